Source: an optimization exercise on an open RTL-to-GDS flow (aim: small area, a short achievable clock period and few clock cycles). Production flows keep margins and buffers that such runs may drop. Function was checked by simulation only, so behaviour that the tests miss may differ from the original. Runs are listed by start time; runs that overlapped did not see each other's results, and the first one shown may already differ from the original design. Some runs may be left out. An edit can pass the tests and still lose a function that they never use. Power figures rest on the tool's default switching activity, not on a simulated workload.

<file path="flow/design.v">
`default_nettype none
module mlp_layer_sequencer #(
    parameter int N_IN  = 784,
    parameter int N_OUT = 10,
    parameter int DW    = 32,
    parameter int FRAC  = 24,
    parameter int ACCW  = 74,
    parameter int RELU  = 1,
    localparam int c_iw = (N_IN > 1) ? $clog2(N_IN) : 1,
    localparam int c_ww = (N_IN * N_OUT > 1) ? $clog2(N_IN * N_OUT) : 1,
    localparam int c_ow = (N_OUT > 1) ? $clog2(N_OUT) : 1
) (
    input  logic            clk,
    input  logic            rst_n,
    input  logic            start,
    output logic            busy,
    output logic            done,
    output logic            sat,
    output logic            rd_en,
    output logic [c_iw-1:0] in_addr,
    output logic [c_ww-1:0] w_addr,
    output logic [c_ow-1:0] b_addr,
    input  logic [DW-1:0]   in_data,
    input  logic [DW-1:0]   w_data,
    input  logic [DW-1:0]   b_data,
    output logic            out_we,
    output logic [c_ow-1:0] out_addr,
    output logic [DW-1:0]   out_data
);
    typedef enum logic [2:0] {
        S_IDLE  = 3'd0,
        S_MAC   = 3'd1,
        S_DRAIN = 3'd2,
        S_WRITE = 3'd3,
        S_DONE  = 3'd4
    } state_t;
    localparam logic [c_iw-1:0]        c_last_i = c_iw'(N_IN - 1);
    localparam logic [c_ow-1:0]        c_last_j = c_ow'(N_OUT - 1);
    localparam logic signed [ACCW-1:0] c_max    = ACCW'({1'b0, {(DW-1){1'b1}}});
    localparam logic signed [ACCW-1:0] c_min    = ~c_max;
    state_t                 r_state;
    logic                   r_vld;
    logic                   r_vfirst;
    logic signed [ACCW-1:0] r_acc;
    logic signed [2*DW-1:0] w_prod;
    logic signed [ACCW-1:0] w_prod_x;
    logic signed [ACCW-1:0] w_bias_x;
    logic signed [ACCW-1:0] w_acc_next;
    logic signed [ACCW-1:0] w_shift;
    logic [DW-1:0]          w_result;
    logic                   w_clamp;
    assign w_prod     = $signed(in_data) * $signed(w_data);
    assign w_prod_x   = ACCW'(w_prod);
    assign w_bias_x   = ACCW'($signed(b_data)) <<< FRAC;
    assign w_acc_next = (r_vfirst ? w_bias_x : r_acc) + w_prod_x;
    assign w_shift    = w_acc_next >>> FRAC;
    always_comb begin
        w_clamp  = 1'b0;
        w_result = w_shift[DW-1:0];
        if (w_shift > c_max) begin
            w_result = c_max[DW-1:0];
            w_clamp  = 1'b1;
        end else if (w_shift < c_min) begin
            w_result = c_min[DW-1:0];
            w_clamp  = 1'b1;
        end
        if (RELU != 0 && w_result[DW-1]) begin
            w_result = '0;
        end
    end
    always_ff @(posedge clk) begin
        if (!rst_n) begin
            r_vld    <= 1'b0;
            r_vfirst <= 1'b0;
            r_acc    <= '0;
        end else begin
            r_vld    <= rd_en;
            r_vfirst <= rd_en && (in_addr == '0);
            if (r_vld) begin
                r_acc <= w_acc_next;
            end
        end
    end
    always_ff @(posedge clk) begin
        if (!rst_n) begin
            r_state  <= S_IDLE;
            busy     <= 1'b0;
            done     <= 1'b0;
            sat      <= 1'b0;
            rd_en    <= 1'b0;
            in_addr  <= '0;
            w_addr   <= '0;
            b_addr   <= '0;
            out_we   <= 1'b0;
            out_addr <= '0;
            out_data <= '0;
        end else begin
            case (r_state)
                S_IDLE: begin
                    if (start) begin
                        r_state <= S_MAC;
                        busy    <= 1'b1;
                        sat     <= 1'b0;
                        rd_en   <= 1'b1;
                        in_addr <= '0;
                        w_addr  <= '0;
                        b_addr  <= '0;
                    end
                end
                S_MAC: begin
                    if (in_addr == c_last_i) begin
                        r_state <= S_DRAIN;
                        rd_en   <= 1'b0;
                    end else begin
                        in_addr <= in_addr + c_iw'(1);
                        w_addr  <= w_addr + c_ww'(1);
                    end
                end
                S_DRAIN: begin
                    r_state  <= S_WRITE;
                    out_we   <= 1'b1;
                    out_addr <= b_addr;
                    out_data <= w_result;
                    sat      <= sat | w_clamp;
                end
                S_WRITE: begin
                    out_we <= 1'b0;
                    if (b_addr == c_last_j) begin
                        r_state <= S_DONE;
                        done    <= 1'b1;
                    end else begin
                        r_state <= S_MAC;
                        rd_en   <= 1'b1;
                        in_addr <= '0;
                        w_addr  <= w_addr + c_ww'(1);
                        b_addr  <= b_addr + c_ow'(1);
                    end
                end
                S_DONE: begin
                    r_state <= S_IDLE;
                    done    <= 1'b0;
                    busy    <= 1'b0;
                end
                default: r_state <= S_IDLE;
            endcase
        end
    end
endmodule
`default_nettype wire
</file>
<file path="flow/run.sh">
#!/bin/bash
# synth_recipe.tcl (not shown) runs the flow's synth.tcl, then flattens the netlist and writes it again
# the make line also repeats each setting of config.mk as NAME=value (left out here)
make -C /OpenROAD-flow-scripts/flow DESIGN_CONFIG=/design/flow/config.mk WORK_HOME=/design/flow/orfs CLKGATE_MAP_FILE= SYNTH_SCRIPT=/design/flow/synth_recipe.tcl finish
</file>
<file path="flow/config.mk">
export PLATFORM = sky130hd
export DESIGN_NAME = mlp_layer_sequencer
export DESIGN_NICKNAME = mlp_layer_sequencer
export VERILOG_FILES = /design/flow/design.v
export SDC_FILE = /design/flow/constraint.sdc
export NUM_CORES = 4
export LEC_CHECK = 0
export CAP_MARGIN = 20
export CORE_MARGIN = 2
export CORE_UTILIZATION = 40
export SLEW_MARGIN = 20
</file>
<file path="flow/constraint.sdc">
create_clock -name core_clock -period 11.0 [get_ports {clk}]
set_input_delay 2.2000 -clock core_clock [delete_from_list [all_inputs] [get_ports {clk}]]
set_output_delay 2.2000 -clock core_clock [all_outputs]
set_load 0.01 [all_outputs]
</file>
==> impl_metrics.tcl, run 1 <==
set metrics [dict create \
    clk_pin_slew_worst_paths_ns 0.06 \
    worstSetupPathDepth 32 \
    max-cap-violations 0 \
    vias 35800 \
    ys_ff_latch 146 \
    holdWs_ns 0.466 \
    tritoncts "built" \
    dp_slack_ns -0.195 \
    synth_edf_count 0 \
    synth_warnings 1 \
    die-area_mm2 0.127 \
    synth_top_area_share_pct 52.4 \
    antenna_found_initial 2 \
    clock_sinks 146 \
    hold_path_class "flip-flop to flip-flop" \
    die_y_um 356 \
    worst_r2r_path_depth 31 \
    synth_area_mm2 0.0496 \
    synth_xor_area_share_pct 1.67 \
    htree_levels 4 \
    ys_seq_area_share_pct 5.89 \
    drive_above_1_share_pct 8.66 \
    synthArstFlopShare_pct 0 \
    yosysTopAreaCell "fa_1" \
    synth_mux_area_share_pct 2.09 \
    grt_setup_unrepaired "no" \
    cp_common_cell "fa_1" \
    worstPathRequired_ns 11.31 \
    synthTopCellsByArea "fa_1 52%, inv_1 9.6%, and2_1 6.3%" \
    hold_depth 2 \
    finalSetupViolCount 0 \
    finalCoreUtilization_pct 46.0 \
    cts_buffers 17 \
    post-route-period-util_pct 97.0 \
    arrival_ns 10.98 \
    synthAdderAreaFrac_pct 58.6 \
    start_kind "input pin" \
    drt_pre_antenna_iters 7 \
    synthToLayoutAreaGrowth_pct 14.4 \
    gp_congestion 0.929 \
    grt_max_degree 104 \
    dieWidth_um 356 \
    finalClockSkew_ns 0.0109 \
    gr-usage-all-layers_pct 22.0 \
    ios 167 \
    synth_compound_area_share_pct 4.73 \
    start_util_pct 40.2 \
    yosysUniqueCellTypes 71 \
    grt_pass1_wl_um 218000 \
    outcome "no timing/DRC/antenna violations" \
    avgSynthCellArea_um2 9.32 \
    routed_wl_um 134000 \
    yosys_most_used_dff "dfxtp_1" \
    synth_simple_gate_area_share_pct 15.3 \
    fillers 11900 \
    vias_per_cell 4.92 \
    crit_type "input pin to flip-flop" \
    worst_pin_slew_ns 0.973 \
    drc 0 \
    drv_slew 0 \
    max_slew_margin_pct 35.1 \
    cp.buffers_inverters 10 \
    overflow 0 \
    clock_latency_ns 0.43 \
    layout_min_cycle_time_ns 10.67 \
    initialDrtViolationCount 1733 \
    crit_fanout 32 \
    detailed_place_hpwl_um 117000 \
    cts-root-buf "clkbuf_16" \
    cp_top_family "adder cells" \
    synth_comb_area_leader "adder cells" \
    wire_per_inst_um 18.3 \
    rows 129 \
    clk_path_buf_depth 2 \
    layout_setup_ws_ns 0.330 \
    io_buffers 165 \
    finalHoldViolCount 0 \
    layout.nets 7278 \
    crit_slowest_cell "fa_1" \
    ant_nets 0 \
    cpPeakStageDelay_ns 0.53 \
    core_mm2 0.123 \
    synth_fp_nets 6968 \
    synth_cells 5325 \
    setup.worst_path.end_class "flip-flop" \
    grt_pass1_vias 39800 \
    fmax_ghz 0.0937 \
]
## registers in the layout, summed over array words and instances, names as in the netlist
register	flops
r_vld	1
w_addr	13
done	1
out_data	31
b_addr	4
out_we	1
in_addr	10
r_state	3
sat	1
out_addr	4
busy	1
r_acc	74
r_vfirst	1
rd_en	1
## per-stage QoR
stage	instances	setup TNS, ns	cell area (um^2)
after global routing	7285	0	56800
after detailed placement	7253	-5.37	56200
final	7285	0	56800
after CTS	7284	0	56700
after floorplan	5325	0	49600
after global placement	7253	-2.46	56200
## timing repair
action / in CTS / in global routing
gates resized for setup: 0 / 12
endpoints found under the setup margin: 0 / 32
hold endpoints to repair: 0 / 0
setup buffers: 0 / 0
hold buffers: 0 / 0
## Yosys cell counts, drive strengths merged, types with 3 or more instances
library cell,count
o211ai,7
nor4,9
o21a,11
a21o,22
and2,497
or2,5
xnor2,43
a21boi,10
clkbuf,256
nand2b,8
a221oi,4
a211oi,13
and3,12
nor2b,128
mux2,5
nand2,667
nor2,106
mux2i,98
o31ai,11
dfxtp,146
a21oi,150
nand4,29
a22oi,4
o21bai,14
nor3,21
nand3,25
inv,1263
o21ai,91
o311ai,3
a311oi,3
o211a,3
ha,244
a31oi,12
buf,17
and4,6
or3,7
xor2,51
fa,1300
## per-layer routing
| metal | vias to the layer above | track usage [%] | share of wire, % |
|---|---|---|---|
| met4 | 0 | 6.84 | 3.5 |
| met5 | - | 0 | 0 |
| met3 | 190 | 1.66 | 3.0 |
| met2 | 743 | 40.7 | 54 |
| li1 | 16100 | - | - |
| met1 | 18800 | 27.3 | 40 |
## logic make-up (layout without fill, tap and decap cells)
family,Yosys count,after routing
AOI/OAI and AO/OA,373,373
other,1,2
adders and majority gates,1544,1544
and+or+nand+nor,1528,1528
muxes,103,103
buffers and inverters,1536,1858
xor gates and xnor gates,94,94
DFF,146,146
## layout make-up
| class | instances | area [um^2] | area share (%) |
|---|---|---|---|
| Clock inverter | 12 | 108 | 0.189 |
| Antenna cell | 1 | 2.50 | 0.00441 |
| Timing Repair Buffer | 564 | 5550 | 9.77 |
| Sequential cell | 146 | 2930 | 5.16 |
| Multi-Input combinational cell | 3643 | 41000 | 72.1 |
| Clock buffer | 19 | 443 | 0.780 |
| Inverter | 1263 | 4750 | 8.36 |
| Tap cell | 1637 | 2050 | 3.61 |
## layout by cell type (no fill, tap or decap), types with 5 or more instances in the layout
cell type / synthesis / final
o31ai_1: 9 / 8
a21oi_1: 129 / 126
nand2_1: 667 / 665
ha_1: 244 / 244
dfxtp_1: 146 / 144
nor4_1: 8 / 7
a21o_1: 22 / 22
a211oi_1: 13 / 13
clkbuf_16: 0 / 17
buf_4: 1 / 328
and4_1: 6 / 6
fa_1: 1300 / 1299
o21ai_0: 84 / 84
xnor2_1: 43 / 43
or3_1: 7 / 7
a31oi_1: 11 / 11
xor2_1: 50 / 50
and3_1: 12 / 12
buf_12: 0 / 72
o21bai_1: 14 / 14
clkdlybuf4s50_1: 0 / 164
mux2i_1: 98 / 98
mux2_2: 5 / 5
o21a_1: 11 / 11
a21boi_0: 10 / 10
o211ai_1: 7 / 7
and2_1: 497 / 497
a21oi_2: 21 / 24
nor2b_1: 128 / 128
nand4_1: 29 / 29
nand2b_1: 8 / 8
nand3_1: 25 / 25
inv_1: 1263 / 1261
nor3_1: 21 / 19
nor2_1: 106 / 104
## worst paths after layout
check         startpoint           to  slack [ns]
max            w_data[0]  out_data[2]        0.33
min          out_addr[3]  out_addr[3]        0.47
max reg2reg     r_vfirst  out_data[2]        1.56
min reg2reg  out_addr[3]  out_addr[3]        0.47
## worst reg2reg max path: cells and delay by family (launching register included)
family	cells	cell delay [ns]
AO/OA/AOI/OAI	7	1.61
adder cells (fa/ha/maj)	9	4.39
buffers and inverters	9	1.17
flip-flops	1	0.64
multiplexers	2	0.77
AND/OR/NAND/NOR	4	0.75
Testbench counts, summed over its fixed seeds: cycles 188,680.
Power of run 1 is not shown: default switching activity piles up to over one toggle a cycle in this logic, so the estimate is an artifact.
--- run 2: outline of the changes from run 1 ---
flow/design.v: 149 -> 2904 lines; modules unchanged: 0
  mlp_layer_sequencer: edited, 147 -> 2902 lines, shown in part
==> module mlp_layer_sequencer as of run 2, first 54 of 2902 lines <==
module mlp_layer_sequencer #(
    parameter int N_IN  = 784,
    parameter int N_OUT = 10,
    parameter int DW    = 32,
    parameter int FRAC  = 24,
    parameter int ACCW  = 74,
    parameter int RELU  = 1,
    localparam int c_iw = (N_IN > 1) ? $clog2(N_IN) : 1,
    localparam int c_ww = (N_IN * N_OUT > 1) ? $clog2(N_IN * N_OUT) : 1,
    localparam int c_ow = (N_OUT > 1) ? $clog2(N_OUT) : 1
) (
    input  logic            clk,
    input  logic            rst_n,
    input  logic            start,
    output logic            busy,
    output logic            done,
    output logic            sat,
    output logic            rd_en,
    output logic [c_iw-1:0] in_addr,
    output logic [c_ww-1:0] w_addr,
    output logic [c_ow-1:0] b_addr,
    input  logic [DW-1:0]   in_data,
    input  logic [DW-1:0]   w_data,
    input  logic [DW-1:0]   b_data,
    output logic            out_we,
    output logic [c_ow-1:0] out_addr,
    output logic [DW-1:0]   out_data
);
    logic       first1, first2;      
    logic       last1, last2, last3;  
    logic       in_last;
    logic [30:0] r_out;
    assign in_last = (in_addr == c_iw'(N_IN - 1));
    always_ff @(posedge clk) begin
        if (!rst_n) begin
            busy     <= 1'b0;
            done     <= 1'b0;
            sat      <= 1'b0;
            rd_en    <= 1'b0;
            in_addr  <= '0;
            w_addr   <= '0;
            b_addr   <= '0;
            out_we   <= 1'b0;
            out_addr <= '0;
            first1   <= 1'b0;
            first2   <= 1'b0;
            last1    <= 1'b0;
            last2    <= 1'b0;
            last3    <= 1'b0;
        end else begin
            first1 <= rd_en & (in_addr == '0);
            first2 <= first1;
            last1  <= rd_en & in_last;
            last2  <= last1;
==> impl_metrics.tcl, run 2 <==
set metrics [dict create \
    outcome "no timing/DRC/antenna violations" \
    max_slew_margin_pct 29.6 \
    clock_latency_ns 0.64 \
    fmax_ghz 0.179 \
    grt_max_degree 78 \
    post-route-period-util_pct 50.8 \
    clock_sinks 332 \
    antenna_cells 0 \
    die-area_mm2 0.0958 \
    finalHoldViolCount 0 \
    worstSetupPathDepth 12 \
    setup.worst_path.start "neg_r[14]" \
    vias 29600 \
    setup.worst_path.end_class "flip-flop" \
    worst_r2r_path_depth 12 \
    path_cells "clkinv_1, buf_4, xnor2_1, fa_1, fa_1, inv_1, fa_1, inv_1, fa_1, fa_1, inv_1, fa_1" \
    cp_top_family "adder cells" \
    vias_per_cell 5.68 \
    ant_nets 0 \
    drv_slew 0 \
    die_y_um 310 \
    cts-root-buf "clkbuf_16" \
    cts_resized 0 \
    io_buffers 165 \
    detailed_place_hpwl_um 88200 \
    synth_top_area_share_pct 30.0 \
    clk_pin_slew_worst_paths_ns 0.06 \
    cp.buffers_inverters 5 \
    top_regs "r_c (74), r_s (74)" \
    core_mm2 0.0929 \
    final_cell_mix "628 x inv_1, 559 x fa_1, 498 x a22oi_1" \
    cp_common_cell "fa_1" \
    synth_edf_count 0 \
    arrival_ns 6.09 \
    dp_slack_ns 5.48 \
    overflow 0 \
    synthToLayoutAreaGrowth_pct 11.1 \
    layout.nets 4731 \
    ys_seq_area_share_pct 17.8 \
    dieWidth_um 310 \
    routed_wl_um 131000 \
    gr-usage-all-layers_pct 27.5 \
    wire_per_inst_um 25.2 \
    crit_fanout 15 \
    gp_congestion 0.940 \
    min_from "last1" \
    ctsHoldBuffers 0 \
    grt_pass1_vias 30800 \
    timing.rr.start "neg_r[14]" \
    start_util_pct 40.2 \
    synthTopCellsByCount "628 x inv_1, 559 x fa_1, 498 x a22oi_1, 348 x xnor2_1, 332 x dfxtp_1" \
    drc 0 \
    yosysTopAreaCell "fa_1" \
    worst_pin_slew_ns 1.05 \
    initialDrtViolationCount 3470 \
    clk_path_buf_depth 3 \
    finalSetupViolCount 0 \
    grt_setup_unrepaired "no" \
    tritoncts "built" \
    setup_tns_ns 0 \
    layout_setup_ws_ns 5.41 \
    yosysUniqueCellTypes 79 \
    crit_type "flip-flop to flip-flop" \
    cpPeakStageDelay_ns 0.99 \
    grt_pass1_wl_um 197000 \
    crit_slowest_cell "dfxtp_1" \
    post_cts_buffers 0 \
    synth_fp_nets 4758 \
    worstPathRequired_ns 11.50 \
    synth_area_mm2 0.0373 \
    avgSynthCellArea_um2 9.46 \
    rows 112 \
    ios 167 \
    synth.most_common_cell "inv_1" \
    finalClockSkew_ns 0.0479 \
    layout_commonest_cell "inv_1" \
    antenna_found_initial 0 \
    r2r_end "r_c[39]" \
    cts_buffers 42 \
    drt_pre_antenna_iters 6 \
    synthArstFlopShare_pct 0 \
    hold_path_class "flip-flop to flip-flop" \
    synthTopCellsByArea "fa_1 30%, dfxtp_1 18%, a22oi_1 10%" \
    start_kind "flip-flop" \
    htree_levels 2 \
    ys_ff_latch 332 \
    critical_path.endpoint "r_c[39]" \
    synth_warnings 2 \
    max-cap-violations 0 \
    yosys_most_used_dff "dfxtp_1" \
    layout_min_cycle_time_ns 5.59 \
    drive_above_1_share_pct 5.54 \
    r2r_setup_slack_ns 5.41 \
    synth_cells 3948 \
]
==> run 2: changes by cell type after synthesis, sizes merged, moves of 202 or more <==
cell | before | now
a22oi | 4 | 498
and2 | 497 | 8
xnor2 | 43 | 348
nand2 | 667 | 136
xor2 | 51 | 253
inv | 1263 | 630
fa | 1300 | 559
==> run 2: cell type report <==
cell class                      count  area (um^2)
Fill cell                        8962        51400
Clock inverter                     24          317
Multi-Input combinational cell   2663        27100
Tap cell                         1254         1570
Timing Repair Buffer              251         2300
Clock buffer                       52         1150
Inverter                          631         2370
Sequential cell                   332         6670
==> run 2: how the worst min path moves through the flow <==
stage               endpoint  slack [ns]  cells past startpoint
finish                 last2        0.44                      1
global route          first2        0.46                      1
CTS                    last2        0.44                      1
detailed placement    first2        0.42                      1
global placement      first2        0.42                      1
floorplan             first2        0.41                      1
==> run 2: logic make-up (layout without fill, tap and decap cells) <==
family	after synthesis	after routing	share of synthesized area (%)
buffers and inverters	953	958	9.68
AO/OA/AOI/OAI	827	827	15.7
adder cells (fa/ha/maj)	711	711	35.1
XOR/XNOR	601	601	14.1
AND/OR/NAND/NOR	490	490	6.72
flip-flops	332	332	17.8
multiplexers	33	33	0.908
other	1	1	0.0100
==> run 2: through the flow <==
stage | std cells | hold slack, ns | cell area, um^2 | util, %
floorplan | 3948 | 0.412 | 37300 | -
detailed placement | 5131 | 0.422 | 40000 | 43.1
finish | 5207 | 0.438 | 41500 | 44.6
global placement | 5131 | 0.421 | 40000 | 43.1
CTS | 5207 | 0.442 | 41500 | 44.6
global route | 5207 | 0.457 | 41500 | 44.6
==> run 2: per-layer routing <==
| layer | GRT usage (%) | up-vias | share of wire (%) |
|---|---|---|---|
| li1 | - | 12700 | - |
| met1 | 37.8 | 14500 | 41 |
| met2 | 41.0 | 2017 | 42 |
| met3 | 7.57 | 363 | 12 |
| met4 | 10.6 | 2 | 4.1 |
| met5 | 0.607 | - | 0.040 |
Testbench counts for the RTL of run 2, summed over its fixed seeds: cycles 188,272.
Power of run 2 is not shown: the default activity estimate is doubtful for this run.
--- run 3: outline of the changes from run 2 ---
flow/design.v: 2904 -> 2305 lines; modules unchanged: 0
  mlp_layer_sequencer: edited, 2902 -> 2284 lines, shown in part
  mlp_fa: new, 10 lines
  mlp_ha: new, 9 lines
==> module mlp_layer_sequencer as of run 3, first 54 of 2284 lines <==
module mlp_layer_sequencer #(
    parameter int N_IN  = 784,
    parameter int N_OUT = 10,
    parameter int DW    = 32,
    parameter int FRAC  = 24,
    parameter int ACCW  = 74,
    parameter int RELU  = 1,
    localparam int c_iw = (N_IN > 1) ? $clog2(N_IN) : 1,
    localparam int c_ww = (N_IN * N_OUT > 1) ? $clog2(N_IN * N_OUT) : 1,
    localparam int c_ow = (N_OUT > 1) ? $clog2(N_OUT) : 1
) (
    input  logic            clk,
    input  logic            rst_n,
    input  logic            start,
    output logic            busy,
    output logic            done,
    output logic            sat,
    output logic            rd_en,
    output logic [c_iw-1:0] in_addr,
    output logic [c_ww-1:0] w_addr,
    output logic [c_ow-1:0] b_addr,
    input  logic [DW-1:0]   in_data,
    input  logic [DW-1:0]   w_data,
    input  logic [DW-1:0]   b_data,
    output logic            out_we,
    output logic [c_ow-1:0] out_addr,
    output logic [DW-1:0]   out_data
);
    logic       first1, first2;      
    logic       last1, last2, last3;  
    logic       in_last;
    logic [30:0] r_out;
    assign in_last = (in_addr == c_iw'(N_IN - 1));
    always_ff @(posedge clk) begin
        if (!rst_n) begin
            busy     <= 1'b0;
            done     <= 1'b0;
            sat      <= 1'b0;
            rd_en    <= 1'b0;
            in_addr  <= '0;
            w_addr   <= '0;
            b_addr   <= '0;
            out_we   <= 1'b0;
            out_addr <= '0;
            first1   <= 1'b0;
            first2   <= 1'b0;
            last1    <= 1'b0;
            last2    <= 1'b0;
            last3    <= 1'b0;
        end else begin
            first1 <= rd_en & (in_addr == '0);
            first2 <= first1;
            last1  <= rd_en & in_last;
            last2  <= last1;
==> module mlp_fa as of run 3 <==
module mlp_fa (
    input  logic a,
    input  logic b,
    input  logic c,
    output logic s,
    output logic co
);
    assign s  = a ^ b ^ c;
    assign co = (a & b) | (a & c) | (b & c);
endmodule
==> module mlp_ha as of run 3 <==
module mlp_ha (
    input  logic a,
    input  logic b,
    output logic s,
    output logic co
);
    assign s  = a ^ b;
    assign co = a & b;
endmodule
--- a/flow/config.mk
+++ b/flow/config.mk
@@ -8,4 +8,6 @@
 export CAP_MARGIN = 20
 export CORE_MARGIN = 2
 export CORE_UTILIZATION = 40
+export SETUP_SLACK_MARGIN = 5
 export SLEW_MARGIN = 20
+export SYNTH_HIERARCHICAL = 1
==> impl_metrics.tcl, run 3 <==
set metrics [dict create \
    wire_per_inst_um 26.7 \
    clk_path_buf_depth 3 \
    dieWidth_um 302 \
    post_cts_buffers 0 \
    r2r_end "r_c[37]" \
    routed_wl_um 122000 \
    yosysTopAreaCell "fa_1" \
    yosysUniqueCellTypes 70 \
    fillers 8215 \
    htree_levels 2 \
    crit_slowest_cell "buf_4" \
    antenna_found_initial 1 \
    arrival_ns 5.17 \
    finalHoldViolCount 0 \
    setup.worst_path.start "first2" \
    vias_per_cell 6.07 \
    core_mm2 0.0882 \
    avgSynthCellArea_um2 10.4 \
    ys_seq_area_share_pct 18.7 \
    synth.most_common_cell "xnor2_1" \
    overflow 0 \
    grt_pass1_wl_um 185000 \
    setup.worst_path.end_class "flip-flop" \
    hold_depth 1 \
    grt_use_met1_pct 36.4 \
    max_slew_margin_pct 20.9 \
    crit_type "flip-flop to flip-flop" \
    synth_area_mm2 0.0356 \
    detailed_place_hpwl_um 80800 \
    synth_top_area_share_pct 31.5 \
    hold_path_class "flip-flop to flip-flop" \
    top_regs "r_c (74), r_s (74)" \
    tritoncts "built" \
    drt_pre_antenna_iters 7 \
    die-area_mm2 0.0913 \
    synth_warnings 8 \
    fmax_ghz 0.214 \
    grt_max_degree 67 \
    layout_min_cycle_time_ns 4.68 \
    rows 109 \
    layout.nets 4194 \
    ctsHoldBuffers 0 \
    holdWs_ns 0.444 \
    yosys_most_used_dff "dfxtp_1" \
    regArea_mm2 0.00669 \
    finalClockSkew_ns 0.0298 \
    busiest_layer "met2" \
    gp_congestion 0.961 \
    synthArstFlopShare_pct 0 \
    path_cells "buf_4, mux2_2, fa_1, fa_1, fa_1, fa_1, fa_1, fa_1" \
    cp_top_family "adder cells" \
    synthToLayoutAreaGrowth_pct 11.1 \
    synth_cells 3428 \
    ys_ff_latch 332 \
    gr-usage-all-layers_pct 26.9 \
    cts_buffers 43 \
    crit_fanout 66 \
    timing.rr.start "first2" \
    io_buffers 165 \
    drv_slew 0 \
    grt_pass1_vias 29300 \
    die_y_um 302 \
    worst_r2r_path_depth 8 \
    clock_latency_ns 0.63 \
    clock_sinks 332 \
    antenna_cells 0 \
    post-route-period-util_pct 42.6 \
    final_cell_mix "560 x xnor2_1, 559 x fa_1, 497 x a22oi_1" \
    multi_input_area_mm2 0.0275 \
    min_from "last2" \
    worstPathRequired_ns 11.49 \
    cts-root-buf "clkbuf_16" \
    setup_tns_ns 0 \
    max-cap-violations 0 \
    initialDrtViolationCount 3189 \
    grt_setup_unrepaired "no" \
    synth_edf_count 0 \
    cts_resized 0 \
    cp.buffers_inverters 1 \
    vias 27800 \
    cp_common_cell "fa_1" \
    ant_nets 0 \
    start_kind "flip-flop" \
    gr-usage-met3_pct 7.16 \
    use_met2_pct 40.6 \
    hold_path_end "last3" \
    cpPeakStageDelay_ns 0.65 \
    outcome "no timing/DRC/antenna violations" \
    drive_above_1_share_pct 7.70 \
    worst_pin_slew_ns 1.19 \
    finalSetupViolCount 0 \
    synthTopCellsByCount "561 x xnor2_1, 559 x fa_1, 497 x a22oi_1, 332 x dfxtp_1, 275 x clkbuf_1" \
    synth_fp_nets 4239 \
    drc 0 \
    start_util_pct 40.3 \
    layout_commonest_cell "xnor2_1" \
    clk_pin_slew_worst_paths_ns 0.06 \
    synthTopCellsByArea "fa_1 31%, dfxtp_1 19%, xnor2_1 14%" \
    r2r_setup_slack_ns 6.32 \
    ios 167 \
]
## run 3: cell types whose count changed in the layout (fill, tap and decap cells not counted), sizes merged, moves of 13 or more
| cell | change |
|---|---|
| nand3b | +13 |
| nor2b | +35 |
| mux2i | -22 |
| a21oi | +42 |
| inv | -584 |
| nand2b | -19 |
| nand2 | -13 |
| mux2 | +25 |
| a21boi | -28 |
| xor2 | -219 |
| xnor2 | +213 |
| buf | -19 |
## run 3: metal layers
| metal | vias up | wire length (um) |
|---|---|---|
| met3 | 347 | 13700 |
| met2 | 1742 | 53100 |
| li1 | 11700 | - |
| met1 | 14000 | 50300 |
| met5 | - | 0 |
| met4 | 0 | 5120 |
## run 3: cells by family (layout without fill, tap and decap cells)
logic type | after synthesis | count (layout) | synth area share (%)
simple gates | 534 | 534 | 7.96
other cells | 1 | 1 | 0.0105
xor+xnor | 595 | 595 | 14.7
buf+inv | 371 | 359 | 4.01
mux | 36 | 36 | 1.13
compound gates | 847 | 847 | 16.7
fa+ha+maj | 712 | 712 | 36.9
flops | 332 | 332 | 18.7
## run 3: worst max-delay path by stage
| stage | to | slack [ns] | depth (start not counted) |
|---|---|---|---|
| 5_1_grt | r_out[21] | 6.00 | 13 |
| 4_1_cts | r_c[38] | 6.36 | 8 |
| 2_1_floorplan | r_c[30] | 6.76 | 9 |
| 3_3_place_gp | r_out[21] | 6.38 | 12 |
| 3_5_place_dp | r_out[21] | 6.38 | 12 |
| 6_report | r_c[37] | 6.32 | 8 |
## run 3: Yosys stat by module, one instance, submodules excluded
module               copies in the design  cells
mlp_layer_sequencer                     1   2810
mlp_fa                                559      1
mlp_ha                                 59      1
## run 3: stage by stage
step | utilization [%] | setup WS [ns] | cells | instance area, um^2
after floorplan | - | 6.76 | 3428 | 35600
final | 44.8 | 6.32 | 4581 | 39500
after CTS | 44.7 | 6.36 | 4580 | 39500
after detailed placement | 43.0 | 6.38 | 4502 | 38000
after global routing | 44.8 | 6.00 | 4581 | 39500
after global placement | 43.0 | 6.38 | 4502 | 38000
## run 3: final cells by class
type | count | share of cell area (%)
multi-input combinational | 2725 | 69.6
sequential | 332 | 16.9
timing repair buffer | 232 | 5.51
tap | 1165 | 3.69
clock buffer | 56 | 2.97
clock inverter | 22 | 0.786
inverter | 49 | 0.466
Testbench counts for the RTL of run 3, summed over its fixed seeds: cycles 188,272.
Power of run 3 is not shown: the default activity estimate is doubtful for this run.
## Run 4: large edit since run 3, in outline
flow/design.v: 2305 -> 2349 lines; modules unchanged: 2
  mlp_layer_sequencer: edited, 2284 -> 2287 lines, shown in part
  mlp_fx: new, 12 lines
  mlp_fy: new, 14 lines
  mlp_x2: new, 3 lines
  mlp_mj: new, 3 lines
  mlp_nd: new, 3 lines
  mlp_nr: new, 3 lines
  mlp_mi: new, 3 lines
==> module mlp_layer_sequencer as of run 4, first 54 of 2287 lines <==
module mlp_layer_sequencer #(
    parameter int N_IN  = 784,
    parameter int N_OUT = 10,
    parameter int DW    = 32,
    parameter int FRAC  = 24,
    parameter int ACCW  = 74,
    parameter int RELU  = 1,
    localparam int c_iw = (N_IN > 1) ? $clog2(N_IN) : 1,
    localparam int c_ww = (N_IN * N_OUT > 1) ? $clog2(N_IN * N_OUT) : 1,
    localparam int c_ow = (N_OUT > 1) ? $clog2(N_OUT) : 1
) (
    input  logic            clk,
    input  logic            rst_n,
    input  logic            start,
    output logic            busy,
    output logic            done,
    output logic            sat,
    output logic            rd_en,
    output logic [c_iw-1:0] in_addr,
    output logic [c_ww-1:0] w_addr,
    output logic [c_ow-1:0] b_addr,
    input  logic [DW-1:0]   in_data,
    input  logic [DW-1:0]   w_data,
    input  logic [DW-1:0]   b_data,
    output logic            out_we,
    output logic [c_ow-1:0] out_addr,
    output logic [DW-1:0]   out_data
);
    logic       first1, first2;      
    logic       last1, last2, last3;  
    logic       in_last;
    logic [30:0] r_out;
    assign in_last = (in_addr == c_iw'(N_IN - 1));
    always_ff @(posedge clk) begin
        if (!rst_n) begin
            busy     <= 1'b0;
            done     <= 1'b0;
            sat      <= 1'b0;
            rd_en    <= 1'b0;
            in_addr  <= '0;
            w_addr   <= '0;
            b_addr   <= '0;
            out_we   <= 1'b0;
            out_addr <= '0;
            first1   <= 1'b0;
            first2   <= 1'b0;
            last1    <= 1'b0;
            last2    <= 1'b0;
            last3    <= 1'b0;
        end else begin
            first1 <= rd_en & (in_addr == '0);
            first2 <= first1;
            last1  <= rd_en & in_last;
            last2  <= last1;
==> module mlp_fx as of run 4 <==
module mlp_fx (
    input  logic a,
    input  logic b,
    input  logic c,
    output logic s,
    output logic co
);
    logic t;
    mlp_x2 u_x0 (.a(a), .b(b), .y(t));
    mlp_x2 u_x1 (.a(t), .b(c), .y(s));
    mlp_mj u_mj (.a(a), .b(b), .c(c), .y(co));
endmodule
==> module mlp_fy as of run 4 <==
module mlp_fy (
    input  logic a,
    input  logic b,
    input  logic c,
    output logic s,
    output logic co
);
    logic t, g_n, p_n;
    mlp_x2 u_x0 (.a(a), .b(b), .y(t));
    mlp_x2 u_x1 (.a(t), .b(c), .y(s));
    mlp_nd u_nd (.a(a), .b(b), .y(g_n));
    mlp_nr u_nr (.a(a), .b(b), .y(p_n));
    mlp_mi u_mi (.s(c), .a0(g_n), .a1(p_n), .y(co));
endmodule
==> module mlp_x2 as of run 4 <==
module mlp_x2 (input logic a, input logic b, output logic y);
    assign y = a ^ b;
endmodule
==> module mlp_mj as of run 4 <==
module mlp_mj (input logic a, input logic b, input logic c, output logic y);
    assign y = (a & b) | (a & c) | (b & c);
endmodule
==> module mlp_nd as of run 4 <==
module mlp_nd (input logic a, input logic b, output logic y);
    assign y = ~(a & b);
endmodule
==> module mlp_nr as of run 4 <==
module mlp_nr (input logic a, input logic b, output logic y);
    assign y = ~(a | b);
endmodule
==> module mlp_mi as of run 4 <==
module mlp_mi (input logic s, input logic a0, input logic a1, output logic y);
    assign y = ~(s ? a1 : a0);
endmodule
--- a/flow/config.mk
+++ b/flow/config.mk
@@ -9,5 +9,5 @@
 export CORE_MARGIN = 2
 export CORE_UTILIZATION = 40
 export SETUP_SLACK_MARGIN = 5
-export SLEW_MARGIN = 20
+export SLEW_MARGIN = 80
 export SYNTH_HIERARCHICAL = 1
==> impl_metrics.tcl, run 4 <==
set metrics [dict create \
    synth_top_area_share_pct 19.7 \
    r2r_setup_slack_ns 6.42 \
    rows 112 \
    htree_levels 2 \
    synth_cells 4029 \
    dieWidth_um 311 \
    fmax_ghz 0.218 \
    synth_warnings 8 \
    worst_r2r_path_depth 16 \
    grt_setup_unrepaired "no" \
    synth.most_common_cell "xnor2_1" \
    io_buffers 165 \
    synthTopCellsByArea "fa_1 20%, dfxtp_1 16%, xnor2_1 13%" \
    final_cell_mix "515 x xnor2_1, 500 x a22oi_1, 371 x fa_1" \
    synth_edf_count 0 \
    dp_slack_ns 6.47 \
    tritoncts "built" \
    synth_area_mm2 0.0377 \
    drive_above_1_share_pct 21.9 \
    finalSetupViolCount 0 \
    gr-usage-all-layers_pct 28.8 \
    top_regs "r_c (74), r_s (74), a_r (32)" \
    gp_congestion 1.00 \
    clk_path_buf_depth 3 \
    vias 33400 \
    drt_pre_antenna_iters 6 \
    hold_path_class "flip-flop to flip-flop" \
    yosysUniqueCellTypes 81 \
    outcome "no timing/DRC/antenna violations" \
    finalClockSkew_ns 0.0387 \
    wire_per_inst_um 26.6 \
    vias_per_cell 6.15 \
    overflow 0 \
    start_kind "flip-flop" \
    clk_pin_slew_worst_paths_ns 0.06 \
    start_util_pct 40.4 \
    die-area_mm2 0.0968 \
    synthToLayoutAreaGrowth_pct 27.0 \
    layout_commonest_cell "xnor2_1" \
    ios 167 \
    post_cts_buffers 0 \
    core_mm2 0.0933 \
    synthArstFlopShare_pct 0 \
    grt_max_degree 47 \
    crit_type "flip-flop to flip-flop" \
    clock_sinks 301 \
    detailed_place_hpwl_um 110000 \
    r2r_end "r_out[2]" \
    max-cap-violations 0 \
    synth_fp_nets 4653 \
    yosysTopAreaCell "fa_1" \
    hold_path_end "last3" \
    clock_latency_ns 0.61 \
    cts_buffers 40 \
    yosys_most_used_dff "dfxtp_1" \
    grt_pass1_wl_um 214000 \
    layout_min_cycle_time_ns 4.58 \
    synthTopCellsByCount "558 x xnor2_1, 501 x a22oi_1, 407 x xor2_1, 372 x fa_1, 301 x dfxtp_1" \
    cts-root-buf "clkbuf_16" \
    ctsHoldBuffers 0 \
    cts_resized 0 \
    grt_pass1_vias 34000 \
    min_from "last2" \
    drc 0 \
    finalHoldViolCount 0 \
    finalNonFillerCells 5436 \
    layout.nets 4776 \
    timing.rr.start "r_c[51]" \
    ys_ff_latch 301 \
    hold_depth 1 \
    avgSynthCellArea_um2 9.36 \
    routed_wl_um 144000 \
    antenna_cells 0 \
    antenna_found_initial 3 \
    post-route-period-util_pct 41.6 \
    dp_cells 5336 \
    ys_seq_area_share_pct 16.0 \
    arrival_ns 5.12 \
    die_y_um 311 \
    drv_slew 0 \
    crit_fanout 12 \
    initialDrtViolationCount 3510 \
    setup.worst_path.end_class "flip-flop" \
    ant_nets 0 \
    worstPathRequired_ns 11.54 \
    setup_tns_ns 0 \
    layout_setup_ws_ns 6.42 \
]
[run 4: how the worst max path moves through the flow]
stage,from,end,cells after the start
after global placement,r_s[8],r_out[25],12
after CTS,r_s[52],r_out[2],16
after detailed placement,r_s[52],r_out[12],16
final,r_c[51],r_out[2],16
after global routing,r_c[51],r_out[2],16
after floorplan,neg_r[7],r_c[37],11
[run 4: logic make-up (layout without fill, tap and decap cells)]
group | after synthesis | count (layout) | synth area share, %
mux | 133 | 133 | 3.63
buf+inv | 378 | 531 | 3.95
other cells | 1 | 1 | 0.00994
simple gates | 770 | 770 | 10.2
compound gates | 863 | 863 | 16.3
flops | 301 | 301 | 16.0
fa+ha+maj | 618 | 618 | 27.6
xor+xnor | 965 | 965 | 22.4
[run 4: modules after synthesis (local to each module, per instance), excerpt]
| module | flops+latches | cells | area (um^2) |
|---|---|---|---|
| mlp_ha | 0 | 1 | 12.5 |
| mlp_nr | 0 | 1 | 3.75 |
| mlp_fa | 0 | 1 | 20.0 |
| mlp_layer_sequencer | 301 | 2849 | 23600 |
| mlp_mi | 0 | 1 | 10.0 |
| mlp_mj | 0 | 1 | 11.3 |
| mlp_nd | 0 | 1 | 3.75 |
[run 4: per-stage QoR]
| step | util, % | hold slack, ns | cell area [um^2] |
|---|---|---|---|
| after floorplan | - | 0.412 | 37700 |
| after global placement | 43.1 | 0.414 | 40200 |
| after detailed placement | 48.1 | 0.416 | 44900 |
| final | 51.3 | 0.430 | 47900 |
| after CTS | 49.6 | 0.430 | 46300 |
| after global routing | 51.3 | 0.451 | 47900 |
[run 4: final cells by class]
cell class                      count  area [um^2]
Fill cell                        8346        45400
Multi-Input combinational cell   3350        33000
Sequential cell                   301         6100
Timing Repair Buffer              416         5660
Tap cell                         1254         1570
Clock buffer                       54         1150
Clock inverter                     18          233
Inverter                           43          169
[run 4: metal layers]
layer,up-vias,routed length (um),GRT usage (%)
met2,2250,66100,46.6
met4,4,9130,16.1
li1,14100,-,-
met5,-,27,0
met3,551,13900,5.93
met1,16500,55100,35.9
[run 4: critical path, cell delays in order (launching register included)]
cell	delay, ns
dfxtp_1	0.32
ha_2	0.47
nand4_1	0.25
nor4_2	0.38
clkdlybuf4s25_1	0.38
clkdlybuf4s50_1	0.52
nand2_1	0.10
o2bb2ai_1	0.22
o211ai_1	0.17
nand3_2	0.20
a2111oi_4	0.09
clkdlybuf4s50_1	0.53
xnor2_4	0.24
nand2_4	0.15
buf_6	0.19
buf_6	0.15
o2bb2ai_1	0.15
Testbench counts for the RTL of run 4, summed over its fixed seeds: cycles 188,272.
Power of run 4 is not shown: default switching activity piles up to over one toggle a cycle in this logic, so the estimate is an artifact.
==> inputs of run 5 (changes only) <==
--- a/flow/design.v
+++ b/flow/design.v
@@ -27,21 +27,43 @@
     output logic [c_ow-1:0] out_addr,
     output logic [DW-1:0]   out_data
 );
-    logic       first1, first2;      
-    logic       last1, last2, last3;  
-    logic       in_last;
+    logic        rst_q;
+    logic        accept;
+    logic        first1, first2;       
+    logic        last1, last2, last3;  
+    logic        in_last;
+    logic        wr;
     logic [30:0] r_out;
     assign in_last = (in_addr == c_iw'(N_IN - 1));
+    assign accept  = rst_n & start & ~busy;
+    assign wr      = last3 & rst_q;
+    always_ff @(posedge clk) begin
+        rst_q <= rst_n;
+    end
     always_ff @(posedge clk) begin
         if (!rst_n) begin
-            busy     <= 1'b0;
-            done     <= 1'b0;
-            sat      <= 1'b0;
+            busy   <= 1'b0;
+            done   <= 1'b0;
+            out_we <= 1'b0;
+            sat    <= 1'b0;
+        end else begin
+            out_we <= wr;
+            done   <= wr & (out_addr == c_ow'(N_OUT - 1));
+            if (done) busy <= 1'b0;
+            if (accept) begin
+                busy <= 1'b1;
+                sat  <= 1'b0;
+            end else if (wr) begin
+                sat  <= sat | w_clamp;
+            end
+        end
+    end
+    always_ff @(posedge clk) begin
+        if (!rst_q) begin
             rd_en    <= 1'b0;
             in_addr  <= '0;
             w_addr   <= '0;
             b_addr   <= '0;
-            out_we   <= 1'b0;
             out_addr <= '0;
             first1   <= 1'b0;
             first2   <= 1'b0;
@@ -54,10 +76,7 @@
             last1  <= rd_en & in_last;
             last2  <= last1;
             last3  <= last2;
-            out_we <= last3;
-            done   <= last3 & (out_addr == c_ow'(N_OUT - 1));
             if (out_we) out_addr <= out_addr + c_ow'(1);
-            if (last3) sat <= sat | w_clamp;
             if (rd_en) begin
                 in_addr <= in_last ? '0 : in_addr + c_iw'(1);
                 w_addr  <= w_addr + c_ww'(1);
@@ -67,19 +86,12 @@
                 end
             end
             if (done) begin
-                busy <= 1'b0;
-                done <= 1'b0;
-            end
-            if (!busy && start) begin
-                busy     <= 1'b1;
-                sat      <= 1'b0;
-                rd_en    <= 1'b1;
-                in_addr  <= '0;
                 w_addr   <= '0;
                 b_addr   <= '0;
                 out_addr <= '0;
             end
         end
+        if (accept) rd_en <= 1'b1;
     end
     logic [31:0] a_r;
     logic        b31_r;
--- a/flow/config.mk
+++ b/flow/config.mk
@@ -5,9 +5,9 @@
 export SDC_FILE = /design/flow/constraint.sdc
 export NUM_CORES = 4
 export LEC_CHECK = 0
-export CAP_MARGIN = 20
+export CAP_MARGIN = 60
 export CORE_MARGIN = 2
-export CORE_UTILIZATION = 40
+export CORE_UTILIZATION = 60
 export SETUP_SLACK_MARGIN = 5
-export SLEW_MARGIN = 80
+export SLEW_MARGIN = 20
 export SYNTH_HIERARCHICAL = 1
==> impl_metrics.tcl, run 5 <==
set metrics [dict create \
    hold_depth 1 \
    yosys_most_used_dff "dfxtp_1" \
    r2r_setup_slack_ns 6.18 \
    grt_max_degree 53 \
    die-area_mm2 0.0646 \
    post-route-period-util_pct 43.8 \
    synth.most_common_cell "xnor2_1" \
    grt_setup_unrepaired "no" \
    rows 91 \
    grt_pass1_wl_um 203000 \
    min_from "last2" \
    clock_sinks 302 \
    worst_r2r_path_depth 14 \
    ys_ff_latch 302 \
    initialDrtViolationCount 4328 \
    vias 33400 \
    layout_commonest_cell "xnor2_1" \
    max-cap-violations 0 \
    post_cts_buffers 0 \
    synthArstFlopShare_pct 0 \
    clk_path_buf_depth 3 \
    dieWidth_um 254 \
    ctsHoldBuffers 0 \
    finalClockSkew_ns 0.0251 \
    outcome "no timing/DRC/antenna violations" \
    cts-root-buf "clkbuf_16" \
    routed_wl_um 137000 \
    tritoncts "built" \
    hold_path_end "last3" \
    finalHoldViolCount 0 \
    ys_seq_area_share_pct 16.1 \
    drt_pre_antenna_iters 12 \
    clk_pin_slew_worst_paths_ns 0.06 \
    finalCoreUtilization_pct 67.3 \
    gr-usage-all-layers_pct 41.9 \
    avgSynthCellArea_um2 9.26 \
    crit_type "flip-flop to flip-flop" \
    worstPathRequired_ns 11.43 \
    synth_edf_count 0 \
    layout.nets 4668 \
    wire_per_inst_um 27.8 \
    cts_buffers 38 \
    synth_area_mm2 0.0375 \
    grt_pass1_vias 34500 \
    setup.worst_path.end_class "flip-flop" \
    io_buffers 165 \
    start_util_pct 60.7 \
    ant_nets 0 \
    fmax_ghz 0.207 \
    synthTopCellsByArea "fa_1 20%, dfxtp_1 16%, xnor2_1 13%" \
    top_regs "r_c (74), r_s (74), a_r (32)" \
    synthToLayoutAreaGrowth_pct 10.8 \
    detailed_place_hpwl_um 96200 \
    synth_warnings 8 \
    vias_per_cell 6.80 \
    synth_top_area_share_pct 19.8 \
    synthTopCellsByCount "555 x xnor2_1, 497 x a22oi_1, 409 x xor2_1, 372 x fa_1, 302 x dfxtp_1" \
    clock_latency_ns 0.59 \
    start_kind "flip-flop" \
    path_cells "buf_4, o21ai_0, xnor2_1, inv_1, fa_1, xor2_1, xor2_1, nor2_1, mux2i_1, nor2_1, mux2i_1, xor2_1, xor2_1, xor2_1" \
    cts_resized 0 \
    finalSetupViolCount 0 \
    htree_levels 2 \
    die_y_um 254 \
    core_mm2 0.0618 \
    drc 0 \
    arrival_ns 5.25 \
    crit_slowest_cell "xor2_1" \
    antenna_found_initial 1 \
    max_slew_margin_pct 56.7 \
    overflow 0 \
    timing.rr.start "one_r[2]" \
    final_cell_mix "555 x xnor2_1, 497 x a22oi_1, 409 x xor2_1" \
    hold_path_class "flip-flop to flip-flop" \
    yosysTopAreaCell "fa_1" \
    yosysUniqueCellTypes 75 \
    layout_min_cycle_time_ns 4.82 \
    synth_fp_nets 4678 \
    cp_common_cell "xor2_1" \
    worst_pin_slew_ns 0.632 \
    gp_congestion 1.02 \
    synth_cells 4054 \
    setup_tns_ns 0 \
    cpPeakStageDelay_ns 0.50 \
    r2r_end "r_c[40]" \
    drive_above_1_share_pct 9.07 \
    holdWs_ns 0.441 \
    crit_fanout 33 \
    ios 167 \
    drv_slew 0 \
]
run 5: cell count changes in the layout (fill, tap and decap cells not counted), sizes merged, moves of 8 or more:
cell     before  now
inv          46   70
o22ai         2   33
clkbuf       64   46
nor3         54   20
or3           4   14
o21ai        98  109
buf         229  115
nand4        49   38
o2bb2ai      29    0
o21a         15    7
nor2        199  223
run 5: kinds of logic after synthesis:
kind of cell	after synthesis	share of synthesized area [%]
flops	302	16.1
buf+inv	399	4.06
mux	131	3.60
other cells	1	0.00999
xor+xnor	964	22.5
simple gates	772	9.96
fa+ha+maj	618	27.7
compound gates	867	16.0
run 5: modules after synthesis (local to each module, per instance), a selection:
module,area (um^2),cells inside,flops+latches
mlp_ha,12.5,1,0
mlp_fa,20.0,1,0
mlp_nr,3.75,1,0
mlp_x2,8.76,1,0
mlp_mi,10.0,1,0
mlp_nd,3.75,1,0
mlp_mj,11.3,1,0
mlp_layer_sequencer,23400,2874,302
run 5: layer usage:
layer | global-route usage (%) | part of all wire, %
met1 | 53.7 | 38
met2 | 62.7 | 42
met3 | 15.0 | 14
met4 | 20.3 | 5.3
met5 | 0 | 0
run 5: worst max path at each step:
stage	start	end	slack [ns]	cells past startpoint
after floorplan	neg_r[7]	r_c[37]	7.32	11
after global placement	one_r[3]	r_c[42]	6.62	12
after detailed placement	one_r[3]	r_c[42]	6.54	12
after CTS	one_r[3]	r_c[42]	6.55	12
after global routing	a_r[31]	r_c[42]	6.16	12
final	one_r[2]	r_c[40]	6.18	14
run 5: area by class of cell:
| type | count | area [um^2] |
|---|---|---|
| Clock buffer | 46 | 1020 |
| Tap cell | 837 | 1050 |
| Clock inverter | 20 | 196 |
| Multi-Input combinational cell | 3353 | 30000 |
| Sequential cell | 302 | 6080 |
| Antenna cell | 1 | 2.50 |
| Timing Repair Buffer | 282 | 3030 |
| Inverter | 67 | 251 |
| Fill cell | 4986 | 20200 |
run 5: through the flow:
step / std cells / cell area [um^2] / setup slack [ns]
floorplan: 4054 / 37500 / 7.32
global placement: 4797 / 39500 / 6.62
detailed placement: 4838 / 40400 / 6.54
CTS: 4904 / 41600 / 6.55
global route: 4907 / 41600 / 6.16
finish: 4908 / 41600 / 6.18
run 5: worst max-delay path, delay by kind of cell (launching register included):
family	cells	cell delay (ns)
DFF	1	0.30
xor gates and xnor gates	6	2.02
muxes	2	0.73
adders and majority gates	1	0.49
AOI/OAI and AO/OA	1	0.27
buffers and inverters	2	0.63
and+or+nand+nor	2	0.21
Testbench counts for the RTL of run 5, summed over its fixed seeds: cycles 188,272.
Power of run 5 is left out for the same reason.
==> inputs of run 6 (changes only) <==
==> flow/flow/run.sh (new file) <==
#!/bin/bash
# Layout flow: the standard ORFS flow, except that ports are buffered with
# plain buffers and the resizer may not use the delay cells.
set -euo pipefail
DLY="sky130_fd_sc_hd__clkdlybuf4s15_1 sky130_fd_sc_hd__clkdlybuf4s15_2 \
sky130_fd_sc_hd__clkdlybuf4s18_1 sky130_fd_sc_hd__clkdlybuf4s18_2 \
sky130_fd_sc_hd__clkdlybuf4s25_1 sky130_fd_sc_hd__clkdlybuf4s25_2 \
sky130_fd_sc_hd__clkdlybuf4s50_1 sky130_fd_sc_hd__clkdlybuf4s50_2 \
sky130_fd_sc_hd__dlygate4sd1_1 sky130_fd_sc_hd__dlygate4sd2_1 sky130_fd_sc_hd__dlygate4sd3_1 \
sky130_fd_sc_hd__dlymetal6s2s_1 sky130_fd_sc_hd__dlymetal6s4s_1 sky130_fd_sc_hd__dlymetal6s6s_1"
export DONT_USE_CELLS="$DLY"
export BUFFER_PORTS_ARGS="-buffer_cell sky130_fd_sc_hd__buf_2"
bash standard.sh > flow_make.log 2>&1
==> flow/standard.sh (new file) <==
#!/bin/bash
# synth_recipe.tcl (not shown) runs the flow's synth.tcl, then flattens the netlist and writes it again
# the make line also repeats each setting of config.mk as NAME=value (left out here)
make -C /OpenROAD-flow-scripts/flow DESIGN_CONFIG=/design/flow/config.mk WORK_HOME=/design/flow/orfs CLKGATE_MAP_FILE= SYNTH_SCRIPT=/design/flow/synth_recipe.tcl "${@:-finish}"
removed: flow/run.sh
==> impl_metrics.tcl, run 6 <==
set metrics [dict create \
    clock_latency_ns 0.60 \
    finalHoldViolCount 0 \
    synth_fp_nets 4678 \
    synth_warnings 8 \
    max_slew_margin_pct 55.0 \
    die_y_um 254 \
    layout_commonest_cell "xnor2_1" \
    start_util_pct 60.7 \
    start_kind "flip-flop" \
    regArea_mm2 0.00609 \
    synth_mux_area_share_pct 3.60 \
    tritoncts "built" \
    synthAdderAreaFrac_pct 27.7 \
    setup.worst_path.end_class "flip-flop" \
    drc 0 \
    ys_ff_latch 302 \
    ant_nets 0 \
    outcome "no timing/DRC/antenna violations" \
    worst_r2r_path_depth 13 \
    clk_path_buf_depth 3 \
    gr-usage-all-layers_pct 40.6 \
    synth_compound_area_share_pct 16.0 \
    clock_sinks 302 \
    cpPeakStageDelay_ns 0.63 \
    die-area_mm2 0.0646 \
    cts_buffers 40 \
    worstPathRequired_ns 11.42 \
    synthArstFlopShare_pct 0 \
    dp_slack_ns 6.56 \
    antenna_cells 0 \
    avgSynthCellArea_um2 9.26 \
    ys_seq_area_share_pct 16.1 \
    multi_input_area_mm2 0.0300 \
    path_cells "buf_4, o21ai_0, xnor2_1, inv_1, fa_1, xor2_1, xor2_1, mux2i_1, nor2_1, mux2i_1, xor2_1, xor2_1, xor2_1" \
    arrival_ns 5.24 \
    htree_levels 2 \
    initialDrtViolationCount 4226 \
    final_cell_mix "555 x xnor2_1, 497 x a22oi_1, 409 x xor2_1" \
    layout_min_cycle_time_ns 4.82 \
    cp_common_cell "xor2_1" \
    crit_slowest_cell "fa_1" \
    synthTopCellsByArea "fa_1 20%, dfxtp_1 16%, xnor2_1 13%" \
    max-cap-violations 0 \
    finalClockSkew_ns 0.0416 \
    ios 167 \
    io_buffers 165 \
    grt_setup_unrepaired "no" \
    fillers 5167 \
    overflow 0 \
    synth_area_mm2 0.0375 \
    rows 91 \
    worstSetupPathDepth 13 \
    grt_pass1_vias 33900 \
    hold_path_class "flip-flop to flip-flop" \
    detailed_place_hpwl_um 93500 \
    crit_fanout 33 \
    finalSetupViolCount 0 \
    yosysUniqueCellTypes 75 \
    fmax_ghz 0.207 \
    cp.buffers_inverters 2 \
    grt_pass1_wl_um 198000 \
    gp_congestion 1.02 \
    ctsHoldBuffers 0 \
    drt_pre_antenna_iters 8 \
    synth_edf_count 0 \
    drv_slew 0 \
    wire_per_inst_um 26.9 \
    dieWidth_um 254 \
    synth_top_area_share_pct 19.8 \
    layout_setup_ws_ns 6.18 \
    clk_pin_slew_worst_paths_ns 0.06 \
    antenna_found_initial 3 \
    cts-root-buf "clkbuf_16" \
    worst_pin_slew_ns 0.675 \
    setup_tns_ns 0 \
    vias_per_cell 6.69 \
    cp_top_family "XOR/XNOR gates" \
    synthToLayoutAreaGrowth_pct 8.77 \
    synth_xor_area_share_pct 22.5 \
    top_regs "r_c (74), r_s (74), a_r (32)" \
    yosys_most_used_dff "dfxtp_1" \
    vias 32800 \
    synthTopCellsByCount "555 x xnor2_1, 497 x a22oi_1, 409 x xor2_1, 372 x fa_1, 302 x dfxtp_1" \
    post_cts_buffers 0 \
    layout.nets 4666 \
    yosysTopAreaCell "fa_1" \
    grt_max_degree 54 \
    synth_comb_area_leader "adder cells" \
    synth_simple_gate_area_share_pct 9.96 \
    cts_resized 0 \
    crit_type "flip-flop to flip-flop" \
    post-route-period-util_pct 43.8 \
    drive_above_1_share_pct 13.2 \
    core_mm2 0.0618 \
    hold_depth 1 \
    routed_wl_um 132000 \
    synth.most_common_cell "xnor2_1" \
    synth_cells 4054 \
]
-- run 6: cell counts after synthesis --
Identical to the previous run, type by type.
-- run 6: area by class of cell --
| class | count | share of cell area, % |
|---|---|---|
| Clock buffer | 50 | 2.72 |
| Clock inverter | 21 | 0.589 |
| Inverter | 67 | 0.616 |
| Multi-Input combinational cell | 3353 | 73.4 |
| Sequential cell | 302 | 14.9 |
| Tap cell | 837 | 2.57 |
| Timing Repair Buffer | 278 | 5.21 |
-- run 6: per-layer routing --
layer	wire, um	vias to the layer above	track usage [%]	part of all wire, %
li1	-	13900	-	-
met1	51000	16000	51.8	39
met2	57600	2334	62.3	44
met3	17400	562	13.4	13
met4	6260	6	18.7	4.7
met5	40	-	0	0.030
-- run 6: cell families (layout without fill, tap and decap cells) --
group	Yosys count	count (layout)
DFF	302	302
AOI/OAI and AO/OA	867	867
xor gates and xnor gates	964	964
muxes	131	131
buffers and inverters	399	416
adders and majority gates	618	618
other	1	1
and+or+nand+nor	772	772
-- run 6: final timing paths --
kind              startpoint      end  slack (ns)
setup / recovery    one_r[2]  r_c[39]        6.18
hold / removal        first1   first2        0.44
setup reg to reg    one_r[2]  r_c[39]        6.18
hold reg to reg       first1   first2        0.44
-- run 6: through the flow --
step	hold slack, ns	cell area [um^2]	utilization, %	std cells
floorplan	0.412	37500	-	4054
detailed placement	0.425	39500	63.8	4836
global route	0.454	40800	66.0	4908
global placement	0.419	38700	62.6	4796
finish	0.436	40800	66.0	4908
CTS	0.441	40800	66.0	4907
-- run 6: Yosys stat by module, one instance, submodules excluded, a selection --
| module | times used | flip-flops and latches |
|---|---|---|
| mlp_ha | 59 | 0 |
| mlp_mj | 93 | 0 |
| mlp_fa | 372 | 0 |
| mlp_nr | 94 | 0 |
| mlp_nd | 94 | 0 |
| mlp_mi | 94 | 0 |
| mlp_layer_sequencer | 1 | 302 |
| mlp_x2 | 374 | 0 |
-- run 6: worst register-to-register path, cell delays in order (launching register included) --
cell and delay (ns):
dfxtp_1 0.30, buf_4 0.44, o21ai_0 0.24, xnor2_1 0.47, inv_1 0.15, fa_1 0.63
xor2_1 0.20, xor2_1 0.30, mux2i_1 0.46, nor2_1 0.10, mux2i_1 0.31, xor2_1 0.29
xor2_1 0.20, xor2_1 0.55
Power of run 6 is left out for the same reason.
==> inputs of run 7 (changes only) <==
--- a/flow/flow/run.sh
+++ b/flow/flow/run.sh
@@ -10,4 +10,5 @@
 sky130_fd_sc_hd__dlymetal6s2s_1 sky130_fd_sc_hd__dlymetal6s4s_1 sky130_fd_sc_hd__dlymetal6s6s_1"
 export DONT_USE_CELLS="$DLY"
 export BUFFER_PORTS_ARGS="-buffer_cell sky130_fd_sc_hd__buf_2"
-bash standard.sh > flow_make.log 2>&1
+# Timing repair aims 7.3 ns below the clock period (the period itself is unchanged).
+bash standard.sh finish SETUP_SLACK_MARGIN=7.3 > flow_make.log 2>&1
--- a/flow/config.mk
+++ b/flow/config.mk
@@ -5,9 +5,8 @@
 export SDC_FILE = /design/flow/constraint.sdc
 export NUM_CORES = 4
 export LEC_CHECK = 0
-export CAP_MARGIN = 60
+export CAP_MARGIN = 20
 export CORE_MARGIN = 2
 export CORE_UTILIZATION = 60
-export SETUP_SLACK_MARGIN = 5
 export SLEW_MARGIN = 20
 export SYNTH_HIERARCHICAL = 1
==> impl_metrics.tcl, run 7 <==
set metrics [dict create \
    ys_seq_area_share_pct 16.1 \
    synth_xor_area_share_pct 22.5 \
    cts-root-buf "clkbuf_16" \
    dp_cells 4796 \
    max_slew_margin_pct 49.8 \
    gr-usage-all-layers_pct 41.9 \
    cp_top_family "XOR/XNOR gates" \
    finalClockSkew_ns 0.0326 \
    timing.rr.start "first2" \
    yosys_most_used_dff "dfxtp_1" \
    layout_commonest_cell "xnor2_1" \
    initialDrtViolationCount 5574 \
    post-route-period-util_pct 34.7 \
    detailed_place_hpwl_um 89100 \
    synthTopCellsByArea "fa_1 20%, dfxtp_1 16%, xnor2_1 13%" \
    cp_common_cell "xor2_1" \
    ys_ff_latch 302 \
    synthAdderAreaFrac_pct 27.7 \
    clk_path_buf_depth 3 \
    r2r_end "r_c[42]" \
    grt_pass1_wl_um 204000 \
    ant_nets 0 \
    vias_per_cell 7.04 \
    dieWidth_um 254 \
    drive_above_1_share_pct 23.7 \
    crit_type "flip-flop to flip-flop" \
    synth_simple_gate_area_share_pct 9.96 \
    hold_path_class "flip-flop to flip-flop" \
    ios 167 \
    crit_slowest_cell "fa_1" \
    path_cells "buf_16, mux2_2, fa_1, fa_1, xor2_1, xor2_1, xor2_1, xor2_2, xor2_1, xor2_1" \
    synth_fp_nets 4678 \
    synthTopCellsByCount "555 x xnor2_1, 497 x a22oi_1, 409 x xor2_1, 372 x fa_1, 302 x dfxtp_1" \
    synth_edf_count 0 \
    arrival_ns 4.30 \
    vias 35500 \
    crit_fanout 12 \
    synth_cells 4054 \
    htree_levels 2 \
    drc 0 \
    regArea_mm2 0.00620 \
    worst_r2r_path_depth 10 \
    fillers 4466 \
    synthToLayoutAreaGrowth_pct 20.8 \
    cp.buffers_inverters 1 \
    finalSetupViolCount 0 \
    core_mm2 0.0618 \
    clock_sinks 302 \
    synth_compound_area_share_pct 16.0 \
    layout_min_cycle_time_ns 3.82 \
    grt_max_degree 50 \
    yosysUniqueCellTypes 75 \
    top_regs "r_c (74), r_s (74), a_r (32)" \
    wire_per_inst_um 29.9 \
    start_util_pct 60.7 \
    dpl_cell_area_mm2 0.0387 \
    synth_area_mm2 0.0375 \
    clk_pin_slew_worst_paths_ns 0.06 \
    multi_input_area_mm2 0.0318 \
    worstPathRequired_ns 11.48 \
    synthArstFlopShare_pct 0 \
    synth.most_common_cell "xnor2_1" \
    start_kind "flip-flop" \
    outcome "no timing/DRC/antenna violations" \
    antenna_found_initial 5 \
    grt_setup_unrepaired "yes" \
    fmax_ghz 0.262 \
    setup_tns_ns 0 \
    cts_buffers 39 \
    hold_depth 1 \
    r2r_setup_slack_ns 7.18 \
    die_y_um 254 \
    min_from "last1" \
    finalNonFillerCells 5048 \
    synth_comb_area_leader "adder cells" \
    die-area_mm2 0.0646 \
    routed_wl_um 151000 \
    finalHoldViolCount 0 \
    layout.nets 4799 \
    setup.worst_path.end_class "flip-flop" \
    grt_pass1_vias 34300 \
    overflow 0 \
    holdWs_ns 0.433 \
    hold_path_end "last2" \
    cpPeakStageDelay_ns 0.50 \
    worst_pin_slew_ns 0.745 \
    yosysTopAreaCell "fa_1" \
    gp_congestion 1.02 \
    io_buffers 165 \
    tritoncts "built" \
    final_cell_mix "549 x xnor2_1, 489 x a22oi_1, 358 x fa_1" \
    drv_slew 0 \
    avgSynthCellArea_um2 9.26 \
    synth_mux_area_share_pct 3.60 \
    drt_pre_antenna_iters 10 \
    synth_warnings 8 \
    max-cap-violations 0 \
    synth_top_area_share_pct 19.8 \
    clock_latency_ns 0.60 \
    rows 91 \
    final_cell_area_mm2 0.0453 \
]
==> run 7: cell count changes in the layout (fill, tap and decap cells not counted), moves of 37 or more <==
cell,change
ha_1,-40
xor2_2,+67
xor2_1,-73
mux2i_2,+41
buf_12,+55
buf_4,+37
mux2i_1,-55
==> run 7: per-layer routing <==
metal | share of wire, % | vias up | global-route usage [%]
met3 | 15 | 959 | 15.0
met5 | 0.12 | - | 0.386
met4 | 6.7 | 10 | 19.8
met2 | 42 | 3206 | 63.6
met1 | 36 | 17200 | 53.1
li1 | - | 14200 | -
==> run 7: layout make-up <==
class,count,area share (%)
diodes,6,0.0331
multi-input cells,3353,70.2
clock inverters,22,0.834
well taps,837,2.31
clock buffers,49,2.39
inverters,67,0.555
flip-flops and latches,302,13.7
repair buffers,412,10.0
==> run 7: stage by stage <==
stage          util, %  worst slack [ns]
2_1_floorplan        -              7.32
3_3_place_gp      62.6              6.63
3_5_place_dp      62.6              6.50
4_1_cts           67.4              7.27
5_1_grt           73.3              7.11
6_report          73.3              7.18
==> run 7: worst max path at each step <==
stage | slack [ns] | cells after the start | to | start
2_1_floorplan | 7.32 | 11 | r_c[37] | neg_r[7]
3_3_place_gp | 6.63 | 11 | r_c[39] | first2
3_5_place_dp | 6.50 | 11 | r_c[39] | first2
4_1_cts | 7.27 | 14 | sat | r_s[3]
5_1_grt | 7.11 | 15 | sat | r_c[56]
6_report | 7.18 | 10 | r_c[42] | first2
==> run 7: cell families (layout without fill, tap and decap cells) <==
logic type	after synthesis	after routing
other	1	7
and+or+nand+nor	772	772
DFF	302	302
xor gates and xnor gates	964	964
buffers and inverters	399	550
adders and majority gates	618	618
AOI/OAI and AO/OA	867	867
muxes	131	131
==> run 7: Yosys stat by module (local to each module, per instance), a selection <==
module / area, um^2 / cells / flip-flops and latches
mlp_mj: 11.3 / 1 / 0
mlp_mi: 10.0 / 1 / 0
mlp_nd: 3.75 / 1 / 0
mlp_fa: 20.0 / 1 / 0
mlp_x2: 8.76 / 1 / 0
mlp_ha: 12.5 / 1 / 0
mlp_layer_sequencer: 23400 / 2874 / 302
mlp_nr: 3.75 / 1 / 0
==> run 7: repair_timing <==
item | in CTS | in global routing
gates resized for setup | 214 | 441
gates cloned | 7 | 31
setup endpoints to repair | 102 | 78
endpoints found under the hold margin | 0 | 0
pin swaps | 38 | 129
hold buffers | 0 | 0
setup buffers | 39 | 98
==> run 7: worst register-to-register path, cell delays in order (launching register included) <==
cell,delay [ns]
dfxtp_4,0.49
buf_16,0.22
mux2_2,0.45
fa_1,0.51
fa_1,0.43
xor2_1,0.21
xor2_1,0.32
xor2_1,0.27
xor2_2,0.31
xor2_1,0.24
xor2_1,0.27
Power of run 7 is left out for the same reason.
## Run 8: large edit since run 7, in outline
flow/design.v: 2361 -> 2802 lines; modules unchanged: 9
  mlp_layer_sequencer: edited, 2299 -> 2740 lines, shown in part
==> module mlp_layer_sequencer, changes in run 8, first 48 of 4791 lines <==
@@ -28,14 +28,14 @@
 );
     logic        rst_q;
     logic        accept;
-    logic        first1, first2;       
-    logic        last1, last2, last3;  
+    logic        first1, first2, first3;      
+    logic        last1, last2, last3, last4;  
     logic        in_last;
     logic        wr;
     logic [30:0] r_out;
     assign in_last = (in_addr == c_iw'(N_IN - 1));
     assign accept  = rst_n & start & ~busy;
-    assign wr      = last3 & rst_q;
+    assign wr      = last4 & rst_q;
     always_ff @(posedge clk) begin
         rst_q <= rst_n;
     end
@@ -66,15 +66,19 @@
             out_addr <= '0;
             first1   <= 1'b0;
             first2   <= 1'b0;
+            first3   <= 1'b0;
             last1    <= 1'b0;
             last2    <= 1'b0;
             last3    <= 1'b0;
+            last4    <= 1'b0;
         end else begin
             first1 <= rd_en & (in_addr == '0);
             first2 <= first1;
+            first3 <= first2;
             last1  <= rd_en & in_last;
             last2  <= last1;
             last3  <= last2;
+            last4  <= last3;
             if (out_we) out_addr <= out_addr + c_ow'(1);
             if (rd_en) begin
                 in_addr <= in_last ? '0 : in_addr + c_iw'(1);
@@ -129,2156 +133,2593 @@
     assign pp_8 = pp[8];   assign pp_9 = pp[9];   assign pp_10 = pp[10]; assign pp_11 = pp[11];
     assign pp_12 = pp[12]; assign pp_13 = pp[13]; assign pp_14 = pp[14]; assign pp_15 = pp[15];
     logic [73:0] r_s, r_c, srow, crow, s_nx, c_nx;
-    assign srow[0] = r_s[0] & ~first2;
-    assign srow[1] = r_s[1] & ~first2;
-    assign srow[2] = r_s[2] & ~first2;
-    assign srow[3] = r_s[3] & ~first2;
-    assign srow[4] = r_s[4] & ~first2;
-    assign srow[5] = r_s[5] & ~first2;
==> impl_metrics.tcl, run 8 <==
set metrics [dict create \
    yosys_most_used_dff "dfxtp_1" \
    setup.worst_path.end_class "flip-flop" \
    multi_input_area_mm2 0.0303 \
    rows 95 \
    drt_pre_antenna_iters 7 \
    layout_commonest_cell "xnor2_1" \
    synth.most_common_cell "xnor2_1" \
    core_mm2 0.0670 \
    ctsHoldBuffers 0 \
    cts-root-buf "clkbuf_16" \
    setup_tns_ns 0 \
    hold_path_end "last3" \
    avgSynthCellArea_um2 10.4 \
    synthToLayoutAreaGrowth_pct 10.7 \
    grt_pass1_wl_um 204000 \
    arrival_ns 4.18 \
    drv_slew 0 \
    top_regs "r_c (74), r_s (74)" \
    grt_pass1_vias 33900 \
    gr-usage-all-layers_pct 38.1 \
    drc 0 \
    regArea_mm2 0.00994 \
    hold_path_class "flip-flop to flip-flop" \
    io_buffers 165 \
    synth_warnings 8 \
    start_util_pct 60.5 \
    die-area_mm2 0.0697 \
    worst_r2r_path_depth 7 \
    detailed_place_hpwl_um 93800 \
    grt_max_degree 75 \
    ios 167 \
    fmax_ghz 0.271 \
    clk_path_buf_depth 3 \
    timing.rr.start "one_r[13]" \
    antenna_found_initial 3 \
    vias 32300 \
    cts_buffers 55 \
    final_cell_mix "550 x xnor2_1, 511 x fa_1, 500 x a22oi_1" \
    crit_fanout 33 \
    max-cap-violations 0 \
    clock_sinks 492 \
    finalHoldViolCount 0 \
    tritoncts "built" \
    grt_setup_unrepaired "yes" \
    finalClockSkew_ns 0.0312 \
    layout.nets 4659 \
    overflow 0 \
    crit_type "flip-flop to flip-flop" \
    worst_pin_slew_ns 1.09 \
    drive_above_1_share_pct 17.3 \
    max_slew_margin_pct 27.2 \
    yosysTopAreaCell "fa_1" \
    synthTopCellsByCount "550 x xnor2_1, 511 x fa_1, 502 x a22oi_1, 492 x dfxtp_1, 283 x clkbuf_1" \
    r2r_setup_slack_ns 7.31 \
    min_from "last2" \
    ys_seq_area_share_pct 24.3 \
    synth_edf_count 0 \
    synthTopCellsByArea "fa_1 25%, dfxtp_1 24%, xnor2_1 12%" \
    ant_nets 0 \
    yosysUniqueCellTypes 80 \
    post-route-period-util_pct 33.6 \
    outcome "no timing/DRC/antenna violations" \
    worstPathRequired_ns 11.49 \
    ys_ff_latch 492 \
    synth_cells 3882 \
    die_y_um 264 \
    initialDrtViolationCount 3592 \
    htree_levels 2 \
    layout_min_cycle_time_ns 3.69 \
    hold_depth 1 \
    routed_wl_um 135000 \
    clock_latency_ns 0.64 \
    r2r_end "ph1_r[48]" \
    synth_area_mm2 0.0406 \
    start_kind "flip-flop" \
    wire_per_inst_um 28.4 \
    finalSetupViolCount 0 \
    synth_fp_nets 4690 \
    vias_per_cell 6.78 \
    synth_top_area_share_pct 25.2 \
    dieWidth_um 264 \
    fillers 5175 \
    gp_congestion 1.01 \
    synthArstFlopShare_pct 0 \
    clk_pin_slew_worst_paths_ns 0.06 \
]
==> run 8: logic make-up after synthesis <==
kind of cell | Yosys count | share of synthesized area [%]
muxes | 35 | 0.962
and+or+nand+nor | 637 | 8.20
other | 1 | 0.00924
adders and majority gates | 757 | 32.7
AOI/OAI and AO/OA | 896 | 15.5
xor gates and xnor gates | 681 | 14.7
buffers and inverters | 383 | 3.66
DFF | 492 | 24.3
==> run 8: how the worst max path moves through the flow <==
stage	start	to	slack [ns]
floorplan	r_s[29]	r_out[29]	7.82
global placement	r_s[58]	r_out[26]	6.31
detailed placement	r_s[20]	r_out[26]	6.31
CTS	r_s[27]	r_out[25]	7.27
global route	r_s[19]	r_out[26]	7.27
finish	one_r[13]	ph1_r[48]	7.31
==> run 8: what timing repair did <==
item	4_1_cts	5_1_grt
hold endpoints to repair	0	0
setup buffers	18	17
pin swaps	14	36
setup endpoints to repair	33	33
gates cloned	2	0
gates resized for setup	88	148
==> run 8: final cells by class <==
class	instances	area share [%]
tap	873	2.43
sequential	492	22.1
clock inverter	29	0.838
clock buffer	69	3.34
antenna	2	0.0111
multi-input combinational	3009	67.5
inverter	42	0.351
timing repair buffer	251	3.39
==> run 8: metrics by stage <==
stage / cells / hold slack (ns) / utilization, % / instance area, um^2 / worst slack, ns
3_5_place_dp: 4629 / 0.421 / 62.1 / 41600 / 6.31
2_1_floorplan: 3882 / 0.329 / - / 40600 / 7.82
3_3_place_gp: 4628 / 0.417 / 62.0 / 41600 / 6.31
6_report: 4767 / 0.434 / 67.0 / 44900 / 7.31
5_1_grt: 4765 / 0.460 / 67.0 / 44900 / 7.27
4_1_cts: 4747 / 0.440 / 65.7 / 44000 / 7.27
==> run 8: worst max-delay path, stage by stage (launching register included) <==
cell and delay (ns):
dfxtp_2 1.04, a22oi_1 0.25, xnor2_1 0.21, fa_1 0.46, fa_1 0.46, fa_1 0.46
xor2_1 0.21, xor2_1 0.41
==> run 8: per-module statistics from Yosys, one instance, submodules excluded, excerpt <==
module               times used  flip-flops and latches
mlp_layer_sequencer           1                     492
mlp_fa                      511                       0
mlp_ha                      104                       0
mlp_mj                       48                       0
mlp_x2                       96                       0
==> run 8: layer usage <==
metal | routed length [um] | up-vias | global-route usage (%)
li1 | - | 13400 | -
met1 | 53500 | 16100 | 49.8
met2 | 60700 | 2304 | 59.7
met3 | 15400 | 486 | 11.0
met4 | 5660 | 0 | 15.4
met5 | 0 | - | 0
Testbench counts for the RTL of run 8, summed over its fixed seeds: cycles 188,296.
Power of run 8 is not shown: the default activity estimate is doubtful for this run.
==> inputs of run 9 (changes only) <==
--- a/flow/design.v
+++ b/flow/design.v
@@ -30,13 +30,13 @@
     logic        rst_q;
     logic        accept;
     logic        first1, first2, first3;      
-    logic        last1, last2, last3, last4;  
+    logic        last1, last2, last3, last4, last5;  
     logic        in_last;
     logic        wr;
     logic [30:0] r_out;
     assign in_last = (in_addr == c_iw'(N_IN - 1));
     assign accept  = rst_n & start & ~busy;
-    assign wr      = last4 & rst_q;
+    assign wr      = last5 & rst_q;
     always_ff @(posedge clk) begin
         rst_q <= rst_n;
     end
@@ -54,7 +54,7 @@
                 busy <= 1'b1;
                 sat  <= 1'b0;
             end else if (wr) begin
-                sat  <= sat | w_clamp;
+                sat  <= sat | r_clp;
             end
         end
     end
@@ -72,6 +72,7 @@
             last2    <= 1'b0;
             last3    <= 1'b0;
             last4    <= 1'b0;
+            last5    <= 1'b0;
         end else begin
             first1 <= rd_en & (in_addr == '0);
             first2 <= first1;
@@ -80,6 +81,7 @@
             last2  <= last1;
             last3  <= last2;
             last4  <= last3;
+            last5  <= last4;
             if (out_we) out_addr <= out_addr + c_ow'(1);
             if (rd_en) begin
                 in_addr <= in_last ? '0 : in_addr + c_iw'(1);
@@ -2726,14 +2728,18 @@
         r_c <= c_nx;
     end
     logic [73:0] w_sum;
-    logic        w_clamp;
-    logic        w_ovf;
-    assign w_sum   = r_s + r_c;
-    assign w_ovf   = |w_sum[72:55];
-    assign w_clamp = w_sum[73] ? ~(&w_sum[72:55]) : w_ovf;
+    logic [30:0] r_sum;
+    logic        r_neg, r_ovf, r_clp;
+    assign w_sum = r_s + r_c;
     always_ff @(posedge clk) begin
-        if (last4)
-            r_out <= w_sum[73] ? 31'd0 : (w_ovf ? {31{1'b1}} : w_sum[54:24]);
+        r_sum <= w_sum[54:24];
+        r_neg <= w_sum[73];
+        r_ovf <= ~w_sum[73] & (|w_sum[72:55]);
+        r_clp <= w_sum[73] ? ~(&w_sum[72:55]) : (|w_sum[72:55]);
+    end
+    always_ff @(posedge clk) begin
+        if (last5)
+            r_out <= r_neg ? 31'd0 : (r_ovf ? {31{1'b1}} : r_sum);
         else
             r_out <= b_data[30:0];
     end
--- a/flow/flow/run.sh
+++ b/flow/flow/run.sh
@@ -10,5 +10,5 @@
 sky130_fd_sc_hd__dlymetal6s2s_1 sky130_fd_sc_hd__dlymetal6s4s_1 sky130_fd_sc_hd__dlymetal6s6s_1"
 export DONT_USE_CELLS="$DLY"
 export BUFFER_PORTS_ARGS="-buffer_cell sky130_fd_sc_hd__buf_2"
-# Timing repair aims 7.3 ns below the clock period (the period itself is unchanged).
-bash standard.sh finish SETUP_SLACK_MARGIN=7.3 > flow_make.log 2>&1
+# Timing repair aims 7.5 ns below the clock period (the period itself is unchanged).
+bash standard.sh finish SETUP_SLACK_MARGIN=7.5 > flow_make.log 2>&1
--- a/flow/config.mk
+++ b/flow/config.mk
@@ -8,5 +8,6 @@
 export CAP_MARGIN = 20
 export CORE_MARGIN = 2
 export CORE_UTILIZATION = 60
+export CTS_BUF_LIST = sky130_fd_sc_hd__clkbuf_8
 export SLEW_MARGIN = 20
 export SYNTH_HIERARCHICAL = 1
==> impl_metrics.tcl, run 9 <==
set metrics [dict create \
    yosys_most_used_dff "dfxtp_1" \
    vias_per_cell 6.48 \
    start_util_pct 60.6 \
    synth_warnings 8 \
    drt_pre_antenna_iters 6 \
    max_slew_margin_pct 32.6 \
    crit_type "flip-flop to flip-flop" \
    max-cap-violations 0 \
    outcome "no timing/DRC/antenna violations" \
    grt_max_degree 58 \
    rows 95 \
    final_cell_mix "556 x xnor2_1, 511 x fa_1, 498 x a22oi_1" \
    setup.worst_path.start "r_s[61]" \
    clk_pin_slew_worst_paths_ns 0.06 \
    synth_edf_count 0 \
    post-route-period-util_pct 33.3 \
    drv_slew 0 \
    min_from "first2" \
    synthTopCellsByArea "dfxtp_1 26%, fa_1 25%, xnor2_1 12%" \
    layout.nets 4609 \
    top_regs "r_c (74), r_s (74)" \
    synth.most_common_cell "xnor2_1" \
    finalClockSkew_ns 0.0371 \
    ctsHoldBuffers 0 \
    yosysTopAreaCell "dfxtp_1" \
    clock_latency_ns 0.72 \
    synthArstFlopShare_pct 0 \
    path_cells "ha_1, a21o_1, a21o_1, a221oi_2, buf_4, nand2_1, or4_4, a21o_1, a22oi_1, o211ai_1, or4b_4, nor4b_4, mux2i_1" \
    synthToLayoutAreaGrowth_pct 10.1 \
    drc 0 \
    cp.buffers_inverters 1 \
    r2r_setup_slack_ns 7.34 \
    wire_per_inst_um 26.4 \
    tritoncts "built" \
    routed_wl_um 126000 \
    gp_congestion 0.925 \
    overflow 0 \
    clk_path_buf_depth 3 \
    timing.rr.start "r_s[61]" \
    drive_above_1_share_pct 18.9 \
    ys_seq_area_share_pct 25.9 \
    finalHoldViolCount 0 \
    start_kind "flip-flop" \
    vias 30800 \
    cp_top_family "simple AND/OR/NAND/NOR gates" \
    synth_top_area_share_pct 25.9 \
    finalSetupViolCount 0 \
    arrival_ns 4.26 \
    io_buffers 165 \
    ys_ff_latch 527 \
    crit_slowest_cell "or4b_4" \
    cp_common_cell "a21o_1" \
    crit_fanout 8 \
    detailed_place_hpwl_um 83900 \
    worst_pin_slew_ns 1.01 \
    layout_commonest_cell "xnor2_1" \
    setup_tns_ns 0 \
    ios 167 \
    final_cell_area_mm2 0.0448 \
    avgSynthCellArea_um2 10.7 \
    synth_cells 3797 \
    fmax_ghz 0.273 \
    initialDrtViolationCount 3191 \
    setup.worst_path.end_class "flip-flop" \
    die-area_mm2 0.0699 \
    worstPathRequired_ns 11.60 \
    ant_nets 0 \
    synth_area_mm2 0.0407 \
    grt_pass1_wl_um 193000 \
    grt_setup_unrepaired "yes" \
    cts-root-buf "clkbuf_8" \
    cpPeakStageDelay_ns 0.58 \
    dieWidth_um 264 \
    synthTopCellsByCount "556 x xnor2_1, 527 x dfxtp_1, 511 x fa_1, 499 x a22oi_1, 278 x clkbuf_1" \
    dpl_cell_area_mm2 0.0418 \
    layout_min_cycle_time_ns 3.66 \
    core_mm2 0.0672 \
    antenna_found_initial 3 \
    gr-usage-all-layers_pct 35.9 \
    cts_buffers 92 \
    grt_pass1_vias 33200 \
    hold_path_class "flip-flop to flip-flop" \
    clock_sinks 527 \
    yosysUniqueCellTypes 72 \
    synth_fp_nets 4605 \
    htree_levels 3 \
    die_y_um 264 \
]
-- run 9: logic make-up after synthesis --
family	share of synthesized area (%)
AO/OA/AOI/OAI	13.7
XOR/XNOR	14.9
adder cells (fa/ha/maj)	32.6
buffers and inverters	3.46
flip-flops	25.9
multiplexers	1.87
other	0.00922
AND/OR/NAND/NOR	7.51
-- run 9: area by class of cell --
class	count	area [um^2]
antenna	2	5.00
clock buffer	105	1450
clock inverter	66	591
fill	5344	22400
inverter	43	161
multi-input combinational	2899	29300
sequential	527	10800
tap	873	1090
timing repair buffer	238	1410
-- run 9: worst register-to-register path, cell delays in order (launching register included) --
cell and delay (ns):
dfxtp_1 0.31, ha_1 0.41, a21o_1 0.21, a21o_1 0.20, a221oi_2 0.21, buf_4 0.18, nand2_1 0.06, or4_4 0.43
a21o_1 0.19, a22oi_1 0.22, o211ai_1 0.14, or4b_4 0.58, nor4b_4 0.31, mux2i_1 0.11
-- run 9: stage by stage --
stage	utilization, %	hold slack, ns	setup WS [ns]	std cells
2_1_floorplan	-	0.329	7.63	3797
3_3_place_gp	62.2	0.423	7.02	4561
3_5_place_dp	62.3	0.422	7.01	4561
4_1_cts	66.2	0.441	7.41	4748
5_1_grt	66.7	0.459	7.28	4752
6_report	66.7	0.437	7.34	4753
-- run 9: Yosys stat by module, one instance, submodules excluded, excerpt --
| module | cells | copies in the design | cell area (um^2) | flip-flops and latches |
|---|---|---|---|---|
| mlp_mj | 1 | 48 | 11.3 | 0 |
| mlp_layer_sequencer | 3038 | 1 | 27800 | 527 |
| mlp_fa | 1 | 511 | 20.0 | 0 |
| mlp_ha | 1 | 104 | 12.5 | 0 |
| mlp_x2 | 1 | 96 | 8.76 | 0 |
-- run 9: final timing paths --
check,to,cells after the start
max reg2reg,r_clp,13
min reg2reg,first3,1
min,first3,1
max,r_clp,13
-- run 9: timing repair --
| action | CTS | global route |
|---|---|---|
| pin swaps | 27 | 13 |
| setup endpoints to repair | 64 | 28 |
| gates resized for setup | 142 | 80 |
| setup buffers | 16 | 3 |
| endpoints found under the hold margin | 0 | 0 |
-- run 9: routing by layer --
layer / share of wire [%] / vias to the layer above / track usage (%)
met5: 0 / - / 0.0693
met2: 44 / 2003 / 55.4
met3: 11 / 424 / 9.20
li1: - / 13100 / -
met1: 41 / 15300 / 48.2
met4: 3.9 / 0 / 15.1
Testbench counts for the RTL of run 9, summed over its fixed seeds: cycles 188,320.
Power of run 9 is not shown: the default activity estimate is doubtful for this run.
==> inputs of run 10 (changes only) <==
--- a/flow/design.v
+++ b/flow/design.v
@@ -2729,13 +2729,15 @@
     end
     logic [73:0] w_sum;
     logic [30:0] r_sum;
+    logic [73:55] r_hi;
     logic        r_neg, r_ovf, r_clp;
     assign w_sum = r_s + r_c;
+    assign r_neg = r_hi[73];
+    assign r_ovf = ~r_hi[73] & (|r_hi[72:55]);
+    assign r_clp = r_hi[73] ? ~(&r_hi[72:55]) : (|r_hi[72:55]);
     always_ff @(posedge clk) begin
         r_sum <= w_sum[54:24];
-        r_neg <= w_sum[73];
-        r_ovf <= ~w_sum[73] & (|w_sum[72:55]);
-        r_clp <= w_sum[73] ? ~(&w_sum[72:55]) : (|w_sum[72:55]);
+        r_hi  <= w_sum[73:55];
     end
     always_ff @(posedge clk) begin
         if (last5)
--- a/flow/flow/run.sh
+++ b/flow/flow/run.sh
@@ -11,4 +11,6 @@
 export DONT_USE_CELLS="$DLY"
 export BUFFER_PORTS_ARGS="-buffer_cell sky130_fd_sc_hd__buf_2"
 # Timing repair aims 7.5 ns below the clock period (the period itself is unchanged).
-bash standard.sh finish SETUP_SLACK_MARGIN=7.5 > flow_make.log 2>&1
+# Clock tree synthesis as in ORFS's cts.tcl, without dummy balancing loads.
+CTS="-sink_clustering_enable -repair_clock_nets -dont_use_dummy_load"
+bash standard.sh finish SETUP_SLACK_MARGIN=7.5 "CTS_ARGS=$CTS" > flow_make.log 2>&1
--- a/flow/config.mk
+++ b/flow/config.mk
@@ -8,6 +8,5 @@
 export CAP_MARGIN = 20
 export CORE_MARGIN = 2
 export CORE_UTILIZATION = 60
-export CTS_BUF_LIST = sky130_fd_sc_hd__clkbuf_8
 export SLEW_MARGIN = 20
 export SYNTH_HIERARCHICAL = 1
==> impl_metrics.tcl, run 10 <==
set metrics [dict create \
    top_regs "r_c (74), r_s (74)" \
    overflow 0 \
    arrival_ns 1.28 \
    dieWidth_um 264 \
    synth_warnings 8 \
    final_cell_mix "554 x xnor2_1, 511 x fa_1, 498 x a22oi_1" \
    die-area_mm2 0.0697 \
    layout_min_cycle_time_ns 3.48 \
    synthToLayoutAreaGrowth_pct 6.87 \
    path_cells "buf_2" \
    crit_type "flip-flop to output pin" \
    cp.buffers_inverters 1 \
    clk_pin_slew_worst_paths_ns 0.05 \
    hold_depth 1 \
    drt_pre_antenna_iters 7 \
    outcome "no timing/DRC/antenna violations" \
    yosys_most_used_dff "dfxtp_1" \
    vias 29500 \
    gr-usage-all-layers_pct 34.3 \
    avgSynthCellArea_um2 10.9 \
    clock_latency_ns 0.64 \
    grt_pass1_vias 31400 \
    timing.rr.start "one_r[6]" \
    r2r_setup_slack_ns 7.53 \
    wire_per_inst_um 26.3 \
    ant_nets 0 \
    crit_slowest_cell "dfxtp_1" \
    setup.worst_path.end_class "output pin" \
    yosysUniqueCellTypes 77 \
    synth_fp_nets 4535 \
    regArea_mm2 0.0110 \
    holdWs_ns 0.436 \
    finalClockSkew_ns 0.0471 \
    max-cap-violations 0 \
    min_from "pl1_r[0]" \
    synthTopCellsByCount "554 x xnor2_1, 543 x dfxtp_1, 511 x fa_1, 498 x a22oi_1, 276 x clkbuf_1" \
    cpPeakStageDelay_ns 0.46 \
    fmax_ghz 0.287 \
    start_util_pct 60.5 \
    hold_path_end "r_s[0]" \
    synthArstFlopShare_pct 0 \
    ios 167 \
    io_buffers 165 \
    cts-root-buf "clkbuf_16" \
    drv_slew 0 \
    r2r_end "pl1_r[32]" \
    die_y_um 264 \
    max_slew_margin_pct 28.3 \
    ys_ff_latch 543 \
    synth_top_area_share_pct 26.8 \
    synth_cells 3727 \
    synth_edf_count 0 \
    ys_seq_area_share_pct 26.8 \
    synth_area_mm2 0.0406 \
    grt_pass1_wl_um 185000 \
    tritoncts "built" \
    drc 0 \
    drive_above_1_share_pct 13.5 \
    setup_tns_ns 0 \
    antenna_cells 0 \
    grt_max_degree 95 \
    core_mm2 0.0670 \
    htree_levels 2 \
    hold_path_class "flip-flop to flip-flop" \
    post-route-period-util_pct 31.7 \
    routed_wl_um 120000 \
    power_leakage_nw 16.9 \
    post_cts_buffers 0 \
    layout.nets 4503 \
    synthTopCellsByArea "dfxtp_1 27%, fa_1 25%, xnor2_1 12%" \
    fillers 5356 \
    worstPathRequired_ns 8.80 \
    yosysTopAreaCell "dfxtp_1" \
    worst_pin_slew_ns 1.08 \
    cts_buffers 61 \
    rows 95 \
    detailed_place_hpwl_um 80900 \
    ctsHoldBuffers 0 \
    finalHoldViolCount 0 \
    crit_fanout 2 \
    cp_top_family "flip-flops" \
    gp_congestion 0.932 \
    layout_commonest_cell "xnor2_1" \
    clk_path_buf_depth 3 \
    start_kind "flip-flop" \
    initialDrtViolationCount 2904 \
    clock_sinks 543 \
    multi_input_area_mm2 0.0283 \
    finalSetupViolCount 0 \
    vias_per_cell 6.47 \
    power.density_mw_per_mm2 334 \
    grt_setup_unrepaired "no" \
    antenna_found_initial 0 \
    worst_r2r_path_depth 7 \
    synth.most_common_cell "xnor2_1" \
    ir_drop_v 0.000181 \
]
==> run 10: cell count changes in the layout (fill, tap and decap cells not counted), moves of 28 or more <==
cell / delta
ha_1: +28
a21oi_2: -29
dfxtp_4: -29
clkbuf_8: -105
dfxtp_1: +62
clkbuf_16: +61
==> run 10: cells by family (layout without fill, tap and decap cells) <==
kind of cell	count (synthesis)	count (layout)	synth area share, %
AOI/OAI and AO/OA	772	772	13.6
adders and majority gates	757	757	32.6
xor gates and xnor gates	691	691	14.9
DFF	543	543	26.8
and+or+nand+nor	533	533	6.85
buffers and inverters	365	331	3.39
muxes	65	65	1.79
other	1	1	0.00924
==> run 10: repair_timing <==
| action | in CTS | in global routing |
|---|---|---|
| hold endpoints to repair | 0 | 0 |
| setup endpoints to repair | 24 | 28 |
| resized for setup | 3 | 19 |
==> run 10: power breakdown <==
group,internal [mW],switching (mW),total (mW)
sequential,2.98,0.596,3.58
clock,0.959,0.763,1.72
combinational,4.13,5.05,9.18
total,8.07,6.41,14.5
==> run 10: layout make-up <==
class / instances / area share [%]
tap: 873 / 2.52
sequential: 543 / 25.3
multi-input combinational: 2819 / 65.3
inverter: 46 / 0.398
clock buffer: 61 / 3.52
timing repair buffer: 224 / 2.95
==> run 10: per-stage QoR <==
step / area [um^2] / worst slack (ns) / utilization, % / power (mW) / std cells
final: 43400 / 7.52 / 64.7 / 14.5 / 4566
after CTS: 43300 / 7.45 / 64.6 / 14.4 / 4565
after global routing: 43400 / 7.50 / 64.7 / 15.8 / 4566
after floorplan: 40600 / 7.95 / - / 10.1 / 3727
after global placement: 41800 / 7.53 / 62.3 / 12.2 / 4504
after detailed placement: 41800 / 7.43 / 62.3 / 12.7 / 4504
==> run 10: how the worst max path moves through the flow <==
stage,start,to,slack [ns],depth (start not counted)
after global placement,first3,r_c[46],7.53,5
after floorplan,neg_r[8],ph1_r[29],7.95,7
after CTS,rd_en,rd_en,7.45,1
after detailed placement,first3,r_c[39],7.43,5
final,r_out[1],out_data[1],7.52,1
after global routing,a_r[17],pl1_r[32],7.50,7
==> run 10: worst reg2reg max path, delay by kind of cell (launching register included) <==
family | cells | cell delay [ns]
fa+ha+maj | 3 | 1.39
flops | 1 | 1.00
xor+xnor | 3 | 0.70
compound gates | 1 | 0.28
==> run 10: Yosys stat by module (local to each module, per instance), a selection <==
| module | times used | flip-flops and latches | cells inside | cell area (um^2) |
|---|---|---|---|---|
| mlp_fa | 511 | 0 | 1 | 20.0 |
| mlp_ha | 104 | 0 | 1 | 12.5 |
| mlp_layer_sequencer | 1 | 543 | 2968 | 27700 |
| mlp_mj | 48 | 0 | 1 | 11.3 |
| mlp_x2 | 96 | 0 | 1 | 8.76 |
==> run 10: metal layers <==
layer,share of wire [%],track usage (%)
met5,0,0.0693
met4,3.4,12.8
met3,11,9.42
met2,43,51.5
met1,43,47.7
Testbench counts for the RTL of run 10, summed over its fixed seeds: cycles 188,320.
==> inputs of run 11 (changes only) <==
--- a/flow/design.v
+++ b/flow/design.v
@@ -2731,7 +2731,740 @@
     logic [30:0] r_sum;
     logic [73:55] r_hi;
     logic        r_neg, r_ovf, r_clp;
-    assign w_sum = r_s + r_c;
+    logic cg_0_0;
+    logic cg_10_10;
+    logic cg_11_10;
+    logic cg_11_11;
+    logic cg_11_8;
+    logic cg_12_12;
+    logic cg_13_12;
+    logic cg_13_13;
+    logic cg_14_14;
+    logic cg_15_0;
+    logic cg_15_12;
+    logic cg_15_14;
+    logic cg_15_15;
+    logic cg_15_8;
+    logic cg_16_16;
+    logic cg_17_16;
+    logic cg_17_17;
+    logic cg_18_18;
+    logic cg_19_16;
+    logic cg_19_18;
+    logic cg_19_19;
+    logic cg_1_0;
+    logic cg_1_1;
+    logic cg_20_20;
+    logic cg_21_20;
+    logic cg_21_21;
+    logic cg_22_22;
+    logic cg_23_0;
+    logic cg_23_16;
+    logic cg_23_20;
+    logic cg_23_22;
+    logic cg_23_23;
+    logic cg_24_0;
+    logic cg_24_24;
+    logic cg_25_0;
+    logic cg_25_24;
+    logic cg_25_25;
+    logic cg_26_0;
+    logic cg_26_26;
+    logic cg_27_0;
+    logic cg_27_24;
+    logic cg_27_26;
+    logic cg_27_27;
+    logic cg_28_0;
+    logic cg_28_28;
+    logic cg_29_0;
+    logic cg_29_28;
+    logic cg_29_29;
+    logic cg_2_2;
+    logic cg_30_0;
+    logic cg_30_30;
+    logic cg_31_0;
+    logic cg_31_16;
+    logic cg_31_24;
+    logic cg_31_28;
+    logic cg_31_30;
+    logic cg_31_31;
+    logic cg_32_0;
+    logic cg_32_32;
+    logic cg_33_0;
+    logic cg_33_32;
+    logic cg_33_33;
+    logic cg_34_0;
+    logic cg_34_34;
+    logic cg_35_0;
+    logic cg_35_32;
+    logic cg_35_34;
+    logic cg_35_35;
+    logic cg_36_0;
+    logic cg_36_36;
+    logic cg_37_0;
+    logic cg_37_36;
+    logic cg_37_37;
+    logic cg_38_0;
+    logic cg_38_38;
+    logic cg_39_0;
+    logic cg_39_32;
+    logic cg_39_36;
+    logic cg_39_38;
+    logic cg_39_39;
+    logic cg_3_0;
+    logic cg_3_2;
+    logic cg_3_3;
+    logic cg_40_0;
+    logic cg_40_40;
+    logic cg_41_0;
+    logic cg_41_40;
+    logic cg_41_41;
+    logic cg_42_0;
+    logic cg_42_42;
+    logic cg_43_0;
+    logic cg_43_40;
+    logic cg_43_42;
+    logic cg_43_43;
+    logic cg_44_0;
+    logic cg_44_44;
+    logic cg_45_0;
+    logic cg_45_44;
+    logic cg_45_45;
+    logic cg_46_0;
+    logic cg_46_46;
+    logic cg_47_0;
+    logic cg_47_32;
+    logic cg_47_40;
+    logic cg_47_44;
+    logic cg_47_46;
+    logic cg_47_47;
+    logic cg_48_0;
+    logic cg_48_48;
+    logic cg_49_0;
+    logic cg_49_48;
+    logic cg_49_49;
+    logic cg_4_4;
+    logic cg_50_0;
+    logic cg_50_50;
+    logic cg_51_0;
+    logic cg_51_48;
+    logic cg_51_50;
+    logic cg_51_51;
+    logic cg_52_0;
+    logic cg_52_52;
+    logic cg_53_0;
+    logic cg_53_52;
+    logic cg_53_53;
+    logic cg_54_0;
+    logic cg_54_54;
+    logic cg_55_0;
+    logic cg_55_48;
+    logic cg_55_52;
+    logic cg_55_54;
+    logic cg_55_55;
+    logic cg_56_0;
+    logic cg_56_56;
+    logic cg_57_0;
+    logic cg_57_56;
+    logic cg_57_57;
+    logic cg_58_0;
+    logic cg_58_58;
+    logic cg_59_0;
+    logic cg_59_56;
+    logic cg_59_58;
+    logic cg_59_59;
+    logic cg_5_4;
+    logic cg_5_5;
+    logic cg_60_0;
+    logic cg_60_60;
+    logic cg_61_0;
+    logic cg_61_60;
+    logic cg_61_61;
+    logic cg_62_0;
+    logic cg_62_62;
+    logic cg_63_0;
+    logic cg_63_32;
+    logic cg_63_48;
+    logic cg_63_56;
+    logic cg_63_60;
+    logic cg_63_62;
+    logic cg_63_63;
+    logic cg_64_0;
+    logic cg_64_64;
+    logic cg_65_0;
+    logic cg_65_64;
+    logic cg_65_65;
+    logic cg_66_0;
+    logic cg_66_66;
+    logic cg_67_0;
+    logic cg_67_64;
+    logic cg_67_66;
+    logic cg_67_67;
+    logic cg_68_0;
+    logic cg_68_68;
+    logic cg_69_0;
+    logic cg_69_68;
+    logic cg_69_69;
+    logic cg_6_6;
+    logic cg_70_0;
+    logic cg_70_70;
+    logic cg_71_0;
+    logic cg_71_64;
+    logic cg_71_68;
+    logic cg_71_70;
+    logic cg_71_71;
+    logic cg_72_0;
+    logic cg_72_72;
+    logic cg_73_73;
+    logic cg_7_0;
+    logic cg_7_4;
+    logic cg_7_6;
+    logic cg_7_7;
+    logic cg_8_8;
+    logic cg_9_8;
+    logic cg_9_9;
+    logic cp_0_0;
+    logic cp_10_10;
+    logic cp_11_10;
+    logic cp_11_11;
+    logic cp_11_8;
+    logic cp_12_12;
+    logic cp_13_12;
+    logic cp_13_13;
+    logic cp_14_14;
+    logic cp_15_12;
+    logic cp_15_14;
+    logic cp_15_15;
+    logic cp_15_8;
+    logic cp_16_16;
+    logic cp_17_16;
+    logic cp_17_17;
+    logic cp_18_18;
+    logic cp_19_16;
+    logic cp_19_18;
+    logic cp_19_19;
+    logic cp_1_1;
+    logic cp_20_20;
+    logic cp_21_20;
+    logic cp_21_21;
+    logic cp_22_22;
+    logic cp_23_16;
+    logic cp_23_20;
+    logic cp_23_22;
+    logic cp_23_23;
+    logic cp_24_24;
+    logic cp_25_24;
+    logic cp_25_25;
+    logic cp_26_26;
+    logic cp_27_24;
+    logic cp_27_26;
+    logic cp_27_27;
+    logic cp_28_28;
+    logic cp_29_28;
+    logic cp_29_29;
+    logic cp_2_2;
+    logic cp_30_30;
+    logic cp_31_16;
+    logic cp_31_24;
+    logic cp_31_28;
+    logic cp_31_30;
+    logic cp_31_31;
+    logic cp_32_32;
+    logic cp_33_32;
+    logic cp_33_33;
+    logic cp_34_34;
+    logic cp_35_32;
+    logic cp_35_34;
+    logic cp_35_35;
+    logic cp_36_36;
+    logic cp_37_36;
+    logic cp_37_37;
+    logic cp_38_38;
+    logic cp_39_32;
+    logic cp_39_36;
+    logic cp_39_38;
+    logic cp_39_39;
+    logic cp_3_2;
+    logic cp_3_3;
+    logic cp_40_40;
+    logic cp_41_40;
+    logic cp_41_41;
+    logic cp_42_42;
+    logic cp_43_40;
+    logic cp_43_42;
+    logic cp_43_43;
+    logic cp_44_44;
+    logic cp_45_44;
+    logic cp_45_45;
+    logic cp_46_46;
+    logic cp_47_32;
+    logic cp_47_40;
+    logic cp_47_44;
+    logic cp_47_46;
+    logic cp_47_47;
+    logic cp_48_48;
+    logic cp_49_48;
+    logic cp_49_49;
+    logic cp_4_4;
+    logic cp_50_50;
+    logic cp_51_48;
+    logic cp_51_50;
+    logic cp_51_51;
+    logic cp_52_52;
+    logic cp_53_52;
+    logic cp_53_53;
+    logic cp_54_54;
+    logic cp_55_48;
+    logic cp_55_52;
+    logic cp_55_54;
+    logic cp_55_55;
+    logic cp_56_56;
+    logic cp_57_56;
+    logic cp_57_57;
+    logic cp_58_58;
+    logic cp_59_56;
+    logic cp_59_58;
+    logic cp_59_59;
+    logic cp_5_4;
+    logic cp_5_5;
+    logic cp_60_60;
+    logic cp_61_60;
+    logic cp_61_61;
+    logic cp_62_62;
+    logic cp_63_32;
+    logic cp_63_48;
+    logic cp_63_56;
+    logic cp_63_60;
+    logic cp_63_62;
+    logic cp_63_63;
+    logic cp_64_64;
+    logic cp_65_64;
+    logic cp_65_65;
+    logic cp_66_66;
+    logic cp_67_64;
+    logic cp_67_66;
+    logic cp_67_67;
+    logic cp_68_68;
+    logic cp_69_68;
+    logic cp_69_69;
+    logic cp_6_6;
+    logic cp_70_70;
+    logic cp_71_64;
+    logic cp_71_68;
+    logic cp_71_70;
+    logic cp_71_71;
+    logic cp_72_72;
+    logic cp_73_73;
+    logic cp_7_4;
+    logic cp_7_6;
+    logic cp_7_7;
+    logic cp_8_8;
+    logic cp_9_8;
+    logic cp_9_9;
+    assign cg_0_0 = r_s[0] & r_c[0];
+    assign cp_0_0 = r_s[0] ^ r_c[0];
+    assign cg_1_1 = r_s[1] & r_c[1];
+    assign cp_1_1 = r_s[1] ^ r_c[1];
+    assign cg_2_2 = r_s[2] & r_c[2];
+    assign cp_2_2 = r_s[2] ^ r_c[2];
+    assign cg_3_3 = r_s[3] & r_c[3];
+    assign cp_3_3 = r_s[3] ^ r_c[3];
+    assign cg_4_4 = r_s[4] & r_c[4];
+    assign cp_4_4 = r_s[4] ^ r_c[4];
+    assign cg_5_5 = r_s[5] & r_c[5];
+    assign cp_5_5 = r_s[5] ^ r_c[5];
+    assign cg_6_6 = r_s[6] & r_c[6];
+    assign cp_6_6 = r_s[6] ^ r_c[6];
+    assign cg_7_7 = r_s[7] & r_c[7];
+    assign cp_7_7 = r_s[7] ^ r_c[7];
+    assign cg_8_8 = r_s[8] & r_c[8];
+    assign cp_8_8 = r_s[8] ^ r_c[8];
+    assign cg_9_9 = r_s[9] & r_c[9];
+    assign cp_9_9 = r_s[9] ^ r_c[9];
+    assign cg_10_10 = r_s[10] & r_c[10];
+    assign cp_10_10 = r_s[10] ^ r_c[10];
+    assign cg_11_11 = r_s[11] & r_c[11];
+    assign cp_11_11 = r_s[11] ^ r_c[11];
+    assign cg_12_12 = r_s[12] & r_c[12];
+    assign cp_12_12 = r_s[12] ^ r_c[12];
+    assign cg_13_13 = r_s[13] & r_c[13];
+    assign cp_13_13 = r_s[13] ^ r_c[13];
+    assign cg_14_14 = r_s[14] & r_c[14];
+    assign cp_14_14 = r_s[14] ^ r_c[14];
+    assign cg_15_15 = r_s[15] & r_c[15];
+    assign cp_15_15 = r_s[15] ^ r_c[15];
+    assign cg_16_16 = r_s[16] & r_c[16];
+    assign cp_16_16 = r_s[16] ^ r_c[16];
+    assign cg_17_17 = r_s[17] & r_c[17];
+    assign cp_17_17 = r_s[17] ^ r_c[17];
+    assign cg_18_18 = r_s[18] & r_c[18];
+    assign cp_18_18 = r_s[18] ^ r_c[18];
+    assign cg_19_19 = r_s[19] & r_c[19];
+    assign cp_19_19 = r_s[19] ^ r_c[19];
+    assign cg_20_20 = r_s[20] & r_c[20];
+    assign cp_20_20 = r_s[20] ^ r_c[20];
+    assign cg_21_21 = r_s[21] & r_c[21];
+    assign cp_21_21 = r_s[21] ^ r_c[21];
+    assign cg_22_22 = r_s[22] & r_c[22];
+    assign cp_22_22 = r_s[22] ^ r_c[22];
+    assign cg_23_23 = r_s[23] & r_c[23];
+    assign cp_23_23 = r_s[23] ^ r_c[23];
+    assign cg_24_24 = r_s[24] & r_c[24];
+    assign cp_24_24 = r_s[24] ^ r_c[24];
+    assign cg_25_25 = r_s[25] & r_c[25];
+    assign cp_25_25 = r_s[25] ^ r_c[25];
+    assign cg_26_26 = r_s[26] & r_c[26];
+    assign cp_26_26 = r_s[26] ^ r_c[26];
+    assign cg_27_27 = r_s[27] & r_c[27];
+    assign cp_27_27 = r_s[27] ^ r_c[27];
+    assign cg_28_28 = r_s[28] & r_c[28];
+    assign cp_28_28 = r_s[28] ^ r_c[28];
+    assign cg_29_29 = r_s[29] & r_c[29];
+    assign cp_29_29 = r_s[29] ^ r_c[29];
+    assign cg_30_30 = r_s[30] & r_c[30];
+    assign cp_30_30 = r_s[30] ^ r_c[30];
+    assign cg_31_31 = r_s[31] & r_c[31];
+    assign cp_31_31 = r_s[31] ^ r_c[31];
+    assign cg_32_32 = r_s[32] & r_c[32];
+    assign cp_32_32 = r_s[32] ^ r_c[32];
+    assign cg_33_33 = r_s[33] & r_c[33];
+    assign cp_33_33 = r_s[33] ^ r_c[33];
+    assign cg_34_34 = r_s[34] & r_c[34];
+    assign cp_34_34 = r_s[34] ^ r_c[34];
+    assign cg_35_35 = r_s[35] & r_c[35];
+    assign cp_35_35 = r_s[35] ^ r_c[35];
+    assign cg_36_36 = r_s[36] & r_c[36];
+    assign cp_36_36 = r_s[36] ^ r_c[36];
+    assign cg_37_37 = r_s[37] & r_c[37];
+    assign cp_37_37 = r_s[37] ^ r_c[37];
+    assign cg_38_38 = r_s[38] & r_c[38];
+    assign cp_38_38 = r_s[38] ^ r_c[38];
+    assign cg_39_39 = r_s[39] & r_c[39];
+    assign cp_39_39 = r_s[39] ^ r_c[39];
+    assign cg_40_40 = r_s[40] & r_c[40];
+    assign cp_40_40 = r_s[40] ^ r_c[40];
+    assign cg_41_41 = r_s[41] & r_c[41];
+    assign cp_41_41 = r_s[41] ^ r_c[41];
+    assign cg_42_42 = r_s[42] & r_c[42];
+    assign cp_42_42 = r_s[42] ^ r_c[42];
+    assign cg_43_43 = r_s[43] & r_c[43];
+    assign cp_43_43 = r_s[43] ^ r_c[43];
+    assign cg_44_44 = r_s[44] & r_c[44];
+    assign cp_44_44 = r_s[44] ^ r_c[44];
+    assign cg_45_45 = r_s[45] & r_c[45];
+    assign cp_45_45 = r_s[45] ^ r_c[45];
+    assign cg_46_46 = r_s[46] & r_c[46];
+    assign cp_46_46 = r_s[46] ^ r_c[46];
+    assign cg_47_47 = r_s[47] & r_c[47];
+    assign cp_47_47 = r_s[47] ^ r_c[47];
+    assign cg_48_48 = r_s[48] & r_c[48];
+    assign cp_48_48 = r_s[48] ^ r_c[48];
+    assign cg_49_49 = r_s[49] & r_c[49];
+    assign cp_49_49 = r_s[49] ^ r_c[49];
+    assign cg_50_50 = r_s[50] & r_c[50];
+    assign cp_50_50 = r_s[50] ^ r_c[50];
+    assign cg_51_51 = r_s[51] & r_c[51];
+    assign cp_51_51 = r_s[51] ^ r_c[51];
+    assign cg_52_52 = r_s[52] & r_c[52];
+    assign cp_52_52 = r_s[52] ^ r_c[52];
+    assign cg_53_53 = r_s[53] & r_c[53];
+    assign cp_53_53 = r_s[53] ^ r_c[53];
+    assign cg_54_54 = r_s[54] & r_c[54];
+    assign cp_54_54 = r_s[54] ^ r_c[54];
+    assign cg_55_55 = r_s[55] & r_c[55];
+    assign cp_55_55 = r_s[55] ^ r_c[55];
+    assign cg_56_56 = r_s[56] & r_c[56];
+    assign cp_56_56 = r_s[56] ^ r_c[56];
+    assign cg_57_57 = r_s[57] & r_c[57];
+    assign cp_57_57 = r_s[57] ^ r_c[57];
+    assign cg_58_58 = r_s[58] & r_c[58];
+    assign cp_58_58 = r_s[58] ^ r_c[58];
+    assign cg_59_59 = r_s[59] & r_c[59];
+    assign cp_59_59 = r_s[59] ^ r_c[59];
+    assign cg_60_60 = r_s[60] & r_c[60];
+    assign cp_60_60 = r_s[60] ^ r_c[60];
+    assign cg_61_61 = r_s[61] & r_c[61];
+    assign cp_61_61 = r_s[61] ^ r_c[61];
+    assign cg_62_62 = r_s[62] & r_c[62];
+    assign cp_62_62 = r_s[62] ^ r_c[62];
+    assign cg_63_63 = r_s[63] & r_c[63];
+    assign cp_63_63 = r_s[63] ^ r_c[63];
+    assign cg_64_64 = r_s[64] & r_c[64];
+    assign cp_64_64 = r_s[64] ^ r_c[64];
+    assign cg_65_65 = r_s[65] & r_c[65];
+    assign cp_65_65 = r_s[65] ^ r_c[65];
+    assign cg_66_66 = r_s[66] & r_c[66];
+    assign cp_66_66 = r_s[66] ^ r_c[66];
+    assign cg_67_67 = r_s[67] & r_c[67];
+    assign cp_67_67 = r_s[67] ^ r_c[67];
+    assign cg_68_68 = r_s[68] & r_c[68];
+    assign cp_68_68 = r_s[68] ^ r_c[68];
+    assign cg_69_69 = r_s[69] & r_c[69];
+    assign cp_69_69 = r_s[69] ^ r_c[69];
+    assign cg_70_70 = r_s[70] & r_c[70];
+    assign cp_70_70 = r_s[70] ^ r_c[70];
+    assign cg_71_71 = r_s[71] & r_c[71];
+    assign cp_71_71 = r_s[71] ^ r_c[71];
+    assign cg_72_72 = r_s[72] & r_c[72];
+    assign cp_72_72 = r_s[72] ^ r_c[72];
+    assign cg_73_73 = r_s[73] & r_c[73];
+    assign cp_73_73 = r_s[73] ^ r_c[73];
+    assign cg_1_0 = cg_1_1 | (cp_1_1 & cg_0_0);
+    assign cg_3_2 = cg_3_3 | (cp_3_3 & cg_2_2);
+    assign cp_3_2 = cp_3_3 & cp_2_2;
+    assign cg_5_4 = cg_5_5 | (cp_5_5 & cg_4_4);
+    assign cp_5_4 = cp_5_5 & cp_4_4;
+    assign cg_7_6 = cg_7_7 | (cp_7_7 & cg_6_6);
+    assign cp_7_6 = cp_7_7 & cp_6_6;
+    assign cg_9_8 = cg_9_9 | (cp_9_9 & cg_8_8);
+    assign cp_9_8 = cp_9_9 & cp_8_8;
+    assign cg_11_10 = cg_11_11 | (cp_11_11 & cg_10_10);
+    assign cp_11_10 = cp_11_11 & cp_10_10;
+    assign cg_13_12 = cg_13_13 | (cp_13_13 & cg_12_12);
+    assign cp_13_12 = cp_13_13 & cp_12_12;
+    assign cg_15_14 = cg_15_15 | (cp_15_15 & cg_14_14);
+    assign cp_15_14 = cp_15_15 & cp_14_14;
+    assign cg_17_16 = cg_17_17 | (cp_17_17 & cg_16_16);
+    assign cp_17_16 = cp_17_17 & cp_16_16;
+    assign cg_19_18 = cg_19_19 | (cp_19_19 & cg_18_18);
+    assign cp_19_18 = cp_19_19 & cp_18_18;
+    assign cg_21_20 = cg_21_21 | (cp_21_21 & cg_20_20);
+    assign cp_21_20 = cp_21_21 & cp_20_20;
+    assign cg_23_22 = cg_23_23 | (cp_23_23 & cg_22_22);
+    assign cp_23_22 = cp_23_23 & cp_22_22;
+    assign cg_25_24 = cg_25_25 | (cp_25_25 & cg_24_24);
+    assign cp_25_24 = cp_25_25 & cp_24_24;
+    assign cg_27_26 = cg_27_27 | (cp_27_27 & cg_26_26);
+    assign cp_27_26 = cp_27_27 & cp_26_26;
+    assign cg_29_28 = cg_29_29 | (cp_29_29 & cg_28_28);
+    assign cp_29_28 = cp_29_29 & cp_28_28;
+    assign cg_31_30 = cg_31_31 | (cp_31_31 & cg_30_30);
+    assign cp_31_30 = cp_31_31 & cp_30_30;
+    assign cg_33_32 = cg_33_33 | (cp_33_33 & cg_32_32);
+    assign cp_33_32 = cp_33_33 & cp_32_32;
+    assign cg_35_34 = cg_35_35 | (cp_35_35 & cg_34_34);
+    assign cp_35_34 = cp_35_35 & cp_34_34;
+    assign cg_37_36 = cg_37_37 | (cp_37_37 & cg_36_36);
+    assign cp_37_36 = cp_37_37 & cp_36_36;
+    assign cg_39_38 = cg_39_39 | (cp_39_39 & cg_38_38);
+    assign cp_39_38 = cp_39_39 & cp_38_38;
+    assign cg_41_40 = cg_41_41 | (cp_41_41 & cg_40_40);
+    assign cp_41_40 = cp_41_41 & cp_40_40;
+    assign cg_43_42 = cg_43_43 | (cp_43_43 & cg_42_42);
+    assign cp_43_42 = cp_43_43 & cp_42_42;
+    assign cg_45_44 = cg_45_45 | (cp_45_45 & cg_44_44);
+    assign cp_45_44 = cp_45_45 & cp_44_44;
+    assign cg_47_46 = cg_47_47 | (cp_47_47 & cg_46_46);
+    assign cp_47_46 = cp_47_47 & cp_46_46;
+    assign cg_49_48 = cg_49_49 | (cp_49_49 & cg_48_48);
+    assign cp_49_48 = cp_49_49 & cp_48_48;
+    assign cg_51_50 = cg_51_51 | (cp_51_51 & cg_50_50);
+    assign cp_51_50 = cp_51_51 & cp_50_50;
+    assign cg_53_52 = cg_53_53 | (cp_53_53 & cg_52_52);
+    assign cp_53_52 = cp_53_53 & cp_52_52;
+    assign cg_55_54 = cg_55_55 | (cp_55_55 & cg_54_54);
+    assign cp_55_54 = cp_55_55 & cp_54_54;
+    assign cg_57_56 = cg_57_57 | (cp_57_57 & cg_56_56);
+    assign cp_57_56 = cp_57_57 & cp_56_56;
+    assign cg_59_58 = cg_59_59 | (cp_59_59 & cg_58_58);
+    assign cp_59_58 = cp_59_59 & cp_58_58;
+    assign cg_61_60 = cg_61_61 | (cp_61_61 & cg_60_60);
+    assign cp_61_60 = cp_61_61 & cp_60_60;
+    assign cg_63_62 = cg_63_63 | (cp_63_63 & cg_62_62);
+    assign cp_63_62 = cp_63_63 & cp_62_62;
+    assign cg_65_64 = cg_65_65 | (cp_65_65 & cg_64_64);
+    assign cp_65_64 = cp_65_65 & cp_64_64;
+    assign cg_67_66 = cg_67_67 | (cp_67_67 & cg_66_66);
+    assign cp_67_66 = cp_67_67 & cp_66_66;
+    assign cg_69_68 = cg_69_69 | (cp_69_69 & cg_68_68);
+    assign cp_69_68 = cp_69_69 & cp_68_68;
+    assign cg_71_70 = cg_71_71 | (cp_71_71 & cg_70_70);
+    assign cp_71_70 = cp_71_71 & cp_70_70;
+    assign cg_3_0 = cg_3_2 | (cp_3_2 & cg_1_0);
+    assign cg_7_4 = cg_7_6 | (cp_7_6 & cg_5_4);
+    assign cp_7_4 = cp_7_6 & cp_5_4;
+    assign cg_11_8 = cg_11_10 | (cp_11_10 & cg_9_8);
+    assign cp_11_8 = cp_11_10 & cp_9_8;
+    assign cg_15_12 = cg_15_14 | (cp_15_14 & cg_13_12);
+    assign cp_15_12 = cp_15_14 & cp_13_12;
+    assign cg_19_16 = cg_19_18 | (cp_19_18 & cg_17_16);
+    assign cp_19_16 = cp_19_18 & cp_17_16;
+    assign cg_23_20 = cg_23_22 | (cp_23_22 & cg_21_20);
+    assign cp_23_20 = cp_23_22 & cp_21_20;
+    assign cg_27_24 = cg_27_26 | (cp_27_26 & cg_25_24);
+    assign cp_27_24 = cp_27_26 & cp_25_24;
+    assign cg_31_28 = cg_31_30 | (cp_31_30 & cg_29_28);
+    assign cp_31_28 = cp_31_30 & cp_29_28;
+    assign cg_35_32 = cg_35_34 | (cp_35_34 & cg_33_32);
+    assign cp_35_32 = cp_35_34 & cp_33_32;
+    assign cg_39_36 = cg_39_38 | (cp_39_38 & cg_37_36);
+    assign cp_39_36 = cp_39_38 & cp_37_36;
+    assign cg_43_40 = cg_43_42 | (cp_43_42 & cg_41_40);
+    assign cp_43_40 = cp_43_42 & cp_41_40;
+    assign cg_47_44 = cg_47_46 | (cp_47_46 & cg_45_44);
+    assign cp_47_44 = cp_47_46 & cp_45_44;
+    assign cg_51_48 = cg_51_50 | (cp_51_50 & cg_49_48);
+    assign cp_51_48 = cp_51_50 & cp_49_48;
+    assign cg_55_52 = cg_55_54 | (cp_55_54 & cg_53_52);
+    assign cp_55_52 = cp_55_54 & cp_53_52;
+    assign cg_59_56 = cg_59_58 | (cp_59_58 & cg_57_56);
+    assign cp_59_56 = cp_59_58 & cp_57_56;
+    assign cg_63_60 = cg_63_62 | (cp_63_62 & cg_61_60);
+    assign cp_63_60 = cp_63_62 & cp_61_60;
+    assign cg_67_64 = cg_67_66 | (cp_67_66 & cg_65_64);
+    assign cp_67_64 = cp_67_66 & cp_65_64;
+    assign cg_71_68 = cg_71_70 | (cp_71_70 & cg_69_68);
+    assign cp_71_68 = cp_71_70 & cp_69_68;
+    assign cg_7_0 = cg_7_4 | (cp_7_4 & cg_3_0);
+    assign cg_15_8 = cg_15_12 | (cp_15_12 & cg_11_8);
+    assign cp_15_8 = cp_15_12 & cp_11_8;
+    assign cg_23_16 = cg_23_20 | (cp_23_20 & cg_19_16);
+    assign cp_23_16 = cp_23_20 & cp_19_16;
+    assign cg_31_24 = cg_31_28 | (cp_31_28 & cg_27_24);
+    assign cp_31_24 = cp_31_28 & cp_27_24;
+    assign cg_39_32 = cg_39_36 | (cp_39_36 & cg_35_32);
+    assign cp_39_32 = cp_39_36 & cp_35_32;
+    assign cg_47_40 = cg_47_44 | (cp_47_44 & cg_43_40);
+    assign cp_47_40 = cp_47_44 & cp_43_40;
+    assign cg_55_48 = cg_55_52 | (cp_55_52 & cg_51_48);
+    assign cp_55_48 = cp_55_52 & cp_51_48;
+    assign cg_63_56 = cg_63_60 | (cp_63_60 & cg_59_56);
+    assign cp_63_56 = cp_63_60 & cp_59_56;
+    assign cg_71_64 = cg_71_68 | (cp_71_68 & cg_67_64);
+    assign cp_71_64 = cp_71_68 & cp_67_64;
+    assign cg_15_0 = cg_15_8 | (cp_15_8 & cg_7_0);
+    assign cg_31_16 = cg_31_24 | (cp_31_24 & cg_23_16);
+    assign cp_31_16 = cp_31_24 & cp_23_16;
+    assign cg_47_32 = cg_47_40 | (cp_47_40 & cg_39_32);
+    assign cp_47_32 = cp_47_40 & cp_39_32;
+    assign cg_63_48 = cg_63_56 | (cp_63_56 & cg_55_48);
+    assign cp_63_48 = cp_63_56 & cp_55_48;
+    assign cg_31_0 = cg_31_16 | (cp_31_16 & cg_15_0);
+    assign cg_63_32 = cg_63_48 | (cp_63_48 & cg_47_32);
+    assign cp_63_32 = cp_63_48 & cp_47_32;
+    assign cg_63_0 = cg_63_32 | (cp_63_32 & cg_31_0);
+    assign cg_47_0 = cg_47_32 | (cp_47_32 & cg_31_0);
+    assign cg_23_0 = cg_23_16 | (cp_23_16 & cg_15_0);
+    assign cg_39_0 = cg_39_32 | (cp_39_32 & cg_31_0);
+    assign cg_55_0 = cg_55_48 | (cp_55_48 & cg_47_0);
+    assign cg_71_0 = cg_71_64 | (cp_71_64 & cg_63_0);
+    assign cg_27_0 = cg_27_24 | (cp_27_24 & cg_23_0);
+    assign cg_35_0 = cg_35_32 | (cp_35_32 & cg_31_0);
+    assign cg_43_0 = cg_43_40 | (cp_43_40 & cg_39_0);
+    assign cg_51_0 = cg_51_48 | (cp_51_48 & cg_47_0);
+    assign cg_59_0 = cg_59_56 | (cp_59_56 & cg_55_0);
+    assign cg_67_0 = cg_67_64 | (cp_67_64 & cg_63_0);
+    assign cg_25_0 = cg_25_24 | (cp_25_24 & cg_23_0);
+    assign cg_29_0 = cg_29_28 | (cp_29_28 & cg_27_0);
+    assign cg_33_0 = cg_33_32 | (cp_33_32 & cg_31_0);
+    assign cg_37_0 = cg_37_36 | (cp_37_36 & cg_35_0);
+    assign cg_41_0 = cg_41_40 | (cp_41_40 & cg_39_0);
+    assign cg_45_0 = cg_45_44 | (cp_45_44 & cg_43_0);
+    assign cg_49_0 = cg_49_48 | (cp_49_48 & cg_47_0);
+    assign cg_53_0 = cg_53_52 | (cp_53_52 & cg_51_0);
+    assign cg_57_0 = cg_57_56 | (cp_57_56 & cg_55_0);
+    assign cg_61_0 = cg_61_60 | (cp_61_60 & cg_59_0);
+    assign cg_65_0 = cg_65_64 | (cp_65_64 & cg_63_0);
+    assign cg_69_0 = cg_69_68 | (cp_69_68 & cg_67_0);
+    assign cg_24_0 = cg_24_24 | (cp_24_24 & cg_23_0);
+    assign cg_26_0 = cg_26_26 | (cp_26_26 & cg_25_0);
+    assign cg_28_0 = cg_28_28 | (cp_28_28 & cg_27_0);
+    assign cg_30_0 = cg_30_30 | (cp_30_30 & cg_29_0);
+    assign cg_32_0 = cg_32_32 | (cp_32_32 & cg_31_0);
+    assign cg_34_0 = cg_34_34 | (cp_34_34 & cg_33_0);
+    assign cg_36_0 = cg_36_36 | (cp_36_36 & cg_35_0);
+    assign cg_38_0 = cg_38_38 | (cp_38_38 & cg_37_0);
+    assign cg_40_0 = cg_40_40 | (cp_40_40 & cg_39_0);
+    assign cg_42_0 = cg_42_42 | (cp_42_42 & cg_41_0);
+    assign cg_44_0 = cg_44_44 | (cp_44_44 & cg_43_0);
+    assign cg_46_0 = cg_46_46 | (cp_46_46 & cg_45_0);
+    assign cg_48_0 = cg_48_48 | (cp_48_48 & cg_47_0);
+    assign cg_50_0 = cg_50_50 | (cp_50_50 & cg_49_0);
+    assign cg_52_0 = cg_52_52 | (cp_52_52 & cg_51_0);
+    assign cg_54_0 = cg_54_54 | (cp_54_54 & cg_53_0);
+    assign cg_56_0 = cg_56_56 | (cp_56_56 & cg_55_0);
+    assign cg_58_0 = cg_58_58 | (cp_58_58 & cg_57_0);
+    assign cg_60_0 = cg_60_60 | (cp_60_60 & cg_59_0);
+    assign cg_62_0 = cg_62_62 | (cp_62_62 & cg_61_0);
+    assign cg_64_0 = cg_64_64 | (cp_64_64 & cg_63_0);
+    assign cg_66_0 = cg_66_66 | (cp_66_66 & cg_65_0);
+    assign cg_68_0 = cg_68_68 | (cp_68_68 & cg_67_0);
+    assign cg_70_0 = cg_70_70 | (cp_70_70 & cg_69_0);
+    assign cg_72_0 = cg_72_72 | (cp_72_72 & cg_71_0);
+    assign w_sum[24] = cp_24_24 ^ cg_23_0;
+    assign w_sum[25] = cp_25_25 ^ cg_24_0;
+    assign w_sum[26] = cp_26_26 ^ cg_25_0;
+    assign w_sum[27] = cp_27_27 ^ cg_26_0;
+    assign w_sum[28] = cp_28_28 ^ cg_27_0;
+    assign w_sum[29] = cp_29_29 ^ cg_28_0;
+    assign w_sum[30] = cp_30_30 ^ cg_29_0;
+    assign w_sum[31] = cp_31_31 ^ cg_30_0;
+    assign w_sum[32] = cp_32_32 ^ cg_31_0;
+    assign w_sum[33] = cp_33_33 ^ cg_32_0;
+    assign w_sum[34] = cp_34_34 ^ cg_33_0;
+    assign w_sum[35] = cp_35_35 ^ cg_34_0;
+    assign w_sum[36] = cp_36_36 ^ cg_35_0;
+    assign w_sum[37] = cp_37_37 ^ cg_36_0;
+    assign w_sum[38] = cp_38_38 ^ cg_37_0;
+    assign w_sum[39] = cp_39_39 ^ cg_38_0;
+    assign w_sum[40] = cp_40_40 ^ cg_39_0;
+    assign w_sum[41] = cp_41_41 ^ cg_40_0;
+    assign w_sum[42] = cp_42_42 ^ cg_41_0;
+    assign w_sum[43] = cp_43_43 ^ cg_42_0;
+    assign w_sum[44] = cp_44_44 ^ cg_43_0;
+    assign w_sum[45] = cp_45_45 ^ cg_44_0;
+    assign w_sum[46] = cp_46_46 ^ cg_45_0;
+    assign w_sum[47] = cp_47_47 ^ cg_46_0;
+    assign w_sum[48] = cp_48_48 ^ cg_47_0;
+    assign w_sum[49] = cp_49_49 ^ cg_48_0;
+    assign w_sum[50] = cp_50_50 ^ cg_49_0;
+    assign w_sum[51] = cp_51_51 ^ cg_50_0;
+    assign w_sum[52] = cp_52_52 ^ cg_51_0;
+    assign w_sum[53] = cp_53_53 ^ cg_52_0;
+    assign w_sum[54] = cp_54_54 ^ cg_53_0;
+    assign w_sum[55] = cp_55_55 ^ cg_54_0;
+    assign w_sum[56] = cp_56_56 ^ cg_55_0;
+    assign w_sum[57] = cp_57_57 ^ cg_56_0;
+    assign w_sum[58] = cp_58_58 ^ cg_57_0;
+    assign w_sum[59] = cp_59_59 ^ cg_58_0;
+    assign w_sum[60] = cp_60_60 ^ cg_59_0;
+    assign w_sum[61] = cp_61_61 ^ cg_60_0;
+    assign w_sum[62] = cp_62_62 ^ cg_61_0;
+    assign w_sum[63] = cp_63_63 ^ cg_62_0;
+    assign w_sum[64] = cp_64_64 ^ cg_63_0;
+    assign w_sum[65] = cp_65_65 ^ cg_64_0;
+    assign w_sum[66] = cp_66_66 ^ cg_65_0;
+    assign w_sum[67] = cp_67_67 ^ cg_66_0;
+    assign w_sum[68] = cp_68_68 ^ cg_67_0;
+    assign w_sum[69] = cp_69_69 ^ cg_68_0;
+    assign w_sum[70] = cp_70_70 ^ cg_69_0;
+    assign w_sum[71] = cp_71_71 ^ cg_70_0;
+    assign w_sum[72] = cp_72_72 ^ cg_71_0;
+    assign w_sum[73] = cp_73_73 ^ cg_72_0;
+    assign w_sum[0] = 1'b0;
+    assign w_sum[1] = 1'b0;
+    assign w_sum[2] = 1'b0;
+    assign w_sum[3] = 1'b0;
+    assign w_sum[4] = 1'b0;
+    assign w_sum[5] = 1'b0;
+    assign w_sum[6] = 1'b0;
+    assign w_sum[7] = 1'b0;
+    assign w_sum[8] = 1'b0;
+    assign w_sum[9] = 1'b0;
+    assign w_sum[10] = 1'b0;
+    assign w_sum[11] = 1'b0;
+    assign w_sum[12] = 1'b0;
+    assign w_sum[13] = 1'b0;
+    assign w_sum[14] = 1'b0;
+    assign w_sum[15] = 1'b0;
+    assign w_sum[16] = 1'b0;
+    assign w_sum[17] = 1'b0;
+    assign w_sum[18] = 1'b0;
+    assign w_sum[19] = 1'b0;
+    assign w_sum[20] = 1'b0;
+    assign w_sum[21] = 1'b0;
+    assign w_sum[22] = 1'b0;
+    assign w_sum[23] = 1'b0;
     assign r_neg = r_hi[73];
     assign r_ovf = ~r_hi[73] & (|r_hi[72:55]);
     assign r_clp = r_hi[73] ? ~(&r_hi[72:55]) : (|r_hi[72:55]);
==> impl_metrics.tcl, run 11 <==
set metrics [dict create \
    synth_warnings 8 \
    clk_pin_slew_worst_paths_ns 0.06 \
    cts_buffers 60 \
    yosys_most_used_dff "dfxtp_1" \
    grt_pass1_wl_um 174000 \
    synth_fp_nets 4274 \
    vias 27300 \
    antenna_cells 0 \
    timing.rr.start "two_r[11]" \
    dieWidth_um 260 \
    wire_per_inst_um 26.5 \
    arrival_ns 4.07 \
    synth_xor_area_share_pct 15.0 \
    finalHoldViolCount 0 \
    outcome "no timing/DRC/antenna violations" \
    setup.worst_path.end_class "flip-flop" \
    drv_slew 0 \
    grt_max_degree 54 \
    max_slew_margin_pct 28.3 \
    synth_edf_count 0 \
    vias_per_cell 6.40 \
    power_leakage_nw 16.5 \
    grt_pass1_vias 29700 \
    gr-usage-all-layers_pct 33.9 \
    synthTopCellsByCount "543 x dfxtp_1, 540 x xnor2_1, 536 x fa_1, 496 x a22oi_1, 266 x clkbuf_1" \
    crit_fanout 32 \
    synth_compound_area_share_pct 11.6 \
    routed_wl_um 113000 \
    crit_type "flip-flop to flip-flop" \
    synthToLayoutAreaGrowth_pct 7.12 \
    multi_input_area_mm2 0.0271 \
    regArea_mm2 0.0110 \
    r2r_setup_slack_ns 7.41 \
    synth_cells 3442 \
    top_regs "r_c (74), r_s (74)" \
    max-cap-violations 0 \
    synthTopCellsByArea "dfxtp_1 28%, fa_1 27%, xnor2_1 12%" \
    synth_comb_area_leader "adder cells" \
    r2r_end "ph1_r[51]" \
    core_mm2 0.0646 \
    setup_tns_ns 0 \
    finalSetupViolCount 0 \
    drt_pre_antenna_iters 8 \
    clock_latency_ns 0.64 \
    synth_area_mm2 0.0392 \
    initialDrtViolationCount 2746 \
    gp_congestion 0.866 \
    io_buffers 165 \
    post-route-period-util_pct 32.7 \
    fillers 5093 \
    ir_drop_v 0.000141 \
    overflow 0 \
    layout.nets 4242 \
    min_from "pl1_r[0]" \
    detailed_place_hpwl_um 72700 \
    synth.most_common_cell "dfxtp_1" \
    grt_setup_unrepaired "yes" \
    ant_nets 0 \
    antenna_found_initial 1 \
    ys_ff_latch 543 \
    synth_simple_gate_area_share_pct 5.47 \
    synthArstFlopShare_pct 0 \
    start_util_pct 60.7 \
    htree_levels 2 \
    yosysTopAreaCell "dfxtp_1" \
    ctsHoldBuffers 0 \
    power.density_mw_per_mm2 316 \
    layout_commonest_cell "xnor2_1" \
    clock_sinks 543 \
    start_kind "flip-flop" \
    hold_path_end "r_s[0]" \
    drive_above_1_share_pct 14.3 \
    synthAdderAreaFrac_pct 35.0 \
    hold_depth 1 \
    finalClockSkew_ns 0.0465 \
    ios 167 \
    rows 93 \
    worst_r2r_path_depth 7 \
    tritoncts "built" \
    die_y_um 260 \
    synth_top_area_share_pct 27.7 \
    worst_pin_slew_ns 1.07 \
    final_cell_mix "540 x xnor2_1, 536 x fa_1, 496 x a22oi_1" \
    finalCoreUtilization_pct 65.0 \
    ys_seq_area_share_pct 27.7 \
    synth_mux_area_share_pct 1.77 \
    clk_path_buf_depth 3 \
    die-area_mm2 0.0674 \
    worstPathRequired_ns 11.48 \
    drc 0 \
    avgSynthCellArea_um2 11.4 \
    cts-root-buf "clkbuf_16" \
    layout_min_cycle_time_ns 3.59 \
    hold_path_class "flip-flop to flip-flop" \
    yosysUniqueCellTypes 58 \
    fmax_ghz 0.278 \
]
-- run 11: timing repair --
action,CTS,global route
setup buffers,1,5
pin swaps,2,4
setup endpoints to repair,22,31
gates resized for setup,10,26
-- run 11: Yosys stat by module (local to each module, per instance), a selection --
| module | flip-flops and latches | cells |
|---|---|---|
| mlp_fa | 0 | 1 |
| mlp_mj | 0 | 1 |
| mlp_ha | 0 | 1 |
| mlp_x2 | 0 | 1 |
| mlp_layer_sequencer | 543 | 2683 |
-- run 11: metal layers --
| layer | routed length, um | global-route usage (%) | part of all wire (%) |
|---|---|---|---|
| met1 | 46900 | 46.7 | 41 |
| met2 | 49500 | 51.3 | 44 |
| met3 | 12500 | 9.35 | 11 |
| met4 | 4220 | 13.1 | 3.7 |
| met5 | 0 | 0 | 0 |
-- run 11: worst max path at each step --
stage | from | slack [ns] | cells past startpoint | end
after global routing | two_r[11] | 7.41 | 7 | ph1_r[51]
final | two_r[11] | 7.41 | 7 | ph1_r[51]
after CTS | rd_en | 7.41 | 1 | rd_en
after floorplan | r_s[19] | 7.86 | 12 | r_hi[63]
after global placement | r_s[19] | 7.30 | 13 | r_sum[23]
after detailed placement | r_s[19] | 7.30 | 13 | r_sum[23]
-- run 11: critical path, stage by stage, from the launching register on --
cell and delay, ns:
dfxtp_2 1.01, a22oi_1 0.21, xnor2_1 0.22, fa_1 0.51, fa_1 0.46, fa_1 0.45
xor2_1 0.21, xor2_1 0.35
-- run 11: where the power goes --
part	total, mW	internal [mW]	leakage, nW	switching [mW]
Sequential	3.65	2.98	4.57	0.673
Clock	1.71	0.946	0.739	0.761
Combinational	7.91	3.77	11.2	4.14
Total	13.3	7.70	16.5	5.57
-- run 11: area by class of cell --
| class | instances | area share, % |
|---|---|---|
| sequential | 543 | 26.2 |
| timing repair buffer | 212 | 2.83 |
| clock buffer | 60 | 3.57 |
| tap | 855 | 2.55 |
| inverter | 44 | 0.393 |
| multi-input combinational | 2549 | 64.5 |
-- run 11: metrics by stage --
step / worst slack (ns) / area (um^2) / hold WS, ns / power (mW) / instances
after floorplan: 7.86 / 39200 / 0.329 / 9.21 / 3442
after global placement: 7.30 / 40300 / 0.424 / 11.1 / 4197
after detailed placement: 7.30 / 40300 / 0.418 / 11.5 / 4197
after CTS: 7.41 / 41900 / 0.444 / 13.3 / 4258
after global routing: 7.41 / 42000 / 0.458 / 14.6 / 4263
final: 7.41 / 42000 / 0.442 / 13.3 / 4263
-- run 11: logic make-up (layout without fill, tap and decap cells) --
family          after synthesis  in the layout
fa+ha+maj                   781            781
buf+inv                     350            316
simple gates                404            404
flops                       543            543
mux                          62             62
compound gates              628            628
xor+xnor                    673            673
other cells                   1              1
Testbench counts for the RTL of run 11, summed over its fixed seeds: cycles 188,320.
==> inputs of run 12 (changes only) <==
--- a/flow/design.v
+++ b/flow/design.v
@@ -124,12 +124,34 @@
     logic [33:0] pp_0, pp_1, pp_2, pp_3, pp_4, pp_5, pp_6, pp_7,
                  pp_8, pp_9, pp_10, pp_11, pp_12, pp_13, pp_14, pp_15;
     logic [33:0] pp [16];
-    logic [33:0] a_x1, a_x2;
-    assign a_x1 = {a_r[31], a_r[31], a_r};
-    assign a_x2 = {a_r[31], a_r, 1'b0};
+    logic [31:0] an_l, an_h;
+    logic [15:0] onen_a, onen_b, twon_a, twon_b, negn_a, negn_b;
+    for (genvar g = 0; g < 32; g++) begin : g_ainv
+        mlp_inv u_l (.a(a_r[g]), .y(an_l[g]));
+        mlp_inv u_h (.a(a_r[g]), .y(an_h[g]));
+    end
+    for (genvar g = 0; g < 16; g++) begin : g_sinv
+        mlp_inv u_oa (.a(one_r[g]), .y(onen_a[g]));
+        mlp_inv u_ob (.a(one_r[g]), .y(onen_b[g]));
+        mlp_inv u_ta (.a(two_r[g]), .y(twon_a[g]));
+        mlp_inv u_tb (.a(two_r[g]), .y(twon_b[g]));
+        mlp_inv u_na (.a(neg_r[g]), .y(negn_a[g]));
+        mlp_inv u_nb (.a(neg_r[g]), .y(negn_b[g]));
+    end
     always_comb begin
-        for (int k = 0; k < 16; k++)
-            pp[k] = ((a_x1 & {34{one_r[k]}}) | (a_x2 & {34{two_r[k]}})) ^ {34{neg_r[k]}};
+        for (int k = 0; k < 16; k++) begin
+            logic [31:0] aa;
+            logic [33:0] x1, x2;
+            aa = (k < 8) ? ~an_l : ~an_h;
+            x1 = {aa[31], aa[31], aa};
+            x2 = {aa[31], aa, 1'b0};
+            for (int i = 0; i < 34; i++) begin
+                if (i < 17)
+                    pp[k][i] = ((x1[i] & ~onen_a[k]) | (x2[i] & ~twon_a[k])) ^ ~negn_a[k];
+                else
+                    pp[k][i] = ((x1[i] & ~onen_b[k]) | (x2[i] & ~twon_b[k])) ^ ~negn_b[k];
+            end
+        end
     end
     assign pp_0 = pp[0];   assign pp_1 = pp[1];   assign pp_2 = pp[2];   assign pp_3 = pp[3];
     assign pp_4 = pp[4];   assign pp_5 = pp[5];   assign pp_6 = pp[6];   assign pp_7 = pp[7];
@@ -3531,6 +3553,9 @@
 module mlp_mi (input logic s, input logic a0, input logic a1, output logic y);
     assign y = ~(s ? a1 : a0);
 endmodule
+module mlp_inv (input logic a, output logic y);
+    assign y = ~a;
+endmodule
 module mlp_ha (
     input  logic a,
     input  logic b,
--- a/flow/flow/run.sh
+++ b/flow/flow/run.sh
@@ -10,7 +10,8 @@
 sky130_fd_sc_hd__dlymetal6s2s_1 sky130_fd_sc_hd__dlymetal6s4s_1 sky130_fd_sc_hd__dlymetal6s6s_1"
 export DONT_USE_CELLS="$DLY"
 export BUFFER_PORTS_ARGS="-buffer_cell sky130_fd_sc_hd__buf_2"
-# Timing repair aims 7.5 ns below the clock period (the period itself is unchanged).
-# Clock tree synthesis as in ORFS's cts.tcl, without dummy balancing loads.
-CTS="-sink_clustering_enable -repair_clock_nets -dont_use_dummy_load"
-bash standard.sh finish SETUP_SLACK_MARGIN=7.5 "CTS_ARGS=$CTS" > flow_make.log 2>&1
+# Timing repair aims 7.6 ns below the clock period (the period itself is unchanged).
+# Clock tree synthesis as in ORFS's cts.tcl, without dummy balancing loads and
+# with larger sink clusters.
+CTS="-sink_clustering_enable -repair_clock_nets -dont_use_dummy_load -sink_clustering_size 30 -sink_clustering_max_diameter 100"
+bash standard.sh finish SETUP_SLACK_MARGIN=7.6 "CTS_ARGS=$CTS" > flow_make.log 2>&1
==> impl_metrics.tcl, run 12 <==
set metrics [dict create \
    outcome "no timing/DRC/antenna violations" \
    drc 0 \
    antenna_found_initial 1 \
    power_leakage_nw 16.4 \
    layout_setup_ws_ns 7.58 \
    dp_slack_ns 7.31 \
    detailed_place_hpwl_um 81900 \
    grt_use_met1_pct 46.0 \
    vias 27000 \
    gp_congestion 0.980 \
    yosysTopAreaCell "dfxtp_1" \
    max-cap-violations 0 \
    arrival_ns 3.89 \
    initialDrtViolationCount 2507 \
    dpl_cell_area_mm2 0.0401 \
    worst_pin_slew_ns 1.06 \
    hold_depth 0 \
    rows 94 \
    start_kind "flip-flop" \
    final_cell_mix "537 x xnor2_1, 536 x fa_1, 496 x o22ai_1" \
    ant_nets 0 \
    avgSynthCellArea_um2 10.7 \
    synthToLayoutAreaGrowth_pct 5.16 \
    finalNonFillerCells 4435 \
    clk_path_buf_depth 3 \
    start_util_pct 60.4 \
    fmax_ghz 0.293 \
    antenna_cells 0 \
    use_met2_pct 45.9 \
    ys_seq_area_share_pct 27.5 \
    yosys_most_used_dff "dfxtp_1" \
    die_y_um 261 \
    busiest_layer "met1" \
    grt_pass1_wl_um 163000 \
    tritoncts "built" \
    final_cell_area_mm2 0.0415 \
    vias_per_cell 6.09 \
    finalHoldViolCount 0 \
    crit_fanout 17 \
    layout_commonest_cell "xnor2_1" \
    grt_pass1_vias 28000 \
    post-route-period-util_pct 31.1 \
    setup.worst_path.end_class "flip-flop" \
    die-area_mm2 0.0679 \
    core_mm2 0.0654 \
    synth_edf_count 0 \
    synth.most_common_cell "dfxtp_1" \
    dp_cells 4357 \
    fillers 5283 \
    ys_ff_latch 543 \
    finalClockSkew_ns 0.0565 \
    synth_fp_nets 4510 \
    synth_warnings 8 \
    top_regs "r_c (74), r_s (74)" \
    setup_tns_ns 0 \
    drv_slew 0 \
    gr-usage-met3_pct 7.86 \
    synth_top_area_share_pct 27.5 \
    overflow 0 \
    clock_latency_ns 0.62 \
    synth_cells 3678 \
    wire_per_inst_um 23.9 \
    clk_pin_slew_worst_paths_ns 0.11 \
    layout.nets 4405 \
    synthArstFlopShare_pct 0 \
    io_buffers 165 \
    drive_above_1_share_pct 13.4 \
    hold_path_class "flip-flop to flip-flop" \
    synth_area_mm2 0.0395 \
    ctsHoldBuffers 0 \
    dieWidth_um 261 \
    crit_type "flip-flop to flip-flop" \
    power.density_mw_per_mm2 303 \
    max_slew_margin_pct 29.3 \
    finalCoreUtilization_pct 63.5 \
    yosysUniqueCellTypes 56 \
    synthTopCellsByArea "dfxtp_1 28%, fa_1 27%, xnor2_1 12%" \
    totalPowerFinal_mw 12.6 \
    worst_r2r_path_depth 6 \
    cts_buffers 26 \
    worstPathRequired_ns 11.47 \
    finalSetupViolCount 0 \
    grt_setup_unrepaired "yes" \
    holdWs_ns 0.436 \
    gr-usage-all-layers_pct 31.2 \
    routed_wl_um 106000 \
    layout_min_cycle_time_ns 3.42 \
    htree_levels 1 \
    grt_max_degree 67 \
    ir_drop_v 0.000181 \
    cts-root-buf "clkbuf_16" \
    ios 167 \
    synthTopCellsByCount "543 x dfxtp_1, 539 x xnor2_1, 536 x fa_1, 496 x o22ai_1, 332 x clkbuf_1" \
    drt_pre_antenna_iters 6 \
    clock_sinks 543 \
]
[run 12: changes by cell type after synthesis, moves of 4 or more]
cell	change
a21o_1	-12
clkbuf_1	+66
a21oi_1	+24
nor2_1	+13
o21ai_0	-19
a22oi_1	-494
nand2b_1	-4
inv_1	+167
o22ai_1	+496
o21ai_1	+9
buf_1	-21
[run 12: routing by layer]
| metal | up-vias | share of wire [%] | wire [um] |
|---|---|---|---|
| met1 | 13500 | 45 | 47200 |
| met2 | 1379 | 42 | 44800 |
| met3 | 177 | 11 | 11300 |
| li1 | 12000 | - | - |
| met5 | - | 0.012 | 13 |
| met4 | 2 | 2.4 | 2550 |
[run 12: what timing repair did]
item | 4_1_cts | 5_1_grt
setup buffers | 10 | 42
setup endpoints to repair | 93 | 143
gates resized for setup | 40 | 63
pin swaps | 2 | 5
[run 12: worst paths after layout]
| kind | endpoint | startpoint | slack [ns] |
|---|---|---|---|
| setup / recovery | ph0_r[38] | neg_r[13] | 7.58 |
| hold / removal | ph0_r[16] | neg_r[8] | 0.44 |
| setup reg to reg | ph0_r[38] | neg_r[13] | 7.58 |
| hold reg to reg | ph0_r[16] | neg_r[8] | 0.44 |
[run 12: report_power, final]
group          internal (mW)  leakage, nW  switching [mW]
clock                  0.422        0.320           0.627
sequential              2.97         4.58           0.577
combinational           3.79         11.5            4.20
total                   7.19         16.4            5.40
[run 12: modules after synthesis, one instance, submodules excluded, a selection]
module               copies in the design  flip-flops and latches  cells
mlp_fa                                511                       0      1
mlp_ha                                104                       0      1
mlp_inv                               160                       0      1
mlp_layer_sequencer                     1                     543   2759
mlp_mj                                 48                       0      1
mlp_x2                                 96                       0      1
[run 12: cell type report]
cell class / count / area [um^2] / area share, %
Multi-Input combinational cell: 2570 / 26600 / 64.0
Sequential cell: 543 / 11000 / 26.4
Timing Repair Buffer: 221 / 1350 / 3.26
Tap cell: 864 / 1080 / 2.60
Inverter: 211 / 882 / 2.12
Clock buffer: 26 / 651 / 1.57
[run 12: logic make-up (layout without fill, tap and decap cells)]
family / after synthesis / count (layout) / share of synthesized area (%)
other cells: 1 / 1 / 0.00950
fa+ha+maj: 781 / 781 / 34.8
xor+xnor: 673 / 673 / 14.9
mux: 62 / 62 / 1.76
buf+inv: 565 / 458 / 5.39
simple gates: 415 / 415 / 5.50
flops: 543 / 543 / 27.5
compound gates: 638 / 638 / 10.1
[run 12: critical path, cell delays in order, from the launching register on]
cell and delay (ns):
dfxtp_1 0.57, inv_1 0.53, xnor2_1 0.41, fa_1 0.49, fa_1 0.45, fa_1 0.50, maj3_2 0.31
Testbench counts for the RTL of run 12, summed over its fixed seeds: cycles 188,320.
==> inputs of run 13 (changes only) <==
--- a/flow/flow/run.sh
+++ b/flow/flow/run.sh
@@ -10,8 +10,7 @@
 sky130_fd_sc_hd__dlymetal6s2s_1 sky130_fd_sc_hd__dlymetal6s4s_1 sky130_fd_sc_hd__dlymetal6s6s_1"
 export DONT_USE_CELLS="$DLY"
 export BUFFER_PORTS_ARGS="-buffer_cell sky130_fd_sc_hd__buf_2"
-# Timing repair aims 7.6 ns below the clock period (the period itself is unchanged).
-# Clock tree synthesis as in ORFS's cts.tcl, without dummy balancing loads and
-# with larger sink clusters.
-CTS="-sink_clustering_enable -repair_clock_nets -dont_use_dummy_load -sink_clustering_size 30 -sink_clustering_max_diameter 100"
-bash standard.sh finish SETUP_SLACK_MARGIN=7.6 "CTS_ARGS=$CTS" > flow_make.log 2>&1
+# Timing repair aims 7.5 ns below the clock period (the period itself is unchanged).
+# Clock tree synthesis as in ORFS's cts.tcl, without dummy balancing loads.
+CTS="-sink_clustering_enable -repair_clock_nets -dont_use_dummy_load"
+bash standard.sh finish SETUP_SLACK_MARGIN=7.5 "CTS_ARGS=$CTS" > flow_make.log 2>&1
==> impl_metrics.tcl, run 13 <==
set metrics [dict create \
    routed_wl_um 106000 \
    timing.rr.start "neg_r[13]" \
    layout.nets 4428 \
    drv_slew 0 \
    ys_seq_area_share_pct 27.5 \
    worstPathRequired_ns 11.46 \
    yosys_most_used_dff "dfxtp_1" \
    io_buffers 165 \
    htree_levels 2 \
    outcome "no timing/DRC/antenna violations" \
    synthTopCellsByArea "dfxtp_1 28%, fa_1 27%, xnor2_1 12%" \
    start_kind "flip-flop" \
    hold_path_end "ph0_r[16]" \
    synthArstFlopShare_pct 0 \
    cts_buffers 58 \
    clock_sinks 543 \
    wire_per_inst_um 23.9 \
    cp_common_cell "fa_1" \
    max-cap-violations 0 \
    use_met2_pct 46.2 \
    hold_path_class "flip-flop to flip-flop" \
    antenna_cells 0 \
    power.density_mw_per_mm2 313 \
    grt_pass1_wl_um 164000 \
    arrival_ns 3.91 \
    die-area_mm2 0.0679 \
    initialDrtViolationCount 2689 \
    fillers 5221 \
    synth_warnings 8 \
    setup.worst_path.end_class "flip-flop" \
    fmax_ghz 0.290 \
    synth_edf_count 0 \
    gp_congestion 0.980 \
    synth_cells 3678 \
    finalClockSkew_ns 0.0585 \
    drive_above_1_share_pct 12.0 \
    antenna_found_initial 2 \
    power_leakage_nw 16.8 \
    clk_path_buf_depth 3 \
    ir_drop_v 0.000133 \
    finalHoldViolCount 0 \
    multi_input_area_mm2 0.0265 \
    r2r_setup_slack_ns 7.56 \
    overflow 0 \
    min_from "neg_r[8]" \
    dieWidth_um 261 \
    ant_nets 0 \
    grt_max_degree 67 \
    gr-usage-all-layers_pct 31.5 \
    r2r_end "ph0_r[38]" \
    gr-usage-met3_pct 8.34 \
    setup_tns_ns 0 \
    grt_use_met1_pct 46.0 \
    grt_pass1_vias 28200 \
    yosysTopAreaCell "dfxtp_1" \
    drt_pre_antenna_iters 5 \
    cts-root-buf "clkbuf_16" \
    synthToLayoutAreaGrowth_pct 6.41 \
    grt_setup_unrepaired "yes" \
    synthTopCellsByCount "543 x dfxtp_1, 539 x xnor2_1, 536 x fa_1, 496 x o22ai_1, 332 x clkbuf_1" \
    core_mm2 0.0654 \
    yosysUniqueCellTypes 56 \
    vias_per_cell 6.11 \
    die_y_um 261 \
    busiest_layer "met2" \
    avgSynthCellArea_um2 10.7 \
    top_regs "r_c (74), r_s (74)" \
    rows 94 \
    crit_fanout 17 \
    synth.most_common_cell "dfxtp_1" \
    regArea_mm2 0.0109 \
    synth_area_mm2 0.0395 \
    hold_depth 0 \
    synth_top_area_share_pct 27.5 \
    layout_commonest_cell "xnor2_1" \
    clk_pin_slew_worst_paths_ns 0.05 \
    final_cell_mix "539 x xnor2_1, 537 x dfxtp_1, 536 x fa_1" \
    start_util_pct 60.4 \
    layout_min_cycle_time_ns 3.44 \
    ys_ff_latch 543 \
    worst_r2r_path_depth 6 \
    vias 27300 \
    tritoncts "built" \
    synth_fp_nets 4510 \
    crit_type "flip-flop to flip-flop" \
    cpPeakStageDelay_ns 0.61 \
    finalSetupViolCount 0 \
    drc 0 \
    crit_slowest_cell "dfxtp_1" \
    clock_latency_ns 0.62 \
    layout_setup_ws_ns 7.56 \
    path_cells "inv_1, xnor2_1, fa_1, fa_1, fa_1, maj3_2" \
    detailed_place_hpwl_um 81900 \
    post-route-period-util_pct 31.3 \
    max_slew_margin_pct 30.2 \
    dp_slack_ns 7.31 \
    ios 167 \
    worst_pin_slew_ns 1.05 \
]
run 13: worst max-delay path by stage:
stage / cells past startpoint / start / slack (ns) / to
after floorplan: 8 / neg_r[11] / 7.86 / ph0_r[34]
after global placement: 10 / r_s[49] / 7.40 / r_hi[72]
after detailed placement: 10 / r_s[49] / 7.31 / r_hi[72]
after CTS: 1 / rd_en / 7.45 / rd_en
after global routing: 12 / r_s[21] / 7.42 / r_hi[73]
final: 6 / neg_r[13] / 7.56 / ph0_r[38]
run 13: final cells by class:
class / instances / share of cell area, %
multi-input cells: 2570 / 63.1
flip-flops and latches: 543 / 25.9
inverters: 211 / 1.97
repair buffers: 212 / 2.99
well taps: 864 / 2.57
clock buffers: 58 / 3.46
run 13: per-module statistics from Yosys, one instance, submodules excluded, a selection:
module	copies in the design	area, um^2
mlp_fa	511	20.0
mlp_ha	104	12.5
mlp_inv	160	3.75
mlp_layer_sequencer	1	26000
mlp_mj	48	11.3
mlp_x2	96	8.76
run 13: where the power goes:
group	switching (mW)	internal (mW)
Combinational	4.18	3.77
Clock	0.726	0.914
Sequential	0.577	2.98
run 13: kinds of logic (layout without fill, tap and decap cells):
family          Yosys count  after routing  share of synthesized area (%)
simple gates            415            415                           5.50
compound gates          638            638                           10.1
fa+ha+maj               781            781                           34.8
flops                   543            543                           27.5
other cells               1              1                        0.00950
xor+xnor                673            673                           14.9
mux                      62             62                           1.76
buf+inv                 565            481                           5.39
run 13: layer usage:
metal | vias to the layer above | wire (um)
met1 | 13600 | 46600
met3 | 214 | 11800
li1 | 12000 | -
met4 | 2 | 2840
met5 | - | 13
met2 | 1444 | 45200
run 13: per-stage QoR:
stage | hold WS (ns) | total power [mW] | std cells | area [um^2] | utilization, %
after detailed placement | 0.398 | 11.5 | 4357 | 40100 | 61.3
after global placement | 0.393 | 11.1 | 4357 | 40100 | 61.3
after floorplan | 0.351 | 9.29 | 3678 | 39500 | -
after CTS | 0.387 | 13.2 | 4416 | 41600 | 63.6
after global routing | 0.402 | 14.4 | 4458 | 42000 | 64.2
final | 0.387 | 13.1 | 4458 | 42000 | 64.2
run 13: critical path, delay by kind of cell, from the launching register on:
kind	cells	cell delay, ns
buffers and inverters	1	0.56
XOR/XNOR	1	0.39
flip-flops	1	0.61
adder cells (fa/ha/maj)	4	1.75
run 13: repair_timing:
action,CTS,global route
hold buffers,0,0
setup buffers,1,42
setup endpoints to repair,43,39
gates resized for setup,3,18
pin swaps,0,0
==> inputs of run 14 (changes only) <==
--- a/flow/design.v
+++ b/flow/design.v
@@ -35,6 +35,9 @@
     logic        wr;
     logic [30:0] r_out;
     assign in_last = (in_addr == c_iw'(N_IN - 1));
+    logic rd_n, rd_i;
+    mlp_inv u_rdinv (.a(rd_en), .y(rd_n));
+    assign rd_i = ~rd_n;
     assign accept  = rst_n & start & ~busy;
     assign wr      = last5 & rst_q;
     always_ff @(posedge clk) begin
@@ -74,16 +77,16 @@
             last4    <= 1'b0;
             last5    <= 1'b0;
         end else begin
-            first1 <= rd_en & (in_addr == '0);
+            first1 <= rd_i & (in_addr == '0);
             first2 <= first1;
             first3 <= first2;
-            last1  <= rd_en & in_last;
+            last1  <= rd_i & in_last;
             last2  <= last1;
             last3  <= last2;
             last4  <= last3;
             last5  <= last4;
             if (out_we) out_addr <= out_addr + c_ow'(1);
-            if (rd_en) begin
+            if (rd_i) begin
                 in_addr <= in_last ? '0 : in_addr + c_iw'(1);
                 w_addr  <= w_addr + c_ww'(1);
                 if (in_last) begin
@@ -158,154 +161,158 @@
     assign pp_8 = pp[8];   assign pp_9 = pp[9];   assign pp_10 = pp[10]; assign pp_11 = pp[11];
     assign pp_12 = pp[12]; assign pp_13 = pp[13]; assign pp_14 = pp[14]; assign pp_15 = pp[15];
     logic [73:0] r_s, r_c, srow, crow, s_nx, c_nx;
-    assign srow[0] = r_s[0] & ~first3;
-    assign srow[1] = r_s[1] & ~first3;
-    assign srow[2] = r_s[2] & ~first3;
-    assign srow[3] = r_s[3] & ~first3;
-    assign srow[4] = r_s[4] & ~first3;
-    assign srow[5] = r_s[5] & ~first3;
-    assign srow[6] = r_s[6] & ~first3;
-    assign srow[7] = r_s[7] & ~first3;
-    assign srow[8] = r_s[8] & ~first3;
-    assign srow[9] = r_s[9] & ~first3;
-    assign srow[10] = r_s[10] & ~first3;
-    assign srow[11] = r_s[11] & ~first3;
-    assign srow[12] = r_s[12] & ~first3;
-    assign srow[13] = r_s[13] & ~first3;
-    assign srow[14] = r_s[14] & ~first3;
-    assign srow[15] = r_s[15] & ~first3;
-    assign srow[16] = r_s[16] & ~first3;
-    assign srow[17] = r_s[17] & ~first3;
-    assign srow[18] = r_s[18] & ~first3;
-    assign srow[19] = r_s[19] & ~first3;
-    assign srow[20] = r_s[20] & ~first3;
-    assign srow[21] = r_s[21] & ~first3;
-    assign srow[22] = r_s[22] & ~first3;
-    assign srow[23] = r_s[23] & ~first3;
-    assign srow[24] = first3 ? r_out[0] : r_s[24];
-    assign srow[25] = first3 ? r_out[1] : r_s[25];
-    assign srow[26] = first3 ? r_out[2] : r_s[26];
-    assign srow[27] = first3 ? r_out[3] : r_s[27];
-    assign srow[28] = first3 ? r_out[4] : r_s[28];
-    assign srow[29] = first3 ? r_out[5] : r_s[29];
-    assign srow[30] = first3 ? r_out[6] : r_s[30];
-    assign srow[31] = first3 ? r_out[7] : r_s[31];
-    assign srow[32] = first3 ? r_out[8] : r_s[32];
-    assign srow[33] = first3 ? r_out[9] : r_s[33];
-    assign srow[34] = first3 ? r_out[10] : r_s[34];
-    assign srow[35] = first3 ? r_out[11] : r_s[35];
-    assign srow[36] = first3 ? r_out[12] : r_s[36];
-    assign srow[37] = first3 ? r_out[13] : r_s[37];
-    assign srow[38] = first3 ? r_out[14] : r_s[38];
-    assign srow[39] = first3 ? r_out[15] : r_s[39];
-    assign srow[40] = first3 ? r_out[16] : r_s[40];
-    assign srow[41] = first3 ? r_out[17] : r_s[41];
-    assign srow[42] = first3 ? r_out[18] : r_s[42];
-    assign srow[43] = first3 ? r_out[19] : r_s[43];
-    assign srow[44] = first3 ? r_out[20] : r_s[44];
-    assign srow[45] = first3 ? r_out[21] : r_s[45];
-    assign srow[46] = first3 ? r_out[22] : r_s[46];
-    assign srow[47] = first3 ? r_out[23] : r_s[47];
-    assign srow[48] = first3 ? r_out[24] : r_s[48];
-    assign srow[49] = first3 ? r_out[25] : r_s[49];
-    assign srow[50] = first3 ? r_out[26] : r_s[50];
-    assign srow[51] = first3 ? r_out[27] : r_s[51];
-    assign srow[52] = first3 ? r_out[28] : r_s[52];
-    assign srow[53] = first3 ? r_out[29] : r_s[53];
-    assign srow[54] = first3 ? r_out[30] : r_s[54];
-    assign srow[55] = first3 ? ~b31_r : r_s[55];
-    assign srow[56] = r_s[56] & ~first3;
-    assign srow[57] = r_s[57] & ~first3;
-    assign srow[58] = r_s[58] & ~first3;
-    assign srow[59] = r_s[59] & ~first3;
-    assign srow[60] = r_s[60] & ~first3;
-    assign srow[61] = r_s[61] & ~first3;
-    assign srow[62] = r_s[62] & ~first3;
-    assign srow[63] = r_s[63] & ~first3;
-    assign srow[64] = r_s[64] & ~first3;
-    assign srow[65] = r_s[65] & ~first3;
-    assign srow[66] = r_s[66] & ~first3;
-    assign srow[67] = r_s[67] & ~first3;
-    assign srow[68] = r_s[68] & ~first3;
-    assign srow[69] = r_s[69] & ~first3;
-    assign srow[70] = r_s[70] & ~first3;
-    assign srow[71] = r_s[71] & ~first3;
-    assign srow[72] = r_s[72] & ~first3;
-    assign srow[73] = r_s[73] & ~first3;
-    assign crow[0] = r_c[0] & ~first3;
-    assign crow[1] = r_c[1] & ~first3;
-    assign crow[2] = r_c[2] & ~first3;
-    assign crow[3] = r_c[3] & ~first3;
-    assign crow[4] = r_c[4] & ~first3;
-    assign crow[5] = r_c[5] & ~first3;
-    assign crow[6] = r_c[6] & ~first3;
-    assign crow[7] = r_c[7] & ~first3;
-    assign crow[8] = r_c[8] & ~first3;
-    assign crow[9] = r_c[9] & ~first3;
-    assign crow[10] = r_c[10] & ~first3;
-    assign crow[11] = r_c[11] & ~first3;
-    assign crow[12] = r_c[12] & ~first3;
-    assign crow[13] = r_c[13] & ~first3;
-    assign crow[14] = r_c[14] & ~first3;
-    assign crow[15] = r_c[15] & ~first3;
-    assign crow[16] = r_c[16] & ~first3;
-    assign crow[17] = r_c[17] & ~first3;
-    assign crow[18] = r_c[18] & ~first3;
-    assign crow[19] = r_c[19] & ~first3;
-    assign crow[20] = r_c[20] & ~first3;
-    assign crow[21] = r_c[21] & ~first3;
-    assign crow[22] = r_c[22] & ~first3;
-    assign crow[23] = r_c[23] & ~first3;
-    assign crow[24] = r_c[24] & ~first3;
-    assign crow[25] = r_c[25] & ~first3;
-    assign crow[26] = r_c[26] & ~first3;
-    assign crow[27] = r_c[27] & ~first3;
-    assign crow[28] = r_c[28] & ~first3;
-    assign crow[29] = r_c[29] & ~first3;
-    assign crow[30] = r_c[30] & ~first3;
-    assign crow[31] = r_c[31] & ~first3;
-    assign crow[32] = r_c[32] & ~first3;
-    assign crow[33] = r_c[33] & ~first3;
-    assign crow[34] = r_c[34] & ~first3;
-    assign crow[35] = r_c[35] & ~first3;
-    assign crow[36] = r_c[36] & ~first3;
-    assign crow[37] = r_c[37] | first3;
-    assign crow[38] = r_c[38] | first3;
-    assign crow[39] = r_c[39] & ~first3;
-    assign crow[40] = r_c[40] | first3;
-    assign crow[41] = r_c[41] | first3;
-    assign crow[42] = r_c[42] | first3;
-    assign crow[43] = r_c[43] & ~first3;
-    assign crow[44] = r_c[44] | first3;
-    assign crow[45] = r_c[45] & ~first3;
-    assign crow[46] = r_c[46] | first3;
-    assign crow[47] = r_c[47] & ~first3;
-    assign crow[48] = r_c[48] | first3;
-    assign crow[49] = r_c[49] & ~first3;
-    assign crow[50] = r_c[50] | first3;
-    assign crow[51] = r_c[51] & ~first3;
-    assign crow[52] = r_c[52] | first3;
-    assign crow[53] = r_c[53] & ~first3;
-    assign crow[54] = r_c[54] | first3;
-    assign crow[55] = r_c[55] | first3;
-    assign crow[56] = r_c[56] & ~first3;
-    assign crow[57] = r_c[57] & ~first3;
-    assign crow[58] = r_c[58] | first3;
-    assign crow[59] = r_c[59] & ~first3;
-    assign crow[60] = r_c[60] | first3;
-    assign crow[61] = r_c[61] & ~first3;
-    assign crow[62] = r_c[62] | first3;
-    assign crow[63] = r_c[63] & ~first3;
-    assign crow[64] = r_c[64] | first3;
-    assign crow[65] = r_c[65] & ~first3;
-    assign crow[66] = r_c[66] | first3;
-    assign crow[67] = r_c[67] & ~first3;
-    assign crow[68] = r_c[68] | first3;
-    assign crow[69] = r_c[69] | first3;
-    assign crow[70] = r_c[70] | first3;
-    assign crow[71] = r_c[71] | first3;
-    assign crow[72] = r_c[72] | first3;
-    assign crow[73] = r_c[73] & ~first3;
+    logic [7:0] f3n;
+    for (genvar g = 0; g < 8; g++) begin : g_f3inv
+        mlp_inv u_f (.a(first3), .y(f3n[g]));
+    end
+    assign srow[0] = r_s[0] & f3n[0];
+    assign srow[1] = r_s[1] & f3n[0];
+    assign srow[2] = r_s[2] & f3n[0];
+    assign srow[3] = r_s[3] & f3n[0];
+    assign srow[4] = r_s[4] & f3n[0];
+    assign srow[5] = r_s[5] & f3n[0];
+    assign srow[6] = r_s[6] & f3n[0];
+    assign srow[7] = r_s[7] & f3n[0];
+    assign srow[8] = r_s[8] & f3n[0];
+    assign srow[9] = r_s[9] & f3n[0];
+    assign srow[10] = r_s[10] & f3n[1];
+    assign srow[11] = r_s[11] & f3n[1];
+    assign srow[12] = r_s[12] & f3n[1];
+    assign srow[13] = r_s[13] & f3n[1];
+    assign srow[14] = r_s[14] & f3n[1];
+    assign srow[15] = r_s[15] & f3n[1];
+    assign srow[16] = r_s[16] & f3n[1];
+    assign srow[17] = r_s[17] & f3n[1];
+    assign srow[18] = r_s[18] & f3n[1];
+    assign srow[19] = r_s[19] & f3n[2];
+    assign srow[20] = r_s[20] & f3n[2];
+    assign srow[21] = r_s[21] & f3n[2];
+    assign srow[22] = r_s[22] & f3n[2];
+    assign srow[23] = r_s[23] & f3n[2];
+    assign srow[24] = ~f3n[2] ? r_out[0] : r_s[24];
+    assign srow[25] = ~f3n[2] ? r_out[1] : r_s[25];
+    assign srow[26] = ~f3n[2] ? r_out[2] : r_s[26];
+    assign srow[27] = ~f3n[2] ? r_out[3] : r_s[27];
+    assign srow[28] = ~f3n[3] ? r_out[4] : r_s[28];
+    assign srow[29] = ~f3n[3] ? r_out[5] : r_s[29];
+    assign srow[30] = ~f3n[3] ? r_out[6] : r_s[30];
+    assign srow[31] = ~f3n[3] ? r_out[7] : r_s[31];
+    assign srow[32] = ~f3n[3] ? r_out[8] : r_s[32];
+    assign srow[33] = ~f3n[3] ? r_out[9] : r_s[33];
+    assign srow[34] = ~f3n[3] ? r_out[10] : r_s[34];
+    assign srow[35] = ~f3n[3] ? r_out[11] : r_s[35];
+    assign srow[36] = ~f3n[3] ? r_out[12] : r_s[36];
+    assign srow[37] = ~f3n[4] ? r_out[13] : r_s[37];
+    assign srow[38] = ~f3n[4] ? r_out[14] : r_s[38];
+    assign srow[39] = ~f3n[4] ? r_out[15] : r_s[39];
+    assign srow[40] = ~f3n[4] ? r_out[16] : r_s[40];
+    assign srow[41] = ~f3n[4] ? r_out[17] : r_s[41];
+    assign srow[42] = ~f3n[4] ? r_out[18] : r_s[42];
+    assign srow[43] = ~f3n[4] ? r_out[19] : r_s[43];
+    assign srow[44] = ~f3n[4] ? r_out[20] : r_s[44];
+    assign srow[45] = ~f3n[4] ? r_out[21] : r_s[45];
+    assign srow[46] = ~f3n[4] ? r_out[22] : r_s[46];
+    assign srow[47] = ~f3n[5] ? r_out[23] : r_s[47];
+    assign srow[48] = ~f3n[5] ? r_out[24] : r_s[48];
+    assign srow[49] = ~f3n[5] ? r_out[25] : r_s[49];
+    assign srow[50] = ~f3n[5] ? r_out[26] : r_s[50];
+    assign srow[51] = ~f3n[5] ? r_out[27] : r_s[51];
+    assign srow[52] = ~f3n[5] ? r_out[28] : r_s[52];
+    assign srow[53] = ~f3n[5] ? r_out[29] : r_s[53];
+    assign srow[54] = ~f3n[5] ? r_out[30] : r_s[54];
+    assign srow[55] = ~f3n[5] ? ~b31_r : r_s[55];
+    assign srow[56] = r_s[56] & f3n[6];
+    assign srow[57] = r_s[57] & f3n[6];
+    assign srow[58] = r_s[58] & f3n[6];
+    assign srow[59] = r_s[59] & f3n[6];
+    assign srow[60] = r_s[60] & f3n[6];
+    assign srow[61] = r_s[61] & f3n[6];
+    assign srow[62] = r_s[62] & f3n[6];
+    assign srow[63] = r_s[63] & f3n[6];
+    assign srow[64] = r_s[64] & f3n[6];
+    assign srow[65] = r_s[65] & f3n[7];
+    assign srow[66] = r_s[66] & f3n[7];
+    assign srow[67] = r_s[67] & f3n[7];
+    assign srow[68] = r_s[68] & f3n[7];
+    assign srow[69] = r_s[69] & f3n[7];
+    assign srow[70] = r_s[70] & f3n[7];
+    assign srow[71] = r_s[71] & f3n[7];
+    assign srow[72] = r_s[72] & f3n[7];
+    assign srow[73] = r_s[73] & f3n[7];
+    assign crow[0] = r_c[0] & f3n[0];
+    assign crow[1] = r_c[1] & f3n[0];
+    assign crow[2] = r_c[2] & f3n[0];
+    assign crow[3] = r_c[3] & f3n[0];
+    assign crow[4] = r_c[4] & f3n[0];
+    assign crow[5] = r_c[5] & f3n[0];
+    assign crow[6] = r_c[6] & f3n[0];
+    assign crow[7] = r_c[7] & f3n[0];
+    assign crow[8] = r_c[8] & f3n[0];
+    assign crow[9] = r_c[9] & f3n[0];
+    assign crow[10] = r_c[10] & f3n[1];
+    assign crow[11] = r_c[11] & f3n[1];
+    assign crow[12] = r_c[12] & f3n[1];
+    assign crow[13] = r_c[13] & f3n[1];
+    assign crow[14] = r_c[14] & f3n[1];
+    assign crow[15] = r_c[15] & f3n[1];
+    assign crow[16] = r_c[16] & f3n[1];
+    assign crow[17] = r_c[17] & f3n[1];
+    assign crow[18] = r_c[18] & f3n[1];
+    assign crow[19] = r_c[19] & f3n[2];
+    assign crow[20] = r_c[20] & f3n[2];
+    assign crow[21] = r_c[21] & f3n[2];
+    assign crow[22] = r_c[22] & f3n[2];
+    assign crow[23] = r_c[23] & f3n[2];
+    assign crow[24] = r_c[24] & f3n[2];
+    assign crow[25] = r_c[25] & f3n[2];
+    assign crow[26] = r_c[26] & f3n[2];
+    assign crow[27] = r_c[27] & f3n[2];
+    assign crow[28] = r_c[28] & f3n[3];
+    assign crow[29] = r_c[29] & f3n[3];
+    assign crow[30] = r_c[30] & f3n[3];
+    assign crow[31] = r_c[31] & f3n[3];
+    assign crow[32] = r_c[32] & f3n[3];
+    assign crow[33] = r_c[33] & f3n[3];
+    assign crow[34] = r_c[34] & f3n[3];
+    assign crow[35] = r_c[35] & f3n[3];
+    assign crow[36] = r_c[36] & f3n[3];
+    assign crow[37] = r_c[37] | ~f3n[4];
+    assign crow[38] = r_c[38] | ~f3n[4];
+    assign crow[39] = r_c[39] & f3n[4];
+    assign crow[40] = r_c[40] | ~f3n[4];
+    assign crow[41] = r_c[41] | ~f3n[4];
+    assign crow[42] = r_c[42] | ~f3n[4];
+    assign crow[43] = r_c[43] & f3n[4];
+    assign crow[44] = r_c[44] | ~f3n[4];
+    assign crow[45] = r_c[45] & f3n[4];
+    assign crow[46] = r_c[46] | ~f3n[4];
+    assign crow[47] = r_c[47] & f3n[5];
+    assign crow[48] = r_c[48] | ~f3n[5];
+    assign crow[49] = r_c[49] & f3n[5];
+    assign crow[50] = r_c[50] | ~f3n[5];
+    assign crow[51] = r_c[51] & f3n[5];
+    assign crow[52] = r_c[52] | ~f3n[5];
+    assign crow[53] = r_c[53] & f3n[5];
+    assign crow[54] = r_c[54] | ~f3n[5];
+    assign crow[55] = r_c[55] | ~f3n[5];
+    assign crow[56] = r_c[56] & f3n[6];
+    assign crow[57] = r_c[57] & f3n[6];
+    assign crow[58] = r_c[58] | ~f3n[6];
+    assign crow[59] = r_c[59] & f3n[6];
+    assign crow[60] = r_c[60] | ~f3n[6];
+    assign crow[61] = r_c[61] & f3n[6];
+    assign crow[62] = r_c[62] | ~f3n[6];
+    assign crow[63] = r_c[63] & f3n[6];
+    assign crow[64] = r_c[64] | ~f3n[6];
+    assign crow[65] = r_c[65] & f3n[7];
+    assign crow[66] = r_c[66] | ~f3n[7];
+    assign crow[67] = r_c[67] & f3n[7];
+    assign crow[68] = r_c[68] | ~f3n[7];
+    assign crow[69] = r_c[69] | ~f3n[7];
+    assign crow[70] = r_c[70] | ~f3n[7];
+    assign crow[71] = r_c[71] | ~f3n[7];
+    assign crow[72] = r_c[72] | ~f3n[7];
+    assign crow[73] = r_c[73] & f3n[7];
     logic [73:0] pl0_r;
     logic [73:0] pl1_r;
     logic [73:0] ph0_r;
--- a/flow/flow/run.sh
+++ b/flow/flow/run.sh
@@ -10,7 +10,8 @@
 sky130_fd_sc_hd__dlymetal6s2s_1 sky130_fd_sc_hd__dlymetal6s4s_1 sky130_fd_sc_hd__dlymetal6s6s_1"
 export DONT_USE_CELLS="$DLY"
 export BUFFER_PORTS_ARGS="-buffer_cell sky130_fd_sc_hd__buf_2"
-# Timing repair aims 7.5 ns below the clock period (the period itself is unchanged).
-# Clock tree synthesis as in ORFS's cts.tcl, without dummy balancing loads.
-CTS="-sink_clustering_enable -repair_clock_nets -dont_use_dummy_load"
-bash standard.sh finish SETUP_SLACK_MARGIN=7.5 "CTS_ARGS=$CTS" > flow_make.log 2>&1
+# Timing repair aims 7.8 ns below the clock period (the period itself is unchanged).
+# Clock tree synthesis as in ORFS's cts.tcl, without dummy balancing loads and
+# with larger sink clusters.
+CTS="-sink_clustering_enable -repair_clock_nets -dont_use_dummy_load -sink_clustering_size 25 -sink_clustering_max_diameter 80"
+bash standard.sh finish SETUP_SLACK_MARGIN=7.8 "CTS_ARGS=$CTS" > flow_make.log 2>&1
==> impl_metrics.tcl, run 14 <==
set metrics [dict create \
    crit_fanout 2 \
    crit_slowest_cell "dfxtp_4" \
    drc 0 \
    finalNonFillerCells 4733 \
    grt_pass1_vias 29000 \
    grt_pass1_wl_um 169000 \
    yosysUniqueCellTypes 54 \
    ys_seq_area_share_pct 27.5 \
    fmax_ghz 0.298 \
    tritoncts "built" \
    max-cap-violations 0 \
    power.density_mw_per_mm2 284 \
    antenna_found_initial 2 \
    gr-usage-all-layers_pct 32.3 \
    cts_buffers 31 \
    synth.most_common_cell "dfxtp_1" \
    yosysTopAreaCell "dfxtp_1" \
    die-area_mm2 0.0679 \
    post-route-period-util_pct 30.5 \
    cpPeakStageDelay_ns 0.40 \
    clk_path_buf_depth 3 \
    rows 94 \
    fillers 4801 \
    clock_latency_ns 0.64 \
    layout_commonest_cell "xnor2_1" \
    arrival_ns 1.15 \
    die_y_um 261 \
    ios 167 \
    hold_path_end "r_s[0]" \
    finalClockSkew_ns 0.0621 \
    synth_warnings 8 \
    drive_above_1_share_pct 23.5 \
    cp.buffers_inverters 1 \
    worst_pin_slew_ns 0.830 \
    final_cell_mix "537 x xnor2_1, 535 x fa_1, 496 x o22ai_1" \
    dp_cells 4354 \
    vias 28500 \
    drt_pre_antenna_iters 6 \
    grt_setup_unrepaired "yes" \
    synth_top_area_share_pct 27.5 \
    outcome "no timing/DRC/antenna violations" \
    setup.worst_path.start "r_out[17]" \
    clk_pin_slew_worst_paths_ns 0.10 \
    timing.rr.start "r_s[45]" \
    synth_cells 3673 \
    wire_per_inst_um 23.6 \
    detailed_place_hpwl_um 81700 \
    ir_drop_v 0.000164 \
    synth_fp_nets 4505 \
    cts-root-buf "clkbuf_16" \
    synthArstFlopShare_pct 0 \
    synthTopCellsByArea "dfxtp_1 28%, fa_1 27%, xnor2_1 12%" \
    finalHoldViolCount 0 \
    synth_edf_count 0 \
    worstPathRequired_ns 8.80 \
    r2r_end "r_hi[73]" \
    start_util_pct 60.3 \
    core_mm2 0.0655 \
    ys_ff_latch 543 \
    yosys_most_used_dff "dfxtp_1" \
    layout_min_cycle_time_ns 3.35 \
    routed_wl_um 112000 \
    layout.nets 4700 \
    crit_type "flip-flop to output pin" \
    synthToLayoutAreaGrowth_pct 15.4 \
    finalSetupViolCount 0 \
    hold_path_class "flip-flop to flip-flop" \
    setup.worst_path.end_class "output pin" \
    cp_top_family "flip-flops" \
    avgSynthCellArea_um2 10.8 \
    synth_area_mm2 0.0395 \
    grt_max_degree 34 \
    path_cells "buf_6" \
    r2r_setup_slack_ns 7.77 \
    initialDrtViolationCount 2555 \
    io_buffers 165 \
    setup_tns_ns 0 \
    start_kind "flip-flop" \
    htree_levels 1 \
    clock_sinks 543 \
    ant_nets 0 \
    min_from "pl0_r[0]" \
    power_leakage_nw 17.9 \
    max_slew_margin_pct 44.7 \
    dieWidth_um 261 \
    synthTopCellsByCount "543 x dfxtp_1, 541 x xnor2_1, 536 x fa_1, 496 x o22ai_1, 334 x clkbuf_1" \
    worst_r2r_path_depth 12 \
    vias_per_cell 6.02 \
    gp_congestion 0.948 \
    drv_slew 0 \
    top_regs "r_c (74), r_s (74)" \
    hold_depth 1 \
    overflow 0 \
]
run 14: cell types whose count changed in the layout (fill, tap and decap cells not counted), sizes merged, moves of 4 or more:
cell,delta
and2,+94
nand2,-7
o21ai,-5
clkinvlp,+119
nor2,-4
inv,-104
nand2b,+22
buf,+293
or2,-22
nor2b,-84
clkbuf,-27
run 14: worst max path at each step:
stage	cells past startpoint	slack [ns]	to
CTS	1	7.61	out_data[17]
global route	1	7.60	out_data[17]
global placement	12	7.44	r_hi[73]
detailed placement	12	7.40	r_hi[73]
floorplan	8	7.86	ph0_r[34]
finish	1	7.65	out_data[17]
run 14: routing by layer:
metal | share of wire (%) | GRT usage, %
met1 | 42 | 43.8
met2 | 46 | 51.8
met3 | 7.9 | 5.94
met4 | 4.0 | 11.7
met5 | 0 | 0
run 14: per-module statistics from Yosys (local to each module, per instance), a selection:
module	flip-flops and latches	cells	times used
mlp_layer_sequencer	543	2745	1
mlp_fa	0	1	511
mlp_ha	0	1	104
mlp_mj	0	1	48
mlp_x2	0	1	96
mlp_inv	0	1	169
run 14: area by class of cell:
type	count	area [um^2]	area share [%]
clock buffers	31	776	1.70
diodes	3	7.51	0.0165
repair inverters	8	45.0	0.0988
multi-input cells	2561	26700	58.6
repair buffers	505	4680	10.3
flip-flops and latches	543	11000	24.2
inverters	218	1270	2.79
well taps	864	1080	2.37
run 14: timing repair:
item	4_1_cts	5_1_grt
endpoints found under the setup margin	151	190
gates resized for setup	207	137
hold buffers	0	0
pin swaps	6	12
hold endpoints to repair	0	0
cloned	0	8
setup buffers	150	187
run 14: through the flow:
stage	setup slack [ns]	area [um^2]	hold WS, ns	power (mW)	utilization, %
2_1_floorplan	7.86	39500	0.351	9.27	-
3_3_place_gp	7.44	40100	0.364	11.2	61.2
3_5_place_dp	7.40	40100	0.369	11.6	61.2
4_1_cts	7.61	43000	0.407	12.8	65.6
5_1_grt	7.60	45600	0.432	14.2	69.6
6_report	7.65	45600	0.427	12.9	69.6
run 14: kinds of logic after synthesis:
| family | synth area share (%) |
|---|---|
| AO/OA/AOI/OAI | 9.97 |
| AND/OR/NAND/NOR | 5.53 |
| other | 0.00949 |
| adder cells (fa/ha/maj) | 34.8 |
| buffers and inverters | 5.43 |
| flip-flops | 27.5 |
| multiplexers | 1.82 |
| XOR/XNOR | 14.9 |
run 14: power by group:
| part | internal (mW) | switching, mW |
|---|---|---|
| logic | 3.95 | 4.27 |
| registers | 2.97 | 0.611 |
| clock network | 0.496 | 0.643 |
| total | 7.42 | 5.53 |
Testbench counts for the RTL of run 14, summed over its fixed seeds: cycles 188,320.
==> inputs of run 15 (changes only) <==
--- a/flow/flow/run.sh
+++ b/flow/flow/run.sh
@@ -10,8 +10,8 @@
 sky130_fd_sc_hd__dlymetal6s2s_1 sky130_fd_sc_hd__dlymetal6s4s_1 sky130_fd_sc_hd__dlymetal6s6s_1"
 export DONT_USE_CELLS="$DLY"
 export BUFFER_PORTS_ARGS="-buffer_cell sky130_fd_sc_hd__buf_2"
-# Timing repair aims 7.8 ns below the clock period (the period itself is unchanged).
+# Timing repair aims 7.6 ns below the clock period (the period itself is unchanged).
 # Clock tree synthesis as in ORFS's cts.tcl, without dummy balancing loads and
 # with larger sink clusters.
 CTS="-sink_clustering_enable -repair_clock_nets -dont_use_dummy_load -sink_clustering_size 25 -sink_clustering_max_diameter 80"
-bash standard.sh finish SETUP_SLACK_MARGIN=7.8 "CTS_ARGS=$CTS" > flow_make.log 2>&1
+bash standard.sh finish SETUP_SLACK_MARGIN=7.6 "CTS_ARGS=$CTS" > flow_make.log 2>&1
==> impl_metrics.tcl, run 15 <==
set metrics [dict create \
    outcome "no timing/DRC/antenna violations" \
    max_slew_margin_pct 33.3 \
    ys_seq_area_share_pct 27.5 \
    layout_commonest_cell "xnor2_1" \
    gr-usage-all-layers_pct 31.4 \
    synthToLayoutAreaGrowth_pct 6.21 \
    drc 0 \
    clock_sinks 543 \
    pwr-share-seq_pct 28.1 \
    p_int_mw 7.23 \
    finalClockSkew_ns 0.0666 \
    worstPathRequired_ns 11.49 \
    synth_edf_count 0 \
    vias_per_cell 6.05 \
    tritoncts "built" \
    layout_min_cycle_time_ns 3.38 \
    finalSetupViolCount 0 \
    cts-root-buf "clkbuf_16" \
    antenna_found_initial 1 \
    die_y_um 261 \
    regArea_mm2 0.0110 \
    fillers 5269 \
    grt_setup_unrepaired "yes" \
    finalNonFillerCells 4477 \
    clock_latency_ns 0.64 \
    setup.worst_path.end_class "flip-flop" \
    share_clk_of_total_power_pct 8.9 \
    grt_pass1_wl_um 164000 \
    drv_slew 0 \
    ctsHoldBuffers 0 \
    start_util_pct 60.3 \
    synth_top_area_share_pct 27.5 \
    cts_buffers 31 \
    htree_levels 1 \
    start_kind "flip-flop" \
    hold_path_class "flip-flop to flip-flop" \
    yosysUniqueCellTypes 54 \
    ios 167 \
    die-area_mm2 0.0679 \
    synth_warnings 8 \
    holdWs_ns 0.403 \
    drt_pre_antenna_iters 5 \
    dieWidth_um 261 \
    setup_tns_ns 0 \
    synthTopCellsByCount "543 x dfxtp_1, 541 x xnor2_1, 536 x fa_1, 496 x o22ai_1, 334 x clkbuf_1" \
    post-route-period-util_pct 30.7 \
    io_buffers 165 \
    grt_max_degree 34 \
    multi_input_area_mm2 0.0266 \
    arrival_ns 3.87 \
    grt_pass1_vias 27900 \
    initialDrtViolationCount 2289 \
    rows 94 \
    top_regs "r_c (74), r_s (74)" \
    detailed_place_hpwl_um 81700 \
    drive_above_1_share_pct 13.9 \
    p_sw_mw 5.41 \
    synth_cells 3673 \
    finalCoreUtilization_pct 64.0 \
    ant_nets 0 \
    clk_path_buf_depth 3 \
    gp_congestion 0.948 \
    synthArstFlopShare_pct 0 \
    p_sw_share_pct 42.8 \
    power.density_mw_per_mm2 301 \
    wire_per_inst_um 23.6 \
    synth_fp_nets 4505 \
    max-cap-violations 0 \
    ir_drop_v 0.000159 \
    synth.most_common_cell "dfxtp_1" \
    vias 27100 \
    yosysTopAreaCell "dfxtp_1" \
    crit_type "flip-flop to flip-flop" \
    avgSynthCellArea_um2 10.8 \
    finalHoldViolCount 0 \
    overflow 0 \
    final_cell_mix "538 x xnor2_1, 536 x fa_1, 496 x o22ai_1" \
    clk_pin_slew_worst_paths_ns 0.08 \
    layout.nets 4446 \
    worst_pin_slew_ns 0.999 \
    yosys_most_used_dff "dfxtp_1" \
    combinationalPowerShare_pct 62.9 \
    crit_fanout 10 \
    power_leakage_nw 16.7 \
    synthTopCellsByArea "dfxtp_1 28%, fa_1 27%, xnor2_1 12%" \
    synth_area_mm2 0.0395 \
    fmax_ghz 0.296 \
    ys_ff_latch 543 \
    core_mm2 0.0655 \
    dp_cells 4354 \
    routed_wl_um 106000 \
]
run 15: changes by cell type in the layout (fill, tap and decap cells not counted), moves of 41 or more:
| cell | before | now |
|---|---|---|
| buf_12 | 71 | 8 |
| buf_2 | 99 | 162 |
| buf_4 | 268 | 86 |
| buf_6 | 67 | 3 |
| clkinvlp_4 | 123 | 24 |
| dfxtp_2 | 79 | 38 |
| inv_1 | 97 | 194 |
run 15: stage by stage:
step | total power, mW | setup slack [ns] | cell area [um^2]
global placement | 11.2 | 7.44 | 40100
detailed placement | 11.6 | 7.40 | 40100
global route | 14.0 | 7.48 | 41900
finish | 12.6 | 7.62 | 41900
floorplan | 9.27 | 7.86 | 39500
CTS | 12.7 | 7.55 | 41100
run 15: modules after synthesis, one instance, submodules excluded, excerpt:
module               flops+latches  cells  cell area [um^2]
mlp_x2                           0      1              8.76
mlp_mj                           0      1              11.3
mlp_ha                           0      1              12.5
mlp_fa                           0      1              20.0
mlp_inv                          0      1              3.75
mlp_layer_sequencer            543   2745             25900
run 15: power groups by stage:
| stage | clock (mW) | sequential, mW | combinational (mW) |
|---|---|---|---|
| 6_report | 1.13 | 3.56 | 7.96 |
| 5_1_grt | 1.24 | 3.64 | 9.08 |
| 4_1_cts | 1.17 | 3.56 | 7.99 |
| 3_5_place_dp | 0 | 3.61 | 7.96 |
| 3_3_place_gp | 0 | 3.59 | 7.64 |
| 2_1_floorplan | 0 | 3.33 | 5.94 |
run 15: kinds of logic (layout without fill, tap and decap cells):
| group | after synthesis | after routing | synth area share (%) |
|---|---|---|---|
| adder cells (fa/ha/maj) | 781 | 781 | 34.8 |
| flip-flops | 543 | 543 | 27.5 |
| XOR/XNOR | 674 | 674 | 14.9 |
| AO/OA/AOI/OAI | 631 | 631 | 9.97 |
| other | 1 | 2 | 0.00949 |
| multiplexers | 64 | 64 | 1.82 |
| AND/OR/NAND/NOR | 410 | 410 | 5.53 |
| buffers and inverters | 569 | 508 | 5.43 |
run 15: cell type report:
class                   count  area share [%]
well taps                 864            2.58
diodes                      1         0.00597
flip-flops and latches    543            26.2
clock buffers              31            1.85
multi-input cells        2561            63.3
repair buffers            259            3.93
inverters                 218            2.17
run 15: path summary, 6_finish.rpt:
path	start	to	slack, ns	depth (start not counted)
max	neg_r[8]	ph0_r[51]	7.62	7
min	neg_r[0]	pl0_r[0]	0.40	0
max reg2reg	neg_r[8]	ph0_r[51]	7.62	7
min reg2reg	neg_r[0]	pl0_r[0]	0.40	0
run 15: worst max-delay path: stages (launching register included):
cell        delay [ns]
dfxtp_1           0.55
clkinvlp_4        0.34
xnor2_1           0.39
inv_1             0.13
fa_1              0.54
fa_1              0.45
fa_1              0.53
maj3_2            0.33
run 15: what timing repair did:
item / 4_1_cts / 5_1_grt
setup endpoints to repair: 49 / 86
resized for setup: 60 / 53
pin swaps: 0 / 4
setup buffers: 11 / 80
cloned: 0 / 0
endpoints found under the hold margin: 0 / 0
run 15: per-layer routing:
metal  vias up  GRT usage (%)  share of wire, %
met2      1176           50.7                47
met4         0           10.4               3.8
met5         -              0                 0
met3       235           5.11               7.5
met1     13600           43.4                42
li1      12000              -                 -
==> inputs of run 16 (changes only) <==
--- a/flow/design.v
+++ b/flow/design.v
@@ -1732,43 +1732,43 @@
     mlp_fa u_tl86 (.a(pp_7[0]), .b(tl5c), .c(tl8s), .s(tl86s), .co(tl86c));
     mlp_fa u_tl87 (.a(tl4c), .b(tl6s), .c(tl7s), .s(tl87s), .co(tl87c));
     mlp_fa u_tl88 (.a(tl8c), .b(tl11s), .c(tl6c), .s(tl88s), .co(tl88c));
-    mlp_fa u_tl89 (.a(tl7c), .b(tl9s), .c(tl10s), .s(tl89s), .co(tl89c));
+    mlp_fx u_tl89 (.a(tl7c), .b(tl9s), .c(tl10s), .s(tl89s), .co(tl89c));
     mlp_fa u_tl90 (.a(tl11c), .b(tl14s), .c(tl9c), .s(tl90s), .co(tl90c));
-    mlp_fa u_tl91 (.a(tl10c), .b(tl12s), .c(tl13s), .s(tl91s), .co(tl91c));
+    mlp_fx u_tl91 (.a(tl10c), .b(tl12s), .c(tl13s), .s(tl91s), .co(tl91c));
     mlp_fa u_tl92 (.a(tl14c), .b(tl17s), .c(tl12c), .s(tl92s), .co(tl92c));
-    mlp_fa u_tl93 (.a(tl13c), .b(tl15s), .c(tl16s), .s(tl93s), .co(tl93c));
+    mlp_fx u_tl93 (.a(tl13c), .b(tl15s), .c(tl16s), .s(tl93s), .co(tl93c));
     mlp_fa u_tl94 (.a(tl17c), .b(tl20s), .c(tl15c), .s(tl94s), .co(tl94c));
-    mlp_fa u_tl95 (.a(tl16c), .b(tl18s), .c(tl19s), .s(tl95s), .co(tl95c));
+    mlp_fx u_tl95 (.a(tl16c), .b(tl18s), .c(tl19s), .s(tl95s), .co(tl95c));
     mlp_fa u_tl96 (.a(tl20c), .b(tl23s), .c(tl18c), .s(tl96s), .co(tl96c));
-    mlp_fa u_tl97 (.a(tl19c), .b(tl21s), .c(tl22s), .s(tl97s), .co(tl97c));
+    mlp_fx u_tl97 (.a(tl19c), .b(tl21s), .c(tl22s), .s(tl97s), .co(tl97c));
     mlp_fa u_tl98 (.a(tl23c), .b(tl26s), .c(tl21c), .s(tl98s), .co(tl98c));
-    mlp_fa u_tl99 (.a(tl22c), .b(tl24s), .c(tl25s), .s(tl99s), .co(tl99c));
+    mlp_fx u_tl99 (.a(tl22c), .b(tl24s), .c(tl25s), .s(tl99s), .co(tl99c));
     mlp_fa u_tl100 (.a(tl26c), .b(tl29s), .c(tl24c), .s(tl100s), .co(tl100c));
-    mlp_fa u_tl101 (.a(tl25c), .b(tl27s), .c(tl28s), .s(tl101s), .co(tl101c));
+    mlp_fx u_tl101 (.a(tl25c), .b(tl27s), .c(tl28s), .s(tl101s), .co(tl101c));
     mlp_fa u_tl102 (.a(tl29c), .b(tl32s), .c(tl27c), .s(tl102s), .co(tl102c));
-    mlp_fa u_tl103 (.a(tl28c), .b(tl30s), .c(tl31s), .s(tl103s), .co(tl103c));
+    mlp_fx u_tl103 (.a(tl28c), .b(tl30s), .c(tl31s), .s(tl103s), .co(tl103c));
     mlp_fa u_tl104 (.a(tl32c), .b(tl35s), .c(tl30c), .s(tl104s), .co(tl104c));
-    mlp_fa u_tl105 (.a(tl31c), .b(tl33s), .c(tl34s), .s(tl105s), .co(tl105c));
+    mlp_fx u_tl105 (.a(tl31c), .b(tl33s), .c(tl34s), .s(tl105s), .co(tl105c));
     mlp_fa u_tl106 (.a(tl35c), .b(tl38s), .c(tl33c), .s(tl106s), .co(tl106c));
-    mlp_fa u_tl107 (.a(tl34c), .b(tl36s), .c(tl37s), .s(tl107s), .co(tl107c));
+    mlp_fx u_tl107 (.a(tl34c), .b(tl36s), .c(tl37s), .s(tl107s), .co(tl107c));
     mlp_fa u_tl108 (.a(tl38c), .b(tl41s), .c(tl36c), .s(tl108s), .co(tl108c));
-    mlp_fa u_tl109 (.a(tl37c), .b(tl39s), .c(tl40s), .s(tl109s), .co(tl109c));
+    mlp_fx u_tl109 (.a(tl37c), .b(tl39s), .c(tl40s), .s(tl109s), .co(tl109c));
     mlp_fa u_tl110 (.a(tl41c), .b(tl44s), .c(tl39c), .s(tl110s), .co(tl110c));
-    mlp_fa u_tl111 (.a(tl40c), .b(tl42s), .c(tl43s), .s(tl111s), .co(tl111c));
+    mlp_fx u_tl111 (.a(tl40c), .b(tl42s), .c(tl43s), .s(tl111s), .co(tl111c));
     mlp_fa u_tl112 (.a(tl44c), .b(tl47s), .c(tl42c), .s(tl112s), .co(tl112c));
-    mlp_fa u_tl113 (.a(tl43c), .b(tl45s), .c(tl46s), .s(tl113s), .co(tl113c));
+    mlp_fx u_tl113 (.a(tl43c), .b(tl45s), .c(tl46s), .s(tl113s), .co(tl113c));
     mlp_fa u_tl114 (.a(tl47c), .b(tl50s), .c(tl45c), .s(tl114s), .co(tl114c));
-    mlp_fa u_tl115 (.a(tl46c), .b(tl48s), .c(tl49s), .s(tl115s), .co(tl115c));
+    mlp_fx u_tl115 (.a(tl46c), .b(tl48s), .c(tl49s), .s(tl115s), .co(tl115c));
     mlp_fa u_tl116 (.a(tl50c), .b(tl53s), .c(tl48c), .s(tl116s), .co(tl116c));
-    mlp_fa u_tl117 (.a(tl49c), .b(tl51s), .c(tl52s), .s(tl117s), .co(tl117c));
+    mlp_fx u_tl117 (.a(tl49c), .b(tl51s), .c(tl52s), .s(tl117s), .co(tl117c));
     mlp_fa u_tl118 (.a(tl53c), .b(tl56s), .c(tl51c), .s(tl118s), .co(tl118c));
-    mlp_fa u_tl119 (.a(tl52c), .b(tl54s), .c(tl55s), .s(tl119s), .co(tl119c));
+    mlp_fx u_tl119 (.a(tl52c), .b(tl54s), .c(tl55s), .s(tl119s), .co(tl119c));
     mlp_fa u_tl120 (.a(tl56c), .b(tl59s), .c(tl54c), .s(tl120s), .co(tl120c));
-    mlp_fa u_tl121 (.a(tl55c), .b(tl57s), .c(tl58s), .s(tl121s), .co(tl121c));
+    mlp_fx u_tl121 (.a(tl55c), .b(tl57s), .c(tl58s), .s(tl121s), .co(tl121c));
     mlp_fa u_tl122 (.a(tl59c), .b(tl62s), .c(tl57c), .s(tl122s), .co(tl122c));
-    mlp_fa u_tl123 (.a(tl58c), .b(tl60s), .c(tl61s), .s(tl123s), .co(tl123c));
+    mlp_fx u_tl123 (.a(tl58c), .b(tl60s), .c(tl61s), .s(tl123s), .co(tl123c));
     mlp_fa u_tl124 (.a(tl62c), .b(tl65s), .c(tl60c), .s(tl124s), .co(tl124c));
-    mlp_fa u_tl125 (.a(tl61c), .b(tl63s), .c(tl64s), .s(tl125s), .co(tl125c));
+    mlp_fx u_tl125 (.a(tl61c), .b(tl63s), .c(tl64s), .s(tl125s), .co(tl125c));
     mlp_fa u_tl126 (.a(pp_7[20]), .b(tl65c), .c(tl63c), .s(tl126s), .co(tl126c));
     mlp_fa u_tl127 (.a(tl64c), .b(tl66s), .c(tl67s), .s(tl127s), .co(tl127c));
     mlp_fa u_tl128 (.a(pp_6[23]), .b(pp_7[21]), .c(tl69s), .s(tl128s), .co(tl128c));
@@ -1790,33 +1790,33 @@
     mlp_fa u_tl144 (.a(pp_4[0]), .b(tl73c), .c(tl75s), .s(tl144s), .co(tl144c));
     mlp_fa u_tl145 (.a(tl75c), .b(tl77s), .c(tl74c), .s(tl145s), .co(tl145c));
     mlp_fa u_tl146 (.a(tl77c), .b(tl76c), .c(tl78s), .s(tl146s), .co(tl146c));
-    mlp_fa u_tl147 (.a(tl78c), .b(tl80s), .c(tl79c), .s(tl147s), .co(tl147c));
+    mlp_fa u_tl147 (.a(tl78c), .b(tl80s), .c(tl81s), .s(tl147s), .co(tl147c));
     mlp_fa u_tl148 (.a(tl80c), .b(tl82s), .c(tl81c), .s(tl148s), .co(tl148c));
-    mlp_fa u_tl149 (.a(tl82c), .b(tl84s), .c(tl83c), .s(tl149s), .co(tl149c));
-    mlp_fa u_tl150 (.a(tl84c), .b(tl86s), .c(tl85c), .s(tl150s), .co(tl150c));
-    mlp_fa u_tl151 (.a(tl86c), .b(tl88s), .c(tl87c), .s(tl151s), .co(tl151c));
-    mlp_fa u_tl152 (.a(tl88c), .b(tl90s), .c(tl89c), .s(tl152s), .co(tl152c));
-    mlp_fa u_tl153 (.a(tl90c), .b(tl92s), .c(tl91c), .s(tl153s), .co(tl153c));
-    mlp_fa u_tl154 (.a(tl92c), .b(tl94s), .c(tl93c), .s(tl154s), .co(tl154c));
-    mlp_fa u_tl155 (.a(tl94c), .b(tl96s), .c(tl95c), .s(tl155s), .co(tl155c));
-    mlp_fa u_tl156 (.a(tl96c), .b(tl98s), .c(tl97c), .s(tl156s), .co(tl156c));
-    mlp_fa u_tl157 (.a(tl98c), .b(tl100s), .c(tl99c), .s(tl157s), .co(tl157c));
-    mlp_fa u_tl158 (.a(tl100c), .b(tl102s), .c(tl101c), .s(tl158s), .co(tl158c));
-    mlp_fa u_tl159 (.a(tl102c), .b(tl104s), .c(tl103c), .s(tl159s), .co(tl159c));
-    mlp_fa u_tl160 (.a(tl104c), .b(tl106s), .c(tl105c), .s(tl160s), .co(tl160c));
-    mlp_fa u_tl161 (.a(tl106c), .b(tl108s), .c(tl107c), .s(tl161s), .co(tl161c));
-    mlp_fa u_tl162 (.a(tl108c), .b(tl110s), .c(tl109c), .s(tl162s), .co(tl162c));
-    mlp_fa u_tl163 (.a(tl110c), .b(tl112s), .c(tl111c), .s(tl163s), .co(tl163c));
-    mlp_fa u_tl164 (.a(tl112c), .b(tl114s), .c(tl113c), .s(tl164s), .co(tl164c));
-    mlp_fa u_tl165 (.a(tl114c), .b(tl116s), .c(tl115c), .s(tl165s), .co(tl165c));
-    mlp_fa u_tl166 (.a(tl116c), .b(tl118s), .c(tl117c), .s(tl166s), .co(tl166c));
-    mlp_fa u_tl167 (.a(tl118c), .b(tl120s), .c(tl119c), .s(tl167s), .co(tl167c));
-    mlp_fa u_tl168 (.a(tl120c), .b(tl122s), .c(tl121c), .s(tl168s), .co(tl168c));
-    mlp_fa u_tl169 (.a(tl122c), .b(tl124s), .c(tl123c), .s(tl169s), .co(tl169c));
-    mlp_fa u_tl170 (.a(tl124c), .b(tl126s), .c(tl125c), .s(tl170s), .co(tl170c));
-    mlp_fa u_tl171 (.a(tl126c), .b(tl128s), .c(tl127c), .s(tl171s), .co(tl171c));
-    mlp_fa u_tl172 (.a(tl130s), .b(tl128c), .c(tl129c), .s(tl172s), .co(tl172c));
-    mlp_fa u_tl173 (.a(tl130c), .b(tl132s), .c(tl131c), .s(tl173s), .co(tl173c));
+    mlp_fx u_tl149 (.a(tl82c), .b(tl84s), .c(tl83c), .s(tl149s), .co(tl149c));
+    mlp_fx u_tl150 (.a(tl84c), .b(tl86s), .c(tl85c), .s(tl150s), .co(tl150c));
+    mlp_fx u_tl151 (.a(tl86c), .b(tl88s), .c(tl87c), .s(tl151s), .co(tl151c));
+    mlp_fx u_tl152 (.a(tl88c), .b(tl90s), .c(tl89c), .s(tl152s), .co(tl152c));
+    mlp_fx u_tl153 (.a(tl90c), .b(tl92s), .c(tl91c), .s(tl153s), .co(tl153c));
+    mlp_fx u_tl154 (.a(tl92c), .b(tl94s), .c(tl93c), .s(tl154s), .co(tl154c));
+    mlp_fx u_tl155 (.a(tl94c), .b(tl96s), .c(tl95c), .s(tl155s), .co(tl155c));
+    mlp_fx u_tl156 (.a(tl96c), .b(tl98s), .c(tl97c), .s(tl156s), .co(tl156c));
+    mlp_fx u_tl157 (.a(tl98c), .b(tl100s), .c(tl99c), .s(tl157s), .co(tl157c));
+    mlp_fx u_tl158 (.a(tl100c), .b(tl102s), .c(tl101c), .s(tl158s), .co(tl158c));
+    mlp_fx u_tl159 (.a(tl102c), .b(tl104s), .c(tl103c), .s(tl159s), .co(tl159c));
+    mlp_fx u_tl160 (.a(tl104c), .b(tl106s), .c(tl105c), .s(tl160s), .co(tl160c));
+    mlp_fx u_tl161 (.a(tl106c), .b(tl108s), .c(tl107c), .s(tl161s), .co(tl161c));
+    mlp_fx u_tl162 (.a(tl108c), .b(tl110s), .c(tl109c), .s(tl162s), .co(tl162c));
+    mlp_fx u_tl163 (.a(tl110c), .b(tl112s), .c(tl111c), .s(tl163s), .co(tl163c));
+    mlp_fx u_tl164 (.a(tl112c), .b(tl114s), .c(tl113c), .s(tl164s), .co(tl164c));
+    mlp_fx u_tl165 (.a(tl114c), .b(tl116s), .c(tl115c), .s(tl165s), .co(tl165c));
+    mlp_fx u_tl166 (.a(tl116c), .b(tl118s), .c(tl117c), .s(tl166s), .co(tl166c));
+    mlp_fx u_tl167 (.a(tl118c), .b(tl120s), .c(tl119c), .s(tl167s), .co(tl167c));
+    mlp_fx u_tl168 (.a(tl120c), .b(tl122s), .c(tl121c), .s(tl168s), .co(tl168c));
+    mlp_fx u_tl169 (.a(tl122c), .b(tl124s), .c(tl123c), .s(tl169s), .co(tl169c));
+    mlp_fx u_tl170 (.a(tl126s), .b(tl124c), .c(tl125c), .s(tl170s), .co(tl170c));
+    mlp_fx u_tl171 (.a(tl128s), .b(tl126c), .c(tl127c), .s(tl171s), .co(tl171c));
+    mlp_fx u_tl172 (.a(tl130s), .b(tl128c), .c(tl129c), .s(tl172s), .co(tl172c));
+    mlp_fx u_tl173 (.a(tl130c), .b(tl132s), .c(tl133s), .s(tl173s), .co(tl173c));
     mlp_fa u_tl174 (.a(tl132c), .b(tl134s), .c(tl135s), .s(tl174s), .co(tl174c));
     mlp_fa u_tl175 (.a(tl137s), .b(tl134c), .c(tl136s), .s(tl175s), .co(tl175c));
     mlp_fa u_tl176 (.a(pp_7[26]), .b(tl137c), .c(tl136c), .s(tl176s), .co(tl176c));
@@ -1831,11 +1831,11 @@
     mlp_fa u_tl185 (.a(tl73s), .b(tl142c), .c(tl143s), .s(tl185s), .co(tl185c));
     mlp_fa u_tl186 (.a(tl74s), .b(tl143c), .c(tl144s), .s(tl186s), .co(tl186c));
     mlp_fa u_tl187 (.a(tl76s), .b(tl144c), .c(tl145s), .s(tl187s), .co(tl187c));
-    mlp_fa u_tl188 (.a(tl145c), .b(tl79s), .c(tl146s), .s(tl188s), .co(tl188c));
-    mlp_fa u_tl189 (.a(tl81s), .b(tl146c), .c(tl147s), .s(tl189s), .co(tl189c));
-    mlp_fa u_tl190 (.a(tl83s), .b(tl147c), .c(tl148s), .s(tl190s), .co(tl190c));
-    mlp_fa u_tl191 (.a(tl85s), .b(tl148c), .c(tl149s), .s(tl191s), .co(tl191c));
-    mlp_fx u_tl192 (.a(tl87s), .b(tl149c), .c(tl150s), .s(tl192s), .co(tl192c));
+    mlp_fa u_tl188 (.a(tl79s), .b(tl145c), .c(tl146s), .s(tl188s), .co(tl188c));
+    mlp_fx u_tl189 (.a(tl79c), .b(tl146c), .c(tl147s), .s(tl189s), .co(tl189c));
+    mlp_fa u_tl190 (.a(tl83s), .b(tl148s), .c(tl147c), .s(tl190s), .co(tl190c));
+    mlp_fa u_tl191 (.a(tl85s), .b(tl149s), .c(tl148c), .s(tl191s), .co(tl191c));
+    mlp_fx u_tl192 (.a(tl87s), .b(tl150s), .c(tl149c), .s(tl192s), .co(tl192c));
     mlp_fx u_tl193 (.a(tl89s), .b(tl150c), .c(tl151s), .s(tl193s), .co(tl193c));
     mlp_fx u_tl194 (.a(tl91s), .b(tl151c), .c(tl152s), .s(tl194s), .co(tl194c));
     mlp_fx u_tl195 (.a(tl93s), .b(tl152c), .c(tl153s), .s(tl195s), .co(tl195c));
@@ -1857,12 +1857,12 @@
     mlp_fx u_tl211 (.a(tl125s), .b(tl168c), .c(tl169s), .s(tl211s), .co(tl211c));
     mlp_fx u_tl212 (.a(tl127s), .b(tl169c), .c(tl170s), .s(tl212s), .co(tl212c));
     mlp_fx u_tl213 (.a(tl129s), .b(tl170c), .c(tl171s), .s(tl213s), .co(tl213c));
-    mlp_fx u_tl214 (.a(tl131s), .b(tl171c), .c(tl172s), .s(tl214s), .co(tl214c));
-    mlp_fx u_tl215 (.a(tl133s), .b(tl172c), .c(tl173s), .s(tl215s), .co(tl215c));
-    mlp_fa u_tl216 (.a(tl133c), .b(tl174s), .c(tl173c), .s(tl216s), .co(tl216c));
+    mlp_fx u_tl214 (.a(tl131s), .b(tl172s), .c(tl171c), .s(tl214s), .co(tl214c));
+    mlp_fx u_tl215 (.a(tl131c), .b(tl173s), .c(tl172c), .s(tl215s), .co(tl215c));
+    mlp_fx u_tl216 (.a(tl133c), .b(tl174s), .c(tl173c), .s(tl216s), .co(tl216c));
     mlp_fa u_tl217 (.a(tl135c), .b(tl175s), .c(tl174c), .s(tl217s), .co(tl217c));
-    mlp_fa u_tl218 (.a(tl138s), .b(tl175c), .c(tl176s), .s(tl218s), .co(tl218c));
-    mlp_fa u_tl219 (.a(tl138c), .b(tl176c), .c(tl177s), .s(tl219s), .co(tl219c));
+    mlp_fa u_tl218 (.a(tl138s), .b(tl176s), .c(tl175c), .s(tl218s), .co(tl218c));
+    mlp_fa u_tl219 (.a(tl138c), .b(tl177s), .c(tl176c), .s(tl219s), .co(tl219c));
     mlp_fa u_tl220 (.a(tl139c), .b(tl178s), .c(tl177c), .s(tl220s), .co(tl220c));
     mlp_fa u_tl221 (.a(pp_7[29]), .b(tl179s), .c(tl178c), .s(tl221s), .co(tl221c));
     mlp_fa u_tl222 (.a(pp_6[32]), .b(pp_7[30]), .c(tl179c), .s(tl222s), .co(tl222c));
@@ -1956,43 +1956,43 @@
     mlp_fa u_th86 (.a(pp_15[0]), .b(th5c), .c(th8s), .s(th86s), .co(th86c));
     mlp_fa u_th87 (.a(th4c), .b(th6s), .c(th7s), .s(th87s), .co(th87c));
     mlp_fa u_th88 (.a(th8c), .b(th11s), .c(th6c), .s(th88s), .co(th88c));
-    mlp_fa u_th89 (.a(th7c), .b(th9s), .c(th10s), .s(th89s), .co(th89c));
+    mlp_fx u_th89 (.a(th7c), .b(th9s), .c(th10s), .s(th89s), .co(th89c));
     mlp_fa u_th90 (.a(th11c), .b(th14s), .c(th9c), .s(th90s), .co(th90c));
-    mlp_fa u_th91 (.a(th10c), .b(th12s), .c(th13s), .s(th91s), .co(th91c));
+    mlp_fx u_th91 (.a(th10c), .b(th12s), .c(th13s), .s(th91s), .co(th91c));
     mlp_fa u_th92 (.a(th14c), .b(th17s), .c(th12c), .s(th92s), .co(th92c));
-    mlp_fa u_th93 (.a(th13c), .b(th15s), .c(th16s), .s(th93s), .co(th93c));
+    mlp_fx u_th93 (.a(th13c), .b(th15s), .c(th16s), .s(th93s), .co(th93c));
     mlp_fa u_th94 (.a(th17c), .b(th20s), .c(th15c), .s(th94s), .co(th94c));
-    mlp_fa u_th95 (.a(th16c), .b(th18s), .c(th19s), .s(th95s), .co(th95c));
+    mlp_fx u_th95 (.a(th16c), .b(th18s), .c(th19s), .s(th95s), .co(th95c));
     mlp_fa u_th96 (.a(th20c), .b(th23s), .c(th18c), .s(th96s), .co(th96c));
-    mlp_fa u_th97 (.a(th19c), .b(th21s), .c(th22s), .s(th97s), .co(th97c));
+    mlp_fx u_th97 (.a(th19c), .b(th21s), .c(th22s), .s(th97s), .co(th97c));
     mlp_fa u_th98 (.a(th23c), .b(th26s), .c(th21c), .s(th98s), .co(th98c));
-    mlp_fa u_th99 (.a(th22c), .b(th24s), .c(th25s), .s(th99s), .co(th99c));
+    mlp_fx u_th99 (.a(th22c), .b(th24s), .c(th25s), .s(th99s), .co(th99c));
     mlp_fa u_th100 (.a(th26c), .b(th29s), .c(th24c), .s(th100s), .co(th100c));
-    mlp_fa u_th101 (.a(th25c), .b(th27s), .c(th28s), .s(th101s), .co(th101c));
+    mlp_fx u_th101 (.a(th25c), .b(th27s), .c(th28s), .s(th101s), .co(th101c));
     mlp_fa u_th102 (.a(th29c), .b(th32s), .c(th27c), .s(th102s), .co(th102c));
-    mlp_fa u_th103 (.a(th28c), .b(th30s), .c(th31s), .s(th103s), .co(th103c));
+    mlp_fx u_th103 (.a(th28c), .b(th30s), .c(th31s), .s(th103s), .co(th103c));
     mlp_fa u_th104 (.a(th32c), .b(th35s), .c(th30c), .s(th104s), .co(th104c));
-    mlp_fa u_th105 (.a(th31c), .b(th33s), .c(th34s), .s(th105s), .co(th105c));
+    mlp_fx u_th105 (.a(th31c), .b(th33s), .c(th34s), .s(th105s), .co(th105c));
     mlp_fa u_th106 (.a(th35c), .b(th38s), .c(th33c), .s(th106s), .co(th106c));
-    mlp_fa u_th107 (.a(th34c), .b(th36s), .c(th37s), .s(th107s), .co(th107c));
+    mlp_fx u_th107 (.a(th34c), .b(th36s), .c(th37s), .s(th107s), .co(th107c));
     mlp_fa u_th108 (.a(th38c), .b(th41s), .c(th36c), .s(th108s), .co(th108c));
-    mlp_fa u_th109 (.a(th37c), .b(th39s), .c(th40s), .s(th109s), .co(th109c));
+    mlp_fx u_th109 (.a(th37c), .b(th39s), .c(th40s), .s(th109s), .co(th109c));
     mlp_fa u_th110 (.a(th41c), .b(th44s), .c(th39c), .s(th110s), .co(th110c));
-    mlp_fa u_th111 (.a(th40c), .b(th42s), .c(th43s), .s(th111s), .co(th111c));
+    mlp_fx u_th111 (.a(th40c), .b(th42s), .c(th43s), .s(th111s), .co(th111c));
     mlp_fa u_th112 (.a(th44c), .b(th47s), .c(th42c), .s(th112s), .co(th112c));
-    mlp_fa u_th113 (.a(th43c), .b(th45s), .c(th46s), .s(th113s), .co(th113c));
+    mlp_fx u_th113 (.a(th43c), .b(th45s), .c(th46s), .s(th113s), .co(th113c));
     mlp_fa u_th114 (.a(th47c), .b(th50s), .c(th45c), .s(th114s), .co(th114c));
-    mlp_fa u_th115 (.a(th46c), .b(th48s), .c(th49s), .s(th115s), .co(th115c));
+    mlp_fx u_th115 (.a(th46c), .b(th48s), .c(th49s), .s(th115s), .co(th115c));
     mlp_fa u_th116 (.a(th50c), .b(th53s), .c(th48c), .s(th116s), .co(th116c));
-    mlp_fa u_th117 (.a(th49c), .b(th51s), .c(th52s), .s(th117s), .co(th117c));
+    mlp_fx u_th117 (.a(th49c), .b(th51s), .c(th52s), .s(th117s), .co(th117c));
     mlp_fa u_th118 (.a(th53c), .b(th56s), .c(th51c), .s(th118s), .co(th118c));
-    mlp_fa u_th119 (.a(th52c), .b(th54s), .c(th55s), .s(th119s), .co(th119c));
+    mlp_fx u_th119 (.a(th52c), .b(th54s), .c(th55s), .s(th119s), .co(th119c));
     mlp_fa u_th120 (.a(th56c), .b(th59s), .c(th54c), .s(th120s), .co(th120c));
-    mlp_fa u_th121 (.a(th55c), .b(th57s), .c(th58s), .s(th121s), .co(th121c));
+    mlp_fx u_th121 (.a(th55c), .b(th57s), .c(th58s), .s(th121s), .co(th121c));
     mlp_fa u_th122 (.a(th59c), .b(th62s), .c(th57c), .s(th122s), .co(th122c));
-    mlp_fa u_th123 (.a(th58c), .b(th60s), .c(th61s), .s(th123s), .co(th123c));
+    mlp_fx u_th123 (.a(th58c), .b(th60s), .c(th61s), .s(th123s), .co(th123c));
     mlp_fa u_th124 (.a(th62c), .b(th65s), .c(th60c), .s(th124s), .co(th124c));
-    mlp_fa u_th125 (.a(th61c), .b(th63s), .c(th64s), .s(th125s), .co(th125c));
+    mlp_fx u_th125 (.a(th61c), .b(th63s), .c(th64s), .s(th125s), .co(th125c));
     mlp_fa u_th126 (.a(pp_15[20]), .b(th65c), .c(th63c), .s(th126s), .co(th126c));
     mlp_fa u_th127 (.a(th64c), .b(th66s), .c(th67s), .s(th127s), .co(th127c));
     mlp_fa u_th128 (.a(pp_14[23]), .b(pp_15[21]), .c(th69s), .s(th128s), .co(th128c));
@@ -2014,33 +2014,33 @@
     mlp_fa u_th144 (.a(pp_12[0]), .b(th73c), .c(th75s), .s(th144s), .co(th144c));
     mlp_fa u_th145 (.a(th75c), .b(th77s), .c(th74c), .s(th145s), .co(th145c));
     mlp_fa u_th146 (.a(th77c), .b(th76c), .c(th78s), .s(th146s), .co(th146c));
-    mlp_fa u_th147 (.a(th78c), .b(th80s), .c(th79c), .s(th147s), .co(th147c));
+    mlp_fa u_th147 (.a(th78c), .b(th80s), .c(th81s), .s(th147s), .co(th147c));
     mlp_fa u_th148 (.a(th80c), .b(th82s), .c(th81c), .s(th148s), .co(th148c));
-    mlp_fa u_th149 (.a(th82c), .b(th84s), .c(th83c), .s(th149s), .co(th149c));
-    mlp_fa u_th150 (.a(th84c), .b(th86s), .c(th85c), .s(th150s), .co(th150c));
-    mlp_fa u_th151 (.a(th86c), .b(th88s), .c(th87c), .s(th151s), .co(th151c));
-    mlp_fa u_th152 (.a(th88c), .b(th90s), .c(th89c), .s(th152s), .co(th152c));
-    mlp_fa u_th153 (.a(th90c), .b(th92s), .c(th91c), .s(th153s), .co(th153c));
-    mlp_fa u_th154 (.a(th92c), .b(th94s), .c(th93c), .s(th154s), .co(th154c));
-    mlp_fa u_th155 (.a(th94c), .b(th96s), .c(th95c), .s(th155s), .co(th155c));
-    mlp_fa u_th156 (.a(th96c), .b(th98s), .c(th97c), .s(th156s), .co(th156c));
-    mlp_fa u_th157 (.a(th98c), .b(th100s), .c(th99c), .s(th157s), .co(th157c));
-    mlp_fa u_th158 (.a(th100c), .b(th102s), .c(th101c), .s(th158s), .co(th158c));
-    mlp_fa u_th159 (.a(th102c), .b(th104s), .c(th103c), .s(th159s), .co(th159c));
-    mlp_fa u_th160 (.a(th104c), .b(th106s), .c(th105c), .s(th160s), .co(th160c));
-    mlp_fa u_th161 (.a(th106c), .b(th108s), .c(th107c), .s(th161s), .co(th161c));
-    mlp_fa u_th162 (.a(th108c), .b(th110s), .c(th109c), .s(th162s), .co(th162c));
-    mlp_fa u_th163 (.a(th110c), .b(th112s), .c(th111c), .s(th163s), .co(th163c));
-    mlp_fa u_th164 (.a(th112c), .b(th114s), .c(th113c), .s(th164s), .co(th164c));
-    mlp_fa u_th165 (.a(th114c), .b(th116s), .c(th115c), .s(th165s), .co(th165c));
-    mlp_fa u_th166 (.a(th116c), .b(th118s), .c(th117c), .s(th166s), .co(th166c));
-    mlp_fa u_th167 (.a(th118c), .b(th120s), .c(th119c), .s(th167s), .co(th167c));
-    mlp_fa u_th168 (.a(th120c), .b(th122s), .c(th121c), .s(th168s), .co(th168c));
-    mlp_fa u_th169 (.a(th122c), .b(th124s), .c(th123c), .s(th169s), .co(th169c));
-    mlp_fa u_th170 (.a(th124c), .b(th126s), .c(th125c), .s(th170s), .co(th170c));
-    mlp_fa u_th171 (.a(th126c), .b(th128s), .c(th127c), .s(th171s), .co(th171c));
-    mlp_fa u_th172 (.a(th130s), .b(th128c), .c(th129c), .s(th172s), .co(th172c));
-    mlp_fa u_th173 (.a(th130c), .b(th132s), .c(th131c), .s(th173s), .co(th173c));
+    mlp_fx u_th149 (.a(th82c), .b(th84s), .c(th83c), .s(th149s), .co(th149c));
+    mlp_fx u_th150 (.a(th84c), .b(th86s), .c(th85c), .s(th150s), .co(th150c));
+    mlp_fx u_th151 (.a(th86c), .b(th88s), .c(th87c), .s(th151s), .co(th151c));
+    mlp_fx u_th152 (.a(th88c), .b(th90s), .c(th89c), .s(th152s), .co(th152c));
+    mlp_fx u_th153 (.a(th90c), .b(th92s), .c(th91c), .s(th153s), .co(th153c));
+    mlp_fx u_th154 (.a(th92c), .b(th94s), .c(th93c), .s(th154s), .co(th154c));
+    mlp_fx u_th155 (.a(th94c), .b(th96s), .c(th95c), .s(th155s), .co(th155c));
+    mlp_fx u_th156 (.a(th96c), .b(th98s), .c(th97c), .s(th156s), .co(th156c));
+    mlp_fx u_th157 (.a(th98c), .b(th100s), .c(th99c), .s(th157s), .co(th157c));
+    mlp_fx u_th158 (.a(th100c), .b(th102s), .c(th101c), .s(th158s), .co(th158c));
+    mlp_fx u_th159 (.a(th102c), .b(th104s), .c(th103c), .s(th159s), .co(th159c));
+    mlp_fx u_th160 (.a(th104c), .b(th106s), .c(th105c), .s(th160s), .co(th160c));
+    mlp_fx u_th161 (.a(th106c), .b(th108s), .c(th107c), .s(th161s), .co(th161c));
+    mlp_fx u_th162 (.a(th108c), .b(th110s), .c(th109c), .s(th162s), .co(th162c));
+    mlp_fx u_th163 (.a(th110c), .b(th112s), .c(th111c), .s(th163s), .co(th163c));
+    mlp_fx u_th164 (.a(th112c), .b(th114s), .c(th113c), .s(th164s), .co(th164c));
+    mlp_fx u_th165 (.a(th114c), .b(th116s), .c(th115c), .s(th165s), .co(th165c));
+    mlp_fx u_th166 (.a(th116c), .b(th118s), .c(th117c), .s(th166s), .co(th166c));
+    mlp_fx u_th167 (.a(th118c), .b(th120s), .c(th119c), .s(th167s), .co(th167c));
+    mlp_fx u_th168 (.a(th120c), .b(th122s), .c(th121c), .s(th168s), .co(th168c));
+    mlp_fx u_th169 (.a(th122c), .b(th124s), .c(th123c), .s(th169s), .co(th169c));
+    mlp_fx u_th170 (.a(th126s), .b(th124c), .c(th125c), .s(th170s), .co(th170c));
+    mlp_fx u_th171 (.a(th128s), .b(th126c), .c(th127c), .s(th171s), .co(th171c));
+    mlp_fx u_th172 (.a(th130s), .b(th128c), .c(th129c), .s(th172s), .co(th172c));
+    mlp_fx u_th173 (.a(th130c), .b(th132s), .c(th133s), .s(th173s), .co(th173c));
     mlp_fa u_th174 (.a(th132c), .b(th134s), .c(th135s), .s(th174s), .co(th174c));
     mlp_fa u_th175 (.a(th137s), .b(th134c), .c(th136s), .s(th175s), .co(th175c));
     mlp_fa u_th176 (.a(pp_15[26]), .b(th137c), .c(th136c), .s(th176s), .co(th176c));
@@ -2055,11 +2055,11 @@
     mlp_fa u_th185 (.a(th73s), .b(th142c), .c(th143s), .s(th185s), .co(th185c));
     mlp_fa u_th186 (.a(th74s), .b(th143c), .c(th144s), .s(th186s), .co(th186c));
     mlp_fa u_th187 (.a(th76s), .b(th144c), .c(th145s), .s(th187s), .co(th187c));
-    mlp_fa u_th188 (.a(th145c), .b(th79s), .c(th146s), .s(th188s), .co(th188c));
-    mlp_fa u_th189 (.a(th81s), .b(th146c), .c(th147s), .s(th189s), .co(th189c));
-    mlp_fa u_th190 (.a(th83s), .b(th147c), .c(th148s), .s(th190s), .co(th190c));
-    mlp_fa u_th191 (.a(th85s), .b(th148c), .c(th149s), .s(th191s), .co(th191c));
-    mlp_fx u_th192 (.a(th87s), .b(th149c), .c(th150s), .s(th192s), .co(th192c));
+    mlp_fa u_th188 (.a(th79s), .b(th145c), .c(th146s), .s(th188s), .co(th188c));
+    mlp_fx u_th189 (.a(th79c), .b(th146c), .c(th147s), .s(th189s), .co(th189c));
+    mlp_fa u_th190 (.a(th83s), .b(th148s), .c(th147c), .s(th190s), .co(th190c));
+    mlp_fa u_th191 (.a(th85s), .b(th149s), .c(th148c), .s(th191s), .co(th191c));
+    mlp_fx u_th192 (.a(th87s), .b(th150s), .c(th149c), .s(th192s), .co(th192c));
     mlp_fx u_th193 (.a(th89s), .b(th150c), .c(th151s), .s(th193s), .co(th193c));
     mlp_fx u_th194 (.a(th91s), .b(th151c), .c(th152s), .s(th194s), .co(th194c));
     mlp_fx u_th195 (.a(th93s), .b(th152c), .c(th153s), .s(th195s), .co(th195c));
@@ -2081,12 +2081,12 @@
     mlp_fx u_th211 (.a(th125s), .b(th168c), .c(th169s), .s(th211s), .co(th211c));
     mlp_fx u_th212 (.a(th127s), .b(th169c), .c(th170s), .s(th212s), .co(th212c));
     mlp_fx u_th213 (.a(th129s), .b(th170c), .c(th171s), .s(th213s), .co(th213c));
-    mlp_fx u_th214 (.a(th131s), .b(th171c), .c(th172s), .s(th214s), .co(th214c));
-    mlp_fx u_th215 (.a(th133s), .b(th172c), .c(th173s), .s(th215s), .co(th215c));
-    mlp_fa u_th216 (.a(th133c), .b(th174s), .c(th173c), .s(th216s), .co(th216c));
+    mlp_fx u_th214 (.a(th131s), .b(th172s), .c(th171c), .s(th214s), .co(th214c));
+    mlp_fx u_th215 (.a(th131c), .b(th173s), .c(th172c), .s(th215s), .co(th215c));
+    mlp_fx u_th216 (.a(th133c), .b(th174s), .c(th173c), .s(th216s), .co(th216c));
     mlp_fa u_th217 (.a(th135c), .b(th175s), .c(th174c), .s(th217s), .co(th217c));
-    mlp_fa u_th218 (.a(th138s), .b(th175c), .c(th176s), .s(th218s), .co(th218c));
-    mlp_fa u_th219 (.a(th138c), .b(th176c), .c(th177s), .s(th219s), .co(th219c));
+    mlp_fa u_th218 (.a(th138s), .b(th176s), .c(th175c), .s(th218s), .co(th218c));
+    mlp_fa u_th219 (.a(th138c), .b(th177s), .c(th176c), .s(th219s), .co(th219c));
     mlp_fa u_th220 (.a(th139c), .b(th178s), .c(th177c), .s(th220s), .co(th220c));
     mlp_fa u_th221 (.a(pp_15[29]), .b(th179s), .c(th178c), .s(th221s), .co(th221c));
     mlp_fa u_th222 (.a(pp_14[32]), .b(pp_15[30]), .c(th179c), .s(th222s), .co(th222c));
@@ -2572,8 +2572,8 @@
         pl1_r[3] <= tl181s;
         pl0_r[4] <= tl181c;
         pl1_r[4] <= tl182s;
-        pl0_r[5] <= tl182c;
-        pl1_r[5] <= tl183s;
+        pl0_r[5] <= tl183s;
+        pl1_r[5] <= tl182c;
         pl0_r[6] <= tl183c;
         pl1_r[6] <= tl184s;
         pl0_r[7] <= tl184c;
@@ -2636,16 +2636,16 @@
         pl1_r[35] <= tl213s;
         pl0_r[36] <= tl213c;
         pl1_r[36] <= tl214s;
-        pl0_r[37] <= tl214c;
-        pl1_r[37] <= tl215s;
-        pl0_r[38] <= tl215c;
-        pl1_r[38] <= tl216s;
+        pl0_r[37] <= tl215s;
+        pl1_r[37] <= tl214c;
+        pl0_r[38] <= tl216s;
+        pl1_r[38] <= tl215c;
         pl0_r[39] <= tl217s;
         pl1_r[39] <= tl216c;
         pl0_r[40] <= tl218s;
         pl1_r[40] <= tl217c;
-        pl0_r[41] <= tl218c;
-        pl1_r[41] <= tl219s;
+        pl0_r[41] <= tl219s;
+        pl1_r[41] <= tl218c;
         pl0_r[42] <= tl220s;
         pl1_r[42] <= tl219c;
         pl0_r[43] <= tl221s;
@@ -2666,8 +2666,8 @@
         ph1_r[19] <= th181s;
         ph0_r[20] <= th181c;
         ph1_r[20] <= th182s;
-        ph0_r[21] <= th182c;
-        ph1_r[21] <= th183s;
+        ph0_r[21] <= th183s;
+        ph1_r[21] <= th182c;
         ph0_r[22] <= th183c;
         ph1_r[22] <= th184s;
         ph0_r[23] <= th184c;
@@ -2730,16 +2730,16 @@
         ph1_r[51] <= th213s;
         ph0_r[52] <= th213c;
         ph1_r[52] <= th214s;
-        ph0_r[53] <= th214c;
-        ph1_r[53] <= th215s;
-        ph0_r[54] <= th215c;
-        ph1_r[54] <= th216s;
+        ph0_r[53] <= th215s;
+        ph1_r[53] <= th214c;
+        ph0_r[54] <= th216s;
+        ph1_r[54] <= th215c;
         ph0_r[55] <= th217s;
         ph1_r[55] <= th216c;
         ph0_r[56] <= th218s;
         ph1_r[56] <= th217c;
-        ph0_r[57] <= th218c;
-        ph1_r[57] <= th219s;
+        ph0_r[57] <= th219s;
+        ph1_r[57] <= th218c;
         ph0_r[58] <= th220s;
         ph1_r[58] <= th219c;
         ph0_r[59] <= th221s;
==> impl_metrics.tcl, run 16 <==
set metrics [dict create \
    io_buffers 165 \
    ctsHoldBuffers 0 \
    post-route-period-util_pct 30.6 \
    synth_cells 3857 \
    detailed_place_hpwl_um 83500 \
    finalHoldViolCount 0 \
    grt_pass1_wl_um 166000 \
    cp.buffers_inverters 1 \
    layout_commonest_cell "xnor2_1" \
    hold_depth 0 \
    start_util_pct 60.3 \
    tritoncts "built" \
    hold_path_class "flip-flop to flip-flop" \
    ant_nets 0 \
    drt_pre_antenna_iters 6 \
    initialDrtViolationCount 2350 \
    die-area_mm2 0.0693 \
    drive_above_1_share_pct 14.8 \
    regArea_mm2 0.0109 \
    yosysUniqueCellTypes 54 \
    synthArstFlopShare_pct 0 \
    worst_r2r_path_depth 8 \
    r2r_end "ph1_r[50]" \
    arrival_ns 1.17 \
    clk_path_buf_depth 3 \
    grt_max_degree 34 \
    dp_cells 4548 \
    finalSetupViolCount 0 \
    synth_area_mm2 0.0403 \
    overflow 0 \
    max_slew_margin_pct 27.3 \
    dieWidth_um 263 \
    crit_fanout 2 \
    cpPeakStageDelay_ns 0.42 \
    synthTopCellsByArea "dfxtp_1 27%, fa_1 22%, xnor2_1 12%" \
    ys_seq_area_share_pct 27.0 \
    power_leakage_nw 17.1 \
    max-cap-violations 0 \
    ios 167 \
    synth_warnings 8 \
    synth_top_area_share_pct 27.0 \
    grt_setup_unrepaired "yes" \
    htree_levels 2 \
    holdWs_ns 0.386 \
    outcome "no timing/DRC/antenna violations" \
    synthToLayoutAreaGrowth_pct 5.96 \
    gr-usage-all-layers_pct 30.6 \
    wire_per_inst_um 22.8 \
    synth_edf_count 0 \
    yosysTopAreaCell "dfxtp_1" \
    crit_type "flip-flop to output pin" \
    clock_latency_ns 0.58 \
    synthTopCellsByCount "543 x dfxtp_1, 541 x xnor2_1, 496 x o22ai_1, 444 x fa_1, 334 x clkbuf_1" \
    setup_tns_ns 0 \
    layout_min_cycle_time_ns 3.37 \
    finalNonFillerCells 4666 \
    timing.rr.start "a_r[28]" \
    ys_ff_latch 543 \
    gp_congestion 0.945 \
    top_regs "r_c (74), r_s (74)" \
    setup.worst_path.end_class "output pin" \
    core_mm2 0.0668 \
    min_from "neg_r[8]" \
    vias 28000 \
    power.density_mw_per_mm2 310 \
    worst_pin_slew_ns 1.09 \
    antenna_found_initial 1 \
    vias_per_cell 6.01 \
    cts_buffers 35 \
    avgSynthCellArea_um2 10.4 \
    fillers 5421 \
    path_cells "buf_2" \
    worstPathRequired_ns 8.80 \
    synth_fp_nets 4597 \
    start_kind "flip-flop" \
    final_cell_mix "540 x xnor2_1, 514 x dfxtp_1, 496 x o22ai_1" \
    rows 95 \
    crit_slowest_cell "dfxtp_1" \
    cp_top_family "flip-flops" \
    clk_pin_slew_worst_paths_ns 0.09 \
    clock_sinks 543 \
    r2r_setup_slack_ns 7.68 \
    layout.nets 4534 \
    ir_drop_v 0.000152 \
    cts-root-buf "clkbuf_16" \
    routed_wl_um 107000 \
    yosys_most_used_dff "dfxtp_1" \
    drv_slew 0 \
    synth.most_common_cell "dfxtp_1" \
    finalClockSkew_ns 0.0552 \
    fmax_ghz 0.297 \
    die_y_um 263 \
    grt_pass1_vias 28700 \
    multi_input_area_mm2 0.0274 \
    drc 0 \
    hold_path_end "ph0_r[16]" \
]
==> run 16: cell count changes after synthesis <==
| cell | delta |
|---|---|
| fa_1 | -92 |
| maj3_2 | +92 |
| xor2_1 | +184 |
==> run 16: per-layer routing <==
metal | vias to the layer above | wire [um] | global-route usage, % | share of wire [%]
li1 | 12700 | - | - | -
met1 | 13900 | 47500 | 44.6 | 45
met2 | 1277 | 46200 | 45.7 | 43
met3 | 205 | 9890 | 6.91 | 9.3
met4 | 2 | 2970 | 8.96 | 2.8
met5 | - | 13 | 0 | 0.012
==> run 16: power breakdown <==
group          internal (mW)  switching, mW  leakage (nW)
registers               2.98          0.560          4.57
logic                   3.95           4.55          12.1
clock network          0.566          0.645         0.431
total                   7.49           5.75          17.1
==> run 16: final cells by class <==
class | count | area share, %
clock buffer | 35 | 2.05
timing repair buffer | 251 | 3.59
multi-input combinational | 2745 | 64.2
tap | 873 | 2.56
sequential | 543 | 25.5
antenna | 1 | 0.00586
inverter | 218 | 2.05
==> run 16: modules after synthesis (local to each module, per instance), a selection <==
module | flops+latches | cells inside
mlp_layer_sequencer | 543 | 2745
mlp_fa | 0 | 1
mlp_ha | 0 | 1
mlp_mj | 0 | 1
mlp_x2 | 0 | 1
mlp_inv | 0 | 1
==> run 16: worst max-delay path by stage <==
stage / cells past startpoint / slack, ns / start / to
finish: 1 / 7.63 / r_out[5] / out_data[5]
global route: 9 / 7.54 / two_r[8] / ph1_r[50]
CTS: 1 / 7.60 / in_addr[3] / in_addr[3]
detailed placement: 12 / 7.53 / r_s[25] / r_hi[73]
global placement: 12 / 7.47 / r_s[21] / r_hi[73]
floorplan: 8 / 7.99 / neg_r[9] / ph1_r[28]
==> run 16: cells by family after synthesis <==
group / after synthesis / synth area share [%]
AOI/OAI and AO/OA: 631 / 9.77
xor gates and xnor gates: 858 / 18.6
adders and majority gates: 781 / 32.1
buffers and inverters: 569 / 5.32
DFF: 543 / 27.0
muxes: 64 / 1.78
other: 1 / 0.00930
and+or+nand+nor: 410 / 5.42
==> run 16: stage by stage <==
stage	worst slack [ns]	instance area (um^2)	power, mW	utilization (%)
floorplan	7.99	40300	9.66	-
global placement	7.47	40900	11.6	61.3
CTS	7.60	41800	13.2	62.6
finish	7.63	42700	13.2	63.9
global route	7.54	42700	14.5	63.9
detailed placement	7.53	40900	11.9	61.3
==> run 16: what timing repair did <==
action,4_1_cts,5_1_grt
endpoints found under the hold margin,0,0
setup buffers,0,82
gates resized for setup,17,52
endpoints found under the setup margin,13,47
cloned,0,0
pin swaps,4,9
Testbench counts for the RTL of run 16, summed over its fixed seeds: cycles 188,320.
==> inputs of run 17 (changes only) <==
--- a/flow/design.v
+++ b/flow/design.v
@@ -128,18 +128,17 @@
                  pp_8, pp_9, pp_10, pp_11, pp_12, pp_13, pp_14, pp_15;
     logic [33:0] pp [16];
     logic [31:0] an_l, an_h;
-    logic [15:0] onen_a, onen_b, twon_a, twon_b, negn_a, negn_b;
+    logic [15:0] onen [4], twon [4], negn [4];
     for (genvar g = 0; g < 32; g++) begin : g_ainv
         mlp_inv u_l (.a(a_r[g]), .y(an_l[g]));
         mlp_inv u_h (.a(a_r[g]), .y(an_h[g]));
     end
     for (genvar g = 0; g < 16; g++) begin : g_sinv
-        mlp_inv u_oa (.a(one_r[g]), .y(onen_a[g]));
-        mlp_inv u_ob (.a(one_r[g]), .y(onen_b[g]));
-        mlp_inv u_ta (.a(two_r[g]), .y(twon_a[g]));
-        mlp_inv u_tb (.a(two_r[g]), .y(twon_b[g]));
-        mlp_inv u_na (.a(neg_r[g]), .y(negn_a[g]));
-        mlp_inv u_nb (.a(neg_r[g]), .y(negn_b[g]));
+        for (genvar q = 0; q < 4; q++) begin : g_q
+            mlp_inv u_o (.a(one_r[g]), .y(onen[q][g]));
+            mlp_inv u_t (.a(two_r[g]), .y(twon[q][g]));
+            mlp_inv u_n (.a(neg_r[g]), .y(negn[q][g]));
+        end
     end
     always_comb begin
         for (int k = 0; k < 16; k++) begin
@@ -148,12 +147,8 @@
             aa = (k < 8) ? ~an_l : ~an_h;
             x1 = {aa[31], aa[31], aa};
             x2 = {aa[31], aa, 1'b0};
-            for (int i = 0; i < 34; i++) begin
-                if (i < 17)
-                    pp[k][i] = ((x1[i] & ~onen_a[k]) | (x2[i] & ~twon_a[k])) ^ ~negn_a[k];
-                else
-                    pp[k][i] = ((x1[i] & ~onen_b[k]) | (x2[i] & ~twon_b[k])) ^ ~negn_b[k];
-            end
+            for (int i = 0; i < 34; i++)
+                pp[k][i] = ((x1[i] & ~onen[i / 9][k]) | (x2[i] & ~twon[i / 9][k])) ^ ~negn[i / 9][k];
         end
     end
     assign pp_0 = pp[0];   assign pp_1 = pp[1];   assign pp_2 = pp[2];   assign pp_3 = pp[3];
@@ -1732,43 +1727,43 @@
     mlp_fa u_tl86 (.a(pp_7[0]), .b(tl5c), .c(tl8s), .s(tl86s), .co(tl86c));
     mlp_fa u_tl87 (.a(tl4c), .b(tl6s), .c(tl7s), .s(tl87s), .co(tl87c));
     mlp_fa u_tl88 (.a(tl8c), .b(tl11s), .c(tl6c), .s(tl88s), .co(tl88c));
-    mlp_fx u_tl89 (.a(tl7c), .b(tl9s), .c(tl10s), .s(tl89s), .co(tl89c));
+    mlp_fa u_tl89 (.a(tl7c), .b(tl9s), .c(tl10s), .s(tl89s), .co(tl89c));
     mlp_fa u_tl90 (.a(tl11c), .b(tl14s), .c(tl9c), .s(tl90s), .co(tl90c));
-    mlp_fx u_tl91 (.a(tl10c), .b(tl12s), .c(tl13s), .s(tl91s), .co(tl91c));
+    mlp_fa u_tl91 (.a(tl10c), .b(tl12s), .c(tl13s), .s(tl91s), .co(tl91c));
     mlp_fa u_tl92 (.a(tl14c), .b(tl17s), .c(tl12c), .s(tl92s), .co(tl92c));
-    mlp_fx u_tl93 (.a(tl13c), .b(tl15s), .c(tl16s), .s(tl93s), .co(tl93c));
+    mlp_fa u_tl93 (.a(tl13c), .b(tl15s), .c(tl16s), .s(tl93s), .co(tl93c));
     mlp_fa u_tl94 (.a(tl17c), .b(tl20s), .c(tl15c), .s(tl94s), .co(tl94c));
-    mlp_fx u_tl95 (.a(tl16c), .b(tl18s), .c(tl19s), .s(tl95s), .co(tl95c));
+    mlp_fa u_tl95 (.a(tl16c), .b(tl18s), .c(tl19s), .s(tl95s), .co(tl95c));
     mlp_fa u_tl96 (.a(tl20c), .b(tl23s), .c(tl18c), .s(tl96s), .co(tl96c));
-    mlp_fx u_tl97 (.a(tl19c), .b(tl21s), .c(tl22s), .s(tl97s), .co(tl97c));
+    mlp_fa u_tl97 (.a(tl19c), .b(tl21s), .c(tl22s), .s(tl97s), .co(tl97c));
     mlp_fa u_tl98 (.a(tl23c), .b(tl26s), .c(tl21c), .s(tl98s), .co(tl98c));
-    mlp_fx u_tl99 (.a(tl22c), .b(tl24s), .c(tl25s), .s(tl99s), .co(tl99c));
+    mlp_fa u_tl99 (.a(tl22c), .b(tl24s), .c(tl25s), .s(tl99s), .co(tl99c));
     mlp_fa u_tl100 (.a(tl26c), .b(tl29s), .c(tl24c), .s(tl100s), .co(tl100c));
-    mlp_fx u_tl101 (.a(tl25c), .b(tl27s), .c(tl28s), .s(tl101s), .co(tl101c));
+    mlp_fa u_tl101 (.a(tl25c), .b(tl27s), .c(tl28s), .s(tl101s), .co(tl101c));
     mlp_fa u_tl102 (.a(tl29c), .b(tl32s), .c(tl27c), .s(tl102s), .co(tl102c));
-    mlp_fx u_tl103 (.a(tl28c), .b(tl30s), .c(tl31s), .s(tl103s), .co(tl103c));
+    mlp_fa u_tl103 (.a(tl28c), .b(tl30s), .c(tl31s), .s(tl103s), .co(tl103c));
     mlp_fa u_tl104 (.a(tl32c), .b(tl35s), .c(tl30c), .s(tl104s), .co(tl104c));
-    mlp_fx u_tl105 (.a(tl31c), .b(tl33s), .c(tl34s), .s(tl105s), .co(tl105c));
+    mlp_fa u_tl105 (.a(tl31c), .b(tl33s), .c(tl34s), .s(tl105s), .co(tl105c));
     mlp_fa u_tl106 (.a(tl35c), .b(tl38s), .c(tl33c), .s(tl106s), .co(tl106c));
-    mlp_fx u_tl107 (.a(tl34c), .b(tl36s), .c(tl37s), .s(tl107s), .co(tl107c));
+    mlp_fa u_tl107 (.a(tl34c), .b(tl36s), .c(tl37s), .s(tl107s), .co(tl107c));
     mlp_fa u_tl108 (.a(tl38c), .b(tl41s), .c(tl36c), .s(tl108s), .co(tl108c));
-    mlp_fx u_tl109 (.a(tl37c), .b(tl39s), .c(tl40s), .s(tl109s), .co(tl109c));
+    mlp_fa u_tl109 (.a(tl37c), .b(tl39s), .c(tl40s), .s(tl109s), .co(tl109c));
     mlp_fa u_tl110 (.a(tl41c), .b(tl44s), .c(tl39c), .s(tl110s), .co(tl110c));
-    mlp_fx u_tl111 (.a(tl40c), .b(tl42s), .c(tl43s), .s(tl111s), .co(tl111c));
+    mlp_fa u_tl111 (.a(tl40c), .b(tl42s), .c(tl43s), .s(tl111s), .co(tl111c));
     mlp_fa u_tl112 (.a(tl44c), .b(tl47s), .c(tl42c), .s(tl112s), .co(tl112c));
-    mlp_fx u_tl113 (.a(tl43c), .b(tl45s), .c(tl46s), .s(tl113s), .co(tl113c));
+    mlp_fa u_tl113 (.a(tl43c), .b(tl45s), .c(tl46s), .s(tl113s), .co(tl113c));
     mlp_fa u_tl114 (.a(tl47c), .b(tl50s), .c(tl45c), .s(tl114s), .co(tl114c));
-    mlp_fx u_tl115 (.a(tl46c), .b(tl48s), .c(tl49s), .s(tl115s), .co(tl115c));
+    mlp_fa u_tl115 (.a(tl46c), .b(tl48s), .c(tl49s), .s(tl115s), .co(tl115c));
     mlp_fa u_tl116 (.a(tl50c), .b(tl53s), .c(tl48c), .s(tl116s), .co(tl116c));
-    mlp_fx u_tl117 (.a(tl49c), .b(tl51s), .c(tl52s), .s(tl117s), .co(tl117c));
+    mlp_fa u_tl117 (.a(tl49c), .b(tl51s), .c(tl52s), .s(tl117s), .co(tl117c));
     mlp_fa u_tl118 (.a(tl53c), .b(tl56s), .c(tl51c), .s(tl118s), .co(tl118c));
-    mlp_fx u_tl119 (.a(tl52c), .b(tl54s), .c(tl55s), .s(tl119s), .co(tl119c));
+    mlp_fa u_tl119 (.a(tl52c), .b(tl54s), .c(tl55s), .s(tl119s), .co(tl119c));
     mlp_fa u_tl120 (.a(tl56c), .b(tl59s), .c(tl54c), .s(tl120s), .co(tl120c));
-    mlp_fx u_tl121 (.a(tl55c), .b(tl57s), .c(tl58s), .s(tl121s), .co(tl121c));
+    mlp_fa u_tl121 (.a(tl55c), .b(tl57s), .c(tl58s), .s(tl121s), .co(tl121c));
     mlp_fa u_tl122 (.a(tl59c), .b(tl62s), .c(tl57c), .s(tl122s), .co(tl122c));
-    mlp_fx u_tl123 (.a(tl58c), .b(tl60s), .c(tl61s), .s(tl123s), .co(tl123c));
+    mlp_fa u_tl123 (.a(tl58c), .b(tl60s), .c(tl61s), .s(tl123s), .co(tl123c));
     mlp_fa u_tl124 (.a(tl62c), .b(tl65s), .c(tl60c), .s(tl124s), .co(tl124c));
-    mlp_fx u_tl125 (.a(tl61c), .b(tl63s), .c(tl64s), .s(tl125s), .co(tl125c));
+    mlp_fa u_tl125 (.a(tl61c), .b(tl63s), .c(tl64s), .s(tl125s), .co(tl125c));
     mlp_fa u_tl126 (.a(pp_7[20]), .b(tl65c), .c(tl63c), .s(tl126s), .co(tl126c));
     mlp_fa u_tl127 (.a(tl64c), .b(tl66s), .c(tl67s), .s(tl127s), .co(tl127c));
     mlp_fa u_tl128 (.a(pp_6[23]), .b(pp_7[21]), .c(tl69s), .s(tl128s), .co(tl128c));
@@ -1790,33 +1785,33 @@
     mlp_fa u_tl144 (.a(pp_4[0]), .b(tl73c), .c(tl75s), .s(tl144s), .co(tl144c));
     mlp_fa u_tl145 (.a(tl75c), .b(tl77s), .c(tl74c), .s(tl145s), .co(tl145c));
     mlp_fa u_tl146 (.a(tl77c), .b(tl76c), .c(tl78s), .s(tl146s), .co(tl146c));
-    mlp_fa u_tl147 (.a(tl78c), .b(tl80s), .c(tl81s), .s(tl147s), .co(tl147c));
+    mlp_fa u_tl147 (.a(tl78c), .b(tl80s), .c(tl79c), .s(tl147s), .co(tl147c));
     mlp_fa u_tl148 (.a(tl80c), .b(tl82s), .c(tl81c), .s(tl148s), .co(tl148c));
-    mlp_fx u_tl149 (.a(tl82c), .b(tl84s), .c(tl83c), .s(tl149s), .co(tl149c));
-    mlp_fx u_tl150 (.a(tl84c), .b(tl86s), .c(tl85c), .s(tl150s), .co(tl150c));
-    mlp_fx u_tl151 (.a(tl86c), .b(tl88s), .c(tl87c), .s(tl151s), .co(tl151c));
-    mlp_fx u_tl152 (.a(tl88c), .b(tl90s), .c(tl89c), .s(tl152s), .co(tl152c));
-    mlp_fx u_tl153 (.a(tl90c), .b(tl92s), .c(tl91c), .s(tl153s), .co(tl153c));
-    mlp_fx u_tl154 (.a(tl92c), .b(tl94s), .c(tl93c), .s(tl154s), .co(tl154c));
-    mlp_fx u_tl155 (.a(tl94c), .b(tl96s), .c(tl95c), .s(tl155s), .co(tl155c));
-    mlp_fx u_tl156 (.a(tl96c), .b(tl98s), .c(tl97c), .s(tl156s), .co(tl156c));
-    mlp_fx u_tl157 (.a(tl98c), .b(tl100s), .c(tl99c), .s(tl157s), .co(tl157c));
-    mlp_fx u_tl158 (.a(tl100c), .b(tl102s), .c(tl101c), .s(tl158s), .co(tl158c));
-    mlp_fx u_tl159 (.a(tl102c), .b(tl104s), .c(tl103c), .s(tl159s), .co(tl159c));
-    mlp_fx u_tl160 (.a(tl104c), .b(tl106s), .c(tl105c), .s(tl160s), .co(tl160c));
-    mlp_fx u_tl161 (.a(tl106c), .b(tl108s), .c(tl107c), .s(tl161s), .co(tl161c));
-    mlp_fx u_tl162 (.a(tl108c), .b(tl110s), .c(tl109c), .s(tl162s), .co(tl162c));
-    mlp_fx u_tl163 (.a(tl110c), .b(tl112s), .c(tl111c), .s(tl163s), .co(tl163c));
-    mlp_fx u_tl164 (.a(tl112c), .b(tl114s), .c(tl113c), .s(tl164s), .co(tl164c));
-    mlp_fx u_tl165 (.a(tl114c), .b(tl116s), .c(tl115c), .s(tl165s), .co(tl165c));
-    mlp_fx u_tl166 (.a(tl116c), .b(tl118s), .c(tl117c), .s(tl166s), .co(tl166c));
-    mlp_fx u_tl167 (.a(tl118c), .b(tl120s), .c(tl119c), .s(tl167s), .co(tl167c));
-    mlp_fx u_tl168 (.a(tl120c), .b(tl122s), .c(tl121c), .s(tl168s), .co(tl168c));
-    mlp_fx u_tl169 (.a(tl122c), .b(tl124s), .c(tl123c), .s(tl169s), .co(tl169c));
-    mlp_fx u_tl170 (.a(tl126s), .b(tl124c), .c(tl125c), .s(tl170s), .co(tl170c));
-    mlp_fx u_tl171 (.a(tl128s), .b(tl126c), .c(tl127c), .s(tl171s), .co(tl171c));
-    mlp_fx u_tl172 (.a(tl130s), .b(tl128c), .c(tl129c), .s(tl172s), .co(tl172c));
-    mlp_fx u_tl173 (.a(tl130c), .b(tl132s), .c(tl133s), .s(tl173s), .co(tl173c));
+    mlp_fa u_tl149 (.a(tl82c), .b(tl84s), .c(tl83c), .s(tl149s), .co(tl149c));
+    mlp_fa u_tl150 (.a(tl84c), .b(tl86s), .c(tl85c), .s(tl150s), .co(tl150c));
+    mlp_fa u_tl151 (.a(tl86c), .b(tl88s), .c(tl87c), .s(tl151s), .co(tl151c));
+    mlp_fa u_tl152 (.a(tl88c), .b(tl90s), .c(tl89c), .s(tl152s), .co(tl152c));
+    mlp_fa u_tl153 (.a(tl90c), .b(tl92s), .c(tl91c), .s(tl153s), .co(tl153c));
+    mlp_fa u_tl154 (.a(tl92c), .b(tl94s), .c(tl93c), .s(tl154s), .co(tl154c));
+    mlp_fa u_tl155 (.a(tl94c), .b(tl96s), .c(tl95c), .s(tl155s), .co(tl155c));
+    mlp_fa u_tl156 (.a(tl96c), .b(tl98s), .c(tl97c), .s(tl156s), .co(tl156c));
+    mlp_fa u_tl157 (.a(tl98c), .b(tl100s), .c(tl99c), .s(tl157s), .co(tl157c));
+    mlp_fa u_tl158 (.a(tl100c), .b(tl102s), .c(tl101c), .s(tl158s), .co(tl158c));
+    mlp_fa u_tl159 (.a(tl102c), .b(tl104s), .c(tl103c), .s(tl159s), .co(tl159c));
+    mlp_fa u_tl160 (.a(tl104c), .b(tl106s), .c(tl105c), .s(tl160s), .co(tl160c));
+    mlp_fa u_tl161 (.a(tl106c), .b(tl108s), .c(tl107c), .s(tl161s), .co(tl161c));
+    mlp_fa u_tl162 (.a(tl108c), .b(tl110s), .c(tl109c), .s(tl162s), .co(tl162c));
+    mlp_fa u_tl163 (.a(tl110c), .b(tl112s), .c(tl111c), .s(tl163s), .co(tl163c));
+    mlp_fa u_tl164 (.a(tl112c), .b(tl114s), .c(tl113c), .s(tl164s), .co(tl164c));
+    mlp_fa u_tl165 (.a(tl114c), .b(tl116s), .c(tl115c), .s(tl165s), .co(tl165c));
+    mlp_fa u_tl166 (.a(tl116c), .b(tl118s), .c(tl117c), .s(tl166s), .co(tl166c));
+    mlp_fa u_tl167 (.a(tl118c), .b(tl120s), .c(tl119c), .s(tl167s), .co(tl167c));
+    mlp_fa u_tl168 (.a(tl120c), .b(tl122s), .c(tl121c), .s(tl168s), .co(tl168c));
+    mlp_fa u_tl169 (.a(tl122c), .b(tl124s), .c(tl123c), .s(tl169s), .co(tl169c));
+    mlp_fa u_tl170 (.a(tl124c), .b(tl126s), .c(tl125c), .s(tl170s), .co(tl170c));
+    mlp_fa u_tl171 (.a(tl126c), .b(tl128s), .c(tl127c), .s(tl171s), .co(tl171c));
+    mlp_fa u_tl172 (.a(tl130s), .b(tl128c), .c(tl129c), .s(tl172s), .co(tl172c));
+    mlp_fa u_tl173 (.a(tl130c), .b(tl132s), .c(tl131c), .s(tl173s), .co(tl173c));
     mlp_fa u_tl174 (.a(tl132c), .b(tl134s), .c(tl135s), .s(tl174s), .co(tl174c));
     mlp_fa u_tl175 (.a(tl137s), .b(tl134c), .c(tl136s), .s(tl175s), .co(tl175c));
     mlp_fa u_tl176 (.a(pp_7[26]), .b(tl137c), .c(tl136c), .s(tl176s), .co(tl176c));
@@ -1831,11 +1826,11 @@
     mlp_fa u_tl185 (.a(tl73s), .b(tl142c), .c(tl143s), .s(tl185s), .co(tl185c));
     mlp_fa u_tl186 (.a(tl74s), .b(tl143c), .c(tl144s), .s(tl186s), .co(tl186c));
     mlp_fa u_tl187 (.a(tl76s), .b(tl144c), .c(tl145s), .s(tl187s), .co(tl187c));
-    mlp_fa u_tl188 (.a(tl79s), .b(tl145c), .c(tl146s), .s(tl188s), .co(tl188c));
-    mlp_fx u_tl189 (.a(tl79c), .b(tl146c), .c(tl147s), .s(tl189s), .co(tl189c));
-    mlp_fa u_tl190 (.a(tl83s), .b(tl148s), .c(tl147c), .s(tl190s), .co(tl190c));
-    mlp_fa u_tl191 (.a(tl85s), .b(tl149s), .c(tl148c), .s(tl191s), .co(tl191c));
-    mlp_fx u_tl192 (.a(tl87s), .b(tl150s), .c(tl149c), .s(tl192s), .co(tl192c));
+    mlp_fa u_tl188 (.a(tl145c), .b(tl79s), .c(tl146s), .s(tl188s), .co(tl188c));
+    mlp_fa u_tl189 (.a(tl81s), .b(tl146c), .c(tl147s), .s(tl189s), .co(tl189c));
+    mlp_fa u_tl190 (.a(tl83s), .b(tl147c), .c(tl148s), .s(tl190s), .co(tl190c));
+    mlp_fa u_tl191 (.a(tl85s), .b(tl148c), .c(tl149s), .s(tl191s), .co(tl191c));
+    mlp_fx u_tl192 (.a(tl87s), .b(tl149c), .c(tl150s), .s(tl192s), .co(tl192c));
     mlp_fx u_tl193 (.a(tl89s), .b(tl150c), .c(tl151s), .s(tl193s), .co(tl193c));
     mlp_fx u_tl194 (.a(tl91s), .b(tl151c), .c(tl152s), .s(tl194s), .co(tl194c));
     mlp_fx u_tl195 (.a(tl93s), .b(tl152c), .c(tl153s), .s(tl195s), .co(tl195c));
@@ -1857,12 +1852,12 @@
     mlp_fx u_tl211 (.a(tl125s), .b(tl168c), .c(tl169s), .s(tl211s), .co(tl211c));
     mlp_fx u_tl212 (.a(tl127s), .b(tl169c), .c(tl170s), .s(tl212s), .co(tl212c));
     mlp_fx u_tl213 (.a(tl129s), .b(tl170c), .c(tl171s), .s(tl213s), .co(tl213c));
-    mlp_fx u_tl214 (.a(tl131s), .b(tl172s), .c(tl171c), .s(tl214s), .co(tl214c));
-    mlp_fx u_tl215 (.a(tl131c), .b(tl173s), .c(tl172c), .s(tl215s), .co(tl215c));
-    mlp_fx u_tl216 (.a(tl133c), .b(tl174s), .c(tl173c), .s(tl216s), .co(tl216c));
+    mlp_fx u_tl214 (.a(tl131s), .b(tl171c), .c(tl172s), .s(tl214s), .co(tl214c));
+    mlp_fx u_tl215 (.a(tl133s), .b(tl172c), .c(tl173s), .s(tl215s), .co(tl215c));
+    mlp_fa u_tl216 (.a(tl133c), .b(tl174s), .c(tl173c), .s(tl216s), .co(tl216c));
     mlp_fa u_tl217 (.a(tl135c), .b(tl175s), .c(tl174c), .s(tl217s), .co(tl217c));
-    mlp_fa u_tl218 (.a(tl138s), .b(tl176s), .c(tl175c), .s(tl218s), .co(tl218c));
-    mlp_fa u_tl219 (.a(tl138c), .b(tl177s), .c(tl176c), .s(tl219s), .co(tl219c));
+    mlp_fa u_tl218 (.a(tl138s), .b(tl175c), .c(tl176s), .s(tl218s), .co(tl218c));
+    mlp_fa u_tl219 (.a(tl138c), .b(tl176c), .c(tl177s), .s(tl219s), .co(tl219c));
     mlp_fa u_tl220 (.a(tl139c), .b(tl178s), .c(tl177c), .s(tl220s), .co(tl220c));
     mlp_fa u_tl221 (.a(pp_7[29]), .b(tl179s), .c(tl178c), .s(tl221s), .co(tl221c));
     mlp_fa u_tl222 (.a(pp_6[32]), .b(pp_7[30]), .c(tl179c), .s(tl222s), .co(tl222c));
@@ -1956,43 +1951,43 @@
     mlp_fa u_th86 (.a(pp_15[0]), .b(th5c), .c(th8s), .s(th86s), .co(th86c));
     mlp_fa u_th87 (.a(th4c), .b(th6s), .c(th7s), .s(th87s), .co(th87c));
     mlp_fa u_th88 (.a(th8c), .b(th11s), .c(th6c), .s(th88s), .co(th88c));
-    mlp_fx u_th89 (.a(th7c), .b(th9s), .c(th10s), .s(th89s), .co(th89c));
+    mlp_fa u_th89 (.a(th7c), .b(th9s), .c(th10s), .s(th89s), .co(th89c));
     mlp_fa u_th90 (.a(th11c), .b(th14s), .c(th9c), .s(th90s), .co(th90c));
-    mlp_fx u_th91 (.a(th10c), .b(th12s), .c(th13s), .s(th91s), .co(th91c));
+    mlp_fa u_th91 (.a(th10c), .b(th12s), .c(th13s), .s(th91s), .co(th91c));
     mlp_fa u_th92 (.a(th14c), .b(th17s), .c(th12c), .s(th92s), .co(th92c));
-    mlp_fx u_th93 (.a(th13c), .b(th15s), .c(th16s), .s(th93s), .co(th93c));
+    mlp_fa u_th93 (.a(th13c), .b(th15s), .c(th16s), .s(th93s), .co(th93c));
     mlp_fa u_th94 (.a(th17c), .b(th20s), .c(th15c), .s(th94s), .co(th94c));
-    mlp_fx u_th95 (.a(th16c), .b(th18s), .c(th19s), .s(th95s), .co(th95c));
+    mlp_fa u_th95 (.a(th16c), .b(th18s), .c(th19s), .s(th95s), .co(th95c));
     mlp_fa u_th96 (.a(th20c), .b(th23s), .c(th18c), .s(th96s), .co(th96c));
-    mlp_fx u_th97 (.a(th19c), .b(th21s), .c(th22s), .s(th97s), .co(th97c));
+    mlp_fa u_th97 (.a(th19c), .b(th21s), .c(th22s), .s(th97s), .co(th97c));
     mlp_fa u_th98 (.a(th23c), .b(th26s), .c(th21c), .s(th98s), .co(th98c));
-    mlp_fx u_th99 (.a(th22c), .b(th24s), .c(th25s), .s(th99s), .co(th99c));
+    mlp_fa u_th99 (.a(th22c), .b(th24s), .c(th25s), .s(th99s), .co(th99c));
     mlp_fa u_th100 (.a(th26c), .b(th29s), .c(th24c), .s(th100s), .co(th100c));
-    mlp_fx u_th101 (.a(th25c), .b(th27s), .c(th28s), .s(th101s), .co(th101c));
+    mlp_fa u_th101 (.a(th25c), .b(th27s), .c(th28s), .s(th101s), .co(th101c));
     mlp_fa u_th102 (.a(th29c), .b(th32s), .c(th27c), .s(th102s), .co(th102c));
-    mlp_fx u_th103 (.a(th28c), .b(th30s), .c(th31s), .s(th103s), .co(th103c));
+    mlp_fa u_th103 (.a(th28c), .b(th30s), .c(th31s), .s(th103s), .co(th103c));
     mlp_fa u_th104 (.a(th32c), .b(th35s), .c(th30c), .s(th104s), .co(th104c));
-    mlp_fx u_th105 (.a(th31c), .b(th33s), .c(th34s), .s(th105s), .co(th105c));
+    mlp_fa u_th105 (.a(th31c), .b(th33s), .c(th34s), .s(th105s), .co(th105c));
     mlp_fa u_th106 (.a(th35c), .b(th38s), .c(th33c), .s(th106s), .co(th106c));
-    mlp_fx u_th107 (.a(th34c), .b(th36s), .c(th37s), .s(th107s), .co(th107c));
+    mlp_fa u_th107 (.a(th34c), .b(th36s), .c(th37s), .s(th107s), .co(th107c));
     mlp_fa u_th108 (.a(th38c), .b(th41s), .c(th36c), .s(th108s), .co(th108c));
-    mlp_fx u_th109 (.a(th37c), .b(th39s), .c(th40s), .s(th109s), .co(th109c));
+    mlp_fa u_th109 (.a(th37c), .b(th39s), .c(th40s), .s(th109s), .co(th109c));
     mlp_fa u_th110 (.a(th41c), .b(th44s), .c(th39c), .s(th110s), .co(th110c));
-    mlp_fx u_th111 (.a(th40c), .b(th42s), .c(th43s), .s(th111s), .co(th111c));
+    mlp_fa u_th111 (.a(th40c), .b(th42s), .c(th43s), .s(th111s), .co(th111c));
     mlp_fa u_th112 (.a(th44c), .b(th47s), .c(th42c), .s(th112s), .co(th112c));
-    mlp_fx u_th113 (.a(th43c), .b(th45s), .c(th46s), .s(th113s), .co(th113c));
+    mlp_fa u_th113 (.a(th43c), .b(th45s), .c(th46s), .s(th113s), .co(th113c));
     mlp_fa u_th114 (.a(th47c), .b(th50s), .c(th45c), .s(th114s), .co(th114c));
-    mlp_fx u_th115 (.a(th46c), .b(th48s), .c(th49s), .s(th115s), .co(th115c));
+    mlp_fa u_th115 (.a(th46c), .b(th48s), .c(th49s), .s(th115s), .co(th115c));
     mlp_fa u_th116 (.a(th50c), .b(th53s), .c(th48c), .s(th116s), .co(th116c));
-    mlp_fx u_th117 (.a(th49c), .b(th51s), .c(th52s), .s(th117s), .co(th117c));
+    mlp_fa u_th117 (.a(th49c), .b(th51s), .c(th52s), .s(th117s), .co(th117c));
     mlp_fa u_th118 (.a(th53c), .b(th56s), .c(th51c), .s(th118s), .co(th118c));
-    mlp_fx u_th119 (.a(th52c), .b(th54s), .c(th55s), .s(th119s), .co(th119c));
+    mlp_fa u_th119 (.a(th52c), .b(th54s), .c(th55s), .s(th119s), .co(th119c));
     mlp_fa u_th120 (.a(th56c), .b(th59s), .c(th54c), .s(th120s), .co(th120c));
-    mlp_fx u_th121 (.a(th55c), .b(th57s), .c(th58s), .s(th121s), .co(th121c));
+    mlp_fa u_th121 (.a(th55c), .b(th57s), .c(th58s), .s(th121s), .co(th121c));
     mlp_fa u_th122 (.a(th59c), .b(th62s), .c(th57c), .s(th122s), .co(th122c));
-    mlp_fx u_th123 (.a(th58c), .b(th60s), .c(th61s), .s(th123s), .co(th123c));
+    mlp_fa u_th123 (.a(th58c), .b(th60s), .c(th61s), .s(th123s), .co(th123c));
     mlp_fa u_th124 (.a(th62c), .b(th65s), .c(th60c), .s(th124s), .co(th124c));
-    mlp_fx u_th125 (.a(th61c), .b(th63s), .c(th64s), .s(th125s), .co(th125c));
+    mlp_fa u_th125 (.a(th61c), .b(th63s), .c(th64s), .s(th125s), .co(th125c));
     mlp_fa u_th126 (.a(pp_15[20]), .b(th65c), .c(th63c), .s(th126s), .co(th126c));
     mlp_fa u_th127 (.a(th64c), .b(th66s), .c(th67s), .s(th127s), .co(th127c));
     mlp_fa u_th128 (.a(pp_14[23]), .b(pp_15[21]), .c(th69s), .s(th128s), .co(th128c));
@@ -2014,33 +2009,33 @@
     mlp_fa u_th144 (.a(pp_12[0]), .b(th73c), .c(th75s), .s(th144s), .co(th144c));
     mlp_fa u_th145 (.a(th75c), .b(th77s), .c(th74c), .s(th145s), .co(th145c));
     mlp_fa u_th146 (.a(th77c), .b(th76c), .c(th78s), .s(th146s), .co(th146c));
-    mlp_fa u_th147 (.a(th78c), .b(th80s), .c(th81s), .s(th147s), .co(th147c));
+    mlp_fa u_th147 (.a(th78c), .b(th80s), .c(th79c), .s(th147s), .co(th147c));
     mlp_fa u_th148 (.a(th80c), .b(th82s), .c(th81c), .s(th148s), .co(th148c));
-    mlp_fx u_th149 (.a(th82c), .b(th84s), .c(th83c), .s(th149s), .co(th149c));
-    mlp_fx u_th150 (.a(th84c), .b(th86s), .c(th85c), .s(th150s), .co(th150c));
-    mlp_fx u_th151 (.a(th86c), .b(th88s), .c(th87c), .s(th151s), .co(th151c));
-    mlp_fx u_th152 (.a(th88c), .b(th90s), .c(th89c), .s(th152s), .co(th152c));
-    mlp_fx u_th153 (.a(th90c), .b(th92s), .c(th91c), .s(th153s), .co(th153c));
-    mlp_fx u_th154 (.a(th92c), .b(th94s), .c(th93c), .s(th154s), .co(th154c));
-    mlp_fx u_th155 (.a(th94c), .b(th96s), .c(th95c), .s(th155s), .co(th155c));
-    mlp_fx u_th156 (.a(th96c), .b(th98s), .c(th97c), .s(th156s), .co(th156c));
-    mlp_fx u_th157 (.a(th98c), .b(th100s), .c(th99c), .s(th157s), .co(th157c));
-    mlp_fx u_th158 (.a(th100c), .b(th102s), .c(th101c), .s(th158s), .co(th158c));
-    mlp_fx u_th159 (.a(th102c), .b(th104s), .c(th103c), .s(th159s), .co(th159c));
-    mlp_fx u_th160 (.a(th104c), .b(th106s), .c(th105c), .s(th160s), .co(th160c));
-    mlp_fx u_th161 (.a(th106c), .b(th108s), .c(th107c), .s(th161s), .co(th161c));
-    mlp_fx u_th162 (.a(th108c), .b(th110s), .c(th109c), .s(th162s), .co(th162c));
-    mlp_fx u_th163 (.a(th110c), .b(th112s), .c(th111c), .s(th163s), .co(th163c));
-    mlp_fx u_th164 (.a(th112c), .b(th114s), .c(th113c), .s(th164s), .co(th164c));
-    mlp_fx u_th165 (.a(th114c), .b(th116s), .c(th115c), .s(th165s), .co(th165c));
-    mlp_fx u_th166 (.a(th116c), .b(th118s), .c(th117c), .s(th166s), .co(th166c));
-    mlp_fx u_th167 (.a(th118c), .b(th120s), .c(th119c), .s(th167s), .co(th167c));
-    mlp_fx u_th168 (.a(th120c), .b(th122s), .c(th121c), .s(th168s), .co(th168c));
-    mlp_fx u_th169 (.a(th122c), .b(th124s), .c(th123c), .s(th169s), .co(th169c));
-    mlp_fx u_th170 (.a(th126s), .b(th124c), .c(th125c), .s(th170s), .co(th170c));
-    mlp_fx u_th171 (.a(th128s), .b(th126c), .c(th127c), .s(th171s), .co(th171c));
-    mlp_fx u_th172 (.a(th130s), .b(th128c), .c(th129c), .s(th172s), .co(th172c));
-    mlp_fx u_th173 (.a(th130c), .b(th132s), .c(th133s), .s(th173s), .co(th173c));
+    mlp_fa u_th149 (.a(th82c), .b(th84s), .c(th83c), .s(th149s), .co(th149c));
+    mlp_fa u_th150 (.a(th84c), .b(th86s), .c(th85c), .s(th150s), .co(th150c));
+    mlp_fa u_th151 (.a(th86c), .b(th88s), .c(th87c), .s(th151s), .co(th151c));
+    mlp_fa u_th152 (.a(th88c), .b(th90s), .c(th89c), .s(th152s), .co(th152c));
+    mlp_fa u_th153 (.a(th90c), .b(th92s), .c(th91c), .s(th153s), .co(th153c));
+    mlp_fa u_th154 (.a(th92c), .b(th94s), .c(th93c), .s(th154s), .co(th154c));
+    mlp_fa u_th155 (.a(th94c), .b(th96s), .c(th95c), .s(th155s), .co(th155c));
+    mlp_fa u_th156 (.a(th96c), .b(th98s), .c(th97c), .s(th156s), .co(th156c));
+    mlp_fa u_th157 (.a(th98c), .b(th100s), .c(th99c), .s(th157s), .co(th157c));
+    mlp_fa u_th158 (.a(th100c), .b(th102s), .c(th101c), .s(th158s), .co(th158c));
+    mlp_fa u_th159 (.a(th102c), .b(th104s), .c(th103c), .s(th159s), .co(th159c));
+    mlp_fa u_th160 (.a(th104c), .b(th106s), .c(th105c), .s(th160s), .co(th160c));
+    mlp_fa u_th161 (.a(th106c), .b(th108s), .c(th107c), .s(th161s), .co(th161c));
+    mlp_fa u_th162 (.a(th108c), .b(th110s), .c(th109c), .s(th162s), .co(th162c));
+    mlp_fa u_th163 (.a(th110c), .b(th112s), .c(th111c), .s(th163s), .co(th163c));
+    mlp_fa u_th164 (.a(th112c), .b(th114s), .c(th113c), .s(th164s), .co(th164c));
+    mlp_fa u_th165 (.a(th114c), .b(th116s), .c(th115c), .s(th165s), .co(th165c));
+    mlp_fa u_th166 (.a(th116c), .b(th118s), .c(th117c), .s(th166s), .co(th166c));
+    mlp_fa u_th167 (.a(th118c), .b(th120s), .c(th119c), .s(th167s), .co(th167c));
+    mlp_fa u_th168 (.a(th120c), .b(th122s), .c(th121c), .s(th168s), .co(th168c));
+    mlp_fa u_th169 (.a(th122c), .b(th124s), .c(th123c), .s(th169s), .co(th169c));
+    mlp_fa u_th170 (.a(th124c), .b(th126s), .c(th125c), .s(th170s), .co(th170c));
+    mlp_fa u_th171 (.a(th126c), .b(th128s), .c(th127c), .s(th171s), .co(th171c));
+    mlp_fa u_th172 (.a(th130s), .b(th128c), .c(th129c), .s(th172s), .co(th172c));
+    mlp_fa u_th173 (.a(th130c), .b(th132s), .c(th131c), .s(th173s), .co(th173c));
     mlp_fa u_th174 (.a(th132c), .b(th134s), .c(th135s), .s(th174s), .co(th174c));
     mlp_fa u_th175 (.a(th137s), .b(th134c), .c(th136s), .s(th175s), .co(th175c));
     mlp_fa u_th176 (.a(pp_15[26]), .b(th137c), .c(th136c), .s(th176s), .co(th176c));
@@ -2055,11 +2050,11 @@
     mlp_fa u_th185 (.a(th73s), .b(th142c), .c(th143s), .s(th185s), .co(th185c));
     mlp_fa u_th186 (.a(th74s), .b(th143c), .c(th144s), .s(th186s), .co(th186c));
     mlp_fa u_th187 (.a(th76s), .b(th144c), .c(th145s), .s(th187s), .co(th187c));
-    mlp_fa u_th188 (.a(th79s), .b(th145c), .c(th146s), .s(th188s), .co(th188c));
-    mlp_fx u_th189 (.a(th79c), .b(th146c), .c(th147s), .s(th189s), .co(th189c));
-    mlp_fa u_th190 (.a(th83s), .b(th148s), .c(th147c), .s(th190s), .co(th190c));
-    mlp_fa u_th191 (.a(th85s), .b(th149s), .c(th148c), .s(th191s), .co(th191c));
-    mlp_fx u_th192 (.a(th87s), .b(th150s), .c(th149c), .s(th192s), .co(th192c));
+    mlp_fa u_th188 (.a(th145c), .b(th79s), .c(th146s), .s(th188s), .co(th188c));
+    mlp_fa u_th189 (.a(th81s), .b(th146c), .c(th147s), .s(th189s), .co(th189c));
+    mlp_fa u_th190 (.a(th83s), .b(th147c), .c(th148s), .s(th190s), .co(th190c));
+    mlp_fa u_th191 (.a(th85s), .b(th148c), .c(th149s), .s(th191s), .co(th191c));
+    mlp_fx u_th192 (.a(th87s), .b(th149c), .c(th150s), .s(th192s), .co(th192c));
     mlp_fx u_th193 (.a(th89s), .b(th150c), .c(th151s), .s(th193s), .co(th193c));
     mlp_fx u_th194 (.a(th91s), .b(th151c), .c(th152s), .s(th194s), .co(th194c));
     mlp_fx u_th195 (.a(th93s), .b(th152c), .c(th153s), .s(th195s), .co(th195c));
@@ -2081,12 +2076,12 @@
     mlp_fx u_th211 (.a(th125s), .b(th168c), .c(th169s), .s(th211s), .co(th211c));
     mlp_fx u_th212 (.a(th127s), .b(th169c), .c(th170s), .s(th212s), .co(th212c));
     mlp_fx u_th213 (.a(th129s), .b(th170c), .c(th171s), .s(th213s), .co(th213c));
-    mlp_fx u_th214 (.a(th131s), .b(th172s), .c(th171c), .s(th214s), .co(th214c));
-    mlp_fx u_th215 (.a(th131c), .b(th173s), .c(th172c), .s(th215s), .co(th215c));
-    mlp_fx u_th216 (.a(th133c), .b(th174s), .c(th173c), .s(th216s), .co(th216c));
+    mlp_fx u_th214 (.a(th131s), .b(th171c), .c(th172s), .s(th214s), .co(th214c));
+    mlp_fx u_th215 (.a(th133s), .b(th172c), .c(th173s), .s(th215s), .co(th215c));
+    mlp_fa u_th216 (.a(th133c), .b(th174s), .c(th173c), .s(th216s), .co(th216c));
     mlp_fa u_th217 (.a(th135c), .b(th175s), .c(th174c), .s(th217s), .co(th217c));
-    mlp_fa u_th218 (.a(th138s), .b(th176s), .c(th175c), .s(th218s), .co(th218c));
-    mlp_fa u_th219 (.a(th138c), .b(th177s), .c(th176c), .s(th219s), .co(th219c));
+    mlp_fa u_th218 (.a(th138s), .b(th175c), .c(th176s), .s(th218s), .co(th218c));
+    mlp_fa u_th219 (.a(th138c), .b(th176c), .c(th177s), .s(th219s), .co(th219c));
     mlp_fa u_th220 (.a(th139c), .b(th178s), .c(th177c), .s(th220s), .co(th220c));
     mlp_fa u_th221 (.a(pp_15[29]), .b(th179s), .c(th178c), .s(th221s), .co(th221c));
     mlp_fa u_th222 (.a(pp_14[32]), .b(pp_15[30]), .c(th179c), .s(th222s), .co(th222c));
@@ -2572,8 +2567,8 @@
         pl1_r[3] <= tl181s;
         pl0_r[4] <= tl181c;
         pl1_r[4] <= tl182s;
-        pl0_r[5] <= tl183s;
-        pl1_r[5] <= tl182c;
+        pl0_r[5] <= tl182c;
+        pl1_r[5] <= tl183s;
         pl0_r[6] <= tl183c;
         pl1_r[6] <= tl184s;
         pl0_r[7] <= tl184c;
@@ -2636,16 +2631,16 @@
         pl1_r[35] <= tl213s;
         pl0_r[36] <= tl213c;
         pl1_r[36] <= tl214s;
-        pl0_r[37] <= tl215s;
-        pl1_r[37] <= tl214c;
-        pl0_r[38] <= tl216s;
-        pl1_r[38] <= tl215c;
+        pl0_r[37] <= tl214c;
+        pl1_r[37] <= tl215s;
+        pl0_r[38] <= tl215c;
+        pl1_r[38] <= tl216s;
         pl0_r[39] <= tl217s;
         pl1_r[39] <= tl216c;
         pl0_r[40] <= tl218s;
         pl1_r[40] <= tl217c;
-        pl0_r[41] <= tl219s;
-        pl1_r[41] <= tl218c;
+        pl0_r[41] <= tl218c;
+        pl1_r[41] <= tl219s;
         pl0_r[42] <= tl220s;
         pl1_r[42] <= tl219c;
         pl0_r[43] <= tl221s;
@@ -2666,8 +2661,8 @@
         ph1_r[19] <= th181s;
         ph0_r[20] <= th181c;
         ph1_r[20] <= th182s;
-        ph0_r[21] <= th183s;
-        ph1_r[21] <= th182c;
+        ph0_r[21] <= th182c;
+        ph1_r[21] <= th183s;
         ph0_r[22] <= th183c;
         ph1_r[22] <= th184s;
         ph0_r[23] <= th184c;
@@ -2730,16 +2725,16 @@
         ph1_r[51] <= th213s;
         ph0_r[52] <= th213c;
         ph1_r[52] <= th214s;
-        ph0_r[53] <= th215s;
-        ph1_r[53] <= th214c;
-        ph0_r[54] <= th216s;
-        ph1_r[54] <= th215c;
+        ph0_r[53] <= th214c;
+        ph1_r[53] <= th215s;
+        ph0_r[54] <= th215c;
+        ph1_r[54] <= th216s;
         ph0_r[55] <= th217s;
         ph1_r[55] <= th216c;
         ph0_r[56] <= th218s;
         ph1_r[56] <= th217c;
-        ph0_r[57] <= th219s;
-        ph1_r[57] <= th218c;
+        ph0_r[57] <= th218c;
+        ph1_r[57] <= th219s;
         ph0_r[58] <= th220s;
         ph1_r[58] <= th219c;
         ph0_r[59] <= th221s;
==> impl_metrics.tcl, run 17 <==
set metrics [dict create \
    synthTopCellsByCount "543 x dfxtp_1, 541 x xnor2_1, 536 x fa_1, 496 x o22ai_1, 314 x inv_1" \
    drv_slew 0 \
    outcome "no timing/DRC/antenna violations" \
    finalClockSkew_ns 0.0813 \
    grt_max_degree 34 \
    worstPathRequired_ns 8.80 \
    max-cap-violations 0 \
    ctsHoldBuffers 0 \
    path_cells "buf_2" \
    synthTopCellsByArea "dfxtp_1 27%, fa_1 27%, xnor2_1 12%" \
    ant_nets 0 \
    detailed_place_hpwl_um 85000 \
    io_buffers 165 \
    drt_pre_antenna_iters 5 \
    grt_setup_unrepaired "yes" \
    max_slew_margin_pct 37.4 \
    dieWidth_um 261 \
    synthArstFlopShare_pct 0 \
    finalHoldViolCount 0 \
    synth_cells 3737 \
    crit_slowest_cell "dfxtp_1" \
    cp.buffers_inverters 1 \
    setup.worst_path.end_class "output pin" \
    drc 0 \
    synth_top_area_share_pct 27.4 \
    yosysTopAreaCell "dfxtp_1" \
    drive_above_1_share_pct 10.8 \
    finalSetupViolCount 0 \
    dp_slack_ns 7.30 \
    layout.nets 4463 \
    htree_levels 2 \
    crit_fanout 2 \
    arrival_ns 1.15 \
    cts-root-buf "clkbuf_16" \
    setup_tns_ns 0 \
    overflow 0 \
    synth.most_common_cell "dfxtp_1" \
    vias_per_cell 5.94 \
    synth_fp_nets 4569 \
    ir_drop_v 0.000285 \
    finalCoreUtilization_pct 63.3 \
    die-area_mm2 0.0683 \
    synth_edf_count 0 \
    power_leakage_nw 16.7 \
    grt_pass1_wl_um 163000 \
    hold_path_class "flip-flop to flip-flop" \
    layout_setup_ws_ns 7.65 \
    synthToLayoutAreaGrowth_pct 4.60 \
    initialDrtViolationCount 2198 \
    routed_wl_um 105000 \
    crit_type "flip-flop to output pin" \
    post-route-period-util_pct 30.5 \
    ys_seq_area_share_pct 27.4 \
    tritoncts "built" \
    top_regs "r_c (74), r_s (74)" \
    antenna_found_initial 2 \
    clk_pin_slew_worst_paths_ns 0.10 \
    final_cell_area_mm2 0.0416 \
    yosys_most_used_dff "dfxtp_1" \
    avgSynthCellArea_um2 10.6 \
    start_util_pct 60.6 \
    yosysUniqueCellTypes 55 \
    synth_warnings 12 \
    start_kind "flip-flop" \
    gr-usage-all-layers_pct 31.5 \
    power.density_mw_per_mm2 310 \
    cts_buffers 34 \
    worst_pin_slew_ns 0.939 \
    dpl_cell_area_mm2 0.0405 \
    cpPeakStageDelay_ns 0.41 \
    layout_commonest_cell "xnor2_1" \
    final_cell_mix "540 x xnor2_1, 536 x fa_1, 504 x dfxtp_1" \
    clk_path_buf_depth 3 \
    fmax_ghz 0.298 \
    wire_per_inst_um 23.4 \
    layout_min_cycle_time_ns 3.35 \
    core_mm2 0.0656 \
    cp_top_family "flip-flops" \
    gp_congestion 0.965 \
    grt_pass1_vias 28200 \
    synth_area_mm2 0.0397 \
    ys_ff_latch 543 \
    rows 94 \
    clock_latency_ns 0.60 \
    ios 167 \
    totalPowerFinal_mw 12.9 \
    clock_sinks 543 \
    die_y_um 261 \
    vias 26700 \
]
[run 17: metrics by stage]
stage	hold slack [ns]	instances
finish	0.441	4494
global route	0.453	4493
CTS	0.449	4484
detailed placement	0.423	4449
global placement	0.418	4449
floorplan	0.376	3737
[run 17: cell families after synthesis]
group / synth area share [%]
buf+inv: 6.01
other cells: 0.00944
fa+ha+maj: 34.6
flops: 27.4
xor+xnor: 14.9
mux: 1.81
simple gates: 5.50
compound gates: 9.90
[run 17: final cells by class]
cell class                      instances  area (um^2)
Fill cell                            5324        24100
Tap cell                              864         1080
Inverter                              314         1200
Clock buffer                           34          851
Antenna cell                            1         2.50
Timing Repair Buffer                  177          928
Multi-Input combinational cell       2561        26600
Sequential cell                       543        10900
[run 17: Yosys stat by module (local to each module, per instance), a selection]
module	times used	cells
mlp_mj	48	1
mlp_ha	104	1
mlp_x2	96	1
mlp_inv	265	1
mlp_fa	511	1
mlp_layer_sequencer	1	2713
[run 17: path summary, 6_finish.rpt]
kind | from | endpoint | slack [ns] | cells after the start
min reg2reg | last4 | last5 | 0.44 | 1
max | r_out[25] | out_data[25] | 7.65 | 1
max reg2reg | neg_r[5] | pl0_r[30] | 7.65 | 6
min | last4 | last5 | 0.44 | 1
[run 17: timing repair]
item                       4_1_cts  5_1_grt
setup endpoints to repair       22       32
setup buffers                    1        9
pin swaps                        1        9
resized for setup               23       44
cloned                           0        0
[run 17: power breakdown]
group / switching [mW] / internal, mW
Combinational: 4.31 / 3.82
Sequential: 0.561 / 2.97
Clock: 0.650 / 0.551
[run 17: metal layers]
layer,GRT usage (%),vias up,routed length (um)
li1,-,12100,-
met3,4.98,224,6460
met2,52.5,966,50300
met4,13.3,4,4960
met5,0,-,23
met1,41.0,13400,43400
Testbench counts for the RTL of run 17, summed over its fixed seeds: cycles 188,320.
==> inputs of run 18 (changes only) <==
--- a/flow/design.v
+++ b/flow/design.v
@@ -127,11 +127,12 @@
     logic [33:0] pp_0, pp_1, pp_2, pp_3, pp_4, pp_5, pp_6, pp_7,
                  pp_8, pp_9, pp_10, pp_11, pp_12, pp_13, pp_14, pp_15;
     logic [33:0] pp [16];
-    logic [31:0] an_l, an_h;
+    logic [31:0] an [4];
     logic [15:0] onen [4], twon [4], negn [4];
     for (genvar g = 0; g < 32; g++) begin : g_ainv
-        mlp_inv u_l (.a(a_r[g]), .y(an_l[g]));
-        mlp_inv u_h (.a(a_r[g]), .y(an_h[g]));
+        for (genvar q = 0; q < 4; q++) begin : g_q
+            mlp_inv u_a (.a(a_r[g]), .y(an[q][g]));
+        end
     end
     for (genvar g = 0; g < 16; g++) begin : g_sinv
         for (genvar q = 0; q < 4; q++) begin : g_q
@@ -144,7 +145,7 @@
         for (int k = 0; k < 16; k++) begin
             logic [31:0] aa;
             logic [33:0] x1, x2;
-            aa = (k < 8) ? ~an_l : ~an_h;
+            aa = ~an[k / 4];
             x1 = {aa[31], aa[31], aa};
             x2 = {aa[31], aa, 1'b0};
             for (int i = 0; i < 34; i++)
==> impl_metrics.tcl, run 18 <==
set metrics [dict create \
    outcome "no timing/DRC/antenna violations" \
    crit_slowest_cell "dfxtp_1" \
    synthTopCellsByCount "543 x dfxtp_1, 541 x xnor2_1, 536 x fa_1, 496 x o22ai_1, 376 x inv_1" \
    drive_above_1_share_pct 10.1 \
    setup.worst_path.end_class "output pin" \
    fillers 5376 \
    top_regs "r_c (74), r_s (74)" \
    timing.rr.start "neg_r[12]" \
    worstPathRequired_ns 8.80 \
    max_slew_margin_pct 47.0 \
    path_cells "buf_2" \
    totalPowerFinal_mw 12.9 \
    synth_edf_count 0 \
    regArea_mm2 0.0109 \
    grt_max_degree 34 \
    die_y_um 262 \
    cp_top_family "flip-flops" \
    antenna_found_initial 3 \
    power.density_mw_per_mm2 308 \
    power_leakage_nw 17.1 \
    top_layer_used "met4" \
    finalNonFillerCells 4554 \
    fmax_ghz 0.297 \
    tritoncts "built" \
    synth.most_common_cell "dfxtp_1" \
    hold_path_end "last5" \
    wl_met1_um 45300 \
    yosysUniqueCellTypes 58 \
    rows 94 \
    layout_commonest_cell "xnor2_1" \
    htree_levels 2 \
    worst_pin_slew_ns 0.795 \
    wl_met3_um 6240 \
    synth_top_area_share_pct 27.2 \
    ys_ff_latch 543 \
    clk_path_buf_depth 3 \
    finalClockSkew_ns 0.0791 \
    ctsHoldBuffers 0 \
    layout_setup_ws_ns 7.63 \
    vias 26800 \
    dp_cells 4514 \
    grt_setup_unrepaired "yes" \
    drv_slew 0 \
    synth_fp_nets 4633 \
    dp_slack_ns 7.44 \
    wire_per_inst_um 23.1 \
    drt_pre_antenna_iters 6 \
    overflow 0 \
    die-area_mm2 0.0687 \
    vias_per_cell 5.88 \
    cts-root-buf "clkbuf_16" \
    hold_path_class "flip-flop to flip-flop" \
    synth_area_mm2 0.0400 \
    max-cap-violations 0 \
    detailed_place_hpwl_um 87100 \
    start_util_pct 60.7 \
    synthToLayoutAreaGrowth_pct 4.39 \
    crit_fanout 2 \
    hold_depth 1 \
    gp_congestion 0.950 \
    grt_pass1_vias 27900 \
    yosys_most_used_dff "dfxtp_1" \
    drc 0 \
    synth_cells 3801 \
    routed_wl_um 105000 \
    min_from "last4" \
    yosysTopAreaCell "dfxtp_1" \
    synth_warnings 13 \
    ir_drop_v 0.000212 \
    r2r_setup_slack_ns 7.64 \
    holdWs_ns 0.440 \
    crit_type "flip-flop to output pin" \
    arrival_ns 1.17 \
    layout.nets 4524 \
    synthTopCellsByArea "dfxtp_1 27%, fa_1 27%, xnor2_1 12%" \
    layout_min_cycle_time_ns 3.37 \
    finalHoldViolCount 0 \
    clk_pin_slew_worst_paths_ns 0.10 \
    ios 167 \
    final_cell_mix "539 x xnor2_1, 536 x fa_1, 516 x dfxtp_1" \
    grt_pass1_wl_um 162000 \
    core_mm2 0.0659 \
    start_kind "flip-flop" \
    clock_latency_ns 0.58 \
    cts_buffers 34 \
    ys_seq_area_share_pct 27.2 \
    avgSynthCellArea_um2 10.5 \
    finalSetupViolCount 0 \
    cp.buffers_inverters 1 \
    cpPeakStageDelay_ns 0.44 \
    dieWidth_um 262 \
    setup_tns_ns 0 \
    r2r_end "ph1_r[42]" \
    synthArstFlopShare_pct 0 \
    worst_r2r_path_depth 7 \
    wl_met2_um 49500 \
    io_buffers 165 \
    post-route-period-util_pct 30.7 \
    gr-usage-all-layers_pct 31.2 \
    multi_input_area_mm2 0.0266 \
    initialDrtViolationCount 2014 \
    clock_sinks 543 \
    ant_nets 0 \
    antenna_cells 0 \
]
-- run 18: what timing repair did --
action,CTS,global route
pin swaps,1,7
setup endpoints to repair,26,41
gates resized for setup,16,31
setup buffers,2,4
-- run 18: worst register-to-register path, stage by stage (launching register included) --
cell and delay [ns]:
dfxtp_1 0.69, inv_1 0.42, xnor2_1 0.39, fa_1 0.50
fa_1 0.41, fa_1 0.42, xor2_1 0.22, xor2_1 0.24
-- run 18: logic make-up after synthesis --
family	synth area share, %
fa+ha+maj	34.4
buf+inv	6.56
xor+xnor	14.8
compound gates	9.87
flops	27.2
simple gates	5.43
mux	1.80
other cells	0.00938
-- run 18: cell type report --
class                      instances  area share [%]
multi-input combinational       2562            63.7
inverter                         377            3.39
tap                              864            2.59
sequential                       543            26.1
timing repair buffer             174            2.14
clock buffer                      34            2.04
-- run 18: worst max path at each step --
| stage | depth (start not counted) | slack, ns | startpoint | to |
|---|---|---|---|---|
| after floorplan | 12 | 8.03 | r_s[25] | r_hi[73] |
| after global placement | 12 | 7.48 | r_s[57] | r_hi[73] |
| after detailed placement | 10 | 7.44 | r_s[45] | r_hi[72] |
| after CTS | 1 | 7.60 | w_addr[1] | w_addr[1] |
| after global routing | 13 | 7.52 | r_s[51] | r_hi[73] |
| final | 1 | 7.63 | r_out[17] | out_data[17] |
-- run 18: per-stage QoR --
step | cell area, um^2 | utilization, %
final | 41700 | 63.3
after global routing | 41700 | 63.3
after CTS | 41600 | 63.2
after detailed placement | 40700 | 61.8
after global placement | 40700 | 61.8
after floorplan | 40000 | -
-- run 18: power breakdown --
group	internal, mW	leakage, nW	switching [mW]
combinational	3.81	12.1	4.28
clock	0.551	0.419	0.641
sequential	2.97	4.57	0.605
-- run 18: per-layer routing --
layer / track usage, % / vias up
li1: - / 12200
met1: 42.6 / 13500
met2: 51.2 / 923
met3: 4.29 / 199
met4: 11.1 / 0
met5: 0 / -
-- run 18: Yosys stat by module, one instance, submodules excluded, a selection --
module	area [um^2]	times used	cells inside
mlp_mj	11.3	48	1
mlp_ha	12.5	104	1
mlp_x2	8.76	96	1
mlp_layer_sequencer	25800	1	2713
mlp_inv	3.75	329	1
mlp_fa	20.0	511	1
Testbench counts for the RTL of run 18, summed over its fixed seeds: cycles 188,320.
==> inputs of run 19 (changes only) <==
--- a/flow/design.v
+++ b/flow/design.v
@@ -1728,43 +1728,43 @@
     mlp_fa u_tl86 (.a(pp_7[0]), .b(tl5c), .c(tl8s), .s(tl86s), .co(tl86c));
     mlp_fa u_tl87 (.a(tl4c), .b(tl6s), .c(tl7s), .s(tl87s), .co(tl87c));
     mlp_fa u_tl88 (.a(tl8c), .b(tl11s), .c(tl6c), .s(tl88s), .co(tl88c));
-    mlp_fa u_tl89 (.a(tl7c), .b(tl9s), .c(tl10s), .s(tl89s), .co(tl89c));
+    mlp_fx u_tl89 (.a(tl7c), .b(tl9s), .c(tl10s), .s(tl89s), .co(tl89c));
     mlp_fa u_tl90 (.a(tl11c), .b(tl14s), .c(tl9c), .s(tl90s), .co(tl90c));
-    mlp_fa u_tl91 (.a(tl10c), .b(tl12s), .c(tl13s), .s(tl91s), .co(tl91c));
+    mlp_fx u_tl91 (.a(tl10c), .b(tl12s), .c(tl13s), .s(tl91s), .co(tl91c));
     mlp_fa u_tl92 (.a(tl14c), .b(tl17s), .c(tl12c), .s(tl92s), .co(tl92c));
-    mlp_fa u_tl93 (.a(tl13c), .b(tl15s), .c(tl16s), .s(tl93s), .co(tl93c));
+    mlp_fx u_tl93 (.a(tl13c), .b(tl15s), .c(tl16s), .s(tl93s), .co(tl93c));
     mlp_fa u_tl94 (.a(tl17c), .b(tl20s), .c(tl15c), .s(tl94s), .co(tl94c));
-    mlp_fa u_tl95 (.a(tl16c), .b(tl18s), .c(tl19s), .s(tl95s), .co(tl95c));
+    mlp_fx u_tl95 (.a(tl16c), .b(tl18s), .c(tl19s), .s(tl95s), .co(tl95c));
     mlp_fa u_tl96 (.a(tl20c), .b(tl23s), .c(tl18c), .s(tl96s), .co(tl96c));
-    mlp_fa u_tl97 (.a(tl19c), .b(tl21s), .c(tl22s), .s(tl97s), .co(tl97c));
+    mlp_fx u_tl97 (.a(tl19c), .b(tl21s), .c(tl22s), .s(tl97s), .co(tl97c));
     mlp_fa u_tl98 (.a(tl23c), .b(tl26s), .c(tl21c), .s(tl98s), .co(tl98c));
-    mlp_fa u_tl99 (.a(tl22c), .b(tl24s), .c(tl25s), .s(tl99s), .co(tl99c));
+    mlp_fx u_tl99 (.a(tl22c), .b(tl24s), .c(tl25s), .s(tl99s), .co(tl99c));
     mlp_fa u_tl100 (.a(tl26c), .b(tl29s), .c(tl24c), .s(tl100s), .co(tl100c));
-    mlp_fa u_tl101 (.a(tl25c), .b(tl27s), .c(tl28s), .s(tl101s), .co(tl101c));
+    mlp_fx u_tl101 (.a(tl25c), .b(tl27s), .c(tl28s), .s(tl101s), .co(tl101c));
     mlp_fa u_tl102 (.a(tl29c), .b(tl32s), .c(tl27c), .s(tl102s), .co(tl102c));
-    mlp_fa u_tl103 (.a(tl28c), .b(tl30s), .c(tl31s), .s(tl103s), .co(tl103c));
+    mlp_fx u_tl103 (.a(tl28c), .b(tl30s), .c(tl31s), .s(tl103s), .co(tl103c));
     mlp_fa u_tl104 (.a(tl32c), .b(tl35s), .c(tl30c), .s(tl104s), .co(tl104c));
-    mlp_fa u_tl105 (.a(tl31c), .b(tl33s), .c(tl34s), .s(tl105s), .co(tl105c));
+    mlp_fx u_tl105 (.a(tl31c), .b(tl33s), .c(tl34s), .s(tl105s), .co(tl105c));
     mlp_fa u_tl106 (.a(tl35c), .b(tl38s), .c(tl33c), .s(tl106s), .co(tl106c));
-    mlp_fa u_tl107 (.a(tl34c), .b(tl36s), .c(tl37s), .s(tl107s), .co(tl107c));
+    mlp_fx u_tl107 (.a(tl34c), .b(tl36s), .c(tl37s), .s(tl107s), .co(tl107c));
     mlp_fa u_tl108 (.a(tl38c), .b(tl41s), .c(tl36c), .s(tl108s), .co(tl108c));
-    mlp_fa u_tl109 (.a(tl37c), .b(tl39s), .c(tl40s), .s(tl109s), .co(tl109c));
+    mlp_fx u_tl109 (.a(tl37c), .b(tl39s), .c(tl40s), .s(tl109s), .co(tl109c));
     mlp_fa u_tl110 (.a(tl41c), .b(tl44s), .c(tl39c), .s(tl110s), .co(tl110c));
-    mlp_fa u_tl111 (.a(tl40c), .b(tl42s), .c(tl43s), .s(tl111s), .co(tl111c));
+    mlp_fx u_tl111 (.a(tl40c), .b(tl42s), .c(tl43s), .s(tl111s), .co(tl111c));
     mlp_fa u_tl112 (.a(tl44c), .b(tl47s), .c(tl42c), .s(tl112s), .co(tl112c));
-    mlp_fa u_tl113 (.a(tl43c), .b(tl45s), .c(tl46s), .s(tl113s), .co(tl113c));
+    mlp_fx u_tl113 (.a(tl43c), .b(tl45s), .c(tl46s), .s(tl113s), .co(tl113c));
     mlp_fa u_tl114 (.a(tl47c), .b(tl50s), .c(tl45c), .s(tl114s), .co(tl114c));
-    mlp_fa u_tl115 (.a(tl46c), .b(tl48s), .c(tl49s), .s(tl115s), .co(tl115c));
+    mlp_fx u_tl115 (.a(tl46c), .b(tl48s), .c(tl49s), .s(tl115s), .co(tl115c));
     mlp_fa u_tl116 (.a(tl50c), .b(tl53s), .c(tl48c), .s(tl116s), .co(tl116c));
-    mlp_fa u_tl117 (.a(tl49c), .b(tl51s), .c(tl52s), .s(tl117s), .co(tl117c));
+    mlp_fx u_tl117 (.a(tl49c), .b(tl51s), .c(tl52s), .s(tl117s), .co(tl117c));
     mlp_fa u_tl118 (.a(tl53c), .b(tl56s), .c(tl51c), .s(tl118s), .co(tl118c));
-    mlp_fa u_tl119 (.a(tl52c), .b(tl54s), .c(tl55s), .s(tl119s), .co(tl119c));
+    mlp_fx u_tl119 (.a(tl52c), .b(tl54s), .c(tl55s), .s(tl119s), .co(tl119c));
     mlp_fa u_tl120 (.a(tl56c), .b(tl59s), .c(tl54c), .s(tl120s), .co(tl120c));
-    mlp_fa u_tl121 (.a(tl55c), .b(tl57s), .c(tl58s), .s(tl121s), .co(tl121c));
+    mlp_fx u_tl121 (.a(tl55c), .b(tl57s), .c(tl58s), .s(tl121s), .co(tl121c));
     mlp_fa u_tl122 (.a(tl59c), .b(tl62s), .c(tl57c), .s(tl122s), .co(tl122c));
-    mlp_fa u_tl123 (.a(tl58c), .b(tl60s), .c(tl61s), .s(tl123s), .co(tl123c));
+    mlp_fx u_tl123 (.a(tl58c), .b(tl60s), .c(tl61s), .s(tl123s), .co(tl123c));
     mlp_fa u_tl124 (.a(tl62c), .b(tl65s), .c(tl60c), .s(tl124s), .co(tl124c));
-    mlp_fa u_tl125 (.a(tl61c), .b(tl63s), .c(tl64s), .s(tl125s), .co(tl125c));
+    mlp_fx u_tl125 (.a(tl61c), .b(tl63s), .c(tl64s), .s(tl125s), .co(tl125c));
     mlp_fa u_tl126 (.a(pp_7[20]), .b(tl65c), .c(tl63c), .s(tl126s), .co(tl126c));
     mlp_fa u_tl127 (.a(tl64c), .b(tl66s), .c(tl67s), .s(tl127s), .co(tl127c));
     mlp_fa u_tl128 (.a(pp_6[23]), .b(pp_7[21]), .c(tl69s), .s(tl128s), .co(tl128c));
@@ -1786,33 +1786,33 @@
     mlp_fa u_tl144 (.a(pp_4[0]), .b(tl73c), .c(tl75s), .s(tl144s), .co(tl144c));
     mlp_fa u_tl145 (.a(tl75c), .b(tl77s), .c(tl74c), .s(tl145s), .co(tl145c));
     mlp_fa u_tl146 (.a(tl77c), .b(tl76c), .c(tl78s), .s(tl146s), .co(tl146c));
-    mlp_fa u_tl147 (.a(tl78c), .b(tl80s), .c(tl79c), .s(tl147s), .co(tl147c));
+    mlp_fa u_tl147 (.a(tl78c), .b(tl80s), .c(tl81s), .s(tl147s), .co(tl147c));
     mlp_fa u_tl148 (.a(tl80c), .b(tl82s), .c(tl81c), .s(tl148s), .co(tl148c));
-    mlp_fa u_tl149 (.a(tl82c), .b(tl84s), .c(tl83c), .s(tl149s), .co(tl149c));
-    mlp_fa u_tl150 (.a(tl84c), .b(tl86s), .c(tl85c), .s(tl150s), .co(tl150c));
-    mlp_fa u_tl151 (.a(tl86c), .b(tl88s), .c(tl87c), .s(tl151s), .co(tl151c));
-    mlp_fa u_tl152 (.a(tl88c), .b(tl90s), .c(tl89c), .s(tl152s), .co(tl152c));
-    mlp_fa u_tl153 (.a(tl90c), .b(tl92s), .c(tl91c), .s(tl153s), .co(tl153c));
-    mlp_fa u_tl154 (.a(tl92c), .b(tl94s), .c(tl93c), .s(tl154s), .co(tl154c));
-    mlp_fa u_tl155 (.a(tl94c), .b(tl96s), .c(tl95c), .s(tl155s), .co(tl155c));
-    mlp_fa u_tl156 (.a(tl96c), .b(tl98s), .c(tl97c), .s(tl156s), .co(tl156c));
-    mlp_fa u_tl157 (.a(tl98c), .b(tl100s), .c(tl99c), .s(tl157s), .co(tl157c));
-    mlp_fa u_tl158 (.a(tl100c), .b(tl102s), .c(tl101c), .s(tl158s), .co(tl158c));
-    mlp_fa u_tl159 (.a(tl102c), .b(tl104s), .c(tl103c), .s(tl159s), .co(tl159c));
-    mlp_fa u_tl160 (.a(tl104c), .b(tl106s), .c(tl105c), .s(tl160s), .co(tl160c));
-    mlp_fa u_tl161 (.a(tl106c), .b(tl108s), .c(tl107c), .s(tl161s), .co(tl161c));
-    mlp_fa u_tl162 (.a(tl108c), .b(tl110s), .c(tl109c), .s(tl162s), .co(tl162c));
-    mlp_fa u_tl163 (.a(tl110c), .b(tl112s), .c(tl111c), .s(tl163s), .co(tl163c));
-    mlp_fa u_tl164 (.a(tl112c), .b(tl114s), .c(tl113c), .s(tl164s), .co(tl164c));
-    mlp_fa u_tl165 (.a(tl114c), .b(tl116s), .c(tl115c), .s(tl165s), .co(tl165c));
-    mlp_fa u_tl166 (.a(tl116c), .b(tl118s), .c(tl117c), .s(tl166s), .co(tl166c));
-    mlp_fa u_tl167 (.a(tl118c), .b(tl120s), .c(tl119c), .s(tl167s), .co(tl167c));
-    mlp_fa u_tl168 (.a(tl120c), .b(tl122s), .c(tl121c), .s(tl168s), .co(tl168c));
-    mlp_fa u_tl169 (.a(tl122c), .b(tl124s), .c(tl123c), .s(tl169s), .co(tl169c));
-    mlp_fa u_tl170 (.a(tl124c), .b(tl126s), .c(tl125c), .s(tl170s), .co(tl170c));
-    mlp_fa u_tl171 (.a(tl126c), .b(tl128s), .c(tl127c), .s(tl171s), .co(tl171c));
-    mlp_fa u_tl172 (.a(tl130s), .b(tl128c), .c(tl129c), .s(tl172s), .co(tl172c));
-    mlp_fa u_tl173 (.a(tl130c), .b(tl132s), .c(tl131c), .s(tl173s), .co(tl173c));
+    mlp_fx u_tl149 (.a(tl82c), .b(tl84s), .c(tl83c), .s(tl149s), .co(tl149c));
+    mlp_fx u_tl150 (.a(tl84c), .b(tl86s), .c(tl85c), .s(tl150s), .co(tl150c));
+    mlp_fx u_tl151 (.a(tl86c), .b(tl88s), .c(tl87c), .s(tl151s), .co(tl151c));
+    mlp_fx u_tl152 (.a(tl88c), .b(tl90s), .c(tl89c), .s(tl152s), .co(tl152c));
+    mlp_fx u_tl153 (.a(tl90c), .b(tl92s), .c(tl91c), .s(tl153s), .co(tl153c));
+    mlp_fx u_tl154 (.a(tl92c), .b(tl94s), .c(tl93c), .s(tl154s), .co(tl154c));
+    mlp_fx u_tl155 (.a(tl94c), .b(tl96s), .c(tl95c), .s(tl155s), .co(tl155c));
+    mlp_fx u_tl156 (.a(tl96c), .b(tl98s), .c(tl97c), .s(tl156s), .co(tl156c));
+    mlp_fx u_tl157 (.a(tl98c), .b(tl100s), .c(tl99c), .s(tl157s), .co(tl157c));
+    mlp_fx u_tl158 (.a(tl100c), .b(tl102s), .c(tl101c), .s(tl158s), .co(tl158c));
+    mlp_fx u_tl159 (.a(tl102c), .b(tl104s), .c(tl103c), .s(tl159s), .co(tl159c));
+    mlp_fx u_tl160 (.a(tl104c), .b(tl106s), .c(tl105c), .s(tl160s), .co(tl160c));
+    mlp_fx u_tl161 (.a(tl106c), .b(tl108s), .c(tl107c), .s(tl161s), .co(tl161c));
+    mlp_fx u_tl162 (.a(tl108c), .b(tl110s), .c(tl109c), .s(tl162s), .co(tl162c));
+    mlp_fx u_tl163 (.a(tl110c), .b(tl112s), .c(tl111c), .s(tl163s), .co(tl163c));
+    mlp_fx u_tl164 (.a(tl112c), .b(tl114s), .c(tl113c), .s(tl164s), .co(tl164c));
+    mlp_fx u_tl165 (.a(tl114c), .b(tl116s), .c(tl115c), .s(tl165s), .co(tl165c));
+    mlp_fx u_tl166 (.a(tl116c), .b(tl118s), .c(tl117c), .s(tl166s), .co(tl166c));
+    mlp_fx u_tl167 (.a(tl118c), .b(tl120s), .c(tl119c), .s(tl167s), .co(tl167c));
+    mlp_fx u_tl168 (.a(tl120c), .b(tl122s), .c(tl121c), .s(tl168s), .co(tl168c));
+    mlp_fx u_tl169 (.a(tl122c), .b(tl124s), .c(tl123c), .s(tl169s), .co(tl169c));
+    mlp_fx u_tl170 (.a(tl126s), .b(tl124c), .c(tl125c), .s(tl170s), .co(tl170c));
+    mlp_fx u_tl171 (.a(tl128s), .b(tl126c), .c(tl127c), .s(tl171s), .co(tl171c));
+    mlp_fx u_tl172 (.a(tl130s), .b(tl128c), .c(tl129c), .s(tl172s), .co(tl172c));
+    mlp_fx u_tl173 (.a(tl130c), .b(tl132s), .c(tl133s), .s(tl173s), .co(tl173c));
     mlp_fa u_tl174 (.a(tl132c), .b(tl134s), .c(tl135s), .s(tl174s), .co(tl174c));
     mlp_fa u_tl175 (.a(tl137s), .b(tl134c), .c(tl136s), .s(tl175s), .co(tl175c));
     mlp_fa u_tl176 (.a(pp_7[26]), .b(tl137c), .c(tl136c), .s(tl176s), .co(tl176c));
@@ -1827,11 +1827,11 @@
     mlp_fa u_tl185 (.a(tl73s), .b(tl142c), .c(tl143s), .s(tl185s), .co(tl185c));
     mlp_fa u_tl186 (.a(tl74s), .b(tl143c), .c(tl144s), .s(tl186s), .co(tl186c));
     mlp_fa u_tl187 (.a(tl76s), .b(tl144c), .c(tl145s), .s(tl187s), .co(tl187c));
-    mlp_fa u_tl188 (.a(tl145c), .b(tl79s), .c(tl146s), .s(tl188s), .co(tl188c));
-    mlp_fa u_tl189 (.a(tl81s), .b(tl146c), .c(tl147s), .s(tl189s), .co(tl189c));
-    mlp_fa u_tl190 (.a(tl83s), .b(tl147c), .c(tl148s), .s(tl190s), .co(tl190c));
-    mlp_fa u_tl191 (.a(tl85s), .b(tl148c), .c(tl149s), .s(tl191s), .co(tl191c));
-    mlp_fx u_tl192 (.a(tl87s), .b(tl149c), .c(tl150s), .s(tl192s), .co(tl192c));
+    mlp_fa u_tl188 (.a(tl79s), .b(tl145c), .c(tl146s), .s(tl188s), .co(tl188c));
+    mlp_fx u_tl189 (.a(tl79c), .b(tl146c), .c(tl147s), .s(tl189s), .co(tl189c));
+    mlp_fa u_tl190 (.a(tl83s), .b(tl148s), .c(tl147c), .s(tl190s), .co(tl190c));
+    mlp_fa u_tl191 (.a(tl85s), .b(tl149s), .c(tl148c), .s(tl191s), .co(tl191c));
+    mlp_fx u_tl192 (.a(tl87s), .b(tl150s), .c(tl149c), .s(tl192s), .co(tl192c));
     mlp_fx u_tl193 (.a(tl89s), .b(tl150c), .c(tl151s), .s(tl193s), .co(tl193c));
     mlp_fx u_tl194 (.a(tl91s), .b(tl151c), .c(tl152s), .s(tl194s), .co(tl194c));
     mlp_fx u_tl195 (.a(tl93s), .b(tl152c), .c(tl153s), .s(tl195s), .co(tl195c));
@@ -1853,12 +1853,12 @@
     mlp_fx u_tl211 (.a(tl125s), .b(tl168c), .c(tl169s), .s(tl211s), .co(tl211c));
     mlp_fx u_tl212 (.a(tl127s), .b(tl169c), .c(tl170s), .s(tl212s), .co(tl212c));
     mlp_fx u_tl213 (.a(tl129s), .b(tl170c), .c(tl171s), .s(tl213s), .co(tl213c));
-    mlp_fx u_tl214 (.a(tl131s), .b(tl171c), .c(tl172s), .s(tl214s), .co(tl214c));
-    mlp_fx u_tl215 (.a(tl133s), .b(tl172c), .c(tl173s), .s(tl215s), .co(tl215c));
-    mlp_fa u_tl216 (.a(tl133c), .b(tl174s), .c(tl173c), .s(tl216s), .co(tl216c));
+    mlp_fx u_tl214 (.a(tl131s), .b(tl172s), .c(tl171c), .s(tl214s), .co(tl214c));
+    mlp_fx u_tl215 (.a(tl131c), .b(tl173s), .c(tl172c), .s(tl215s), .co(tl215c));
+    mlp_fx u_tl216 (.a(tl133c), .b(tl174s), .c(tl173c), .s(tl216s), .co(tl216c));
     mlp_fa u_tl217 (.a(tl135c), .b(tl175s), .c(tl174c), .s(tl217s), .co(tl217c));
-    mlp_fa u_tl218 (.a(tl138s), .b(tl175c), .c(tl176s), .s(tl218s), .co(tl218c));
-    mlp_fa u_tl219 (.a(tl138c), .b(tl176c), .c(tl177s), .s(tl219s), .co(tl219c));
+    mlp_fa u_tl218 (.a(tl138s), .b(tl176s), .c(tl175c), .s(tl218s), .co(tl218c));
+    mlp_fa u_tl219 (.a(tl138c), .b(tl177s), .c(tl176c), .s(tl219s), .co(tl219c));
     mlp_fa u_tl220 (.a(tl139c), .b(tl178s), .c(tl177c), .s(tl220s), .co(tl220c));
     mlp_fa u_tl221 (.a(pp_7[29]), .b(tl179s), .c(tl178c), .s(tl221s), .co(tl221c));
     mlp_fa u_tl222 (.a(pp_6[32]), .b(pp_7[30]), .c(tl179c), .s(tl222s), .co(tl222c));
@@ -1952,43 +1952,43 @@
     mlp_fa u_th86 (.a(pp_15[0]), .b(th5c), .c(th8s), .s(th86s), .co(th86c));
     mlp_fa u_th87 (.a(th4c), .b(th6s), .c(th7s), .s(th87s), .co(th87c));
     mlp_fa u_th88 (.a(th8c), .b(th11s), .c(th6c), .s(th88s), .co(th88c));
-    mlp_fa u_th89 (.a(th7c), .b(th9s), .c(th10s), .s(th89s), .co(th89c));
+    mlp_fx u_th89 (.a(th7c), .b(th9s), .c(th10s), .s(th89s), .co(th89c));
     mlp_fa u_th90 (.a(th11c), .b(th14s), .c(th9c), .s(th90s), .co(th90c));
-    mlp_fa u_th91 (.a(th10c), .b(th12s), .c(th13s), .s(th91s), .co(th91c));
+    mlp_fx u_th91 (.a(th10c), .b(th12s), .c(th13s), .s(th91s), .co(th91c));
     mlp_fa u_th92 (.a(th14c), .b(th17s), .c(th12c), .s(th92s), .co(th92c));
-    mlp_fa u_th93 (.a(th13c), .b(th15s), .c(th16s), .s(th93s), .co(th93c));
+    mlp_fx u_th93 (.a(th13c), .b(th15s), .c(th16s), .s(th93s), .co(th93c));
     mlp_fa u_th94 (.a(th17c), .b(th20s), .c(th15c), .s(th94s), .co(th94c));
-    mlp_fa u_th95 (.a(th16c), .b(th18s), .c(th19s), .s(th95s), .co(th95c));
+    mlp_fx u_th95 (.a(th16c), .b(th18s), .c(th19s), .s(th95s), .co(th95c));
     mlp_fa u_th96 (.a(th20c), .b(th23s), .c(th18c), .s(th96s), .co(th96c));
-    mlp_fa u_th97 (.a(th19c), .b(th21s), .c(th22s), .s(th97s), .co(th97c));
+    mlp_fx u_th97 (.a(th19c), .b(th21s), .c(th22s), .s(th97s), .co(th97c));
     mlp_fa u_th98 (.a(th23c), .b(th26s), .c(th21c), .s(th98s), .co(th98c));
-    mlp_fa u_th99 (.a(th22c), .b(th24s), .c(th25s), .s(th99s), .co(th99c));
+    mlp_fx u_th99 (.a(th22c), .b(th24s), .c(th25s), .s(th99s), .co(th99c));
     mlp_fa u_th100 (.a(th26c), .b(th29s), .c(th24c), .s(th100s), .co(th100c));
-    mlp_fa u_th101 (.a(th25c), .b(th27s), .c(th28s), .s(th101s), .co(th101c));
+    mlp_fx u_th101 (.a(th25c), .b(th27s), .c(th28s), .s(th101s), .co(th101c));
     mlp_fa u_th102 (.a(th29c), .b(th32s), .c(th27c), .s(th102s), .co(th102c));
-    mlp_fa u_th103 (.a(th28c), .b(th30s), .c(th31s), .s(th103s), .co(th103c));
+    mlp_fx u_th103 (.a(th28c), .b(th30s), .c(th31s), .s(th103s), .co(th103c));
     mlp_fa u_th104 (.a(th32c), .b(th35s), .c(th30c), .s(th104s), .co(th104c));
-    mlp_fa u_th105 (.a(th31c), .b(th33s), .c(th34s), .s(th105s), .co(th105c));
+    mlp_fx u_th105 (.a(th31c), .b(th33s), .c(th34s), .s(th105s), .co(th105c));
     mlp_fa u_th106 (.a(th35c), .b(th38s), .c(th33c), .s(th106s), .co(th106c));
-    mlp_fa u_th107 (.a(th34c), .b(th36s), .c(th37s), .s(th107s), .co(th107c));
+    mlp_fx u_th107 (.a(th34c), .b(th36s), .c(th37s), .s(th107s), .co(th107c));
     mlp_fa u_th108 (.a(th38c), .b(th41s), .c(th36c), .s(th108s), .co(th108c));
-    mlp_fa u_th109 (.a(th37c), .b(th39s), .c(th40s), .s(th109s), .co(th109c));
+    mlp_fx u_th109 (.a(th37c), .b(th39s), .c(th40s), .s(th109s), .co(th109c));
     mlp_fa u_th110 (.a(th41c), .b(th44s), .c(th39c), .s(th110s), .co(th110c));
-    mlp_fa u_th111 (.a(th40c), .b(th42s), .c(th43s), .s(th111s), .co(th111c));
+    mlp_fx u_th111 (.a(th40c), .b(th42s), .c(th43s), .s(th111s), .co(th111c));
     mlp_fa u_th112 (.a(th44c), .b(th47s), .c(th42c), .s(th112s), .co(th112c));
-    mlp_fa u_th113 (.a(th43c), .b(th45s), .c(th46s), .s(th113s), .co(th113c));
+    mlp_fx u_th113 (.a(th43c), .b(th45s), .c(th46s), .s(th113s), .co(th113c));
     mlp_fa u_th114 (.a(th47c), .b(th50s), .c(th45c), .s(th114s), .co(th114c));
-    mlp_fa u_th115 (.a(th46c), .b(th48s), .c(th49s), .s(th115s), .co(th115c));
+    mlp_fx u_th115 (.a(th46c), .b(th48s), .c(th49s), .s(th115s), .co(th115c));
     mlp_fa u_th116 (.a(th50c), .b(th53s), .c(th48c), .s(th116s), .co(th116c));
-    mlp_fa u_th117 (.a(th49c), .b(th51s), .c(th52s), .s(th117s), .co(th117c));
+    mlp_fx u_th117 (.a(th49c), .b(th51s), .c(th52s), .s(th117s), .co(th117c));
     mlp_fa u_th118 (.a(th53c), .b(th56s), .c(th51c), .s(th118s), .co(th118c));
-    mlp_fa u_th119 (.a(th52c), .b(th54s), .c(th55s), .s(th119s), .co(th119c));
+    mlp_fx u_th119 (.a(th52c), .b(th54s), .c(th55s), .s(th119s), .co(th119c));
     mlp_fa u_th120 (.a(th56c), .b(th59s), .c(th54c), .s(th120s), .co(th120c));
-    mlp_fa u_th121 (.a(th55c), .b(th57s), .c(th58s), .s(th121s), .co(th121c));
+    mlp_fx u_th121 (.a(th55c), .b(th57s), .c(th58s), .s(th121s), .co(th121c));
     mlp_fa u_th122 (.a(th59c), .b(th62s), .c(th57c), .s(th122s), .co(th122c));
-    mlp_fa u_th123 (.a(th58c), .b(th60s), .c(th61s), .s(th123s), .co(th123c));
+    mlp_fx u_th123 (.a(th58c), .b(th60s), .c(th61s), .s(th123s), .co(th123c));
     mlp_fa u_th124 (.a(th62c), .b(th65s), .c(th60c), .s(th124s), .co(th124c));
-    mlp_fa u_th125 (.a(th61c), .b(th63s), .c(th64s), .s(th125s), .co(th125c));
+    mlp_fx u_th125 (.a(th61c), .b(th63s), .c(th64s), .s(th125s), .co(th125c));
     mlp_fa u_th126 (.a(pp_15[20]), .b(th65c), .c(th63c), .s(th126s), .co(th126c));
     mlp_fa u_th127 (.a(th64c), .b(th66s), .c(th67s), .s(th127s), .co(th127c));
     mlp_fa u_th128 (.a(pp_14[23]), .b(pp_15[21]), .c(th69s), .s(th128s), .co(th128c));
@@ -2010,33 +2010,33 @@
     mlp_fa u_th144 (.a(pp_12[0]), .b(th73c), .c(th75s), .s(th144s), .co(th144c));
     mlp_fa u_th145 (.a(th75c), .b(th77s), .c(th74c), .s(th145s), .co(th145c));
     mlp_fa u_th146 (.a(th77c), .b(th76c), .c(th78s), .s(th146s), .co(th146c));
-    mlp_fa u_th147 (.a(th78c), .b(th80s), .c(th79c), .s(th147s), .co(th147c));
+    mlp_fa u_th147 (.a(th78c), .b(th80s), .c(th81s), .s(th147s), .co(th147c));
     mlp_fa u_th148 (.a(th80c), .b(th82s), .c(th81c), .s(th148s), .co(th148c));
-    mlp_fa u_th149 (.a(th82c), .b(th84s), .c(th83c), .s(th149s), .co(th149c));
-    mlp_fa u_th150 (.a(th84c), .b(th86s), .c(th85c), .s(th150s), .co(th150c));
-    mlp_fa u_th151 (.a(th86c), .b(th88s), .c(th87c), .s(th151s), .co(th151c));
-    mlp_fa u_th152 (.a(th88c), .b(th90s), .c(th89c), .s(th152s), .co(th152c));
-    mlp_fa u_th153 (.a(th90c), .b(th92s), .c(th91c), .s(th153s), .co(th153c));
-    mlp_fa u_th154 (.a(th92c), .b(th94s), .c(th93c), .s(th154s), .co(th154c));
-    mlp_fa u_th155 (.a(th94c), .b(th96s), .c(th95c), .s(th155s), .co(th155c));
-    mlp_fa u_th156 (.a(th96c), .b(th98s), .c(th97c), .s(th156s), .co(th156c));
-    mlp_fa u_th157 (.a(th98c), .b(th100s), .c(th99c), .s(th157s), .co(th157c));
-    mlp_fa u_th158 (.a(th100c), .b(th102s), .c(th101c), .s(th158s), .co(th158c));
-    mlp_fa u_th159 (.a(th102c), .b(th104s), .c(th103c), .s(th159s), .co(th159c));
-    mlp_fa u_th160 (.a(th104c), .b(th106s), .c(th105c), .s(th160s), .co(th160c));
-    mlp_fa u_th161 (.a(th106c), .b(th108s), .c(th107c), .s(th161s), .co(th161c));
-    mlp_fa u_th162 (.a(th108c), .b(th110s), .c(th109c), .s(th162s), .co(th162c));
-    mlp_fa u_th163 (.a(th110c), .b(th112s), .c(th111c), .s(th163s), .co(th163c));
-    mlp_fa u_th164 (.a(th112c), .b(th114s), .c(th113c), .s(th164s), .co(th164c));
-    mlp_fa u_th165 (.a(th114c), .b(th116s), .c(th115c), .s(th165s), .co(th165c));
-    mlp_fa u_th166 (.a(th116c), .b(th118s), .c(th117c), .s(th166s), .co(th166c));
-    mlp_fa u_th167 (.a(th118c), .b(th120s), .c(th119c), .s(th167s), .co(th167c));
-    mlp_fa u_th168 (.a(th120c), .b(th122s), .c(th121c), .s(th168s), .co(th168c));
-    mlp_fa u_th169 (.a(th122c), .b(th124s), .c(th123c), .s(th169s), .co(th169c));
-    mlp_fa u_th170 (.a(th124c), .b(th126s), .c(th125c), .s(th170s), .co(th170c));
-    mlp_fa u_th171 (.a(th126c), .b(th128s), .c(th127c), .s(th171s), .co(th171c));
-    mlp_fa u_th172 (.a(th130s), .b(th128c), .c(th129c), .s(th172s), .co(th172c));
-    mlp_fa u_th173 (.a(th130c), .b(th132s), .c(th131c), .s(th173s), .co(th173c));
+    mlp_fx u_th149 (.a(th82c), .b(th84s), .c(th83c), .s(th149s), .co(th149c));
+    mlp_fx u_th150 (.a(th84c), .b(th86s), .c(th85c), .s(th150s), .co(th150c));
+    mlp_fx u_th151 (.a(th86c), .b(th88s), .c(th87c), .s(th151s), .co(th151c));
+    mlp_fx u_th152 (.a(th88c), .b(th90s), .c(th89c), .s(th152s), .co(th152c));
+    mlp_fx u_th153 (.a(th90c), .b(th92s), .c(th91c), .s(th153s), .co(th153c));
+    mlp_fx u_th154 (.a(th92c), .b(th94s), .c(th93c), .s(th154s), .co(th154c));
+    mlp_fx u_th155 (.a(th94c), .b(th96s), .c(th95c), .s(th155s), .co(th155c));
+    mlp_fx u_th156 (.a(th96c), .b(th98s), .c(th97c), .s(th156s), .co(th156c));
+    mlp_fx u_th157 (.a(th98c), .b(th100s), .c(th99c), .s(th157s), .co(th157c));
+    mlp_fx u_th158 (.a(th100c), .b(th102s), .c(th101c), .s(th158s), .co(th158c));
+    mlp_fx u_th159 (.a(th102c), .b(th104s), .c(th103c), .s(th159s), .co(th159c));
+    mlp_fx u_th160 (.a(th104c), .b(th106s), .c(th105c), .s(th160s), .co(th160c));
+    mlp_fx u_th161 (.a(th106c), .b(th108s), .c(th107c), .s(th161s), .co(th161c));
+    mlp_fx u_th162 (.a(th108c), .b(th110s), .c(th109c), .s(th162s), .co(th162c));
+    mlp_fx u_th163 (.a(th110c), .b(th112s), .c(th111c), .s(th163s), .co(th163c));
+    mlp_fx u_th164 (.a(th112c), .b(th114s), .c(th113c), .s(th164s), .co(th164c));
+    mlp_fx u_th165 (.a(th114c), .b(th116s), .c(th115c), .s(th165s), .co(th165c));
+    mlp_fx u_th166 (.a(th116c), .b(th118s), .c(th117c), .s(th166s), .co(th166c));
+    mlp_fx u_th167 (.a(th118c), .b(th120s), .c(th119c), .s(th167s), .co(th167c));
+    mlp_fx u_th168 (.a(th120c), .b(th122s), .c(th121c), .s(th168s), .co(th168c));
+    mlp_fx u_th169 (.a(th122c), .b(th124s), .c(th123c), .s(th169s), .co(th169c));
+    mlp_fx u_th170 (.a(th126s), .b(th124c), .c(th125c), .s(th170s), .co(th170c));
+    mlp_fx u_th171 (.a(th128s), .b(th126c), .c(th127c), .s(th171s), .co(th171c));
+    mlp_fx u_th172 (.a(th130s), .b(th128c), .c(th129c), .s(th172s), .co(th172c));
+    mlp_fx u_th173 (.a(th130c), .b(th132s), .c(th133s), .s(th173s), .co(th173c));
     mlp_fa u_th174 (.a(th132c), .b(th134s), .c(th135s), .s(th174s), .co(th174c));
     mlp_fa u_th175 (.a(th137s), .b(th134c), .c(th136s), .s(th175s), .co(th175c));
     mlp_fa u_th176 (.a(pp_15[26]), .b(th137c), .c(th136c), .s(th176s), .co(th176c));
@@ -2051,11 +2051,11 @@
     mlp_fa u_th185 (.a(th73s), .b(th142c), .c(th143s), .s(th185s), .co(th185c));
     mlp_fa u_th186 (.a(th74s), .b(th143c), .c(th144s), .s(th186s), .co(th186c));
     mlp_fa u_th187 (.a(th76s), .b(th144c), .c(th145s), .s(th187s), .co(th187c));
-    mlp_fa u_th188 (.a(th145c), .b(th79s), .c(th146s), .s(th188s), .co(th188c));
-    mlp_fa u_th189 (.a(th81s), .b(th146c), .c(th147s), .s(th189s), .co(th189c));
-    mlp_fa u_th190 (.a(th83s), .b(th147c), .c(th148s), .s(th190s), .co(th190c));
-    mlp_fa u_th191 (.a(th85s), .b(th148c), .c(th149s), .s(th191s), .co(th191c));
-    mlp_fx u_th192 (.a(th87s), .b(th149c), .c(th150s), .s(th192s), .co(th192c));
+    mlp_fa u_th188 (.a(th79s), .b(th145c), .c(th146s), .s(th188s), .co(th188c));
+    mlp_fx u_th189 (.a(th79c), .b(th146c), .c(th147s), .s(th189s), .co(th189c));
+    mlp_fa u_th190 (.a(th83s), .b(th148s), .c(th147c), .s(th190s), .co(th190c));
+    mlp_fa u_th191 (.a(th85s), .b(th149s), .c(th148c), .s(th191s), .co(th191c));
+    mlp_fx u_th192 (.a(th87s), .b(th150s), .c(th149c), .s(th192s), .co(th192c));
     mlp_fx u_th193 (.a(th89s), .b(th150c), .c(th151s), .s(th193s), .co(th193c));
     mlp_fx u_th194 (.a(th91s), .b(th151c), .c(th152s), .s(th194s), .co(th194c));
     mlp_fx u_th195 (.a(th93s), .b(th152c), .c(th153s), .s(th195s), .co(th195c));
@@ -2077,12 +2077,12 @@
     mlp_fx u_th211 (.a(th125s), .b(th168c), .c(th169s), .s(th211s), .co(th211c));
     mlp_fx u_th212 (.a(th127s), .b(th169c), .c(th170s), .s(th212s), .co(th212c));
     mlp_fx u_th213 (.a(th129s), .b(th170c), .c(th171s), .s(th213s), .co(th213c));
-    mlp_fx u_th214 (.a(th131s), .b(th171c), .c(th172s), .s(th214s), .co(th214c));
-    mlp_fx u_th215 (.a(th133s), .b(th172c), .c(th173s), .s(th215s), .co(th215c));
-    mlp_fa u_th216 (.a(th133c), .b(th174s), .c(th173c), .s(th216s), .co(th216c));
+    mlp_fx u_th214 (.a(th131s), .b(th172s), .c(th171c), .s(th214s), .co(th214c));
+    mlp_fx u_th215 (.a(th131c), .b(th173s), .c(th172c), .s(th215s), .co(th215c));
+    mlp_fx u_th216 (.a(th133c), .b(th174s), .c(th173c), .s(th216s), .co(th216c));
     mlp_fa u_th217 (.a(th135c), .b(th175s), .c(th174c), .s(th217s), .co(th217c));
-    mlp_fa u_th218 (.a(th138s), .b(th175c), .c(th176s), .s(th218s), .co(th218c));
-    mlp_fa u_th219 (.a(th138c), .b(th176c), .c(th177s), .s(th219s), .co(th219c));
+    mlp_fa u_th218 (.a(th138s), .b(th176s), .c(th175c), .s(th218s), .co(th218c));
+    mlp_fa u_th219 (.a(th138c), .b(th177s), .c(th176c), .s(th219s), .co(th219c));
     mlp_fa u_th220 (.a(th139c), .b(th178s), .c(th177c), .s(th220s), .co(th220c));
     mlp_fa u_th221 (.a(pp_15[29]), .b(th179s), .c(th178c), .s(th221s), .co(th221c));
     mlp_fa u_th222 (.a(pp_14[32]), .b(pp_15[30]), .c(th179c), .s(th222s), .co(th222c));
@@ -2568,8 +2568,8 @@
         pl1_r[3] <= tl181s;
         pl0_r[4] <= tl181c;
         pl1_r[4] <= tl182s;
-        pl0_r[5] <= tl182c;
-        pl1_r[5] <= tl183s;
+        pl0_r[5] <= tl183s;
+        pl1_r[5] <= tl182c;
         pl0_r[6] <= tl183c;
         pl1_r[6] <= tl184s;
         pl0_r[7] <= tl184c;
@@ -2632,16 +2632,16 @@
         pl1_r[35] <= tl213s;
         pl0_r[36] <= tl213c;
         pl1_r[36] <= tl214s;
-        pl0_r[37] <= tl214c;
-        pl1_r[37] <= tl215s;
-        pl0_r[38] <= tl215c;
-        pl1_r[38] <= tl216s;
+        pl0_r[37] <= tl215s;
+        pl1_r[37] <= tl214c;
+        pl0_r[38] <= tl216s;
+        pl1_r[38] <= tl215c;
         pl0_r[39] <= tl217s;
         pl1_r[39] <= tl216c;
         pl0_r[40] <= tl218s;
         pl1_r[40] <= tl217c;
-        pl0_r[41] <= tl218c;
-        pl1_r[41] <= tl219s;
+        pl0_r[41] <= tl219s;
+        pl1_r[41] <= tl218c;
         pl0_r[42] <= tl220s;
         pl1_r[42] <= tl219c;
         pl0_r[43] <= tl221s;
@@ -2662,8 +2662,8 @@
         ph1_r[19] <= th181s;
         ph0_r[20] <= th181c;
         ph1_r[20] <= th182s;
-        ph0_r[21] <= th182c;
-        ph1_r[21] <= th183s;
+        ph0_r[21] <= th183s;
+        ph1_r[21] <= th182c;
         ph0_r[22] <= th183c;
         ph1_r[22] <= th184s;
         ph0_r[23] <= th184c;
@@ -2726,16 +2726,16 @@
         ph1_r[51] <= th213s;
         ph0_r[52] <= th213c;
         ph1_r[52] <= th214s;
-        ph0_r[53] <= th214c;
-        ph1_r[53] <= th215s;
-        ph0_r[54] <= th215c;
-        ph1_r[54] <= th216s;
+        ph0_r[53] <= th215s;
+        ph1_r[53] <= th214c;
+        ph0_r[54] <= th216s;
+        ph1_r[54] <= th215c;
         ph0_r[55] <= th217s;
         ph1_r[55] <= th216c;
         ph0_r[56] <= th218s;
         ph1_r[56] <= th217c;
-        ph0_r[57] <= th218c;
-        ph1_r[57] <= th219s;
+        ph0_r[57] <= th219s;
+        ph1_r[57] <= th218c;
         ph0_r[58] <= th220s;
         ph1_r[58] <= th219c;
         ph0_r[59] <= th221s;
==> impl_metrics.tcl, run 19 <==
set metrics [dict create \
    drv_slew 0 \
    worst_r2r_path_depth 6 \
    clock_latency_ns 0.64 \
    totalPowerFinal_mw 13.2 \
    yosysUniqueCellTypes 58 \
    clk_pin_slew_worst_paths_ns 0.10 \
    final_cell_mix "540 x xnor2_1, 496 x o22ai_1, 487 x dfxtp_1" \
    layout_setup_ws_ns 7.64 \
    routed_wl_um 109000 \
    worstSetupPathDepth 1 \
    synth_warnings 13 \
    synth_top_area_share_pct 26.7 \
    crit_fanout 2 \
    hold_path_class "flip-flop to flip-flop" \
    yosysTopAreaCell "dfxtp_1" \
    finalSetupViolCount 0 \
    crit_type "flip-flop to output pin" \
    drc 0 \
    synthTopCellsByArea "dfxtp_1 27%, fa_1 22%, xnor2_1 12%" \
    fillers 5416 \
    clk_path_buf_depth 3 \
    cts_buffers 31 \
    top_regs "r_c (74), r_s (74)" \
    setup_tns_ns 0 \
    finalHoldViolCount 0 \
    r2r_end "ph0_r[55]" \
    synth_cells 3985 \
    core_mm2 0.0673 \
    drive_above_1_share_pct 12.9 \
    finalClockSkew_ns 0.0707 \
    multi_input_area_mm2 0.0274 \
    drt_pre_antenna_iters 5 \
    yosys_most_used_dff "dfxtp_1" \
    start_kind "flip-flop" \
    power.density_mw_per_mm2 310 \
    detailed_place_hpwl_um 91000 \
    fmax_ghz 0.298 \
    path_cells "buf_2" \
    dpl_cell_area_mm2 0.0415 \
    die_y_um 265 \
    crit_slowest_cell "dfxtp_4" \
    avgSynthCellArea_um2 10.2 \
    ys_seq_area_share_pct 26.7 \
    setup.worst_path.end_class "output pin" \
    ys_ff_latch 543 \
    clock_sinks 543 \
    cp_top_family "flip-flops" \
    r2r_setup_slack_ns 7.66 \
    ir_drop_v 0.000184 \
    io_buffers 165 \
    ctsHoldBuffers 0 \
    finalCoreUtilization_pct 63.5 \
    dp_slack_ns 7.55 \
    ios 167 \
    start_util_pct 60.6 \
    cp.buffers_inverters 1 \
    synthArstFlopShare_pct 0 \
    layout_commonest_cell "xnor2_1" \
    max_slew_margin_pct 47.9 \
    ant_nets 0 \
    min_from "last3" \
    vias_per_cell 5.92 \
    grt_pass1_wl_um 169000 \
    htree_levels 1 \
    max-cap-violations 0 \
    layout_min_cycle_time_ns 3.36 \
    outcome "no timing/DRC/antenna violations" \
    antenna_cells 0 \
    grt_max_degree 34 \
    synth.most_common_cell "dfxtp_1" \
    cts-root-buf "clkbuf_16" \
    wire_per_inst_um 23.0 \
    die-area_mm2 0.0701 \
    dieWidth_um 265 \
    cpPeakStageDelay_ns 0.37 \
    setup.worst_path.start "r_out[17]" \
    hold_depth 1 \
    gp_congestion 0.954 \
    final_cell_area_mm2 0.0427 \
    synthToLayoutAreaGrowth_pct 4.72 \
    timing.rr.start "neg_r[11]" \
    tritoncts "built" \
    layout.nets 4637 \
    synth_edf_count 0 \
    grt_pass1_vias 28600 \
    post-route-period-util_pct 30.5 \
    overflow 0 \
    power_leakage_nw 17.6 \
    arrival_ns 1.16 \
    worstPathRequired_ns 8.80 \
    synth_area_mm2 0.0408 \
    regArea_mm2 0.0110 \
    synth_fp_nets 4725 \
    gr-usage-all-layers_pct 31.3 \
    rows 95 \
    worst_pin_slew_ns 0.782 \
    grt_setup_unrepaired "yes" \
    vias 28200 \
    hold_path_end "last4" \
    initialDrtViolationCount 2518 \
    synthTopCellsByCount "543 x dfxtp_1, 541 x xnor2_1, 496 x o22ai_1, 444 x fa_1, 376 x inv_1" \
    antenna_found_initial 1 \
]
==> run 19: cell count changes after synthesis <==
cell	change
fa_1	-92
maj3_2	+92
xor2_1	+184
==> run 19: worst max path at each step <==
stage | to | slack, ns
after floorplan | r_hi[73] | 8.03
after global placement | r_hi[73] | 7.57
after detailed placement | r_hi[73] | 7.55
after CTS | out_data[17] | 7.56
after global routing | r_hi[73] | 7.56
final | out_data[17] | 7.64
==> run 19: kinds of logic after synthesis <==
| group | after synthesis | share of synthesized area [%] |
|---|---|---|
| flops | 543 | 26.7 |
| xor+xnor | 858 | 18.4 |
| buf+inv | 696 | 6.43 |
| compound gates | 632 | 9.68 |
| simple gates | 410 | 5.32 |
| other cells | 1 | 0.00920 |
| fa+ha+maj | 781 | 31.7 |
| mux | 64 | 1.76 |
==> run 19: per-layer routing <==
layer | global-route usage, % | up-vias | wire, um
li1 | - | 12900 | -
met1 | 44.7 | 14000 | 49300
met2 | 49.8 | 1124 | 49000
met3 | 4.48 | 194 | 7370
met4 | 9.09 | 2 | 3810
met5 | 0 | - | 13
==> run 19: final cells by class <==
cell class	count	area share, %
Tap cell	873	2.56
Sequential cell	543	25.7
Inverter	377	3.31
Timing Repair Buffer	198	2.53
Multi-Input combinational cell	2746	64.1
Clock buffer	31	1.82
==> run 19: modules after synthesis (local to each module, per instance), a selection <==
module               copies in the design  cells  flops+latches  area, um^2
mlp_fa                                419      1              0        20.0
mlp_layer_sequencer                     1   2713            543       25800
mlp_mj                                140      1              0        11.3
mlp_x2                                280      1              0        8.76
mlp_inv                               329      1              0        3.75
mlp_ha                                104      1              0        12.5
==> run 19: stage by stage <==
| stage | hold WS (ns) | cells |
|---|---|---|
| 4_1_cts | 0.447 | 4757 |
| 2_1_floorplan | 0.376 | 3985 |
| 3_5_place_dp | 0.423 | 4707 |
| 6_report | 0.448 | 4768 |
| 3_3_place_gp | 0.423 | 4707 |
| 5_1_grt | 0.465 | 4768 |
==> run 19: timing repair <==
item,CTS,global route
endpoints found under the setup margin,58,16
gates resized for setup,70,15
setup buffers,19,11
pin swaps,2,5
==> run 19: power breakdown <==
group | switching, mW | internal [mW] | leakage [nW]
Combinational | 4.61 | 3.92 | 12.6
Sequential | 0.609 | 2.97 | 4.58
Clock | 0.638 | 0.496 | 0.382
Total | 5.86 | 7.38 | 17.6
Testbench counts for the RTL of run 19, summed over its fixed seeds: cycles 188,320.
==> inputs of run 20 (changes only) <==
==> flow/design.v: back to that of run 17 <==
--- a/flow/config.mk
+++ b/flow/config.mk
@@ -7,6 +7,6 @@
 export LEC_CHECK = 0
 export CAP_MARGIN = 20
 export CORE_MARGIN = 2
-export CORE_UTILIZATION = 60
+export CORE_UTILIZATION = 66
 export SLEW_MARGIN = 20
 export SYNTH_HIERARCHICAL = 1
==> impl_metrics.tcl, run 20 <==
set metrics [dict create \
    outcome "no timing/DRC/antenna violations" \
    synth_warnings 12 \
    antenna_found_initial 2 \
    dpl_cell_area_mm2 0.0403 \
    final_cell_mix "540 x xnor2_1, 536 x fa_1, 517 x dfxtp_1" \
    clk_path_buf_depth 3 \
    ios 167 \
    crit_fanout 9 \
    crit_type "flip-flop to flip-flop" \
    core_mm2 0.0592 \
    ir_drop_v 0.000313 \
    yosysUniqueCellTypes 55 \
    fmax_ghz 0.295 \
    start_util_pct 67.1 \
    r2r_setup_slack_ns 7.61 \
    drc 0 \
    arrival_ns 3.84 \
    r2r_end "ph1_r[45]" \
    setup_tns_ns 0 \
    finalClockSkew_ns 0.0644 \
    wire_per_inst_um 23.6 \
    layout.nets 4464 \
    ant_nets 0 \
    final_cell_area_mm2 0.0414 \
    hold_depth 1 \
    totalPowerFinal_mw 13.0 \
    drt_pre_antenna_iters 5 \
    finalSetupViolCount 0 \
    ys_ff_latch 543 \
    critical_path.endpoint "ph1_r[45]" \
    start_kind "flip-flop" \
    worstPathRequired_ns 11.45 \
    antenna_cells 0 \
    tritoncts "built" \
    synthToLayoutAreaGrowth_pct 4.23 \
    top_regs "r_c (74), r_s (74)" \
    htree_levels 2 \
    layout_min_cycle_time_ns 3.39 \
    clock_latency_ns 0.59 \
    yosysTopAreaCell "dfxtp_1" \
    initialDrtViolationCount 2270 \
    vias 27200 \
    cts-root-buf "clkbuf_16" \
    detailed_place_hpwl_um 83200 \
    worst_r2r_path_depth 8 \
    grt_pass1_wl_um 162000 \
    gr-usage-all-layers_pct 33.9 \
    routed_wl_um 104000 \
    worst_pin_slew_ns 0.887 \
    io_buffers 165 \
    avgSynthCellArea_um2 10.6 \
    power_leakage_nw 16.7 \
    clk_pin_slew_worst_paths_ns 0.09 \
    synthTopCellsByCount "543 x dfxtp_1, 541 x xnor2_1, 536 x fa_1, 496 x o22ai_1, 314 x inv_1" \
    synth_fp_nets 4569 \
    ys_seq_area_share_pct 27.4 \
    synth_cells 3737 \
    gp_congestion 0.977 \
    post-route-period-util_pct 30.8 \
    setup.worst_path.end_class "flip-flop" \
    rows 89 \
    drv_slew 0 \
    layout_commonest_cell "xnor2_1" \
    synthArstFlopShare_pct 0 \
    grt_max_degree 34 \
    setup.worst_path.start "one_r[13]" \
    synth_top_area_share_pct 27.4 \
    power.density_mw_per_mm2 314 \
    hold_path_class "flip-flop to flip-flop" \
    max_slew_margin_pct 40.9 \
    drive_above_1_share_pct 10.4 \
    ctsHoldBuffers 0 \
    min_from "last1" \
    finalHoldViolCount 0 \
    grt_setup_unrepaired "yes" \
    die-area_mm2 0.0622 \
    dieWidth_um 249 \
    yosys_most_used_dff "dfxtp_1" \
    cts_buffers 34 \
    synth.most_common_cell "dfxtp_1" \
    synth_area_mm2 0.0397 \
    synth_edf_count 0 \
    clock_sinks 543 \
    grt_pass1_vias 28500 \
    timing.rr.start "one_r[13]" \
    die_y_um 249 \
    synthTopCellsByArea "dfxtp_1 27%, fa_1 27%, xnor2_1 12%" \
    overflow 0 \
    vias_per_cell 6.18 \
    max-cap-violations 0 \
]
[run 20: changes by cell type after synthesis, sizes merged, moves of 63 or more]
cell / previous run / this run
maj3: 140 / 48
inv: 377 / 314
xor2: 317 / 133
fa: 444 / 536
[run 20: per-layer routing]
layer	part of all wire, %	track usage (%)
met4	5.4	15.9
met3	6.5	4.79
met1	40	44.2
met5	0.013	0
met2	48	56.3
[run 20: worst max-delay path, stage by stage, from the launching register on]
cell and delay [ns]:
dfxtp_1 0.67, inv_1 0.29, o22ai_1 0.25, xnor2_1 0.21, fa_1 0.51, fa_1 0.40, fa_1 0.43, xor2_1 0.21
xor2_1 0.30
[run 20: worst min path at each step]
stage | end | slack [ns]
after floorplan | ph0_r[16] | 0.38
after global placement | last5 | 0.42
after detailed placement | last4 | 0.42
after CTS | last4 | 0.45
after global routing | last5 | 0.46
final | last2 | 0.45
[run 20: where the power goes]
part / switching, mW / internal (mW)
combinational: 4.44 / 3.85
sequential: 0.555 / 2.97
clock: 0.639 / 0.551
total: 5.64 / 7.38
[run 20: layout make-up]
type	instances	area, um^2
inverters	314	1200
clock buffers	34	851
repair buffers	178	936
flip-flops and latches	543	10900
fillers	4465	17800
multi-input cells	2561	26600
well taps	773	967
[run 20: cells by family after synthesis]
logic type,Yosys count,share of synthesized area (%)
simple gates,410,5.50
buf+inv,633,6.01
flops,543,27.4
compound gates,631,9.90
mux,64,1.81
other cells,1,0.00944
xor+xnor,674,14.9
fa+ha+maj,781,34.6
[run 20: repair_timing]
action | 4_1_cts | 5_1_grt
setup buffers | 1 | 10
gates resized for setup | 13 | 39
endpoints found under the setup margin | 14 | 26
pin swaps | 1 | 6
cloned | 0 | 0
[run 20: stage by stage]
| step | setup slack (ns) | hold slack (ns) | instances | util (%) |
|---|---|---|---|---|
| final | 7.61 | 0.446 | 4403 | 69.9 |
| after global routing | 7.51 | 0.461 | 4403 | 69.9 |
| after CTS | 7.58 | 0.450 | 4393 | 69.6 |
| after detailed placement | 7.35 | 0.418 | 4358 | 68.1 |
| after global placement | 7.34 | 0.420 | 4358 | 68.1 |
| after floorplan | 7.96 | 0.376 | 3737 | - |
[run 20: per-module statistics from Yosys (local to each module, per instance), excerpt]
module / copies in the design / flip-flops and latches / cells
mlp_layer_sequencer: 1 / 543 / 2713
mlp_fa: 511 / 0 / 1
mlp_ha: 104 / 0 / 1
mlp_mj: 48 / 0 / 1
mlp_x2: 96 / 0 / 1
mlp_inv: 265 / 0 / 1
Testbench counts for the RTL of run 20, summed over its fixed seeds: cycles 188,320.
==> inputs of run 21 (changes only) <==
--- a/flow/flow/run.sh
+++ b/flow/flow/run.sh
@@ -10,8 +10,8 @@
 sky130_fd_sc_hd__dlymetal6s2s_1 sky130_fd_sc_hd__dlymetal6s4s_1 sky130_fd_sc_hd__dlymetal6s6s_1"
 export DONT_USE_CELLS="$DLY"
 export BUFFER_PORTS_ARGS="-buffer_cell sky130_fd_sc_hd__buf_2"
-# Timing repair aims 7.6 ns below the clock period (the period itself is unchanged).
+# Timing repair aims 5 ns below the clock period (the period itself is unchanged).
 # Clock tree synthesis as in ORFS's cts.tcl, without dummy balancing loads and
 # with larger sink clusters.
 CTS="-sink_clustering_enable -repair_clock_nets -dont_use_dummy_load -sink_clustering_size 25 -sink_clustering_max_diameter 80"
-bash standard.sh finish SETUP_SLACK_MARGIN=7.6 "CTS_ARGS=$CTS" > flow_make.log 2>&1
+bash standard.sh finish SETUP_SLACK_MARGIN=5 "CTS_ARGS=$CTS" > flow_make.log 2>&1
--- a/flow/config.mk
+++ b/flow/config.mk
@@ -7,6 +7,6 @@
 export LEC_CHECK = 0
 export CAP_MARGIN = 20
 export CORE_MARGIN = 2
-export CORE_UTILIZATION = 66
+export CORE_UTILIZATION = 60
 export SLEW_MARGIN = 20
 export SYNTH_HIERARCHICAL = 1
==> impl_metrics.tcl, run 21 <==
set metrics [dict create \
    die_y_um 261 \
    synth_fp_nets 4569 \
    clk_pin_slew_worst_paths_ns 0.10 \
    arrival_ns 4.38 \
    yosysTopAreaCell "dfxtp_1" \
    initialDrtViolationCount 2292 \
    final_cell_area_mm2 0.0413 \
    antenna_found_initial 2 \
    drt_pre_antenna_iters 6 \
    cts_resized 0 \
    layout_min_cycle_time_ns 3.88 \
    power_leakage_nw 16.7 \
    gr-usage-all-layers_pct 31.5 \
    max_slew_margin_pct 24.2 \
    synth.most_common_cell "dfxtp_1" \
    grt_max_degree 34 \
    vias_per_cell 5.94 \
    fillers 5342 \
    finalHoldViolCount 0 \
    grt_pass1_vias 28100 \
    cts-root-buf "clkbuf_16" \
    layout.nets 4453 \
    crit_slowest_cell "a22oi_1" \
    io_buffers 165 \
    grt_setup_unrepaired "no" \
    avgSynthCellArea_um2 10.6 \
    final_cell_mix "542 x dfxtp_1, 541 x xnor2_1, 536 x fa_1" \
    cpPeakStageDelay_ns 0.73 \
    combinationalPowerShare_pct 63.0 \
    drv_slew 0 \
    power.density_mw_per_mm2 310 \
    fmax_ghz 0.258 \
    synth_top_area_share_pct 27.4 \
    clock_latency_ns 0.59 \
    multi_input_area_mm2 0.0265 \
    layout_setup_ws_ns 7.12 \
    synthTopCellsByArea "dfxtp_1 27%, fa_1 27%, xnor2_1 12%" \
    rows 94 \
    finalSetupViolCount 0 \
    dpl_cell_area_mm2 0.0405 \
    post-route-period-util_pct 35.2 \
    ys_seq_area_share_pct 27.4 \
    wire_per_inst_um 23.4 \
    yosys_most_used_dff "dfxtp_1" \
    vias 26600 \
    p_int_mw 7.30 \
    ctsHoldBuffers 0 \
    dieWidth_um 261 \
    cts_buffers 34 \
    synth_warnings 12 \
    synthToLayoutAreaGrowth_pct 3.96 \
    p_sw_share_pct 43.0 \
    htree_levels 2 \
    clk_path_buf_depth 3 \
    core_mm2 0.0656 \
    yosysUniqueCellTypes 55 \
    worstPathRequired_ns 11.51 \
    p_sw_mw 5.50 \
    synth_area_mm2 0.0397 \
    synth_cells 3737 \
    ant_nets 0 \
    path_cells "ha_1, a21oi_1, o21ai_0, a22oi_1, a31oi_1, o41ai_2, o2111ai_2, a21o_1, a21o_1, fa_1, xnor2_1, xnor2_1" \
    ys_ff_latch 543 \
    crit_type "flip-flop to flip-flop" \
    start_kind "flip-flop" \
    clock_sinks 543 \
    die-area_mm2 0.0683 \
    synth_edf_count 0 \
    grt_pass1_wl_um 163000 \
    layout_commonest_cell "dfxtp_1" \
    finalClockSkew_ns 0.0786 \
    top_regs "r_c (74), r_s (74)" \
    crit_fanout 4 \
    drc 0 \
    post_cts_buffers 0 \
    drive_above_1_share_pct 8.98 \
    worst_pin_slew_ns 1.12 \
    routed_wl_um 105000 \
    max-cap-violations 0 \
    regArea_mm2 0.0109 \
    share_clk_of_total_power_pct 9.4 \
    synthTopCellsByCount "543 x dfxtp_1, 541 x xnor2_1, 536 x fa_1, 496 x o22ai_1, 314 x inv_1" \
    gp_congestion 0.965 \
    synthArstFlopShare_pct 0 \
    detailed_place_hpwl_um 85000 \
    setup.worst_path.end_class "flip-flop" \
    setup_tns_ns 0 \
    pwr-share-seq_pct 27.6 \
    overflow 0 \
    dp_slack_ns 7.30 \
    totalPowerFinal_mw 12.8 \
    tritoncts "built" \
    outcome "no timing/DRC/antenna violations" \
    ir_drop_v 0.000283 \
    hold_path_class "flip-flop to flip-flop" \
    start_util_pct 60.6 \
    ios 167 \
]
==> run 21: cell count changes in the layout (fill, tap and decap cells not counted), sizes merged <==
cell	delta
buf	-11
clkinvlp	-7
diode	+2
inv	+7
==> run 21: final timing paths <==
check / startpoint / endpoint / slack [ns] / cells past startpoint
setup / recovery: r_s[41] / r_hi[73] / 7.12 / 12
hold reg to reg: last4 / last5 / 0.45 / 1
setup reg to reg: r_s[41] / r_hi[73] / 7.12 / 12
hold / removal: last4 / last5 / 0.45 / 1
==> run 21: cell type report <==
| type | count | area share [%] |
|---|---|---|
| clock buffers | 34 | 2.06 |
| multi-input cells | 2561 | 64.1 |
| well taps | 864 | 2.62 |
| diodes | 2 | 0.0121 |
| repair buffers | 167 | 2.04 |
| flip-flops and latches | 543 | 26.3 |
| inverters | 314 | 2.85 |
==> run 21: layer usage <==
layer  GRT usage (%)  share of wire (%)
met4            13.0                4.8
met5               0              0.022
met1            41.2                 42
met2            52.5                 48
met3            4.75                5.7
==> run 21: cell families after synthesis <==
family          after synthesis  synth area share, %
fa+ha+maj                   781                 34.6
xor+xnor                    674                 14.9
buf+inv                     633                 6.01
compound gates              631                 9.90
flops                       543                 27.4
simple gates                410                 5.50
mux                          64                 1.81
other cells                   1              0.00944
==> run 21: per-stage QoR <==
stage,std cells,utilization (%),hold slack [ns]
after CTS,4483,62.9,0.449
after global routing,4483,62.9,0.453
final,4485,63.0,0.446
after floorplan,3737,-,0.376
after detailed placement,4449,61.6,0.423
after global placement,4449,61.6,0.418
==> run 21: modules after synthesis, one instance, submodules excluded, a selection <==
| module | area (um^2) | cells | copies in the design |
|---|---|---|---|
| mlp_x2 | 8.76 | 1 | 96 |
| mlp_inv | 3.75 | 1 | 265 |
| mlp_mj | 11.3 | 1 | 48 |
| mlp_fa | 20.0 | 1 | 511 |
| mlp_ha | 12.5 | 1 | 104 |
| mlp_layer_sequencer | 25800 | 2713 | 1 |
==> run 21: power by group through the flow <==
stage	clock network (mW)	registers [mW]	logic (mW)
detailed placement	0	3.58	8.09
finish	1.20	3.53	8.06
global route	1.31	3.60	9.17
CTS	1.24	3.53	8.17
global placement	0	3.55	7.83
floorplan	0	3.34	5.94
==> run 21: critical path, delay by kind of cell (launching register included) <==
family                   cells  cell delay (ns)
adder cells (fa/ha/maj)      2             0.73
XOR/XNOR                     2             0.32
AO/OA/AOI/OAI                8             2.40
flip-flops                   1             0.33

==> afterwards: timing with drivers on the ports <==
The flow's constraints put no driver on any port. The routed layouts listed below were extracted and timed again, unchanged, in two steps. Step 1: set_driving_cell puts a clkbuf_16 on clk and a buf_2 on each other input, an assumption about the parent block. Step 2 times the ports against the registers' clock, not the clock port: input delays grow and output delays shrink by t, the midpoint of the rising clock arrivals with the driver on. Slacks: no drivers / after step 1 / after step 2; pairs: no drivers / after step 1.
| run | t, ns | setup WS [ns] | hold WS [ns] | clock arrival spread, ns | pins driven straight from the clock port |
|---|---|---|---|---|---|
| run 1 | 0.476 | 0.330 / 0.360 / -0.116 | 0.466 / 0.466 / 0.466 | 0.011 / 0.011 | 1 |
| run 2 | 0.682 | 5.408 / 5.408 / 5.408 | 0.438 / 0.438 / 0.438 | 0.048 / 0.048 | 1 |
| run 3 | 0.680 | 6.319 / 6.319 / 6.319 | 0.444 / 0.444 / 0.444 | 0.030 / 0.030 | 1 |
| run 4 | 0.663 | 6.419 / 6.419 / 6.419 | 0.430 / 0.430 / 0.430 | 0.039 / 0.039 | 1 |
| run 5 | 0.650 | 6.178 / 6.178 / 6.178 | 0.441 / 0.441 / 0.441 | 0.026 / 0.026 | 1 |
| run 6 | 0.644 | 6.179 / 6.179 / 6.179 | 0.436 / 0.436 / 0.436 | 0.042 / 0.042 | 1 |
| run 7 | 0.653 | 7.178 / 7.178 / 7.178 | 0.433 / 0.433 / 0.433 | 0.033 / 0.033 | 1 |
| run 8 | 0.692 | 7.306 / 7.306 / 7.306 | 0.434 / 0.434 / 0.434 | 0.035 / 0.035 | 1 |
| run 9 | 0.763 | 7.337 / 7.337 / 7.337 | 0.437 / 0.437 / 0.437 | 0.043 / 0.042 | 1 |
| run 10 | 0.680 | 7.518 / 7.451 / 7.526 | 0.436 / 0.436 / 0.436 | 0.048 / 0.047 | 1 |
| run 11 | 0.682 | 7.407 / 7.407 / 7.407 | 0.442 / 0.442 / 0.442 | 0.053 / 0.053 | 1 |
| run 12 | 0.663 | 7.584 / 7.575 / 7.584 | 0.436 / 0.436 / 0.436 | 0.060 / 0.060 | 1 |
| run 13 | 0.662 | 7.557 / 7.503 / 7.557 | 0.387 / 0.387 / 0.387 | 0.067 / 0.066 | 1 |
| run 14 | 0.677 | 7.648 / 7.583 / 7.773 | 0.427 / 0.427 / 0.427 | 0.068 / 0.068 | 1 |
| run 15 | 0.675 | 7.618 / 7.567 / 7.618 | 0.403 / 0.403 / 0.403 | 0.071 / 0.072 | 1 |
| run 16 | 0.617 | 7.632 / 7.567 / 7.682 | 0.386 / 0.386 / 0.386 | 0.056 / 0.056 | 1 |
| run 17 | 0.621 | 7.647 / 7.582 / 7.655 | 0.441 / 0.441 / 0.441 | 0.082 / 0.081 | 1 |
| run 18 | 0.612 | 7.627 / 7.559 / 7.640 | 0.440 / 0.440 / 0.440 | 0.082 / 0.082 | 1 |
| run 19 | 0.679 | 7.640 / 7.571 / 7.657 | 0.448 / 0.448 / 0.448 | 0.079 / 0.079 | 1 |
| run 20 | 0.623 | 7.611 / 7.569 / 7.611 | 0.446 / 0.446 / 0.446 | 0.070 / 0.071 | 1 |
| run 21 | 0.623 | 7.125 / 7.125 / 7.125 | 0.446 / 0.446 / 0.446 | 0.079 / 0.079 | 1 |
Met with ideal ports but missed after step 2: setup timing in run 1. The setup slack of run 1, which loses most, moves by +0.030 ns with the drivers and by -0.446 ns with both steps.
